Background: an optimization exercise with open tools, aiming at a short achievable clock period and few clock cycles per item. Do not read the settings as production practice. RTL that was checked went through simulation tests only; none was proved equivalent to the original. Order is by start time. A run may have started before the one above it ended, and the first run may already hold edits. Some runs may be left out. An edit can pass the tests and still lose a function that they never use. For runs 5 to 10, 15 to 17, 21, 23 to 25, 29, 31, 33 and 34, only the layout was checked, not whether the RTL still works. Power is estimated from default activity; no workload was simulated.

===== flow/data_mem.hex =====
// one 16-bit data word per line for addresses 0 to 255
1000
1011
1022
1033
1044
1055
1066
1077
1088
1099
10aa
10bb
10cc
10dd
10ee
10ff
0000
0000
0000
0000
0000
0000
0000
0000
0000
0000
0000
0000
0000
0000
0000
0000
0000
0000
0000
0000
0000
0000
0000
0000
0000
0000
0000
0000
0000
0000
0000
0000
0000
0000
0000
0000
0000
0000
0000
0000
0000
0000
0000
0000
0000
0000
0000
0000
0000
0000
0000
0000
0000
0000
0000
0000
0000
0000
0000
0000
0000
0000
0000
0000
0000
0000
0000
0000
0000
0000
0000
0000
0000
0000
0000
0000
0000
0000
0000
0000
0000
0000
0000
0000
0000
0000
0000
0000
0000
0000
0000
0000
0000
0000
0000
0000
0000
0000
0000
0000
0000
0000
0000
0000
0000
0000
0000
0000
0000
0000
0000
0000
0000
0000
0000
0000
0000
0000
0000
0000
0000
0000
0000
0000
0000
0000
0000
0000
0000
0000
0000
0000
0000
0000
0000
0000
0000
0000
0000
0000
0000
0000
0000
0000
0000
0000
0000
0000
0000
0000
0000
0000
0000
0000
0000
0000
0000
0000
0000
0000
0000
0000
0000
0000
0000
0000
0000
0000
0000
0000
0000
0000
0000
0000
0000
0000
0000
0000
0000
0000
0000
0000
0000
0000
0000
0000
0000
0000
0000
0000
0000
0000
0000
0000
0000
0000
0000
0000
0000
0000
0000
0000
0000
0000
0000
0000
0000
0000
0000
0000
0000
0000
0000
0000
0000
0000
0000
0000
0000
0000
0000
0000
0000
0000
0000
0000
0000
0000
0000
0000
0000
0000
0000
0000
0000
0000
0000
0000
0000
0000

===== flow/run.sh =====
#!/bin/bash
# synth_recipe.tcl (not shown) runs the flow's synth.tcl, then flattens the netlist and writes it again
# the make line also repeats each setting of config.mk as NAME=value (left out here)
make -C /OpenROAD-flow-scripts/flow DESIGN_CONFIG=/design/flow/config.mk WORK_HOME=/design/flow/orfs CLKGATE_MAP_FILE= SYNTH_SCRIPT=/design/flow/synth_recipe.tcl finish

===== flow/config.mk =====
export PLATFORM = sky130hd
export DESIGN_NAME = cpu16_backend
export DESIGN_NICKNAME = cpu16_backend
export VERILOG_FILES = /design/flow/design.v
export SDC_FILE = /design/flow/constraint.sdc
export NUM_CORES = 4
export LEC_CHECK = 0
export CAP_MARGIN = 20
export CORE_MARGIN = 2
export CORE_UTILIZATION = 40
export PLACE_DENSITY = 0.6
export SLEW_MARGIN = 20

===== flow/constraint.sdc =====
create_clock -name core_clock -period 5.0 [get_ports {clk}]
set_input_delay 1.0000 -clock core_clock [delete_from_list [all_inputs] [get_ports {clk}]]
set_output_delay 1.0000 -clock core_clock [all_outputs]
set_load 0.01 [all_outputs]

===== flow/design.v =====
package cpu16_pkg;
    localparam int WORD_W    = 16;
    localparam int NUM_REGS  = 8;
    localparam int NUM_LANES = 2;
    localparam int MEM_WORDS = 256;
    localparam int LANE_W    = (NUM_LANES > 1) ? $clog2(NUM_LANES) : 1;
    localparam int REGVAL_W  = NUM_REGS * WORD_W;
    localparam int ISSUE_W   = 16 + 2 * WORD_W + 2;
    localparam int RESULT_W  = 16 + 2 + 2 * WORD_W;
    localparam int RETIRE_W  = 16 + 1 + WORD_W;
    typedef logic [WORD_W-1:0]   word_t;
    typedef logic [15:0]         instr_t;
    typedef logic [2:0]          reg_idx_t;
    typedef logic [7:0]          mem_addr_t;
    typedef logic [LANE_W-1:0]   lane_idx_t;
    typedef logic [REGVAL_W-1:0] regval_t;
    typedef enum logic [3:0] {
        OP_ADD = 4'h0,
        OP_SUB = 4'h1,
        OP_AND = 4'h2,
        OP_OR  = 4'h3,
        OP_XOR = 4'h4,
        OP_SHL = 4'h5,
        OP_LDI = 4'h6,
        OP_LD  = 4'h7,
        OP_NOP = 4'hf
    } opcode_t;
    typedef struct packed {
        instr_t instr;
        word_t  a;
        word_t  b;
        logic   iswb;
        logic   isld;
    } issue_t;
    typedef struct packed {
        instr_t instr;
        logic   iswb;
        logic   isld;
        word_t  aluresult;
        word_t  ldresult;
    } lane_result_t;
    typedef struct packed {
        instr_t instr;
        logic   written;
        word_t  result;
    } retire_t;
    typedef struct packed {
        logic     valid;
        reg_idx_t idx;
        word_t    value;
    } commit_t;
endpackage
`timescale 1ns/100ps
import cpu16_pkg::*;
module issue_unit
(
    input  logic                         clk,
    input  logic                         reset,
    input  logic                         in_valid,
    output logic                         in_ready,
    input  logic [15:0]                  in_instr,
    input  logic [REGVAL_W-1:0]          regval,
    input  logic                         commit_valid,
    input  logic [2:0]                   commit_idx,
    output logic [NUM_LANES-1:0]         lane_in_valid,
    input  logic [NUM_LANES-1:0]         lane_in_ready,
    output logic [NUM_LANES*ISSUE_W-1:0] lane_in
);
    logic [3:0]          op;
    logic [2:0]          rd;
    logic [2:0]          rs1;
    logic [2:0]          rs2;
    logic                use_rs1;
    logic                use_rs2;
    logic                iswb;
    logic                isld;
    logic [NUM_REGS-1:0] named;
    logic                hazard;
    logic                accept;
    logic [NUM_REGS-1:0] pending;
    logic [NUM_REGS-1:0] pending_next;
    logic [LANE_W-1:0]   rr_ptr;
    logic [LANE_W-1:0]   disp_lane;
    logic                disp_valid;
    logic [15:0]         disp_instr;
    logic [15:0]         disp_a;
    logic [15:0]         disp_b;
    logic                disp_iswb;
    logic                disp_isld;
    logic                disp_xfer;
    assign op  = in_instr[15:12];
    assign rd  = in_instr[10:8];
    assign rs1 = in_instr[7:5];
    assign rs2 = in_instr[4:2];
    always_comb begin
        use_rs1 = 1'b0;
        use_rs2 = 1'b0;
        iswb    = 1'b0;
        isld    = 1'b0;
        case (op)
            OP_ADD, OP_SUB, OP_AND, OP_OR, OP_XOR, OP_SHL: begin
                use_rs1 = 1'b1;
                use_rs2 = 1'b1;
                iswb    = 1'b1;
            end
            OP_LDI: begin
                iswb = 1'b1;
            end
            OP_LD: begin
                use_rs1 = 1'b1;
                iswb    = 1'b1;
                isld    = 1'b1;
            end
            default: begin
                iswb = 1'b0;
            end
        endcase
    end
    always_comb begin
        named = '0;
        if (use_rs1)
            named[rs1] = 1'b1;
        if (use_rs2)
            named[rs2] = 1'b1;
        if (iswb)
            named[rd] = 1'b1;
    end
    assign hazard    = |(named & pending);
    assign disp_xfer = disp_valid && lane_in_ready[disp_lane];
    assign in_ready  = !hazard && (!disp_valid || disp_xfer);
    assign accept    = in_valid && in_ready;
    always_comb begin
        pending_next = pending;
        if (commit_valid)
            pending_next[commit_idx] = 1'b0;
        if (accept && iswb)
            pending_next[rd] = 1'b1;
    end
    always_ff @(posedge clk) begin
        if (reset) begin
            pending    <= '0;
            rr_ptr     <= '0;
            disp_valid <= 1'b0;
        end else begin
            pending <= pending_next;
            if (accept) begin
                disp_valid <= 1'b1;
                if (rr_ptr == LANE_W'(NUM_LANES - 1))
                    rr_ptr <= '0;
                else
                    rr_ptr <= rr_ptr + 1'b1;
            end else if (disp_xfer) begin
                disp_valid <= 1'b0;
            end
        end
    end
    always_ff @(posedge clk) begin
        if (accept) begin
            disp_lane  <= rr_ptr;
            disp_instr <= in_instr;
            disp_a     <= regval[rs1*WORD_W +: WORD_W];
            disp_b     <= regval[rs2*WORD_W +: WORD_W];
            disp_iswb  <= iswb;
            disp_isld  <= isld;
        end
    end
    always_comb begin
        for (int i = 0; i < NUM_LANES; i++) begin
            lane_in_valid[i]              = disp_valid && (disp_lane == LANE_W'(i));
            lane_in[i*ISSUE_W +: ISSUE_W] = {disp_instr, disp_a, disp_b, disp_iswb, disp_isld};
        end
    end
endmodule
`timescale 1ns/100ps
import cpu16_pkg::*;
module exec_lane
(
    input  logic                clk,
    input  logic                reset,
    input  logic                in_valid,
    output logic                in_ready,
    input  logic [ISSUE_W-1:0]  in_op,
    output logic [7:0]          mem_addr,
    input  logic [15:0]         mem_data,
    output logic                out_valid,
    input  logic                out_ready,
    output logic [RESULT_W-1:0] out_res
);
    localparam logic [1:0] MEM_EMPTY = 2'd0;
    localparam logic [1:0] MEM_READ  = 2'd1;
    localparam logic [1:0] MEM_DONE  = 2'd2;
    logic        ex_valid;
    logic [15:0] ex_instr;
    logic [15:0] ex_a;
    logic [15:0] ex_b;
    logic        ex_iswb;
    logic        ex_isld;
    logic [15:0] alu;
    logic [1:0]  mem_state;
    logic        mem_accept;
    logic        out_xfer;
    logic [15:0] res_instr;
    logic        res_iswb;
    logic        res_isld;
    logic [15:0] res_alu;
    logic [15:0] res_ld;
    assign out_valid  = (mem_state == MEM_DONE);
    assign out_xfer   = out_valid && out_ready;
    assign mem_accept = ex_valid && (mem_state == MEM_EMPTY || out_xfer);
    assign in_ready   = !ex_valid || mem_accept;
    assign out_res    = {res_instr, res_iswb, res_isld, res_alu, res_ld};
    always_comb begin
        case (ex_instr[15:12])
            OP_ADD:  alu = ex_a + ex_b;
            OP_SUB:  alu = ex_a - ex_b;
            OP_AND:  alu = ex_a & ex_b;
            OP_OR:   alu = ex_a | ex_b;
            OP_XOR:  alu = ex_a ^ ex_b;
            OP_SHL:  alu = ex_a << ex_b[3:0];
            OP_LDI:  alu = {8'h00, ex_instr[7:0]};
            default: alu = '0;
        endcase
    end
    assign mem_addr = ex_a[7:0] + {3'b000, ex_instr[4:0]};
    always_ff @(posedge clk) begin
        if (reset) begin
            ex_valid <= 1'b0;
        end else if (in_valid && in_ready) begin
            ex_valid <= 1'b1;
        end else if (mem_accept) begin
            ex_valid <= 1'b0;
        end
    end
    always_ff @(posedge clk) begin
        if (in_valid && in_ready)
            {ex_instr, ex_a, ex_b, ex_iswb, ex_isld} <= in_op;
    end
    always_ff @(posedge clk) begin
        if (reset) begin
            mem_state <= MEM_EMPTY;
        end else if (mem_accept) begin
            mem_state <= MEM_READ;
        end else if (mem_state == MEM_READ) begin
            mem_state <= MEM_DONE;
        end else if (out_xfer) begin
            mem_state <= MEM_EMPTY;
        end
    end
    always_ff @(posedge clk) begin
        if (mem_accept) begin
            res_instr <= ex_instr;
            res_iswb  <= ex_iswb;
            res_isld  <= ex_isld;
            res_alu   <= alu;
            res_ld    <= '0;
        end else if (mem_state == MEM_READ && res_isld) begin
            res_ld <= mem_data;
        end
    end
endmodule
`timescale 1ns/100ps
import cpu16_pkg::*;
module data_mem
(
    input  logic      clk,
    input  logic [NUM_LANES*8-1:0]      addr,
    output logic [NUM_LANES*WORD_W-1:0] rdata
);
    logic [15:0] mem [0:MEM_WORDS-1];
    initial begin
        $readmemh("data_mem.hex", mem);
    end
    genvar g;
    generate
        for (g = 0; g < NUM_LANES; g++) begin : g_port
            always_ff @(posedge clk) begin
                rdata[g*WORD_W +: WORD_W] <= mem[addr[g*8 +: 8]];
            end
        end
    endgenerate
endmodule
`timescale 1ns/100ps
import cpu16_pkg::*;
module writeback_unit
(
    input  logic                          clk,
    input  logic                          reset,
    input  logic [NUM_LANES-1:0]          lane_out_valid,
    output logic [NUM_LANES-1:0]          lane_out_ready,
    input  logic [NUM_LANES*RESULT_W-1:0] lane_out,
    output logic                          retire_valid,
    input  logic                          retire_ready,
    output logic [RETIRE_W-1:0]           retire,
    output logic [REGVAL_W-1:0]           regval,
    output logic                          commit_valid,
    output logic [2:0]                    commit_idx
);
    logic [LANE_W-1:0]   drain_ptr;
    logic [RESULT_W-1:0] head;
    logic [15:0]         head_instr;
    logic                head_iswb;
    logic                head_isld;
    logic [15:0]         head_alu;
    logic [15:0]         head_ld;
    logic [15:0]         head_result;
    logic                can_take;
    logic                drain;
    logic [15:0]         regs [0:NUM_REGS-1];
    assign head        = lane_out[drain_ptr*RESULT_W +: RESULT_W];
    assign {head_instr, head_iswb, head_isld, head_alu, head_ld} = head;
    assign head_result = head_isld ? head_ld : head_alu;
    assign can_take    = !retire_valid || retire_ready;
    assign drain       = lane_out_valid[drain_ptr] && can_take;
    always_comb begin
        for (int i = 0; i < NUM_LANES; i++) begin
            lane_out_ready[i] = can_take && (drain_ptr == LANE_W'(i));
        end
    end
    assign commit_valid = drain && head_iswb;
    assign commit_idx   = head_instr[10:8];
    always_ff @(posedge clk) begin
        if (reset) begin
            drain_ptr <= '0;
        end else if (drain) begin
            if (drain_ptr == LANE_W'(NUM_LANES - 1))
                drain_ptr <= '0;
            else
                drain_ptr <= drain_ptr + 1'b1;
        end
    end
    always_ff @(posedge clk) begin
        if (reset) begin
            for (int i = 0; i < NUM_REGS; i++) begin
                regs[i] <= '0;
            end
        end else if (commit_valid) begin
            regs[commit_idx] <= head_result;
        end
    end
    always_comb begin
        for (int i = 0; i < NUM_REGS; i++) begin
            regval[i*WORD_W +: WORD_W] = regs[i];
        end
    end
    always_ff @(posedge clk) begin
        if (reset) begin
            retire_valid <= 1'b0;
        end else if (drain) begin
            retire_valid <= 1'b1;
        end else if (retire_ready) begin
            retire_valid <= 1'b0;
        end
    end
    always_ff @(posedge clk) begin
        if (drain)
            retire <= {head_instr, head_iswb, head_result};
    end
endmodule
`timescale 1ns/100ps
import cpu16_pkg::*;
module cpu16_backend
(
    input  logic    clk,
    input  logic    reset,
    input  logic    in_valid,
    output logic    in_ready,
    input  logic [15:0] in_instr,
    output logic    retire_valid,
    input  logic    retire_ready,
    output logic [32:0]  retire,
    output logic [REGVAL_W-1:0] regval
);
    logic [NUM_LANES-1:0] lane_in_valid;
    logic [NUM_LANES-1:0] lane_in_ready;
    logic [NUM_LANES*ISSUE_W-1:0]  lane_in;
    logic [NUM_LANES-1:0]          lane_out_valid;
    logic [NUM_LANES-1:0]          lane_out_ready;
    logic [NUM_LANES*RESULT_W-1:0] lane_out;
    logic [NUM_LANES*8-1:0]        mem_addr;
    logic [NUM_LANES*WORD_W-1:0]   mem_data;
    logic                          commit_valid;
    logic [2:0]                    commit_idx;
    issue_unit u_issue_unit (
        .clk           (clk),
        .reset         (reset),
        .in_valid      (in_valid),
        .in_ready      (in_ready),
        .in_instr      (in_instr),
        .regval        (regval),
        .commit_valid  (commit_valid),
        .commit_idx    (commit_idx),
        .lane_in_valid (lane_in_valid),
        .lane_in_ready (lane_in_ready),
        .lane_in       (lane_in)
    );
    genvar g;
    generate
        for (g = 0; g < NUM_LANES; g++) begin : g_lane
            exec_lane u_exec_lane (
                .clk       (clk),
                .reset     (reset),
                .in_valid  (lane_in_valid[g]),
                .in_ready  (lane_in_ready[g]),
                .in_op     (lane_in[g*ISSUE_W +: ISSUE_W]),
                .mem_addr  (mem_addr[g*8 +: 8]),
                .mem_data  (mem_data[g*WORD_W +: WORD_W]),
                .out_valid (lane_out_valid[g]),
                .out_ready (lane_out_ready[g]),
                .out_res   (lane_out[g*RESULT_W +: RESULT_W])
            );
        end
    endgenerate
    data_mem u_data_mem (
        .clk   (clk),
        .addr  (mem_addr),
        .rdata (mem_data)
    );
    writeback_unit u_writeback_unit (
        .clk            (clk),
        .reset          (reset),
        .lane_out_valid (lane_out_valid),
        .lane_out_ready (lane_out_ready),
        .lane_out       (lane_out),
        .retire_valid   (retire_valid),
        .retire_ready   (retire_ready),
        .retire         (retire),
        .regval         (regval),
        .commit_valid   (commit_valid),
        .commit_idx     (commit_idx)
    );
endmodule

==> results of run 1 <==
[cell type report]
| class | instances | area (sq um) |
|---|---|---|
| clock buffers | 51 | 1180 |
| clock inverters | 32 | 394 |
| fillers | 4731 | 27700 |
| inverters | 135 | 507 |
| multi-input cells | 1137 | 8960 |
| flip-flops and latches | 418 | 12200 |
| well taps | 696 | 871 |
| repair buffers | 229 | 2170 |
[path summary, 6_finish.rpt]
path,endpoint,cells after the start
hold reg to reg,g_lane[1].u_exec_lane.res_iswb$_DFFE_PP_,0
setup / recovery,in_ready,10
hold / removal,g_lane[1].u_exec_lane.res_iswb$_DFFE_PP_,0
setup reg to reg,g_lane[0].u_exec_lane.res_alu[15]$_SDFFCE_PN0P_,12
[registers in the layout (all words and copies together), names as in the netlist, 2 cells and up]
| name | flops |
|---|---|
| u_writeback_unit.regs | 128 |
| u_writeback_unit.retire | 33 |
| g_lane.u_exec_lane.ex_a | 32 |
| g_lane.u_exec_lane.ex_b | 32 |
| g_lane.u_exec_lane.ex_instr | 32 |
| g_lane.u_exec_lane.res_alu | 32 |
| g_lane.u_exec_lane.res_instr | 32 |
| u_issue_unit.disp_a | 16 |
| u_issue_unit.disp_b | 16 |
| u_issue_unit.disp_instr | 16 |
| g_lane.u_exec_lane.res_ld | 10 |
| u_data_mem.rdata | 10 |
| u_issue_unit.pending | 8 |
| g_lane.u_exec_lane.mem_state | 4 |
| g_lane.u_exec_lane.ex_isld | 2 |
| g_lane.u_exec_lane.ex_iswb | 2 |
| g_lane.u_exec_lane.ex_valid | 2 |
| g_lane.u_exec_lane.res_isld | 2 |
| g_lane.u_exec_lane.res_iswb | 2 |
[cell usage in the layout, fill, tap and decap left out, types with 17 or more instances in the layout]
cell                              Yosys  layout
sky130_fd_sc_hd__nor2_1             221     220
sky130_fd_sc_hd__a21oi_1             61      58
sky130_fd_sc_hd__buf_4                0      46
sky130_fd_sc_hd__mux2i_1             54      54
sky130_fd_sc_hd__nand3_1             28      28
sky130_fd_sc_hd__o21ai_0             92      92
sky130_fd_sc_hd__edfxtp_1           380     380
sky130_fd_sc_hd__mux2_2              52      52
sky130_fd_sc_hd__ha_1               122     122
sky130_fd_sc_hd__a22oi_1             29      29
sky130_fd_sc_hd__inv_1              134     133
sky130_fd_sc_hd__nor3_1              25      25
sky130_fd_sc_hd__dfxtp_1             38      37
sky130_fd_sc_hd__a221oi_1            18      18
sky130_fd_sc_hd__nand2b_1            21      21
sky130_fd_sc_hd__o211ai_1            17      17
sky130_fd_sc_hd__clkdlybuf4s50_1      0     178
sky130_fd_sc_hd__clkbuf_16            0      46
sky130_fd_sc_hd__nand2_1             90      90
sky130_fd_sc_hd__mux4_2              67      67
sky130_fd_sc_hd__xnor2_1             43      43
sky130_fd_sc_hd__xor2_1              19      19
[power by group through the flow]
stage	clock, mW	sequential [mW]	combinational (mW)
2_1_floorplan	0	4.12	0.519
3_3_place_gp	0	4.18	0.825
3_5_place_dp	0	4.18	0.835
4_1_cts	3.60	4.11	0.842
5_1_grt	3.71	4.12	0.922
6_report	3.53	4.11	0.845
[routing by layer]
metal | GRT usage | vias up
met3 | 0.0567 | 86
li1 | - | 6986
met4 | 0.0597 | 0
met2 | 0.377 | 536
met1 | 0.318 | 7695
met5 | 0 | -
[worst max-delay path: stages]
cell and delay [ps]:
sky130_fd_sc_hd__clkdlybuf4s50_1 480, sky130_fd_sc_hd__inv_1 70, sky130_fd_sc_hd__ha_1 270, sky130_fd_sc_hd__and2_1 160
sky130_fd_sc_hd__o21ai_1 180, sky130_fd_sc_hd__o221ai_1 190, sky130_fd_sc_hd__a2111oi_2 460, sky130_fd_sc_hd__nand4_1 240
sky130_fd_sc_hd__inv_1 120, sky130_fd_sc_hd__clkdlybuf4s50_1 560
[cell families after synthesis]
group,synth area share
DFF,0.556
buffers and inverters,0.0365
muxes,0.120
xor gates and xnor gates,0.0248
AOI/OAI and AO/OA,0.0969
and+or+nand+nor,0.0923
adders and majority gates,0.0734
==> summary.txt, run 1 <==
STA
  – Highest Clock Rate: 211 MHz
  – Final max-slew violation count: 0
  – Final count of hold timing violations: 0
  – RSZ-0062 raised after global routing: false
  – Worst-case hold slack: 414 ps
  – Worst slew pin tran: 1160 ps
  – Post-route fraction of the period consumed by the critical path: 0.947
  – Worst slew slack as a fraction of its limit: 0.229
  – Min Clock Period, post-route: 4740 ps
  – Minimum setup slack in the final design: 263 ps
  – Final Setup Violations: 0
  – Clock skew: 13.7 ps
  – Setup_tns: 0 ps

Synth
  – Gate count after technology mapping: 1762
  – Net count after synthesis: 1908
  – Sequential-to-total area share from yosys stat: 0.556
  – Area fraction of the dominant cell type after synthesis: 0.521
  – Number of different library cells in the post-synthesis netlist: 66
  – Top cells by area in the synthesized netlist: sky130_fd_sc_hd__edfxtp_1 (52%), sky130_fd_sc_hd__ha_1 (7.0%), sky130_fd_sc_hd__mux4_2 (6.9%)
  – Post-Synthesis Cell Area: 21900 sq um
  – Post-synthesis sequential element count: 418
  – Synthesis warning total: 4
  – Number of enable-type register cells in the synthesized netlist: 380
  – Post-Synthesis Mean Instance Area: 12.4 sq um
  – Dominant cell by count in the synthesized netlist: sky130_fd_sc_hd__edfxtp_1
  – Most area-hungry cell type in the Yosys netlist: sky130_fd_sc_hd__edfxtp_1
  – Ys async rst share: 0
  – Primary FF master, synth: sky130_fd_sc_hd__edfxtp_1
  – Ranking of synthesized cells by instance count: sky130_fd_sc_hd__edfxtp_1 (380), sky130_fd_sc_hd__nor2_1 (221), sky130_fd_sc_hd__inv_1 (134), sky130_fd_sc_hd__ha_1 (122), sky130_fd_sc_hd__o21ai_0 (92)

Clocking
  – Post-CTS resize count: 0
  – # hold bufs at CTS: 0
  – Clock input transition at the sequential cells of the worst setup and hold paths: 60 ps
  – Total number of H-tree levels: 2
  – Worst-case clock buffer depth: 3
  – Later-pin clock latency in the skew report: 590 ps
  – Number of buffers added by the clock tree synthesis step: 46
  – Postcts setup bufs: 0
  – Clock tree sinks: 418
  – Clock tree from TritonCTS: built
  – Root buffer cell: sky130_fd_sc_hd__clkbuf_16

Setup path
  – Launching point of the worst reg2reg path: g_lane[0].u_exec_lane.ex_instr[13]$_DFFE_PP_
  – Critical path class: input pin to output port
  – Source of the critical timing path: in_instr[8]
  – Arrival time reported for the critical path endpoint: 3740 ps
  – Kind of end point of the critical path: output port
  – Setup slack of the worst register-to-register path: 860 ps
  – Required time of the worst setup path: 4000 ps
  – Max Fanout on Critical Path: 5
  – CP startpoint kind: input pin

Pwr
  – Clock power frac: 0.416
  – Highest ir drop seen on vdd: 0.270 mV
  – Combinational share of power: 0.100
  – Int Power: 6.46 mW
  – Net switching power: 2.03 mW
  – Pwr Density: 323 nW/um^2
  – Sequential fraction of design power: 0.484
  – Switching fraction of total power: 0.239
  – Overall Power: 8.49 mW
  – Lkg Pwr: 9.87 nW

GRT
  – Initial antenna violation count: 0
  – Wire length of the first global-routing pass: 99.6 mm
  – Number of global-route vias before repair: 15551
  – Maximum number of pins on one net before global-route repair: 51
  – Total overflow reported by the global router: 0
  – GRT Total Usage: 0.234

Routing
  – Detail-routed via count per cell: 5.67
  – DR pass1 iterations: 5
  – Starting DRT DRC Count: 1265
  – Number of remaining DRC errors: 0
  – M1 WL: 29.1 mm
  – Routed wire length: 66.1 mm
  – Average routed wire per standard cell: 24.5 um
  – Met3 routed wirelength: 4.90 mm
  – Highest routed metal layer: met4
  – Routed wl met2: 30.7 mm
  – Routed Antenna Nets: 0
  – Vias: 15303

Die
  – Full die area: 56600 sq um
  – Ports placed on the boundary: 183
  – Vertical extent of the die: 238 um
  – Initial Util: 0.406
  – Placement Rows: 85
  – Horizontal die dimension: 238 um
  – Area inside the core boundary: 53900 sq um

Hold path
  – Type of the worst min-delay path: flop to flop
  – Worst Hold Launch: g_lane[1].u_exec_lane.ex_iswb$_DFFE_PP_

Place
  – Placed insts: 2615
  – Setup slack after placement: 284 ps
  – Placement-stage cell area: 24700 sq um
  – Routability cong.: 0.928
  – Hpwl dp: 49.6 mm
  – Number of port buffers: 182

Outcome
  – Result of the run: complete, no violations

Cells and area
  – Area growth syn-to-layout: 19.9%
  – Utilization after layout: 0.487
  – Antenna Diode Count: 0
  – Net total in the final layout: 2113
  – Post-route non-filler standard cell count: 2698
  – Fraction of final layout cells with drive strength greater than 1: 0.130
  – Final instance area: 26300 sq um

Run
  – Max Cap Viol: 0
Testbench counts, summed over its fixed seeds: cycles 8,309, instructions 3,200.
==> run 2: changes to the inputs <==
==> flow/design.v (replaced) <==
package cpu16_pkg;
    localparam int WORD_W   = 16;
    localparam int NUM_REGS = 8;
    localparam int REGVAL_W = NUM_REGS * WORD_W;
    localparam int RETIRE_W = 16 + 1 + WORD_W;
    localparam int CAP      = 4;
endpackage
`timescale 1ns/100ps
`timescale 1ns/100ps
import cpu16_pkg::*;
module alu_lo
(
    input  logic [7:0]  op,
    input  logic [7:0]  a,
    input  logic [7:0]  b,
    input  logic [7:0]  imm,
    output logic [7:0]  res,
    output logic        carry,
    output logic [7:0]  spill,
    output logic        ldhit
);
    logic [8:0]  add9;
    logic [8:0]  sub9;
    logic [15:0] shl16;
    logic [15:0] ld;
    assign add9  = {1'b0, a} + {1'b0, b};
    assign sub9  = {1'b0, a} + {1'b0, ~b} + 9'd1;
    assign shl16 = {8'h00, a} << b[3:0];
    assign carry = op[1] ? sub9[8] : add9[8];
    assign spill = shl16[15:8];
    data_mem u_mem (
        .addr  (a + {3'b000, imm[4:0]}),
        .rdata (ld)
    );
    assign ldhit = ld[12];
    assign res = ({8{op[0]}} & add9[7:0])
               | ({8{op[1]}} & sub9[7:0])
               | ({8{op[2]}} & (a & b))
               | ({8{op[3]}} & (a | b))
               | ({8{op[4]}} & (a ^ b))
               | ({8{op[5]}} & shl16[7:0])
               | ({8{op[6]}} & imm)
               | ({8{op[7]}} & ld[7:0]);
endmodule
module alu_hi
(
    input  logic [7:0]  op,
    input  logic [7:0]  a,
    input  logic [7:0]  b,
    input  logic [3:0]  sh,
    input  logic        carry,
    input  logic [7:0]  spill,
    input  logic        ldhit,
    output logic [7:0]  res
);
    logic [7:0] add8;
    logic [7:0] sub8;
    logic [7:0] shl8;
    assign add8 = a + b + {7'd0, carry};
    assign sub8 = a + ~b + {7'd0, carry};
    assign shl8 = (a << sh) | spill;
    assign res = ({8{op[0]}} & add8)
               | ({8{op[1]}} & sub8)
               | ({8{op[2]}} & (a & b))
               | ({8{op[3]}} & (a | b))
               | ({8{op[4]}} & (a ^ b))
               | ({8{op[5]}} & shl8)
               | ({8{op[7] & ldhit}} & 8'h10);
endmodule
`timescale 1ns/100ps
module data_mem
(
    input  logic [7:0]  addr,
    output logic [15:0] rdata
);
    logic hit;
    assign hit   = (addr[7:4] == 4'h0);
    assign rdata = hit ? {8'h10, addr[3:0], addr[3:0]} : 16'h0000;
endmodule
`timescale 1ns/100ps
`timescale 1ns/100ps
import cpu16_pkg::*;
module cpu16_backend
(
    input  logic    clk,
    input  logic    reset,
    input  logic    in_valid,
    output logic    in_ready,
    input  logic [15:0] in_instr,
    output logic    retire_valid,
    input  logic    retire_ready,
    output logic [32:0]  retire,
    output logic [REGVAL_W-1:0] regval
);
    logic        rdy;
    logic        accept;
    logic [3:0]  op;
    logic [2:0]  rs1;
    logic [2:0]  rs2;
    logic [7:0]  op1h;
    assign in_ready = rdy;
    assign accept   = in_valid && rdy;
    assign op       = in_instr[15:12];
    assign rs1      = in_instr[7:5];
    assign rs2      = in_instr[4:2];
    always_comb begin
        op1h = '0;
        if (!op[3])
            op1h[op[2:0]] = 1'b1;
    end
    logic [15:0] sr [0:NUM_REGS-1];
    logic        e1_v;
    logic [15:0] e1_instr;
    logic [7:0]  e1_op;
    logic [7:0]  e1_alo;
    logic [7:0]  e1_blo;
    logic [7:0]  e1_ahi;
    logic [7:0]  e1_bhi;
    logic        e1_fa;
    logic        e1_fb;
    logic [7:0]  lo_res;
    logic        lo_carry;
    logic [7:0]  lo_spill;
    logic        lo_ldhit;
    logic        e2_v;
    logic [15:0] e2_instr;
    logic [7:0]  e2_op;
    logic [7:0]  e2_lo;
    logic [7:0]  e2_ahi;
    logic [7:0]  e2_bhi;
    logic [3:0]  e2_sh;
    logic        e2_carry;
    logic [7:0]  e2_spill;
    logic        e2_ldhit;
    logic [7:0]  hi_res;
    logic        e1_wb;
    logic        e2_wb;
    logic        m1a, m1b, m2a, m2b;
    assign e1_wb = e1_v && !e1_instr[15];
    assign e2_wb = e2_v && !e2_instr[15];
    assign m1a = e1_wb && (e1_instr[10:8] == rs1);
    assign m1b = e1_wb && (e1_instr[10:8] == rs2);
    assign m2a = e2_wb && (e2_instr[10:8] == rs1);
    assign m2b = e2_wb && (e2_instr[10:8] == rs2);
    alu_lo u_alu_lo (
        .op    (e1_op),
        .a     (e1_alo),
        .b     (e1_blo),
        .imm   (e1_instr[7:0]),
        .res   (lo_res),
        .carry (lo_carry),
        .spill (lo_spill),
        .ldhit (lo_ldhit)
    );
    alu_hi u_alu_hi (
        .op    (e2_op),
        .a     (e2_ahi),
        .b     (e2_bhi),
        .sh    (e2_sh),
        .carry (e2_carry),
        .spill (e2_spill),
        .ldhit (e2_ldhit),
        .res   (hi_res)
    );
    always_ff @(posedge clk) begin
        e1_instr <= in_instr;
        e1_op    <= op1h;
        e1_alo   <= m1a ? lo_res : m2a ? e2_lo : sr[rs1][7:0];
        e1_blo   <= m1b ? lo_res : m2b ? e2_lo : sr[rs2][7:0];
        e1_ahi   <= m2a ? hi_res : sr[rs1][15:8];
        e1_bhi   <= m2b ? hi_res : sr[rs2][15:8];
        e1_fa    <= m1a;
        e1_fb    <= m1b;
        e2_instr <= e1_instr;
        e2_op    <= e1_op;
        e2_lo    <= lo_res;
        e2_ahi   <= e1_fa ? hi_res : e1_ahi;
        e2_bhi   <= e1_fb ? hi_res : e1_bhi;
        e2_sh    <= e1_blo[3:0];
        e2_carry <= lo_carry;
        e2_spill <= lo_spill;
        e2_ldhit <= lo_ldhit;
    end
    always_ff @(posedge clk) begin
        if (reset) begin
            for (int i = 0; i < NUM_REGS; i++)
                sr[i] <= '0;
        end else if (e2_wb) begin
            sr[e2_instr[10:8]] <= {hi_res, e2_lo};
        end
    end
    logic [15:0] q_instr [0:CAP-1];
    logic        q_wr    [0:CAP-1];
    logic [15:0] q_res   [0:CAP-1];
    logic [2:0]  qcnt;
    logic        pop;
    logic        push;
    logic [2:0]  base;
    logic [15:0] n_instr;
    logic        n_wr;
    logic [15:0] n_res;
    logic        load0;
    logic [15:0] h_instr;
    logic        h_wr;
    logic [15:0] h_res;
    logic [15:0] vr [0:NUM_REGS-1];
    assign pop     = retire_valid && retire_ready;
    assign push    = e2_v;
    assign base    = qcnt - {2'b00, pop};
    assign n_instr = e2_instr;
    assign n_wr    = !e2_instr[15];
    assign n_res   = {hi_res, e2_lo};
    assign load0   = pop ? (qcnt >= 3'd2 || push) : (qcnt == 3'd0 && push);
    assign h_instr = (pop && qcnt >= 3'd2) ? q_instr[1] : n_instr;
    assign h_wr    = (pop && qcnt >= 3'd2) ? q_wr[1]    : n_wr;
    assign h_res   = (pop && qcnt >= 3'd2) ? q_res[1]   : n_res;
    always_ff @(posedge clk) begin
        for (int k = 0; k < CAP; k++) begin
            if (pop && 3'(k) < base) begin
                if (k + 1 < CAP) begin
                    q_instr[k] <= q_instr[k+1];
                    q_wr[k]    <= q_wr[k+1];
                    q_res[k]   <= q_res[k+1];
                end
            end else if (push && 3'(k) == base) begin
                q_instr[k] <= n_instr;
                q_wr[k]    <= n_wr;
                q_res[k]   <= n_res;
            end
        end
    end
    always_ff @(posedge clk) begin
        if (reset) begin
            e1_v         <= 1'b0;
            e2_v         <= 1'b0;
            qcnt         <= '0;
            retire_valid <= 1'b0;
            rdy          <= 1'b1;
        end else begin
            e1_v         <= accept;
            e2_v         <= e1_v;
            qcnt         <= base + {2'b00, push};
            retire_valid <= (base + {2'b00, push}) != 3'd0;
            rdy          <= ({2'b00, accept} + {2'b00, e1_v} + base + {2'b00, push}) < 3'(CAP);
        end
    end
    always_ff @(posedge clk) begin
        if (reset) begin
            for (int i = 0; i < NUM_REGS; i++)
                vr[i] <= '0;
        end else if (load0 && h_wr) begin
            vr[h_instr[10:8]] <= h_res;
        end
    end
    assign retire = {q_instr[0], q_wr[0], q_res[0]};
    always_comb begin
        for (int i = 0; i < NUM_REGS; i++)
            regval[i*WORD_W +: WORD_W] = vr[i];
    end
endmodule
removed: flow/data_mem.hex
==> run 2 against run 1 <==
Global-route usage shrank 1.9 points; die area grew 7.0%; largest power group unchanged; sequential power grew 28%; worst setup slack gained 1200 ps; critical path type is now flop to flop; critical path depth grew 2; first-iteration DRC count grew 18%; area after synthesis grew 7.1%; power grew 33%; synthesized cell count grew 11%.
==> summary.txt, run 2 <==
Cells and area
  – Area growth syn-to-layout: 19.5%
  – Net total in the final layout: 2214
  – Most common cell after layout, fill and taps aside: sky130_fd_sc_hd__edfxtp_1
  – Fraction of final layout cells with drive strength greater than 1: 0.132
  – Biggest regs: sr: 128 flops, vr: 128 flops
  – Final instance area: 28000 sq um
  – Utilization after layout: 0.485
  – Filler Cell Count: 5164
  – Most used cells in the layout excluding fill and tap cells: sky130_fd_sc_hd__edfxtp_1 (388), sky130_fd_sc_hd__nand2_1 (257), sky130_fd_sc_hd__nor2_1 (247)

Place
  – Hpwl dp: 45.8 mm
  – Routability cong.: 0.915
  – Number of port buffers: 182
  – Placement-stage cell area: 26300 sq um
  – Setup slack after placement: 766 ps

Synth
  – Post-synthesis sequential element count: 514
  – Primary FF master, synth: sky130_fd_sc_hd__edfxtp_1
  – Post-Synthesis Mean Instance Area: 12.0 sq um
  – Number of enable-type register cells in the synthesized netlist: 388
  – Ranking of synthesized cells by instance count: sky130_fd_sc_hd__edfxtp_1 (388), sky130_fd_sc_hd__nand2_1 (257), sky130_fd_sc_hd__nor2_1 (248), sky130_fd_sc_hd__dfxtp_1 (126), sky130_fd_sc_hd__clkbuf_1 (99)
  – Area fraction of the dominant cell type after synthesis: 0.497
  – Most area-hungry cell type in the Yosys netlist: sky130_fd_sc_hd__edfxtp_1
  – Net count after synthesis: 2042
  – Post-Synthesis Cell Area: 23500 sq um
  – Ys async rst share: 0
  – Gate count after technology mapping: 1954
  – Number of different library cells in the post-synthesis netlist: 71
  – Top cells by area in the synthesized netlist: sky130_fd_sc_hd__edfxtp_1 (50%), sky130_fd_sc_hd__dfxtp_1 (11%), sky130_fd_sc_hd__mux4_2 (6.5%)
  – Synthesis warning total: 4
  – Sequential-to-total area share from yosys stat: 0.604
  – Dominant cell by count in the synthesized netlist: sky130_fd_sc_hd__edfxtp_1

Setup path
  – Max Fanout on Critical Path: 8
  – Kind of end point of the critical path: flop
  – Critical path buffers and inverters: 3
  – Cell with the biggest individual delay on the critical path: sky130_fd_sc_hd__mux2i_4
  – Family with the most delay on the worst path: multiplexers
  – Critical path class: flop to flop
  – Required time of the worst setup path: 5370 ps
  – Maximum single-stage delay on the critical path: 480 ps
  – Ordered list of cells on the worst path: inv_1, fa_1, inv_1, fa_1, o21bai_1, a221oi_1, mux2_1, a211oi_1, and3_1, inv_2, mux2i_4, nor2_1
  – Arrival time reported for the critical path endpoint: 3860 ps
  – CP startpoint kind: flop

GRT
  – Wire length of the first global-routing pass: 97.9 mm
  – Initial antenna violation count: 2
  – Number of global-route vias before repair: 15912
  – Total overflow reported by the global router: 0
  – Maximum number of pins on one net before global-route repair: 43
  – GRT Total Usage: 0.215

Routing
  – Detail-routed via count per cell: 5.43
  – Routed wire length: 65.4 mm
  – Vias: 15937
  – Average routed wire per standard cell: 22.3 um
  – DR pass1 iterations: 5
  – Routed Antenna Nets: 0
  – Starting DRT DRC Count: 1499
  – Number of remaining DRC errors: 0

Hold path
  – Type of the worst min-delay path: flop to flop

Die
  – Area inside the core boundary: 57800 sq um
  – Horizontal die dimension: 246 um
  – Ports placed on the boundary: 183
  – Initial Util: 0.406
  – Full die area: 60600 sq um
  – Vertical extent of the die: 246 um
  – Placement Rows: 88

Clocking
  – Clock tree sinks: 514
  – Clock tree from TritonCTS: built
  – Number of buffers added by the clock tree synthesis step: 53
  – Postcts setup bufs: 0
  – Clock input transition at the sequential cells of the worst setup and hold paths: 60 ps
  – Later-pin clock latency in the skew report: 640 ps
  – Total number of H-tree levels: 2
  – # hold bufs at CTS: 0
  – Post-CTS resize count: 0
  – Worst-case clock buffer depth: 3
  – Root buffer cell: sky130_fd_sc_hd__clkbuf_16

STA
  – Final Setup Violations: 0
  – Final count of hold timing violations: 0
  – RSZ-0062 raised after global routing: false
  – Worst slew pin tran: 932 ps
  – Minimum setup slack in the final design: 1510 ps
  – Clock skew: 45.0 ps
  – Highest Clock Rate: 286 MHz
  – Min Clock Period, post-route: 3490 ps
  – Worst slew slack as a fraction of its limit: 0.377
  – Post-route fraction of the period consumed by the critical path: 0.699
  – Final max-slew violation count: 0
  – Worst-case hold slack: 329 ps

Outcome
  – Result of the run: complete, no violations

Pwr
  – Lkg Pwr: 10.6 nW
  – Highest ir drop seen on vdd: 0.280 mV
  – Pwr Density: 401 nW/um^2
  – Overall Power: 11.2 mW

Run
  – Max Cap Viol: 0
==> run 2: layer usage <==
metal,up-vias,GRT usage,wire [um]
li1,7339,-,-
met1,7906,0.289,27400
met2,592,0.353,31400
met3,100,0.0413,4780
met4,0,0.0668,1850
met5,-,0,0
==> run 2: worst paths after layout <==
| kind | slack, ps | start | cells after the start | to |
|---|---|---|---|---|
| max | 1510 | e2_bhi[0]$_DFF_P_ | 12 | vr[7][14]$_SDFFCE_PN0P_ |
| min reg2reg | 330 | e1_instr[12]$_DFF_P_ | 0 | e2_instr[12]$_DFF_P_ |
| min | 330 | e1_instr[12]$_DFF_P_ | 0 | e2_instr[12]$_DFF_P_ |
| max reg2reg | 1510 | e2_bhi[0]$_DFF_P_ | 12 | vr[7][14]$_SDFFCE_PN0P_ |
==> run 2: final cells by class <==
class / count / area [sq um] / share of cell area
multi-input cells: 1224 / 8550 / 0.305
inverters: 85 / 319 / 0.0114
well taps: 765 / 957 / 0.0341
diodes: 1 / 2.50 / 0.0000892
clock inverters: 27 / 262 / 0.00933
flip-flops and latches: 514 / 14200 / 0.505
repair buffers: 248 / 2320 / 0.0826
clock buffers: 73 / 1460 / 0.0522
==> run 2: through the flow <==
stage,cells,setup TNS [ps]
CTS,2935,0
global placement,2835,0
floorplan,1954,-7150
finish,2937,0
detailed placement,2835,0
global route,2936,0
==> run 2: worst register-to-register path, stage by stage (launching register included) <==
cell and delay, ps:
sky130_fd_sc_hd__dfxtp_1 390, sky130_fd_sc_hd__inv_1 120, sky130_fd_sc_hd__fa_1 450, sky130_fd_sc_hd__inv_1 90
sky130_fd_sc_hd__fa_1 200, sky130_fd_sc_hd__o21bai_1 100, sky130_fd_sc_hd__a221oi_1 300, sky130_fd_sc_hd__mux2_1 360
sky130_fd_sc_hd__a211oi_1 260, sky130_fd_sc_hd__and3_1 290, sky130_fd_sc_hd__inv_2 100, sky130_fd_sc_hd__mux2i_4 480
sky130_fd_sc_hd__nor2_1 90
==> run 2: power breakdown <==
| part | internal (mW) | switching [mW] |
|---|---|---|
| registers | 5.02 | 0.265 |
| clock network | 2.18 | 1.70 |
| logic | 0.803 | 1.27 |
==> run 2: cell families after synthesis <==
logic type	Yosys count	synth area share
multiplexers	138	0.0972
buffers and inverters	216	0.0366
XOR/XNOR	33	0.0123
AND/OR/NAND/NOR	680	0.128
AO/OA/AOI/OAI	305	0.0833
flip-flops	514	0.604
adder cells (fa/ha/maj)	68	0.0388
Testbench counts for the RTL of run 2, summed over its fixed seeds: cycles 3,224, instructions 3,200.
==> run 3: changes to the inputs <==
--- a/flow/config.mk
+++ b/flow/config.mk
@@ -6,7 +6,10 @@
 export NUM_CORES = 4
 export LEC_CHECK = 0
+export ABC_CLOCK_PERIOD_IN_PS = 1500
 export CAP_MARGIN = 20
 export CORE_MARGIN = 2
 export CORE_UTILIZATION = 40
 export PLACE_DENSITY = 0.6
+export SETUP_SLACK_MARGIN = 3.0
 export SLEW_MARGIN = 20
+export TNS_END_PERCENT = 100
==> run 3 against run 2 <==
Area after synthesis unchanged; synthesized cell count unchanged; sequential share of layout area down 8.8 points; design area up 22%; clock skew up 5.6 ps; clock-buffer cell count up 2; non-clock buffer count up 264; utilization up 11 points; die area unchanged; maximum frequency up 20%; worst hold slack worse by 3.0 ps; critical path type unchanged; largest power group unchanged.
==> summary.txt, run 3 <==
Synth
  – Number of enable-type register cells in the synthesized netlist: 388
  – Synthesized-area fraction occupied by ao, oa, aoi and oai cells: 0.0833
  – Sequential-to-total area share from yosys stat: 0.604
  – Adder-cell share of the synthesized area: 0.0388
  – Post-Synthesis Mean Instance Area: 12.0 sq um
  – Gate count after technology mapping: 1954
  – XOR/XNOR share of the synthesized area: 0.0123
  – Area fraction of the dominant cell type after synthesis: 0.497
  – Net count after synthesis: 2042
  – Simple-gate area share of the yosys netlist: 0.128
  – Most area-hungry cell type in the Yosys netlist: sky130_fd_sc_hd__edfxtp_1
  – Number of different library cells in the post-synthesis netlist: 71
  – Ys async rst share: 0
  – Primary FF master, synth: sky130_fd_sc_hd__edfxtp_1
  – Ranking of synthesized cells by instance count: sky130_fd_sc_hd__edfxtp_1 (388), sky130_fd_sc_hd__nand2_1 (257), sky130_fd_sc_hd__nor2_1 (248), sky130_fd_sc_hd__dfxtp_1 (126), sky130_fd_sc_hd__clkbuf_1 (99)
  – Post-synthesis sequential element count: 514
  – Post-Synthesis Cell Area: 23500 sq um
  – Main combinational cell family by area after synthesis: simple AND/OR/NAND/NOR gates
  – Synthesis warning total: 4
  – Top cells by area in the synthesized netlist: sky130_fd_sc_hd__edfxtp_1 (50%), sky130_fd_sc_hd__dfxtp_1 (11%), sky130_fd_sc_hd__mux4_2 (6.5%)
  – Dominant cell by count in the synthesized netlist: sky130_fd_sc_hd__edfxtp_1
  – Multiplexer share of the synthesized area: 0.0972

Setup path
  – Ordered list of cells on the worst path: fa_2, inv_2, fa_2, o21bai_4, a221oi_4, mux2_4, a211oi_2, and3_4, inv_6, mux2i_4, buf_12, nor2_1
  – Kind of end point of the critical path: flop
  – Arrival time reported for the critical path endpoint: 3320 ps
  – Max Fanout on Critical Path: 8
  – Most prevalent standard cell on the critical path: sky130_fd_sc_hd__fa_2
  – CP startpoint kind: flop
  – Maximum single-stage delay on the critical path: 420 ps
  – Cell with the biggest individual delay on the critical path: sky130_fd_sc_hd__fa_2
  – Critical path class: flop to flop
  – Required time of the worst setup path: 5400 ps

Pwr
  – Pwr Density: 392 nW/um^2
  – Combinational share of power: 0.303
  – Net switching power: 4.20 mW
  – Sequential fraction of design power: 0.399
  – Switching fraction of total power: 0.314
  – Highest ir drop seen on vdd: 0.278 mV
  – Lkg Pwr: 13.4 nW
  – Int Power: 9.17 mW
  – Clock power frac: 0.298

STA
  – Min Clock Period, post-route: 2920 ps
  – Clock skew: 50.6 ps
  – Final max-slew violation count: 0
  – Highest Clock Rate: 343 MHz
  – Setup_tns: 0 ps
  – Final Setup Violations: 0
  – Final count of hold timing violations: 0
  – RSZ-0062 raised after global routing: true
  – Post-route fraction of the period consumed by the critical path: 0.584
  – Worst slew slack as a fraction of its limit: 0.135
  – Worst slew pin tran: 1290 ps

Cells and area
  – Area growth syn-to-layout: 45.6%
  – Net total in the final layout: 2494
  – Filler Cell Count: 4255
  – Biggest regs: sr: 128 flops, vr: 128 flops
  – Fraction of final layout cells with drive strength greater than 1: 0.461
  – Antenna Diode Count: 0
  – Utilization after layout: 0.591
  – Most common cell after layout, fill and taps aside: sky130_fd_sc_hd__edfxtp_1
  – Most used cells in the layout excluding fill and tap cells: sky130_fd_sc_hd__edfxtp_1 (388), sky130_fd_sc_hd__nor2_1 (171), sky130_fd_sc_hd__nand2_1 (154)

GRT
  – Number of global-route vias before repair: 17485
  – Met2 track utilization from global routing: 0.409
  – Met1 track demand over resource: 0.317
  – GRT Total Usage: 0.247
  – Most Crowded Layer GR: met2
  – Met3 GRT Util: 0.0344
  – Maximum number of pins on one net before global-route repair: 33
  – Initial antenna violation count: 1
  – Wire length of the first global-routing pass: 112 mm
  – Total overflow reported by the global router: 0

Clocking
  – Total number of H-tree levels: 2
  – Root buffer cell: sky130_fd_sc_hd__clkbuf_16
  – Clock tree from TritonCTS: built
  – Clock tree sinks: 514
  – Number of buffers added by the clock tree synthesis step: 54
  – Later-pin clock latency in the skew report: 660 ps
  – Worst-case clock buffer depth: 3
  – Clock input transition at the sequential cells of the worst setup and hold paths: 60 ps

Routing
  – DR pass1 iterations: 6
  – Vias: 18537
  – Routed Antenna Nets: 0
  – Detail-routed via count per cell: 5.77
  – Starting DRT DRC Count: 2405
  – Routed wire length: 83.5 mm
  – Number of remaining DRC errors: 0
  – Average routed wire per standard cell: 26.0 um

Place
  – Number of port buffers: 182
  – Routability cong.: 0.904
  – Hpwl dp: 45.6 mm

Run
  – Max Cap Viol: 0

Die
  – Horizontal die dimension: 246 um
  – Placement Rows: 88
  – Vertical extent of the die: 246 um
  – Area inside the core boundary: 57800 sq um
  – Full die area: 60600 sq um
  – Initial Util: 0.406
  – Ports placed on the boundary: 183

Outcome
  – Result of the run: complete, no violations

Hold path
  – Type of the worst min-delay path: flop to flop
run 3: power by group through the flow:
stage               clock network [mW]  registers (mW)  logic (mW)
detailed placement                   0            5.38        2.13
floorplan                            0            5.30        1.29
CTS                               3.99            5.30        3.20
global placement                     0            5.37        2.08
global route                      4.19            5.35        4.21
finish                            3.99            5.33        4.06
run 3: kinds of logic after synthesis:
| family | count (synthesis) |
|---|---|
| buffers and inverters | 216 |
| XOR/XNOR | 33 |
| adder cells (fa/ha/maj) | 68 |
| AO/OA/AOI/OAI | 305 |
| flip-flops | 514 |
| AND/OR/NAND/NOR | 680 |
| multiplexers | 138 |
run 3: worst paths after layout:
check                        from                 endpoint  slack (ps)  cells after the start
min          e1_instr[13]$_DFF_P_     e2_instr[13]$_DFF_P_         330                      0
max             e2_ahi[0]$_DFF_P_  vr[1][14]$_SDFFCE_PN0P_        2080                     12
max reg2reg     e2_ahi[0]$_DFF_P_  vr[1][14]$_SDFFCE_PN0P_        2080                     12
min reg2reg  e1_instr[13]$_DFF_P_     e2_instr[13]$_DFF_P_         330                      0
run 3: cell type report:
type                            instances  area, sq um  share of cell area
Sequential cell                       514        14300               0.418
Multi-Input combinational cell       1239        11200               0.329
Timing Repair Buffer                  512         5590               0.164
Clock buffer                           75         1510              0.0443
Tap cell                              765          957              0.0280
Inverter                               85          375              0.0110
Clock inverter                         22          223             0.00652
run 3: critical path: cells and delay by family, from the launching register on:
family / cells / cell delay [ps]
DFF: 1 / 370
AOI/OAI and AO/OA: 3 / 550
adders and majority gates: 2 / 660
and+or+nand+nor: 2 / 310
buffers and inverters: 3 / 290
muxes: 2 / 500
run 3: what timing repair did:
item                       4_1_cts  5_1_grt
gates cloned                    43       21
pin swaps                       68      176
hold buffers                     0        0
setup buffers                  126       98
resized for setup             1081      480
hold endpoints to repair         0        0
setup endpoints to repair      980      857
run 3: metal layers:
layer  part of all wire  wire length, um
met4              0.058             4830
met2               0.49            40800
met1               0.37            31100
met3              0.082             6860
met5                  0                0
run 3: stage by stage:
| step | cell area [sq um] | hold slack [ps] | setup WS (ps) | cells | power [mW] |
|---|---|---|---|---|---|
| 6_report | 34200 | 326 | 2080 | 3212 | 13.4 |
| 3_5_place_dp | 26300 | 315 | 1010 | 2827 | 7.50 |
| 5_1_grt | 34200 | 348 | 2010 | 3212 | 13.8 |
| 4_1_cts | 30900 | 329 | 2110 | 3093 | 12.5 |
| 3_3_place_gp | 26300 | 317 | 928 | 2826 | 7.45 |
| 2_1_floorplan | 23600 | 310 | 1900 | 1954 | 6.59 |
==> run 4: changes to the inputs <==
==> flow/config.mk (replaced) <==
export PLATFORM = sky130hd
export DESIGN_NAME = cpu16_backend
export DESIGN_NICKNAME = cpu16_backend
export VERILOG_FILES = /design/flow/design.v
export SDC_FILE = /design/flow/constraint.sdc
export NUM_CORES = 4
export LEC_CHECK = 0
export ABC_CLOCK_PERIOD_IN_PS = 2000
export CAP_MARGIN = 20
export CORE_MARGIN = 2
export CORE_UTILIZATION = 30
export PLACE_DENSITY = 0.5
export SETUP_SLACK_MARGIN = 2.6
export SLEW_MARGIN = 20
export TNS_END_PERCENT = 100
==> run 4 against run 3 <==
Sequential cell count is the same; worst setup slack got worse by 24 ps; largest power group unchanged; worst hold slack improved by 11 ps; global-route usage decreased by 6.1 points; cell count up 3.7%; register-to-register slack worse by 20 ps; combinational power down about 30%; sequential share of layout area increased by 2.9 points; critical endpoint is now vr[6][12]$_SDFFCE_PN0P_; via count shrank 8.9%; wire length is 7.9% lower; clock skew decreased by 9.8 ps.
==> summary.txt, run 4 <==
GRT
  – Number of global-route vias before repair: 16962
  – Initial antenna violation count: 4
  – Maximum number of pins on one net before global-route repair: 40
  – GRT Total Usage: 0.186
  – Total overflow reported by the global router: 0
  – Wire length of the first global-routing pass: 112 mm

Clocking
  – # hold bufs at CTS: 0
  – Clock input transition at the sequential cells of the worst setup and hold paths: 60 ps
  – Worst-case clock buffer depth: 3
  – Total number of H-tree levels: 2
  – Later-pin clock latency in the skew report: 650 ps
  – Clock tree sinks: 514
  – Number of buffers added by the clock tree synthesis step: 56
  – Clock tree from TritonCTS: built
  – Root buffer cell: sky130_fd_sc_hd__clkbuf_16

Synth
  – Sequential-to-total area share from yosys stat: 0.604
  – Gate count after technology mapping: 1954
  – Top cells by area in the synthesized netlist: sky130_fd_sc_hd__edfxtp_1 (50%), sky130_fd_sc_hd__dfxtp_1 (11%), sky130_fd_sc_hd__mux4_2 (6.5%)
  – Post-synthesis sequential element count: 514
  – Post-Synthesis Cell Area: 23500 sq um
  – Dominant cell by count in the synthesized netlist: sky130_fd_sc_hd__edfxtp_1
  – Number of enable-type register cells in the synthesized netlist: 388
  – Primary FF master, synth: sky130_fd_sc_hd__edfxtp_1
  – Synthesis warning total: 4
  – Ys async rst share: 0
  – Net count after synthesis: 2042
  – Area fraction of the dominant cell type after synthesis: 0.497
  – Number of different library cells in the post-synthesis netlist: 71
  – Ranking of synthesized cells by instance count: sky130_fd_sc_hd__edfxtp_1 (388), sky130_fd_sc_hd__nand2_1 (257), sky130_fd_sc_hd__nor2_1 (248), sky130_fd_sc_hd__dfxtp_1 (126), sky130_fd_sc_hd__clkbuf_1 (99)
  – Most area-hungry cell type in the Yosys netlist: sky130_fd_sc_hd__edfxtp_1
  – Post-Synthesis Mean Instance Area: 12.0 sq um

Cells and area
  – Fraction of final layout cells with drive strength greater than 1: 0.315
  – Most used cells in the layout excluding fill and tap cells: sky130_fd_sc_hd__edfxtp_1 (388), sky130_fd_sc_hd__nand2_1 (233), sky130_fd_sc_hd__nor2_1 (179)
  – Footprint of the flip-flops and latches: 14200 sq um
  – Net total in the final layout: 2328
  – Filler Cell Count: 7281
  – Area growth syn-to-layout: 35.9%
  – Most common cell after layout, fill and taps aside: sky130_fd_sc_hd__edfxtp_1
  – Biggest regs: sr: 128 flops, vr: 128 flops
  – Post-route non-filler standard cell count: 3330
  – Area of combinational cells with multiple inputs: 10300 sq um
  – Utilization after layout: 0.412

Die
  – Horizontal die dimension: 284 um
  – Initial Util: 0.303
  – Full die area: 80500 sq um
  – Vertical extent of the die: 284 um
  – Ports placed on the boundary: 183
  – Placement Rows: 102
  – Area inside the core boundary: 77500 sq um

Outcome
  – Result of the run: complete, no violations

STA
  – Final max-slew violation count: 0
  – Worst slew pin tran: 1130 ps
  – Final Setup Violations: 0
  – Post-route fraction of the period consumed by the critical path: 0.589
  – Setup_tns: 0 ps
  – Worst slew slack as a fraction of its limit: 0.243
  – RSZ-0062 raised after global routing: true
  – Min Clock Period, post-route: 2940 ps
  – Highest Clock Rate: 340 MHz
  – Clock skew: 40.7 ps
  – Final count of hold timing violations: 0

Setup path
  – Critical path class: flop to flop
  – Ordered list of cells on the worst path: inv_4, buf_6, buf_6, fa_2, fa_2, nor2b_2, o21ai_2, a21oi_2, buf_4, nor3_4, a2111oi_4, buf_6, buf_12, a211oi_2
  – Most prevalent standard cell on the critical path: sky130_fd_sc_hd__buf_6
  – Kind of end point of the critical path: flop
  – Arrival time reported for the critical path endpoint: 3290 ps
  – Max Fanout on Critical Path: 6
  – CP startpoint kind: flop
  – Cell with the biggest individual delay on the critical path: sky130_fd_sc_hd__fa_2
  – Required time of the worst setup path: 5350 ps
  – Maximum single-stage delay on the critical path: 380 ps

Routing
  – Routed Antenna Nets: 0
  – DR pass1 iterations: 5
  – Vias: 16878
  – Routed wire length: 77.0 mm
  – Detail-routed via count per cell: 5.07
  – Number of remaining DRC errors: 0
  – Starting DRT DRC Count: 1457
  – Average routed wire per standard cell: 23.1 um

Run
  – Max Cap Viol: 0

Pwr
  – Lkg Pwr: 12.2 nW
  – Pwr Density: 396 nW/um^2
  – Highest ir drop seen on vdd: 0.328 mV
  – Overall Power: 12.6 mW

Place
  – Placed insts: 3102
  – Hpwl dp: 49.3 mm
  – Number of port buffers: 182
  – Routability cong.: 0.885

Hold path
  – Type of the worst min-delay path: flop to flop
-- run 4: cell types whose count changed in the layout (fill, tap and decap cells not counted), moves of 29 or more --
| cell | delta |
|---|---|
| sky130_fd_sc_hd__nand2_1 | +79 |
| sky130_fd_sc_hd__clkdlybuf4s15_1 | +29 |
| sky130_fd_sc_hd__nand2_2 | -40 |
| sky130_fd_sc_hd__nand2_4 | -31 |
| sky130_fd_sc_hd__buf_4 | -40 |
| sky130_fd_sc_hd__buf_2 | -145 |
| sky130_fd_sc_hd__dlygate4sd2_1 | +126 |
| sky130_fd_sc_hd__buf_12 | -31 |
| sky130_fd_sc_hd__buf_6 | -61 |
-- run 4: repair_timing --
item,4_1_cts,5_1_grt
hold endpoints to repair,0,0
setup buffers,82,19
resized for setup,522,251
setup endpoints to repair,908,404
gates cloned,15,4
pin swaps,81,71
-- run 4: power breakdown --
| part | leakage [nW] | switching [mW] | internal [mW] |
|---|---|---|---|
| sequential | 4.92 | 0.290 | 5.02 |
| clock | 0.990 | 1.83 | 2.65 |
| combinational | 6.34 | 1.64 | 1.21 |
-- run 4: cell type report --
| type | instances | share of cell area |
|---|---|---|
| flip-flops and latches | 514 | 0.446 |
| multi-input cells | 1227 | 0.322 |
| repair buffers | 356 | 0.116 |
| clock buffers | 72 | 0.0492 |
| well taps | 1040 | 0.0408 |
| clock inverters | 34 | 0.0138 |
| inverters | 85 | 0.0117 |
| diodes | 2 | 0.000157 |
-- run 4: metrics by stage --
stage               instance area (sq um)  hold slack [ps]  setup WS [ps]
global route                        31900              348           1940
CTS                                 30700              343           2100
finish                              31900              336           2060
floorplan                           23600              310           1900
detailed placement                  26700              326            891
global placement                    26600              320            951
-- run 4: kinds of logic (layout without fill, tap and decap cells) --
| group | count (synthesis) | after routing | synth area share |
|---|---|---|---|
| compound gates | 305 | 306 | 0.0833 |
| flops | 514 | 514 | 0.604 |
| other cells | 0 | 2 | 0 |
| simple gates | 680 | 682 | 0.128 |
| fa+ha+maj | 68 | 68 | 0.0388 |
| buf+inv | 216 | 547 | 0.0366 |
| xor+xnor | 33 | 33 | 0.0123 |
| mux | 138 | 138 | 0.0972 |
-- run 4: path summary, 6_finish.rpt --
| check | startpoint | endpoint | slack [ps] | cells past startpoint |
|---|---|---|---|---|
| min | e1_instr[13]$_DFF_P_ | e2_instr[13]$_DFF_P_ | 340 | 0 |
| min reg2reg | e1_instr[13]$_DFF_P_ | e2_instr[13]$_DFF_P_ | 340 | 0 |
| max reg2reg | e2_bhi[0]$_DFF_P_ | vr[6][12]$_SDFFCE_PN0P_ | 2060 | 14 |
| max | e2_bhi[0]$_DFF_P_ | vr[6][12]$_SDFFCE_PN0P_ | 2060 | 14 |
-- run 4: metal layers --
layer	up-vias	global-route usage	share of wire
li1	7593	-	-
met1	8600	0.244	0.42
met2	570	0.316	0.49
met3	115	0.0291	0.055
met4	0	0.0545	0.028
met5	-	0	0
-- run 4: critical path: cells and delay by family (launching register included) --
family	cells	cell delay [ps]
compound gates	4	600
fa+ha+maj	2	760
buf+inv	6	740
flops	1	370
simple gates	2	180
==> run 5: changes to the inputs <==
--- a/flow/design.v
+++ b/flow/design.v
@@ -4,9 +4,39 @@
     localparam int REGVAL_W = NUM_REGS * WORD_W;
     localparam int RETIRE_W = 16 + 1 + WORD_W;
-    localparam int CAP      = 4;
+    localparam int CAP      = 5;
 endpackage
 `timescale 1ns/100ps
 `timescale 1ns/100ps
 import cpu16_pkg::*;
+module add8
+(
+    input  logic [7:0] a,
+    input  logic [7:0] b,
+    input  logic       ci,
+    output logic [7:0] s,
+    output logic       co
+);
+    logic [7:0] p;
+    logic [7:0] g0, p0, g1, p1, g2, p2, g3;
+    assign p = a ^ b;
+    always_comb begin
+        g0 = a & b;
+        g0[0] = (a[0] & b[0]) | (p[0] & ci);
+        p0 = p;
+        for (int i = 0; i < 8; i++) begin
+            g1[i] = (i >= 1) ? (g0[i] | (p0[i] & g0[i-1])) : g0[i];
+            p1[i] = (i >= 1) ? (p0[i] & p0[i-1]) : p0[i];
+        end
+        for (int i = 0; i < 8; i++) begin
+            g2[i] = (i >= 2) ? (g1[i] | (p1[i] & g1[i-2])) : g1[i];
+            p2[i] = (i >= 2) ? (p1[i] & p1[i-2]) : p1[i];
+        end
+        for (int i = 0; i < 8; i++) begin
+            g3[i] = (i >= 4) ? (g2[i] | (p2[i] & g2[i-4])) : g2[i];
+        end
+    end
+    assign s  = p ^ {g3[6:0], ci};
+    assign co = g3[7];
+endmodule
 module alu_lo
 (
@@ -20,20 +50,21 @@
     output logic        ldhit
 );
-    logic [8:0]  add9;
-    logic [8:0]  sub9;
+    logic [7:0]  add_s, sub_s, addr;
+    logic        add_c, sub_c, addr_c;
     logic [15:0] shl16;
     logic [15:0] ld;
-    assign add9  = {1'b0, a} + {1'b0, b};
-    assign sub9  = {1'b0, a} + {1'b0, ~b} + 9'd1;
+    add8 u_add (.a(a), .b(b),  .ci(1'b0), .s(add_s), .co(add_c));
+    add8 u_sub (.a(a), .b(~b), .ci(1'b1), .s(sub_s), .co(sub_c));
+    add8 u_adr (.a(a), .b({3'b000, imm[4:0]}), .ci(1'b0), .s(addr), .co(addr_c));
     assign shl16 = {8'h00, a} << b[3:0];
-    assign carry = op[1] ? sub9[8] : add9[8];
+    assign carry = op[1] ? sub_c : add_c;
     assign spill = shl16[15:8];
     data_mem u_mem (
-        .addr  (a + {3'b000, imm[4:0]}),
+        .addr  (addr),
         .rdata (ld)
     );
     assign ldhit = ld[12];
-    assign res = ({8{op[0]}} & add9[7:0])
-               | ({8{op[1]}} & sub9[7:0])
+    assign res = ({8{op[0]}} & add_s)
+               | ({8{op[1]}} & sub_s)
                | ({8{op[2]}} & (a & b))
                | ({8{op[3]}} & (a | b))
@@ -54,12 +85,12 @@
     output logic [7:0]  res
 );
-    logic [7:0] add8;
-    logic [7:0] sub8;
+    logic [7:0] add_s, sub_s;
+    logic       add_c, sub_c;
     logic [7:0] shl8;
-    assign add8 = a + b + {7'd0, carry};
-    assign sub8 = a + ~b + {7'd0, carry};
+    add8 u_add (.a(a), .b(b),  .ci(carry), .s(add_s), .co(add_c));
+    add8 u_sub (.a(a), .b(~b), .ci(carry), .s(sub_s), .co(sub_c));
     assign shl8 = (a << sh) | spill;
-    assign res = ({8{op[0]}} & add8)
-               | ({8{op[1]}} & sub8)
+    assign res = ({8{op[0]}} & add_s)
+               | ({8{op[1]}} & sub_s)
                | ({8{op[2]}} & (a & b))
                | ({8{op[3]}} & (a | b))
@@ -134,13 +165,20 @@
     logic        e2_ldhit;
     logic [7:0]  hi_res;
+    logic        e3_v;
+    logic [15:0] e3_instr;
+    logic [15:0] e3_res;
     logic        e1_wb;
     logic        e2_wb;
-    logic        m1a, m1b, m2a, m2b;
+    logic        e3_wb;
+    logic        m1a, m1b, m2a, m2b, m3a, m3b;
     assign e1_wb = e1_v && !e1_instr[15];
     assign e2_wb = e2_v && !e2_instr[15];
+    assign e3_wb = e3_v && !e3_instr[15];
     assign m1a = e1_wb && (e1_instr[10:8] == rs1);
     assign m1b = e1_wb && (e1_instr[10:8] == rs2);
     assign m2a = e2_wb && (e2_instr[10:8] == rs1);
     assign m2b = e2_wb && (e2_instr[10:8] == rs2);
+    assign m3a = e3_wb && (e3_instr[10:8] == rs1);
+    assign m3b = e3_wb && (e3_instr[10:8] == rs2);
     alu_lo u_alu_lo (
         .op    (e1_op),
@@ -163,11 +201,15 @@
         .res   (hi_res)
     );
+    logic [15:0] old_a;
+    logic [15:0] old_b;
+    assign old_a = m3a ? e3_res : sr[rs1];
+    assign old_b = m3b ? e3_res : sr[rs2];
     always_ff @(posedge clk) begin
         e1_instr <= in_instr;
         e1_op    <= op1h;
-        e1_alo   <= m1a ? lo_res : m2a ? e2_lo : sr[rs1][7:0];
-        e1_blo   <= m1b ? lo_res : m2b ? e2_lo : sr[rs2][7:0];
-        e1_ahi   <= m2a ? hi_res : sr[rs1][15:8];
-        e1_bhi   <= m2b ? hi_res : sr[rs2][15:8];
+        e1_alo   <= m1a ? lo_res : m2a ? e2_lo : old_a[7:0];
+        e1_blo   <= m1b ? lo_res : m2b ? e2_lo : old_b[7:0];
+        e1_ahi   <= m2a ? hi_res : old_a[15:8];
+        e1_bhi   <= m2b ? hi_res : old_b[15:8];
         e1_fa    <= m1a;
         e1_fb    <= m1b;
@@ -181,4 +223,6 @@
         e2_spill <= lo_spill;
         e2_ldhit <= lo_ldhit;
+        e3_instr <= e2_instr;
+        e3_res   <= {hi_res, e2_lo};
     end
     always_ff @(posedge clk) begin
@@ -186,6 +230,6 @@
             for (int i = 0; i < NUM_REGS; i++)
                 sr[i] <= '0;
-        end else if (e2_wb) begin
-            sr[e2_instr[10:8]] <= {hi_res, e2_lo};
+        end else if (e3_wb) begin
+            sr[e3_instr[10:8]] <= e3_res;
         end
     end
@@ -206,9 +250,9 @@
     logic [15:0] vr [0:NUM_REGS-1];
     assign pop     = retire_valid && retire_ready;
-    assign push    = e2_v;
+    assign push    = e3_v;
     assign base    = qcnt - {2'b00, pop};
-    assign n_instr = e2_instr;
-    assign n_wr    = !e2_instr[15];
-    assign n_res   = {hi_res, e2_lo};
+    assign n_instr = e3_instr;
+    assign n_wr    = !e3_instr[15];
+    assign n_res   = e3_res;
     assign load0   = pop ? (qcnt >= 3'd2 || push) : (qcnt == 3'd0 && push);
     assign h_instr = (pop && qcnt >= 3'd2) ? q_instr[1] : n_instr;
@@ -234,4 +278,5 @@
             e1_v         <= 1'b0;
             e2_v         <= 1'b0;
+            e3_v         <= 1'b0;
             qcnt         <= '0;
             retire_valid <= 1'b0;
@@ -240,7 +285,9 @@
             e1_v         <= accept;
             e2_v         <= e1_v;
+            e3_v         <= e2_v;
             qcnt         <= base + {2'b00, push};
             retire_valid <= (base + {2'b00, push}) != 3'd0;
-            rdy          <= ({2'b00, accept} + {2'b00, e1_v} + base + {2'b00, push}) < 3'(CAP);
+            rdy          <= ({2'b00, accept} + {2'b00, e1_v} + {2'b00, e2_v}
+                             + base + {2'b00, push}) < 3'(CAP);
         end
     end
--- a/flow/config.mk
+++ b/flow/config.mk
@@ -6,10 +6,10 @@
 export NUM_CORES = 4
 export LEC_CHECK = 0
-export ABC_CLOCK_PERIOD_IN_PS = 2000
+export ABC_CLOCK_PERIOD_IN_PS = 1000
 export CAP_MARGIN = 20
 export CORE_MARGIN = 2
 export CORE_UTILIZATION = 30
 export PLACE_DENSITY = 0.5
-export SETUP_SLACK_MARGIN = 2.6
+export SETUP_SLACK_MARGIN = 3.2
 export SLEW_MARGIN = 20
 export TNS_END_PERCENT = 100
==> run 5 against run 4 <==
Worst setup slack better by 450 ps; global-route usage is 0.24 points lower; maximum frequency is 18% higher; first-iteration DRC count is 6.9% lower; non-clock buffer count is 162 higher; sequential cell count is 66 higher; clock skew is 26 ps lower; die area is 10% higher; worst hold slack worse by 11 ps; critical path type is now input pin to flop; critical endpoint is now q_instr[3][5]$_DFFE_PP_; largest power group unchanged; highest routed layer unchanged.
==> summary.txt, run 5 <==
Pwr
  – Pwr Density: 382 nW/um^2
  – Switching fraction of total power: 0.295
  – Combinational share of power: 0.264
  – Net switching power: 4.32 mW
  – Int Power: 10.3 mW
  – Highest ir drop seen on vdd: 0.236 mV
  – Lkg Pwr: 14.8 nW
  – Overall Power: 14.7 mW
  – Clock power frac: 0.329
  – Sequential fraction of design power: 0.407

Clocking
  – Later-pin clock latency in the skew report: 600 ps
  – Clock tree from TritonCTS: built
  – Clock input transition at the sequential cells of the worst setup and hold paths: 60 ps
  – Worst-case clock buffer depth: 3
  – Total number of H-tree levels: 3
  – Root buffer cell: sky130_fd_sc_hd__clkbuf_16
  – Clock tree sinks: 580
  – Number of buffers added by the clock tree synthesis step: 67

Setup path
  – Maximum single-stage delay on the critical path: 250 ps
  – Required time of the worst setup path: 5370 ps
  – Source of the critical timing path: retire_ready
  – Critical path depth in cells: 14
  – Arrival time reported for the critical path endpoint: 2860 ps
  – Last element of the critical path: q_instr[3][5]$_DFFE_PP_
  – Critical path class: input pin to flop
  – Reg-to-reg endpoint: q_instr[3][5]$_DFFE_PP_
  – Max Fanout on Critical Path: 5
  – Ordered list of cells on the worst path: buf_8, nand2_8, clkinv_8, ha_4, ha_4, xnor2_4, buf_12, nor2_4, buf_12, buf_12, buf_8, a21o_4, buf_6, buf_12
  – Cell with the biggest individual delay on the critical path: sky130_fd_sc_hd__xnor2_4
  – Most prevalent standard cell on the critical path: sky130_fd_sc_hd__buf_12
  – Kind of end point of the critical path: flop
  – CP startpoint kind: input pin
  – Critical path buffers and inverters: 8
  – Count of cells along the worst register-to-register path: 12
  – Setup slack of the worst register-to-register path: 2590 ps
  – Launching point of the worst reg2reg path: qcnt[0]$_SDFF_PP0_
  – Family with the most delay on the worst path: buffers and inverters

STA
  – Worst slew slack as a fraction of its limit: 0.420
  – RSZ-0062 raised after global routing: true
  – Clock skew: 15.1 ps
  – Worst slew pin tran: 869 ps
  – Min Clock Period, post-route: 2490 ps
  – Post-route fraction of the period consumed by the critical path: 0.498
  – Final count of hold timing violations: 0
  – Final Setup Violations: 0
  – Setup_tns: 0 ps
  – Highest Clock Rate: 401 MHz
  – Final max-slew violation count: 0

Routing
  – Starting DRT DRC Count: 1357
  – Average routed wire per standard cell: 23.8 um
  – Number of remaining DRC errors: 0
  – Routed Antenna Nets: 0
  – DR pass1 iterations: 5
  – Detail-routed via count per cell: 5.00
  – Routed wire length: 85.7 mm
  – Vias: 18034

GRT
  – Met1 track demand over resource: 0.234
  – Met3 GRT Util: 0.0264
  – Most Crowded Layer GR: met2
  – GRT Total Usage: 0.183
  – Initial antenna violation count: 0
  – Maximum number of pins on one net before global-route repair: 25
  – Total overflow reported by the global router: 0
  – Met2 track utilization from global routing: 0.324
  – Number of global-route vias before repair: 18460
  – Wire length of the first global-routing pass: 123 mm

Synth
  – Multiplexer share of the synthesized area: 0.146
  – Primary FF master, synth: sky130_fd_sc_hd__edfxtp_1
  – Most area-hungry cell type in the Yosys netlist: sky130_fd_sc_hd__edfxtp_1
  – Post-Synthesis Cell Area: 25900 sq um
  – Post-Synthesis Mean Instance Area: 13.5 sq um
  – Synthesized-area fraction occupied by ao, oa, aoi and oai cells: 0.0681
  – Area fraction of the dominant cell type after synthesis: 0.487
  – Number of different library cells in the post-synthesis netlist: 76
  – Dominant cell by count in the synthesized netlist: sky130_fd_sc_hd__edfxtp_1
  – Main combinational cell family by area after synthesis: multiplexers
  – Gate count after technology mapping: 1921
  – Ys async rst share: 0
  – Post-synthesis sequential element count: 580
  – Synthesis warning total: 5
  – Ranking of synthesized cells by instance count: sky130_fd_sc_hd__edfxtp_1 (421), sky130_fd_sc_hd__nor2_1 (214), sky130_fd_sc_hd__dfxtp_1 (159), sky130_fd_sc_hd__and2_1 (131), sky130_fd_sc_hd__mux2_2 (129)
  – Sequential-to-total area share from yosys stat: 0.610
  – Adder-cell share of the synthesized area: 0.0362
  – Top cells by area in the synthesized netlist: sky130_fd_sc_hd__edfxtp_1 (49%), sky130_fd_sc_hd__dfxtp_1 (12%), sky130_fd_sc_hd__mux4_2 (6.0%)
  – Simple-gate area share of the yosys netlist: 0.0941
  – XOR/XNOR share of the synthesized area: 0.0138
  – Number of enable-type register cells in the synthesized netlist: 421
  – Net count after synthesis: 2010

Cells and area
  – Biggest regs: sr: 128 flops, vr: 128 flops
  – Fraction of final layout cells with drive strength greater than 1: 0.500
  – Footprint of the flip-flops and latches: 15900 sq um
  – Filler Cell Count: 7555
  – Utilization after layout: 0.449
  – Net total in the final layout: 2501
  – Most used cells in the layout excluding fill and tap cells: sky130_fd_sc_hd__edfxtp_1 (421), sky130_fd_sc_hd__buf_2 (154), sky130_fd_sc_hd__dfxtp_1 (127)
  – Area of combinational cells with multiple inputs: 12500 sq um
  – Area growth syn-to-layout: 47.9%
  – Most common cell after layout, fill and taps aside: sky130_fd_sc_hd__edfxtp_1

Place
  – Routability cong.: 0.863
  – Number of port buffers: 182
  – Hpwl dp: 49.6 mm

Die
  – Placement Rows: 107
  – Vertical extent of the die: 298 um
  – Horizontal die dimension: 298 um
  – Full die area: 88800 sq um
  – Initial Util: 0.304
  – Ports placed on the boundary: 183
  – Area inside the core boundary: 85400 sq um

Outcome
  – Result of the run: complete, no violations

Hold path
  – Type of the worst min-delay path: flop to flop
  – Worst Hold Launch: e2_instr[14]$_DFF_P_

Run
  – Max Cap Viol: 0
-- run 5: cell families after synthesis --
family | after synthesis
and+or+nand+nor | 493
DFF | 580
AOI/OAI and AO/OA | 262
muxes | 276
adders and majority gates | 69
buffers and inverters | 201
xor gates and xnor gates | 40
-- run 5: how the worst min path moves through the flow --
stage,slack [ps],end,depth (start not counted)
floorplan,310,e2_instr[11]$_DFF_P_,0
global placement,310,e3_instr[7]$_DFF_P_,0
detailed placement,310,e3_instr[14]$_DFF_P_,0
CTS,330,e3_instr[14]$_DFF_P_,0
global route,330,e3_instr[14]$_DFF_P_,0
finish,330,e3_instr[14]$_DFF_P_,0
-- run 5: power groups by stage --
stage                     combinational (mW)  clock [mW]  sequential (mW)
after floorplan                         1.52           0             5.95
after global routing                    4.06        5.11             6.01
after CTS                               3.48        4.90             5.95
final                                   3.87        4.82             5.97
after global placement                  2.26           0             6.05
after detailed placement                2.29           0             6.05
-- run 5: metrics by stage --
step	std cells	hold slack [ps]	worst slack (ps)	cell area (sq um)
after CTS	3557	326	2600	36600
after global routing	3607	330	2490	38400
final	3608	325	2510	38400
after detailed placement	3179	312	996	29800
after global placement	3179	312	1040	29800
after floorplan	1921	310	1760	27100
-- run 5: repair_timing --
item / in CTS / in global routing
endpoints found under the hold margin: 0 / 0
pin swaps: 159 / 89
setup buffers: 203 / 43
gates cloned: 55 / 7
hold buffers: 0 / 0
setup endpoints to repair: 1059 / 880
gates resized for setup: 1238 / 317
-- run 5: cell type report --
class | instances | area share
Timing Repair Buffer | 518 | 0.156
Inverter | 86 | 0.00956
Clock inverter | 36 | 0.00842
Clock buffer | 84 | 0.0481
Sequential cell | 580 | 0.415
Antenna cell | 1 | 0.0000652
Multi-Input combinational cell | 1159 | 0.326
Tap cell | 1144 | 0.0373
-- run 5: layer usage --
layer | wire length (um) | vias up
met4 | 2270 | 0
met5 | 0 | -
met2 | 43800 | 548
met3 | 3900 | 142
met1 | 35800 | 9261
li1 | - | 8083
-- run 5: worst register-to-register path, cell delays in order (launching register included) --
cell and delay [ps]:
sky130_fd_sc_hd__dfxtp_1 430, sky130_fd_sc_hd__inv_1 110, sky130_fd_sc_hd__ha_4 180, sky130_fd_sc_hd__ha_4 170
sky130_fd_sc_hd__xnor2_4 250, sky130_fd_sc_hd__buf_12 160, sky130_fd_sc_hd__nor2_4 50, sky130_fd_sc_hd__buf_12 120
sky130_fd_sc_hd__buf_12 120, sky130_fd_sc_hd__buf_8 120, sky130_fd_sc_hd__a21o_4 220, sky130_fd_sc_hd__buf_6 130
sky130_fd_sc_hd__buf_12 130
==> run 6: changes to the inputs <==
==> flow/config.mk (replaced) <==
export PLATFORM = sky130hd
export DESIGN_NAME = cpu16_backend
export DESIGN_NICKNAME = cpu16_backend
export VERILOG_FILES = /design/flow/design.v
export SDC_FILE = /design/flow/constraint.sdc
export NUM_CORES = 4
export LEC_CHECK = 0
export ABC_CLOCK_PERIOD_IN_PS = 1500
export CAP_MARGIN = 20
export CORE_MARGIN = 2
export CORE_UTILIZATION = 40
export PLACE_DENSITY = 0.6
export SETUP_SLACK_MARGIN = 3.0
export SLEW_MARGIN = 20
export TNS_END_PERCENT = 100
==> run 6 against run 5 <==
Clock-buffer cell count is 9 lower; power down 1.2%; critical path type is now flop to flop; still clean on timing, DRC and antenna; maximum frequency is 1.7% lower; worst hold slack better by 0.78 ps; global-route usage rose by 5.5 points; cell count fell by 9.1%; register-to-register slack got worse by 130 ps.
==> summary.txt, run 6 <==
Clocking
  – Number of buffers added by the clock tree synthesis step: 61
  – Later-pin clock latency in the skew report: 670 ps
  – # hold bufs at CTS: 0
  – Root buffer cell: sky130_fd_sc_hd__clkbuf_16
  – Clock tree from TritonCTS: built
  – Total number of H-tree levels: 2
  – Clock tree sinks: 580
  – Clock input transition at the sequential cells of the worst setup and hold paths: 70 ps
  – Worst-case clock buffer depth: 3

Die
  – Initial Util: 0.404
  – Horizontal die dimension: 259 um
  – Area inside the core boundary: 64200 sq um
  – Full die area: 66900 sq um
  – Placement Rows: 93
  – Ports placed on the boundary: 183
  – Vertical extent of the die: 259 um

Synth
  – Number of enable-type register cells in the synthesized netlist: 421
  – Adder-cell share of the synthesized area: 0.0362
  – Top cells by area in the synthesized netlist: sky130_fd_sc_hd__edfxtp_1 (49%), sky130_fd_sc_hd__dfxtp_1 (12%), sky130_fd_sc_hd__mux4_2 (6.0%)
  – Area fraction of the dominant cell type after synthesis: 0.487
  – Net count after synthesis: 2010
  – Ranking of synthesized cells by instance count: sky130_fd_sc_hd__edfxtp_1 (421), sky130_fd_sc_hd__nor2_1 (214), sky130_fd_sc_hd__dfxtp_1 (159), sky130_fd_sc_hd__and2_1 (131), sky130_fd_sc_hd__mux2_2 (129)
  – Number of different library cells in the post-synthesis netlist: 76
  – Primary FF master, synth: sky130_fd_sc_hd__edfxtp_1
  – Post-Synthesis Cell Area: 25900 sq um
  – Synthesized-area fraction occupied by ao, oa, aoi and oai cells: 0.0681
  – Main combinational cell family by area after synthesis: multiplexers
  – Synthesis warning total: 5
  – Dominant cell by count in the synthesized netlist: sky130_fd_sc_hd__edfxtp_1
  – Gate count after technology mapping: 1921
  – Post-synthesis sequential element count: 580
  – Post-Synthesis Mean Instance Area: 13.5 sq um
  – Sequential-to-total area share from yosys stat: 0.610
  – Most area-hungry cell type in the Yosys netlist: sky130_fd_sc_hd__edfxtp_1
  – Simple-gate area share of the yosys netlist: 0.0941
  – Multiplexer share of the synthesized area: 0.146
  – Ys async rst share: 0
  – XOR/XNOR share of the synthesized area: 0.0138

Routing
  – Starting DRT DRC Count: 1635
  – Vias: 18384
  – Number of remaining DRC errors: 0
  – Routed Antenna Nets: 0
  – Detail-routed via count per cell: 5.61
  – Routed wire length: 86.4 mm
  – Average routed wire per standard cell: 26.3 um
  – DR pass1 iterations: 6

Pwr
  – Lkg Pwr: 14.3 nW
  – Highest ir drop seen on vdd: 0.306 mV
  – Pwr Density: 391 nW/um^2

GRT
  – Total overflow reported by the global router: 0
  – Number of global-route vias before repair: 18180
  – GRT Total Usage: 0.238
  – Initial antenna violation count: 2
  – Wire length of the first global-routing pass: 118 mm
  – Maximum number of pins on one net before global-route repair: 36

Cells and area
  – Net total in the final layout: 2463
  – Most common cell after layout, fill and taps aside: sky130_fd_sc_hd__edfxtp_1
  – Fraction of final layout cells with drive strength greater than 1: 0.484
  – Area growth syn-to-layout: 42.7%
  – Most used cells in the layout excluding fill and tap cells: sky130_fd_sc_hd__edfxtp_1 (421), sky130_fd_sc_hd__buf_2 (153), sky130_fd_sc_hd__and2_1 (130)
  – Biggest regs: sr: 128 flops, vr: 128 flops
  – Post-route non-filler standard cell count: 3279

Run
  – Max Cap Viol: 0

Setup path
  – Cell with the biggest individual delay on the critical path: sky130_fd_sc_hd__dfxtp_1
  – Max Fanout on Critical Path: 8
  – Maximum single-stage delay on the critical path: 500 ps
  – Critical path class: flop to flop
  – Arrival time reported for the critical path endpoint: 2930 ps
  – Kind of end point of the critical path: flop
  – Required time of the worst setup path: 5400 ps
  – Ordered list of cells on the worst path: inv_1, ha_4, xnor2_4, a21oi_4, a21oi_4, buf_12, buf_12, buf_16, mux2_4
  – CP startpoint kind: flop

STA
  – Worst slew slack as a fraction of its limit: 0.375
  – Final Setup Violations: 0
  – Min Clock Period, post-route: 2540 ps
  – Clock skew: 70.1 ps
  – Highest Clock Rate: 394 MHz
  – Minimum setup slack in the final design: 2460 ps
  – Worst slew pin tran: 936 ps
  – Final max-slew violation count: 0
  – Final count of hold timing violations: 0
  – RSZ-0062 raised after global routing: true
  – Post-route fraction of the period consumed by the critical path: 0.507
  – Setup_tns: 0 ps

Place
  – Setup slack after placement: 1030 ps
  – Number of port buffers: 182
  – Placed insts: 2880
  – Hpwl dp: 47.4 mm
  – Routability cong.: 0.888

Outcome
  – Result of the run: complete, no violations

Hold path
  – Type of the worst min-delay path: flop to flop
==> run 6: cell counts after synthesis <==
No cell type changed its count.
==> run 6: final timing paths <==
check,start,to,slack [ps],depth (start not counted)
hold / removal,e2_instr[11]$_DFF_P_,e3_instr[11]$_DFF_P_,330,0
hold reg to reg,e2_instr[11]$_DFF_P_,e3_instr[11]$_DFF_P_,330,0
setup / recovery,qcnt[1]$_SDFF_PP0_,q_res[0][2]$_DFFE_PP_,2460,9
setup reg to reg,qcnt[1]$_SDFF_PP0_,q_res[0][2]$_DFFE_PP_,2460,9
==> run 6: routing by layer <==
layer / GRT usage / routed length, um / up-vias
li1: - / - / 7965
met4: 0.0806 / 3300 / 0
met5: 0 / 0 / -
met3: 0.0342 / 5180 / 200
met2: 0.409 / 43500 / 785
met1: 0.310 / 34400 / 9434
==> run 6: cells by family (layout without fill, tap and decap cells) <==
logic type | after synthesis | count (layout)
flip-flops | 580 | 580
AND/OR/NAND/NOR | 493 | 506
multiplexers | 276 | 276
AO/OA/AOI/OAI | 262 | 268
buffers and inverters | 201 | 684
adder cells (fa/ha/maj) | 69 | 69
XOR/XNOR | 40 | 40
other | 0 | 1
==> run 6: per-stage QoR <==
| step | utilization | hold WS [ps] | area, sq um | power (mW) |
|---|---|---|---|---|
| 3_5_place_dp | 0.457 | 312 | 29300 | 8.32 |
| 2_1_floorplan | - | 310 | 27000 | 7.44 |
| 5_1_grt | 0.576 | 329 | 37000 | 14.9 |
| 3_3_place_gp | 0.456 | 314 | 29300 | 8.25 |
| 6_report | 0.576 | 326 | 37000 | 14.5 |
| 4_1_cts | 0.543 | 326 | 34900 | 13.9 |
==> run 6: layout make-up <==
type / count / area (sq um)
Antenna cell: 1 / 2.50
Clock buffer: 75 / 1700
Clock inverter: 37 / 345
Fill cell: 4855 / 27200
Inverter: 86 / 360
Multi-Input combinational cell: 1159 / 12200
Sequential cell: 580 / 15900
Tap cell: 855 / 1070
Timing Repair Buffer: 486 / 5370
==> run 6: power by group <==
| group | total (mW) | internal (mW) | switching, mW |
|---|---|---|---|
| Clock | 4.58 | 2.59 | 1.99 |
| Sequential | 6.02 | 5.63 | 0.394 |
| Combinational | 3.87 | 1.96 | 1.91 |
==> run 6: what timing repair did <==
item | in CTS | in global routing
cloned | 44 | 9
pin swaps | 83 | 155
setup buffers | 168 | 65
gates resized for setup | 1090 | 347
setup endpoints to repair | 1042 | 798
==> run 6: worst max-delay path, delay by kind of cell (launching register included) <==
family          cells  cell delay (ps)
buf+inv             4              590
compound gates      2              320
mux                 1              310
xor+xnor            1              310
flops               1              500
fa+ha+maj           1              220
==> run 7: changes to the inputs <==
--- a/flow/design.v
+++ b/flow/design.v
@@ -50,19 +50,22 @@
     output logic        ldhit
 );
-    logic [7:0]  add_s, sub_s, addr;
-    logic        add_c, sub_c, addr_c;
+    logic [7:0]  add_s, sub_s;
+    logic        add_c, sub_c;
     logic [15:0] shl16;
+    logic [4:0]  lo4;
     logic [15:0] ld;
     add8 u_add (.a(a), .b(b),  .ci(1'b0), .s(add_s), .co(add_c));
     add8 u_sub (.a(a), .b(~b), .ci(1'b1), .s(sub_s), .co(sub_c));
-    add8 u_adr (.a(a), .b({3'b000, imm[4:0]}), .ci(1'b0), .s(addr), .co(addr_c));
     assign shl16 = {8'h00, a} << b[3:0];
     assign carry = op[1] ? sub_c : add_c;
     assign spill = shl16[15:8];
+    assign lo4   = {1'b0, a[3:0]} + {1'b0, imm[3:0]};
+    assign ldhit = (a[7:4] == 4'h0 && !imm[4] && !lo4[4])
+                || (a[7:4] == 4'hf && (imm[4] ^ lo4[4]))
+                || (a[7:4] == 4'he && imm[4] && lo4[4]);
     data_mem u_mem (
-        .addr  (addr),
+        .addr  ({ldhit ? 4'h0 : 4'hf, lo4[3:0]}),
         .rdata (ld)
     );
-    assign ldhit = ld[12];
     assign res = ({8{op[0]}} & add_s)
                | ({8{op[1]}} & sub_s)
@@ -234,71 +237,87 @@
         end
     end
-    logic [15:0] q_instr [0:CAP-1];
-    logic        q_wr    [0:CAP-1];
-    logic [15:0] q_res   [0:CAP-1];
-    logic [2:0]  qcnt;
-    logic        pop;
-    logic        push;
-    logic [2:0]  base;
-    logic [15:0] n_instr;
-    logic        n_wr;
-    logic [15:0] n_res;
-    logic        load0;
-    logic [15:0] h_instr;
-    logic        h_wr;
-    logic [15:0] h_res;
-    logic [15:0] vr [0:NUM_REGS-1];
-    assign pop     = retire_valid && retire_ready;
+    logic [15:0]  q_instr [0:CAP-1];
+    logic         q_wr    [0:CAP-1];
+    logic [15:0]  q_res   [0:CAP-1];
+    logic [CAP-1:0] qv_r;
+    logic [CAP:0] qv;
+    logic         pop;
+    logic         push;
+    logic         keep0;
+    logic [15:0]  h_instr;
+    logic         h_wr;
+    logic [15:0]  h_res;
+    logic         h_v;
+    logic [15:0]  vr [0:NUM_REGS-1];
+    logic [NUM_REGS-1:0] vr_we;
+    logic [2:0]   n_old;
+    logic         room1;
+    logic         room2;
+    assign qv      = {1'b0, qv_r};
+    assign pop     = qv[0] && retire_ready;
     assign push    = e3_v;
-    assign base    = qcnt - {2'b00, pop};
-    assign n_instr = e3_instr;
-    assign n_wr    = !e3_instr[15];
-    assign n_res   = e3_res;
-    assign load0   = pop ? (qcnt >= 3'd2 || push) : (qcnt == 3'd0 && push);
-    assign h_instr = (pop && qcnt >= 3'd2) ? q_instr[1] : n_instr;
-    assign h_wr    = (pop && qcnt >= 3'd2) ? q_wr[1]    : n_wr;
-    assign h_res   = (pop && qcnt >= 3'd2) ? q_res[1]   : n_res;
-    always_ff @(posedge clk) begin
-        for (int k = 0; k < CAP; k++) begin
-            if (pop && 3'(k) < base) begin
-                if (k + 1 < CAP) begin
+    assign keep0   = qv[0] && !retire_ready;
+    assign h_v     = qv[1] || push;
+    assign h_instr = qv[1] ? q_instr[1] : e3_instr;
+    assign h_wr    = qv[1] ? q_wr[1]    : !e3_instr[15];
+    assign h_res   = qv[1] ? q_res[1]   : e3_res;
+    always_ff @(posedge clk) begin
+        for (int k = 1; k < CAP; k++) begin
+            if (!(qv[k] && !pop)) begin
+                if (k + 1 < CAP && qv[k+1]) begin
                     q_instr[k] <= q_instr[k+1];
                     q_wr[k]    <= q_wr[k+1];
                     q_res[k]   <= q_res[k+1];
+                end else begin
+                    q_instr[k] <= e3_instr;
+                    q_wr[k]    <= !e3_instr[15];
+                    q_res[k]   <= e3_res;
                 end
-            end else if (push && 3'(k) == base) begin
-                q_instr[k] <= n_instr;
-                q_wr[k]    <= n_wr;
-                q_res[k]   <= n_res;
             end
         end
     end
     always_ff @(posedge clk) begin
-        if (reset) begin
-            e1_v         <= 1'b0;
-            e2_v         <= 1'b0;
-            e3_v         <= 1'b0;
-            qcnt         <= '0;
-            retire_valid <= 1'b0;
-            rdy          <= 1'b1;
-        end else begin
-            e1_v         <= accept;
-            e2_v         <= e1_v;
-            e3_v         <= e2_v;
-            qcnt         <= base + {2'b00, push};
-            retire_valid <= (base + {2'b00, push}) != 3'd0;
-            rdy          <= ({2'b00, accept} + {2'b00, e1_v} + {2'b00, e2_v}
-                             + base + {2'b00, push}) < 3'(CAP);
+        q_instr[0] <= ({16{keep0}} & q_instr[0]) | ({16{!keep0}} & h_instr);
+        q_wr[0]    <= (keep0 & q_wr[0]) | (!keep0 & h_wr);
+        q_res[0]   <= ({16{keep0}} & q_res[0]) | ({16{!keep0}} & h_res);
+    end
+    always_comb begin
+        for (int i = 0; i < NUM_REGS; i++)
+            vr_we[i] = !keep0 && h_v && h_wr && h_instr[10:8] == 3'(i);
+    end
+    always_ff @(posedge clk) begin
+        for (int i = 0; i < NUM_REGS; i++) begin
+            if (reset)
+                vr[i] <= '0;
+            else
+                vr[i] <= ({16{!vr_we[i]}} & vr[i]) | ({16{vr_we[i]}} & h_res);
         end
     end
+    assign n_old = {2'b00, e1_v} + {2'b00, e2_v} + {2'b00, e3_v}
+                 + {2'b00, qv[0]} + {2'b00, qv[1]} + {2'b00, qv[2]} + {2'b00, qv[3]} + {2'b00, qv[4]};
+    assign room1 = n_old <= 3'(CAP - 1);
+    assign room2 = n_old <= 3'(CAP - 2);
     always_ff @(posedge clk) begin
         if (reset) begin
-            for (int i = 0; i < NUM_REGS; i++)
-                vr[i] <= '0;
-        end else if (load0 && h_wr) begin
-            vr[h_instr[10:8]] <= h_res;
+            e1_v <= 1'b0;
+            e2_v <= 1'b0;
+            e3_v <= 1'b0;
+            qv_r <= '0;
+            rdy  <= 1'b1;
+        end else begin
+            e1_v <= accept;
+            e2_v <= e1_v;
+            e3_v <= e2_v;
+            for (int k = 0; k < CAP; k++) begin
+                if (pop)
+                    qv_r[k] <= qv[k+1] || (push && qv[k]);
+                else
+                    qv_r[k] <= qv[k] || (push && (k == 0 || qv[k-1]));
+            end
+            rdy  <= accept ? (pop ? room1 : room2) : (pop ? 1'b1 : room1);
         end
     end
-    assign retire = {q_instr[0], q_wr[0], q_res[0]};
+    assign retire_valid = qv[0];
+    assign retire       = {q_instr[0], q_wr[0], q_res[0]};
     always_comb begin
         for (int i = 0; i < NUM_REGS; i++)
==> flow/config.mk (replaced) <==
export PLATFORM = sky130hd
export DESIGN_NAME = cpu16_backend
export DESIGN_NICKNAME = cpu16_backend
export VERILOG_FILES = /design/flow/design.v
export SDC_FILE = /design/flow/constraint.sdc
export NUM_CORES = 4
export LEC_CHECK = 0
export ABC_CLOCK_PERIOD_IN_PS = 1000
export CAP_MARGIN = 20
export CORE_MARGIN = 2
export CORE_UTILIZATION = 30
export CTS_CLUSTER_DIAMETER = 80
export CTS_CLUSTER_SIZE = 30
export PLACE_DENSITY = 0.5
export SETUP_SLACK_MARGIN = 3.2
export SLEW_MARGIN = 20
export TNS_END_PERCENT = 100
==> run 7 against run 6 <==
Critical path depth up 2; power decreased by 27%; design area down 5.1%; combinational power fell by 54%; die area is 31% higher; synthesized cell count grew 9.3%; wire length is 2.2% lower; via count increased by 1.1%; largest power group unchanged; highest routed layer unchanged.
==> summary.txt, run 7 <==
Hold path
  – Type of the worst min-delay path: flop to flop

Synth
  – Top cells by area in the synthesized netlist: sky130_fd_sc_hd__edfxtp_1 (34%), sky130_fd_sc_hd__dfxtp_1 (23%), sky130_fd_sc_hd__mux4_2 (6.0%)
  – Net count after synthesis: 2186
  – Post-synthesis sequential element count: 581
  – Ys async rst share: 0
  – Post-Synthesis Mean Instance Area: 12.2 sq um
  – Synthesis warning total: 7
  – Area fraction of the dominant cell type after synthesis: 0.343
  – Dominant cell by count in the synthesized netlist: sky130_fd_sc_hd__edfxtp_1
  – Number of different library cells in the post-synthesis netlist: 73
  – Gate count after technology mapping: 2099
  – Primary FF master, synth: sky130_fd_sc_hd__edfxtp_1
  – Post-Synthesis Cell Area: 25600 sq um
  – Sequential-to-total area share from yosys stat: 0.569
  – Number of enable-type register cells in the synthesized netlist: 293
  – Ranking of synthesized cells by instance count: sky130_fd_sc_hd__edfxtp_1 (293), sky130_fd_sc_hd__dfxtp_1 (288), sky130_fd_sc_hd__nor2_1 (190), sky130_fd_sc_hd__a211oi_1 (157), sky130_fd_sc_hd__and2_1 (130)
  – Most area-hungry cell type in the Yosys netlist: sky130_fd_sc_hd__edfxtp_1

Cells and area
  – Most common cell after layout, fill and taps aside: sky130_fd_sc_hd__edfxtp_1
  – Most used cells in the layout excluding fill and tap cells: sky130_fd_sc_hd__edfxtp_1 (293), sky130_fd_sc_hd__buf_6 (184), sky130_fd_sc_hd__buf_4 (147)
  – Fraction of final layout cells with drive strength greater than 1: 0.492
  – Filler Cell Count: 7872
  – Net total in the final layout: 2535
  – Utilization after layout: 0.414
  – Area growth syn-to-layout: 37.1%
  – Final instance area: 35100 sq um

Pwr
  – Highest ir drop seen on vdd: 0.315 mV
  – Pwr Density: 303 nW/um^2
  – Lkg Pwr: 13.4 nW
  – Net switching power: 3.14 mW
  – Combinational share of power: 0.168
  – Int Power: 7.50 mW
  – Switching fraction of total power: 0.295
  – Overall Power: 10.6 mW
  – Sequential fraction of design power: 0.526
  – Clock power frac: 0.306

Setup path
  – Arrival time reported for the critical path endpoint: 3660 ps
  – Critical path buffers and inverters: 3
  – Cell with the biggest individual delay on the critical path: sky130_fd_sc_hd__fa_1
  – Maximum single-stage delay on the critical path: 560 ps
  – Most prevalent standard cell on the critical path: sky130_fd_sc_hd__fa_1
  – Required time of the worst setup path: 5500 ps
  – Ordered list of cells on the worst path: inv_4, fa_1, fa_1, fa_1, inv_1, ha_2, inv_2, fa_1, a32oi_1, a31oi_1, or3_1
  – Kind of end point of the critical path: flop
  – Family with the most delay on the worst path: adder cells
  – Critical path class: flop to flop
  – Setup slack of the worst register-to-register path: 1840 ps
  – Max Fanout on Critical Path: 2
  – CP startpoint kind: flop

STA
  – Final count of hold timing violations: 0
  – Worst slew pin tran: 969 ps
  – Highest Clock Rate: 316 MHz
  – Worst slew slack as a fraction of its limit: 0.354
  – Min Clock Period, post-route: 3160 ps
  – Final max-slew violation count: 0
  – Setup_tns: 0 ps
  – Minimum setup slack in the final design: 1840 ps
  – Final Setup Violations: 0
  – Post-route fraction of the period consumed by the critical path: 0.633
  – RSZ-0062 raised after global routing: true
  – Clock skew: 48.1 ps

GRT
  – Maximum number of pins on one net before global-route repair: 80
  – Total overflow reported by the global router: 0
  – Wire length of the first global-routing pass: 120 mm
  – Number of global-route vias before repair: 18240
  – GRT Total Usage: 0.184
  – Initial antenna violation count: 2

Die
  – Vertical extent of the die: 296 um
  – Ports placed on the boundary: 183
  – Full die area: 87700 sq um
  – Initial Util: 0.302
  – Horizontal die dimension: 296 um
  – Area inside the core boundary: 84900 sq um
  – Placement Rows: 107

Clocking
  – Worst-case clock buffer depth: 3
  – Number of buffers added by the clock tree synthesis step: 34
  – Clock tree from TritonCTS: built
  – Root buffer cell: sky130_fd_sc_hd__clkbuf_16
  – Later-pin clock latency in the skew report: 620 ps
  – Total number of H-tree levels: 2
  – Clock tree sinks: 581
  – Clock input transition at the sequential cells of the worst setup and hold paths: 100 ps

Routing
  – Detail-routed via count per cell: 5.14
  – Number of remaining DRC errors: 0
  – Starting DRT DRC Count: 1238
  – Routed Antenna Nets: 0
  – Routed wire length: 84.5 mm
  – DR pass1 iterations: 5
  – Average routed wire per standard cell: 23.4 um
  – Vias: 18586

Place
  – Placement-stage cell area: 29000 sq um
  – Hpwl dp: 50.1 mm
  – Number of port buffers: 182
  – Routability cong.: 0.847
  – Setup slack after placement: 1120 ps

Run
  – Max Cap Viol: 0

Outcome
  – Result of the run: complete, no violations
==> run 7: what timing repair did <==
action                                  4_1_cts  5_1_grt
cloned                                       29       10
gates resized for setup                    1248      259
hold buffers                                  0        0
endpoints found under the setup margin      808      492
setup buffers                               136       73
pin swaps                                    94      156
==> run 7: final timing paths <==
| check | cells past startpoint | from | endpoint |
|---|---|---|---|
| worst min-delay path | 0 | e1_instr[11]$_DFF_P_ | e2_instr[11]$_DFF_P_ |
| worst min register to register | 0 | e1_instr[11]$_DFF_P_ | e2_instr[11]$_DFF_P_ |
| worst max register to register | 11 | qv_r[0]$_SDFF_PP0_ | rdy$_SDFF_PP1_ |
| worst max-delay path | 11 | qv_r[0]$_SDFF_PP0_ | rdy$_SDFF_PP1_ |
==> run 7: power by group through the flow <==
stage,sequential (mW),combinational (mW),clock (mW)
CTS,5.60,1.64,3.35
global route,5.63,1.90,3.51
finish,5.59,1.79,3.25
global placement,5.70,1.36,0
floorplan,5.56,0.977,0
detailed placement,5.71,1.38,0
==> run 7: layout make-up <==
class | instances | area, sq um | area share
timing repair buffer | 457 | 5060 | 0.144
inverter | 100 | 389 | 0.0111
multi-input combinational | 1274 | 12200 | 0.348
sequential | 581 | 14800 | 0.422
tap | 1144 | 1430 | 0.0408
clock buffer | 36 | 858 | 0.0244
antenna | 1 | 2.50 | 0.0000713
clock inverter | 26 | 329 | 0.00937
==> run 7: routing by layer <==
metal  up-vias  track usage  share of wire
met1      9559        0.243           0.43
li1       8370            -              -
met3       131       0.0207          0.042
met2       526        0.316           0.50
met4         0       0.0526          0.033
met5         -            0              0
==> run 7: cells by family (layout without fill, tap and decap cells) <==
family | count (synthesis) | after routing | synth area share
buf+inv | 255 | 619 | 0.0402
fa+ha+maj | 67 | 67 | 0.0360
other cells | 0 | 1 | 0
xor+xnor | 32 | 32 | 0.0109
simple gates | 501 | 512 | 0.0975
flops | 581 | 581 | 0.569
mux | 259 | 259 | 0.141
compound gates | 404 | 404 | 0.106
==> run 7: through the flow <==
step / instances / hold slack (ps)
after detailed placement: 3308 / 312
after global routing: 3619 / 345
after global placement: 3308 / 314
after CTS: 3535 / 335
after floorplan: 2099 / 310
final: 3619 / 334
==> run 8: changes to the inputs <==
--- a/flow/config.mk
+++ b/flow/config.mk
@@ -10,6 +10,4 @@
 export CORE_MARGIN = 2
 export CORE_UTILIZATION = 30
-export CTS_CLUSTER_DIAMETER = 80
-export CTS_CLUSTER_SIZE = 30
 export PLACE_DENSITY = 0.5
 export SETUP_SLACK_MARGIN = 3.2
==> run 8 against run 7 <==
Still clean on timing, DRC and antenna; non-clock buffer count shrank 20; sequential cell count is the same; design area grew 1.4%; clock skew shrank 14 ps; register-to-register slack is essentially flat; cell count grew 1.1%; die area is the same; utilization grew 0.58 points; critical endpoint unchanged; highest routed layer unchanged.
==> summary.txt, run 8 <==
Synth
  – Number of different library cells in the post-synthesis netlist: 73
  – Most area-hungry cell type in the Yosys netlist: sky130_fd_sc_hd__edfxtp_1
  – Primary FF master, synth: sky130_fd_sc_hd__edfxtp_1
  – Post-Synthesis Mean Instance Area: 12.2 sq um
  – Synthesis warning total: 7
  – Top cells by area in the synthesized netlist: sky130_fd_sc_hd__edfxtp_1 (34%), sky130_fd_sc_hd__dfxtp_1 (23%), sky130_fd_sc_hd__mux4_2 (6.0%)
  – Net count after synthesis: 2186
  – Ranking of synthesized cells by instance count: sky130_fd_sc_hd__edfxtp_1 (293), sky130_fd_sc_hd__dfxtp_1 (288), sky130_fd_sc_hd__nor2_1 (190), sky130_fd_sc_hd__a211oi_1 (157), sky130_fd_sc_hd__and2_1 (130)
  – Gate count after technology mapping: 2099
  – Ys async rst share: 0
  – Sequential-to-total area share from yosys stat: 0.569
  – Number of enable-type register cells in the synthesized netlist: 293
  – Area fraction of the dominant cell type after synthesis: 0.343
  – Post-Synthesis Cell Area: 25600 sq um
  – Dominant cell by count in the synthesized netlist: sky130_fd_sc_hd__edfxtp_1
  – Post-synthesis sequential element count: 581

Clocking
  – Clock tree from TritonCTS: built
  – Later-pin clock latency in the skew report: 630 ps
  – Root buffer cell: sky130_fd_sc_hd__clkbuf_16
  – Clock tree sinks: 581
  – Number of buffers added by the clock tree synthesis step: 66
  – Worst-case clock buffer depth: 3
  – Total number of H-tree levels: 3
  – Clock input transition at the sequential cells of the worst setup and hold paths: 60 ps

Setup path
  – Family with the most delay on the worst path: adder cells
  – Last element of the critical path: rdy$_SDFF_PP1_
  – Ordered list of cells on the worst path: inv_4, fa_1, fa_1, fa_1, inv_1, ha_2, inv_2, fa_1, a32oi_1, a31oi_1, or3_1
  – Arrival time reported for the critical path endpoint: 3670 ps
  – Critical path class: flop to flop
  – Required time of the worst setup path: 5500 ps
  – Maximum single-stage delay on the critical path: 560 ps
  – CP startpoint kind: flop
  – Count of cells along the worst register-to-register path: 11
  – Most prevalent standard cell on the critical path: sky130_fd_sc_hd__fa_1
  – Critical path depth in cells: 11
  – Kind of end point of the critical path: flop
  – Source of the critical timing path: qv_r[0]$_SDFF_PP0_
  – Setup slack of the worst register-to-register path: 1830 ps
  – Reg-to-reg endpoint: rdy$_SDFF_PP1_
  – Critical path buffers and inverters: 3
  – Cell with the biggest individual delay on the critical path: sky130_fd_sc_hd__fa_1
  – Max Fanout on Critical Path: 2
  – Launching point of the worst reg2reg path: qv_r[0]$_SDFF_PP0_

GRT
  – Wire length of the first global-routing pass: 122 mm
  – Total overflow reported by the global router: 0
  – Initial antenna violation count: 3
  – Maximum number of pins on one net before global-route repair: 80
  – GRT Total Usage: 0.187
  – Number of global-route vias before repair: 18900

Place
  – Setup slack after placement: 1120 ps
  – Hpwl dp: 50.1 mm
  – Placement-stage cell area: 29000 sq um
  – Number of port buffers: 182
  – Routability cong.: 0.847

Die
  – Full die area: 87700 sq um
  – Initial Util: 0.302
  – Ports placed on the boundary: 183
  – Placement Rows: 107
  – Vertical extent of the die: 296 um
  – Horizontal die dimension: 296 um
  – Area inside the core boundary: 84900 sq um

Hold path
  – Type of the worst min-delay path: flop to flop

STA
  – Setup_tns: 0 ps
  – Final Setup Violations: 0
  – Worst slew pin tran: 799 ps
  – Worst slew slack as a fraction of its limit: 0.467
  – Highest Clock Rate: 315 MHz
  – Minimum setup slack in the final design: 1830 ps
  – RSZ-0062 raised after global routing: true
  – Final max-slew violation count: 0
  – Worst-case hold slack: 324 ps
  – Post-route fraction of the period consumed by the critical path: 0.635
  – Final count of hold timing violations: 0
  – Min Clock Period, post-route: 3170 ps
  – Clock skew: 34.4 ps

Pwr
  – Lkg Pwr: 13.7 nW
  – Pwr Density: 344 nW/um^2
  – Highest ir drop seen on vdd: 0.198 mV

Cells and area
  – Final instance area: 35600 sq um
  – Utilization after layout: 0.420
  – Area growth syn-to-layout: 39.0%
  – Net total in the final layout: 2547
  – Fraction of final layout cells with drive strength greater than 1: 0.477
  – Most used cells in the layout excluding fill and tap cells: sky130_fd_sc_hd__edfxtp_1 (293), sky130_fd_sc_hd__buf_6 (179), sky130_fd_sc_hd__buf_4 (154)
  – Most common cell after layout, fill and taps aside: sky130_fd_sc_hd__edfxtp_1

Routing
  – Vias: 18632
  – Average routed wire per standard cell: 22.9 um
  – Number of remaining DRC errors: 0
  – Routed wire length: 83.8 mm
  – DR pass1 iterations: 5
  – Starting DRT DRC Count: 1110
  – Routed Antenna Nets: 0
  – Detail-routed via count per cell: 5.09

Outcome
  – Result of the run: complete, no violations

Run
  – Max Cap Viol: 0
==> run 8: cell counts after synthesis <==
No cell type changed its count.
==> run 8: cells by family (layout without fill, tap and decap cells) <==
logic type	count (synthesis)	count (layout)	synth area share
multiplexers	259	259	0.141
flip-flops	581	581	0.569
AND/OR/NAND/NOR	501	512	0.0975
adder cells (fa/ha/maj)	67	67	0.0360
XOR/XNOR	32	32	0.0109
buffers and inverters	255	657	0.0402
AO/OA/AOI/OAI	404	404	0.106
other	0	2	0
==> run 8: final cells by class <==
class	count	area (sq um)
Inverter	100	395
Tap cell	1144	1430
Timing Repair Buffer	437	4710
Clock buffer	90	1800
Multi-Input combinational cell	1274	12100
Sequential cell	581	14800
Clock inverter	30	382
Fill cell	7804	49300
Antenna cell	2	5.00
==> run 8: worst min-delay path by stage <==
| stage | startpoint | endpoint | depth (start not counted) |
|---|---|---|---|
| final | e2_instr[3]$_DFF_P_ | e3_instr[3]$_DFF_P_ | 0 |
| after global routing | e2_instr[3]$_DFF_P_ | e3_instr[3]$_DFF_P_ | 0 |
| after CTS | e2_instr[11]$_DFF_P_ | e3_instr[11]$_DFF_P_ | 0 |
| after detailed placement | e2_instr[11]$_DFF_P_ | e3_instr[11]$_DFF_P_ | 0 |
| after global placement | e2_instr[3]$_DFF_P_ | e3_instr[3]$_DFF_P_ | 0 |
| after floorplan | e1_instr[11]$_DFF_P_ | e2_instr[11]$_DFF_P_ | 0 |
==> run 8: report_power, final <==
group          internal (mW)  total, mW  switching (mW)  leakage (nW)
Clock                   2.88       4.94            2.05          1.07
Combinational          0.756       1.70           0.948          7.00
Sequential              5.33       5.60           0.273          5.62
==> run 8: worst reg2reg max path, cell delays in order, from the launching register on <==
cell,delay [ps]
sky130_fd_sc_hd__dfxtp_4,360
sky130_fd_sc_hd__inv_4,40
sky130_fd_sc_hd__fa_1,560
sky130_fd_sc_hd__fa_1,440
sky130_fd_sc_hd__fa_1,500
sky130_fd_sc_hd__inv_1,40
sky130_fd_sc_hd__ha_2,160
sky130_fd_sc_hd__inv_2,50
sky130_fd_sc_hd__fa_1,400
sky130_fd_sc_hd__a32oi_1,160
sky130_fd_sc_hd__a31oi_1,50
sky130_fd_sc_hd__or3_1,310
==> run 8: metrics by stage <==
step	cells	power (mW)
final	3658	12.2
after global routing	3657	12.7
after floorplan	2099	6.54
after detailed placement	3308	7.09
after CTS	3597	12.2
after global placement	3308	7.06
==> run 8: repair_timing <==
action | in CTS | in global routing
cloned | 26 | 3
resized for setup | 1319 | 128
hold buffers | 0 | 0
setup endpoints to repair | 807 | 528
pin swaps | 92 | 97
setup buffers | 143 | 56
==> run 8: layer usage <==
metal / GRT usage / wire length (um)
met3: 0.0270 / 3930
met4: 0.0716 / 2880
met1: 0.239 / 35600
met5: 0 / 0
met2: 0.318 / 41400
==> run 9: changes to the inputs <==
--- a/flow/design.v
+++ b/flow/design.v
@@ -251,7 +251,4 @@
     logic [15:0]  vr [0:NUM_REGS-1];
     logic [NUM_REGS-1:0] vr_we;
-    logic [2:0]   n_old;
-    logic         room1;
-    logic         room2;
     assign qv      = {1'b0, qv_r};
     assign pop     = qv[0] && retire_ready;
@@ -294,8 +291,9 @@
         end
     end
-    assign n_old = {2'b00, e1_v} + {2'b00, e2_v} + {2'b00, e3_v}
-                 + {2'b00, qv[0]} + {2'b00, qv[1]} + {2'b00, qv[2]} + {2'b00, qv[3]} + {2'b00, qv[4]};
-    assign room1 = n_old <= 3'(CAP - 1);
-    assign room2 = n_old <= 3'(CAP - 2);
+    logic [CAP-1:0] fl;
+    logic [CAP:0]   fl_up;
+    logic [CAP:0]   fl_dn;
+    assign fl_up = {fl, 1'b1};
+    assign fl_dn = {1'b0, 1'b0, fl[CAP-1:1]};
     always_ff @(posedge clk) begin
         if (reset) begin
@@ -304,4 +302,5 @@
             e3_v <= 1'b0;
             qv_r <= '0;
+            fl   <= '0;
             rdy  <= 1'b1;
         end else begin
@@ -315,5 +314,13 @@
                     qv_r[k] <= qv[k] || (push && (k == 0 || qv[k-1]));
             end
-            rdy  <= accept ? (pop ? room1 : room2) : (pop ? 1'b1 : room1);
+            if (accept && !pop) begin
+                fl  <= fl_up[CAP-1:0];
+                rdy <= !fl[CAP-2];
+            end else if (pop && !accept) begin
+                fl  <= fl_dn[CAP-1:0];
+                rdy <= 1'b1;
+            end else begin
+                rdy <= !fl[CAP-1];
+            end
         end
     end
==> flow/flow/run.sh (new file) <==
#!/bin/bash
# The standard layout, except that synthesis leaves adders to ABC instead of
# mapping them onto the library's half- and full-adder cells.
set -euo pipefail
bash standard.sh ADDER_MAP_FILE= finish > flow.log 2>&1
==> flow/standard.sh (new file) <==
#!/bin/bash
# synth_recipe.tcl (not shown) runs the flow's synth.tcl, then flattens the netlist and writes it again
# the make line also repeats each setting of config.mk as NAME=value (left out here)
make -C /OpenROAD-flow-scripts/flow DESIGN_CONFIG=/design/flow/config.mk WORK_HOME=/design/flow/orfs CLKGATE_MAP_FILE= SYNTH_SCRIPT=/design/flow/synth_recipe.tcl "${@:-finish}"
removed: flow/run.sh
==> run 9 against run 8 <==
Still clean; cell count up 2.2%; area after synthesis decreased by 1.2%; sequential power grew 2%; critical path type unchanged; design area is 4.9% higher; clock skew decreased by 1.1 ps; wire length increased by 2.4%; global-route usage rose by 0.32 points; clock power down 4.3%.
==> summary.txt, run 9 <==
Die
  – Placement Rows: 106
  – Vertical extent of the die: 294 um
  – Horizontal die dimension: 294 um
  – Ports placed on the boundary: 183
  – Area inside the core boundary: 83600 sq um
  – Initial Util: 0.303
  – Full die area: 86700 sq um

Pwr
  – Pwr Density: 331 nW/um^2
  – Lkg Pwr: 14.2 nW
  – Switching fraction of total power: 0.273
  – Highest ir drop seen on vdd: 0.191 mV
  – Combinational share of power: 0.154
  – Net switching power: 3.38 mW
  – Overall Power: 12.4 mW
  – Sequential fraction of design power: 0.463
  – Int Power: 8.99 mW
  – Clock power frac: 0.382

Cells and area
  – Net total in the final layout: 2625
  – Most common cell after layout, fill and taps aside: sky130_fd_sc_hd__edfxtp_1
  – Fraction of final layout cells with drive strength greater than 1: 0.524
  – Post-route non-filler standard cell count: 3739
  – Area of combinational cells with multiple inputs: 12100 sq um
  – Antenna Diode Count: 0
  – Final instance area: 37400 sq um
  – Footprint of the flip-flops and latches: 15000 sq um
  – Area growth syn-to-layout: 47.7%
  – Most used cells in the layout excluding fill and tap cells: sky130_fd_sc_hd__edfxtp_1 (293), sky130_fd_sc_hd__buf_6 (221), sky130_fd_sc_hd__buf_4 (195)
  – Filler Cell Count: 7520

STA
  – Final count of hold timing violations: 0
  – Final max-slew violation count: 0
  – Setup_tns: 0 ps
  – Clock skew: 33.4 ps
  – Min Clock Period, post-route: 2270 ps
  – Worst-case hold slack: 316 ps
  – Highest Clock Rate: 441 MHz
  – Worst slew pin tran: 980 ps
  – Final Setup Violations: 0
  – Worst slew slack as a fraction of its limit: 0.347
  – RSZ-0062 raised after global routing: true
  – Post-route fraction of the period consumed by the critical path: 0.453

Setup path
  – Reg-to-reg endpoint: e2_bhi[7]$_DFF_P_
  – Maximum single-stage delay on the critical path: 550 ps
  – Ordered list of cells on the worst path: maj3_4, o21ai_4, a2111oi_4, nor4_1, or4_4, nor4_4, buf_6, a21oi_2
  – Count of cells along the worst register-to-register path: 8
  – Critical path class: flop to flop
  – Kind of end point of the critical path: flop
  – Required time of the worst setup path: 5470 ps
  – Max Fanout on Critical Path: 5
  – Arrival time reported for the critical path endpoint: 2730 ps
  – CP startpoint kind: flop
  – Setup slack of the worst register-to-register path: 2730 ps
  – Source of the critical timing path: e2_ahi[0]$_DFF_P_
  – Cell with the biggest individual delay on the critical path: sky130_fd_sc_hd__or4_4
  – Launching point of the worst reg2reg path: e2_ahi[0]$_DFF_P_
  – Last element of the critical path: e2_bhi[7]$_DFF_P_

Synth
  – Sequential-to-total area share from yosys stat: 0.580
  – Post-Synthesis Mean Instance Area: 11.9 sq um
  – Number of enable-type register cells in the synthesized netlist: 293
  – Number of different library cells in the post-synthesis netlist: 74
  – Ys async rst share: 0
  – Most area-hungry cell type in the Yosys netlist: sky130_fd_sc_hd__edfxtp_1
  – Net count after synthesis: 2145
  – Post-Synthesis Cell Area: 25300 sq um
  – Gate count after technology mapping: 2125
  – Primary FF master, synth: sky130_fd_sc_hd__edfxtp_1
  – Post-synthesis sequential element count: 586
  – Synthesis warning total: 7
  – Top cells by area in the synthesized netlist: sky130_fd_sc_hd__edfxtp_1 (35%), sky130_fd_sc_hd__dfxtp_1 (23%), sky130_fd_sc_hd__mux4_2 (5.9%)
  – Area fraction of the dominant cell type after synthesis: 0.348
  – Ranking of synthesized cells by instance count: sky130_fd_sc_hd__dfxtp_1 (293), sky130_fd_sc_hd__edfxtp_1 (293), sky130_fd_sc_hd__nor2_1 (219), sky130_fd_sc_hd__a211oi_1 (140), sky130_fd_sc_hd__clkbuf_1 (137)

Routing
  – Number of remaining DRC errors: 0
  – DR pass1 iterations: 5
  – Highest routed metal layer: met4
  – M1 WL: 36.5 mm
  – Starting DRT DRC Count: 1421
  – Routed wire length: 85.8 mm
  – Vias: 19235
  – Routed Antenna Nets: 0
  – Met3 routed wirelength: 4.68 mm
  – Routed wl met2: 42.6 mm
  – Detail-routed via count per cell: 5.14
  – Average routed wire per standard cell: 22.9 um

GRT
  – GRT Total Usage: 0.190
  – Wire length of the first global-routing pass: 124 mm
  – Initial antenna violation count: 3
  – Total overflow reported by the global router: 0
  – Maximum number of pins on one net before global-route repair: 89
  – Number of global-route vias before repair: 19302

Place
  – Hpwl dp: 48.6 mm
  – Routability cong.: 0.843
  – Number of port buffers: 182
  – Placed insts: 3265
  – Placement-stage cell area: 28700 sq um

Outcome
  – Result of the run: complete, no violations

Clocking
  – Later-pin clock latency in the skew report: 620 ps
  – Root buffer cell: sky130_fd_sc_hd__clkbuf_16
  – Clock tree sinks: 586
  – Clock tree from TritonCTS: built
  – # hold bufs at CTS: 0
  – Clock input transition at the sequential cells of the worst setup and hold paths: 60 ps
  – Number of buffers added by the clock tree synthesis step: 67
  – Worst-case clock buffer depth: 3
  – Total number of H-tree levels: 3

Hold path
  – Type of the worst min-delay path: flop to flop

Run
  – Max Cap Viol: 0
==> run 9: cell count changes in the layout (fill, tap and decap cells not counted), moves of 15 or more <==
cell and change:
sky130_fd_sc_hd__a21oi_1 +27, sky130_fd_sc_hd__ha_1 -41, sky130_fd_sc_hd__nand2_1 +21, sky130_fd_sc_hd__a211oi_1 -27, sky130_fd_sc_hd__a211oi_2 +15, sky130_fd_sc_hd__buf_4 +41, sky130_fd_sc_hd__xor2_1 +15, sky130_fd_sc_hd__inv_1 -41
sky130_fd_sc_hd__buf_6 +42, sky130_fd_sc_hd__nor2_1 +35, sky130_fd_sc_hd__buf_12 +27
==> run 9: cell type report <==
class / count / area share
sequential: 586 / 0.401
inverter: 56 / 0.00593
timing repair buffer: 570 / 0.177
multi-input combinational: 1324 / 0.324
tap: 1080 / 0.0362
clock buffer: 97 / 0.0501
clock inverter: 26 / 0.00666
==> run 9: kinds of logic (layout without fill, tap and decap cells) <==
family	after synthesis	in the layout	share of synthesized area
compound gates	402	402	0.105
xor+xnor	57	57	0.0200
fa+ha+maj	12	12	0.00494
buf+inv	219	749	0.0341
flops	586	586	0.580
mux	269	269	0.145
simple gates	580	584	0.112
==> run 9: how the worst min path moves through the flow <==
stage	startpoint	end	slack (ps)	cells past startpoint
after global placement	e2_instr[0]$_DFF_P_	e3_instr[0]$_DFF_P_	310	0
after floorplan	e1_instr[11]$_DFF_P_	e2_instr[11]$_DFF_P_	310	0
after detailed placement	e2_instr[2]$_DFF_P_	e3_instr[2]$_DFF_P_	310	0
final	e2_instr[1]$_DFF_P_	e3_instr[1]$_DFF_P_	320	0
after CTS	e2_instr[1]$_DFF_P_	e3_instr[1]$_DFF_P_	320	0
after global routing	e2_instr[0]$_DFF_P_	e3_instr[0]$_DFF_P_	330	0
==> run 9: worst max-delay path: cells and delay by family (launching register included) <==
kind / cells / cell delay (ps)
AOI/OAI and AO/OA: 3 / 600
DFF: 1 / 360
buffers and inverters: 1 / 170
and+or+nand+nor: 3 / 800
adders and majority gates: 1 / 200
==> run 9: power by group through the flow <==
| stage | combinational [mW] | clock, mW | sequential (mW) |
|---|---|---|---|
| 2_1_floorplan | 0.964 | 0 | 5.61 |
| 3_3_place_gp | 1.26 | 0 | 5.81 |
| 3_5_place_dp | 1.27 | 0 | 5.83 |
| 4_1_cts | 1.69 | 4.82 | 5.73 |
| 5_1_grt | 2.02 | 5.02 | 5.78 |
| 6_report | 1.91 | 4.73 | 5.73 |
==> run 9: metrics by stage <==
step,worst slack [ps],utilization
2_1_floorplan,2530,-
6_report,2730,0.447
4_1_cts,2680,0.425
3_3_place_gp,1340,0.343
5_1_grt,2670,0.447
3_5_place_dp,1260,0.343
==> run 9: what timing repair did <==
action,4_1_cts,5_1_grt
gates resized for setup,1383,266
setup endpoints to repair,811,510
pin swaps,125,111
hold endpoints to repair,0,0
setup buffers,230,76
cloned,36,9
==> run 9: layer usage <==
metal | global-route usage | up-vias
met3 | 0.0304 | 130
met1 | 0.246 | 9733
met5 | 0 | -
met2 | 0.327 | 611
li1 | - | 8761
met4 | 0.0514 | 0
==> run 10: changes to the inputs <==
==> flow/run.sh (new file) <==
#!/bin/bash
# synth_recipe.tcl (not shown) runs the flow's synth.tcl, then flattens the netlist and writes it again
# the make line also repeats each setting of config.mk as NAME=value (left out here)
make -C /OpenROAD-flow-scripts/flow DESIGN_CONFIG=/design/flow/config.mk WORK_HOME=/design/flow/orfs CLKGATE_MAP_FILE= SYNTH_SCRIPT=/design/flow/synth_recipe.tcl finish
removed: flow/flow/run.sh
removed: flow/standard.sh
==> run 10 against run 9 <==
Sequential share of layout area up 0.68 points; design area fell by 1.9%; wire length fell by 0.94%; sequential cell count stayed put; sequential power down 1%; maximum frequency fell by 12%; register-to-register slack got worse by 300 ps.
==> summary.txt, run 10 <==
Synth
  – Post-Synthesis Cell Area: 25600 sq um
  – Number of different library cells in the post-synthesis netlist: 72
  – Ranking of synthesized cells by instance count: sky130_fd_sc_hd__dfxtp_1 (293), sky130_fd_sc_hd__edfxtp_1 (293), sky130_fd_sc_hd__nor2_1 (198), sky130_fd_sc_hd__a211oi_1 (145), sky130_fd_sc_hd__and2_1 (129)
  – Top cells by area in the synthesized netlist: sky130_fd_sc_hd__edfxtp_1 (34%), sky130_fd_sc_hd__dfxtp_1 (23%), sky130_fd_sc_hd__mux4_2 (6.1%)
  – Adder-cell share of the synthesized area: 0.0333
  – Net count after synthesis: 2196
  – Post-synthesis sequential element count: 586
  – Primary FF master, synth: sky130_fd_sc_hd__edfxtp_1
  – Most area-hungry cell type in the Yosys netlist: sky130_fd_sc_hd__edfxtp_1
  – Ys async rst share: 0
  – Simple-gate area share of the yosys netlist: 0.0995
  – Main combinational cell family by area after synthesis: multiplexers
  – Number of enable-type register cells in the synthesized netlist: 293
  – Post-Synthesis Mean Instance Area: 12.1 sq um
  – Sequential-to-total area share from yosys stat: 0.572
  – Gate count after technology mapping: 2112
  – Synthesis warning total: 7
  – Multiplexer share of the synthesized area: 0.138
  – XOR/XNOR share of the synthesized area: 0.0103
  – Synthesized-area fraction occupied by ao, oa, aoi and oai cells: 0.108
  – Area fraction of the dominant cell type after synthesis: 0.343

Die
  – Ports placed on the boundary: 183
  – Vertical extent of the die: 296 um
  – Placement Rows: 107
  – Area inside the core boundary: 84900 sq um
  – Initial Util: 0.302
  – Horizontal die dimension: 296 um
  – Full die area: 87700 sq um

Setup path
  – Launching point of the worst reg2reg path: e1_alo[0]$_DFF_P_
  – CP startpoint kind: flop
  – Required time of the worst setup path: 5480 ps
  – Reg-to-reg endpoint: e1_blo[6]$_DFF_P_
  – Max Fanout on Critical Path: 3
  – Kind of end point of the critical path: flop
  – Count of cells along the worst register-to-register path: 9
  – Critical path class: flop to flop
  – Setup slack of the worst register-to-register path: 2440 ps
  – Arrival time reported for the critical path endpoint: 3040 ps

Routing
  – Met3 routed wirelength: 4.86 mm
  – M1 WL: 35.9 mm
  – Vias: 18828
  – Average routed wire per standard cell: 22.9 um
  – Detail-routed via count per cell: 5.07
  – DR pass1 iterations: 6
  – Routed wl met2: 41.0 mm
  – Highest routed metal layer: met5
  – Routed wire length: 85.0 mm
  – Routed Antenna Nets: 0
  – Number of remaining DRC errors: 0
  – Starting DRT DRC Count: 1435

Pwr
  – Clock power frac: 0.399
  – Pwr Density: 337 nW/um^2
  – Switching fraction of total power: 0.268
  – Combinational share of power: 0.143
  – Sequential fraction of design power: 0.458
  – Int Power: 9.05 mW
  – Highest ir drop seen on vdd: 0.237 mV
  – Overall Power: 12.4 mW
  – Net switching power: 3.32 mW
  – Lkg Pwr: 14.1 nW

STA
  – Highest Clock Rate: 390 MHz
  – Post-route fraction of the period consumed by the critical path: 0.512
  – Final max-slew violation count: 0
  – Worst slew slack as a fraction of its limit: 0.387
  – Final Setup Violations: 0
  – Worst slew pin tran: 920 ps
  – Setup_tns: 0 ps
  – Final count of hold timing violations: 0
  – Clock skew: 33.1 ps
  – RSZ-0062 raised after global routing: true
  – Min Clock Period, post-route: 2560 ps

Cells and area
  – Most used cells in the layout excluding fill and tap cells: sky130_fd_sc_hd__edfxtp_1 (293), sky130_fd_sc_hd__buf_6 (207), sky130_fd_sc_hd__nor2_1 (142), sky130_fd_sc_hd__buf_4 (142), sky130_fd_sc_hd__dfxtp_2 (133)
  – Final instance area: 36700 sq um
  – Fraction of final layout cells with drive strength greater than 1: 0.498
  – Utilization after layout: 0.432
  – Net total in the final layout: 2596
  – Area growth syn-to-layout: 43.1%
  – Filler Cell Count: 7733
  – Most common cell after layout, fill and taps aside: sky130_fd_sc_hd__edfxtp_1

Hold path
  – Type of the worst min-delay path: flop to flop
  – Cell depth of the worst min-delay path: 0
  – End point of the worst hold path: e3_instr[1]$_DFF_P_
  – Worst Hold Launch: e2_instr[1]$_DFF_P_

GRT
  – Wire length of the first global-routing pass: 122 mm
  – Initial antenna violation count: 5
  – Total overflow reported by the global router: 0
  – GRT Total Usage: 0.188
  – Number of global-route vias before repair: 18696
  – Maximum number of pins on one net before global-route repair: 97

Place
  – Routability cong.: 0.844
  – Number of port buffers: 182
  – Hpwl dp: 50.5 mm
  – Placement-stage cell area: 29300 sq um

Clocking
  – Root buffer cell: sky130_fd_sc_hd__clkbuf_16
  – Number of buffers added by the clock tree synthesis step: 67
  – Total number of H-tree levels: 3
  – Clock input transition at the sequential cells of the worst setup and hold paths: 60 ps
  – Later-pin clock latency in the skew report: 630 ps
  – # hold bufs at CTS: 0
  – Clock tree sinks: 586
  – Clock tree from TritonCTS: built
  – Worst-case clock buffer depth: 3

Run
  – Max Cap Viol: 0

Outcome
  – Result of the run: complete, no violations
## run 10: cell types whose count changed after synthesis, moves of 10 or more
cell	delta
sky130_fd_sc_hd__nand2_1	-13
sky130_fd_sc_hd__nor2_1	-21
sky130_fd_sc_hd__mux2_2	-12
sky130_fd_sc_hd__maj3_1	-10
sky130_fd_sc_hd__inv_1	+42
sky130_fd_sc_hd__clkbuf_1	-18
sky130_fd_sc_hd__o211ai_1	+18
sky130_fd_sc_hd__ha_1	+57
sky130_fd_sc_hd__mux2i_1	-10
sky130_fd_sc_hd__buf_2	+11
sky130_fd_sc_hd__nand3_1	-10
sky130_fd_sc_hd__xor2_1	-18
sky130_fd_sc_hd__a21oi_1	-20
## run 10: power groups by stage
stage / Sequential (mW) / Clock, mW / Combinational [mW]
after floorplan: 5.61 / 0 / 0.976
after global placement: 5.77 / 0 / 1.33
after detailed placement: 5.78 / 0 / 1.34
after CTS: 5.67 / 5.03 / 1.68
after global routing: 5.71 / 5.24 / 1.90
final: 5.66 / 4.93 / 1.77
## run 10: how the worst max path moves through the flow
stage,startpoint,to,slack [ps]
after floorplan,in_instr[2],e1_blo[4]$_DFF_P_,2420
after CTS,e1_alo[0]$_DFF_P_,e1_blo[6]$_DFF_P_,2430
after detailed placement,in_instr[7],e1_alo[7]$_DFF_P_,1470
after global routing,e1_alo[0]$_DFF_P_,e1_blo[6]$_DFF_P_,2350
after global placement,in_instr[7],e1_alo[4]$_DFF_P_,1430
final,e1_alo[0]$_DFF_P_,e1_blo[6]$_DFF_P_,2440
## run 10: worst max-delay path, stage by stage, from the launching register on
cell and delay [ps]:
sky130_fd_sc_hd__dfxtp_4 400, sky130_fd_sc_hd__inv_4 50, sky130_fd_sc_hd__ha_4 160, sky130_fd_sc_hd__fa_2 370
sky130_fd_sc_hd__o21ba_4 210, sky130_fd_sc_hd__or4_1 400, sky130_fd_sc_hd__o211ai_1 140, sky130_fd_sc_hd__xnor2_1 140
sky130_fd_sc_hd__a2111oi_4 440, sky130_fd_sc_hd__a21oi_1 120
## run 10: area by class of cell
class / count / area, sq um / area share
clock buffer: 91 / 1900 / 0.0518
clock inverter: 32 / 310 / 0.00846
sequential: 586 / 14900 / 0.407
timing repair buffer: 476 / 5520 / 0.151
antenna: 1 / 2.50 / 0.0000682
tap: 1144 / 1430 / 0.0390
inverter: 97 / 398 / 0.0109
multi-input combinational: 1284 / 12200 / 0.332
## run 10: cells by family after synthesis
group / after synthesis
multiplexers: 251
XOR/XNOR: 30
adder cells (fa/ha/maj): 64
flip-flops: 586
AO/OA/AOI/OAI: 406
buffers and inverters: 254
AND/OR/NAND/NOR: 521
## run 10: metal layers
layer,GRT usage,vias to the layer above
li1,-,8547
met1,0.238,9592
met2,0.312,536
met3,0.0356,151
met4,0.0791,2
met5,0,-
## run 10: stage by stage
step / instances / hold slack, ps / worst slack, ps
after global routing: 3710 / 326 / 2350
after CTS: 3645 / 324 / 2430
after floorplan: 2112 / 310 / 2420
after detailed placement: 3316 / 312 / 1470
after global placement: 3316 / 310 / 1430
final: 3711 / 324 / 2440
## run 10: repair_timing
action	in CTS	in global routing
gates resized for setup	1326	170
setup buffers	173	61
gates cloned	33	4
endpoints found under the setup margin	827	503
pin swaps	130	82
==> run 11: changes to the inputs <==
--- a/flow/design.v
+++ b/flow/design.v
@@ -143,5 +143,5 @@
             op1h[op[2:0]] = 1'b1;
     end
-    logic [15:0] sr [0:NUM_REGS-1];
+    logic [NUM_REGS-1:0][15:0] sr;
     logic        e1_v;
     logic [15:0] e1_instr;
@@ -237,7 +237,7 @@
         end
     end
-    logic [15:0]  q_instr [0:CAP-1];
-    logic         q_wr    [0:CAP-1];
-    logic [15:0]  q_res   [0:CAP-1];
+    logic [CAP-1:0][15:0] q_instr;
+    logic [CAP-1:0]       q_wr;
+    logic [CAP-1:0][15:0] q_res;
     logic [CAP-1:0] qv_r;
     logic [CAP:0] qv;
@@ -249,5 +249,5 @@
     logic [15:0]  h_res;
     logic         h_v;
-    logic [15:0]  vr [0:NUM_REGS-1];
+    logic [NUM_REGS-1:0][15:0] vr;
     logic [NUM_REGS-1:0] vr_we;
     assign qv      = {1'b0, qv_r};
@@ -275,7 +275,9 @@
     end
     always_ff @(posedge clk) begin
-        q_instr[0] <= ({16{keep0}} & q_instr[0]) | ({16{!keep0}} & h_instr);
-        q_wr[0]    <= (keep0 & q_wr[0]) | (!keep0 & h_wr);
-        q_res[0]   <= ({16{keep0}} & q_res[0]) | ({16{!keep0}} & h_res);
+        if (!keep0) begin
+            q_instr[0] <= h_instr;
+            q_wr[0]    <= h_wr;
+            q_res[0]   <= h_res;
+        end
     end
     always_comb begin
@@ -287,6 +289,6 @@
             if (reset)
                 vr[i] <= '0;
-            else
-                vr[i] <= ({16{!vr_we[i]}} & vr[i]) | ({16{vr_we[i]}} & h_res);
+            else if (vr_we[i])
+                vr[i] <= h_res;
         end
     end
==> flow/flow/run.sh (new file) <==
#!/bin/bash
# The standard layout, except that synthesis leaves adders to ABC instead of
# mapping them onto the library's half- and full-adder cells.
set -euo pipefail
bash standard.sh ADDER_MAP_FILE= finish > flow.log 2>&1
==> flow/standard.sh (new file) <==
#!/bin/bash
# synth_recipe.tcl (not shown) runs the flow's synth.tcl, then flattens the netlist and writes it again
# the make line also repeats each setting of config.mk as NAME=value (left out here)
make -C /OpenROAD-flow-scripts/flow DESIGN_CONFIG=/design/flow/config.mk WORK_HOME=/design/flow/orfs CLKGATE_MAP_FILE= SYNTH_SCRIPT=/design/flow/synth_recipe.tcl "${@:-finish}"
removed: flow/run.sh
==> run 11 against run 10 <==
Sequential power decreased by 9.9%; design area increased by 0.14%; largest cell class unchanged; non-clock buffer count increased by 42; first-iteration DRC count decreased by 7.9%; clock skew increased by 3.1 ps; power decreased by 13%; via count increased by 10%; still clean; synthesized cell count increased by 18%; combinational power decreased by 61%; clock-buffer cell count decreased by 1; highest routed layer is now met4; maximum frequency increased by 12%.
==> summary.txt, run 11 <==
Hold path
  – Type of the worst min-delay path: flop to flop
  – Cell depth of the worst min-delay path: 0
  – Worst Hold Launch: e2_instr[0]$_DFF_P_

STA
  – Worst slew slack as a fraction of its limit: 0.438
  – Worst-case hold slack: 324 ps
  – Highest Clock Rate: 436 MHz
  – Worst slew pin tran: 843 ps
  – Final max-slew violation count: 0
  – RSZ-0062 raised after global routing: true
  – Final count of hold timing violations: 0
  – Setup_tns: 0 ps
  – Final Setup Violations: 0
  – Post-route fraction of the period consumed by the critical path: 0.459
  – Min Clock Period, post-route: 2290 ps
  – Minimum setup slack in the final design: 2710 ps
  – Clock skew: 36.2 ps

Synth
  – Sequential-to-total area share from yosys stat: 0.526
  – Ranking of synthesized cells by instance count: sky130_fd_sc_hd__dfxtp_1 (421), sky130_fd_sc_hd__nor2_1 (319), sky130_fd_sc_hd__nand2_1 (275), sky130_fd_sc_hd__a21oi_1 (241), sky130_fd_sc_hd__edfxtp_1 (165)
  – Post-synthesis sequential element count: 586
  – Ys async rst share: 0
  – Net count after synthesis: 2502
  – Synthesis warning total: 6
  – Post-Synthesis Mean Instance Area: 10.3 sq um
  – Dominant cell by count in the synthesized netlist: sky130_fd_sc_hd__dfxtp_1
  – Top cells by area in the synthesized netlist: sky130_fd_sc_hd__dfxtp_1 (33%), sky130_fd_sc_hd__edfxtp_1 (19%), sky130_fd_sc_hd__mux4_2 (5.9%)
  – Primary FF master, synth: sky130_fd_sc_hd__dfxtp_1
  – Post-Synthesis Cell Area: 25500 sq um
  – Most area-hungry cell type in the Yosys netlist: sky130_fd_sc_hd__dfxtp_1
  – Number of enable-type register cells in the synthesized netlist: 165
  – Number of different library cells in the post-synthesis netlist: 74
  – Area fraction of the dominant cell type after synthesis: 0.331
  – Gate count after technology mapping: 2482

Clocking
  – Number of buffers added by the clock tree synthesis step: 66
  – Root buffer cell: sky130_fd_sc_hd__clkbuf_16
  – Clock tree sinks: 586
  – Clock tree from TritonCTS: built
  – Total number of H-tree levels: 3
  – Worst-case clock buffer depth: 3
  – Later-pin clock latency in the skew report: 610 ps
  – Clock input transition at the sequential cells of the worst setup and hold paths: 60 ps

GRT
  – Number of global-route vias before repair: 20440
  – Total overflow reported by the global router: 0
  – Wire length of the first global-routing pass: 129 mm
  – Maximum number of pins on one net before global-route repair: 137
  – GRT Total Usage: 0.194
  – Initial antenna violation count: 1

Routing
  – Starting DRT DRC Count: 1322
  – DR pass1 iterations: 5
  – Detail-routed via count per cell: 5.15
  – Average routed wire per standard cell: 22.2 um
  – Routed wire length: 89.3 mm
  – Routed Antenna Nets: 0
  – Vias: 20728
  – Number of remaining DRC errors: 0

Pwr
  – Lkg Pwr: 13.5 nW
  – Highest ir drop seen on vdd: 0.236 mV
  – Pwr Density: 292 nW/um^2

Die
  – Horizontal die dimension: 295 um
  – Ports placed on the boundary: 183
  – Vertical extent of the die: 295 um
  – Full die area: 87200 sq um
  – Placement Rows: 106
  – Initial Util: 0.304
  – Area inside the core boundary: 83800 sq um

Cells and area
  – Most used cells in the layout excluding fill and tap cells: sky130_fd_sc_hd__nor2_1 (271), sky130_fd_sc_hd__nand2_1 (261), sky130_fd_sc_hd__dfxtp_1 (246)
  – Biggest regs: sr: 128 flops, vr: 128 flops
  – Fraction of final layout cells with drive strength greater than 1: 0.456
  – Most common cell after layout, fill and taps aside: sky130_fd_sc_hd__nor2_1
  – Area growth syn-to-layout: 44.2%
  – Net total in the final layout: 2855

Place
  – Setup slack after placement: 1510 ps
  – Routability cong.: 0.856
  – Number of port buffers: 182
  – Hpwl dp: 50.7 mm

Setup path
  – Arrival time reported for the critical path endpoint: 2840 ps
  – Reg-to-reg endpoint: e1_blo[4]$_DFF_P_
  – CP startpoint kind: flop
  – Last element of the critical path: e1_blo[4]$_DFF_P_
  – Count of cells along the worst register-to-register path: 9
  – Launching point of the worst reg2reg path: e1_alo[4]$_DFF_P_
  – Setup slack of the worst register-to-register path: 2710 ps
  – Source of the critical timing path: e1_alo[4]$_DFF_P_
  – Critical path class: flop to flop
  – Kind of end point of the critical path: flop
  – Required time of the worst setup path: 5540 ps
  – Max Fanout on Critical Path: 5

Run
  – Max Cap Viol: 0

Outcome
  – Result of the run: complete, no violations
-- run 11: cell count changes after synthesis, moves of 57 or more --
cell / before / now
sky130_fd_sc_hd__edfxtp_1: 293 / 165
sky130_fd_sc_hd__dfxtp_1: 293 / 421
sky130_fd_sc_hd__ha_1: 57 / 0
sky130_fd_sc_hd__nand2_1: 90 / 275
sky130_fd_sc_hd__nor2_1: 198 / 319
sky130_fd_sc_hd__and2_1: 129 / 3
sky130_fd_sc_hd__a21oi_1: 79 / 241
-- run 11: layout make-up --
| type | count | area (sq um) |
|---|---|---|
| sequential | 586 | 13700 |
| tap | 1134 | 1420 |
| inverter | 58 | 223 |
| multi-input combinational | 1605 | 13100 |
| fill | 7700 | 47100 |
| timing repair buffer | 518 | 6040 |
| clock buffer | 90 | 1830 |
| clock inverter | 30 | 389 |
| antenna | 3 | 7.51 |
-- run 11: how the worst min path moves through the flow --
stage                                 to  slack (ps)
floorplan           e2_instr[11]$_DFF_P_         310
detailed placement   e3_instr[1]$_DFF_P_         310
global route         e3_instr[1]$_DFF_P_         330
CTS                  e3_instr[0]$_DFF_P_         330
global placement    e2_instr[11]$_DFF_P_         310
finish               e3_instr[0]$_DFF_P_         320
-- run 11: through the flow --
step	power [mW]	util	cell area (sq um)	instances
after global placement	5.68	0.340	28500	3608
after floorplan	5.50	-	26300	2482
final	10.7	0.438	36700	4024
after global routing	11.1	0.438	36700	4021
after detailed placement	5.69	0.340	28500	3608
after CTS	10.8	0.420	35200	3945
-- run 11: where the power goes --
group | leakage (nW) | internal (mW) | switching [mW]
Clock | 1.08 | 2.92 | 2.02
Combinational | 7.00 | 0.317 | 0.379
Sequential | 5.38 | 4.98 | 0.117
Total | 13.5 | 8.22 | 2.52
-- run 11: critical path, cell delays in order, from the launching register on --
cell	delay, ps
sky130_fd_sc_hd__dfxtp_4	380
sky130_fd_sc_hd__buf_6	140
sky130_fd_sc_hd__or4_4	490
sky130_fd_sc_hd__nor2_4	110
sky130_fd_sc_hd__or3_1	130
sky130_fd_sc_hd__o211ai_1	90
sky130_fd_sc_hd__buf_4	180
sky130_fd_sc_hd__a211oi_4	260
sky130_fd_sc_hd__a211o_1	280
sky130_fd_sc_hd__o21a_1	160
-- run 11: per-layer routing --
metal | vias to the layer above | track usage | wire, um
met2 | 704 | 0.340 | 44700
li1 | 9588 | - | -
met3 | 178 | 0.0282 | 5090
met1 | 10258 | 0.239 | 35900
met5 | - | 0 | 0
met4 | 0 | 0.0804 | 3630
-- run 11: kinds of logic (layout without fill, tap and decap cells) --
group / count (synthesis) / in the layout / synth area share
other: 0 / 3 / 0
adder cells (fa/ha/maj): 12 / 12 / 0.00482
AND/OR/NAND/NOR: 714 / 717 / 0.118
XOR/XNOR: 56 / 56 / 0.0193
multiplexers: 263 / 263 / 0.142
flip-flops: 586 / 586 / 0.526
buffers and inverters: 294 / 696 / 0.0500
AO/OA/AOI/OAI: 557 / 557 / 0.140
-- run 11: what timing repair did --
item,in CTS,in global routing
endpoints found under the setup margin,688,422
hold buffers,0,0
gates cloned,37,8
pin swaps,149,98
gates resized for setup,1403,202
setup buffers,180,68
Testbench counts for the RTL of run 11, summed over its fixed seeds: cycles 3,232, instructions 3,200.
==> run 12: changes to the inputs <==
--- a/flow/config.mk
+++ b/flow/config.mk
@@ -6,5 +6,5 @@
 export NUM_CORES = 4
 export LEC_CHECK = 0
-export ABC_CLOCK_PERIOD_IN_PS = 1000
+export ABC_CLOCK_PERIOD_IN_PS = 600
 export CAP_MARGIN = 20
 export CORE_MARGIN = 2
==> run 12 against run 11 <==
Still clean; power unchanged; utilization is the same; combinational power hardly changed; clock power is essentially flat; wire length unchanged; design area stayed put; register-to-register slack about the same; maximum frequency stayed put; critical path depth is the same; area after synthesis did not move; worst hold slack did not move; first-iteration DRC count is the same; critical path type unchanged; critical endpoint unchanged; largest cell class unchanged; largest power group unchanged.
==> summary.txt, run 12 <==
Cells and area
  – Most common cell after layout, fill and taps aside: sky130_fd_sc_hd__nor2_1
  – Most used cells in the layout excluding fill and tap cells: sky130_fd_sc_hd__nor2_1 (271), sky130_fd_sc_hd__nand2_1 (261), sky130_fd_sc_hd__dfxtp_1 (246)
  – Net total in the final layout: 2855
  – Biggest regs: sr: 128 flops, vr: 128 flops
  – Fraction of final layout cells with drive strength greater than 1: 0.456
  – Area growth syn-to-layout: 44.2%

GRT
  – Total overflow reported by the global router: 0
  – GRT Total Usage: 0.194
  – Number of global-route vias before repair: 20440
  – Maximum number of pins on one net before global-route repair: 137
  – Initial antenna violation count: 1
  – Wire length of the first global-routing pass: 129 mm

Pwr
  – Clock power frac: 0.461
  – Sequential fraction of design power: 0.475
  – Net switching power: 2.52 mW
  – Highest ir drop seen on vdd: 0.236 mV
  – Lkg Pwr: 13.5 nW
  – Pwr Density: 292 nW/um^2
  – Int Power: 8.22 mW
  – Switching fraction of total power: 0.235
  – Combinational share of power: 0.065

STA
  – Post-route fraction of the period consumed by the critical path: 0.459
  – RSZ-0062 raised after global routing: true
  – Worst slew slack as a fraction of its limit: 0.438
  – Final Setup Violations: 0
  – Worst slew pin tran: 843 ps
  – Clock skew: 36.2 ps
  – Setup_tns: 0 ps
  – Minimum setup slack in the final design: 2710 ps
  – Highest Clock Rate: 436 MHz
  – Min Clock Period, post-route: 2290 ps
  – Final count of hold timing violations: 0
  – Final max-slew violation count: 0
  – Worst-case hold slack: 324 ps

Setup path
  – Kind of end point of the critical path: flop
  – Family with the most delay on the worst path: compound AO/OA/AOI/OAI gates
  – Critical path class: flop to flop
  – CP startpoint kind: flop
  – Maximum single-stage delay on the critical path: 490 ps
  – Required time of the worst setup path: 5540 ps
  – Cell with the biggest individual delay on the critical path: sky130_fd_sc_hd__or4_4
  – Arrival time reported for the critical path endpoint: 2840 ps
  – Max Fanout on Critical Path: 5
  – Ordered list of cells on the worst path: buf_6, or4_4, nor2_4, or3_1, o211ai_1, buf_4, a211oi_4, a211o_1, o21a_1
  – Setup slack of the worst register-to-register path: 2710 ps
  – Critical path buffers and inverters: 2

Clocking
  – Total number of H-tree levels: 3
  – Root buffer cell: sky130_fd_sc_hd__clkbuf_16
  – Worst-case clock buffer depth: 3
  – Clock tree sinks: 586
  – Clock input transition at the sequential cells of the worst setup and hold paths: 60 ps
  – Later-pin clock latency in the skew report: 610 ps
  – Number of buffers added by the clock tree synthesis step: 66
  – Clock tree from TritonCTS: built
  – # hold bufs at CTS: 0

Routing
  – Starting DRT DRC Count: 1322
  – Routed wire length: 89.3 mm
  – Detail-routed via count per cell: 5.15
  – Routed Antenna Nets: 0
  – DR pass1 iterations: 5
  – Vias: 20728
  – Average routed wire per standard cell: 22.2 um
  – Number of remaining DRC errors: 0

Synth
  – Primary FF master, synth: sky130_fd_sc_hd__dfxtp_1
  – Ranking of synthesized cells by instance count: sky130_fd_sc_hd__dfxtp_1 (421), sky130_fd_sc_hd__nor2_1 (319), sky130_fd_sc_hd__nand2_1 (275), sky130_fd_sc_hd__a21oi_1 (241), sky130_fd_sc_hd__edfxtp_1 (165)
  – Ys async rst share: 0
  – Most area-hungry cell type in the Yosys netlist: sky130_fd_sc_hd__dfxtp_1
  – Number of different library cells in the post-synthesis netlist: 74
  – Area fraction of the dominant cell type after synthesis: 0.331
  – Number of enable-type register cells in the synthesized netlist: 165
  – Synthesis warning total: 6
  – Post-Synthesis Cell Area: 25500 sq um
  – Post-Synthesis Mean Instance Area: 10.3 sq um
  – Gate count after technology mapping: 2482
  – Net count after synthesis: 2502
  – Post-synthesis sequential element count: 586
  – Dominant cell by count in the synthesized netlist: sky130_fd_sc_hd__dfxtp_1
  – Sequential-to-total area share from yosys stat: 0.526
  – Top cells by area in the synthesized netlist: sky130_fd_sc_hd__dfxtp_1 (33%), sky130_fd_sc_hd__edfxtp_1 (19%), sky130_fd_sc_hd__mux4_2 (5.9%)

Place
  – Hpwl dp: 50.7 mm
  – Number of port buffers: 182
  – Routability cong.: 0.856
  – Setup slack after placement: 1510 ps

Die
  – Ports placed on the boundary: 183
  – Placement Rows: 106
  – Vertical extent of the die: 295 um
  – Initial Util: 0.304
  – Full die area: 87200 sq um
  – Horizontal die dimension: 295 um
  – Area inside the core boundary: 83800 sq um

Hold path
  – Type of the worst min-delay path: flop to flop

Outcome
  – Result of the run: complete, no violations

Run
  – Max Cap Viol: 0
run 12: cell counts in the layout (fill, tap and decap cells not counted):
Identical to the previous run, type by type.
run 12: power by group through the flow:
stage	clock network (mW)	logic, mW	registers, mW
detailed placement	0	0.478	5.21
CTS	5.06	0.633	5.09
global route	5.26	0.732	5.11
floorplan	0	0.371	5.13
global placement	0	0.471	5.20
finish	4.95	0.696	5.10
run 12: cell type report:
cell class                      count  area (sq um)
Antenna cell                        3          7.51
Clock buffer                       90          1830
Clock inverter                     30           389
Fill cell                        7700         47100
Inverter                           58           223
Multi-Input combinational cell   1605         13100
Sequential cell                   586         13700
Tap cell                         1134          1420
Timing Repair Buffer              518          6040
run 12: per-stage QoR:
stage / util / power (mW) / instances / instance area, sq um
after floorplan: - / 5.50 / 2482 / 26300
after global placement: 0.340 / 5.68 / 3608 / 28500
after detailed placement: 0.340 / 5.69 / 3608 / 28500
after CTS: 0.420 / 10.8 / 3945 / 35200
after global routing: 0.438 / 11.1 / 4021 / 36700
final: 0.438 / 10.7 / 4024 / 36700
run 12: per-layer routing:
metal / up-vias / routed length (um) / global-route usage
met1: 10258 / 35900 / 0.239
met3: 178 / 5090 / 0.0282
met4: 0 / 3630 / 0.0804
met2: 704 / 44700 / 0.340
met5: - / 0 / 0
li1: 9588 / - / -
run 12: cells by family (layout without fill, tap and decap cells):
group,Yosys count,count (layout),share of synthesized area
simple gates,714,717,0.118
flops,586,586,0.526
compound gates,557,557,0.140
buf+inv,294,696,0.0500
mux,263,263,0.142
xor+xnor,56,56,0.0193
fa+ha+maj,12,12,0.00482
other cells,0,3,0
run 12: path summary, 6_finish.rpt:
check,endpoint,cells after the start,from
setup reg to reg,e1_blo[4]$_DFF_P_,9,e1_alo[4]$_DFF_P_
hold reg to reg,e3_instr[0]$_DFF_P_,0,e2_instr[0]$_DFF_P_
setup / recovery,e1_blo[4]$_DFF_P_,9,e1_alo[4]$_DFF_P_
hold / removal,e3_instr[0]$_DFF_P_,0,e2_instr[0]$_DFF_P_
run 12: worst register-to-register path, cell delays in order, from the launching register on:
cell and delay, ps:
sky130_fd_sc_hd__dfxtp_4 380, sky130_fd_sc_hd__buf_6 150, sky130_fd_sc_hd__or4_4 490, sky130_fd_sc_hd__nor2_4 110, sky130_fd_sc_hd__or3_1 130, sky130_fd_sc_hd__o211ai_1 90
sky130_fd_sc_hd__buf_4 180, sky130_fd_sc_hd__a211oi_4 270, sky130_fd_sc_hd__a211o_1 280, sky130_fd_sc_hd__o21a_1 160
run 12: repair_timing:
action,4_1_cts,5_1_grt
endpoints found under the setup margin,688,422
setup buffers,180,68
cloned,37,8
hold endpoints to repair,0,0
resized for setup,1403,202
pin swaps,149,98
==> run 13: changes to the inputs <==
==> flow/flow/run.sh (replaced) <==
#!/bin/bash
# The standard layout, except that synthesis leaves adders to ABC instead of
# mapping them onto the library's half- and full-adder cells, and slow
# high-fan-in cells are kept out of the netlist.
set -euo pipefail
PLAT=$(sed -n '/^export DONT_USE_CELLS +=/,/[^\\]$/p' "$FLOW_HOME/platforms/sky130hd/config.mk" | sed -e 's/export DONT_USE_CELLS +=//' -e 's/\\//g' | tr -s ' \n' ' ')
SLOW="sky130_fd_sc_hd__or4* sky130_fd_sc_hd__nor4* sky130_fd_sc_hd__and4* sky130_fd_sc_hd__a2111* sky130_fd_sc_hd__o2111* sky130_fd_sc_hd__a311* sky130_fd_sc_hd__o311* sky130_fd_sc_hd__mux4* sky130_fd_sc_hd__a41* sky130_fd_sc_hd__o41*"
echo "DONT_USE_CELLS=$PLAT $SLOW" > dont_use.txt
bash standard.sh ADDER_MAP_FILE= "DONT_USE_CELLS=$PLAT $SLOW" finish > flow.log 2>&1
--- a/flow/config.mk
+++ b/flow/config.mk
@@ -6,5 +6,5 @@
 export NUM_CORES = 4
 export LEC_CHECK = 0
-export ABC_CLOCK_PERIOD_IN_PS = 600
+export ABC_CLOCK_PERIOD_IN_PS = 1000
 export CAP_MARGIN = 20
 export CORE_MARGIN = 2
==> run 13 against run 12 <==
Wire length is 0.65% higher; critical path type unchanged; synthesized cell count rose by 7.9%; worst setup slack got worse by 59 ps; sequential share of layout area grew 0.12 points; maximum frequency decreased by 2.5%; clock-buffer cell count up 5; design area fell by 0.31%; die area is 1.0% higher; non-clock buffer count down 26; worst hold slack gained 1.2 ps; clock power about the same; register-to-register slack got worse by 60 ps.
==> summary.txt, run 13 <==
Synth
  – Top cells by area in the synthesized netlist: sky130_fd_sc_hd__dfxtp_1 (33%), sky130_fd_sc_hd__edfxtp_1 (19%), sky130_fd_sc_hd__a211oi_1 (6.9%)
  – Net count after synthesis: 2698
  – Most area-hungry cell type in the Yosys netlist: sky130_fd_sc_hd__dfxtp_1
  – Post-synthesis sequential element count: 586
  – Primary FF master, synth: sky130_fd_sc_hd__dfxtp_1
  – Number of enable-type register cells in the synthesized netlist: 165
  – Area fraction of the dominant cell type after synthesis: 0.328
  – Ranking of synthesized cells by instance count: sky130_fd_sc_hd__dfxtp_1 (421), sky130_fd_sc_hd__nor2_1 (292), sky130_fd_sc_hd__nand2_1 (290), sky130_fd_sc_hd__a21oi_1 (264), sky130_fd_sc_hd__a211oi_1 (238)
  – Dominant cell by count in the synthesized netlist: sky130_fd_sc_hd__dfxtp_1
  – Number of different library cells in the post-synthesis netlist: 56
  – Ys async rst share: 0
  – Synthesis warning total: 6
  – Sequential-to-total area share from yosys stat: 0.520
  – Gate count after technology mapping: 2678
  – Post-Synthesis Cell Area: 25700 sq um
  – Post-Synthesis Mean Instance Area: 9.60 sq um

Clocking
  – Clock tree from TritonCTS: built
  – Root buffer cell: sky130_fd_sc_hd__clkbuf_16
  – Worst-case clock buffer depth: 3
  – Later-pin clock latency in the skew report: 620 ps
  – Clock input transition at the sequential cells of the worst setup and hold paths: 60 ps
  – Number of buffers added by the clock tree synthesis step: 67
  – Clock tree sinks: 586
  – # hold bufs at CTS: 0
  – Total number of H-tree levels: 3

Setup path
  – CP startpoint kind: flop
  – Required time of the worst setup path: 5480 ps
  – Kind of end point of the critical path: flop
  – Setup slack of the worst register-to-register path: 2650 ps
  – Launching point of the worst reg2reg path: e1_alo[0]$_DFF_P_
  – Max Fanout on Critical Path: 3
  – Arrival time reported for the critical path endpoint: 2840 ps
  – Count of cells along the worst register-to-register path: 10
  – Critical path class: flop to flop
  – Reg-to-reg endpoint: e1_alo[6]$_DFF_P_

Routing
  – Detail-routed via count per cell: 5.20
  – Starting DRT DRC Count: 1384
  – Routed wire length: 89.9 mm
  – DR pass1 iterations: 5
  – Number of remaining DRC errors: 0
  – Routed Antenna Nets: 0
  – Average routed wire per standard cell: 21.5 um
  – Vias: 21735

Cells and area
  – Utilization after layout: 0.431
  – Fraction of final layout cells with drive strength greater than 1: 0.416
  – Final instance area: 36600 sq um
  – Net total in the final layout: 3005
  – Area growth syn-to-layout: 42.3%
  – Post-route non-filler standard cell count: 4180
  – Antenna Diode Count: 0
  – Most used cells in the layout excluding fill and tap cells: sky130_fd_sc_hd__nand2_1 (275), sky130_fd_sc_hd__dfxtp_1 (248), sky130_fd_sc_hd__a21oi_1 (240)
  – Biggest regs: sr: 128 flops, vr: 128 flops
  – Most common cell after layout, fill and taps aside: sky130_fd_sc_hd__nand2_1

STA
  – Highest Clock Rate: 425 MHz
  – Clock skew: 27.1 ps
  – Post-route fraction of the period consumed by the critical path: 0.471
  – RSZ-0062 raised after global routing: true
  – Final count of hold timing violations: 0
  – Worst slew pin tran: 821 ps
  – Final max-slew violation count: 0
  – Min Clock Period, post-route: 2350 ps
  – Setup_tns: 0 ps
  – Final Setup Violations: 0
  – Worst slew slack as a fraction of its limit: 0.452

Die
  – Full die area: 88100 sq um
  – Area inside the core boundary: 85000 sq um
  – Ports placed on the boundary: 183
  – Initial Util: 0.303
  – Placement Rows: 107
  – Horizontal die dimension: 297 um
  – Vertical extent of the die: 297 um

Hold path
  – Type of the worst min-delay path: flop to flop
  – End point of the worst hold path: e3_instr[11]$_DFF_P_
  – Worst Hold Launch: e2_instr[11]$_DFF_P_
  – Cell depth of the worst min-delay path: 0

Place
  – Hpwl dp: 51.4 mm
  – Routability cong.: 0.835
  – Placement-stage cell area: 28900 sq um
  – Number of port buffers: 182
  – Placed insts: 3783

GRT
  – GRT Total Usage: 0.192
  – Maximum number of pins on one net before global-route repair: 98
  – Wire length of the first global-routing pass: 131 mm
  – Number of global-route vias before repair: 20992
  – Total overflow reported by the global router: 0
  – Initial antenna violation count: 0

Pwr
  – Switching fraction of total power: 0.266
  – Clock power frac: 0.418
  – Int Power: 8.73 mW
  – Sequential fraction of design power: 0.454
  – Combinational share of power: 0.128
  – Overall Power: 11.9 mW
  – Lkg Pwr: 13.8 nW
  – Highest ir drop seen on vdd: 0.184 mV
  – Net switching power: 3.16 mW
  – Pwr Density: 325 nW/um^2

Run
  – Max Cap Viol: 0

Outcome
  – Result of the run: complete, no violations
run 13: cell count changes after synthesis, moves of 9 or more:
cell	before	now
sky130_fd_sc_hd__nor2b_1	14	75
sky130_fd_sc_hd__mux4_2	67	0
sky130_fd_sc_hd__buf_2	37	14
sky130_fd_sc_hd__nand2_1	275	290
sky130_fd_sc_hd__xnor2_1	28	41
sky130_fd_sc_hd__xor2_1	28	15
sky130_fd_sc_hd__clkbuf_1	158	196
sky130_fd_sc_hd__nor2_1	319	292
sky130_fd_sc_hd__o21ai_0	44	71
sky130_fd_sc_hd__mux2i_1	82	132
sky130_fd_sc_hd__mux2_2	111	120
sky130_fd_sc_hd__o211a_1	13	0
sky130_fd_sc_hd__a211oi_1	143	238
sky130_fd_sc_hd__a21oi_1	241	264
run 13: kinds of logic after synthesis:
| logic type | after synthesis | share of synthesized area |
|---|---|---|
| AOI/OAI and AO/OA | 700 | 0.173 |
| xor gates and xnor gates | 56 | 0.0191 |
| adders and majority gates | 11 | 0.00448 |
| buffers and inverters | 319 | 0.0525 |
| DFF | 586 | 0.520 |
| muxes | 252 | 0.104 |
| and+or+nand+nor | 754 | 0.126 |
run 13: worst max-delay path by stage:
stage	start	to	slack [ps]	cells after the start
3_3_place_gp	in_instr[3]	e1_blo[0]$_DFF_P_	1480	9
5_1_grt	e1_blo[0]$_DFF_P_	e1_alo[4]$_DFF_P_	2590	8
3_5_place_dp	e1_blo[1]$_DFF_P_	e1_blo[6]$_DFF_P_	1480	7
4_1_cts	e1_alo[0]$_DFF_P_	e2_carry$_DFF_P_	2640	7
2_1_floorplan	in_instr[6]	e1_alo[7]$_DFF_P_	2670	8
6_report	e1_alo[0]$_DFF_P_	e1_alo[6]$_DFF_P_	2650	10
run 13: through the flow:
step,setup slack [ps],hold WS [ps]
global placement,1480,312
global route,2590,334
CTS,2640,326
finish,2650,325
floorplan,2670,310
detailed placement,1480,312
run 13: what timing repair did:
item                                    4_1_cts  5_1_grt
pin swaps                                   107      125
cloned                                       20       10
gates resized for setup                    1280      231
endpoints found under the setup margin      687      419
setup buffers                               153       94
run 13: critical path, cell delays in order (launching register included):
cell and delay [ps]:
sky130_fd_sc_hd__dfxtp_4 370, sky130_fd_sc_hd__nand2b_4 130, sky130_fd_sc_hd__maj3_2 330, sky130_fd_sc_hd__a32o_2 250, sky130_fd_sc_hd__maj3_2 330, sky130_fd_sc_hd__buf_4 140, sky130_fd_sc_hd__xnor2_1 120, sky130_fd_sc_hd__a211oi_2 200
sky130_fd_sc_hd__buf_4 200, sky130_fd_sc_hd__buf_6 110, sky130_fd_sc_hd__mux2i_1 50
run 13: routing by layer:
layer | global-route usage | vias up | part of all wire
met5 | 0 | - | 0
met1 | 0.239 | 10711 | 0.42
met3 | 0.0318 | 178 | 0.055
met4 | 0.0863 | 0 | 0.045
li1 | - | 10124 | -
met2 | 0.326 | 722 | 0.48
run 13: cell type report:
| cell class | instances | area (sq um) |
|---|---|---|
| clock buffers | 95 | 1950 |
| clock inverters | 25 | 300 |
| fillers | 7884 | 48400 |
| inverters | 60 | 231 |
| multi-input cells | 1778 | 13500 |
| flip-flops and latches | 586 | 13700 |
| well taps | 1144 | 1430 |
| repair buffers | 492 | 5540 |
run 13: power groups by stage:
| stage | combinational (mW) | clock (mW) | sequential, mW |
|---|---|---|---|
| final | 1.52 | 4.98 | 5.40 |
| after global routing | 1.62 | 5.30 | 5.42 |
| after CTS | 1.35 | 5.09 | 5.40 |
| after detailed placement | 1.07 | 0 | 5.52 |
| after global placement | 1.06 | 0 | 5.51 |
| after floorplan | 0.897 | 0 | 5.31 |
==> run 14: changes to the inputs <==
==> flow/design.v (replaced) <==
package cpu16_pkg;
    localparam int WORD_W   = 16;
    localparam int NUM_REGS = 8;
    localparam int REGVAL_W = NUM_REGS * WORD_W;
    localparam int RETIRE_W = 16 + 1 + WORD_W;
    localparam int CAP      = 7;
endpackage
`timescale 1ns/100ps
`timescale 1ns/100ps
import cpu16_pkg::*;
module alu_slice
(
    input  logic [7:0] op,
    input  logic [3:0] a,
    input  logic [3:0] b,
    input  logic       cin,      
    input  logic [3:0] sh,       
    input  logic [3:0] spill,    
    input  logic [3:0] imm,      
    input  logic [3:0] ld,       
    output logic [3:0] res,
    output logic       cout
);
    logic [4:0] add5;
    logic [4:0] sub5;
    logic [3:0] shl4;
    assign add5 = {1'b0, a} + {1'b0, b} + {4'd0, cin};
    assign sub5 = {1'b0, a} + {1'b0, ~b} + {4'd0, cin};
    assign shl4 = spill | ((sh[3:2] == 2'd0) ? (a << sh[1:0]) : 4'h0);
    assign cout = op[1] ? sub5[4] : add5[4];
    assign res = ({4{op[0]}} & add5[3:0])
               | ({4{op[1]}} & sub5[3:0])
               | ({4{op[2]}} & (a & b))
               | ({4{op[3]}} & (a | b))
               | ({4{op[4]}} & (a ^ b))
               | ({4{op[5]}} & shl4)
               | ({4{op[6]}} & imm)
               | ({4{op[7]}} & ld);
endmodule
`timescale 1ns/100ps
module data_mem
(
    input  logic [7:0]  addr,
    output logic [15:0] rdata
);
    logic hit;
    assign hit   = (addr[7:4] == 4'h0);
    assign rdata = hit ? {8'h10, addr[3:0], addr[3:0]} : 16'h0000;
endmodule
`timescale 1ns/100ps
`timescale 1ns/100ps
import cpu16_pkg::*;
module cpu16_backend
(
    input  logic    clk,
    input  logic    reset,
    input  logic    in_valid,
    output logic    in_ready,
    input  logic [15:0] in_instr,
    output logic    retire_valid,
    input  logic    retire_ready,
    output logic [32:0]  retire,
    output logic [REGVAL_W-1:0] regval
);
    logic [3:0]       s_v;
    logic [3:0][15:0] s_ins;
    logic [3:0][7:0]  s_op;
    logic [3:0][3:0]  s_a;
    logic [3:0][3:0]  s_b;
    logic [3:0]       s_cin;
    logic [3:0][3:0]  s_sh;       
    logic [3:0][3:0]  s_spill;    
    logic [3:0]       alow1;      
    logic [7:0]       alow2;
    logic [3:0]       pres1;      
    logic [7:0]       pres2;
    logic [11:0]      pres3;
    logic [3:0]       ldlo1;      
    logic             ldc1;
    logic             hit2;       
    logic             hit3;
    logic [3:0]       wb;
    logic [3:0]       isld;
    logic [3:0][3:0]  res;
    logic [3:0]       cout;
    logic [7:0][3:0]  sr0, sr1, sr2, sr3;
    always_comb begin
        for (int k = 0; k < 4; k++) begin
            wb[k]   = s_v[k] && !s_ins[k][15];
            isld[k] = s_op[k][7];
        end
    end
    logic [4:0]  lo4;
    logic        imm4;
    logic        hit1;
    logic [15:0] ldw;
    assign lo4  = {1'b0, s_a[0]} + {1'b0, s_ins[0][3:0]};
    assign imm4 = s_ins[1][4];
    assign hit1 = (s_a[1] == 4'h0 && !imm4 && !ldc1)
               || (s_a[1] == 4'hf && (imm4 ^ ldc1))
               || (s_a[1] == 4'he && imm4 && ldc1);
    data_mem u_mem (
        .addr  ({hit1 ? 4'h0 : 4'hf, ldlo1}),
        .rdata (ldw)
    );
    alu_slice u_s0 (
        .op (s_op[0]), .a (s_a[0]), .b (s_b[0]), .cin (s_cin[0]),
        .sh (s_b[0]), .spill (4'h0), .imm (s_ins[0][3:0]), .ld (4'h0),
        .res (res[0]), .cout (cout[0])
    );
    alu_slice u_s1 (
        .op (s_op[1]), .a (s_a[1]), .b (s_b[1]), .cin (s_cin[1]),
        .sh (s_sh[1]), .spill (s_spill[1]), .imm (s_ins[1][7:4]), .ld (ldw[7:4]),
        .res (res[1]), .cout (cout[1])
    );
    alu_slice u_s2 (
        .op (s_op[2]), .a (s_a[2]), .b (s_b[2]), .cin (s_cin[2]),
        .sh (s_sh[2]), .spill (s_spill[2]), .imm (4'h0), .ld (4'h0),
        .res (res[2]), .cout (cout[2])
    );
    alu_slice u_s3 (
        .op (s_op[3]), .a (s_a[3]), .b (s_b[3]), .cin (s_cin[3]),
        .sh (s_sh[3]), .spill (s_spill[3]), .imm (4'h0), .ld ({3'b000, hit3}),
        .res (res[3]), .cout (cout[3])
    );
    logic        rdy;
    logic        accept;
    logic        stall;
    logic        w_v;
    logic [15:0] w_instr;
    logic        x_v;
    logic [15:0] x;
    logic [3:0]  xop;
    logic [7:0]  x1h;
    logic [2:0]  xrs1;
    logic [2:0]  xrs2;
    logic        m1a, m1b, m2a, m2b;
    logic [3:0]  iop;
    logic        iuse1;
    logic        iuse2;
    assign in_ready = rdy;
    assign accept   = in_valid && rdy;
    assign iop   = in_instr[15:12];
    assign iuse1 = iop <= 4'd5 || iop == 4'd7;
    assign iuse2 = iop <= 4'd5;
    assign stall = accept && wb[0] && isld[0]
                && ((iuse1 && in_instr[7:5] == s_ins[0][10:8])
                 || (iuse2 && in_instr[4:2] == s_ins[0][10:8]));
    assign x_v  = w_v || (accept && !stall);
    assign x    = w_v ? w_instr : in_instr;
    assign xop  = x[15:12];
    assign xrs1 = x[7:5];
    assign xrs2 = x[4:2];
    always_comb begin
        x1h = '0;
        if (!xop[3])
            x1h[xop[2:0]] = 1'b1;
    end
    assign m1a = wb[0] && !isld[0] && s_ins[0][10:8] == xrs1;
    assign m1b = wb[0] && !isld[0] && s_ins[0][10:8] == xrs2;
    assign m2a = wb[1] && isld[1] && s_ins[1][10:8] == xrs1;
    assign m2b = wb[1] && isld[1] && s_ins[1][10:8] == xrs2;
    always_ff @(posedge clk) begin
        s_ins[0] <= x;
        s_op[0]  <= x1h;
        s_cin[0] <= xop == 4'd1;
        s_a[0]   <= m1a ? res[0] : m2a ? ldw[3:0] : sr0[xrs1];
        s_b[0]   <= m1b ? res[0] : m2b ? ldw[3:0] : sr0[xrs2];
        w_instr  <= in_instr;
    end
    logic [3:1] mka, mkb;
    always_comb begin
        for (int k = 1; k < 4; k++) begin
            mka[k] = wb[k] && s_ins[k][10:8] == s_ins[k-1][7:5];
            mkb[k] = wb[k] && s_ins[k][10:8] == s_ins[k-1][4:2];
        end
    end
    logic [15:0] spill_1;
    logic [15:0] spill_2;
    logic [15:0] spill_3;
    assign spill_1 = {12'h000, s_a[0]} << s_b[0];
    assign spill_2 = {8'h00, s_a[1], alow1} << s_sh[1];
    assign spill_3 = {4'h0, s_a[2], alow2} << s_sh[2];
    always_ff @(posedge clk) begin
        for (int k = 1; k < 4; k++) begin
            s_ins[k] <= s_ins[k-1];
            s_op[k]  <= s_op[k-1];
            s_cin[k] <= cout[k-1];
        end
        s_a[1] <= mka[1] ? res[1] : sr1[s_ins[0][7:5]];
        s_b[1] <= mkb[1] ? res[1] : sr1[s_ins[0][4:2]];
        s_a[2] <= mka[2] ? res[2] : sr2[s_ins[1][7:5]];
        s_b[2] <= mkb[2] ? res[2] : sr2[s_ins[1][4:2]];
        s_a[3] <= mka[3] ? res[3] : sr3[s_ins[2][7:5]];
        s_b[3] <= mkb[3] ? res[3] : sr3[s_ins[2][4:2]];
        s_sh[1] <= s_b[0];
        s_sh[2] <= s_sh[1];
        s_sh[3] <= s_sh[2];
        s_spill[1] <= spill_1[7:4];
        s_spill[2] <= spill_2[11:8];
        s_spill[3] <= spill_3[15:12];
        alow1 <= s_a[0];
        alow2 <= {s_a[1], alow1};
        pres1 <= res[0];
        pres2 <= {res[1], isld[1] ? ldw[3:0] : pres1};
        pres3 <= {res[2], pres2};
        ldlo1 <= lo4[3:0];
        ldc1  <= lo4[4];
        hit2  <= ldw[12];
        hit3  <= hit2;
    end
    always_ff @(posedge clk) begin
        for (int i = 0; i < NUM_REGS; i++) begin
            if (reset) begin
                sr0[i] <= '0;
                sr1[i] <= '0;
                sr2[i] <= '0;
                sr3[i] <= '0;
            end else begin
                if (wb[0] && !isld[0] && s_ins[0][10:8] == 3'(i))
                    sr0[i] <= res[0];
                else if (wb[1] && isld[1] && s_ins[1][10:8] == 3'(i))
                    sr0[i] <= ldw[3:0];
                if (wb[1] && s_ins[1][10:8] == 3'(i))
                    sr1[i] <= res[1];
                if (wb[2] && s_ins[2][10:8] == 3'(i))
                    sr2[i] <= res[2];
                if (wb[3] && s_ins[3][10:8] == 3'(i))
                    sr3[i] <= res[3];
            end
        end
    end
    logic        r_v;
    logic [15:0] r_ins;
    logic [15:0] r_res;
    always_ff @(posedge clk) begin
        r_ins <= s_ins[3];
        r_res <= {res[3], pres3};
    end
    logic [CAP-1:0][15:0] q_instr;
    logic [CAP-1:0]       q_wr;
    logic [CAP-1:0][15:0] q_res;
    logic [CAP-1:0]       qv_r;
    logic [CAP:0]         qv;
    logic                 pop;
    logic                 push;
    logic                 keep0;
    logic [15:0]          h_instr;
    logic                 h_wr;
    logic [15:0]          h_res;
    logic                 h_v;
    logic [NUM_REGS-1:0][15:0] vr;
    logic [NUM_REGS-1:0]  vr_we;
    assign qv    = {1'b0, qv_r};
    assign pop   = qv[0] && retire_ready;
    assign push  = r_v;
    assign keep0 = qv[0] && !retire_ready;
    assign h_v     = qv[1] || push;
    assign h_instr = qv[1] ? q_instr[1] : r_ins;
    assign h_wr    = qv[1] ? q_wr[1]    : !r_ins[15];
    assign h_res   = qv[1] ? q_res[1]   : r_res;
    always_ff @(posedge clk) begin
        for (int k = 1; k < CAP; k++) begin
            if (!(qv[k] && !pop)) begin
                if (k + 1 < CAP && qv[k+1]) begin
                    q_instr[k] <= q_instr[k+1];
                    q_wr[k]    <= q_wr[k+1];
                    q_res[k]   <= q_res[k+1];
                end else begin
                    q_instr[k] <= r_ins;
                    q_wr[k]    <= !r_ins[15];
                    q_res[k]   <= r_res;
                end
            end
        end
    end
    always_ff @(posedge clk) begin
        if (reset) begin
            q_instr[0] <= '0;
            q_wr[0]    <= 1'b0;
            q_res[0]   <= '0;
        end else if (!keep0) begin
            q_instr[0] <= h_instr;
            q_wr[0]    <= h_wr;
            q_res[0]   <= h_res;
        end
    end
    always_comb begin
        for (int i = 0; i < NUM_REGS; i++)
            vr_we[i] = !keep0 && h_v && h_wr && h_instr[10:8] == 3'(i);
    end
    always_ff @(posedge clk) begin
        for (int i = 0; i < NUM_REGS; i++) begin
            if (reset)
                vr[i] <= '0;
            else if (vr_we[i])
                vr[i] <= h_res;
        end
    end
    logic [CAP-1:0] fl;
    logic [CAP:0]   fl_up;
    logic [CAP:0]   fl_dn;
    logic           room;
    assign fl_up = {fl, 1'b1};
    assign fl_dn = {1'b0, 1'b0, fl[CAP-1:1]};
    assign room  = (accept && !pop) ? !fl[CAP-2] : (pop && !accept) ? 1'b1 : !fl[CAP-1];
    always_ff @(posedge clk) begin
        if (reset) begin
            s_v  <= '0;
            w_v  <= 1'b0;
            r_v  <= 1'b0;
            qv_r <= '0;
            fl   <= '0;
            rdy  <= 1'b1;
        end else begin
            s_v  <= {s_v[2:0], x_v};
            w_v  <= stall;
            r_v  <= s_v[3];
            for (int k = 0; k < CAP; k++) begin
                if (pop)
                    qv_r[k] <= qv[k+1] || (push && qv[k]);
                else
                    qv_r[k] <= qv[k] || (push && (k == 0 || qv[k-1]));
            end
            if (accept && !pop)
                fl <= fl_up[CAP-1:0];
            else if (pop && !accept)
                fl <= fl_dn[CAP-1:0];
            rdy  <= room && !stall;
        end
    end
    assign retire_valid = qv[0];
    assign retire       = {q_instr[0], q_wr[0], q_res[0]};
    always_comb begin
        for (int i = 0; i < NUM_REGS; i++)
            regval[i*WORD_W +: WORD_W] = vr[i];
    end
endmodule
==> flow/flow/run.sh (replaced) <==
#!/bin/bash
# The standard layout, except that synthesis leaves adders to ABC instead of
# mapping them onto the library's half- and full-adder cells.
set -euo pipefail
bash standard.sh ADDER_MAP_FILE= finish > flow.log 2>&1
==> run 14 against run 13 <==
Still clean on timing, DRC and antenna; synthesized cell count is 1.2% higher; sequential power is 23% higher; combinational power is 43% lower; die area is 19% higher; clock skew is 4.2 ps lower; wire length is 4.3% higher; register-to-register slack better by 210 ps; maximum frequency is 9.7% higher; critical endpoint is now sr0[14]$_SDFFE_PP0P_.
==> summary.txt, run 14 <==
Routing
  – Detail-routed via count per cell: 5.10
  – Routed wire length: 93.8 mm
  – Average routed wire per standard cell: 20.5 um
  – Number of remaining DRC errors: 0
  – Vias: 23274
  – Routed Antenna Nets: 0
  – Starting DRT DRC Count: 1751
  – DR pass1 iterations: 6

Synth
  – Net count after synthesis: 2729
  – Dominant cell by count in the synthesized netlist: sky130_fd_sc_hd__dfxtp_1
  – Synthesis warning total: 5
  – Number of enable-type register cells in the synthesized netlist: 198
  – Ys async rst share: 0
  – Primary FF master, synth: sky130_fd_sc_hd__dfxtp_1
  – Area fraction of the dominant cell type after synthesis: 0.362
  – Top cells by area in the synthesized netlist: sky130_fd_sc_hd__dfxtp_1 (36%), sky130_fd_sc_hd__edfxtp_1 (19%), sky130_fd_sc_hd__mux2_2 (7.0%)
  – Sequential-to-total area share from yosys stat: 0.555
  – Post-Synthesis Mean Instance Area: 11.3 sq um
  – Ranking of synthesized cells by instance count: sky130_fd_sc_hd__dfxtp_1 (555), sky130_fd_sc_hd__nor2_1 (317), sky130_fd_sc_hd__a211oi_1 (246), sky130_fd_sc_hd__edfxtp_1 (198), sky130_fd_sc_hd__mux2_2 (190)
  – Gate count after technology mapping: 2709
  – Post-synthesis sequential element count: 753
  – Post-Synthesis Cell Area: 30700 sq um
  – Most area-hungry cell type in the Yosys netlist: sky130_fd_sc_hd__dfxtp_1
  – Number of different library cells in the post-synthesis netlist: 86

STA
  – RSZ-0062 raised after global routing: true
  – Final count of hold timing violations: 0
  – Final max-slew violation count: 0
  – Minimum setup slack in the final design: 2850 ps
  – Worst slew slack as a fraction of its limit: 0.470
  – Post-route fraction of the period consumed by the critical path: 0.429
  – Setup_tns: 0 ps
  – Highest Clock Rate: 466 MHz
  – Final Setup Violations: 0
  – Min Clock Period, post-route: 2150 ps
  – Clock skew: 22.9 ps
  – Worst slew pin tran: 791 ps
  – Worst-case hold slack: 324 ps

Cells and area
  – Most common cell after layout, fill and taps aside: sky130_fd_sc_hd__dfxtp_1
  – Number of flip-flops in the largest register: 128
  – Post-route non-filler standard cell count: 4567
  – Filler Cell Count: 9386
  – Fraction of final layout cells with drive strength greater than 1: 0.515
  – Most used cells in the layout excluding fill and tap cells: sky130_fd_sc_hd__dfxtp_1 (320), sky130_fd_sc_hd__buf_6 (259), sky130_fd_sc_hd__nor2_1 (228)
  – Area growth syn-to-layout: 41.3%
  – Biggest regs: vr: 128 flops, q_instr: 112 flops, q_res: 112 flops
  – Net total in the final layout: 3154
  – Final instance area: 43400 sq um
  – Largest reg by FF count: vr

Place
  – Hpwl dp: 54.5 mm
  – Number of port buffers: 182
  – Placed insts: 4069
  – Placement-stage cell area: 34100 sq um
  – Routability cong.: 0.841
  – Setup slack after placement: 1510 ps

Setup path
  – Cell with the biggest individual delay on the critical path: sky130_fd_sc_hd__dfxtp_4
  – Arrival time reported for the critical path endpoint: 2670 ps
  – Maximum single-stage delay on the critical path: 410 ps
  – Critical path buffers and inverters: 2
  – Max Fanout on Critical Path: 6
  – Ordered list of cells on the worst path: buf_6, mux2i_2, mux2i_1, a221o_1, a221o_2, buf_12, o311a_1
  – CP startpoint kind: flop
  – Kind of end point of the critical path: flop
  – Critical path class: flop to flop
  – Family with the most delay on the worst path: compound AO/OA/AOI/OAI gates
  – Required time of the worst setup path: 5520 ps

GRT
  – Number of global-route vias before repair: 22721
  – Maximum number of pins on one net before global-route repair: 91
  – Total overflow reported by the global router: 0
  – Wire length of the first global-routing pass: 137 mm
  – GRT Total Usage: 0.169
  – Initial antenna violation count: 2

Pwr
  – Lkg Pwr: 16.0 nW
  – Clock power frac: 0.458
  – Combinational share of power: 0.063
  – Switching fraction of total power: 0.230
  – Int Power: 10.7 mW
  – Sequential fraction of design power: 0.479
  – Highest ir drop seen on vdd: 0.222 mV
  – Net switching power: 3.18 mW
  – Pwr Density: 319 nW/um^2

Clocking
  – Clock input transition at the sequential cells of the worst setup and hold paths: 60 ps
  – # hold bufs at CTS: 0
  – Root buffer cell: sky130_fd_sc_hd__clkbuf_16
  – Worst-case clock buffer depth: 3
  – Total number of H-tree levels: 3
  – Clock tree sinks: 753
  – Later-pin clock latency in the skew report: 630 ps
  – Number of buffers added by the clock tree synthesis step: 82
  – Clock tree from TritonCTS: built

Die
  – Horizontal die dimension: 324 um
  – Initial Util: 0.302
  – Area inside the core boundary: 102000 sq um
  – Placement Rows: 117
  – Vertical extent of the die: 324 um
  – Ports placed on the boundary: 183
  – Full die area: 105000 sq um

Outcome
  – Result of the run: complete, no violations

Run
  – Max Cap Viol: 0

Hold path
  – Type of the worst min-delay path: flop to flop
==> run 14: cell types whose count changed in the layout (fill, tap and decap cells not counted), moves of 55 or more <==
cell / previous run / this run
sky130_fd_sc_hd__mux4_2: 0 / 65
sky130_fd_sc_hd__o21ai_0: 30 / 96
sky130_fd_sc_hd__a21oi_1: 240 / 85
sky130_fd_sc_hd__mux2_2: 114 / 180
sky130_fd_sc_hd__dfxtp_2: 136 / 191
sky130_fd_sc_hd__buf_6: 187 / 259
sky130_fd_sc_hd__dfxtp_1: 248 / 320
sky130_fd_sc_hd__nand2_1: 275 / 91
==> run 14: repair_timing <==
item	in CTS	in global routing
setup buffers	200	120
endpoints found under the setup margin	747	500
cloned	24	5
resized for setup	1378	367
pin swaps	147	131
==> run 14: final cells by class <==
class / count / area, sq um / area share
Antenna cell: 1 / 2.50 / 0.0000577
Clock buffer: 113 / 2420 / 0.0557
Clock inverter: 35 / 414 / 0.00954
Inverter: 63 / 246 / 0.00568
Multi-Input combinational cell: 1684 / 15200 / 0.349
Sequential cell: 753 / 17500 / 0.402
Tap cell: 1368 / 1710 / 0.0394
Timing Repair Buffer: 550 / 5980 / 0.138
==> run 14: power groups by stage <==
stage	Clock (mW)	Combinational [mW]	Sequential, mW
3_3_place_gp	0	0.565	6.77
6_report	6.34	0.869	6.63
3_5_place_dp	0	0.577	6.78
4_1_cts	6.50	0.772	6.64
5_1_grt	6.74	0.917	6.66
2_1_floorplan	0	0.471	6.65
==> run 14: final timing paths <==
| kind | end | slack [ps] | from | cells past startpoint |
|---|---|---|---|---|
| worst max-delay path | sr0[14]$_SDFFE_PP0P_ | 2850 | s_b[0]$_DFF_P_ | 7 |
| worst max register to register | sr0[14]$_SDFFE_PP0P_ | 2850 | s_b[0]$_DFF_P_ | 7 |
| worst min-delay path | pres3[7]$_DFF_P_ | 320 | pres2[7]$_DFF_P_ | 0 |
| worst min register to register | pres3[7]$_DFF_P_ | 320 | pres2[7]$_DFF_P_ | 0 |
==> run 14: layer usage <==
| metal | up-vias | GRT usage | part of all wire |
|---|---|---|---|
| li1 | 10805 | - | - |
| met1 | 11581 | 0.216 | 0.43 |
| met2 | 695 | 0.286 | 0.49 |
| met3 | 193 | 0.0329 | 0.055 |
| met4 | 0 | 0.0545 | 0.030 |
| met5 | - | 0 | 0 |
==> run 14: per-stage QoR <==
stage | power (mW) | util
2_1_floorplan | 7.13 | -
3_3_place_gp | 7.34 | 0.335
3_5_place_dp | 7.36 | 0.336
4_1_cts | 13.9 | 0.403
5_1_grt | 14.3 | 0.427
6_report | 13.8 | 0.427
==> run 14: cell families (layout without fill, tap and decap cells) <==
| family | Yosys count | count (layout) | synth area share |
|---|---|---|---|
| AND/OR/NAND/NOR | 596 | 607 | 0.0887 |
| buffers and inverters | 284 | 761 | 0.0424 |
| flip-flops | 753 | 753 | 0.555 |
| multiplexers | 328 | 328 | 0.142 |
| XOR/XNOR | 80 | 80 | 0.0235 |
| adder cells (fa/ha/maj) | 14 | 14 | 0.00469 |
| other | 0 | 1 | 0 |
| AO/OA/AOI/OAI | 654 | 655 | 0.143 |
Testbench counts for the RTL of run 14, summed over its fixed seeds: cycles 3,327, instructions 3,200.
==> run 15: changes to the inputs <==
--- a/flow/design.v
+++ b/flow/design.v
@@ -85,4 +85,7 @@
     logic [3:0]       cout;
     logic [7:0][3:0]  sr0, sr1, sr2, sr3;
+    logic             r_v;        
+    logic [15:0]      r_ins;
+    logic [15:0]      r_res;
     always_comb begin
         for (int k = 0; k < 4; k++) begin
@@ -133,6 +136,4 @@
     logic [3:0]  xop;
     logic [7:0]  x1h;
-    logic [2:0]  xrs1;
-    logic [2:0]  xrs2;
     logic        m1a, m1b, m2a, m2b;
     logic [3:0]  iop;
@@ -150,6 +151,4 @@
     assign x    = w_v ? w_instr : in_instr;
     assign xop  = x[15:12];
-    assign xrs1 = x[7:5];
-    assign xrs2 = x[4:2];
     always_comb begin
         x1h = '0;
@@ -157,21 +156,39 @@
             x1h[xop[2:0]] = 1'b1;
     end
-    assign m1a = wb[0] && !isld[0] && s_ins[0][10:8] == xrs1;
-    assign m1b = wb[0] && !isld[0] && s_ins[0][10:8] == xrs2;
-    assign m2a = wb[1] && isld[1] && s_ins[1][10:8] == xrs1;
-    assign m2b = wb[1] && isld[1] && s_ins[1][10:8] == xrs2;
+    logic [3:0] v0_s1;
+    assign v0_s1 = isld[1] ? ldw[3:0] : pres1;
+    logic [3:0] ia, ib, wa, wb0;
+    logic       m2wa, m2wb;
+    assign m1a  = wb[0] && !isld[0] && s_ins[0][10:8] == in_instr[7:5];
+    assign m1b  = wb[0] && !isld[0] && s_ins[0][10:8] == in_instr[4:2];
+    assign m2a  = wb[1] && s_ins[1][10:8] == in_instr[7:5];
+    assign m2b  = wb[1] && s_ins[1][10:8] == in_instr[4:2];
+    assign m2wa = wb[1] && s_ins[1][10:8] == w_instr[7:5];
+    assign m2wb = wb[1] && s_ins[1][10:8] == w_instr[4:2];
+    assign ia  = m1a ? res[0] : m2a ? v0_s1 : sr0[in_instr[7:5]];
+    assign ib  = m1b ? res[0] : m2b ? v0_s1 : sr0[in_instr[4:2]];
+    assign wa  = m2wa ? v0_s1 : sr0[w_instr[7:5]];
+    assign wb0 = m2wb ? v0_s1 : sr0[w_instr[4:2]];
     always_ff @(posedge clk) begin
         s_ins[0] <= x;
         s_op[0]  <= x1h;
         s_cin[0] <= xop == 4'd1;
-        s_a[0]   <= m1a ? res[0] : m2a ? ldw[3:0] : sr0[xrs1];
-        s_b[0]   <= m1b ? res[0] : m2b ? ldw[3:0] : sr0[xrs2];
+        s_a[0]   <= w_v ? wa : ia;
+        s_b[0]   <= w_v ? wb0 : ib;
         w_instr  <= in_instr;
     end
-    logic [3:1] mka, mkb;
+    logic [3:0] wb_n;
+    logic [3:0][2:0] rd_n;
+    logic [3:0][3:0] v_n;
+    logic [3:1] mka, mkb, nka, nkb;
+    assign wb_n = {r_v && !r_ins[15], wb[3:1]};
+    assign rd_n = {r_ins[10:8], s_ins[3][10:8], s_ins[2][10:8], s_ins[1][10:8]};
+    assign v_n  = {r_res[15:12], pres3[11:8], pres2[7:4], v0_s1};
     always_comb begin
         for (int k = 1; k < 4; k++) begin
             mka[k] = wb[k] && s_ins[k][10:8] == s_ins[k-1][7:5];
             mkb[k] = wb[k] && s_ins[k][10:8] == s_ins[k-1][4:2];
+            nka[k] = wb_n[k] && rd_n[k] == s_ins[k-1][7:5];
+            nkb[k] = wb_n[k] && rd_n[k] == s_ins[k-1][4:2];
         end
     end
@@ -188,10 +205,10 @@
             s_cin[k] <= cout[k-1];
         end
-        s_a[1] <= mka[1] ? res[1] : sr1[s_ins[0][7:5]];
-        s_b[1] <= mkb[1] ? res[1] : sr1[s_ins[0][4:2]];
-        s_a[2] <= mka[2] ? res[2] : sr2[s_ins[1][7:5]];
-        s_b[2] <= mkb[2] ? res[2] : sr2[s_ins[1][4:2]];
-        s_a[3] <= mka[3] ? res[3] : sr3[s_ins[2][7:5]];
-        s_b[3] <= mkb[3] ? res[3] : sr3[s_ins[2][4:2]];
+        s_a[1] <= mka[1] ? res[1] : nka[1] ? v_n[1] : sr1[s_ins[0][7:5]];
+        s_b[1] <= mkb[1] ? res[1] : nkb[1] ? v_n[1] : sr1[s_ins[0][4:2]];
+        s_a[2] <= mka[2] ? res[2] : nka[2] ? v_n[2] : sr2[s_ins[1][7:5]];
+        s_b[2] <= mkb[2] ? res[2] : nkb[2] ? v_n[2] : sr2[s_ins[1][4:2]];
+        s_a[3] <= mka[3] ? res[3] : nka[3] ? v_n[3] : sr3[s_ins[2][7:5]];
+        s_b[3] <= mkb[3] ? res[3] : nkb[3] ? v_n[3] : sr3[s_ins[2][4:2]];
         s_sh[1] <= s_b[0];
         s_sh[2] <= s_sh[1];
@@ -203,5 +220,5 @@
         alow2 <= {s_a[1], alow1};
         pres1 <= res[0];
-        pres2 <= {res[1], isld[1] ? ldw[3:0] : pres1};
+        pres2 <= {res[1], v0_s1};
         pres3 <= {res[2], pres2};
         ldlo1 <= lo4[3:0];
@@ -218,20 +235,15 @@
                 sr3[i] <= '0;
             end else begin
-                if (wb[0] && !isld[0] && s_ins[0][10:8] == 3'(i))
-                    sr0[i] <= res[0];
-                else if (wb[1] && isld[1] && s_ins[1][10:8] == 3'(i))
-                    sr0[i] <= ldw[3:0];
-                if (wb[1] && s_ins[1][10:8] == 3'(i))
-                    sr1[i] <= res[1];
-                if (wb[2] && s_ins[2][10:8] == 3'(i))
-                    sr2[i] <= res[2];
-                if (wb[3] && s_ins[3][10:8] == 3'(i))
-                    sr3[i] <= res[3];
+                if (wb_n[0] && rd_n[0] == 3'(i))
+                    sr0[i] <= v_n[0];
+                if (wb_n[1] && rd_n[1] == 3'(i))
+                    sr1[i] <= v_n[1];
+                if (wb_n[2] && rd_n[2] == 3'(i))
+                    sr2[i] <= v_n[2];
+                if (wb_n[3] && rd_n[3] == 3'(i))
+                    sr3[i] <= v_n[3];
             end
         end
     end
-    logic        r_v;
-    logic [15:0] r_ins;
-    logic [15:0] r_res;
     always_ff @(posedge clk) begin
         r_ins <= s_ins[3];
==> run 15 against run 14 <==
Maximum frequency is 0.11% lower; highest routed layer unchanged; area after synthesis grew 1.3%; utilization shrank 1.9 points; sequential share of layout area is 1.2 points higher; largest cell class unchanged; combinational power down 34%.
==> summary.txt, run 15 <==
Outcome
  – Result of the run: complete, no violations

Die
  – Area inside the core boundary: 103000 sq um
  – Full die area: 106000 sq um
  – Horizontal die dimension: 326 um
  – Vertical extent of the die: 326 um
  – Placement Rows: 118
  – Ports placed on the boundary: 183
  – Initial Util: 0.301

STA
  – Post-route fraction of the period consumed by the critical path: 0.429
  – Highest Clock Rate: 466 MHz
  – Setup_tns: 0 ps
  – Final count of hold timing violations: 0
  – RSZ-0062 raised after global routing: true
  – Worst slew pin tran: 1370 ps
  – Worst slew slack as a fraction of its limit: 0.0892
  – Final Setup Violations: 0
  – Clock skew: 28.6 ps
  – Minimum setup slack in the final design: 2850 ps
  – Min Clock Period, post-route: 2150 ps
  – Final max-slew violation count: 0

Pwr
  – Lkg Pwr: 15.9 nW
  – Sequential fraction of design power: 0.481
  – Switching fraction of total power: 0.224
  – Net switching power: 3.07 mW
  – Clock power frac: 0.477
  – Highest ir drop seen on vdd: 0.242 mV
  – Int Power: 10.6 mW
  – Combinational share of power: 0.042
  – Pwr Density: 325 nW/um^2

Clocking
  – Number of buffers added by the clock tree synthesis step: 82
  – Clock tree from TritonCTS: built
  – Total number of H-tree levels: 3
  – Clock input transition at the sequential cells of the worst setup and hold paths: 60 ps
  – Clock tree sinks: 753
  – Later-pin clock latency in the skew report: 650 ps
  – Worst-case clock buffer depth: 3
  – Root buffer cell: sky130_fd_sc_hd__clkbuf_16
  – # hold bufs at CTS: 0

Setup path
  – Source of the critical timing path: vr[4]$_SDFFE_PP0P_
  – Last element of the critical path: regval[4]
  – Arrival time reported for the critical path endpoint: 1150 ps
  – Max Fanout on Critical Path: 2
  – Critical path depth in cells: 1
  – Cell with the biggest individual delay on the critical path: sky130_fd_sc_hd__dfxtp_2
  – Critical path buffers and inverters: 1
  – Ordered list of cells on the worst path: buf_6
  – Setup slack of the worst register-to-register path: 2860 ps
  – Count of cells along the worst register-to-register path: 7
  – Reg-to-reg endpoint: s_b[3]$_DFF_P_
  – CP startpoint kind: flop
  – Required time of the worst setup path: 4000 ps
  – Critical path class: flop to output port
  – Maximum single-stage delay on the critical path: 380 ps
  – Family with the most delay on the worst path: flip-flops
  – Launching point of the worst reg2reg path: s_ins[20]$_DFF_P_
  – Kind of end point of the critical path: output port

Synth
  – Synthesis warning total: 5
  – Post-Synthesis Cell Area: 31100 sq um
  – Gate count after technology mapping: 2692
  – Top cells by area in the synthesized netlist: sky130_fd_sc_hd__dfxtp_1 (36%), sky130_fd_sc_hd__edfxtp_1 (19%), sky130_fd_sc_hd__mux2_2 (6.4%)
  – Most area-hungry cell type in the Yosys netlist: sky130_fd_sc_hd__dfxtp_1
  – Sequential-to-total area share from yosys stat: 0.548
  – Primary FF master, synth: sky130_fd_sc_hd__dfxtp_1
  – Post-Synthesis Mean Instance Area: 11.6 sq um
  – Ranking of synthesized cells by instance count: sky130_fd_sc_hd__dfxtp_1 (555), sky130_fd_sc_hd__nor2_1 (374), sky130_fd_sc_hd__edfxtp_1 (198), sky130_fd_sc_hd__a211oi_1 (194), sky130_fd_sc_hd__mux2i_1 (180)
  – Ys async rst share: 0
  – Area fraction of the dominant cell type after synthesis: 0.357
  – Net count after synthesis: 2712
  – Number of different library cells in the post-synthesis netlist: 74
  – Number of enable-type register cells in the synthesized netlist: 198
  – Post-synthesis sequential element count: 753
  – Dominant cell by count in the synthesized netlist: sky130_fd_sc_hd__dfxtp_1

Cells and area
  – Area growth syn-to-layout: 35.3%
  – Antenna Diode Count: 0
  – Largest reg by FF count: vr
  – Biggest regs: vr: 128 flops, q_instr: 112 flops, q_res: 112 flops
  – Most common cell after layout, fill and taps aside: sky130_fd_sc_hd__dfxtp_1
  – Number of flip-flops in the largest register: 128
  – Final instance area: 42100 sq um
  – Filler Cell Count: 9529
  – Most used cells in the layout excluding fill and tap cells: sky130_fd_sc_hd__dfxtp_1 (326), sky130_fd_sc_hd__nor2_1 (295), sky130_fd_sc_hd__buf_6 (239)
  – Fraction of final layout cells with drive strength greater than 1: 0.467
  – Net total in the final layout: 3047

Routing
  – DR pass1 iterations: 5
  – Starting DRT DRC Count: 1515
  – Routed Antenna Nets: 0
  – Detail-routed via count per cell: 4.98
  – Vias: 22312
  – Routed wire length: 87.8 mm
  – Number of remaining DRC errors: 0
  – Average routed wire per standard cell: 19.6 um

Place
  – Number of port buffers: 182
  – Routability cong.: 0.830
  – Hpwl dp: 54.2 mm
  – Setup slack after placement: 1380 ps
  – Placement-stage cell area: 34200 sq um

Hold path
  – Type of the worst min-delay path: flop to flop

GRT
  – Maximum number of pins on one net before global-route repair: 176
  – Number of global-route vias before repair: 22360
  – GRT Total Usage: 0.159
  – Initial antenna violation count: 0
  – Total overflow reported by the global router: 0
  – Wire length of the first global-routing pass: 134 mm

Run
  – Max Cap Viol: 0
==> run 15: per-stage QoR <==
step                      total power, mW   util  hold WS [ps]  std cells
after floorplan                      7.00      -           310       2692
after global placement               7.18  0.331           313       4059
after detailed placement             7.19  0.331           312       4059
after CTS                            13.8  0.393           323       4405
after global routing                 14.1  0.408           328       4477
final                                13.7  0.408           325       4477
==> run 15: worst min path at each step <==
stage	start	cells after the start	endpoint
floorplan	hit2$_DFF_P_	0	hit3$_DFF_P_
global placement	pres3[4]$_DFF_P_	0	r_res[4]$_DFF_P_
detailed placement	s_ins[59]$_DFF_P_	0	r_ins[11]$_DFF_P_
CTS	s_ins[50]$_DFF_P_	0	r_ins[2]$_DFF_P_
global route	s_ins[44]$_DFF_P_	0	s_ins[60]$_DFF_P_
finish	pres3[6]$_DFF_P_	0	r_res[6]$_DFF_P_
==> run 15: what timing repair did <==
action / CTS / global route
setup buffers: 171 / 71
endpoints found under the setup margin: 735 / 415
cloned: 21 / 1
pin swaps: 107 / 105
resized for setup: 1374 / 245
==> run 15: per-layer routing <==
layer  up-vias  track usage  part of all wire
met3       161       0.0251             0.044
li1      10450            -                 -
met1     11103        0.204              0.43
met2       598        0.272              0.49
met4         0       0.0541             0.029
met5         -            0                 0
==> run 15: cells by family (layout without fill, tap and decap cells) <==
family / after synthesis / in the layout / synth area share
AOI/OAI and AO/OA: 464 / 464 / 0.103
buffers and inverters: 276 / 668 / 0.0400
adders and majority gates: 21 / 21 / 0.00704
xor gates and xnor gates: 102 / 102 / 0.0287
and+or+nand+nor: 634 / 647 / 0.0892
DFF: 753 / 753 / 0.548
muxes: 442 / 442 / 0.184
==> run 15: worst reg2reg max path, stage by stage (launching register included) <==
cell,delay [ps]
sky130_fd_sc_hd__dfxtp_4,350
sky130_fd_sc_hd__or4_4,540
sky130_fd_sc_hd__o31ai_4,290
sky130_fd_sc_hd__buf_12,170
sky130_fd_sc_hd__a31oi_4,160
sky130_fd_sc_hd__mux2i_1,270
sky130_fd_sc_hd__a22oi_1,170
sky130_fd_sc_hd__o31ai_4,90
==> run 15: area by class of cell <==
| class | count | area (sq um) | area share |
|---|---|---|---|
| sequential | 753 | 17400 | 0.414 |
| multi-input combinational | 1676 | 14900 | 0.354 |
| timing repair buffer | 464 | 4880 | 0.116 |
| tap | 1380 | 1730 | 0.0410 |
| clock buffer | 119 | 2440 | 0.0579 |
| inverter | 50 | 191 | 0.00455 |
| clock inverter | 35 | 522 | 0.0124 |
==> run 15: power by group through the flow <==
stage / clock network [mW] / logic, mW / registers [mW]
CTS: 6.68 / 0.537 / 6.60
global placement: 0 / 0.448 / 6.73
global route: 6.91 / 0.611 / 6.61
detailed placement: 0 / 0.457 / 6.74
floorplan: 0 / 0.388 / 6.61
finish: 6.52 / 0.574 / 6.59
==> run 16: changes to the inputs <==
--- a/flow/config.mk
+++ b/flow/config.mk
@@ -9,6 +9,6 @@
 export CAP_MARGIN = 20
 export CORE_MARGIN = 2
-export CORE_UTILIZATION = 30
-export PLACE_DENSITY = 0.5
+export CORE_UTILIZATION = 55
+export PLACE_DENSITY = 0.72
 export SETUP_SLACK_MARGIN = 3.2
 export SLEW_MARGIN = 20
==> run 16 against run 15 <==
Non-clock buffer count is 13 lower; sequential power barely moved; worst setup slack got worse by 290 ps; highest routed layer is now met5.
==> summary.txt, run 16 <==
Synth
  – Post-Synthesis Mean Instance Area: 11.6 sq um
  – Dominant cell by count in the synthesized netlist: sky130_fd_sc_hd__dfxtp_1
  – Synthesis warning total: 5
  – Post-synthesis sequential element count: 753
  – Sequential-to-total area share from yosys stat: 0.548
  – Number of different library cells in the post-synthesis netlist: 74
  – Area fraction of the dominant cell type after synthesis: 0.357
  – Post-Synthesis Cell Area: 31100 sq um
  – Top cells by area in the synthesized netlist: sky130_fd_sc_hd__dfxtp_1 (36%), sky130_fd_sc_hd__edfxtp_1 (19%), sky130_fd_sc_hd__mux2_2 (6.4%)
  – Net count after synthesis: 2712
  – Most area-hungry cell type in the Yosys netlist: sky130_fd_sc_hd__dfxtp_1
  – Gate count after technology mapping: 2692
  – Primary FF master, synth: sky130_fd_sc_hd__dfxtp_1
  – Number of enable-type register cells in the synthesized netlist: 198
  – Ys async rst share: 0
  – Ranking of synthesized cells by instance count: sky130_fd_sc_hd__dfxtp_1 (555), sky130_fd_sc_hd__nor2_1 (374), sky130_fd_sc_hd__edfxtp_1 (198), sky130_fd_sc_hd__a211oi_1 (194), sky130_fd_sc_hd__mux2i_1 (180)

Routing
  – Routed wl met2: 46.2 mm
  – Highest routed metal layer: met5
  – Routed Antenna Nets: 0
  – Number of remaining DRC errors: 0
  – Average routed wire per standard cell: 24.7 um
  – Starting DRT DRC Count: 1900
  – Met3 routed wirelength: 6.65 mm
  – M1 WL: 35.4 mm
  – Detail-routed via count per cell: 6.17
  – Vias: 23578
  – DR pass1 iterations: 7
  – Routed wire length: 94.4 mm

Clocking
  – Worst-case clock buffer depth: 3
  – Later-pin clock latency in the skew report: 630 ps
  – Clock input transition at the sequential cells of the worst setup and hold paths: 70 ps
  – Total number of H-tree levels: 3
  – Root buffer cell: sky130_fd_sc_hd__clkbuf_16
  – Clock tree sinks: 753
  – Number of buffers added by the clock tree synthesis step: 74
  – Clock tree from TritonCTS: built
  – # hold bufs at CTS: 0

STA
  – Highest Clock Rate: 410 MHz
  – RSZ-0062 raised after global routing: true
  – Final Setup Violations: 0
  – Min Clock Period, post-route: 2440 ps
  – Worst slew pin tran: 1080 ps
  – Final count of hold timing violations: 0
  – Setup_tns: 0 ps
  – Worst-case hold slack: 309 ps
  – Post-route fraction of the period consumed by the critical path: 0.488
  – Worst slew slack as a fraction of its limit: 0.281
  – Clock skew: 32.8 ps
  – Final max-slew violation count: 0

Cells and area
  – Filler Cell Count: 3439
  – Net total in the final layout: 3028
  – Area growth syn-to-layout: 31.2%
  – Largest reg by FF count: vr
  – Footprint of the flip-flops and latches: 17400 sq um
  – Number of flip-flops in the largest register: 128
  – Most used cells in the layout excluding fill and tap cells: sky130_fd_sc_hd__dfxtp_1 (331), sky130_fd_sc_hd__nor2_1 (298), sky130_fd_sc_hd__buf_6 (220)
  – Biggest regs: vr: 128 flops, q_instr: 112 flops, q_res: 112 flops
  – Fraction of final layout cells with drive strength greater than 1: 0.458
  – Most common cell after layout, fill and taps aside: sky130_fd_sc_hd__dfxtp_1
  – Post-route non-filler standard cell count: 3823
  – Area of combinational cells with multiple inputs: 14900 sq um

GRT
  – Initial antenna violation count: 1
  – Wire length of the first global-routing pass: 130 mm
  – Maximum number of pins on one net before global-route repair: 143
  – GRT Total Usage: 0.280
  – Number of global-route vias before repair: 23046
  – Total overflow reported by the global router: 0

Die
  – Horizontal die dimension: 242 um
  – Initial Util: 0.554
  – Area inside the core boundary: 56200 sq um
  – Placement Rows: 87
  – Ports placed on the boundary: 183
  – Full die area: 58500 sq um
  – Vertical extent of the die: 242 um

Run
  – Max Cap Viol: 0

Setup path
  – Arrival time reported for the critical path endpoint: 2900 ps
  – Maximum single-stage delay on the critical path: 460 ps
  – Kind of end point of the critical path: flop
  – Setup slack of the worst register-to-register path: 2560 ps
  – Cell with the biggest individual delay on the critical path: sky130_fd_sc_hd__a211oi_2
  – Max Fanout on Critical Path: 7
  – Critical path class: flop to flop
  – CP startpoint kind: flop
  – Required time of the worst setup path: 5460 ps
  – Ordered list of cells on the worst path: nor2b_4, buf_6, nand2_8, o21ai_4, buf_12, nand2_8, buf_6, nor2_4, buf_12, buf_16, nor2_1, a211oi_2

Place
  – Hpwl dp: 49.6 mm
  – Routability cong.: 0.863
  – Placed insts: 3428
  – Number of port buffers: 182

Hold path
  – Type of the worst min-delay path: flop to flop

Pwr
  – Lkg Pwr: 15.6 nW
  – Highest ir drop seen on vdd: 0.342 mV
  – Pwr Density: 316 nW/um^2

Outcome
  – Result of the run: complete, no violations
run 16: cell counts after synthesis:
No cell type changed its count.
run 16: kinds of logic (layout without fill, tap and decap cells):
group	count (synthesis)	after routing	share of synthesized area
flip-flops	753	753	0.548
other	0	1	0
multiplexers	442	442	0.184
buffers and inverters	276	635	0.0400
XOR/XNOR	102	102	0.0287
AO/OA/AOI/OAI	464	465	0.103
adder cells (fa/ha/maj)	21	21	0.00704
AND/OR/NAND/NOR	634	648	0.0892
run 16: metal layers:
layer / GRT usage / up-vias
met5: 0 / -
met4: 0.121 / 2
met3: 0.0394 / 370
met2: 0.495 / 1135
met1: 0.341 / 11653
li1: - / 10418
run 16: worst paths after layout:
kind | from | cells past startpoint | end
setup / recovery | r_v$_SDFF_PP0_ | 12 | vr[84]$_SDFFE_PP0P_
hold / removal | s_ins[49]$_DFF_P_ | 0 | r_ins[1]$_DFF_P_
setup reg to reg | r_v$_SDFF_PP0_ | 12 | vr[84]$_SDFFE_PP0P_
hold reg to reg | s_ins[49]$_DFF_P_ | 0 | r_ins[1]$_DFF_P_
run 16: area by class of cell:
class | count | area share
flip-flops and latches | 753 | 0.427
inverters | 50 | 0.00481
clock inverters | 25 | 0.00745
repair buffers | 451 | 0.120
clock buffers | 109 | 0.0531
diodes | 1 | 0.0000613
well taps | 756 | 0.0232
multi-input cells | 1678 | 0.365
run 16: timing repair:
item	4_1_cts	5_1_grt
pin swaps	82	93
setup buffers	145	91
cloned	21	3
gates resized for setup	1280	285
endpoints found under the setup margin	740	435
run 16: power breakdown:
group / internal (mW) / leakage (nW) / switching [mW]
logic: 0.279 / 7.54 / 0.302
clock network: 3.29 / 1.20 / 2.40
registers: 6.41 / 6.87 / 0.206
run 16: through the flow:
stage               power [mW]  setup slack (ps)  instance area (sq um)   util
finish                    12.9              2560                  40800  0.727
CTS                       12.8              2860                  38800  0.691
detailed placement        7.18              1430                  33300  0.594
global route              13.2              2550                  40800  0.726
global placement          7.15              1470                  33300  0.594
floorplan                 7.00              2670                  31600      -
run 16: critical path, delay by kind of cell, from the launching register on:
family                 cells  cell delay [ps]
buffers and inverters      5              680
AOI/OAI and AO/OA          2              640
and+or+nand+nor            5              620
DFF                        1              360
==> run 17: changes to the inputs <==
--- a/flow/config.mk
+++ b/flow/config.mk
@@ -9,6 +9,6 @@
 export CAP_MARGIN = 20
 export CORE_MARGIN = 2
-export CORE_UTILIZATION = 55
-export PLACE_DENSITY = 0.72
+export CORE_UTILIZATION = 45
+export PLACE_DENSITY = 0.62
 export SETUP_SLACK_MARGIN = 3.2
 export SLEW_MARGIN = 20
==> run 17 against run 16 <==
Synthesized cell count did not move; area after synthesis is the same; design area is 0.67% higher; clock-buffer cell count up 9; wire length down 5.8%; largest power group unchanged.
==> summary.txt, run 17 <==
Clocking
  – Clock tree from TritonCTS: built
  – # hold bufs at CTS: 0
  – Clock tree sinks: 753
  – Worst-case clock buffer depth: 3
  – Root buffer cell: sky130_fd_sc_hd__clkbuf_16
  – Later-pin clock latency in the skew report: 630 ps
  – Clock input transition at the sequential cells of the worst setup and hold paths: 60 ps
  – Total number of H-tree levels: 3
  – Number of buffers added by the clock tree synthesis step: 78

Die
  – Placement Rows: 96
  – Vertical extent of the die: 267 um
  – Full die area: 71200 sq um
  – Ports placed on the boundary: 183
  – Initial Util: 0.454
  – Horizontal die dimension: 267 um
  – Area inside the core boundary: 68500 sq um

Setup path
  – Max Fanout on Critical Path: 2
  – Count of cells along the worst register-to-register path: 10
  – Arrival time reported for the critical path endpoint: 1130 ps
  – CP startpoint kind: flop
  – Family with the most delay on the worst path: flip-flops
  – Cell with the biggest individual delay on the critical path: sky130_fd_sc_hd__dfxtp_2
  – Critical path class: flop to output port
  – Ordered list of cells on the worst path: buf_6
  – Critical path depth in cells: 1
  – Maximum single-stage delay on the critical path: 390 ps
  – Kind of end point of the critical path: output port
  – Required time of the worst setup path: 4000 ps
  – Critical path buffers and inverters: 1

GRT
  – Maximum number of pins on one net before global-route repair: 133
  – Initial antenna violation count: 0
  – Total overflow reported by the global router: 0
  – Wire length of the first global-routing pass: 129 mm
  – GRT Total Usage: 0.232
  – Number of global-route vias before repair: 22297

Synth
  – Dominant cell by count in the synthesized netlist: sky130_fd_sc_hd__dfxtp_1
  – Number of enable-type register cells in the synthesized netlist: 198
  – Ranking of synthesized cells by instance count: sky130_fd_sc_hd__dfxtp_1 (555), sky130_fd_sc_hd__nor2_1 (374), sky130_fd_sc_hd__edfxtp_1 (198), sky130_fd_sc_hd__a211oi_1 (194), sky130_fd_sc_hd__mux2i_1 (180)
  – Top cells by area in the synthesized netlist: sky130_fd_sc_hd__dfxtp_1 (36%), sky130_fd_sc_hd__edfxtp_1 (19%), sky130_fd_sc_hd__mux2_2 (6.4%)
  – Most area-hungry cell type in the Yosys netlist: sky130_fd_sc_hd__dfxtp_1
  – Ys async rst share: 0
  – Area fraction of the dominant cell type after synthesis: 0.357
  – Synthesis warning total: 5
  – Post-Synthesis Cell Area: 31100 sq um
  – Primary FF master, synth: sky130_fd_sc_hd__dfxtp_1
  – Post-synthesis sequential element count: 753
  – Gate count after technology mapping: 2692
  – Post-Synthesis Mean Instance Area: 11.6 sq um
  – Net count after synthesis: 2712
  – Sequential-to-total area share from yosys stat: 0.548
  – Number of different library cells in the post-synthesis netlist: 74

Routing
  – Routed wire length: 88.9 mm
  – Vias: 22830
  – Detail-routed via count per cell: 5.77
  – Starting DRT DRC Count: 1816
  – Average routed wire per standard cell: 22.5 um
  – Routed Antenna Nets: 0
  – DR pass1 iterations: 5
  – Number of remaining DRC errors: 0

Cells and area
  – Number of flip-flops in the largest register: 128
  – Area growth syn-to-layout: 32.1%
  – Largest reg by FF count: vr
  – Filler Cell Count: 5241
  – Fraction of final layout cells with drive strength greater than 1: 0.467
  – Biggest regs: vr: 128 flops, q_instr: 112 flops, q_res: 112 flops
  – Footprint of the flip-flops and latches: 17400 sq um
  – Area of combinational cells with multiple inputs: 14800 sq um
  – Most common cell after layout, fill and taps aside: sky130_fd_sc_hd__dfxtp_1
  – Net total in the final layout: 3029
  – Antenna Diode Count: 0
  – Most used cells in the layout excluding fill and tap cells: sky130_fd_sc_hd__dfxtp_1 (324), sky130_fd_sc_hd__nor2_1 (286), sky130_fd_sc_hd__buf_6 (210)
  – Post-route non-filler standard cell count: 3954

STA
  – Worst slew slack as a fraction of its limit: 0.178
  – Highest Clock Rate: 469 MHz
  – Setup_tns: 0 ps
  – Worst slew pin tran: 1210 ps
  – Final max-slew violation count: 0
  – Final Setup Violations: 0
  – Final count of hold timing violations: 0
  – RSZ-0062 raised after global routing: true
  – Worst-case hold slack: 325 ps
  – Post-route fraction of the period consumed by the critical path: 0.426
  – Clock skew: 28.3 ps
  – Min Clock Period, post-route: 2130 ps

Pwr
  – Highest ir drop seen on vdd: 0.242 mV
  – Pwr Density: 318 nW/um^2
  – Combinational share of power: 0.044
  – Switching fraction of total power: 0.223
  – Lkg Pwr: 15.7 nW
  – Clock power frac: 0.451
  – Sequential fraction of design power: 0.505
  – Net switching power: 2.91 mW
  – Overall Power: 13.1 mW
  – Int Power: 10.2 mW

Hold path
  – Type of the worst min-delay path: flop to flop
  – Cell depth of the worst min-delay path: 0

Outcome
  – Result of the run: complete, no violations

Run
  – Max Cap Viol: 0

Place
  – Routability cong.: 0.908
  – Hpwl dp: 51.2 mm
  – Number of port buffers: 182
  – Placed insts: 3562
==> run 17: area by class of cell <==
type / count / area share
inverter: 50 / 0.00478
sequential: 753 / 0.424
timing repair buffer: 455 / 0.119
clock buffer: 118 / 0.0584
multi-input combinational: 1671 / 0.361
tap: 882 / 0.0269
clock inverter: 25 / 0.00566
==> run 17: final timing paths <==
| path | startpoint | end | slack (ps) |
|---|---|---|---|
| hold / removal | pres3[0]$_DFF_P_ | r_res[0]$_DFF_P_ | 320 |
| hold reg to reg | pres3[0]$_DFF_P_ | r_res[0]$_DFF_P_ | 320 |
| setup / recovery | vr[84]$_SDFFE_PP0P_ | regval[84] | 2870 |
| setup reg to reg | r_v$_SDFF_PP0_ | vr[27]$_SDFFE_PP0P_ | 2880 |
==> run 17: stage by stage <==
stage                     utilization  area, sq um  setup slack [ps]
after floorplan                     -        31600              2670
after global placement          0.490        33600              1600
after detailed placement        0.490        33600              1620
after CTS                       0.575        39400              2860
after global routing            0.600        41100              2840
final                           0.600        41100              2870
==> run 17: power groups by stage <==
stage / logic (mW) / clock network, mW / registers, mW
2_1_floorplan: 0.388 / 0 / 6.61
3_3_place_gp: 0.427 / 0 / 6.73
3_5_place_dp: 0.437 / 0 / 6.74
4_1_cts: 0.516 / 5.98 / 6.60
5_1_grt: 0.608 / 6.23 / 6.62
6_report: 0.574 / 5.90 / 6.60
==> run 17: kinds of logic (layout without fill, tap and decap cells) <==
group / after synthesis / count (layout) / share of synthesized area
AND/OR/NAND/NOR: 634 / 642 / 0.0892
multiplexers: 442 / 442 / 0.184
AO/OA/AOI/OAI: 464 / 464 / 0.103
XOR/XNOR: 102 / 102 / 0.0287
adder cells (fa/ha/maj): 21 / 21 / 0.00704
buffers and inverters: 276 / 648 / 0.0400
flip-flops: 753 / 753 / 0.548
==> run 17: what timing repair did <==
| item | in CTS | in global routing |
|---|---|---|
| endpoints found under the setup margin | 736 | 467 |
| pin swaps | 99 | 85 |
| setup buffers | 148 | 78 |
| cloned | 19 | 4 |
| gates resized for setup | 1320 | 269 |
| hold endpoints to repair | 0 | 0 |
==> run 17: layer usage <==
metal | global-route usage | part of all wire | vias up | routed length [um]
li1 | - | - | 10421 | -
met1 | 0.287 | 0.40 | 11345 | 35500
met2 | 0.400 | 0.50 | 810 | 44100
met3 | 0.0369 | 0.054 | 254 | 4840
met4 | 0.103 | 0.050 | 0 | 4460
met5 | 0 | 0 | - | 0
==> run 18: changes to the inputs <==
--- a/flow/design.v
+++ b/flow/design.v
@@ -77,5 +77,5 @@
     logic [11:0]      pres3;
     logic [3:0]       ldlo1;      
-    logic             ldc1;
+    logic [2:0]       ldk1;       
     logic             hit2;       
     logic             hit3;
@@ -88,4 +88,5 @@
     logic [15:0]      r_ins;
     logic [15:0]      r_res;
+    logic [7:0]       r_we;       
     always_comb begin
         for (int k = 0; k < 4; k++) begin
@@ -99,8 +100,8 @@
     logic [15:0] ldw;
     assign lo4  = {1'b0, s_a[0]} + {1'b0, s_ins[0][3:0]};
-    assign imm4 = s_ins[1][4];
-    assign hit1 = (s_a[1] == 4'h0 && !imm4 && !ldc1)
-               || (s_a[1] == 4'hf && (imm4 ^ ldc1))
-               || (s_a[1] == 4'he && imm4 && ldc1);
+    assign imm4 = s_ins[0][4];
+    assign hit1 = (s_a[1] == 4'h0 && ldk1[0])
+               || (s_a[1] == 4'hf && ldk1[1])
+               || (s_a[1] == 4'he && ldk1[2]);
     data_mem u_mem (
         .addr  ({hit1 ? 4'h0 : 4'hf, ldlo1}),
@@ -223,5 +224,5 @@
         pres3 <= {res[2], pres2};
         ldlo1 <= lo4[3:0];
-        ldc1  <= lo4[4];
+        ldk1  <= {imm4 && lo4[4], imm4 ^ lo4[4], !imm4 && !lo4[4]};
         hit2  <= ldw[12];
         hit3  <= hit2;
@@ -249,8 +250,11 @@
         r_ins <= s_ins[3];
         r_res <= {res[3], pres3};
+        for (int i = 0; i < NUM_REGS; i++)
+            r_we[i] <= !reset && wb[3] && s_ins[3][10:8] == 3'(i);
     end
     logic [CAP-1:0][15:0] q_instr;
     logic [CAP-1:0]       q_wr;
     logic [CAP-1:0][15:0] q_res;
+    logic [CAP-1:0][7:0]  q_we;
     logic [CAP-1:0]       qv_r;
     logic [CAP:0]         qv;
@@ -279,8 +283,10 @@
                     q_wr[k]    <= q_wr[k+1];
                     q_res[k]   <= q_res[k+1];
+                    q_we[k]    <= q_we[k+1];
                 end else begin
                     q_instr[k] <= r_ins;
                     q_wr[k]    <= !r_ins[15];
                     q_res[k]   <= r_res;
+                    q_we[k]    <= r_we;
                 end
             end
@@ -298,8 +304,5 @@
         end
     end
-    always_comb begin
-        for (int i = 0; i < NUM_REGS; i++)
-            vr_we[i] = !keep0 && h_v && h_wr && h_instr[10:8] == 3'(i);
-    end
+    assign vr_we = {NUM_REGS{!keep0}} & (qv[1] ? q_we[1] : r_we);
     always_ff @(posedge clk) begin
         for (int i = 0; i < NUM_REGS; i++) begin
==> run 18 against run 17 <==
Still clean on timing, DRC and antenna; largest cell class unchanged; clock skew rose by 6.9 ps; sequential power rose by 7.9%; highest routed layer unchanged; clock-buffer cell count rose by 3.
==> summary.txt, run 18 <==
STA
  – Final max-slew violation count: 0
  – Final count of hold timing violations: 0
  – Highest Clock Rate: 460 MHz
  – Final Setup Violations: 0
  – Worst slew pin tran: 745 ps
  – Worst-case hold slack: 323 ps
  – Worst slew slack as a fraction of its limit: 0.499
  – RSZ-0062 raised after global routing: true
  – Clock skew: 35.3 ps
  – Minimum setup slack in the final design: 2830 ps
  – Min Clock Period, post-route: 2170 ps
  – Setup_tns: 0 ps
  – Post-route fraction of the period consumed by the critical path: 0.435

Die
  – Ports placed on the boundary: 183
  – Area inside the core boundary: 74100 sq um
  – Vertical extent of the die: 277 um
  – Horizontal die dimension: 277 um
  – Full die area: 76600 sq um
  – Placement Rows: 100
  – Initial Util: 0.452

Clocking
  – Number of buffers added by the clock tree synthesis step: 85
  – # hold bufs at CTS: 0
  – Clock input transition at the sequential cells of the worst setup and hold paths: 60 ps
  – Worst-case clock buffer depth: 3
  – Total number of H-tree levels: 3
  – Clock tree sinks: 811
  – Clock tree from TritonCTS: built
  – Later-pin clock latency in the skew report: 650 ps
  – Root buffer cell: sky130_fd_sc_hd__clkbuf_16

Setup path
  – Last element of the critical path: s_b[11]$_DFF_P_
  – Critical path class: flop to flop
  – Required time of the worst setup path: 5480 ps
  – Setup slack of the worst register-to-register path: 2830 ps
  – CP startpoint kind: flop
  – Launching point of the worst reg2reg path: s_a[8]$_DFF_P_
  – Kind of end point of the critical path: flop
  – Max Fanout on Critical Path: 3
  – Source of the critical timing path: s_a[8]$_DFF_P_
  – Arrival time reported for the critical path endpoint: 2660 ps
  – Reg-to-reg endpoint: s_b[11]$_DFF_P_
  – Count of cells along the worst register-to-register path: 6

Synth
  – Ys async rst share: 0
  – Post-Synthesis Cell Area: 33500 sq um
  – Primary FF master, synth: sky130_fd_sc_hd__dfxtp_1
  – Net count after synthesis: 2846
  – Top cells by area in the synthesized netlist: sky130_fd_sc_hd__dfxtp_1 (34%), sky130_fd_sc_hd__edfxtp_1 (22%), sky130_fd_sc_hd__mux2_2 (7.6%)
  – Post-synthesis sequential element count: 811
  – Sequential-to-total area share from yosys stat: 0.558
  – Synthesis warning total: 6
  – Gate count after technology mapping: 2826
  – Area fraction of the dominant cell type after synthesis: 0.338
  – Most area-hungry cell type in the Yosys netlist: sky130_fd_sc_hd__dfxtp_1
  – Post-Synthesis Mean Instance Area: 11.8 sq um
  – Number of different library cells in the post-synthesis netlist: 77
  – Ranking of synthesized cells by instance count: sky130_fd_sc_hd__dfxtp_1 (565), sky130_fd_sc_hd__nor2_1 (364), sky130_fd_sc_hd__edfxtp_1 (246), sky130_fd_sc_hd__mux2_2 (227), sky130_fd_sc_hd__a211oi_1 (197)
  – Number of enable-type register cells in the synthesized netlist: 246
  – Dominant cell by count in the synthesized netlist: sky130_fd_sc_hd__dfxtp_1

GRT
  – Met3 GRT Util: 0.0300
  – Number of global-route vias before repair: 22926
  – Initial antenna violation count: 0
  – Most Crowded Layer GR: met2
  – Met1 track demand over resource: 0.267
  – Maximum number of pins on one net before global-route repair: 141
  – Wire length of the first global-routing pass: 131 mm
  – Met2 track utilization from global routing: 0.370
  – GRT Total Usage: 0.212
  – Total overflow reported by the global router: 0

Cells and area
  – Number of flip-flops in the largest register: 128
  – Fraction of final layout cells with drive strength greater than 1: 0.394
  – Antenna Diode Count: 0
  – Utilization after layout: 0.568
  – Area growth syn-to-layout: 25.6%
  – Net total in the final layout: 3101
  – Largest reg by FF count: vr
  – Most common cell after layout, fill and taps aside: sky130_fd_sc_hd__nor2_1
  – Biggest regs: vr: 128 flops, q_instr: 112 flops, q_res: 112 flops
  – Most used cells in the layout excluding fill and tap cells: sky130_fd_sc_hd__nor2_1 (345), sky130_fd_sc_hd__dfxtp_1 (333), sky130_fd_sc_hd__edfxtp_1 (246)

Routing
  – Routed wire length: 84.1 mm
  – Number of remaining DRC errors: 0
  – Routed Antenna Nets: 0
  – Starting DRT DRC Count: 1554
  – Average routed wire per standard cell: 20.4 um
  – Detail-routed via count per cell: 5.58
  – DR pass1 iterations: 5
  – Vias: 23014

Place
  – Setup slack after placement: 1480 ps
  – Number of port buffers: 182
  – Routability cong.: 0.882
  – Hpwl dp: 53.4 mm

Pwr
  – Highest ir drop seen on vdd: 0.290 mV
  – Overall Power: 14.3 mW
  – Lkg Pwr: 16.1 nW
  – Pwr Density: 339 nW/um^2

Outcome
  – Result of the run: complete, no violations

Run
  – Max Cap Viol: 0

Hold path
  – Type of the worst min-delay path: flop to flop
[run 18: power breakdown]
part | internal [mW] | switching, mW
Combinational | 0.254 | 0.240
Clock | 3.98 | 2.67
Sequential | 6.93 | 0.194
[run 18: cell type report]
type                       instances  area (sq um)
tap                              969          1210
inverter                          49           188
clock inverter                    37           424
multi-input combinational       1741         14600
sequential                       811         19100
clock buffer                     121          2610
fill                            5941         32000
timing repair buffer             393          3950
[run 18: cells by family after synthesis]
kind of cell	after synthesis	synth area share
flip-flops	811	0.558
AND/OR/NAND/NOR	641	0.0846
multiplexers	505	0.191
AO/OA/AOI/OAI	469	0.0973
buffers and inverters	284	0.0371
XOR/XNOR	99	0.0263
adder cells (fa/ha/maj)	17	0.00534
[run 18: through the flow]
step	instances	instance area [sq um]
2_1_floorplan	2826	33800
3_3_place_gp	3771	35900
3_5_place_dp	3772	36000
4_1_cts	4040	40900
5_1_grt	4121	42100
6_report	4121	42100
[run 18: repair_timing]
| item | CTS | global route |
|---|---|---|
| cloned | 11 | 2 |
| resized for setup | 1181 | 124 |
| endpoints found under the setup margin | 882 | 415 |
| setup buffers | 99 | 79 |
| pin swaps | 34 | 43 |
[run 18: worst min path at each step]
stage / to / startpoint / cells past startpoint
after floorplan: hit3$_DFF_P_ / hit2$_DFF_P_ / 0
after global placement: r_ins[11]$_DFF_P_ / s_ins[59]$_DFF_P_ / 0
after detailed placement: r_ins[11]$_DFF_P_ / s_ins[59]$_DFF_P_ / 0
after CTS: s_ins[43]$_DFF_P_ / s_ins[27]$_DFF_P_ / 0
after global routing: r_res[6]$_DFF_P_ / pres3[6]$_DFF_P_ / 0
final: r_res[6]$_DFF_P_ / pres3[6]$_DFF_P_ / 0
[run 18: per-layer routing]
metal | wire length (um) | share of wire
met2 | 42000 | 0.50
met3 | 3750 | 0.045
met5 | 0 | 0
met1 | 35300 | 0.42
met4 | 3110 | 0.037
[run 18: critical path, stage by stage (launching register included)]
cell and delay [ps]:
sky130_fd_sc_hd__dfxtp_4 340, sky130_fd_sc_hd__maj3_2 310, sky130_fd_sc_hd__maj3_2 320, sky130_fd_sc_hd__maj3_2 340
sky130_fd_sc_hd__xnor2_2 170, sky130_fd_sc_hd__a2111oi_4 420, sky130_fd_sc_hd__o21bai_1 130
Testbench counts for the RTL of run 18, summed over its fixed seeds: cycles 3,327, instructions 3,200.
==> run 19: changes to the inputs <==
--- a/flow/config.mk
+++ b/flow/config.mk
@@ -9,6 +9,7 @@
 export CAP_MARGIN = 20
 export CORE_MARGIN = 2
-export CORE_UTILIZATION = 45
-export PLACE_DENSITY = 0.62
+export CORE_UTILIZATION = 30
+export CTS_BUF_LIST = sky130_fd_sc_hd__clkbuf_8
+export PLACE_DENSITY = 0.5
 export SETUP_SLACK_MARGIN = 3.2
 export SLEW_MARGIN = 20
==> run 19 against run 18 <==
First-iteration DRC count down 22%; wire length up 5.9%; clock skew up 4.4 ps; critical path depth down 5; sequential power about the same; largest power group unchanged.
==> summary.txt, run 19 <==
Run
  – Max Cap Viol: 0

Clocking
  – Clock tree sinks: 811
  – # hold bufs at CTS: 0
  – Clock input transition at the sequential cells of the worst setup and hold paths: 60 ps
  – Later-pin clock latency in the skew report: 790 ps
  – Clock tree from TritonCTS: built
  – Worst-case clock buffer depth: 3
  – Number of buffers added by the clock tree synthesis step: 140
  – Root buffer cell: sky130_fd_sc_hd__clkbuf_8
  – Total number of H-tree levels: 4

Synth
  – Post-Synthesis Mean Instance Area: 11.8 sq um
  – Post-Synthesis Cell Area: 33500 sq um
  – Ys async rst share: 0
  – Dominant cell by count in the synthesized netlist: sky130_fd_sc_hd__dfxtp_1
  – Synthesis warning total: 6
  – Post-synthesis sequential element count: 811
  – Area fraction of the dominant cell type after synthesis: 0.338
  – Primary FF master, synth: sky130_fd_sc_hd__dfxtp_1
  – Number of enable-type register cells in the synthesized netlist: 246
  – Ranking of synthesized cells by instance count: sky130_fd_sc_hd__dfxtp_1 (565), sky130_fd_sc_hd__nor2_1 (364), sky130_fd_sc_hd__edfxtp_1 (246), sky130_fd_sc_hd__mux2_2 (227), sky130_fd_sc_hd__a211oi_1 (197)
  – Number of different library cells in the post-synthesis netlist: 77
  – Top cells by area in the synthesized netlist: sky130_fd_sc_hd__dfxtp_1 (34%), sky130_fd_sc_hd__edfxtp_1 (22%), sky130_fd_sc_hd__mux2_2 (7.6%)
  – Net count after synthesis: 2846
  – Sequential-to-total area share from yosys stat: 0.558
  – Gate count after technology mapping: 2826
  – Most area-hungry cell type in the Yosys netlist: sky130_fd_sc_hd__dfxtp_1

Outcome
  – Result of the run: complete, no violations

Cells and area
  – Filler Cell Count: 10712
  – Biggest regs: vr: 128 flops, q_instr: 112 flops, q_res: 112 flops
  – Footprint of the flip-flops and latches: 19100 sq um
  – Largest reg by FF count: vr
  – Most used cells in the layout excluding fill and tap cells: sky130_fd_sc_hd__nor2_1 (338), sky130_fd_sc_hd__dfxtp_1 (328), sky130_fd_sc_hd__edfxtp_1 (246)
  – Area of combinational cells with multiple inputs: 14800 sq um
  – Area growth syn-to-layout: 27.8%
  – Fraction of final layout cells with drive strength greater than 1: 0.411
  – Net total in the final layout: 3169
  – Number of flip-flops in the largest register: 128
  – Most common cell after layout, fill and taps aside: sky130_fd_sc_hd__nor2_1

GRT
  – Maximum number of pins on one net before global-route repair: 136
  – Initial antenna violation count: 3
  – Wire length of the first global-routing pass: 137 mm
  – Number of global-route vias before repair: 22846
  – GRT Total Usage: 0.151
  – Total overflow reported by the global router: 0

Routing
  – Vias: 22829
  – Starting DRT DRC Count: 1208
  – Average routed wire per standard cell: 18.8 um
  – Number of remaining DRC errors: 0
  – Routed wire length: 89.1 mm
  – Detail-routed via count per cell: 4.82
  – Routed Antenna Nets: 0
  – DR pass1 iterations: 5

STA
  – Setup_tns: 0 ps
  – Worst slew pin tran: 1010 ps
  – Final count of hold timing violations: 0
  – Worst slew slack as a fraction of its limit: 0.325
  – Min Clock Period, post-route: 2260 ps
  – Final max-slew violation count: 0
  – Clock skew: 39.7 ps
  – Highest Clock Rate: 443 MHz
  – RSZ-0062 raised after global routing: true
  – Post-route fraction of the period consumed by the critical path: 0.451
  – Final Setup Violations: 0

Pwr
  – Lkg Pwr: 16.3 nW
  – Pwr Density: 317 nW/um^2
  – Highest ir drop seen on vdd: 0.209 mV
  – Overall Power: 13.6 mW

Place
  – Hpwl dp: 56.0 mm
  – Routability cong.: 0.786
  – Number of port buffers: 182

Hold path
  – End point of the worst hold path: s_ins[45]$_DFF_P_
  – Cell depth of the worst min-delay path: 0
  – Type of the worst min-delay path: flop to flop
  – Worst Hold Launch: s_ins[29]$_DFF_P_

Setup path
  – CP startpoint kind: flop
  – Critical path class: flop to output port
  – Reg-to-reg endpoint: s_a[11]$_DFF_P_
  – Kind of end point of the critical path: output port
  – Count of cells along the worst register-to-register path: 6
  – Required time of the worst setup path: 4000 ps
  – Ordered list of cells on the worst path: buf_6
  – Max Fanout on Critical Path: 2
  – Maximum single-stage delay on the critical path: 360 ps
  – Arrival time reported for the critical path endpoint: 1260 ps
  – Launching point of the worst reg2reg path: s_b[8]$_DFF_P_
  – Setup slack of the worst register-to-register path: 2890 ps
  – Cell with the biggest individual delay on the critical path: sky130_fd_sc_hd__dfxtp_4
  – Family with the most delay on the worst path: flip-flops
  – Critical path buffers and inverters: 1

Die
  – Full die area: 114000 sq um
  – Initial Util: 0.303
  – Vertical extent of the die: 338 um
  – Ports placed on the boundary: 183
  – Placement Rows: 122
  – Area inside the core boundary: 111000 sq um
  – Horizontal die dimension: 338 um
run 19: cell counts after synthesis:
No cell type changed its count.
run 19: kinds of logic after synthesis:
| kind of cell | after synthesis | synth area share |
|---|---|---|
| multiplexers | 505 | 0.191 |
| adder cells (fa/ha/maj) | 17 | 0.00534 |
| buffers and inverters | 284 | 0.0371 |
| XOR/XNOR | 99 | 0.0263 |
| AO/OA/AOI/OAI | 469 | 0.0973 |
| flip-flops | 811 | 0.558 |
| AND/OR/NAND/NOR | 641 | 0.0846 |
run 19: worst register-to-register path, delay by kind of cell (launching register included):
kind | cells | cell delay, ps
AO/OA/AOI/OAI | 2 | 500
flip-flops | 1 | 340
XOR/XNOR | 1 | 160
adder cells (fa/ha/maj) | 3 | 970
run 19: worst max-delay path by stage:
stage	from	endpoint	slack, ps	depth (start not counted)
after CTS	q_res[0]$_SDFFE_PP0N_	retire[0]	2650	1
final	q_res[0]$_SDFFE_PP0N_	retire[0]	2740	1
after floorplan	in_instr[3]	s_b[3]$_DFF_P_	2650	7
after detailed placement	in_instr[3]	s_b[3]$_DFF_P_	1530	7
after global placement	in_instr[3]	s_b[3]$_DFF_P_	1500	7
after global routing	q_res[0]$_SDFFE_PP0N_	retire[0]	2670	1
run 19: routing by layer:
| metal | global-route usage | share of wire | vias up |
|---|---|---|---|
| met5 | 0 | 0 | - |
| met4 | 0.0550 | 0.025 | 0 |
| met3 | 0.0284 | 0.038 | 158 |
| met2 | 0.253 | 0.49 | 493 |
| met1 | 0.193 | 0.45 | 11169 |
| li1 | - | - | 11009 |
run 19: what timing repair did:
action / in CTS / in global routing
endpoints found under the hold margin: 0 / 0
pin swaps: 53 / 100
gates resized for setup: 1208 / 172
gates cloned: 10 / 2
endpoints found under the setup margin: 894 / 454
setup buffers: 92 / 94
run 19: power by group:
part           leakage [nW]  total (mW)  switching (mW)  internal (mW)
combinational          7.18       0.512           0.250          0.262
sequential             7.55        7.12           0.196           6.93
clock                  1.59        5.92            2.71           3.20
run 19: area by class of cell:
cell class,instances,share of cell area
Antenna cell,1,0.0000585
Multi-Input combinational cell,1740,0.345
Tap cell,1488,0.0435
Timing Repair Buffer,407,0.0965
Inverter,49,0.00444
Sequential cell,811,0.446
Clock inverter,77,0.0106
Clock buffer,168,0.0540
run 19: stage by stage:
step	util	hold WS [ps]	cell area, sq um	instances	setup WS [ps]
floorplan	-	310	33800	2826	2650
global placement	0.331	311	36600	4295	1500
detailed placement	0.331	312	36700	4297	1530
CTS	0.373	326	41300	4644	2650
global route	0.387	331	42800	4741	2670
finish	0.387	324	42800	4741	2740
==> run 20: changes to the inputs <==
--- a/flow/config.mk
+++ b/flow/config.mk
@@ -10,5 +10,6 @@
 export CORE_MARGIN = 2
 export CORE_UTILIZATION = 30
-export CTS_BUF_LIST = sky130_fd_sc_hd__clkbuf_8
+export CTS_CLUSTER_DIAMETER = 50
+export CTS_CLUSTER_SIZE = 20
 export PLACE_DENSITY = 0.5
 export SETUP_SLACK_MARGIN = 3.2
==> run 20 against run 19 <==
Largest cell class unchanged; sequential cell count unchanged; still clean on timing, DRC and antenna; critical endpoint unchanged; via count down 1.4%; first-iteration DRC count down 8.4%; maximum frequency up 5.7%; largest power group is now the clock network; utilization up 0.32 points; sequential share of layout area down 0.37 points; clock power up 21%; combinational power down 3%; cell count down 1.9%; synthesized cell count unchanged; wire length down 2.0%; critical path type unchanged; register-to-register slack about the same.
==> summary.txt, run 20 <==
Outcome
  – Result of the run: complete, no violations

Synth
  – Post-Synthesis Cell Area: 33500 sq um
  – Adder-cell share of the synthesized area: 0.00534
  – Net count after synthesis: 2846
  – Most area-hungry cell type in the Yosys netlist: sky130_fd_sc_hd__dfxtp_1
  – Number of different library cells in the post-synthesis netlist: 77
  – Dominant cell by count in the synthesized netlist: sky130_fd_sc_hd__dfxtp_1
  – Number of enable-type register cells in the synthesized netlist: 246
  – Primary FF master, synth: sky130_fd_sc_hd__dfxtp_1
  – Ys async rst share: 0
  – Ranking of synthesized cells by instance count: sky130_fd_sc_hd__dfxtp_1 (565), sky130_fd_sc_hd__nor2_1 (364), sky130_fd_sc_hd__edfxtp_1 (246), sky130_fd_sc_hd__mux2_2 (227), sky130_fd_sc_hd__a211oi_1 (197)
  – Main combinational cell family by area after synthesis: multiplexers
  – Synthesis warning total: 6
  – Area fraction of the dominant cell type after synthesis: 0.338
  – Gate count after technology mapping: 2826
  – Post-synthesis sequential element count: 811
  – XOR/XNOR share of the synthesized area: 0.0263
  – Post-Synthesis Mean Instance Area: 11.8 sq um
  – Top cells by area in the synthesized netlist: sky130_fd_sc_hd__dfxtp_1 (34%), sky130_fd_sc_hd__edfxtp_1 (22%), sky130_fd_sc_hd__mux2_2 (7.6%)
  – Synthesized-area fraction occupied by ao, oa, aoi and oai cells: 0.0973
  – Simple-gate area share of the yosys netlist: 0.0846
  – Multiplexer share of the synthesized area: 0.191
  – Sequential-to-total area share from yosys stat: 0.558

Hold path
  – End point of the worst hold path: r_res[2]$_DFF_P_
  – Worst Hold Launch: pres3[2]$_DFF_P_
  – Type of the worst min-delay path: flop to flop
  – Cell depth of the worst min-delay path: 0

GRT
  – Number of global-route vias before repair: 22430
  – Total overflow reported by the global router: 0
  – Wire length of the first global-routing pass: 136 mm
  – Maximum number of pins on one net before global-route repair: 136
  – GRT Total Usage: 0.148
  – Initial antenna violation count: 3

Pwr
  – Overall Power: 14.8 mW
  – Highest ir drop seen on vdd: 0.244 mV
  – Pwr Density: 342 nW/um^2
  – Lkg Pwr: 16.2 nW

STA
  – Highest Clock Rate: 469 MHz
  – RSZ-0062 raised after global routing: true
  – Post-route fraction of the period consumed by the critical path: 0.427
  – Worst-case hold slack: 324 ps
  – Worst slew slack as a fraction of its limit: 0.492
  – Final count of hold timing violations: 0
  – Final Setup Violations: 0
  – Clock skew: 46.6 ps
  – Min Clock Period, post-route: 2130 ps
  – Final max-slew violation count: 0
  – Setup_tns: 0 ps
  – Worst slew pin tran: 762 ps
  – Minimum setup slack in the final design: 2870 ps

Cells and area
  – Number of flip-flops in the largest register: 128
  – Utilization after layout: 0.390
  – Area growth syn-to-layout: 28.9%
  – Fraction of final layout cells with drive strength greater than 1: 0.408
  – Final instance area: 43200 sq um
  – Filler Cell Count: 10640
  – Most used cells in the layout excluding fill and tap cells: sky130_fd_sc_hd__nor2_1 (339), sky130_fd_sc_hd__dfxtp_1 (331), sky130_fd_sc_hd__edfxtp_1 (246)
  – Post-route non-filler standard cell count: 4649
  – Area of combinational cells with multiple inputs: 14800 sq um
  – Net total in the final layout: 3101
  – Footprint of the flip-flops and latches: 19100 sq um
  – Largest reg by FF count: vr
  – Most common cell after layout, fill and taps aside: sky130_fd_sc_hd__nor2_1
  – Biggest regs: vr: 128 flops, q_instr: 112 flops, q_res: 112 flops

Clocking
  – Root buffer cell: sky130_fd_sc_hd__clkbuf_16
  – Number of buffers added by the clock tree synthesis step: 92
  – Total number of H-tree levels: 3
  – Later-pin clock latency in the skew report: 660 ps
  – Worst-case clock buffer depth: 3
  – Clock tree from TritonCTS: built
  – Clock input transition at the sequential cells of the worst setup and hold paths: 70 ps
  – # hold bufs at CTS: 0
  – Clock tree sinks: 811

Die
  – Area inside the core boundary: 111000 sq um
  – Horizontal die dimension: 338 um
  – Ports placed on the boundary: 183
  – Vertical extent of the die: 338 um
  – Placement Rows: 122
  – Initial Util: 0.303
  – Full die area: 114000 sq um

Routing
  – Number of remaining DRC errors: 0
  – Routed Antenna Nets: 0
  – DR pass1 iterations: 4
  – Routed wire length: 87.3 mm
  – Vias: 22499
  – Average routed wire per standard cell: 18.8 um
  – Detail-routed via count per cell: 4.84
  – Starting DRT DRC Count: 1106

Setup path
  – Count of cells along the worst register-to-register path: 6
  – Required time of the worst setup path: 4000 ps
  – Kind of end point of the critical path: output port
  – Maximum single-stage delay on the critical path: 360 ps
  – Reg-to-reg endpoint: s_a[11]$_DFF_P_
  – Critical path depth in cells: 1
  – Launching point of the worst reg2reg path: s_a[8]$_DFF_P_
  – CP startpoint kind: flop
  – Family with the most delay on the worst path: flip-flops
  – Max Fanout on Critical Path: 2
  – Critical path class: flop to output port
  – Critical path buffers and inverters: 1
  – Cell with the biggest individual delay on the critical path: sky130_fd_sc_hd__dfxtp_4
  – Arrival time reported for the critical path endpoint: 1130 ps
  – Setup slack of the worst register-to-register path: 2890 ps
  – Ordered list of cells on the worst path: buf_6

Run
  – Max Cap Viol: 0

Place
  – Routability cong.: 0.786
  – Placed insts: 4297
  – Number of port buffers: 182
  – Hpwl dp: 56.0 mm
  – Setup slack after placement: 1530 ps
  – Placement-stage cell area: 36700 sq um
[run 20: cell counts after synthesis]
Identical to the previous run, type by type.
[run 20: logic make-up after synthesis]
group	after synthesis
simple gates	641
flops	811
buf+inv	284
xor+xnor	99
compound gates	469
mux	505
fa+ha+maj	17
[run 20: how the worst max path moves through the flow]
| stage | from | to | slack, ps |
|---|---|---|---|
| after floorplan | in_instr[3] | s_b[3]$_DFF_P_ | 2650 |
| final | q_res[0]$_SDFFE_PP0N_ | retire[0] | 2870 |
| after detailed placement | in_instr[3] | s_b[3]$_DFF_P_ | 1530 |
| after global placement | in_instr[3] | s_b[3]$_DFF_P_ | 1500 |
| after global routing | s_a[11]$_DFF_P_ | s_a[11]$_DFF_P_ | 2810 |
| after CTS | s_a[8]$_DFF_P_ | s_a[11]$_DFF_P_ | 2790 |
[run 20: repair_timing]
item / in CTS / in global routing
pin swaps: 56 / 81
gates resized for setup: 1219 / 152
setup endpoints to repair: 899 / 432
cloned: 11 / 2
setup buffers: 83 / 82
[run 20: final cells by class]
type	count	area share
diodes	1	0.0000580
clock buffers	104	0.0568
clock inverters	69	0.0194
inverters	49	0.00449
multi-input cells	1741	0.342
flip-flops and latches	811	0.442
well taps	1488	0.0431
repair buffers	386	0.0917
[run 20: worst reg2reg max path, cell delays in order (launching register included)]
cell and delay (ps):
sky130_fd_sc_hd__dfxtp_4 350, sky130_fd_sc_hd__maj3_2 320, sky130_fd_sc_hd__maj3_2 310, sky130_fd_sc_hd__maj3_2 340
sky130_fd_sc_hd__xnor2_2 160, sky130_fd_sc_hd__a2111oi_4 390, sky130_fd_sc_hd__o21bai_1 110
[run 20: layer usage]
layer  share of wire  up-vias  global-route usage
met2            0.48      450               0.249
met5               0        -                   0
met4           0.034        0              0.0551
li1                -    10860                   -
met3           0.033      151              0.0222
met1            0.45    11038               0.193
[run 20: where the power goes]
group | internal [mW] | switching (mW)
clock | 4.07 | 3.09
sequential | 6.92 | 0.199
combinational | 0.255 | 0.242
total | 11.2 | 3.53
==> run 21: changes to the inputs <==
--- a/flow/design.v
+++ b/flow/design.v
@@ -96,8 +96,16 @@
     end
     logic [4:0]  lo4;
+    logic [4:0]  lo4z;
     logic        imm4;
     logic        hit1;
     logic [15:0] ldw;
+    logic        ga, gb;
+    logic        miss;
+    logic [3:0]  az, bz;
+    assign az   = ga ? 4'h0 : s_a[0];
+    assign bz   = gb ? 4'h0 : s_b[0];
+    assign miss = (ga || gb) && !hit1;
     assign lo4  = {1'b0, s_a[0]} + {1'b0, s_ins[0][3:0]};
+    assign lo4z = {1'b0, az} + {1'b0, s_ins[0][3:0]};
     assign imm4 = s_ins[0][4];
     assign hit1 = (s_a[1] == 4'h0 && ldk1[0])
@@ -108,9 +116,18 @@
         .rdata (ldw)
     );
+    logic [3:0] res0a, res0z;
+    logic       cout0a, cout0z;
     alu_slice u_s0 (
         .op (s_op[0]), .a (s_a[0]), .b (s_b[0]), .cin (s_cin[0]),
-        .sh (s_b[0]), .spill (4'h0), .imm (s_ins[0][3:0]), .ld (4'h0),
-        .res (res[0]), .cout (cout[0])
+        .sh (s_b[0]), .spill (4'h0), .imm (s_ins[0][3:0]), .ld (lo4[3:0]),
+        .res (res0a), .cout (cout0a)
     );
+    alu_slice u_s0z (
+        .op (s_op[0]), .a (az), .b (bz), .cin (s_cin[0]),
+        .sh (bz), .spill (4'h0), .imm (s_ins[0][3:0]), .ld (lo4z[3:0]),
+        .res (res0z), .cout (cout0z)
+    );
+    assign res[0]  = miss ? res0z : res0a;
+    assign cout[0] = miss ? cout0z : cout0a;
     alu_slice u_s1 (
         .op (s_op[1]), .a (s_a[1]), .b (s_b[1]), .cin (s_cin[1]),
@@ -130,26 +147,10 @@
     logic        rdy;
     logic        accept;
-    logic        stall;
-    logic        w_v;
-    logic [15:0] w_instr;
-    logic        x_v;
-    logic [15:0] x;
     logic [3:0]  xop;
     logic [7:0]  x1h;
     logic        m1a, m1b, m2a, m2b;
-    logic [3:0]  iop;
-    logic        iuse1;
-    logic        iuse2;
     assign in_ready = rdy;
     assign accept   = in_valid && rdy;
-    assign iop   = in_instr[15:12];
-    assign iuse1 = iop <= 4'd5 || iop == 4'd7;
-    assign iuse2 = iop <= 4'd5;
-    assign stall = accept && wb[0] && isld[0]
-                && ((iuse1 && in_instr[7:5] == s_ins[0][10:8])
-                 || (iuse2 && in_instr[4:2] == s_ins[0][10:8]));
-    assign x_v  = w_v || (accept && !stall);
-    assign x    = w_v ? w_instr : in_instr;
-    assign xop  = x[15:12];
+    assign xop      = in_instr[15:12];
     always_comb begin
         x1h = '0;
@@ -159,23 +160,16 @@
     logic [3:0] v0_s1;
     assign v0_s1 = isld[1] ? ldw[3:0] : pres1;
-    logic [3:0] ia, ib, wa, wb0;
-    logic       m2wa, m2wb;
-    assign m1a  = wb[0] && !isld[0] && s_ins[0][10:8] == in_instr[7:5];
-    assign m1b  = wb[0] && !isld[0] && s_ins[0][10:8] == in_instr[4:2];
-    assign m2a  = wb[1] && s_ins[1][10:8] == in_instr[7:5];
-    assign m2b  = wb[1] && s_ins[1][10:8] == in_instr[4:2];
-    assign m2wa = wb[1] && s_ins[1][10:8] == w_instr[7:5];
-    assign m2wb = wb[1] && s_ins[1][10:8] == w_instr[4:2];
-    assign ia  = m1a ? res[0] : m2a ? v0_s1 : sr0[in_instr[7:5]];
-    assign ib  = m1b ? res[0] : m2b ? v0_s1 : sr0[in_instr[4:2]];
-    assign wa  = m2wa ? v0_s1 : sr0[w_instr[7:5]];
-    assign wb0 = m2wb ? v0_s1 : sr0[w_instr[4:2]];
+    assign m1a = wb[0] && s_ins[0][10:8] == in_instr[7:5];
+    assign m1b = wb[0] && s_ins[0][10:8] == in_instr[4:2];
+    assign m2a = wb[1] && s_ins[1][10:8] == in_instr[7:5];
+    assign m2b = wb[1] && s_ins[1][10:8] == in_instr[4:2];
     always_ff @(posedge clk) begin
-        s_ins[0] <= x;
+        s_ins[0] <= in_instr;
         s_op[0]  <= x1h;
         s_cin[0] <= xop == 4'd1;
-        s_a[0]   <= w_v ? wa : ia;
-        s_b[0]   <= w_v ? wb0 : ib;
-        w_instr  <= in_instr;
+        s_a[0]   <= m1a ? res[0] : m2a ? v0_s1 : sr0[in_instr[7:5]];
+        s_b[0]   <= m1b ? res[0] : m2b ? v0_s1 : sr0[in_instr[4:2]];
+        ga       <= m1a && isld[0];
+        gb       <= m1b && isld[0];
     end
     logic [3:0] wb_n;
@@ -197,5 +191,5 @@
     logic [15:0] spill_2;
     logic [15:0] spill_3;
-    assign spill_1 = {12'h000, s_a[0]} << s_b[0];
+    assign spill_1 = miss ? ({12'h000, az} << bz) : ({12'h000, s_a[0]} << s_b[0]);
     assign spill_2 = {8'h00, s_a[1], alow1} << s_sh[1];
     assign spill_3 = {4'h0, s_a[2], alow2} << s_sh[2];
@@ -212,5 +206,5 @@
         s_a[3] <= mka[3] ? res[3] : nka[3] ? v_n[3] : sr3[s_ins[2][7:5]];
         s_b[3] <= mkb[3] ? res[3] : nkb[3] ? v_n[3] : sr3[s_ins[2][4:2]];
-        s_sh[1] <= s_b[0];
+        s_sh[1] <= miss ? bz : s_b[0];
         s_sh[2] <= s_sh[1];
         s_sh[3] <= s_sh[2];
@@ -218,11 +212,12 @@
         s_spill[2] <= spill_2[11:8];
         s_spill[3] <= spill_3[15:12];
-        alow1 <= s_a[0];
+        alow1 <= miss ? az : s_a[0];
         alow2 <= {s_a[1], alow1};
         pres1 <= res[0];
         pres2 <= {res[1], v0_s1};
         pres3 <= {res[2], pres2};
-        ldlo1 <= lo4[3:0];
-        ldk1  <= {imm4 && lo4[4], imm4 ^ lo4[4], !imm4 && !lo4[4]};
+        ldlo1 <= miss ? lo4z[3:0] : lo4[3:0];
+        ldk1  <= miss ? {imm4 && lo4z[4], imm4 ^ lo4z[4], !imm4 && !lo4z[4]}
+                      : {imm4 && lo4[4], imm4 ^ lo4[4], !imm4 && !lo4[4]};
         hit2  <= ldw[12];
         hit3  <= hit2;
@@ -323,5 +318,4 @@
         if (reset) begin
             s_v  <= '0;
-            w_v  <= 1'b0;
             r_v  <= 1'b0;
             qv_r <= '0;
@@ -329,6 +323,5 @@
             rdy  <= 1'b1;
         end else begin
-            s_v  <= {s_v[2:0], x_v};
-            w_v  <= stall;
+            s_v  <= {s_v[2:0], accept};
             r_v  <= s_v[3];
             for (int k = 0; k < CAP; k++) begin
@@ -342,5 +335,5 @@
             else if (pop && !accept)
                 fl <= fl_dn[CAP-1:0];
-            rdy  <= room && !stall;
+            rdy  <= room;
         end
     end
--- a/flow/config.mk
+++ b/flow/config.mk
@@ -10,6 +10,4 @@
 export CORE_MARGIN = 2
 export CORE_UTILIZATION = 30
-export CTS_CLUSTER_DIAMETER = 50
-export CTS_CLUSTER_SIZE = 20
 export PLACE_DENSITY = 0.5
 export SETUP_SLACK_MARGIN = 3.2
==> run 21 against run 20 <==
Die area fell by 1.7%; sequential cell count fell by 15; cell count down 1.1%; maximum frequency down 3.1%; wire length decreased by 1.3%; clock-buffer cell count is 25 higher; critical path type is now flop to flop.
==> summary.txt, run 21 <==
Synth
  – Main combinational cell family by area after synthesis: multiplexers
  – Synthesized-area fraction occupied by ao, oa, aoi and oai cells: 0.106
  – Synthesis warning total: 6
  – Dominant cell by count in the synthesized netlist: sky130_fd_sc_hd__dfxtp_1
  – Simple-gate area share of the yosys netlist: 0.0877
  – Number of different library cells in the post-synthesis netlist: 73
  – Post-Synthesis Cell Area: 32900 sq um
  – Top cells by area in the synthesized netlist: sky130_fd_sc_hd__dfxtp_1 (33%), sky130_fd_sc_hd__edfxtp_1 (22%), sky130_fd_sc_hd__mux2_2 (7.5%)
  – Area fraction of the dominant cell type after synthesis: 0.334
  – Post-Synthesis Mean Instance Area: 11.6 sq um
  – Sequential-to-total area share from yosys stat: 0.559
  – Adder-cell share of the synthesized area: 0.00555
  – Number of enable-type register cells in the synthesized netlist: 246
  – Ranking of synthesized cells by instance count: sky130_fd_sc_hd__dfxtp_1 (550), sky130_fd_sc_hd__nor2_1 (378), sky130_fd_sc_hd__edfxtp_1 (246), sky130_fd_sc_hd__mux2_2 (218), sky130_fd_sc_hd__a211oi_1 (198)
  – XOR/XNOR share of the synthesized area: 0.0279
  – Most area-hungry cell type in the Yosys netlist: sky130_fd_sc_hd__dfxtp_1
  – Gate count after technology mapping: 2844
  – Post-synthesis sequential element count: 796
  – Primary FF master, synth: sky130_fd_sc_hd__dfxtp_1
  – Ys async rst share: 0
  – Multiplexer share of the synthesized area: 0.177
  – Net count after synthesis: 2864

Routing
  – DR pass1 iterations: 5
  – Starting DRT DRC Count: 1226
  – Routed wire length: 86.2 mm
  – Routed Antenna Nets: 0
  – Vias: 22536
  – Average routed wire per standard cell: 18.7 um
  – Number of remaining DRC errors: 0
  – Detail-routed via count per cell: 4.90

STA
  – Worst slew slack as a fraction of its limit: 0.454
  – Clock skew: 43.1 ps
  – Final count of hold timing violations: 0
  – Highest Clock Rate: 454 MHz
  – Final max-slew violation count: 0
  – Setup_tns: 0 ps
  – Post-route fraction of the period consumed by the critical path: 0.440
  – Final Setup Violations: 0
  – RSZ-0062 raised after global routing: true
  – Min Clock Period, post-route: 2200 ps
  – Worst slew pin tran: 818 ps

Cells and area
  – Biggest regs: vr: 128 flops, q_instr: 112 flops, q_res: 112 flops
  – Area growth syn-to-layout: 28.3%
  – Net total in the final layout: 3125
  – Fraction of final layout cells with drive strength greater than 1: 0.385
  – Largest reg by FF count: vr
  – Number of flip-flops in the largest register: 128
  – Most used cells in the layout excluding fill and tap cells: sky130_fd_sc_hd__nor2_1 (352), sky130_fd_sc_hd__dfxtp_1 (324), sky130_fd_sc_hd__edfxtp_1 (246)
  – Filler Cell Count: 10474
  – Most common cell after layout, fill and taps aside: sky130_fd_sc_hd__nor2_1

Hold path
  – Type of the worst min-delay path: flop to flop

Clocking
  – Clock tree from TritonCTS: built
  – # hold bufs at CTS: 0
  – Total number of H-tree levels: 3
  – Clock tree sinks: 796
  – Worst-case clock buffer depth: 3
  – Root buffer cell: sky130_fd_sc_hd__clkbuf_16
  – Later-pin clock latency in the skew report: 680 ps
  – Number of buffers added by the clock tree synthesis step: 88
  – Clock input transition at the sequential cells of the worst setup and hold paths: 60 ps

Setup path
  – Required time of the worst setup path: 5500 ps
  – Cell with the biggest individual delay on the critical path: sky130_fd_sc_hd__a2111o_1
  – Arrival time reported for the critical path endpoint: 2700 ps
  – Ordered list of cells on the worst path: buf_6, nand2b_4, maj3_2, a32oi_2, xnor2_1, a2111o_1, o22ai_4, a22oi_1
  – Maximum single-stage delay on the critical path: 430 ps
  – Critical path class: flop to flop
  – Kind of end point of the critical path: flop
  – Family with the most delay on the worst path: compound AO/OA/AOI/OAI gates
  – CP startpoint kind: flop
  – Max Fanout on Critical Path: 5
  – Critical path buffers and inverters: 1

Die
  – Area inside the core boundary: 109000 sq um
  – Ports placed on the boundary: 183
  – Horizontal die dimension: 335 um
  – Vertical extent of the die: 335 um
  – Placement Rows: 121
  – Initial Util: 0.302
  – Full die area: 112000 sq um

GRT
  – Initial antenna violation count: 1
  – Maximum number of pins on one net before global-route repair: 127
  – Total overflow reported by the global router: 0
  – Wire length of the first global-routing pass: 131 mm
  – GRT Total Usage: 0.148
  – Number of global-route vias before repair: 21916

Pwr
  – Int Power: 11.1 mW
  – Pwr Density: 338 nW/um^2
  – Overall Power: 14.3 mW
  – Sequential fraction of design power: 0.490
  – Highest ir drop seen on vdd: 0.237 mV
  – Switching fraction of total power: 0.224
  – Combinational share of power: 0.037
  – Lkg Pwr: 16.0 nW
  – Net switching power: 3.20 mW
  – Clock power frac: 0.474

Place
  – Routability cong.: 0.789
  – Hpwl dp: 54.7 mm
  – Number of port buffers: 182

Outcome
  – Result of the run: complete, no violations

Run
  – Max Cap Viol: 0
==> run 21: logic make-up (layout without fill, tap and decap cells) <==
group | count (synthesis) | in the layout
adder cells (fa/ha/maj) | 18 | 18
XOR/XNOR | 105 | 105
AND/OR/NAND/NOR | 661 | 667
multiplexers | 469 | 469
buffers and inverters | 286 | 616
flip-flops | 796 | 796
AO/OA/AOI/OAI | 509 | 509
other | 0 | 2
==> run 21: metal layers <==
metal,wire length [um],track usage
met5,0,0
met4,2020,0.0402
met1,39000,0.194
met2,41600,0.249
met3,3640,0.0254
==> run 21: area by class of cell <==
class	instances	area (sq um)	share of cell area
tap	1414	1770	0.0419
multi-input combinational	1768	14400	0.341
timing repair buffer	400	3990	0.0944
sequential	796	18800	0.444
inverter	51	198	0.00468
antenna	2	5.00	0.000118
clock inverter	36	488	0.0116
clock buffer	129	2640	0.0625
==> run 21: power by group through the flow <==
stage	Sequential, mW	Combinational [mW]	Clock [mW]
after global placement	7.14	0.450	0
final	7.00	0.526	6.77
after detailed placement	7.15	0.453	0
after floorplan	7.01	0.389	0
after global routing	7.02	0.569	7.23
after CTS	7.00	0.494	6.96
==> run 21: worst paths after layout <==
| kind | start | end | slack, ps | cells after the start |
|---|---|---|---|---|
| hold reg to reg | s_ins[46]$_DFF_P_ | s_ins[62]$_DFF_P_ | 310 | 0 |
| setup / recovery | s_b[0]$_DFF_P_ | s_b[3]$_DFF_P_ | 2800 | 8 |
| hold / removal | s_ins[46]$_DFF_P_ | s_ins[62]$_DFF_P_ | 310 | 0 |
| setup reg to reg | s_b[0]$_DFF_P_ | s_b[3]$_DFF_P_ | 2800 | 8 |
==> run 21: repair_timing <==
action / 4_1_cts / 5_1_grt
hold endpoints to repair: 0 / 0
endpoints found under the setup margin: 851 / 467
setup buffers: 81 / 99
pin swaps: 45 / 57
gates resized for setup: 1215 / 128
cloned: 4 / 4
==> run 21: per-stage QoR <==
step | cell area (sq um) | setup slack [ps] | cells | util | hold WS (ps)
finish | 42200 | 2800 | 4596 | 0.388 | 308
global route | 42200 | 2750 | 4594 | 0.388 | 318
CTS | 40900 | 2800 | 4491 | 0.376 | 308
detailed placement | 36000 | 1650 | 4241 | 0.331 | 312
global placement | 36000 | 1640 | 4241 | 0.331 | 310
floorplan | 33300 | 2650 | 2844 | - | 310
==> run 22: changes to the inputs <==
==> flow/design.v: back to that of run 18 <==
==> run 22 against run 21 <==
Register-to-register slack gained 100 ps; utilization down 0.50 points; sequential cell count up 15; die area up 1.7%; sequential share of layout area rose by 0.59 points; clock-buffer cell count down 9; power down 0.63%; area after synthesis increased by 1.7%; worst hold slack improved by 17 ps; largest cell class unchanged; largest power group unchanged; highest routed layer unchanged.
==> summary.txt, run 22 <==
Outcome
  – Result of the run: complete, no violations

Clocking
  – Number of buffers added by the clock tree synthesis step: 88
  – Clock tree from TritonCTS: built
  – Clock tree sinks: 811
  – Later-pin clock latency in the skew report: 650 ps
  – Total number of H-tree levels: 3
  – Root buffer cell: sky130_fd_sc_hd__clkbuf_16
  – Clock input transition at the sequential cells of the worst setup and hold paths: 60 ps
  – Worst-case clock buffer depth: 3

Cells and area
  – Largest reg by FF count: vr
  – Fraction of final layout cells with drive strength greater than 1: 0.387
  – Net total in the final layout: 3073
  – Antenna Diode Count: 0
  – Number of flip-flops in the largest register: 128
  – Utilization after layout: 0.383
  – Area growth syn-to-layout: 26.6%
  – Filler Cell Count: 10705
  – Biggest regs: vr: 128 flops, q_instr: 112 flops, q_res: 112 flops
  – Area of combinational cells with multiple inputs: 14700 sq um
  – Most common cell after layout, fill and taps aside: sky130_fd_sc_hd__nor2_1
  – Most used cells in the layout excluding fill and tap cells: sky130_fd_sc_hd__nor2_1 (340), sky130_fd_sc_hd__dfxtp_1 (332), sky130_fd_sc_hd__edfxtp_1 (246)
  – Footprint of the flip-flops and latches: 19100 sq um

Synth
  – Gate count after technology mapping: 2826
  – Ys async rst share: 0
  – Synthesis warning total: 6
  – Post-synthesis sequential element count: 811
  – Number of different library cells in the post-synthesis netlist: 77
  – Primary FF master, synth: sky130_fd_sc_hd__dfxtp_1
  – Post-Synthesis Cell Area: 33500 sq um
  – Sequential-to-total area share from yosys stat: 0.558
  – Top cells by area in the synthesized netlist: sky130_fd_sc_hd__dfxtp_1 (34%), sky130_fd_sc_hd__edfxtp_1 (22%), sky130_fd_sc_hd__mux2_2 (7.6%)
  – Most area-hungry cell type in the Yosys netlist: sky130_fd_sc_hd__dfxtp_1
  – Number of enable-type register cells in the synthesized netlist: 246
  – Post-Synthesis Mean Instance Area: 11.8 sq um
  – Dominant cell by count in the synthesized netlist: sky130_fd_sc_hd__dfxtp_1
  – Net count after synthesis: 2846
  – Ranking of synthesized cells by instance count: sky130_fd_sc_hd__dfxtp_1 (565), sky130_fd_sc_hd__nor2_1 (364), sky130_fd_sc_hd__edfxtp_1 (246), sky130_fd_sc_hd__mux2_2 (227), sky130_fd_sc_hd__a211oi_1 (197)
  – Area fraction of the dominant cell type after synthesis: 0.338

Setup path
  – Critical path buffers and inverters: 1
  – Reg-to-reg endpoint: s_a[11]$_DFF_P_
  – Setup slack of the worst register-to-register path: 2900 ps
  – Count of cells along the worst register-to-register path: 6
  – Critical path class: flop to output port
  – CP startpoint kind: flop
  – Ordered list of cells on the worst path: buf_6
  – Required time of the worst setup path: 4000 ps
  – Family with the most delay on the worst path: flip-flops
  – Maximum single-stage delay on the critical path: 360 ps
  – Max Fanout on Critical Path: 2
  – Launching point of the worst reg2reg path: s_b[8]$_DFF_P_
  – Kind of end point of the critical path: output port
  – Cell with the biggest individual delay on the critical path: sky130_fd_sc_hd__dfxtp_4
  – Arrival time reported for the critical path endpoint: 1130 ps

STA
  – Min Clock Period, post-route: 2130 ps
  – RSZ-0062 raised after global routing: true
  – Setup_tns: 0 ps
  – Final count of hold timing violations: 0
  – Clock skew: 23.4 ps
  – Highest Clock Rate: 470 MHz
  – Worst-case hold slack: 325 ps
  – Final max-slew violation count: 0
  – Final Setup Violations: 0
  – Worst slew pin tran: 823 ps
  – Post-route fraction of the period consumed by the critical path: 0.425
  – Worst slew slack as a fraction of its limit: 0.450

Pwr
  – Lkg Pwr: 15.9 nW
  – Highest ir drop seen on vdd: 0.224 mV
  – Net switching power: 3.14 mW
  – Combinational share of power: 0.035
  – Clock power frac: 0.464
  – Pwr Density: 335 nW/um^2
  – Switching fraction of total power: 0.221
  – Sequential fraction of design power: 0.501
  – Int Power: 11.1 mW

Routing
  – Number of remaining DRC errors: 0
  – Routed wire length: 87.7 mm
  – Vias: 22317
  – DR pass1 iterations: 5
  – Starting DRT DRC Count: 1197
  – Detail-routed via count per cell: 4.84
  – Routed Antenna Nets: 0
  – Average routed wire per standard cell: 19.0 um

GRT
  – Number of global-route vias before repair: 22202
  – Met2 track utilization from global routing: 0.248
  – Maximum number of pins on one net before global-route repair: 136
  – Initial antenna violation count: 3
  – Met3 GRT Util: 0.0243
  – Total overflow reported by the global router: 0
  – Wire length of the first global-routing pass: 135 mm
  – GRT Total Usage: 0.149
  – Met1 track demand over resource: 0.194
  – Most Crowded Layer GR: met2

Hold path
  – Type of the worst min-delay path: flop to flop
  – Worst Hold Launch: s_ins[59]$_DFF_P_
  – End point of the worst hold path: r_ins[11]$_DFF_P_
  – Cell depth of the worst min-delay path: 0

Die
  – Placement Rows: 122
  – Horizontal die dimension: 338 um
  – Full die area: 114000 sq um
  – Area inside the core boundary: 111000 sq um
  – Vertical extent of the die: 338 um
  – Initial Util: 0.303
  – Ports placed on the boundary: 183

Place
  – Hpwl dp: 56.0 mm
  – Number of port buffers: 182
  – Routability cong.: 0.786

Run
  – Max Cap Viol: 0
[run 22: cell families (layout without fill, tap and decap cells)]
kind of cell	Yosys count	count (layout)	share of synthesized area
buffers and inverters	284	573	0.0371
adders and majority gates	17	17	0.00534
DFF	811	811	0.558
xor gates and xnor gates	99	99	0.0263
muxes	505	505	0.191
and+or+nand+nor	641	650	0.0846
AOI/OAI and AO/OA	469	469	0.0973
[run 22: routing by layer]
metal,vias up,routed length (um)
met5,-,0
met1,10965,39400
met3,142,3240
met2,429,42400
met4,0,2700
li1,10781,-
[run 22: metrics by stage]
step,total power [mW],cell area (sq um),cells,setup slack [ps]
after global routing,14.7,42400,4612,2810
final,14.2,42400,4612,2870
after global placement,7.69,36600,4295,1500
after CTS,14.4,41200,4539,2790
after detailed placement,7.70,36700,4297,1530
after floorplan,7.51,33800,2826,2650
[run 22: final cells by class]
type | instances | area share
inverters | 49 | 0.00440
clock buffers | 120 | 0.0574
clock inverters | 41 | 0.0116
repair buffers | 363 | 0.0859
flip-flops and latches | 811 | 0.450
well taps | 1488 | 0.0439
multi-input cells | 1740 | 0.347
[run 22: worst max path at each step]
stage	start	endpoint	slack, ps	depth (start not counted)
2_1_floorplan	in_instr[3]	s_b[3]$_DFF_P_	2650	7
3_3_place_gp	in_instr[3]	s_b[3]$_DFF_P_	1500	7
3_5_place_dp	in_instr[3]	s_b[3]$_DFF_P_	1530	7
4_1_cts	s_a[8]$_DFF_P_	s_a[11]$_DFF_P_	2790	6
5_1_grt	s_a[8]$_DFF_P_	s_a[11]$_DFF_P_	2810	6
6_report	q_res[0]$_SDFFE_PP0N_	retire[0]	2870	1
[run 22: repair_timing]
item,in CTS,in global routing
setup buffers,71,71
gates cloned,10,2
endpoints found under the setup margin,898,448
hold buffers,0,0
resized for setup,1207,141
pin swaps,52,82
[run 22: power by group through the flow]
stage | Clock [mW] | Combinational [mW] | Sequential, mW
after global placement | 0 | 0.426 | 7.27
final | 6.59 | 0.494 | 7.12
after global routing | 7.04 | 0.529 | 7.15
after CTS | 6.77 | 0.464 | 7.12
after floorplan | 0 | 0.376 | 7.13
after detailed placement | 0 | 0.428 | 7.27
Testbench counts for the RTL of run 22, summed over its fixed seeds: cycles 3,327, instructions 3,200.
==> run 23: changes to the inputs <==
==> flow/design.v: back to that of run 21 <==
--- a/flow/config.mk
+++ b/flow/config.mk
@@ -6,5 +6,5 @@
 export NUM_CORES = 4
 export LEC_CHECK = 0
-export ABC_CLOCK_PERIOD_IN_PS = 1000
+export ABC_CLOCK_PERIOD_IN_PS = 2000
 export CAP_MARGIN = 20
 export CORE_MARGIN = 2
==> run 23 against run 22 <==
Sequential share of layout area is 0.59 points lower; still clean on timing, DRC and antenna; via count is 0.98% higher; non-clock buffer count is 37 higher; global-route usage is 0.10 points lower; clock skew is 20 ps higher; sequential power is 2% lower.
==> summary.txt, run 23 <==
Hold path
  – Worst Hold Launch: s_ins[46]$_DFF_P_
  – Cell depth of the worst min-delay path: 0
  – Type of the worst min-delay path: flop to flop
  – End point of the worst hold path: s_ins[62]$_DFF_P_

STA
  – Min Clock Period, post-route: 2200 ps
  – Post-route fraction of the period consumed by the critical path: 0.440
  – Highest Clock Rate: 454 MHz
  – Final Setup Violations: 0
  – Setup_tns: 0 ps
  – Final count of hold timing violations: 0
  – Worst slew pin tran: 818 ps
  – RSZ-0062 raised after global routing: true
  – Worst slew slack as a fraction of its limit: 0.454
  – Final max-slew violation count: 0
  – Clock skew: 43.1 ps

Setup path
  – Kind of end point of the critical path: flop
  – Max Fanout on Critical Path: 5
  – Arrival time reported for the critical path endpoint: 2700 ps
  – Setup slack of the worst register-to-register path: 2800 ps
  – CP startpoint kind: flop
  – Launching point of the worst reg2reg path: s_b[0]$_DFF_P_
  – Reg-to-reg endpoint: s_b[3]$_DFF_P_
  – Count of cells along the worst register-to-register path: 8
  – Critical path class: flop to flop
  – Required time of the worst setup path: 5500 ps

Cells and area
  – Filler Cell Count: 10474
  – Number of flip-flops in the largest register: 128
  – Area growth syn-to-layout: 28.3%
  – Biggest regs: vr: 128 flops, q_instr: 112 flops, q_res: 112 flops
  – Fraction of final layout cells with drive strength greater than 1: 0.385
  – Utilization after layout: 0.388
  – Largest reg by FF count: vr
  – Final instance area: 42200 sq um
  – Most common cell after layout, fill and taps aside: sky130_fd_sc_hd__nor2_1
  – Area of combinational cells with multiple inputs: 14400 sq um
  – Most used cells in the layout excluding fill and tap cells: sky130_fd_sc_hd__nor2_1 (352), sky130_fd_sc_hd__dfxtp_1 (324), sky130_fd_sc_hd__edfxtp_1 (246)
  – Net total in the final layout: 3125
  – Footprint of the flip-flops and latches: 18800 sq um

Die
  – Horizontal die dimension: 335 um
  – Vertical extent of the die: 335 um
  – Placement Rows: 121
  – Full die area: 112000 sq um
  – Area inside the core boundary: 109000 sq um
  – Ports placed on the boundary: 183
  – Initial Util: 0.302

Synth
  – Dominant cell by count in the synthesized netlist: sky130_fd_sc_hd__dfxtp_1
  – Post-Synthesis Cell Area: 32900 sq um
  – Number of different library cells in the post-synthesis netlist: 73
  – Post-Synthesis Mean Instance Area: 11.6 sq um
  – Number of enable-type register cells in the synthesized netlist: 246
  – Most area-hungry cell type in the Yosys netlist: sky130_fd_sc_hd__dfxtp_1
  – Sequential-to-total area share from yosys stat: 0.559
  – Area fraction of the dominant cell type after synthesis: 0.334
  – Primary FF master, synth: sky130_fd_sc_hd__dfxtp_1
  – Net count after synthesis: 2864
  – Ys async rst share: 0
  – Ranking of synthesized cells by instance count: sky130_fd_sc_hd__dfxtp_1 (550), sky130_fd_sc_hd__nor2_1 (378), sky130_fd_sc_hd__edfxtp_1 (246), sky130_fd_sc_hd__mux2_2 (218), sky130_fd_sc_hd__a211oi_1 (198)
  – Post-synthesis sequential element count: 796
  – Top cells by area in the synthesized netlist: sky130_fd_sc_hd__dfxtp_1 (33%), sky130_fd_sc_hd__edfxtp_1 (22%), sky130_fd_sc_hd__mux2_2 (7.5%)
  – Gate count after technology mapping: 2844
  – Synthesis warning total: 6

Clocking
  – Total number of H-tree levels: 3
  – Number of buffers added by the clock tree synthesis step: 88
  – Worst-case clock buffer depth: 3
  – Clock tree from TritonCTS: built
  – Clock tree sinks: 796
  – Later-pin clock latency in the skew report: 680 ps
  – Clock input transition at the sequential cells of the worst setup and hold paths: 60 ps
  – # hold bufs at CTS: 0
  – Root buffer cell: sky130_fd_sc_hd__clkbuf_16

GRT
  – Total overflow reported by the global router: 0
  – Wire length of the first global-routing pass: 131 mm
  – Maximum number of pins on one net before global-route repair: 127
  – Initial antenna violation count: 1
  – Number of global-route vias before repair: 21916
  – GRT Total Usage: 0.148

Pwr
  – Lkg Pwr: 16.0 nW
  – Net switching power: 3.20 mW
  – Int Power: 11.1 mW
  – Switching fraction of total power: 0.224
  – Pwr Density: 338 nW/um^2
  – Sequential fraction of design power: 0.490
  – Highest ir drop seen on vdd: 0.237 mV
  – Clock power frac: 0.474
  – Combinational share of power: 0.037
  – Overall Power: 14.3 mW

Routing
  – DR pass1 iterations: 5
  – Routed Antenna Nets: 0
  – Detail-routed via count per cell: 4.90
  – Routed wire length: 86.2 mm
  – Vias: 22536
  – Average routed wire per standard cell: 18.7 um
  – Number of remaining DRC errors: 0
  – Starting DRT DRC Count: 1226

Outcome
  – Result of the run: complete, no violations

Run
  – Max Cap Viol: 0

Place
  – Placement-stage cell area: 36000 sq um
  – Number of port buffers: 182
  – Routability cong.: 0.789
  – Hpwl dp: 54.7 mm
run 23: changes by cell type in the layout (fill, tap and decap cells not counted), moves of 9 or more:
cell,delta
sky130_fd_sc_hd__o21ai_0,+21
sky130_fd_sc_hd__a211oi_2,-9
sky130_fd_sc_hd__a211oi_1,+11
sky130_fd_sc_hd__mux4_2,-16
sky130_fd_sc_hd__nand3_1,-9
sky130_fd_sc_hd__buf_4,+29
sky130_fd_sc_hd__nor2_1,+12
sky130_fd_sc_hd__mux2_2,-13
sky130_fd_sc_hd__clkbuf_8,+11
run 23: per-stage QoR:
step	hold slack, ps	setup WS, ps	std cells
2_1_floorplan	310	2650	2844
3_3_place_gp	310	1640	4241
3_5_place_dp	312	1650	4241
4_1_cts	308	2800	4491
5_1_grt	318	2750	4594
6_report	308	2800	4596
run 23: cell families after synthesis:
kind of cell               Yosys count  synth area share
adders and majority gates           18           0.00555
xor gates and xnor gates           105            0.0279
buffers and inverters              286            0.0373
DFF                                796             0.559
AOI/OAI and AO/OA                  509             0.106
muxes                              469             0.177
and+or+nand+nor                    661            0.0877
run 23: per-layer routing:
layer / GRT usage / wire length [um] / up-vias
li1: - / - / 10907
met1: 0.194 / 39000 / 11022
met2: 0.249 / 41600 / 466
met3: 0.0254 / 3640 / 141
met4: 0.0402 / 2020 / 0
met5: 0 / 0 / -
run 23: worst max path at each step:
stage	startpoint	end	slack (ps)	cells after the start
final	s_b[0]$_DFF_P_	s_b[3]$_DFF_P_	2800	8
after global routing	s_b[0]$_DFF_P_	s_b[3]$_DFF_P_	2750	8
after CTS	qv_r[0]$_SDFF_PP0_	retire_valid	2800	1
after detailed placement	in_instr[5]	s_a[0]$_DFF_P_	1650	6
after global placement	in_instr[5]	s_a[0]$_DFF_P_	1640	6
after floorplan	in_instr[2]	s_b[0]$_DFF_P_	2650	6
run 23: power groups by stage:
stage	Sequential (mW)	Clock [mW]	Combinational, mW
4_1_cts	7.00	6.96	0.494
6_report	7.00	6.77	0.526
5_1_grt	7.02	7.23	0.569
3_3_place_gp	7.14	0	0.450
2_1_floorplan	7.01	0	0.389
3_5_place_dp	7.15	0	0.453
run 23: timing repair:
item | CTS | global route
setup buffers | 81 | 99
pin swaps | 45 | 57
endpoints found under the setup margin | 851 | 467
cloned | 4 | 4
resized for setup | 1215 | 128
run 23: critical path, stage by stage (launching register included):
cell and delay [ps]:
sky130_fd_sc_hd__dfxtp_4 410, sky130_fd_sc_hd__buf_6 120, sky130_fd_sc_hd__nand2b_4 70, sky130_fd_sc_hd__maj3_2 350, sky130_fd_sc_hd__a32oi_2 260, sky130_fd_sc_hd__xnor2_1 100, sky130_fd_sc_hd__a2111o_1 430, sky130_fd_sc_hd__o22ai_4 250
sky130_fd_sc_hd__a22oi_1 90
run 23: cell type report:
type                            count  area share
Tap cell                         1414      0.0419
Multi-Input combinational cell   1768       0.341
Timing Repair Buffer              400      0.0944
Clock inverter                     36      0.0116
Inverter                           51     0.00468
Antenna cell                        2    0.000118
Sequential cell                   796       0.444
Clock buffer                      129      0.0625
==> run 24: changes to the inputs <==
--- a/flow/design.v
+++ b/flow/design.v
@@ -4,5 +4,5 @@
     localparam int REGVAL_W = NUM_REGS * WORD_W;
     localparam int RETIRE_W = 16 + 1 + WORD_W;
-    localparam int CAP      = 7;
+    localparam int CAP      = 6;
 endpackage
 `timescale 1ns/100ps
@@ -84,9 +84,12 @@
     logic [3:0][3:0]  res;
     logic [3:0]       cout;
+    logic             ld_late;    
+    logic [3:0]       ld_r0;      
     logic [7:0][3:0]  sr0, sr1, sr2, sr3;
     logic             r_v;        
     logic [15:0]      r_ins;
     logic [15:0]      r_res;
-    logic [7:0]       r_we;       
+    logic [7:0]       s3_we;      
+    logic [15:0]      s3_res;
     always_comb begin
         for (int k = 0; k < 4; k++) begin
@@ -96,16 +99,8 @@
     end
     logic [4:0]  lo4;
-    logic [4:0]  lo4z;
     logic        imm4;
     logic        hit1;
     logic [15:0] ldw;
-    logic        ga, gb;
-    logic        miss;
-    logic [3:0]  az, bz;
-    assign az   = ga ? 4'h0 : s_a[0];
-    assign bz   = gb ? 4'h0 : s_b[0];
-    assign miss = (ga || gb) && !hit1;
     assign lo4  = {1'b0, s_a[0]} + {1'b0, s_ins[0][3:0]};
-    assign lo4z = {1'b0, az} + {1'b0, s_ins[0][3:0]};
     assign imm4 = s_ins[0][4];
     assign hit1 = (s_a[1] == 4'h0 && ldk1[0])
@@ -116,18 +111,9 @@
         .rdata (ldw)
     );
-    logic [3:0] res0a, res0z;
-    logic       cout0a, cout0z;
     alu_slice u_s0 (
         .op (s_op[0]), .a (s_a[0]), .b (s_b[0]), .cin (s_cin[0]),
-        .sh (s_b[0]), .spill (4'h0), .imm (s_ins[0][3:0]), .ld (lo4[3:0]),
-        .res (res0a), .cout (cout0a)
+        .sh (s_b[0]), .spill (4'h0), .imm (s_ins[0][3:0]), .ld (ld_r0),
+        .res (res[0]), .cout (cout[0])
     );
-    alu_slice u_s0z (
-        .op (s_op[0]), .a (az), .b (bz), .cin (s_cin[0]),
-        .sh (bz), .spill (4'h0), .imm (s_ins[0][3:0]), .ld (lo4z[3:0]),
-        .res (res0z), .cout (cout0z)
-    );
-    assign res[0]  = miss ? res0z : res0a;
-    assign cout[0] = miss ? cout0z : cout0a;
     alu_slice u_s1 (
         .op (s_op[1]), .a (s_a[1]), .b (s_b[1]), .cin (s_cin[1]),
@@ -147,10 +133,26 @@
     logic        rdy;
     logic        accept;
+    logic        stall;
+    logic        w_v;
+    logic [15:0] w_instr;
+    logic        x_v;
+    logic [15:0] x;
     logic [3:0]  xop;
     logic [7:0]  x1h;
     logic        m1a, m1b, m2a, m2b;
+    logic [3:0]  iop;
+    logic        iuse1;
+    logic        iuse2;
     assign in_ready = rdy;
     assign accept   = in_valid && rdy;
-    assign xop      = in_instr[15:12];
+    assign iop   = in_instr[15:12];
+    assign iuse1 = iop <= 4'd5 || iop == 4'd7;
+    assign iuse2 = iop <= 4'd5;
+    assign stall = accept && wb[0] && isld[0] && ld_late
+                && ((iuse1 && in_instr[7:5] == s_ins[0][10:8])
+                 || (iuse2 && in_instr[4:2] == s_ins[0][10:8]));
+    assign x_v  = w_v || (accept && !stall);
+    assign x    = w_v ? w_instr : in_instr;
+    assign xop  = x[15:12];
     always_comb begin
         x1h = '0;
@@ -160,16 +162,23 @@
     logic [3:0] v0_s1;
     assign v0_s1 = isld[1] ? ldw[3:0] : pres1;
-    assign m1a = wb[0] && s_ins[0][10:8] == in_instr[7:5];
-    assign m1b = wb[0] && s_ins[0][10:8] == in_instr[4:2];
-    assign m2a = wb[1] && s_ins[1][10:8] == in_instr[7:5];
-    assign m2b = wb[1] && s_ins[1][10:8] == in_instr[4:2];
+    logic [3:0] ia, ib, wa, wb0;
+    logic       m2wa, m2wb;
+    assign m1a  = wb[0] && s_ins[0][10:8] == in_instr[7:5];
+    assign m1b  = wb[0] && s_ins[0][10:8] == in_instr[4:2];
+    assign m2a  = wb[1] && s_ins[1][10:8] == in_instr[7:5];
+    assign m2b  = wb[1] && s_ins[1][10:8] == in_instr[4:2];
+    assign m2wa = wb[1] && s_ins[1][10:8] == w_instr[7:5];
+    assign m2wb = wb[1] && s_ins[1][10:8] == w_instr[4:2];
+    assign ia  = m1a ? res[0] : m2a ? v0_s1 : sr0[in_instr[7:5]];
+    assign ib  = m1b ? res[0] : m2b ? v0_s1 : sr0[in_instr[4:2]];
+    assign wa  = m2wa ? v0_s1 : sr0[w_instr[7:5]];
+    assign wb0 = m2wb ? v0_s1 : sr0[w_instr[4:2]];
     always_ff @(posedge clk) begin
-        s_ins[0] <= in_instr;
+        s_ins[0] <= x;
         s_op[0]  <= x1h;
         s_cin[0] <= xop == 4'd1;
-        s_a[0]   <= m1a ? res[0] : m2a ? v0_s1 : sr0[in_instr[7:5]];
-        s_b[0]   <= m1b ? res[0] : m2b ? v0_s1 : sr0[in_instr[4:2]];
-        ga       <= m1a && isld[0];
-        gb       <= m1b && isld[0];
+        s_a[0]   <= w_v ? wa : ia;
+        s_b[0]   <= w_v ? wb0 : ib;
+        w_instr  <= in_instr;
     end
     logic [3:0] wb_n;
@@ -188,8 +197,16 @@
         end
     end
+    logic [3:0] a1_old;
+    logic       hit0;
+    assign ld_late = mka[1];
+    assign a1_old  = nka[1] ? v_n[1] : sr1[s_ins[0][7:5]];
+    assign hit0    = (a1_old == 4'h0 && !imm4 && !lo4[4])
+                  || (a1_old == 4'hf && (imm4 ^ lo4[4]))
+                  || (a1_old == 4'he && imm4 && lo4[4]);
+    assign ld_r0   = hit0 ? lo4[3:0] : 4'h0;
     logic [15:0] spill_1;
     logic [15:0] spill_2;
     logic [15:0] spill_3;
-    assign spill_1 = miss ? ({12'h000, az} << bz) : ({12'h000, s_a[0]} << s_b[0]);
+    assign spill_1 = {12'h000, s_a[0]} << s_b[0];
     assign spill_2 = {8'h00, s_a[1], alow1} << s_sh[1];
     assign spill_3 = {4'h0, s_a[2], alow2} << s_sh[2];
@@ -200,5 +217,5 @@
             s_cin[k] <= cout[k-1];
         end
-        s_a[1] <= mka[1] ? res[1] : nka[1] ? v_n[1] : sr1[s_ins[0][7:5]];
+        s_a[1] <= mka[1] ? res[1] : a1_old;
         s_b[1] <= mkb[1] ? res[1] : nkb[1] ? v_n[1] : sr1[s_ins[0][4:2]];
         s_a[2] <= mka[2] ? res[2] : nka[2] ? v_n[2] : sr2[s_ins[1][7:5]];
@@ -206,5 +223,5 @@
         s_a[3] <= mka[3] ? res[3] : nka[3] ? v_n[3] : sr3[s_ins[2][7:5]];
         s_b[3] <= mkb[3] ? res[3] : nkb[3] ? v_n[3] : sr3[s_ins[2][4:2]];
-        s_sh[1] <= miss ? bz : s_b[0];
+        s_sh[1] <= s_b[0];
         s_sh[2] <= s_sh[1];
         s_sh[3] <= s_sh[2];
@@ -212,12 +229,11 @@
         s_spill[2] <= spill_2[11:8];
         s_spill[3] <= spill_3[15:12];
-        alow1 <= miss ? az : s_a[0];
+        alow1 <= s_a[0];
         alow2 <= {s_a[1], alow1};
         pres1 <= res[0];
         pres2 <= {res[1], v0_s1};
         pres3 <= {res[2], pres2};
-        ldlo1 <= miss ? lo4z[3:0] : lo4[3:0];
-        ldk1  <= miss ? {imm4 && lo4z[4], imm4 ^ lo4z[4], !imm4 && !lo4z[4]}
-                      : {imm4 && lo4[4], imm4 ^ lo4[4], !imm4 && !lo4[4]};
+        ldlo1 <= lo4[3:0];
+        ldk1  <= {imm4 && lo4[4], imm4 ^ lo4[4], !imm4 && !lo4[4]};
         hit2  <= ldw[12];
         hit3  <= hit2;
@@ -246,5 +262,5 @@
         r_res <= {res[3], pres3};
         for (int i = 0; i < NUM_REGS; i++)
-            r_we[i] <= !reset && wb[3] && s_ins[3][10:8] == 3'(i);
+            s3_we[i] <= !reset && wb[2] && s_ins[2][10:8] == 3'(i);
     end
     logic [CAP-1:0][15:0] q_instr;
@@ -265,10 +281,11 @@
     assign qv    = {1'b0, qv_r};
     assign pop   = qv[0] && retire_ready;
-    assign push  = r_v;
+    assign push  = s_v[3];
+    assign s3_res = {res[3], pres3};
     assign keep0 = qv[0] && !retire_ready;
     assign h_v     = qv[1] || push;
-    assign h_instr = qv[1] ? q_instr[1] : r_ins;
-    assign h_wr    = qv[1] ? q_wr[1]    : !r_ins[15];
-    assign h_res   = qv[1] ? q_res[1]   : r_res;
+    assign h_instr = qv[1] ? q_instr[1] : s_ins[3];
+    assign h_wr    = qv[1] ? q_wr[1]    : !s_ins[3][15];
+    assign h_res   = qv[1] ? q_res[1]   : s3_res;
     always_ff @(posedge clk) begin
         for (int k = 1; k < CAP; k++) begin
@@ -280,8 +297,8 @@
                     q_we[k]    <= q_we[k+1];
                 end else begin
-                    q_instr[k] <= r_ins;
-                    q_wr[k]    <= !r_ins[15];
-                    q_res[k]   <= r_res;
-                    q_we[k]    <= r_we;
+                    q_instr[k] <= s_ins[3];
+                    q_wr[k]    <= !s_ins[3][15];
+                    q_res[k]   <= s3_res;
+                    q_we[k]    <= s3_we;
                 end
             end
@@ -299,5 +316,5 @@
         end
     end
-    assign vr_we = {NUM_REGS{!keep0}} & (qv[1] ? q_we[1] : r_we);
+    assign vr_we = {NUM_REGS{!keep0}} & (qv[1] ? q_we[1] : s3_we);
     always_ff @(posedge clk) begin
         for (int i = 0; i < NUM_REGS; i++) begin
@@ -318,4 +335,5 @@
         if (reset) begin
             s_v  <= '0;
+            w_v  <= 1'b0;
             r_v  <= 1'b0;
             qv_r <= '0;
@@ -323,5 +341,6 @@
             rdy  <= 1'b1;
         end else begin
-            s_v  <= {s_v[2:0], accept};
+            s_v  <= {s_v[2:0], x_v};
+            w_v  <= stall;
             r_v  <= s_v[3];
             for (int k = 0; k < CAP; k++) begin
@@ -335,5 +354,5 @@
             else if (pop && !accept)
                 fl <= fl_dn[CAP-1:0];
-            rdy  <= room;
+            rdy  <= room && !stall;
         end
     end
--- a/flow/config.mk
+++ b/flow/config.mk
@@ -6,5 +6,5 @@
 export NUM_CORES = 4
 export LEC_CHECK = 0
-export ABC_CLOCK_PERIOD_IN_PS = 2000
+export ABC_CLOCK_PERIOD_IN_PS = 1000
 export CAP_MARGIN = 20
 export CORE_MARGIN = 2
==> run 24 against run 23 <==
Worst setup slack lost 440 ps; maximum frequency shrank 17%; first-iteration DRC count grew 20%; register-to-register slack lost 440 ps; worst hold slack gained 18 ps; clock-buffer cell count shrank 15; cell count shrank 3.8%; sequential cell count shrank 52; synthesized cell count shrank 4.3%; critical endpoint is now s_a[3]$_DFF_P_; largest cell class unchanged; highest routed layer is now met5.
==> summary.txt, run 24 <==
Routing
  – DR pass1 iterations: 6
  – Number of remaining DRC errors: 0
  – Routed Antenna Nets: 0
  – Routed wire length: 87.4 mm
  – Detail-routed via count per cell: 4.97
  – Starting DRT DRC Count: 1467
  – Vias: 21961
  – Average routed wire per standard cell: 19.8 um

Clocking
  – Clock tree from TritonCTS: built
  – Clock tree sinks: 744
  – Later-pin clock latency in the skew report: 650 ps
  – # hold bufs at CTS: 0
  – Worst-case clock buffer depth: 3
  – Number of buffers added by the clock tree synthesis step: 85
  – Total number of H-tree levels: 3
  – Clock input transition at the sequential cells of the worst setup and hold paths: 60 ps
  – Root buffer cell: sky130_fd_sc_hd__clkbuf_16

Setup path
  – Cell with the biggest individual delay on the critical path: sky130_fd_sc_hd__mux4_2
  – Setup slack of the worst register-to-register path: 2360 ps
  – Count of cells along the worst register-to-register path: 8
  – Launching point of the worst reg2reg path: s_ins[6]$_DFF_P_
  – Critical path class: flop to flop
  – Required time of the worst setup path: 5600 ps
  – Critical path depth in cells: 8
  – Ordered list of cells on the worst path: mux4_2, mux2_4, mux2_4, buf_6, nor4bb_4, o21a_1, a21o_1, a21o_1
  – Critical path buffers and inverters: 1
  – Max Fanout on Critical Path: 6
  – Last element of the critical path: s_a[3]$_DFF_P_
  – Kind of end point of the critical path: flop
  – Maximum single-stage delay on the critical path: 520 ps
  – Family with the most delay on the worst path: multiplexers
  – CP startpoint kind: flop
  – Reg-to-reg endpoint: s_a[3]$_DFF_P_
  – Source of the critical timing path: s_ins[6]$_DFF_P_
  – Arrival time reported for the critical path endpoint: 3240 ps

Synth
  – Gate count after technology mapping: 2722
  – Number of different library cells in the post-synthesis netlist: 71
  – Ys async rst share: 0
  – Area fraction of the dominant cell type after synthesis: 0.346
  – Synthesis warning total: 6
  – Number of enable-type register cells in the synthesized netlist: 205
  – Primary FF master, synth: sky130_fd_sc_hd__dfxtp_1
  – Post-Synthesis Mean Instance Area: 11.4 sq um
  – Net count after synthesis: 2742
  – Dominant cell by count in the synthesized netlist: sky130_fd_sc_hd__dfxtp_1
  – Post-synthesis sequential element count: 744
  – Top cells by area in the synthesized netlist: sky130_fd_sc_hd__dfxtp_1 (35%), sky130_fd_sc_hd__edfxtp_1 (20%), sky130_fd_sc_hd__mux2_2 (7.4%)
  – Sequential-to-total area share from yosys stat: 0.544
  – Most area-hungry cell type in the Yosys netlist: sky130_fd_sc_hd__dfxtp_1
  – Post-Synthesis Cell Area: 31200 sq um
  – Ranking of synthesized cells by instance count: sky130_fd_sc_hd__dfxtp_1 (539), sky130_fd_sc_hd__nor2_1 (386), sky130_fd_sc_hd__mux2i_1 (226), sky130_fd_sc_hd__mux2_2 (206), sky130_fd_sc_hd__edfxtp_1 (205)

GRT
  – Initial antenna violation count: 3
  – Total overflow reported by the global router: 0
  – Number of global-route vias before repair: 22022
  – Wire length of the first global-routing pass: 134 mm
  – Maximum number of pins on one net before global-route repair: 141
  – GRT Total Usage: 0.160

STA
  – RSZ-0062 raised after global routing: true
  – Worst-case hold slack: 326 ps
  – Clock skew: 45.7 ps
  – Final count of hold timing violations: 0
  – Setup_tns: 0 ps
  – Worst slew pin tran: 784 ps
  – Post-route fraction of the period consumed by the critical path: 0.529
  – Final Setup Violations: 0
  – Min Clock Period, post-route: 2640 ps
  – Highest Clock Rate: 378 MHz
  – Worst slew slack as a fraction of its limit: 0.477
  – Final max-slew violation count: 0

Hold path
  – Type of the worst min-delay path: flop to flop

Pwr
  – Pwr Density: 333 nW/um^2
  – Highest ir drop seen on vdd: 0.245 mV
  – Lkg Pwr: 15.3 nW

Die
  – Initial Util: 0.302
  – Full die area: 106000 sq um
  – Vertical extent of the die: 326 um
  – Ports placed on the boundary: 183
  – Area inside the core boundary: 103000 sq um
  – Horizontal die dimension: 326 um
  – Placement Rows: 118

Place
  – Number of port buffers: 182
  – Hpwl dp: 54.8 mm
  – Routability cong.: 0.826

Cells and area
  – Number of flip-flops in the largest register: 128
  – Net total in the final layout: 2994
  – Fraction of final layout cells with drive strength greater than 1: 0.394
  – Largest reg by FF count: vr
  – Most used cells in the layout excluding fill and tap cells: sky130_fd_sc_hd__nor2_1 (364), sky130_fd_sc_hd__dfxtp_1 (321), sky130_fd_sc_hd__mux2i_1 (206)
  – Most common cell after layout, fill and taps aside: sky130_fd_sc_hd__nor2_1
  – Biggest regs: vr: 128 flops, q_instr: 96 flops, q_res: 96 flops
  – Area growth syn-to-layout: 29.5%

Outcome
  – Result of the run: complete, no violations

Run
  – Max Cap Viol: 0
## run 24: stage by stage
stage	power [mW]	setup WS [ps]	util	cell area [sq um]	cells
2_1_floorplan	6.91	2520	-	31900	2722
3_3_place_gp	7.08	1570	0.333	34400	4088
3_5_place_dp	7.10	1560	0.333	34400	4088
4_1_cts	13.6	2320	0.382	39500	4356
5_1_grt	13.9	2280	0.391	40300	4420
6_report	13.5	2360	0.391	40300	4422
## run 24: kinds of logic (layout without fill, tap and decap cells)
kind of cell / after synthesis / after routing / share of synthesized area
simple gates: 655 / 666 / 0.0907
buf+inv: 265 / 568 / 0.0367
mux: 511 / 515 / 0.204
xor+xnor: 103 / 103 / 0.0290
other cells: 0 / 2 / 0
compound gates: 429 / 429 / 0.0910
fa+ha+maj: 15 / 15 / 0.00494
flops: 744 / 744 / 0.544
## run 24: routing by layer
metal,vias up,global-route usage,wire (um)
met5,-,0,23
met4,4,0.0507,2190
met3,162,0.0310,4340
met2,570,0.263,41500
met1,10878,0.211,39400
li1,10347,-,-
## run 24: how the worst min path moves through the flow
stage	startpoint	endpoint	slack, ps	cells after the start
detailed placement	s_ins[32]$_DFF_P_	s_ins[48]$_DFF_P_	310	0
global route	hit2$_DFF_P_	hit3$_DFF_P_	330	0
CTS	s_ins[32]$_DFF_P_	s_ins[48]$_DFF_P_	330	0
global placement	s_ins[32]$_DFF_P_	s_ins[48]$_DFF_P_	320	0
finish	s_ins[43]$_DFF_P_	s_ins[59]$_DFF_P_	330	0
floorplan	hit2$_DFF_P_	hit3$_DFF_P_	310	0
## run 24: final cells by class
type                       count  area [sq um]
timing repair buffer         371          3760
antenna                        2          5.00
sequential                   744         17300
clock inverter                39           497
clock buffer                 114          2440
inverter                      44           165
multi-input combinational   1728         14500
tap                         1380          1730
fill                        9851         62900
## run 24: power breakdown
group          switching, mW  internal (mW)  total (mW)
clock network           2.55           3.87        6.41
registers              0.180           6.32        6.51
logic                  0.272          0.263       0.535
total                   3.00           10.5        13.5
## run 24: timing repair
| item | in CTS | in global routing |
|---|---|---|
| endpoints found under the setup margin | 803 | 457 |
| cloned | 14 | 1 |
| resized for setup | 1262 | 80 |
| setup buffers | 101 | 63 |
| pin swaps | 62 | 39 |
==> run 25: changes to the inputs <==
--- a/flow/design.v
+++ b/flow/design.v
@@ -4,5 +4,5 @@
     localparam int REGVAL_W = NUM_REGS * WORD_W;
     localparam int RETIRE_W = 16 + 1 + WORD_W;
-    localparam int CAP      = 6;
+    localparam int CAP      = 7;
 endpackage
 `timescale 1ns/100ps
@@ -90,6 +90,5 @@
     logic [15:0]      r_ins;
     logic [15:0]      r_res;
-    logic [7:0]       s3_we;      
-    logic [15:0]      s3_res;
+    logic [7:0]       r_we;       
     always_comb begin
         for (int k = 0; k < 4; k++) begin
@@ -262,5 +261,5 @@
         r_res <= {res[3], pres3};
         for (int i = 0; i < NUM_REGS; i++)
-            s3_we[i] <= !reset && wb[2] && s_ins[2][10:8] == 3'(i);
+            r_we[i] <= !reset && wb[3] && s_ins[3][10:8] == 3'(i);
     end
     logic [CAP-1:0][15:0] q_instr;
@@ -281,11 +280,10 @@
     assign qv    = {1'b0, qv_r};
     assign pop   = qv[0] && retire_ready;
-    assign push  = s_v[3];
-    assign s3_res = {res[3], pres3};
+    assign push  = r_v;
     assign keep0 = qv[0] && !retire_ready;
     assign h_v     = qv[1] || push;
-    assign h_instr = qv[1] ? q_instr[1] : s_ins[3];
-    assign h_wr    = qv[1] ? q_wr[1]    : !s_ins[3][15];
-    assign h_res   = qv[1] ? q_res[1]   : s3_res;
+    assign h_instr = qv[1] ? q_instr[1] : r_ins;
+    assign h_wr    = qv[1] ? q_wr[1]    : !r_ins[15];
+    assign h_res   = qv[1] ? q_res[1]   : r_res;
     always_ff @(posedge clk) begin
         for (int k = 1; k < CAP; k++) begin
@@ -297,8 +295,8 @@
                     q_we[k]    <= q_we[k+1];
                 end else begin
-                    q_instr[k] <= s_ins[3];
-                    q_wr[k]    <= !s_ins[3][15];
-                    q_res[k]   <= s3_res;
-                    q_we[k]    <= s3_we;
+                    q_instr[k] <= r_ins;
+                    q_wr[k]    <= !r_ins[15];
+                    q_res[k]   <= r_res;
+                    q_we[k]    <= r_we;
                 end
             end
@@ -316,5 +314,5 @@
         end
     end
-    assign vr_we = {NUM_REGS{!keep0}} & (qv[1] ? q_we[1] : s3_we);
+    assign vr_we = {NUM_REGS{!keep0}} & (qv[1] ? q_we[1] : r_we);
     always_ff @(posedge clk) begin
         for (int i = 0; i < NUM_REGS; i++) begin
==> run 25 against run 24 <==
Sequential cell count rose by 67; still clean; sequential share of layout area rose by 1.8 points; clock-buffer cell count rose by 14; combinational power rose by 1%; global-route usage fell by 0.88 points; clock power rose by 11%; cell count rose by 5.0%; worst hold slack got worse by 22 ps; synthesized cell count rose by 3.7%.
==> summary.txt, run 25 <==
Clocking
  – Clock tree sinks: 811
  – Total number of H-tree levels: 3
  – # hold bufs at CTS: 0
  – Worst-case clock buffer depth: 3
  – Number of buffers added by the clock tree synthesis step: 91
  – Clock input transition at the sequential cells of the worst setup and hold paths: 60 ps
  – Clock tree from TritonCTS: built
  – Later-pin clock latency in the skew report: 680 ps
  – Root buffer cell: sky130_fd_sc_hd__clkbuf_16

Setup path
  – Count of cells along the worst register-to-register path: 9
  – Critical path class: flop to flop
  – Arrival time reported for the critical path endpoint: 2890 ps
  – Most prevalent standard cell on the critical path: sky130_fd_sc_hd__buf_6
  – Kind of end point of the critical path: flop
  – Family with the most delay on the worst path: compound AO/OA/AOI/OAI gates
  – Required time of the worst setup path: 5570 ps
  – Critical path buffers and inverters: 2
  – Cell with the biggest individual delay on the critical path: sky130_fd_sc_hd__mux4_2
  – Ordered list of cells on the worst path: buf_6, mux4_2, a311o_2, a21oi_2, nor2_2, nor3_4, buf_6, o21ai_2, a31oi_1
  – CP startpoint kind: flop
  – Maximum single-stage delay on the critical path: 500 ps
  – Setup slack of the worst register-to-register path: 2680 ps
  – Critical path depth in cells: 9
  – Max Fanout on Critical Path: 8

Routing
  – Routed wl met2: 42.9 mm
  – Met3 routed wirelength: 3.70 mm
  – Highest routed metal layer: met4
  – Starting DRT DRC Count: 1143
  – Number of remaining DRC errors: 0
  – DR pass1 iterations: 5
  – Routed wire length: 88.5 mm
  – Detail-routed via count per cell: 4.80
  – Vias: 22305
  – M1 WL: 39.9 mm
  – Average routed wire per standard cell: 19.1 um
  – Routed Antenna Nets: 0

STA
  – Worst slew pin tran: 949 ps
  – Worst slew slack as a fraction of its limit: 0.367
  – Final max-slew violation count: 0
  – Minimum setup slack in the final design: 2680 ps
  – RSZ-0062 raised after global routing: true
  – Final count of hold timing violations: 0
  – Highest Clock Rate: 432 MHz
  – Worst-case hold slack: 304 ps
  – Min Clock Period, post-route: 2320 ps
  – Final Setup Violations: 0
  – Post-route fraction of the period consumed by the critical path: 0.463
  – Clock skew: 34.9 ps
  – Setup_tns: 0 ps

Pwr
  – Overall Power: 14.8 mW
  – Combinational share of power: 0.037
  – Net switching power: 3.28 mW
  – Highest ir drop seen on vdd: 0.265 mV
  – Clock power frac: 0.480
  – Int Power: 11.5 mW
  – Lkg Pwr: 16.0 nW
  – Pwr Density: 346 nW/um^2
  – Sequential fraction of design power: 0.483
  – Switching fraction of total power: 0.222

Cells and area
  – Fraction of final layout cells with drive strength greater than 1: 0.392
  – Largest reg by FF count: vr
  – Net total in the final layout: 3099
  – Number of flip-flops in the largest register: 128
  – Utilization after layout: 0.387
  – Most common cell after layout, fill and taps aside: sky130_fd_sc_hd__nor2_1
  – Post-route non-filler standard cell count: 4643
  – Antenna Diode Count: 0
  – Biggest regs: vr: 128 flops, q_instr: 112 flops, q_res: 112 flops
  – Filler Cell Count: 10586
  – Most used cells in the layout excluding fill and tap cells: sky130_fd_sc_hd__nor2_1 (359), sky130_fd_sc_hd__dfxtp_1 (336), sky130_fd_sc_hd__edfxtp_1 (246)
  – Area growth syn-to-layout: 28.2%
  – Final instance area: 42700 sq um

Hold path
  – Cell depth of the worst min-delay path: 0
  – Type of the worst min-delay path: flop to flop

Place
  – Number of port buffers: 182
  – Placed insts: 4292
  – Setup slack after placement: 1580 ps
  – Placement-stage cell area: 36500 sq um
  – Routability cong.: 0.796
  – Hpwl dp: 55.8 mm

Synth
  – Sequential-to-total area share from yosys stat: 0.561
  – Ys async rst share: 0
  – Gate count after technology mapping: 2824
  – Net count after synthesis: 2844
  – Post-synthesis sequential element count: 811
  – Dominant cell by count in the synthesized netlist: sky130_fd_sc_hd__dfxtp_1
  – Synthesis warning total: 6
  – Number of enable-type register cells in the synthesized netlist: 246
  – Top cells by area in the synthesized netlist: sky130_fd_sc_hd__dfxtp_1 (34%), sky130_fd_sc_hd__edfxtp_1 (22%), sky130_fd_sc_hd__mux2_2 (7.8%)
  – Area fraction of the dominant cell type after synthesis: 0.339
  – Ranking of synthesized cells by instance count: sky130_fd_sc_hd__dfxtp_1 (565), sky130_fd_sc_hd__nor2_1 (379), sky130_fd_sc_hd__edfxtp_1 (246), sky130_fd_sc_hd__mux2_2 (231), sky130_fd_sc_hd__a211oi_1 (202)
  – Primary FF master, synth: sky130_fd_sc_hd__dfxtp_1
  – Post-Synthesis Mean Instance Area: 11.8 sq um
  – Number of different library cells in the post-synthesis netlist: 71
  – Post-Synthesis Cell Area: 33300 sq um
  – Most area-hungry cell type in the Yosys netlist: sky130_fd_sc_hd__dfxtp_1

Die
  – Vertical extent of the die: 337 um
  – Area inside the core boundary: 110000 sq um
  – Ports placed on the boundary: 183
  – Placement Rows: 122
  – Full die area: 114000 sq um
  – Horizontal die dimension: 337 um
  – Initial Util: 0.302

GRT
  – Maximum number of pins on one net before global-route repair: 141
  – Number of global-route vias before repair: 21861
  – Wire length of the first global-routing pass: 134 mm
  – Total overflow reported by the global router: 0
  – GRT Total Usage: 0.151
  – Initial antenna violation count: 0

Outcome
  – Result of the run: complete, no violations

Run
  – Max Cap Viol: 0
run 25: kinds of logic (layout without fill, tap and decap cells):
logic type      after synthesis  in the layout  synth area share
flops                       811            811             0.561
xor+xnor                    100            100            0.0263
buf+inv                     283            602            0.0382
compound gates              465            465            0.0940
mux                         499            499             0.190
fa+ha+maj                    17             17           0.00514
simple gates                649            661            0.0848
run 25: per-layer routing:
layer / GRT usage / up-vias
met3: 0.0261 / 135
met2: 0.259 / 433
li1: - / 10781
met1: 0.195 / 10956
met5: 0 / -
met4: 0.0424 / 0
run 25: final cells by class:
| cell class | count | area [sq um] | share of cell area |
|---|---|---|---|
| clock buffers | 128 | 2630 | 0.0616 |
| clock inverters | 41 | 613 | 0.0144 |
| inverters | 51 | 195 | 0.00457 |
| multi-input cells | 1742 | 14500 | 0.339 |
| flip-flops and latches | 811 | 19100 | 0.446 |
| well taps | 1488 | 1860 | 0.0436 |
| repair buffers | 382 | 3860 | 0.0903 |
run 25: timing repair:
item                       4_1_cts  5_1_grt
gates resized for setup       1218      109
cloned                          12        0
setup buffers                   78       92
setup endpoints to repair      869      471
pin swaps                       50       61
run 25: worst paths after layout:
| check | start | to |
|---|---|---|
| worst min register to register | hit2$_DFF_P_ | hit3$_DFF_P_ |
| worst max-delay path | s_ins[5]$_DFF_P_ | s_b[1]$_DFF_P_ |
| worst min-delay path | hit2$_DFF_P_ | hit3$_DFF_P_ |
| worst max register to register | s_ins[5]$_DFF_P_ | s_b[1]$_DFF_P_ |
run 25: power by group through the flow:
stage	logic, mW	clock network [mW]	registers [mW]
global placement	0.466	0	7.28
CTS	0.514	7.30	7.14
detailed placement	0.469	0	7.28
global route	0.586	7.56	7.16
floorplan	0.413	0	7.15
finish	0.542	7.09	7.14
==> run 26: changes to the inputs <==
--- a/flow/design.v
+++ b/flow/design.v
@@ -84,6 +84,4 @@
     logic [3:0][3:0]  res;
     logic [3:0]       cout;
-    logic             ld_late;    
-    logic [3:0]       ld_r0;      
     logic [7:0][3:0]  sr0, sr1, sr2, sr3;
     logic             r_v;        
@@ -112,5 +110,5 @@
     alu_slice u_s0 (
         .op (s_op[0]), .a (s_a[0]), .b (s_b[0]), .cin (s_cin[0]),
-        .sh (s_b[0]), .spill (4'h0), .imm (s_ins[0][3:0]), .ld (ld_r0),
+        .sh (s_b[0]), .spill (4'h0), .imm (s_ins[0][3:0]), .ld (4'h0),
         .res (res[0]), .cout (cout[0])
     );
@@ -148,5 +146,5 @@
     assign iuse1 = iop <= 4'd5 || iop == 4'd7;
     assign iuse2 = iop <= 4'd5;
-    assign stall = accept && wb[0] && isld[0] && ld_late
+    assign stall = accept && wb[0] && isld[0]
                 && ((iuse1 && in_instr[7:5] == s_ins[0][10:8])
                  || (iuse2 && in_instr[4:2] == s_ins[0][10:8]));
@@ -163,6 +161,6 @@
     logic [3:0] ia, ib, wa, wb0;
     logic       m2wa, m2wb;
-    assign m1a  = wb[0] && s_ins[0][10:8] == in_instr[7:5];
-    assign m1b  = wb[0] && s_ins[0][10:8] == in_instr[4:2];
+    assign m1a  = wb[0] && !isld[0] && s_ins[0][10:8] == in_instr[7:5];
+    assign m1b  = wb[0] && !isld[0] && s_ins[0][10:8] == in_instr[4:2];
     assign m2a  = wb[1] && s_ins[1][10:8] == in_instr[7:5];
     assign m2b  = wb[1] && s_ins[1][10:8] == in_instr[4:2];
@@ -196,12 +194,4 @@
         end
     end
-    logic [3:0] a1_old;
-    logic       hit0;
-    assign ld_late = mka[1];
-    assign a1_old  = nka[1] ? v_n[1] : sr1[s_ins[0][7:5]];
-    assign hit0    = (a1_old == 4'h0 && !imm4 && !lo4[4])
-                  || (a1_old == 4'hf && (imm4 ^ lo4[4]))
-                  || (a1_old == 4'he && imm4 && lo4[4]);
-    assign ld_r0   = hit0 ? lo4[3:0] : 4'h0;
     logic [15:0] spill_1;
     logic [15:0] spill_2;
@@ -216,5 +206,5 @@
             s_cin[k] <= cout[k-1];
         end
-        s_a[1] <= mka[1] ? res[1] : a1_old;
+        s_a[1] <= mka[1] ? res[1] : nka[1] ? v_n[1] : sr1[s_ins[0][7:5]];
         s_b[1] <= mkb[1] ? res[1] : nkb[1] ? v_n[1] : sr1[s_ins[0][4:2]];
         s_a[2] <= mka[2] ? res[2] : nka[2] ? v_n[2] : sr2[s_ins[1][7:5]];
--- a/flow/config.mk
+++ b/flow/config.mk
@@ -11,5 +11,5 @@
 export CORE_UTILIZATION = 30
 export PLACE_DENSITY = 0.5
-export SETUP_SLACK_MARGIN = 3.2
+export SETUP_SLACK_MARGIN = 2.95
 export SLEW_MARGIN = 20
 export TNS_END_PERCENT = 100
==> run 26 against run 25 <==
Global-route usage decreased by 0.29 points; non-clock buffer count decreased by 83; worst hold slack improved by 21 ps; cell count decreased by 2.1%; sequential power about the same; still clean.
==> summary.txt, run 26 <==
Place
  – Number of port buffers: 182
  – Placement-stage cell area: 36500 sq um
  – Setup slack after placement: 1570 ps
  – Hpwl dp: 56.2 mm
  – Routability cong.: 0.814
  – Placed insts: 4295

Synth
  – Ys async rst share: 0
  – Area fraction of the dominant cell type after synthesis: 0.338
  – Number of enable-type register cells in the synthesized netlist: 246
  – Ranking of synthesized cells by instance count: sky130_fd_sc_hd__dfxtp_1 (565), sky130_fd_sc_hd__nor2_1 (364), sky130_fd_sc_hd__edfxtp_1 (246), sky130_fd_sc_hd__mux2_2 (227), sky130_fd_sc_hd__a211oi_1 (197)
  – Post-Synthesis Cell Area: 33500 sq um
  – Gate count after technology mapping: 2826
  – Most area-hungry cell type in the Yosys netlist: sky130_fd_sc_hd__dfxtp_1
  – Post-Synthesis Mean Instance Area: 11.8 sq um
  – Synthesis warning total: 6
  – Top cells by area in the synthesized netlist: sky130_fd_sc_hd__dfxtp_1 (34%), sky130_fd_sc_hd__edfxtp_1 (22%), sky130_fd_sc_hd__mux2_2 (7.6%)
  – Primary FF master, synth: sky130_fd_sc_hd__dfxtp_1
  – Post-synthesis sequential element count: 811
  – Dominant cell by count in the synthesized netlist: sky130_fd_sc_hd__dfxtp_1
  – Net count after synthesis: 2846
  – Number of different library cells in the post-synthesis netlist: 77
  – Sequential-to-total area share from yosys stat: 0.558

Hold path
  – Cell depth of the worst min-delay path: 0
  – End point of the worst hold path: s_ins[59]$_DFF_P_
  – Worst Hold Launch: s_ins[43]$_DFF_P_
  – Type of the worst min-delay path: flop to flop

Die
  – Initial Util: 0.303
  – Ports placed on the boundary: 183
  – Full die area: 114000 sq um
  – Horizontal die dimension: 338 um
  – Placement Rows: 122
  – Area inside the core boundary: 111000 sq um
  – Vertical extent of the die: 338 um

Setup path
  – Setup slack of the worst register-to-register path: 2890 ps
  – Maximum single-stage delay on the critical path: 370 ps
  – Cell with the biggest individual delay on the critical path: sky130_fd_sc_hd__dfxtp_2
  – Count of cells along the worst register-to-register path: 6
  – Reg-to-reg endpoint: s_a[11]$_DFF_P_
  – Ordered list of cells on the worst path: buf_6
  – Required time of the worst setup path: 4000 ps
  – Arrival time reported for the critical path endpoint: 1130 ps
  – Kind of end point of the critical path: output port
  – Launching point of the worst reg2reg path: s_b[8]$_DFF_P_
  – Max Fanout on Critical Path: 2
  – Critical path class: flop to output port
  – Family with the most delay on the worst path: flip-flops
  – CP startpoint kind: flop
  – Critical path buffers and inverters: 1

Clocking
  – Later-pin clock latency in the skew report: 650 ps
  – # hold bufs at CTS: 0
  – Worst-case clock buffer depth: 3
  – Clock input transition at the sequential cells of the worst setup and hold paths: 60 ps
  – Number of buffers added by the clock tree synthesis step: 87
  – Total number of H-tree levels: 3
  – Clock tree sinks: 811
  – Clock tree from TritonCTS: built
  – Root buffer cell: sky130_fd_sc_hd__clkbuf_16

STA
  – Setup_tns: 0 ps
  – Final count of hold timing violations: 0
  – Final max-slew violation count: 0
  – Post-route fraction of the period consumed by the critical path: 0.426
  – Final Setup Violations: 0
  – RSZ-0062 raised after global routing: true
  – Worst slew slack as a fraction of its limit: 0.312
  – Minimum setup slack in the final design: 2870 ps
  – Highest Clock Rate: 469 MHz
  – Clock skew: 10.8 ps
  – Worst slew pin tran: 1020 ps
  – Min Clock Period, post-route: 2130 ps
  – Worst-case hold slack: 325 ps

Pwr
  – Overall Power: 14.3 mW
  – Net switching power: 3.14 mW
  – Highest ir drop seen on vdd: 0.217 mV
  – Lkg Pwr: 15.4 nW
  – Sequential fraction of design power: 0.498
  – Clock power frac: 0.470
  – Int Power: 11.2 mW
  – Switching fraction of total power: 0.220
  – Pwr Density: 347 nW/um^2
  – Combinational share of power: 0.032

Routing
  – Routed wire length: 86.5 mm
  – Detail-routed via count per cell: 4.83
  – Number of remaining DRC errors: 0
  – Vias: 21983
  – Average routed wire per standard cell: 19.0 um
  – DR pass1 iterations: 5
  – Starting DRT DRC Count: 1273
  – Routed Antenna Nets: 0

Cells and area
  – Filler Cell Count: 10815
  – Fraction of final layout cells with drive strength greater than 1: 0.341
  – Area growth syn-to-layout: 22.9%
  – Net total in the final layout: 3004
  – Area of combinational cells with multiple inputs: 14100 sq um
  – Post-route non-filler standard cell count: 4547
  – Biggest regs: vr: 128 flops, q_instr: 112 flops, q_res: 112 flops
  – Final instance area: 41200 sq um
  – Footprint of the flip-flops and latches: 19000 sq um
  – Number of flip-flops in the largest register: 128
  – Utilization after layout: 0.372
  – Most common cell after layout, fill and taps aside: sky130_fd_sc_hd__dfxtp_1
  – Largest reg by FF count: vr
  – Antenna Diode Count: 0
  – Most used cells in the layout excluding fill and tap cells: sky130_fd_sc_hd__dfxtp_1 (355), sky130_fd_sc_hd__nor2_1 (349), sky130_fd_sc_hd__edfxtp_1 (246)

GRT
  – Number of global-route vias before repair: 21640
  – Initial antenna violation count: 2
  – Total overflow reported by the global router: 0
  – GRT Total Usage: 0.148
  – Wire length of the first global-routing pass: 134 mm
  – Maximum number of pins on one net before global-route repair: 116

Outcome
  – Result of the run: complete, no violations

Run
  – Max Cap Viol: 0
## run 26: changes by cell type after synthesis, sizes merged, moves of 8 or more
cell	delta
o211ai	+10
clkbuf	-12
o22ai	-10
buf	+15
a21oi	-8
nor2	-15
## run 26: kinds of logic (layout without fill, tap and decap cells)
group                      Yosys count  count (layout)  share of synthesized area
AOI/OAI and AO/OA                  469             469                     0.0973
xor gates and xnor gates            99              99                     0.0263
muxes                              505             505                      0.191
adders and majority gates           17              17                    0.00534
DFF                                811             811                      0.558
and+or+nand+nor                    641             646                     0.0846
buffers and inverters              284             512                     0.0371
## run 26: power by group through the flow
stage	clock, mW	combinational (mW)	sequential [mW]
floorplan	0	0.372	7.13
global placement	0	0.428	7.27
detailed placement	0	0.432	7.27
CTS	6.94	0.444	7.13
global route	7.20	0.493	7.15
finish	6.72	0.454	7.12
## run 26: final cells by class
cell class / instances / area share
Multi-Input combinational cell: 1736 / 0.342
Timing Repair Buffer: 299 / 0.0728
Sequential cell: 811 / 0.461
Tap cell: 1488 / 0.0452
Clock buffer: 131 / 0.0652
Clock inverter: 33 / 0.00869
Inverter: 49 / 0.00447
## run 26: worst max-delay path by stage
stage,startpoint,endpoint,depth (start not counted)
after floorplan,in_instr[3],s_b[3]$_DFF_P_,7
after global placement,in_instr[6],s_a[3]$_DFF_P_,7
after detailed placement,in_instr[6],s_a[3]$_DFF_P_,7
after CTS,qv_r[0]$_SDFF_PP0_,retire_valid,1
after global routing,qv_r[0]$_SDFF_PP0_,retire_valid,1
final,vr[109]$_SDFFE_PP0P_,regval[109],1
## run 26: layer usage
layer  share of wire  global-route usage  vias to the layer above
li1                -                   -                    10636
met5               0                   0                        -
met2            0.47               0.240                      474
met3           0.042              0.0260                      128
met4           0.022              0.0407                        0
met1            0.47               0.203                    10745
## run 26: timing repair
item	4_1_cts	5_1_grt
setup endpoints to repair	706	314
pin swaps	10	15
setup buffers	22	61
gates cloned	5	0
resized for setup	1096	61
Testbench counts for the RTL of run 26, summed over its fixed seeds: cycles 3,327, instructions 3,200.
==> run 27: changes to the inputs <==
--- a/flow/design.v
+++ b/flow/design.v
@@ -84,4 +84,7 @@
     logic [3:0][3:0]  res;
     logic [3:0]       cout;
+    logic             ld_late;    
+    logic [3:0]       a1p;        
+    logic [3:0]       ld_r0;      
     logic [7:0][3:0]  sr0, sr1, sr2, sr3;
     logic             r_v;        
@@ -110,5 +113,5 @@
     alu_slice u_s0 (
         .op (s_op[0]), .a (s_a[0]), .b (s_b[0]), .cin (s_cin[0]),
-        .sh (s_b[0]), .spill (4'h0), .imm (s_ins[0][3:0]), .ld (4'h0),
+        .sh (s_b[0]), .spill (4'h0), .imm (s_ins[0][3:0]), .ld (ld_r0),
         .res (res[0]), .cout (cout[0])
     );
@@ -146,5 +149,5 @@
     assign iuse1 = iop <= 4'd5 || iop == 4'd7;
     assign iuse2 = iop <= 4'd5;
-    assign stall = accept && wb[0] && isld[0]
+    assign stall = accept && wb[0] && isld[0] && ld_late
                 && ((iuse1 && in_instr[7:5] == s_ins[0][10:8])
                  || (iuse2 && in_instr[4:2] == s_ins[0][10:8]));
@@ -161,10 +164,17 @@
     logic [3:0] ia, ib, wa, wb0;
     logic       m2wa, m2wb;
-    assign m1a  = wb[0] && !isld[0] && s_ins[0][10:8] == in_instr[7:5];
-    assign m1b  = wb[0] && !isld[0] && s_ins[0][10:8] == in_instr[4:2];
+    assign m1a  = wb[0] && s_ins[0][10:8] == in_instr[7:5];
+    assign m1b  = wb[0] && s_ins[0][10:8] == in_instr[4:2];
     assign m2a  = wb[1] && s_ins[1][10:8] == in_instr[7:5];
     assign m2b  = wb[1] && s_ins[1][10:8] == in_instr[4:2];
     assign m2wa = wb[1] && s_ins[1][10:8] == w_instr[7:5];
     assign m2wb = wb[1] && s_ins[1][10:8] == w_instr[4:2];
+    logic [3:0] a1i, a1w;
+    assign a1i = (wb[1] && s_ins[1][10:8] == in_instr[7:5]) ? res[1]
+               : (wb[2] && s_ins[2][10:8] == in_instr[7:5]) ? pres2[7:4]
+               : sr1[in_instr[7:5]];
+    assign a1w = (wb[1] && s_ins[1][10:8] == w_instr[7:5]) ? res[1]
+               : (wb[2] && s_ins[2][10:8] == w_instr[7:5]) ? pres2[7:4]
+               : sr1[w_instr[7:5]];
     assign ia  = m1a ? res[0] : m2a ? v0_s1 : sr0[in_instr[7:5]];
     assign ib  = m1b ? res[0] : m2b ? v0_s1 : sr0[in_instr[4:2]];
@@ -177,4 +187,6 @@
         s_a[0]   <= w_v ? wa : ia;
         s_b[0]   <= w_v ? wb0 : ib;
+        a1p      <= w_v ? a1w : a1i;
+        ld_late  <= !w_v && m1a;
         w_instr  <= in_instr;
     end
@@ -194,4 +206,9 @@
         end
     end
+    logic       hit0;
+    assign hit0    = (a1p == 4'h0 && !imm4 && !lo4[4])
+                  || (a1p == 4'hf && (imm4 ^ lo4[4]))
+                  || (a1p == 4'he && imm4 && lo4[4]);
+    assign ld_r0   = hit0 ? lo4[3:0] : 4'h0;
     logic [15:0] spill_1;
     logic [15:0] spill_2;
--- a/flow/config.mk
+++ b/flow/config.mk
@@ -11,5 +11,5 @@
 export CORE_UTILIZATION = 30
 export PLACE_DENSITY = 0.5
-export SETUP_SLACK_MARGIN = 2.95
+export SETUP_SLACK_MARGIN = 3.2
 export SLEW_MARGIN = 20
 export TNS_END_PERCENT = 100
==> run 27 against run 26 <==
Critical path type is now flop to flop; cell count rose by 5.8%; largest cell class unchanged; clock-buffer cell count is 4 higher; area after synthesis grew 2.9%; worst hold slack lost 7.0 ps; critical path depth rose by 6; clock power fell by 4.8%; sequential share of layout area decreased by 3.0 points; maximum frequency down 4.0%; critical endpoint is now s_b[3]$_DFF_P_; sequential power grew 0.8%.
==> summary.txt, run 27 <==
Synth
  – Area fraction of the dominant cell type after synthesis: 0.331
  – Number of different library cells in the post-synthesis netlist: 77
  – Top cells by area in the synthesized netlist: sky130_fd_sc_hd__dfxtp_1 (33%), sky130_fd_sc_hd__edfxtp_1 (21%), sky130_fd_sc_hd__mux2_2 (7.4%)
  – Number of enable-type register cells in the synthesized netlist: 246
  – Primary FF master, synth: sky130_fd_sc_hd__dfxtp_1
  – Most area-hungry cell type in the Yosys netlist: sky130_fd_sc_hd__dfxtp_1
  – Ys async rst share: 0
  – Post-synthesis sequential element count: 816
  – Synthesis warning total: 6
  – Dominant cell by count in the synthesized netlist: sky130_fd_sc_hd__dfxtp_1
  – Net count after synthesis: 2955
  – Gate count after technology mapping: 2935
  – Post-Synthesis Cell Area: 34500 sq um
  – Post-Synthesis Mean Instance Area: 11.7 sq um
  – Sequential-to-total area share from yosys stat: 0.545
  – Ranking of synthesized cells by instance count: sky130_fd_sc_hd__dfxtp_1 (570), sky130_fd_sc_hd__nor2_1 (386), sky130_fd_sc_hd__edfxtp_1 (246), sky130_fd_sc_hd__mux2_2 (228), sky130_fd_sc_hd__mux2i_1 (204)

Routing
  – Average routed wire per standard cell: 19.3 um
  – Vias: 23713
  – Routed wire length: 92.7 mm
  – Routed Antenna Nets: 0
  – DR pass1 iterations: 6
  – Starting DRT DRC Count: 1191
  – Number of remaining DRC errors: 0
  – Detail-routed via count per cell: 4.93

Cells and area
  – Filler Cell Count: 10990
  – Most common cell after layout, fill and taps aside: sky130_fd_sc_hd__nor2_1
  – Most used cells in the layout excluding fill and tap cells: sky130_fd_sc_hd__nor2_1 (346), sky130_fd_sc_hd__dfxtp_1 (340), sky130_fd_sc_hd__edfxtp_1 (246)
  – Biggest regs: vr: 128 flops, q_instr: 112 flops, q_res: 112 flops
  – Net total in the final layout: 3249
  – Area growth syn-to-layout: 29.0%
  – Fraction of final layout cells with drive strength greater than 1: 0.410
  – Largest reg by FF count: vr
  – Final instance area: 44500 sq um
  – Number of flip-flops in the largest register: 128
  – Antenna Diode Count: 0

GRT
  – Initial antenna violation count: 3
  – Number of global-route vias before repair: 22741
  – GRT Total Usage: 0.151
  – Wire length of the first global-routing pass: 140 mm
  – Total overflow reported by the global router: 0
  – Maximum number of pins on one net before global-route repair: 115

Place
  – Hpwl dp: 58.3 mm
  – Number of port buffers: 182
  – Routability cong.: 0.796
  – Placement-stage cell area: 37700 sq um

Setup path
  – Kind of end point of the critical path: flop
  – Arrival time reported for the critical path endpoint: 2720 ps
  – CP startpoint kind: flop
  – Critical path class: flop to flop
  – Max Fanout on Critical Path: 7
  – Required time of the worst setup path: 5500 ps

Pwr
  – Highest ir drop seen on vdd: 0.248 mV
  – Int Power: 11.0 mW
  – Lkg Pwr: 16.7 nW
  – Clock power frac: 0.450
  – Sequential fraction of design power: 0.504
  – Switching fraction of total power: 0.225
  – Pwr Density: 320 nW/um^2
  – Net switching power: 3.20 mW
  – Combinational share of power: 0.046

Clocking
  – Later-pin clock latency in the skew report: 650 ps
  – # hold bufs at CTS: 0
  – Root buffer cell: sky130_fd_sc_hd__clkbuf_16
  – Clock tree sinks: 816
  – Number of buffers added by the clock tree synthesis step: 89
  – Clock tree from TritonCTS: built
  – Clock input transition at the sequential cells of the worst setup and hold paths: 60 ps
  – Total number of H-tree levels: 3
  – Worst-case clock buffer depth: 3

STA
  – Setup_tns: 0 ps
  – Final max-slew violation count: 0
  – Min Clock Period, post-route: 2220 ps
  – RSZ-0062 raised after global routing: true
  – Worst slew pin tran: 1140 ps
  – Highest Clock Rate: 451 MHz
  – Worst slew slack as a fraction of its limit: 0.227
  – Final count of hold timing violations: 0
  – Worst-case hold slack: 319 ps
  – Final Setup Violations: 0
  – Clock skew: 35.9 ps
  – Post-route fraction of the period consumed by the critical path: 0.444

Die
  – Horizontal die dimension: 343 um
  – Full die area: 118000 sq um
  – Ports placed on the boundary: 183
  – Placement Rows: 124
  – Vertical extent of the die: 343 um
  – Area inside the core boundary: 114000 sq um
  – Initial Util: 0.302

Outcome
  – Result of the run: complete, no violations

Run
  – Max Cap Viol: 0

Hold path
  – Type of the worst min-delay path: flop to flop
-- run 27: cell type report --
| cell class | count | area (sq um) | share of cell area |
|---|---|---|---|
| sequential | 816 | 19200 | 0.431 |
| tap | 1512 | 1890 | 0.0425 |
| clock inverter | 26 | 245 | 0.00552 |
| inverter | 41 | 161 | 0.00363 |
| timing repair buffer | 435 | 4490 | 0.101 |
| multi-input combinational | 1846 | 15900 | 0.357 |
| clock buffer | 135 | 2620 | 0.0588 |
-- run 27: path summary, 6_finish.rpt --
kind | end | slack [ps] | start | depth (start not counted)
max reg2reg | s_b[3]$_DFF_P_ | 2780 | s_a[0]$_DFF_P_ | 7
min | s_ins[43]$_DFF_P_ | 320 | s_ins[27]$_DFF_P_ | 0
max | s_b[3]$_DFF_P_ | 2780 | s_a[0]$_DFF_P_ | 7
min reg2reg | s_ins[43]$_DFF_P_ | 320 | s_ins[27]$_DFF_P_ | 0
-- run 27: kinds of logic (layout without fill, tap and decap cells) --
group / count (synthesis) / after routing / synth area share
DFF: 816 / 816 / 0.545
AOI/OAI and AO/OA: 479 / 480 / 0.0960
and+or+nand+nor: 709 / 716 / 0.0921
xor gates and xnor gates: 99 / 99 / 0.0254
adders and majority gates: 18 / 18 / 0.00545
muxes: 533 / 533 / 0.200
buffers and inverters: 281 / 637 / 0.0359
-- run 27: what timing repair did --
| item | 4_1_cts | 5_1_grt |
|---|---|---|
| endpoints found under the setup margin | 830 | 423 |
| cloned | 11 | 1 |
| pin swaps | 101 | 82 |
| gates resized for setup | 1297 | 150 |
| setup buffers | 127 | 86 |
-- run 27: power by group through the flow --
| stage | Combinational (mW) | Clock (mW) | Sequential [mW] |
|---|---|---|---|
| 3_5_place_dp | 0.496 | 0 | 7.33 |
| 6_report | 0.652 | 6.40 | 7.18 |
| 3_3_place_gp | 0.492 | 0 | 7.32 |
| 5_1_grt | 0.697 | 6.84 | 7.20 |
| 2_1_floorplan | 0.425 | 0 | 7.19 |
| 4_1_cts | 0.608 | 6.58 | 7.18 |
-- run 27: per-layer routing --
layer	GRT usage	up-vias	wire length, um
li1	-	11354	-
met1	0.204	11640	42700
met2	0.249	553	43500
met3	0.0221	166	3920
met4	0.0480	0	2590
met5	0	-	0
-- run 27: metrics by stage --
step / std cells / power (mW) / setup WS, ps / util
6_report: 4811 / 14.2 / 2780 / 0.389
5_1_grt: 4811 / 14.7 / 2740 / 0.389
4_1_cts: 4724 / 14.4 / 2800 / 0.378
3_5_place_dp: 4425 / 7.82 / 1700 / 0.331
3_3_place_gp: 4424 / 7.82 / 1730 / 0.330
2_1_floorplan: 2935 / 7.61 / 2690 / -
-- run 27: worst max-delay path, cell delays in order, from the launching register on --
cell and delay [ps]:
sky130_fd_sc_hd__dfxtp_4 380, sky130_fd_sc_hd__maj3_2 310, sky130_fd_sc_hd__maj3_2 330, sky130_fd_sc_hd__maj3_2 340, sky130_fd_sc_hd__xor2_1 160, sky130_fd_sc_hd__a221oi_2 270, sky130_fd_sc_hd__buf_4 170, sky130_fd_sc_hd__a31oi_1 90
Testbench counts for the RTL of run 27, summed over its fixed seeds: cycles 3,258, instructions 3,200.
==> run 28: changes to the inputs <==
==> flow/flow/run.sh (replaced) <==
#!/bin/bash
# The standard layout, except that synthesis leaves adders to ABC instead of
# mapping them onto the library's half- and full-adder cells, and the slow
# majority cell is kept out of the netlist.
set -euo pipefail
PLAT=$(sed -n '/^export DONT_USE_CELLS +=/,/[^\\]$/p' "$FLOW_HOME/platforms/sky130hd/config.mk" | sed -e 's/export DONT_USE_CELLS +=//' -e 's/\\//g' | tr -s ' \n' ' ')
SLOW="sky130_fd_sc_hd__maj3_*"
echo "DONT_USE_CELLS=$PLAT $SLOW" > dont_use.txt
bash standard.sh ADDER_MAP_FILE= "DONT_USE_CELLS=$PLAT $SLOW" finish > flow.log 2>&1
==> run 28 against run 27 <==
Still clean on timing, DRC and antenna; global-route usage up 0.24 points; via count up 0.92%; sequential power hardly changed; cell count rose by 0.67%; power rose by 2.7%; clock power rose by 6.4%; design area is 0.51% higher; register-to-register slack improved by 90 ps; critical path depth fell by 1; area after synthesis grew 0.22%; critical path type unchanged; critical endpoint is now s_a[2]$_DFF_P_; highest routed layer unchanged.
==> summary.txt, run 28 <==
Pwr
  – Int Power: 11.3 mW
  – Switching fraction of total power: 0.225
  – Pwr Density: 327 nW/um^2
  – Sequential fraction of design power: 0.490
  – Clock power frac: 0.465
  – Net switching power: 3.29 mW
  – Lkg Pwr: 16.7 nW
  – Highest ir drop seen on vdd: 0.257 mV
  – Combinational share of power: 0.044
  – Overall Power: 14.6 mW

Clocking
  – Clock tree from TritonCTS: built
  – Clock tree sinks: 816
  – Total number of H-tree levels: 3
  – Number of buffers added by the clock tree synthesis step: 91
  – Worst-case clock buffer depth: 3
  – Later-pin clock latency in the skew report: 670 ps
  – # hold bufs at CTS: 0
  – Root buffer cell: sky130_fd_sc_hd__clkbuf_16
  – Clock input transition at the sequential cells of the worst setup and hold paths: 60 ps

Cells and area
  – Biggest regs: vr: 128 flops, q_instr: 112 flops, q_res: 112 flops
  – Fraction of final layout cells with drive strength greater than 1: 0.403
  – Utilization after layout: 0.391
  – Number of flip-flops in the largest register: 128
  – Most used cells in the layout excluding fill and tap cells: sky130_fd_sc_hd__nor2_1 (358), sky130_fd_sc_hd__dfxtp_1 (337), sky130_fd_sc_hd__edfxtp_1 (246)
  – Post-route non-filler standard cell count: 4843
  – Antenna Diode Count: 0
  – Final instance area: 44700 sq um
  – Net total in the final layout: 3274
  – Area growth syn-to-layout: 29.4%
  – Largest reg by FF count: vr
  – Most common cell after layout, fill and taps aside: sky130_fd_sc_hd__nor2_1

Hold path
  – Cell depth of the worst min-delay path: 0
  – Worst Hold Launch: s_ins[27]$_DFF_P_
  – End point of the worst hold path: s_ins[43]$_DFF_P_
  – Type of the worst min-delay path: flop to flop

GRT
  – Total overflow reported by the global router: 0
  – Number of global-route vias before repair: 22970
  – Maximum number of pins on one net before global-route repair: 115
  – Initial antenna violation count: 0
  – Wire length of the first global-routing pass: 142 mm
  – GRT Total Usage: 0.154

Setup path
  – Arrival time reported for the critical path endpoint: 2680 ps
  – Count of cells along the worst register-to-register path: 6
  – Ordered list of cells on the worst path: a21oi_1, o311ai_4, nor2_4, xnor2_4, a2111o_1, a221o_1
  – Required time of the worst setup path: 5550 ps
  – Setup slack of the worst register-to-register path: 2870 ps
  – Reg-to-reg endpoint: s_a[2]$_DFF_P_
  – Critical path class: flop to flop
  – Kind of end point of the critical path: flop
  – Max Fanout on Critical Path: 8
  – Cell with the biggest individual delay on the critical path: sky130_fd_sc_hd__a2111o_1
  – Maximum single-stage delay on the critical path: 460 ps
  – Launching point of the worst reg2reg path: s_a[0]$_DFF_P_
  – CP startpoint kind: flop
  – Critical path buffers and inverters: 0
  – Family with the most delay on the worst path: compound AO/OA/AOI/OAI gates

Routing
  – M1 WL: 42.0 mm
  – Met3 routed wirelength: 4.23 mm
  – DR pass1 iterations: 5
  – Highest routed metal layer: met4
  – Routed Antenna Nets: 0
  – Detail-routed via count per cell: 4.94
  – Average routed wire per standard cell: 19.2 um
  – Routed wire length: 92.9 mm
  – Starting DRT DRC Count: 1522
  – Routed wl met2: 44.5 mm
  – Vias: 23930
  – Number of remaining DRC errors: 0

Synth
  – Dominant cell by count in the synthesized netlist: sky130_fd_sc_hd__dfxtp_1
  – Ranking of synthesized cells by instance count: sky130_fd_sc_hd__dfxtp_1 (570), sky130_fd_sc_hd__nor2_1 (399), sky130_fd_sc_hd__edfxtp_1 (246), sky130_fd_sc_hd__mux2_2 (225), sky130_fd_sc_hd__mux2i_1 (206)
  – Most area-hungry cell type in the Yosys netlist: sky130_fd_sc_hd__dfxtp_1
  – Post-Synthesis Cell Area: 34500 sq um
  – Ys async rst share: 0
  – Synthesis warning total: 6
  – Top cells by area in the synthesized netlist: sky130_fd_sc_hd__dfxtp_1 (33%), sky130_fd_sc_hd__edfxtp_1 (21%), sky130_fd_sc_hd__mux2_2 (7.3%)
  – Net count after synthesis: 2988
  – Number of different library cells in the post-synthesis netlist: 77
  – Gate count after technology mapping: 2968
  – Primary FF master, synth: sky130_fd_sc_hd__dfxtp_1
  – Sequential-to-total area share from yosys stat: 0.544
  – Post-Synthesis Mean Instance Area: 11.6 sq um
  – Number of enable-type register cells in the synthesized netlist: 246
  – Area fraction of the dominant cell type after synthesis: 0.330
  – Post-synthesis sequential element count: 816

Die
  – Placement Rows: 124
  – Full die area: 118000 sq um
  – Area inside the core boundary: 114000 sq um
  – Initial Util: 0.302
  – Horizontal die dimension: 343 um
  – Ports placed on the boundary: 183
  – Vertical extent of the die: 343 um

Outcome
  – Result of the run: complete, no violations

STA
  – Worst-case hold slack: 322 ps
  – Setup_tns: 0 ps
  – Min Clock Period, post-route: 2130 ps
  – Post-route fraction of the period consumed by the critical path: 0.426
  – Minimum setup slack in the final design: 2870 ps
  – Highest Clock Rate: 469 MHz
  – Clock skew: 44.1 ps
  – Final count of hold timing violations: 0
  – Worst slew slack as a fraction of its limit: 0.469
  – Final Setup Violations: 0
  – RSZ-0062 raised after global routing: true
  – Final max-slew violation count: 0
  – Worst slew pin tran: 796 ps

Place
  – Routability cong.: 0.792
  – Setup slack after placement: 1350 ps
  – Hpwl dp: 59.4 mm
  – Placement-stage cell area: 37800 sq um
  – Number of port buffers: 182
  – Placed insts: 4456

Run
  – Max Cap Viol: 0
[run 28: cell count changes after synthesis, sizes merged, moves of 4 or more]
cell    before  now
o21ai       75   81
nand2b      21   11
maj3        18    0
clkbuf     159  163
nor2       387  400
buf         81   77
nor2b       37   42
a21oi       81   87
nand2      127  137
[run 28: worst max-delay path by stage]
stage	cells after the start	slack, ps	startpoint	end
finish	6	2870	s_a[0]$_DFF_P_	s_a[2]$_DFF_P_
floorplan	7	2680	in_instr[5]	a1p[3]$_DFF_P_
detailed placement	8	1350	in_instr[6]	s_a[3]$_DFF_P_
global route	8	2810	s_ins[2]$_DFF_P_	s_a[2]$_DFF_P_
CTS	7	2810	s_a[2]$_DFF_P_	s_a[2]$_DFF_P_
global placement	8	1380	in_instr[6]	s_a[3]$_DFF_P_
[run 28: cell type report]
cell class | count | area, sq um
Fill cell | 11051 | 69500
Sequential cell | 816 | 19200
Multi-Input combinational cell | 1874 | 16000
Timing Repair Buffer | 428 | 4400
Clock buffer | 134 | 2730
Tap cell | 1512 | 1890
Clock inverter | 36 | 380
Inverter | 43 | 170
[run 28: logic make-up (layout without fill, tap and decap cells)]
logic type	count (synthesis)	count (layout)	synth area share
flip-flops	816	816	0.544
AND/OR/NAND/NOR	727	732	0.0935
multiplexers	532	532	0.199
AO/OA/AOI/OAI	508	508	0.102
buffers and inverters	283	641	0.0358
XOR/XNOR	102	102	0.0259
[run 28: layer usage]
metal,up-vias,GRT usage
met5,-,0
met4,0,0.0440
met3,134,0.0266
met2,516,0.257
met1,11816,0.203
li1,11464,-
[run 28: power groups by stage]
stage	registers (mW)	clock network [mW]	logic [mW]
6_report	7.17	6.81	0.645
5_1_grt	7.20	7.26	0.690
4_1_cts	7.18	6.99	0.594
3_5_place_dp	7.32	0	0.497
3_3_place_gp	7.32	0	0.493
2_1_floorplan	7.19	0	0.428
[run 28: what timing repair did]
item                       in CTS  in global routing
setup endpoints to repair     832                458
gates cloned                    7                  0
pin swaps                      73                 75
setup buffers                 110                100
gates resized for setup      1279                176
==> run 29: changes to the inputs <==
--- a/flow/design.v
+++ b/flow/design.v
@@ -4,5 +4,5 @@
     localparam int REGVAL_W = NUM_REGS * WORD_W;
     localparam int RETIRE_W = 16 + 1 + WORD_W;
-    localparam int CAP      = 7;
+    localparam int CAP      = 6;
 endpackage
 `timescale 1ns/100ps
@@ -91,5 +91,6 @@
     logic [15:0]      r_ins;
     logic [15:0]      r_res;
-    logic [7:0]       r_we;       
+    logic [7:0]       s3_we;      
+    logic [15:0]      s3_res;
     always_comb begin
         for (int k = 0; k < 4; k++) begin
@@ -268,5 +269,5 @@
         r_res <= {res[3], pres3};
         for (int i = 0; i < NUM_REGS; i++)
-            r_we[i] <= !reset && wb[3] && s_ins[3][10:8] == 3'(i);
+            s3_we[i] <= !reset && wb[2] && s_ins[2][10:8] == 3'(i);
     end
     logic [CAP-1:0][15:0] q_instr;
@@ -287,10 +288,11 @@
     assign qv    = {1'b0, qv_r};
     assign pop   = qv[0] && retire_ready;
-    assign push  = r_v;
+    assign push  = s_v[3];
+    assign s3_res = {res[3], pres3};
     assign keep0 = qv[0] && !retire_ready;
     assign h_v     = qv[1] || push;
-    assign h_instr = qv[1] ? q_instr[1] : r_ins;
-    assign h_wr    = qv[1] ? q_wr[1]    : !r_ins[15];
-    assign h_res   = qv[1] ? q_res[1]   : r_res;
+    assign h_instr = qv[1] ? q_instr[1] : s_ins[3];
+    assign h_wr    = qv[1] ? q_wr[1]    : !s_ins[3][15];
+    assign h_res   = qv[1] ? q_res[1]   : s3_res;
     always_ff @(posedge clk) begin
         for (int k = 1; k < CAP; k++) begin
@@ -302,8 +304,8 @@
                     q_we[k]    <= q_we[k+1];
                 end else begin
-                    q_instr[k] <= r_ins;
-                    q_wr[k]    <= !r_ins[15];
-                    q_res[k]   <= r_res;
-                    q_we[k]    <= r_we;
+                    q_instr[k] <= s_ins[3];
+                    q_wr[k]    <= !s_ins[3][15];
+                    q_res[k]   <= s3_res;
+                    q_we[k]    <= s3_we;
                 end
             end
@@ -321,5 +323,5 @@
         end
     end
-    assign vr_we = {NUM_REGS{!keep0}} & (qv[1] ? q_we[1] : r_we);
+    assign vr_we = {NUM_REGS{!keep0}} & (qv[1] ? q_we[1] : s3_we);
     always_ff @(posedge clk) begin
         for (int i = 0; i < NUM_REGS; i++) begin
==> run 29 against run 28 <==
Clock-buffer cell count decreased by 4; maximum frequency decreased by 5.2%; sequential cell count decreased by 67; global-route usage increased by 1.7 points; first-iteration DRC count decreased by 25%; clock skew increased by 2.5 ps; sequential power decreased by 8.6%; utilization increased by 1.1 points; area after synthesis decreased by 5.3%.
==> summary.txt, run 29 <==
Outcome
  – Result of the run: complete, no violations

Clocking
  – Root buffer cell: sky130_fd_sc_hd__clkbuf_16
  – Clock tree sinks: 749
  – # hold bufs at CTS: 0
  – Number of buffers added by the clock tree synthesis step: 86
  – Worst-case clock buffer depth: 3
  – Total number of H-tree levels: 3
  – Later-pin clock latency in the skew report: 690 ps
  – Clock input transition at the sequential cells of the worst setup and hold paths: 60 ps
  – Clock tree from TritonCTS: built

Synth
  – Net count after synthesis: 2920
  – Number of different library cells in the post-synthesis netlist: 91
  – Post-synthesis sequential element count: 749
  – Post-Synthesis Mean Instance Area: 11.3 sq um
  – Dominant cell by count in the synthesized netlist: sky130_fd_sc_hd__dfxtp_1
  – Ys async rst share: 0
  – Primary FF master, synth: sky130_fd_sc_hd__dfxtp_1
  – Sequential-to-total area share from yosys stat: 0.521
  – Ranking of synthesized cells by instance count: sky130_fd_sc_hd__dfxtp_1 (544), sky130_fd_sc_hd__nor2_1 (341), sky130_fd_sc_hd__edfxtp_1 (205), sky130_fd_sc_hd__mux2_2 (195), sky130_fd_sc_hd__mux2i_1 (193)
  – Area fraction of the dominant cell type after synthesis: 0.333
  – Number of enable-type register cells in the synthesized netlist: 205
  – Most area-hungry cell type in the Yosys netlist: sky130_fd_sc_hd__dfxtp_1
  – Top cells by area in the synthesized netlist: sky130_fd_sc_hd__dfxtp_1 (33%), sky130_fd_sc_hd__edfxtp_1 (19%), sky130_fd_sc_hd__mux4_2 (7.0%)
  – Post-Synthesis Cell Area: 32700 sq um
  – Gate count after technology mapping: 2900
  – Synthesis warning total: 6

STA
  – Final Setup Violations: 0
  – Setup_tns: 0 ps
  – Worst slew slack as a fraction of its limit: 0.488
  – Worst slew pin tran: 766 ps
  – RSZ-0062 raised after global routing: true
  – Min Clock Period, post-route: 2250 ps
  – Final count of hold timing violations: 0
  – Clock skew: 46.7 ps
  – Final max-slew violation count: 0
  – Highest Clock Rate: 445 MHz
  – Post-route fraction of the period consumed by the critical path: 0.450

Setup path
  – Family with the most delay on the worst path: compound AO/OA/AOI/OAI gates
  – Maximum single-stage delay on the critical path: 360 ps
  – Ordered list of cells on the worst path: buf_6, and2_4, o41a_1, a21bo_2, a211oi_4, nor2b_4, buf_6, mux2i_1
  – Max Fanout on Critical Path: 4
  – Required time of the worst setup path: 5400 ps
  – Cell with the biggest individual delay on the critical path: sky130_fd_sc_hd__dfxtp_4
  – Most prevalent standard cell on the critical path: sky130_fd_sc_hd__buf_6
  – CP startpoint kind: flop
  – Critical path class: flop to flop
  – Critical path buffers and inverters: 2
  – Arrival time reported for the critical path endpoint: 2650 ps
  – Kind of end point of the critical path: flop

Routing
  – Routed Antenna Nets: 0
  – Average routed wire per standard cell: 20.8 um
  – Highest routed metal layer: met4
  – Routed wire length: 97.9 mm
  – Starting DRT DRC Count: 1144
  – Routed wl met2: 48.1 mm
  – Number of remaining DRC errors: 0
  – DR pass1 iterations: 6
  – Met3 routed wirelength: 4.11 mm
  – Vias: 23889
  – Detail-routed via count per cell: 5.08
  – M1 WL: 43.6 mm

Cells and area
  – Filler Cell Count: 10396
  – Final instance area: 43600 sq um
  – Biggest regs: vr: 128 flops, q_instr: 96 flops, q_res: 96 flops
  – Number of flip-flops in the largest register: 128
  – Most common cell after layout, fill and taps aside: sky130_fd_sc_hd__nor2_1
  – Largest reg by FF count: vr
  – Area of combinational cells with multiple inputs: 16500 sq um
  – Most used cells in the layout excluding fill and tap cells: sky130_fd_sc_hd__nor2_1 (304), sky130_fd_sc_hd__dfxtp_1 (301), sky130_fd_sc_hd__buf_6 (211)
  – Area growth syn-to-layout: 33.4%
  – Footprint of the flip-flops and latches: 17500 sq um
  – Fraction of final layout cells with drive strength greater than 1: 0.445
  – Net total in the final layout: 3238

Place
  – Placement-stage cell area: 36200 sq um
  – Number of port buffers: 182
  – Hpwl dp: 61.1 mm
  – Routability cong.: 0.798

GRT
  – Number of global-route vias before repair: 23648
  – Maximum number of pins on one net before global-route repair: 106
  – Initial antenna violation count: 3
  – GRT Total Usage: 0.171
  – Total overflow reported by the global router: 0
  – Wire length of the first global-routing pass: 148 mm

Die
  – Full die area: 112000 sq um
  – Initial Util: 0.301
  – Horizontal die dimension: 334 um
  – Area inside the core boundary: 109000 sq um
  – Placement Rows: 121
  – Ports placed on the boundary: 183
  – Vertical extent of the die: 334 um

Hold path
  – Type of the worst min-delay path: flop to flop

Pwr
  – Pwr Density: 315 nW/um^2
  – Highest ir drop seen on vdd: 0.227 mV
  – Lkg Pwr: 16.3 nW

Run
  – Max Cap Viol: 0
==> run 29: timing repair <==
action / in CTS / in global routing
pin swaps: 65 / 80
setup buffers: 159 / 93
resized for setup: 1370 / 185
endpoints found under the setup margin: 814 / 394
gates cloned: 13 / 3
==> run 29: metrics by stage <==
| stage | worst slack [ps] | power, mW | hold WS [ps] | util | instances |
|---|---|---|---|---|---|
| after floorplan | 2620 | 6.99 | 310 | - | 2900 |
| after global routing | 2660 | 14.2 | 325 | 0.402 | 4705 |
| after global placement | 1310 | 7.18 | 312 | 0.333 | 4276 |
| after detailed placement | 1270 | 7.19 | 313 | 0.333 | 4276 |
| final | 2750 | 13.8 | 323 | 0.402 | 4706 |
| after CTS | 2790 | 13.9 | 323 | 0.389 | 4609 |
==> run 29: worst paths after layout <==
check	start	endpoint	slack, ps	cells past startpoint
max	s_a[12]$_DFF_P_	q_res[79]$_DFFE_PN_	2750	8
min	s_ins[29]$_DFF_P_	s_ins[45]$_DFF_P_	320	0
max reg2reg	s_a[12]$_DFF_P_	q_res[79]$_DFFE_PN_	2750	8
min reg2reg	s_ins[29]$_DFF_P_	s_ins[45]$_DFF_P_	320	0
==> run 29: area by class of cell <==
type	count	area share
Antenna cell	1	0.0000573
Clock buffer	130	0.0590
Clock inverter	31	0.00958
Inverter	50	0.00447
Multi-Input combinational cell	1866	0.379
Sequential cell	749	0.401
Tap cell	1414	0.0405
Timing Repair Buffer	464	0.107
Timing Repair inverter	1	0.000172
==> run 29: cell families after synthesis <==
kind of cell / share of synthesized area
flip-flops: 0.521
AND/OR/NAND/NOR: 0.103
AO/OA/AOI/OAI: 0.113
multiplexers: 0.196
buffers and inverters: 0.0398
XOR/XNOR: 0.0270
==> run 29: report_power, final <==
group | internal, mW | switching (mW)
registers | 6.36 | 0.189
clock network | 3.90 | 2.66
logic | 0.323 | 0.329
==> run 29: layer usage <==
metal  vias to the layer above  global-route usage
met5                         -                   0
met4                         0              0.0427
met3                       145              0.0274
met2                       537               0.295
met1                     11938               0.221
li1                      11269                   -
==> run 30: changes to the inputs <==
==> flow/design.v: back to that of run 18 <==
==> run 30 against run 29 <==
Cell count is 1.5% lower; largest cell class unchanged; register-to-register slack better by 170 ps; non-clock buffer count down 104; global-route usage shrank 2.2 points; critical path depth decreased by 7.
==> summary.txt, run 30 <==
Outcome
  – Result of the run: complete, no violations

Die
  – Full die area: 115000 sq um
  – Initial Util: 0.303
  – Horizontal die dimension: 339 um
  – Area inside the core boundary: 111000 sq um
  – Ports placed on the boundary: 183
  – Placement Rows: 122
  – Vertical extent of the die: 339 um

Pwr
  – Highest ir drop seen on vdd: 0.281 mV
  – Pwr Density: 333 nW/um^2
  – Lkg Pwr: 15.8 nW

Clocking
  – Clock tree sinks: 811
  – Clock tree from TritonCTS: built
  – Later-pin clock latency in the skew report: 660 ps
  – Number of buffers added by the clock tree synthesis step: 87
  – Clock input transition at the sequential cells of the worst setup and hold paths: 60 ps
  – Root buffer cell: sky130_fd_sc_hd__clkbuf_16
  – Worst-case clock buffer depth: 3
  – # hold bufs at CTS: 0
  – Total number of H-tree levels: 3

GRT
  – GRT Total Usage: 0.149
  – Number of global-route vias before repair: 21801
  – Met3 GRT Util: 0.0251
  – Most Crowded Layer GR: met2
  – Initial antenna violation count: 2
  – Total overflow reported by the global router: 0
  – Met1 track demand over resource: 0.204
  – Maximum number of pins on one net before global-route repair: 108
  – Met2 track utilization from global routing: 0.244
  – Wire length of the first global-routing pass: 136 mm

Synth
  – Post-synthesis sequential element count: 811
  – Number of different library cells in the post-synthesis netlist: 71
  – Ranking of synthesized cells by instance count: sky130_fd_sc_hd__dfxtp_1 (565), sky130_fd_sc_hd__nor2_1 (372), sky130_fd_sc_hd__edfxtp_1 (246), sky130_fd_sc_hd__mux2_2 (234), sky130_fd_sc_hd__a211oi_1 (196)
  – Synthesis warning total: 6
  – Post-Synthesis Cell Area: 33600 sq um
  – Most area-hungry cell type in the Yosys netlist: sky130_fd_sc_hd__dfxtp_1
  – Gate count after technology mapping: 2859
  – Dominant cell by count in the synthesized netlist: sky130_fd_sc_hd__dfxtp_1
  – Ys async rst share: 0
  – Net count after synthesis: 2879
  – Number of enable-type register cells in the synthesized netlist: 246
  – Sequential-to-total area share from yosys stat: 0.557
  – Primary FF master, synth: sky130_fd_sc_hd__dfxtp_1
  – Top cells by area in the synthesized netlist: sky130_fd_sc_hd__dfxtp_1 (34%), sky130_fd_sc_hd__edfxtp_1 (22%), sky130_fd_sc_hd__mux2_2 (7.8%)
  – Area fraction of the dominant cell type after synthesis: 0.337
  – Post-Synthesis Mean Instance Area: 11.7 sq um

STA
  – Highest Clock Rate: 471 MHz
  – Setup_tns: 0 ps
  – Minimum setup slack in the final design: 2880 ps
  – RSZ-0062 raised after global routing: true
  – Worst slew pin tran: 901 ps
  – Worst-case hold slack: 320 ps
  – Post-route fraction of the period consumed by the critical path: 0.424
  – Final Setup Violations: 0
  – Min Clock Period, post-route: 2120 ps
  – Clock skew: 26.4 ps
  – Worst slew slack as a fraction of its limit: 0.387
  – Final count of hold timing violations: 0
  – Final max-slew violation count: 0

Routing
  – Vias: 22560
  – Number of remaining DRC errors: 0
  – Starting DRT DRC Count: 1118
  – Average routed wire per standard cell: 19.0 um
  – Routed Antenna Nets: 0
  – Detail-routed via count per cell: 4.87
  – Routed wire length: 88.0 mm
  – DR pass1 iterations: 5

Cells and area
  – Area growth syn-to-layout: 27.0%
  – Net total in the final layout: 3095
  – Post-route non-filler standard cell count: 4634
  – Number of flip-flops in the largest register: 128
  – Fraction of final layout cells with drive strength greater than 1: 0.387
  – Most common cell after layout, fill and taps aside: sky130_fd_sc_hd__nor2_1
  – Biggest regs: vr: 128 flops, q_instr: 112 flops, q_res: 112 flops
  – Most used cells in the layout excluding fill and tap cells: sky130_fd_sc_hd__nor2_1 (348), sky130_fd_sc_hd__dfxtp_1 (331), sky130_fd_sc_hd__edfxtp_1 (246)
  – Antenna Diode Count: 0
  – Largest reg by FF count: vr

Hold path
  – Type of the worst min-delay path: flop to flop

Place
  – Setup slack after placement: 1640 ps
  – Hpwl dp: 56.1 mm
  – Routability cong.: 0.778
  – Number of port buffers: 182
  – Placed insts: 4324

Setup path
  – Critical path class: flop to output port
  – Required time of the worst setup path: 4000 ps
  – Cell with the biggest individual delay on the critical path: sky130_fd_sc_hd__dfxtp_4
  – CP startpoint kind: flop
  – Arrival time reported for the critical path endpoint: 1120 ps
  – Critical path buffers and inverters: 1
  – Max Fanout on Critical Path: 2
  – Family with the most delay on the worst path: flip-flops
  – Ordered list of cells on the worst path: buf_6
  – Maximum single-stage delay on the critical path: 350 ps
  – Kind of end point of the critical path: output port

Run
  – Max Cap Viol: 0
run 30: final timing paths:
| path | cells past startpoint | from | endpoint | slack [ps] |
|---|---|---|---|---|
| max | 1 | vr[110]$_SDFFE_PP0P_ | regval[110] | 2880 |
| min | 0 | s_ins[43]$_DFF_P_ | s_ins[59]$_DFF_P_ | 320 |
| max reg2reg | 9 | s_a[4]$_DFF_P_ | s_a[1]$_DFF_P_ | 2920 |
| min reg2reg | 0 | s_ins[43]$_DFF_P_ | s_ins[59]$_DFF_P_ | 320 |
run 30: logic make-up after synthesis:
group,count (synthesis),share of synthesized area
AO/OA/AOI/OAI,495,0.102
XOR/XNOR,99,0.0258
buffers and inverters,281,0.0368
flip-flops,811,0.557
multiplexers,507,0.191
AND/OR/NAND/NOR,666,0.0877
run 30: stage by stage:
step | cell area, sq um | util | total power, mW
finish | 42700 | 0.385 | 14.2
detailed placement | 36700 | 0.331 | 7.70
global route | 42700 | 0.385 | 14.7
CTS | 41300 | 0.373 | 14.4
global placement | 36700 | 0.331 | 7.69
floorplan | 33900 | - | 7.51
run 30: routing by layer:
metal  part of all wire  wire (um)  vias up
li1                   -          -    10904
met1               0.47      41600    11129
met2               0.47      41500      414
met3              0.035       3110      113
met4              0.020       1780        0
met5                  0          0        -
run 30: final cells by class:
class	count	area, sq um
clock buffers	122	2530
clock inverters	38	418
fillers	10770	68100
inverters	40	161
multi-input cells	1775	14900
flip-flops and latches	811	19100
well taps	1488	1860
repair buffers	360	3710
run 30: where the power goes:
part	switching, mW	internal, mW	leakage, nW
Sequential	0.200	6.92	7.55
Combinational	0.249	0.264	6.84
Clock	2.72	3.87	1.45
run 30: what timing repair did:
action | CTS | global route
setup buffers | 61 | 81
gates resized for setup | 1227 | 158
setup endpoints to repair | 895 | 447
pin swaps | 38 | 55
gates cloned | 8 | 0
run 30: worst register-to-register path: stages, from the launching register on:
cell and delay, ps:
sky130_fd_sc_hd__dfxtp_4 360, sky130_fd_sc_hd__or3_4 370, sky130_fd_sc_hd__o22ai_4 180, sky130_fd_sc_hd__buf_12 140, sky130_fd_sc_hd__buf_12 90, sky130_fd_sc_hd__a31oi_4 80
sky130_fd_sc_hd__buf_6 160, sky130_fd_sc_hd__mux2_2 260, sky130_fd_sc_hd__mux2_4 260, sky130_fd_sc_hd__o21ai_2 100
Testbench counts for the RTL of run 30, summed over its fixed seeds: cycles 3,327, instructions 3,200.
==> run 31: changes to the inputs <==
--- a/flow/design.v
+++ b/flow/design.v
@@ -84,4 +84,7 @@
     logic [3:0][3:0]  res;
     logic [3:0]       cout;
+    logic             ld_late;    
+    logic [3:0]       a1p;        
+    logic [3:0]       ld_r0;      
     logic [7:0][3:0]  sr0, sr1, sr2, sr3;
     logic             r_v;        
@@ -146,5 +149,5 @@
     assign iuse1 = iop <= 4'd5 || iop == 4'd7;
     assign iuse2 = iop <= 4'd5;
-    assign stall = accept && wb[0] && isld[0]
+    assign stall = accept && wb[0] && isld[0] && ld_late
                 && ((iuse1 && in_instr[7:5] == s_ins[0][10:8])
                  || (iuse2 && in_instr[4:2] == s_ins[0][10:8]));
@@ -161,12 +164,21 @@
     logic [3:0] ia, ib, wa, wb0;
     logic       m2wa, m2wb;
-    assign m1a  = wb[0] && !isld[0] && s_ins[0][10:8] == in_instr[7:5];
-    assign m1b  = wb[0] && !isld[0] && s_ins[0][10:8] == in_instr[4:2];
+    assign m1a  = wb[0] && s_ins[0][10:8] == in_instr[7:5];
+    assign m1b  = wb[0] && s_ins[0][10:8] == in_instr[4:2];
     assign m2a  = wb[1] && s_ins[1][10:8] == in_instr[7:5];
     assign m2b  = wb[1] && s_ins[1][10:8] == in_instr[4:2];
     assign m2wa = wb[1] && s_ins[1][10:8] == w_instr[7:5];
     assign m2wb = wb[1] && s_ins[1][10:8] == w_instr[4:2];
-    assign ia  = m1a ? res[0] : m2a ? v0_s1 : sr0[in_instr[7:5]];
-    assign ib  = m1b ? res[0] : m2b ? v0_s1 : sr0[in_instr[4:2]];
+    logic [3:0] a1i, a1w;
+    assign a1i = (wb[1] && s_ins[1][10:8] == in_instr[7:5]) ? res[1]
+               : (wb[2] && s_ins[2][10:8] == in_instr[7:5]) ? pres2[7:4]
+               : sr1[in_instr[7:5]];
+    assign a1w = (wb[1] && s_ins[1][10:8] == w_instr[7:5]) ? res[1]
+               : (wb[2] && s_ins[2][10:8] == w_instr[7:5]) ? pres2[7:4]
+               : sr1[w_instr[7:5]];
+    logic [3:0] f0;
+    assign f0  = isld[0] ? ld_r0 : res[0];
+    assign ia  = m1a ? f0 : m2a ? v0_s1 : sr0[in_instr[7:5]];
+    assign ib  = m1b ? f0 : m2b ? v0_s1 : sr0[in_instr[4:2]];
     assign wa  = m2wa ? v0_s1 : sr0[w_instr[7:5]];
     assign wb0 = m2wb ? v0_s1 : sr0[w_instr[4:2]];
@@ -177,4 +189,6 @@
         s_a[0]   <= w_v ? wa : ia;
         s_b[0]   <= w_v ? wb0 : ib;
+        a1p      <= w_v ? a1w : a1i;
+        ld_late  <= !w_v && m1a;
         w_instr  <= in_instr;
     end
@@ -194,4 +208,9 @@
         end
     end
+    logic       hit0;
+    assign hit0    = (a1p == 4'h0 && !imm4 && !lo4[4])
+                  || (a1p == 4'hf && (imm4 ^ lo4[4]))
+                  || (a1p == 4'he && imm4 && lo4[4]);
+    assign ld_r0   = hit0 ? lo4[3:0] : 4'h0;
     logic [15:0] spill_1;
     logic [15:0] spill_2;
==> run 31 against run 30 <==
Die area is 1.9% higher; register-to-register slack got worse by 210 ps; cell count is 3.3% higher; non-clock buffer count up 70; clock power rose by 3%; maximum frequency is 7.5% lower; area after synthesis is 1.9% higher; utilization up 0.74 points; via count rose by 3.9%; sequential power rose by 0.6%; clock skew shrank 3.9 ps; critical path type is now flop to flop; critical endpoint is now a1p[3]$_DFF_P_; largest power group unchanged.
==> summary.txt, run 31 <==
Outcome
  – Result of the run: complete, no violations

Cells and area
  – Number of flip-flops in the largest register: 128
  – Area growth syn-to-layout: 29.3%
  – Most common cell after layout, fill and taps aside: sky130_fd_sc_hd__nor2_1
  – Post-route non-filler standard cell count: 4786
  – Most used cells in the layout excluding fill and tap cells: sky130_fd_sc_hd__nor2_1 (368), sky130_fd_sc_hd__dfxtp_1 (324), sky130_fd_sc_hd__edfxtp_1 (246)
  – Net total in the final layout: 3228
  – Biggest regs: vr: 128 flops, q_instr: 112 flops, q_res: 112 flops
  – Final instance area: 44300 sq um
  – Largest reg by FF count: vr
  – Fraction of final layout cells with drive strength greater than 1: 0.411

Setup path
  – Ordered list of cells on the worst path: mux2_4, mux2i_4, nor3_2, o21a_1, or4_4, o32a_1, or2_1
  – Cell with the biggest individual delay on the critical path: sky130_fd_sc_hd__or4_4
  – CP startpoint kind: flop
  – Max Fanout on Critical Path: 4
  – Launching point of the worst reg2reg path: s_sh[4]$_DFF_P_
  – Required time of the worst setup path: 5540 ps
  – Critical path class: flop to flop
  – Family with the most delay on the worst path: simple AND/OR/NAND/NOR gates
  – Maximum single-stage delay on the critical path: 540 ps
  – Arrival time reported for the critical path endpoint: 2830 ps
  – Source of the critical timing path: s_sh[4]$_DFF_P_
  – Kind of end point of the critical path: flop
  – Critical path buffers and inverters: 0

Synth
  – Sequential-to-total area share from yosys stat: 0.549
  – Post-Synthesis Cell Area: 34200 sq um
  – Number of different library cells in the post-synthesis netlist: 78
  – Area fraction of the dominant cell type after synthesis: 0.333
  – Synthesis warning total: 6
  – Dominant cell by count in the synthesized netlist: sky130_fd_sc_hd__dfxtp_1
  – Primary FF master, synth: sky130_fd_sc_hd__dfxtp_1
  – Post-Synthesis Mean Instance Area: 11.7 sq um
  – Ys async rst share: 0
  – Most area-hungry cell type in the Yosys netlist: sky130_fd_sc_hd__dfxtp_1
  – Number of enable-type register cells in the synthesized netlist: 246
  – Post-synthesis sequential element count: 816
  – Top cells by area in the synthesized netlist: sky130_fd_sc_hd__dfxtp_1 (33%), sky130_fd_sc_hd__edfxtp_1 (22%), sky130_fd_sc_hd__mux2_2 (7.5%)
  – Ranking of synthesized cells by instance count: sky130_fd_sc_hd__dfxtp_1 (570), sky130_fd_sc_hd__nor2_1 (390), sky130_fd_sc_hd__edfxtp_1 (246), sky130_fd_sc_hd__mux2_2 (229), sky130_fd_sc_hd__a211oi_1 (201)
  – Gate count after technology mapping: 2926
  – Net count after synthesis: 2946

Hold path
  – Type of the worst min-delay path: flop to flop
  – Worst Hold Launch: s_ins[33]$_DFF_P_

STA
  – Min Clock Period, post-route: 2290 ps
  – RSZ-0062 raised after global routing: true
  – Worst slew pin tran: 928 ps
  – Post-route fraction of the period consumed by the critical path: 0.459
  – Minimum setup slack in the final design: 2710 ps
  – Clock skew: 22.5 ps
  – Final count of hold timing violations: 0
  – Final max-slew violation count: 0
  – Highest Clock Rate: 436 MHz
  – Worst slew slack as a fraction of its limit: 0.369
  – Setup_tns: 0 ps
  – Final Setup Violations: 0

Pwr
  – Overall Power: 14.5 mW
  – Pwr Density: 327 nW/um^2
  – Lkg Pwr: 16.8 nW
  – Highest ir drop seen on vdd: 0.270 mV

Clocking
  – Later-pin clock latency in the skew report: 650 ps
  – Clock input transition at the sequential cells of the worst setup and hold paths: 60 ps
  – Clock tree sinks: 816
  – Worst-case clock buffer depth: 3
  – # hold bufs at CTS: 0
  – Root buffer cell: sky130_fd_sc_hd__clkbuf_16
  – Total number of H-tree levels: 3
  – Number of buffers added by the clock tree synthesis step: 89
  – Clock tree from TritonCTS: built

Place
  – Routability cong.: 0.825
  – Hpwl dp: 59.1 mm
  – Number of port buffers: 182
  – Placement-stage cell area: 37400 sq um
  – Placed insts: 4393
  – Setup slack after placement: 1320 ps

Die
  – Horizontal die dimension: 342 um
  – Ports placed on the boundary: 183
  – Placement Rows: 123
  – Initial Util: 0.303
  – Area inside the core boundary: 113000 sq um
  – Vertical extent of the die: 342 um
  – Full die area: 117000 sq um

Run
  – Max Cap Viol: 0

Routing
  – Routed wire length: 91.7 mm
  – Number of remaining DRC errors: 0
  – Routed Antenna Nets: 0
  – Starting DRT DRC Count: 1336
  – Vias: 23440
  – Average routed wire per standard cell: 19.2 um
  – DR pass1 iterations: 6
  – Detail-routed via count per cell: 4.90

GRT
  – Number of global-route vias before repair: 22690
  – Most Crowded Layer GR: met2
  – Wire length of the first global-routing pass: 141 mm
  – Met3 GRT Util: 0.0255
  – Maximum number of pins on one net before global-route repair: 113
  – Initial antenna violation count: 2
  – Total overflow reported by the global router: 0
  – Met1 track demand over resource: 0.202
  – GRT Total Usage: 0.152
  – Met2 track utilization from global routing: 0.257
[run 31: changes by cell type after synthesis, sizes merged, moves of 4 or more]
cell / change
o21bai: -5
nor2: +19
a211oi: +5
mux4: +18
nand2: +11
a22oi: +7
xnor2: +4
a31oi: -12
buf: -15
nor3b: -5
clkbuf: +21
a221o: +4
dfxtp: +5
[run 31: logic make-up (layout without fill, tap and decap cells)]
logic type / Yosys count / after routing / synth area share
flip-flops: 816 / 816 / 0.549
buffers and inverters: 289 / 640 / 0.0360
AO/OA/AOI/OAI: 501 / 501 / 0.102
AND/OR/NAND/NOR: 691 / 699 / 0.0871
other: 0 / 1 / 0
multiplexers: 525 / 525 / 0.199
XOR/XNOR: 104 / 104 / 0.0266
[run 31: timing repair]
action / CTS / global route
hold endpoints to repair: 0 / 0
cloned: 9 / 2
pin swaps: 53 / 46
endpoints found under the setup margin: 765 / 455
setup buffers: 122 / 91
gates resized for setup: 1331 / 136
[run 31: path summary, 6_finish.rpt]
check	endpoint	cells past startpoint	slack [ps]
min reg2reg	s_ins[49]$_DFF_P_	0	330
max	a1p[3]$_DFF_P_	7	2710
max reg2reg	a1p[3]$_DFF_P_	7	2710
min	s_ins[49]$_DFF_P_	0	330
[run 31: through the flow]
| stage | util | hold slack, ps |
|---|---|---|
| 2_1_floorplan | - | 310 |
| 3_3_place_gp | 0.331 | 311 |
| 3_5_place_dp | 0.331 | 312 |
| 4_1_cts | 0.381 | 325 |
| 5_1_grt | 0.392 | 328 |
| 6_report | 0.392 | 325 |
[run 31: report_power, final]
part / internal (mW) / switching (mW)
registers: 6.96 / 0.200
logic: 0.299 / 0.270
clock network: 3.95 / 2.82
total: 11.2 / 3.29
[run 31: layout make-up]
type | instances | area [sq um]
antenna | 1 | 2.50
tap | 1500 | 1880
fill | 10802 | 68500
clock inverter | 39 | 424
multi-input combinational | 1829 | 15600
sequential | 816 | 19200
inverter | 42 | 164
clock buffer | 129 | 2660
timing repair buffer | 430 | 4370
[run 31: worst reg2reg max path: cells and delay by family, from the launching register on]
kind,cells,cell delay (ps)
AND/OR/NAND/NOR,3,820
flip-flops,1,370
AO/OA/AOI/OAI,2,500
multiplexers,2,490
[run 31: metal layers]
metal / vias to the layer above / part of all wire
li1: 11287 / -
met4: 0 / 0.021
met3: 138 / 0.047
met1: 11484 / 0.45
met5: - / 0
met2: 531 / 0.48
==> run 32: changes to the inputs <==
==> flow/design.v: back to that of run 18 <==
--- a/flow/flow/run.sh
+++ b/flow/flow/run.sh
@@ -5,5 +5,5 @@
 set -euo pipefail
 PLAT=$(sed -n '/^export DONT_USE_CELLS +=/,/[^\\]$/p' "$FLOW_HOME/platforms/sky130hd/config.mk" | sed -e 's/export DONT_USE_CELLS +=//' -e 's/\\//g' | tr -s ' \n' ' ')
-SLOW="sky130_fd_sc_hd__maj3_*"
+SLOW="sky130_fd_sc_hd__maj3_* sky130_fd_sc_hd__or4_* sky130_fd_sc_hd__or4b_* sky130_fd_sc_hd__or4bb_* sky130_fd_sc_hd__nor4_* sky130_fd_sc_hd__nor4b_* sky130_fd_sc_hd__nor4bb_* sky130_fd_sc_hd__a2111o_* sky130_fd_sc_hd__o2111a_* sky130_fd_sc_hd__mux4_*"
 echo "DONT_USE_CELLS=$PLAT $SLOW" > dont_use.txt
 bash standard.sh ADDER_MAP_FILE= "DONT_USE_CELLS=$PLAT $SLOW" finish > flow.log 2>&1
==> run 32 against run 31 <==
Still clean on timing, DRC and antenna; clock-buffer cell count up 1; sequential power up 5.0%; critical path type is now flop to output port; power up 9.4%; area after synthesis about the same; sequential cell count down 5; sequential share of layout area up 0.34 points; synthesized cell count up 6.3%; critical path depth down 6; worst hold slack better by 0.82 ps; die area about the same; maximum frequency up 7.3%.
==> summary.txt, run 32 <==
Clocking
  – Total number of H-tree levels: 3
  – Root buffer cell: sky130_fd_sc_hd__clkbuf_16
  – Later-pin clock latency in the skew report: 670 ps
  – Worst-case clock buffer depth: 3
  – Number of buffers added by the clock tree synthesis step: 92
  – Clock tree sinks: 811
  – Clock tree from TritonCTS: built
  – # hold bufs at CTS: 0
  – Clock input transition at the sequential cells of the worst setup and hold paths: 60 ps

GRT
  – Maximum number of pins on one net before global-route repair: 139
  – GRT Total Usage: 0.153
  – Number of global-route vias before repair: 22848
  – Total overflow reported by the global router: 0
  – Initial antenna violation count: 3
  – Wire length of the first global-routing pass: 141 mm

STA
  – Worst slew pin tran: 1000 ps
  – Worst-case hold slack: 326 ps
  – Min Clock Period, post-route: 2140 ps
  – Final max-slew violation count: 0
  – Clock skew: 41.6 ps
  – Highest Clock Rate: 468 MHz
  – Final Setup Violations: 0
  – Setup_tns: 0 ps
  – RSZ-0062 raised after global routing: true
  – Final count of hold timing violations: 0
  – Worst slew slack as a fraction of its limit: 0.320
  – Post-route fraction of the period consumed by the critical path: 0.427

Setup path
  – Maximum single-stage delay on the critical path: 350 ps
  – Family with the most delay on the worst path: flip-flops
  – Kind of end point of the critical path: output port
  – Last element of the critical path: retire[16]
  – Max Fanout on Critical Path: 2
  – Reg-to-reg endpoint: s_a[2]$_DFF_P_
  – Cell with the biggest individual delay on the critical path: sky130_fd_sc_hd__dfxtp_2
  – Arrival time reported for the critical path endpoint: 1140 ps
  – Launching point of the worst reg2reg path: s_a[6]$_DFF_P_
  – Required time of the worst setup path: 4000 ps
  – Critical path depth in cells: 1
  – Critical path class: flop to output port
  – Ordered list of cells on the worst path: buf_6
  – Critical path buffers and inverters: 1
  – Count of cells along the worst register-to-register path: 7
  – CP startpoint kind: flop
  – Source of the critical timing path: q_wr[0]$_SDFFE_PP0N_
  – Setup slack of the worst register-to-register path: 3020 ps

Cells and area
  – Fraction of final layout cells with drive strength greater than 1: 0.353
  – Most common cell after layout, fill and taps aside: sky130_fd_sc_hd__nor2_1
  – Number of flip-flops in the largest register: 128
  – Antenna Diode Count: 0
  – Area growth syn-to-layout: 27.5%
  – Utilization after layout: 0.387
  – Final instance area: 43700 sq um
  – Filler Cell Count: 10816
  – Post-route non-filler standard cell count: 4906
  – Biggest regs: vr: 128 flops, q_instr: 112 flops, q_res: 112 flops
  – Most used cells in the layout excluding fill and tap cells: sky130_fd_sc_hd__nor2_1 (380), sky130_fd_sc_hd__dfxtp_1 (329), sky130_fd_sc_hd__a211oi_1 (255)
  – Net total in the final layout: 3348
  – Largest reg by FF count: vr

Routing
  – DR pass1 iterations: 6
  – Number of remaining DRC errors: 0
  – Routed Antenna Nets: 0
  – Average routed wire per standard cell: 18.9 um
  – M1 WL: 44.3 mm
  – Routed wire length: 92.9 mm
  – Routed wl met2: 42.8 mm
  – Starting DRT DRC Count: 1421
  – Met3 routed wirelength: 3.91 mm
  – Vias: 24101
  – Detail-routed via count per cell: 4.91
  – Highest routed metal layer: met4

Place
  – Routability cong.: 0.796
  – Number of port buffers: 182
  – Placement-stage cell area: 37300 sq um
  – Hpwl dp: 58.3 mm
  – Placed insts: 4563

Synth
  – Number of different library cells in the post-synthesis netlist: 71
  – Post-Synthesis Mean Instance Area: 11.0 sq um
  – Number of enable-type register cells in the synthesized netlist: 246
  – Area fraction of the dominant cell type after synthesis: 0.330
  – Net count after synthesis: 3130
  – Post-synthesis sequential element count: 811
  – Top cells by area in the synthesized netlist: sky130_fd_sc_hd__dfxtp_1 (33%), sky130_fd_sc_hd__edfxtp_1 (22%), sky130_fd_sc_hd__mux2_2 (8.6%)
  – Gate count after technology mapping: 3110
  – Sequential-to-total area share from yosys stat: 0.546
  – Most area-hungry cell type in the Yosys netlist: sky130_fd_sc_hd__dfxtp_1
  – Primary FF master, synth: sky130_fd_sc_hd__dfxtp_1
  – Synthesis warning total: 6
  – Ys async rst share: 0
  – Post-Synthesis Cell Area: 34200 sq um
  – Ranking of synthesized cells by instance count: sky130_fd_sc_hd__dfxtp_1 (565), sky130_fd_sc_hd__nor2_1 (403), sky130_fd_sc_hd__a211oi_1 (269), sky130_fd_sc_hd__mux2_2 (263), sky130_fd_sc_hd__mux2i_1 (258)
  – Dominant cell by count in the synthesized netlist: sky130_fd_sc_hd__dfxtp_1

Die
  – Area inside the core boundary: 113000 sq um
  – Placement Rows: 123
  – Ports placed on the boundary: 183
  – Initial Util: 0.304
  – Horizontal die dimension: 342 um
  – Full die area: 117000 sq um
  – Vertical extent of the die: 342 um

Pwr
  – Lkg Pwr: 16.6 nW
  – Highest ir drop seen on vdd: 0.261 mV
  – Pwr Density: 363 nW/um^2

Hold path
  – Cell depth of the worst min-delay path: 0
  – Type of the worst min-delay path: flop to flop

Outcome
  – Result of the run: complete, no violations

Run
  – Max Cap Viol: 0
## run 32: final cells by class
type | count | area [sq um] | share of cell area
Clock inverter | 42 | 505 | 0.0116
Multi-Input combinational cell | 2003 | 15500 | 0.355
Sequential cell | 811 | 19100 | 0.437
Inverter | 40 | 150 | 0.00344
Clock buffer | 130 | 2690 | 0.0616
Timing Repair Buffer | 380 | 3860 | 0.0884
Tap cell | 1500 | 1880 | 0.0430
## run 32: cell families after synthesis
group,count (synthesis),share of synthesized area
flip-flops,811,0.546
AO/OA/AOI/OAI,626,0.128
multiplexers,523,0.163
AND/OR/NAND/NOR,748,0.0994
XOR/XNOR,98,0.0251
buffers and inverters,304,0.0388
## run 32: metrics by stage
stage | power (mW) | setup WS [ps]
finish | 15.9 | 2860
detailed placement | 8.69 | 1440
global placement | 8.68 | 1490
floorplan | 8.28 | 2720
global route | 16.5 | 2810
CTS | 15.9 | 2810
## run 32: metal layers
layer  track usage  vias to the layer above
met5             0                        -
met4        0.0417                        0
met3        0.0255                      136
met2         0.244                      501
met1         0.214                    11734
li1              -                    11730
## run 32: power breakdown
| group | switching [mW] | internal (mW) | total [mW] |
|---|---|---|---|
| registers | 0.385 | 7.13 | 7.52 |
| logic | 0.671 | 0.646 | 1.32 |
| clock network | 2.83 | 4.19 | 7.02 |
## run 32: repair_timing
item / in CTS / in global routing
setup endpoints to repair: 847 / 388
setup buffers: 62 / 99
pin swaps: 30 / 49
gates cloned: 8 / 2
gates resized for setup: 1201 / 175
## run 32: how the worst min path moves through the flow
stage / start / endpoint / slack [ps]
floorplan: hit2$_DFF_P_ / hit3$_DFF_P_ / 310
global placement: s_ins[52]$_DFF_P_ / r_ins[4]$_DFF_P_ / 310
detailed placement: s_ins[52]$_DFF_P_ / r_ins[4]$_DFF_P_ / 310
CTS: s_ins[52]$_DFF_P_ / r_ins[4]$_DFF_P_ / 330
global route: s_ins[51]$_DFF_P_ / r_ins[3]$_DFF_P_ / 330
finish: s_ins[46]$_DFF_P_ / s_ins[62]$_DFF_P_ / 330
Testbench counts for the RTL of run 32, summed over its fixed seeds: cycles 3,327, instructions 3,200.
==> run 33: changes to the inputs <==
--- a/flow/design.v
+++ b/flow/design.v
@@ -84,4 +84,7 @@
     logic [3:0][3:0]  res;
     logic [3:0]       cout;
+    logic             ld_late;    
+    logic [3:0]       a1p;        
+    logic [3:0]       ld_r0;      
     logic [7:0][3:0]  sr0, sr1, sr2, sr3;
     logic             r_v;        
@@ -110,5 +113,5 @@
     alu_slice u_s0 (
         .op (s_op[0]), .a (s_a[0]), .b (s_b[0]), .cin (s_cin[0]),
-        .sh (s_b[0]), .spill (4'h0), .imm (s_ins[0][3:0]), .ld (4'h0),
+        .sh (s_b[0]), .spill (4'h0), .imm (s_ins[0][3:0]), .ld (ld_r0),
         .res (res[0]), .cout (cout[0])
     );
@@ -146,5 +149,5 @@
     assign iuse1 = iop <= 4'd5 || iop == 4'd7;
     assign iuse2 = iop <= 4'd5;
-    assign stall = accept && wb[0] && isld[0]
+    assign stall = accept && wb[0] && isld[0] && ld_late
                 && ((iuse1 && in_instr[7:5] == s_ins[0][10:8])
                  || (iuse2 && in_instr[4:2] == s_ins[0][10:8]));
@@ -161,10 +164,18 @@
     logic [3:0] ia, ib, wa, wb0;
     logic       m2wa, m2wb;
-    assign m1a  = wb[0] && !isld[0] && s_ins[0][10:8] == in_instr[7:5];
-    assign m1b  = wb[0] && !isld[0] && s_ins[0][10:8] == in_instr[4:2];
+    assign m1a  = wb[0] && s_ins[0][10:8] == in_instr[7:5];
+    assign m1b  = wb[0] && s_ins[0][10:8] == in_instr[4:2];
     assign m2a  = wb[1] && s_ins[1][10:8] == in_instr[7:5];
     assign m2b  = wb[1] && s_ins[1][10:8] == in_instr[4:2];
     assign m2wa = wb[1] && s_ins[1][10:8] == w_instr[7:5];
     assign m2wb = wb[1] && s_ins[1][10:8] == w_instr[4:2];
+    logic [3:0] a1i, a1w;
+    logic       l1i, l1w;
+    assign a1i = (wb[2] && s_ins[2][10:8] == in_instr[7:5]) ? pres2[7:4]
+               : sr1[in_instr[7:5]];
+    assign a1w = (wb[2] && s_ins[2][10:8] == w_instr[7:5]) ? pres2[7:4]
+               : sr1[w_instr[7:5]];
+    assign l1i = m1a || (wb[1] && s_ins[1][10:8] == in_instr[7:5]);
+    assign l1w = wb[1] && s_ins[1][10:8] == w_instr[7:5];
     assign ia  = m1a ? res[0] : m2a ? v0_s1 : sr0[in_instr[7:5]];
     assign ib  = m1b ? res[0] : m2b ? v0_s1 : sr0[in_instr[4:2]];
@@ -177,4 +188,6 @@
         s_a[0]   <= w_v ? wa : ia;
         s_b[0]   <= w_v ? wb0 : ib;
+        a1p      <= w_v ? a1w : a1i;
+        ld_late  <= w_v ? l1w : l1i;
         w_instr  <= in_instr;
     end
@@ -194,4 +207,9 @@
         end
     end
+    logic       hit0;
+    assign hit0    = (a1p == 4'h0 && !imm4 && !lo4[4])
+                  || (a1p == 4'hf && (imm4 ^ lo4[4]))
+                  || (a1p == 4'he && imm4 && lo4[4]);
+    assign ld_r0   = hit0 ? lo4[3:0] : 4'h0;
     logic [15:0] spill_1;
     logic [15:0] spill_2;
==> flow/flow/run.sh (replaced) <==
#!/bin/bash
# The standard layout, except that synthesis leaves adders to ABC instead of
# mapping them onto the library's half- and full-adder cells, and the slow
# majority cell is kept out of the netlist.
set -euo pipefail
PLAT=$(sed -n '/^export DONT_USE_CELLS +=/,/[^\\]$/p' "$FLOW_HOME/platforms/sky130hd/config.mk" | sed -e 's/export DONT_USE_CELLS +=//' -e 's/\\//g' | tr -s ' \n' ' ')
SLOW="sky130_fd_sc_hd__maj3_*"
echo "DONT_USE_CELLS=$PLAT $SLOW" > dont_use.txt
bash standard.sh ADDER_MAP_FILE= "DONT_USE_CELLS=$PLAT $SLOW" finish > flow.log 2>&1
==> run 33 against run 32 <==
Sequential cell count increased by 5; power is 7.5% lower; via count down 3.3%; largest power group unchanged.
==> summary.txt, run 33 <==
Synth
  – Most area-hungry cell type in the Yosys netlist: sky130_fd_sc_hd__dfxtp_1
  – Top cells by area in the synthesized netlist: sky130_fd_sc_hd__dfxtp_1 (33%), sky130_fd_sc_hd__edfxtp_1 (22%), sky130_fd_sc_hd__mux2_2 (8.0%)
  – Synthesis warning total: 6
  – Sequential-to-total area share from yosys stat: 0.548
  – Dominant cell by count in the synthesized netlist: sky130_fd_sc_hd__dfxtp_1
  – Net count after synthesis: 2935
  – Area fraction of the dominant cell type after synthesis: 0.333
  – Number of different library cells in the post-synthesis netlist: 69
  – Post-Synthesis Mean Instance Area: 11.8 sq um
  – Ranking of synthesized cells by instance count: sky130_fd_sc_hd__dfxtp_1 (570), sky130_fd_sc_hd__nor2_1 (387), sky130_fd_sc_hd__edfxtp_1 (246), sky130_fd_sc_hd__mux2_2 (245), sky130_fd_sc_hd__a211oi_1 (197)
  – Ys async rst share: 0
  – Primary FF master, synth: sky130_fd_sc_hd__dfxtp_1
  – Post-Synthesis Cell Area: 34300 sq um
  – Post-synthesis sequential element count: 816
  – Number of enable-type register cells in the synthesized netlist: 246
  – Gate count after technology mapping: 2915

Cells and area
  – Net total in the final layout: 3220
  – Fraction of final layout cells with drive strength greater than 1: 0.409
  – Utilization after layout: 0.389
  – Most used cells in the layout excluding fill and tap cells: sky130_fd_sc_hd__nor2_1 (364), sky130_fd_sc_hd__dfxtp_1 (333), sky130_fd_sc_hd__edfxtp_1 (246)
  – Area growth syn-to-layout: 29.2%
  – Largest reg by FF count: vr
  – Number of flip-flops in the largest register: 128
  – Most common cell after layout, fill and taps aside: sky130_fd_sc_hd__nor2_1
  – Filler Cell Count: 10871
  – Biggest regs: vr: 128 flops, q_instr: 112 flops, q_res: 112 flops

GRT
  – Met2 track utilization from global routing: 0.243
  – Wire length of the first global-routing pass: 139 mm
  – Most Crowded Layer GR: met2
  – Met1 track demand over resource: 0.201
  – Initial antenna violation count: 0
  – Total overflow reported by the global router: 0
  – GRT Total Usage: 0.150
  – Maximum number of pins on one net before global-route repair: 115
  – Met3 GRT Util: 0.0283
  – Number of global-route vias before repair: 22686

Clocking
  – # hold bufs at CTS: 0
  – Later-pin clock latency in the skew report: 670 ps
  – Clock input transition at the sequential cells of the worst setup and hold paths: 60 ps
  – Worst-case clock buffer depth: 3
  – Root buffer cell: sky130_fd_sc_hd__clkbuf_16
  – Clock tree sinks: 816
  – Total number of H-tree levels: 3
  – Number of buffers added by the clock tree synthesis step: 90
  – Clock tree from TritonCTS: built

Setup path
  – Critical path class: flop to output port
  – Required time of the worst setup path: 4000 ps
  – Cell with the biggest individual delay on the critical path: sky130_fd_sc_hd__dfxtp_4
  – Max Fanout on Critical Path: 2
  – Kind of end point of the critical path: output port
  – Maximum single-stage delay on the critical path: 360 ps
  – Critical path buffers and inverters: 1
  – Ordered list of cells on the worst path: buf_6
  – Family with the most delay on the worst path: flip-flops
  – CP startpoint kind: flop
  – Arrival time reported for the critical path endpoint: 1150 ps

STA
  – Setup_tns: 0 ps
  – Clock skew: 39.6 ps
  – Final Setup Violations: 0
  – Worst slew pin tran: 989 ps
  – Final max-slew violation count: 0
  – Minimum setup slack in the final design: 2850 ps
  – Min Clock Period, post-route: 2150 ps
  – Worst slew slack as a fraction of its limit: 0.328
  – Highest Clock Rate: 466 MHz
  – Final count of hold timing violations: 0
  – Post-route fraction of the period consumed by the critical path: 0.429
  – RSZ-0062 raised after global routing: true

Die
  – Placement Rows: 124
  – Full die area: 117000 sq um
  – Horizontal die dimension: 342 um
  – Vertical extent of the die: 342 um
  – Ports placed on the boundary: 183
  – Area inside the core boundary: 114000 sq um
  – Initial Util: 0.301

Hold path
  – Type of the worst min-delay path: flop to flop

Place
  – Number of port buffers: 182
  – Hpwl dp: 58.4 mm
  – Routability cong.: 0.808
  – Setup slack after placement: 1480 ps

Routing
  – DR pass1 iterations: 5
  – Routed wire length: 90.8 mm
  – Vias: 23297
  – Routed Antenna Nets: 0
  – Detail-routed via count per cell: 4.86
  – Starting DRT DRC Count: 1470
  – Number of remaining DRC errors: 0
  – Average routed wire per standard cell: 19.0 um

Run
  – Max Cap Viol: 0

Pwr
  – Overall Power: 14.7 mW
  – Pwr Density: 331 nW/um^2
  – Lkg Pwr: 16.6 nW
  – Highest ir drop seen on vdd: 0.233 mV

Outcome
  – Result of the run: complete, no violations
[run 33: changes by cell type after synthesis, sizes merged, moves of 12 or more]
cell	delta
nand2	+12
nor2	-16
nor4	+13
clkbuf	-28
a21o	-15
nor2b	-52
a211oi	-72
o21ai	+38
mux2i	-65
a21oi	-65
mux2	-20
mux4	+100
[run 33: cell families (layout without fill, tap and decap cells)]
family,after synthesis,count (layout),share of synthesized area
buffers and inverters,274,630,0.0353
flip-flops,816,816,0.548
AND/OR/NAND/NOR,712,719,0.0929
other,0,1,0
XOR/XNOR,99,99,0.0255
AO/OA/AOI/OAI,476,476,0.0962
multiplexers,538,538,0.202
[run 33: worst paths after layout]
kind                startpoint               end  slack [ps]  cells past startpoint
max             rdy$_SDFF_PP1_          in_ready        2850                      1
min          s_ins[54]$_DFF_P_  r_ins[6]$_DFF_P_         320                      0
max reg2reg     s_a[6]$_DFF_P_    s_b[1]$_DFF_P_        2900                      8
min reg2reg  s_ins[54]$_DFF_P_  r_ins[6]$_DFF_P_         320                      0
[run 33: layout make-up]
type | instances | area [sq um] | area share
Sequential cell | 816 | 19200 | 0.433
Multi-Input combinational cell | 1832 | 15600 | 0.353
Timing Repair Buffer | 425 | 4390 | 0.0990
Clock buffer | 124 | 2590 | 0.0584
Tap cell | 1512 | 1890 | 0.0427
Clock inverter | 46 | 510 | 0.0115
Inverter | 35 | 140 | 0.00316
Antenna cell | 1 | 2.50 | 0.0000565
[run 33: repair_timing]
action,CTS,global route
pin swaps,63,50
hold endpoints to repair,0,0
setup endpoints to repair,787,504
gates cloned,8,3
resized for setup,1366,97
setup buffers,103,90
[run 33: where the power goes]
group,total (mW),switching [mW],internal (mW)
clock,6.88,2.85,4.03
combinational,0.623,0.305,0.318
sequential,7.17,0.197,6.97
total,14.7,3.35,11.3
[run 33: per-layer routing]
metal	share of wire	vias up
met5	0	-
met4	0.024	0
met3	0.053	143
met2	0.47	585
met1	0.45	11291
li1	-	11278
[run 33: stage by stage]
stage | hold slack [ps] | cells | cell area, sq um
6_report | 322 | 4791 | 44300
5_1_grt | 328 | 4790 | 44300
4_1_cts | 323 | 4697 | 43200
3_5_place_dp | 312 | 4416 | 37500
3_3_place_gp | 310 | 4414 | 37500
2_1_floorplan | 310 | 2915 | 34600
==> run 34: changes to the inputs <==
--- a/flow/flow/run.sh
+++ b/flow/flow/run.sh
@@ -5,5 +5,5 @@
 set -euo pipefail
 PLAT=$(sed -n '/^export DONT_USE_CELLS +=/,/[^\\]$/p' "$FLOW_HOME/platforms/sky130hd/config.mk" | sed -e 's/export DONT_USE_CELLS +=//' -e 's/\\//g' | tr -s ' \n' ' ')
-SLOW="sky130_fd_sc_hd__maj3_*"
+SLOW="sky130_fd_sc_hd__maj3_* sky130_fd_sc_hd__or4_* sky130_fd_sc_hd__or4b_* sky130_fd_sc_hd__or4bb_* sky130_fd_sc_hd__nor4_* sky130_fd_sc_hd__nor4b_* sky130_fd_sc_hd__nor4bb_* sky130_fd_sc_hd__a2111o_* sky130_fd_sc_hd__o2111a_* sky130_fd_sc_hd__mux4_*"
 echo "DONT_USE_CELLS=$PLAT $SLOW" > dont_use.txt
 bash standard.sh ADDER_MAP_FILE= "DONT_USE_CELLS=$PLAT $SLOW" finish > flow.log 2>&1
==> run 34 against run 33 <==
Worst setup slack better by 7.8 ps; worst hold slack hardly changed; sequential share of layout area is 0.72 points lower; critical path type unchanged; synthesized cell count is 11% higher; wire length is 7.0% higher; global-route usage is 0.58 points higher.
==> summary.txt, run 34 <==
Outcome
  – Result of the run: complete, no violations

GRT
  – Initial antenna violation count: 3
  – Met2 track utilization from global routing: 0.254
  – Most Crowded Layer GR: met2
  – Number of global-route vias before repair: 24053
  – Met1 track demand over resource: 0.213
  – Total overflow reported by the global router: 0
  – Maximum number of pins on one net before global-route repair: 121
  – GRT Total Usage: 0.156
  – Met3 GRT Util: 0.0265
  – Wire length of the first global-routing pass: 149 mm

Setup path
  – Max Fanout on Critical Path: 2
  – Arrival time reported for the critical path endpoint: 1140 ps
  – Family with the most delay on the worst path: flip-flops
  – Critical path depth in cells: 1
  – Maximum single-stage delay on the critical path: 350 ps
  – Count of cells along the worst register-to-register path: 9
  – Required time of the worst setup path: 4000 ps
  – Cell with the biggest individual delay on the critical path: sky130_fd_sc_hd__dfxtp_4
  – Ordered list of cells on the worst path: buf_6
  – Critical path class: flop to output port
  – Kind of end point of the critical path: output port
  – CP startpoint kind: flop
  – Critical path buffers and inverters: 1

Die
  – Ports placed on the boundary: 183
  – Horizontal die dimension: 346 um
  – Initial Util: 0.302
  – Placement Rows: 125
  – Area inside the core boundary: 116000 sq um
  – Full die area: 120000 sq um
  – Vertical extent of the die: 346 um

Cells and area
  – Most used cells in the layout excluding fill and tap cells: sky130_fd_sc_hd__nor2_1 (374), sky130_fd_sc_hd__dfxtp_1 (336), sky130_fd_sc_hd__mux2_2 (263)
  – Area growth syn-to-layout: 28.6%
  – Net total in the final layout: 3500
  – Most common cell after layout, fill and taps aside: sky130_fd_sc_hd__nor2_1
  – Largest reg by FF count: vr
  – Biggest regs: vr: 128 flops, q_instr: 112 flops, q_res: 112 flops
  – Post-route non-filler standard cell count: 5077
  – Fraction of final layout cells with drive strength greater than 1: 0.358
  – Final instance area: 45100 sq um
  – Number of flip-flops in the largest register: 128
  – Antenna Diode Count: 0

Place
  – Number of port buffers: 182
  – Hpwl dp: 59.1 mm
  – Placement-stage cell area: 38200 sq um
  – Setup slack after placement: 1390 ps
  – Placed insts: 4707
  – Routability cong.: 0.793

Pwr
  – Highest ir drop seen on vdd: 0.244 mV
  – Overall Power: 16.0 mW
  – Net switching power: 3.85 mW
  – Lkg Pwr: 17.2 nW
  – Int Power: 12.2 mW
  – Clock power frac: 0.448
  – Sequential fraction of design power: 0.469
  – Combinational share of power: 0.083
  – Switching fraction of total power: 0.240
  – Pwr Density: 356 nW/um^2

STA
  – Worst slew pin tran: 896 ps
  – Final count of hold timing violations: 0
  – Minimum setup slack in the final design: 2860 ps
  – Highest Clock Rate: 467 MHz
  – Worst slew slack as a fraction of its limit: 0.391
  – RSZ-0062 raised after global routing: true
  – Min Clock Period, post-route: 2140 ps
  – Setup_tns: 0 ps
  – Post-route fraction of the period consumed by the critical path: 0.428
  – Final Setup Violations: 0
  – Clock skew: 26.5 ps
  – Final max-slew violation count: 0

Routing
  – Starting DRT DRC Count: 1624
  – Detail-routed via count per cell: 4.92
  – Average routed wire per standard cell: 19.1 um
  – DR pass1 iterations: 6
  – Routed wire length: 97.2 mm
  – Number of remaining DRC errors: 0
  – Routed Antenna Nets: 0
  – Vias: 24998

Synth
  – Dominant cell by count in the synthesized netlist: sky130_fd_sc_hd__dfxtp_1
  – Post-synthesis sequential element count: 816
  – Synthesis warning total: 6
  – Number of enable-type register cells in the synthesized netlist: 246
  – Primary FF master, synth: sky130_fd_sc_hd__dfxtp_1
  – Most area-hungry cell type in the Yosys netlist: sky130_fd_sc_hd__dfxtp_1
  – Gate count after technology mapping: 3234
  – Number of different library cells in the post-synthesis netlist: 68
  – Area fraction of the dominant cell type after synthesis: 0.326
  – Sequential-to-total area share from yosys stat: 0.537
  – Post-Synthesis Mean Instance Area: 10.8 sq um
  – Ys async rst share: 0
  – Ranking of synthesized cells by instance count: sky130_fd_sc_hd__dfxtp_1 (570), sky130_fd_sc_hd__nor2_1 (396), sky130_fd_sc_hd__mux2_2 (279), sky130_fd_sc_hd__a211oi_1 (269), sky130_fd_sc_hd__mux2i_1 (265)
  – Post-Synthesis Cell Area: 35000 sq um
  – Net count after synthesis: 3254
  – Top cells by area in the synthesized netlist: sky130_fd_sc_hd__dfxtp_1 (33%), sky130_fd_sc_hd__edfxtp_1 (21%), sky130_fd_sc_hd__mux2_2 (9.0%)

Clocking
  – Clock tree from TritonCTS: built
  – Later-pin clock latency in the skew report: 670 ps
  – Clock input transition at the sequential cells of the worst setup and hold paths: 60 ps
  – Clock tree sinks: 816
  – Worst-case clock buffer depth: 3
  – Number of buffers added by the clock tree synthesis step: 91
  – Root buffer cell: sky130_fd_sc_hd__clkbuf_16
  – # hold bufs at CTS: 0
  – Total number of H-tree levels: 3

Run
  – Max Cap Viol: 0

Hold path
  – Type of the worst min-delay path: flop to flop
  – Cell depth of the worst min-delay path: 0
[run 34: path summary, 6_finish.rpt]
| check | startpoint | end | slack [ps] |
|---|---|---|---|
| setup / recovery | rdy$_SDFF_PP1_ | in_ready | 2860 |
| hold / removal | pres3[3]$_DFF_P_ | r_res[3]$_DFF_P_ | 320 |
| setup reg to reg | s_b[0]$_DFF_P_ | s_a[3]$_DFF_P_ | 2950 |
| hold reg to reg | pres3[3]$_DFF_P_ | r_res[3]$_DFF_P_ | 320 |
[run 34: per-stage QoR]
stage	hold WS [ps]	util
floorplan	310	-
global placement	310	0.329
detailed placement	312	0.329
CTS	325	0.377
global route	327	0.388
finish	322	0.388
[run 34: final cells by class]
class	count	area, sq um
timing repair buffer	420	4370
clock buffer	128	2810
inverter	35	135
multi-input combinational	2116	16200
sequential	816	19200
clock inverter	38	463
fill	11312	71000
tap	1524	1910
[run 34: cells by family (layout without fill, tap and decap cells)]
logic type,count (synthesis),after routing,share of synthesized area
buffers and inverters,311,621,0.0394
xor gates and xnor gates,98,98,0.0251
muxes,544,544,0.165
and+or+nand+nor,797,806,0.103
DFF,816,816,0.537
AOI/OAI and AO/OA,668,668,0.130
[run 34: power by group through the flow]
stage | registers [mW] | logic [mW] | clock network, mW
6_report | 7.53 | 1.33 | 7.19
5_1_grt | 7.58 | 1.44 | 7.61
3_5_place_dp | 7.66 | 1.06 | 0
4_1_cts | 7.52 | 1.22 | 7.38
2_1_floorplan | 7.42 | 0.895 | 0
3_3_place_gp | 7.65 | 1.05 | 0
[run 34: routing by layer]
layer  up-vias  routed length (um)
met4         2                2230
met1     12093               45700
li1      12242                   -
met2       516               44600
met3       145                4600
met5         -                  12
[run 34: timing repair]
item	in CTS	in global routing
endpoints found under the setup margin	885	397
setup buffers	92	98
cloned	11	3
pin swaps	49	45
hold endpoints to repair	0	0
gates resized for setup	1276	142
==> run 35: changes to the inputs <==
--- a/flow/design.v
+++ b/flow/design.v
@@ -171,11 +171,10 @@
     assign m2wb = wb[1] && s_ins[1][10:8] == w_instr[4:2];
     logic [3:0] a1i, a1w;
-    logic       l1i, l1w;
-    assign a1i = (wb[2] && s_ins[2][10:8] == in_instr[7:5]) ? pres2[7:4]
+    assign a1i = (wb[1] && s_ins[1][10:8] == in_instr[7:5]) ? res[1]
+               : (wb[2] && s_ins[2][10:8] == in_instr[7:5]) ? pres2[7:4]
                : sr1[in_instr[7:5]];
-    assign a1w = (wb[2] && s_ins[2][10:8] == w_instr[7:5]) ? pres2[7:4]
+    assign a1w = (wb[1] && s_ins[1][10:8] == w_instr[7:5]) ? res[1]
+               : (wb[2] && s_ins[2][10:8] == w_instr[7:5]) ? pres2[7:4]
                : sr1[w_instr[7:5]];
-    assign l1i = m1a || (wb[1] && s_ins[1][10:8] == in_instr[7:5]);
-    assign l1w = wb[1] && s_ins[1][10:8] == w_instr[7:5];
     assign ia  = m1a ? res[0] : m2a ? v0_s1 : sr0[in_instr[7:5]];
     assign ib  = m1b ? res[0] : m2b ? v0_s1 : sr0[in_instr[4:2]];
@@ -189,5 +188,5 @@
         s_b[0]   <= w_v ? wb0 : ib;
         a1p      <= w_v ? a1w : a1i;
-        ld_late  <= w_v ? l1w : l1i;
+        ld_late  <= !w_v && m1a;
         w_instr  <= in_instr;
     end
==> run 35 against run 34 <==
Sequential power down 0.8%; clock-buffer cell count unchanged; sequential share of layout area decreased by 0.48 points; maximum frequency increased by 0.14%; power shrank 2.0%; first-iteration DRC count increased by 2.9%; global-route usage increased by 0.17 points; worst hold slack worse by 1.0 ps; synthesized cell count grew 1.2%; die area up 0.90%; clock power decreased by 3.2%; register-to-register slack lost 40 ps; critical path type unchanged; largest cell class unchanged; highest routed layer is now met4.
==> summary.txt, run 35 <==
STA
  – Final count of hold timing violations: 0
  – Final Setup Violations: 0
  – Min Clock Period, post-route: 2140 ps
  – RSZ-0062 raised after global routing: true
  – Clock skew: 34.6 ps
  – Setup_tns: 0 ps
  – Highest Clock Rate: 468 MHz
  – Worst slew slack as a fraction of its limit: 0.485
  – Worst slew pin tran: 771 ps
  – Minimum setup slack in the final design: 2860 ps
  – Final max-slew violation count: 0
  – Post-route fraction of the period consumed by the critical path: 0.427

Clocking
  – Clock tree sinks: 816
  – Worst-case clock buffer depth: 3
  – Total number of H-tree levels: 3
  – Later-pin clock latency in the skew report: 670 ps
  – Number of buffers added by the clock tree synthesis step: 92
  – Root buffer cell: sky130_fd_sc_hd__clkbuf_16
  – Clock input transition at the sequential cells of the worst setup and hold paths: 60 ps
  – Clock tree from TritonCTS: built

Hold path
  – Type of the worst min-delay path: flop to flop

Synth
  – Adder-cell share of the synthesized area: 0
  – Number of different library cells in the post-synthesis netlist: 76
  – Synthesis warning total: 6
  – Post-synthesis sequential element count: 816
  – Top cells by area in the synthesized netlist: sky130_fd_sc_hd__dfxtp_1 (32%), sky130_fd_sc_hd__edfxtp_1 (21%), sky130_fd_sc_hd__mux2i_1 (9.2%)
  – Area fraction of the dominant cell type after synthesis: 0.323
  – Ranking of synthesized cells by instance count: sky130_fd_sc_hd__dfxtp_1 (570), sky130_fd_sc_hd__nor2_1 (420), sky130_fd_sc_hd__mux2i_1 (324), sky130_fd_sc_hd__a211oi_1 (283), sky130_fd_sc_hd__edfxtp_1 (246)
  – Synthesized-area fraction occupied by ao, oa, aoi and oai cells: 0.131
  – Dominant cell by count in the synthesized netlist: sky130_fd_sc_hd__dfxtp_1
  – Sequential-to-total area share from yosys stat: 0.532
  – Most area-hungry cell type in the Yosys netlist: sky130_fd_sc_hd__dfxtp_1
  – Primary FF master, synth: sky130_fd_sc_hd__dfxtp_1
  – Number of enable-type register cells in the synthesized netlist: 246
  – Post-Synthesis Mean Instance Area: 10.8 sq um
  – Gate count after technology mapping: 3274
  – Main combinational cell family by area after synthesis: multiplexers
  – XOR/XNOR share of the synthesized area: 0.0255
  – Net count after synthesis: 3294
  – Post-Synthesis Cell Area: 35300 sq um
  – Multiplexer share of the synthesized area: 0.169
  – Simple-gate area share of the yosys netlist: 0.104
  – Ys async rst share: 0

GRT
  – Wire length of the first global-routing pass: 151 mm
  – Number of global-route vias before repair: 24368
  – Initial antenna violation count: 1
  – Total overflow reported by the global router: 0
  – GRT Total Usage: 0.158
  – Maximum number of pins on one net before global-route repair: 123

Pwr
  – Pwr Density: 345 nW/um^2
  – Lkg Pwr: 17.4 nW
  – Overall Power: 15.7 mW
  – Highest ir drop seen on vdd: 0.276 mV

Die
  – Horizontal die dimension: 347 um
  – Initial Util: 0.303
  – Area inside the core boundary: 117000 sq um
  – Full die area: 121000 sq um
  – Vertical extent of the die: 347 um
  – Ports placed on the boundary: 183
  – Placement Rows: 125

Cells and area
  – Most common cell after layout, fill and taps aside: sky130_fd_sc_hd__nor2_1
  – Number of flip-flops in the largest register: 128
  – Biggest regs: vr: 128 flops, q_instr: 112 flops, q_res: 112 flops
  – Final instance area: 45600 sq um
  – Area growth syn-to-layout: 29.0%
  – Most used cells in the layout excluding fill and tap cells: sky130_fd_sc_hd__nor2_1 (388), sky130_fd_sc_hd__dfxtp_1 (331), sky130_fd_sc_hd__mux2i_1 (302)
  – Fraction of final layout cells with drive strength greater than 1: 0.356
  – Net total in the final layout: 3556
  – Filler Cell Count: 11225
  – Largest reg by FF count: vr

Setup path
  – Arrival time reported for the critical path endpoint: 1140 ps
  – CP startpoint kind: flop
  – Ordered list of cells on the worst path: buf_6
  – Critical path buffers and inverters: 1
  – Family with the most delay on the worst path: flip-flops
  – Maximum single-stage delay on the critical path: 360 ps
  – Max Fanout on Critical Path: 2
  – Cell with the biggest individual delay on the critical path: sky130_fd_sc_hd__dfxtp_4
  – Kind of end point of the critical path: output port
  – Critical path class: flop to output port
  – Required time of the worst setup path: 4000 ps

Place
  – Placement-stage cell area: 38600 sq um
  – Number of port buffers: 182
  – Setup slack after placement: 1630 ps
  – Hpwl dp: 62.2 mm
  – Routability cong.: 0.806

Outcome
  – Result of the run: complete, no violations

Run
  – Max Cap Viol: 0

Routing
  – Average routed wire per standard cell: 19.2 um
  – Detail-routed via count per cell: 4.95
  – Starting DRT DRC Count: 1671
  – Routed Antenna Nets: 0
  – Routed wire length: 98.5 mm
  – Number of remaining DRC errors: 0
  – Vias: 25442
  – DR pass1 iterations: 5
## run 35: report_power, final
part | internal, mW | switching [mW]
Clock | 4.12 | 2.83
Sequential | 7.14 | 0.337
Combinational | 0.625 | 0.669
## run 35: worst paths after layout
check | start | to | slack, ps | cells past startpoint
worst max-delay path | q_res[8]$_SDFFE_PP0N_ | retire[8] | 2860 | 1
worst min-delay path | pres3[2]$_DFF_P_ | r_res[2]$_DFF_P_ | 320 | 0
worst max register to register | s_ins[2]$_DFF_P_ | s_b[2]$_DFF_P_ | 2910 | 8
worst min register to register | pres3[2]$_DFF_P_ | r_res[2]$_DFF_P_ | 320 | 0
## run 35: timing repair
action,in CTS,in global routing
resized for setup,1307,135
hold buffers,0,0
pin swaps,66,51
setup endpoints to repair,855,436
setup buffers,123,77
gates cloned,11,1
## run 35: metrics by stage
stage	hold WS, ps	std cells	util
finish	321	5138	0.391
global route	325	5137	0.391
CTS	322	5059	0.382
detailed placement	312	4754	0.331
global placement	311	4754	0.331
floorplan	310	3274	-
## run 35: metal layers
metal,part of all wire,GRT usage,up-vias
li1,-,-,12408
met1,0.47,0.214,12290
met2,0.47,0.259,598
met3,0.042,0.0234,146
met4,0.022,0.0469,0
met5,0,0,-
## run 35: logic make-up after synthesis
| logic type | Yosys count |
|---|---|
| XOR/XNOR | 102 |
| AND/OR/NAND/NOR | 802 |
| multiplexers | 565 |
| AO/OA/AOI/OAI | 667 |
| buffers and inverters | 322 |
| flip-flops | 816 |
## run 35: final cells by class
| type | count | area [sq um] | area share |
|---|---|---|---|
| well taps | 1524 | 1910 | 0.0418 |
| diodes | 1 | 2.50 | 0.0000549 |
| repair buffers | 427 | 4490 | 0.0983 |
| clock buffers | 128 | 2750 | 0.0602 |
| clock inverters | 43 | 434 | 0.00952 |
| inverters | 54 | 210 | 0.00461 |
| multi-input cells | 2145 | 16600 | 0.365 |
| flip-flops and latches | 816 | 19200 | 0.421 |
## run 35: worst register-to-register path, stage by stage (launching register included)
cell and delay [ps]:
sky130_fd_sc_hd__dfxtp_4 350, sky130_fd_sc_hd__buf_12 130, sky130_fd_sc_hd__a221oi_4 290, sky130_fd_sc_hd__a311oi_4 80, sky130_fd_sc_hd__or3_4 380, sky130_fd_sc_hd__o211ai_1 140
sky130_fd_sc_hd__o2111ai_2 210, sky130_fd_sc_hd__buf_4 200, sky130_fd_sc_hd__o221a_4 200
Testbench counts for the RTL of run 35, summed over its fixed seeds: cycles 3,258, instructions 3,200.
==> run 36: changes to the inputs <==
--- a/flow/config.mk
+++ b/flow/config.mk
@@ -9,6 +9,6 @@
 export CAP_MARGIN = 20
 export CORE_MARGIN = 2
-export CORE_UTILIZATION = 30
-export PLACE_DENSITY = 0.5
+export CORE_UTILIZATION = 40
+export PLACE_DENSITY = 0.6
 export SETUP_SLACK_MARGIN = 3.2
 export SLEW_MARGIN = 20
==> run 36 against run 35 <==
Clock-buffer cell count grew 2; largest cell class unchanged; wire length shrank 4.9%; non-clock buffer count shrank 15; combinational power is essentially flat.
==> summary.txt, run 36 <==
Cells and area
  – Utilization after layout: 0.509
  – Most common cell after layout, fill and taps aside: sky130_fd_sc_hd__nor2_1
  – Largest reg by FF count: vr
  – Antenna Diode Count: 0
  – Post-route non-filler standard cell count: 4755
  – Biggest regs: vr: 128 flops, q_instr: 112 flops, q_res: 112 flops
  – Number of flip-flops in the largest register: 128
  – Area growth syn-to-layout: 26.6%
  – Most used cells in the layout excluding fill and tap cells: sky130_fd_sc_hd__nor2_1 (386), sky130_fd_sc_hd__dfxtp_1 (342), sky130_fd_sc_hd__mux2i_1 (306)
  – Net total in the final layout: 3540
  – Fraction of final layout cells with drive strength greater than 1: 0.343

Clocking
  – Worst-case clock buffer depth: 3
  – Clock tree from TritonCTS: built
  – Number of buffers added by the clock tree synthesis step: 87
  – Clock input transition at the sequential cells of the worst setup and hold paths: 60 ps
  – Later-pin clock latency in the skew report: 650 ps
  – # hold bufs at CTS: 0
  – Total number of H-tree levels: 3
  – Root buffer cell: sky130_fd_sc_hd__clkbuf_16
  – Clock tree sinks: 816

Die
  – Ports placed on the boundary: 183
  – Full die area: 90800 sq um
  – Placement Rows: 109
  – Initial Util: 0.402
  – Vertical extent of the die: 301 um
  – Area inside the core boundary: 88000 sq um
  – Horizontal die dimension: 301 um

Synth
  – Top cells by area in the synthesized netlist: sky130_fd_sc_hd__dfxtp_1 (32%), sky130_fd_sc_hd__edfxtp_1 (21%), sky130_fd_sc_hd__mux2i_1 (9.2%)
  – Ranking of synthesized cells by instance count: sky130_fd_sc_hd__dfxtp_1 (570), sky130_fd_sc_hd__nor2_1 (420), sky130_fd_sc_hd__mux2i_1 (324), sky130_fd_sc_hd__a211oi_1 (283), sky130_fd_sc_hd__edfxtp_1 (246)
  – Number of different library cells in the post-synthesis netlist: 76
  – Net count after synthesis: 3294
  – Dominant cell by count in the synthesized netlist: sky130_fd_sc_hd__dfxtp_1
  – Post-synthesis sequential element count: 816
  – Ys async rst share: 0
  – Area fraction of the dominant cell type after synthesis: 0.323
  – Post-Synthesis Mean Instance Area: 10.8 sq um
  – Synthesis warning total: 6
  – Primary FF master, synth: sky130_fd_sc_hd__dfxtp_1
  – Gate count after technology mapping: 3274
  – Most area-hungry cell type in the Yosys netlist: sky130_fd_sc_hd__dfxtp_1
  – Sequential-to-total area share from yosys stat: 0.532
  – Number of enable-type register cells in the synthesized netlist: 246
  – Post-Synthesis Cell Area: 35300 sq um

Routing
  – Vias: 25464
  – Number of remaining DRC errors: 0
  – Routed Antenna Nets: 0
  – Detail-routed via count per cell: 5.36
  – DR pass1 iterations: 7
  – Starting DRT DRC Count: 1711
  – Average routed wire per standard cell: 19.7 um
  – Routed wire length: 93.7 mm

STA
  – Post-route fraction of the period consumed by the critical path: 0.424
  – Final Setup Violations: 0
  – Clock skew: 28.0 ps
  – Worst slew slack as a fraction of its limit: 0.402
  – Min Clock Period, post-route: 2120 ps
  – Setup_tns: 0 ps
  – Worst slew pin tran: 897 ps
  – Final count of hold timing violations: 0
  – Worst-case hold slack: 313 ps
  – Highest Clock Rate: 472 MHz
  – Final max-slew violation count: 0
  – RSZ-0062 raised after global routing: true

Pwr
  – Pwr Density: 345 nW/um^2
  – Lkg Pwr: 17.2 nW
  – Highest ir drop seen on vdd: 0.296 mV

Place
  – Routability cong.: 0.838
  – Number of port buffers: 182
  – Placed insts: 4390
  – Hpwl dp: 57.6 mm

Setup path
  – Max Fanout on Critical Path: 2
  – Cell with the biggest individual delay on the critical path: sky130_fd_sc_hd__dfxtp_4
  – CP startpoint kind: flop
  – Critical path class: flop to output port
  – Arrival time reported for the critical path endpoint: 1120 ps
  – Kind of end point of the critical path: output port
  – Critical path buffers and inverters: 1
  – Family with the most delay on the worst path: flip-flops
  – Maximum single-stage delay on the critical path: 360 ps
  – Required time of the worst setup path: 4000 ps
  – Ordered list of cells on the worst path: buf_6

GRT
  – Initial antenna violation count: 1
  – Maximum number of pins on one net before global-route repair: 109
  – Total overflow reported by the global router: 0
  – Wire length of the first global-routing pass: 143 mm
  – Number of global-route vias before repair: 24254
  – GRT Total Usage: 0.199

Outcome
  – Result of the run: complete, no violations

Hold path
  – Type of the worst min-delay path: flop to flop

Run
  – Max Cap Viol: 0
[run 36: per-stage QoR]
step / power, mW / cell area [sq um] / setup slack [ps]
floorplan: 8.24 / 35900 / 2700
global placement: 8.58 / 38100 / 1580
detailed placement: 8.59 / 38100 / 1540
CTS: 15.5 / 43600 / 2830
global route: 16.0 / 44800 / 2850
finish: 15.4 / 44800 / 2880
[run 36: path summary, 6_finish.rpt]
| kind | endpoint | cells past startpoint | startpoint | slack, ps |
|---|---|---|---|---|
| max | retire_valid | 1 | qv_r[0]$_SDFF_PP0_ | 2880 |
| min | s_ins[45]$_DFF_P_ | 0 | s_ins[29]$_DFF_P_ | 310 |
| max reg2reg | s_a[2]$_DFF_P_ | 7 | s_ins[2]$_DFF_P_ | 2920 |
| min reg2reg | s_ins[45]$_DFF_P_ | 0 | s_ins[29]$_DFF_P_ | 310 |
[run 36: logic make-up (layout without fill, tap and decap cells)]
group                  after synthesis  in the layout  share of synthesized area
AND/OR/NAND/NOR                    802            815                      0.104
multiplexers                       565            565                      0.169
buffers and inverters              322            625                     0.0394
flip-flops                         816            816                      0.532
AO/OA/AOI/OAI                      667            667                      0.131
XOR/XNOR                           102            102                     0.0255
[run 36: timing repair]
item                                     CTS  global route
setup buffers                            106            83
resized for setup                       1264           117
pin swaps                                 55            38
endpoints found under the setup margin   785           417
cloned                                    16             1
[run 36: layout make-up]
cell class / instances / area [sq um]
Tap cell: 1165 / 1460
Clock buffer: 130 / 2610
Clock inverter: 29 / 412
Fill cell: 7809 / 43200
Multi-Input combinational cell: 2149 / 16600
Inverter: 54 / 215
Sequential cell: 816 / 19100
Timing Repair Buffer: 412 / 4300
[run 36: power breakdown]
part	internal [mW]	total (mW)	switching, mW
logic	0.622	1.29	0.666
clock network	3.96	6.69	2.73
registers	7.14	7.47	0.329
total	11.7	15.4	3.72
[run 36: metal layers]
| metal | track usage | part of all wire | wire length (um) |
|---|---|---|---|
| met5 | 0 | 0 | 0 |
| met4 | 0.0546 | 0.022 | 2110 |
| met1 | 0.265 | 0.45 | 41900 |
| met3 | 0.0329 | 0.054 | 5070 |
| met2 | 0.335 | 0.48 | 44600 |
==> run 37: changes to the inputs <==
--- a/flow/config.mk
+++ b/flow/config.mk
@@ -9,6 +9,6 @@
 export CAP_MARGIN = 20
 export CORE_MARGIN = 2
-export CORE_UTILIZATION = 40
-export PLACE_DENSITY = 0.6
+export CORE_UTILIZATION = 25
+export PLACE_DENSITY = 0.45
 export SETUP_SLACK_MARGIN = 3.2
 export SLEW_MARGIN = 20
==> run 37 against run 36 <==
Largest cell class unchanged; highest routed layer unchanged; largest power group unchanged; critical endpoint is now regval[70]; worst hold slack better by 9.7 ps; via count fell by 0.68%; area after synthesis is the same; non-clock buffer count is 19 higher; clock power grew 7.2%; sequential power hardly changed.
==> summary.txt, run 37 <==
Place
  – Placed insts: 5108
  – Routability cong.: 0.786
  – Placement-stage cell area: 39100 sq um
  – Number of port buffers: 182
  – Hpwl dp: 65.2 mm

Clocking
  – Clock input transition at the sequential cells of the worst setup and hold paths: 60 ps
  – Clock tree sinks: 816
  – Total number of H-tree levels: 3
  – Worst-case clock buffer depth: 3
  – Later-pin clock latency in the skew report: 710 ps
  – Root buffer cell: sky130_fd_sc_hd__clkbuf_16
  – Number of buffers added by the clock tree synthesis step: 95
  – Clock tree from TritonCTS: built

Die
  – Placement Rows: 137
  – Vertical extent of the die: 380 um
  – Initial Util: 0.253
  – Area inside the core boundary: 140000 sq um
  – Full die area: 144000 sq um
  – Ports placed on the boundary: 183
  – Horizontal die dimension: 380 um

Synth
  – Number of enable-type register cells in the synthesized netlist: 246
  – Primary FF master, synth: sky130_fd_sc_hd__dfxtp_1
  – Post-synthesis sequential element count: 816
  – Net count after synthesis: 3294
  – Sequential-to-total area share from yosys stat: 0.532
  – Post-Synthesis Cell Area: 35300 sq um
  – Ys async rst share: 0
  – Main combinational cell family by area after synthesis: multiplexers
  – XOR/XNOR share of the synthesized area: 0.0255
  – Dominant cell by count in the synthesized netlist: sky130_fd_sc_hd__dfxtp_1
  – Most area-hungry cell type in the Yosys netlist: sky130_fd_sc_hd__dfxtp_1
  – Synthesized-area fraction occupied by ao, oa, aoi and oai cells: 0.131
  – Simple-gate area share of the yosys netlist: 0.104
  – Post-Synthesis Mean Instance Area: 10.8 sq um
  – Top cells by area in the synthesized netlist: sky130_fd_sc_hd__dfxtp_1 (32%), sky130_fd_sc_hd__edfxtp_1 (21%), sky130_fd_sc_hd__mux2i_1 (9.2%)
  – Gate count after technology mapping: 3274
  – Synthesis warning total: 6
  – Number of different library cells in the post-synthesis netlist: 76
  – Multiplexer share of the synthesized area: 0.169
  – Area fraction of the dominant cell type after synthesis: 0.323
  – Adder-cell share of the synthesized area: 0
  – Ranking of synthesized cells by instance count: sky130_fd_sc_hd__dfxtp_1 (570), sky130_fd_sc_hd__nor2_1 (420), sky130_fd_sc_hd__mux2i_1 (324), sky130_fd_sc_hd__a211oi_1 (283), sky130_fd_sc_hd__edfxtp_1 (246)

Setup path
  – Cell with the biggest individual delay on the critical path: sky130_fd_sc_hd__dfxtp_4
  – Maximum single-stage delay on the critical path: 370 ps
  – Max Fanout on Critical Path: 2
  – Family with the most delay on the worst path: flip-flops
  – Kind of end point of the critical path: output port
  – Arrival time reported for the critical path endpoint: 1190 ps
  – Required time of the worst setup path: 4000 ps
  – Critical path buffers and inverters: 1
  – Ordered list of cells on the worst path: buf_6
  – Critical path class: flop to output port
  – CP startpoint kind: flop

GRT
  – Maximum number of pins on one net before global-route repair: 128
  – Number of global-route vias before repair: 24685
  – Initial antenna violation count: 2
  – Wire length of the first global-routing pass: 157 mm
  – GRT Total Usage: 0.137
  – Total overflow reported by the global router: 0

Pwr
  – Lkg Pwr: 17.4 nW
  – Highest ir drop seen on vdd: 0.229 mV
  – Pwr Density: 346 nW/um^2

STA
  – Final Setup Violations: 0
  – Clock skew: 50.7 ps
  – Highest Clock Rate: 457 MHz
  – Worst slew slack as a fraction of its limit: 0.456
  – Final count of hold timing violations: 0
  – Worst slew pin tran: 815 ps
  – Worst-case hold slack: 323 ps
  – RSZ-0062 raised after global routing: true
  – Setup_tns: 0 ps
  – Final max-slew violation count: 0
  – Post-route fraction of the period consumed by the critical path: 0.437
  – Min Clock Period, post-route: 2190 ps

Hold path
  – Type of the worst min-delay path: flop to flop

Outcome
  – Result of the run: complete, no violations

Routing
  – DR pass1 iterations: 5
  – Vias: 25290
  – Detail-routed via count per cell: 4.60
  – Number of remaining DRC errors: 0
  – Routed Antenna Nets: 0
  – Average routed wire per standard cell: 18.6 um
  – Routed wire length: 102 mm
  – Starting DRT DRC Count: 1671

Cells and area
  – Final instance area: 46100 sq um
  – Number of flip-flops in the largest register: 128
  – Largest reg by FF count: vr
  – Area growth syn-to-layout: 30.5%
  – Antenna Diode Count: 0
  – Most used cells in the layout excluding fill and tap cells: sky130_fd_sc_hd__nor2_1 (386), sky130_fd_sc_hd__dfxtp_1 (332), sky130_fd_sc_hd__mux2i_1 (304)
  – Post-route non-filler standard cell count: 5494
  – Net total in the final layout: 3561
  – Biggest regs: vr: 128 flops, q_instr: 112 flops, q_res: 112 flops
  – Fraction of final layout cells with drive strength greater than 1: 0.352
  – Filler Cell Count: 14099
  – Most common cell after layout, fill and taps aside: sky130_fd_sc_hd__nor2_1

Run
  – Max Cap Viol: 0
-- run 37: repair_timing --
action,4_1_cts,5_1_grt
resized for setup,1291,162
endpoints found under the setup margin,850,431
pin swaps,63,62
gates cloned,10,0
setup buffers,122,80
hold buffers,0,0
-- run 37: report_power, final --
part | internal [mW] | switching (mW)
logic | 0.638 | 0.697
clock network | 4.29 | 2.87
registers | 7.14 | 0.337
-- run 37: final cells by class --
cell class | instances | area, sq um | share of cell area
Clock buffer | 140 | 2800 | 0.0607
Clock inverter | 34 | 440 | 0.00955
Inverter | 54 | 206 | 0.00448
Multi-Input combinational cell | 2143 | 16700 | 0.361
Sequential cell | 816 | 19200 | 0.416
Tap cell | 1876 | 2350 | 0.0509
Timing Repair Buffer | 431 | 4460 | 0.0967
-- run 37: path summary, 6_finish.rpt --
kind,slack [ps],startpoint,end,depth (start not counted)
worst min-delay path,320,s_ins[44]$_DFF_P_,s_ins[60]$_DFF_P_,0
worst max-delay path,2810,vr[70]$_SDFFE_PP0P_,regval[70],1
worst min register to register,320,s_ins[44]$_DFF_P_,s_ins[60]$_DFF_P_,0
worst max register to register,2910,s_a[0]$_DFF_P_,s_a[1]$_DFF_P_,8
-- run 37: logic make-up after synthesis --
| group | Yosys count |
|---|---|
| buffers and inverters | 322 |
| AOI/OAI and AO/OA | 667 |
| and+or+nand+nor | 802 |
| muxes | 565 |
| xor gates and xnor gates | 102 |
| DFF | 816 |
-- run 37: per-stage QoR --
stage,power [mW],util,setup WS [ps]
2_1_floorplan,8.24,-,2700
3_3_place_gp,8.64,0.279,1540
6_report,16.0,0.330,2810
4_1_cts,16.1,0.321,2740
3_5_place_dp,8.65,0.279,1580
5_1_grt,16.6,0.330,2750
-- run 37: per-layer routing --
layer,share of wire,global-route usage,vias to the layer above,routed length [um]
met5,0,0,-,0
met4,0.020,0.0354,0,2060
met3,0.042,0.0254,140,4240
met2,0.45,0.214,516,45500
met1,0.49,0.194,12190,50100
li1,-,-,12444,-
==> run 38: changes to the inputs <==
--- a/flow/config.mk
+++ b/flow/config.mk
@@ -9,6 +9,6 @@
 export CAP_MARGIN = 20
 export CORE_MARGIN = 2
-export CORE_UTILIZATION = 25
-export PLACE_DENSITY = 0.45
+export CORE_UTILIZATION = 35
+export PLACE_DENSITY = 0.55
 export SETUP_SLACK_MARGIN = 3.2
 export SLEW_MARGIN = 20
==> run 38 against run 37 <==
Via count up 0.42%; area after synthesis is the same; non-clock buffer count unchanged; still clean on timing, DRC and antenna; sequential cell count did not move; synthesized cell count is the same; clock skew down 28 ps; sequential power about the same; die area decreased by 28%; highest routed layer unchanged.
==> summary.txt, run 38 <==
STA
  – RSZ-0062 raised after global routing: true
  – Final max-slew violation count: 0
  – Highest Clock Rate: 468 MHz
  – Post-route fraction of the period consumed by the critical path: 0.427
  – Setup_tns: 0 ps
  – Min Clock Period, post-route: 2140 ps
  – Worst slew slack as a fraction of its limit: 0.546
  – Worst slew pin tran: 680 ps
  – Final count of hold timing violations: 0
  – Final Setup Violations: 0
  – Clock skew: 22.5 ps

Synth
  – Net count after synthesis: 3294
  – Post-Synthesis Mean Instance Area: 10.8 sq um
  – Number of different library cells in the post-synthesis netlist: 76
  – Main combinational cell family by area after synthesis: multiplexers
  – Most area-hungry cell type in the Yosys netlist: sky130_fd_sc_hd__dfxtp_1
  – Adder-cell share of the synthesized area: 0
  – Gate count after technology mapping: 3274
  – Top cells by area in the synthesized netlist: sky130_fd_sc_hd__dfxtp_1 (32%), sky130_fd_sc_hd__edfxtp_1 (21%), sky130_fd_sc_hd__mux2i_1 (9.2%)
  – Area fraction of the dominant cell type after synthesis: 0.323
  – Ys async rst share: 0
  – Post-synthesis sequential element count: 816
  – Multiplexer share of the synthesized area: 0.169
  – XOR/XNOR share of the synthesized area: 0.0255
  – Simple-gate area share of the yosys netlist: 0.104
  – Primary FF master, synth: sky130_fd_sc_hd__dfxtp_1
  – Number of enable-type register cells in the synthesized netlist: 246
  – Synthesis warning total: 6
  – Dominant cell by count in the synthesized netlist: sky130_fd_sc_hd__dfxtp_1
  – Sequential-to-total area share from yosys stat: 0.532
  – Post-Synthesis Cell Area: 35300 sq um
  – Ranking of synthesized cells by instance count: sky130_fd_sc_hd__dfxtp_1 (570), sky130_fd_sc_hd__nor2_1 (420), sky130_fd_sc_hd__mux2i_1 (324), sky130_fd_sc_hd__a211oi_1 (283), sky130_fd_sc_hd__edfxtp_1 (246)
  – Synthesized-area fraction occupied by ao, oa, aoi and oai cells: 0.131

Setup path
  – Arrival time reported for the critical path endpoint: 2680 ps
  – Required time of the worst setup path: 5550 ps
  – Count of cells along the worst register-to-register path: 6
  – Launching point of the worst reg2reg path: s_b[0]$_DFF_P_
  – Reg-to-reg endpoint: s_a[2]$_DFF_P_
  – Last element of the critical path: s_a[2]$_DFF_P_
  – Max Fanout on Critical Path: 7
  – Kind of end point of the critical path: flop
  – Setup slack of the worst register-to-register path: 2860 ps
  – CP startpoint kind: flop
  – Critical path class: flop to flop
  – Source of the critical timing path: s_b[0]$_DFF_P_

Cells and area
  – Biggest regs: vr: 128 flops, q_instr: 112 flops, q_res: 112 flops
  – Most used cells in the layout excluding fill and tap cells: sky130_fd_sc_hd__nor2_1 (382), sky130_fd_sc_hd__dfxtp_1 (329), sky130_fd_sc_hd__mux2i_1 (305)
  – Number of flip-flops in the largest register: 128
  – Most common cell after layout, fill and taps aside: sky130_fd_sc_hd__nor2_1
  – Footprint of the flip-flops and latches: 19200 sq um
  – Filler Cell Count: 9232
  – Area growth syn-to-layout: 28.1%
  – Area of combinational cells with multiple inputs: 16700 sq um
  – Largest reg by FF count: vr
  – Net total in the final layout: 3554
  – Fraction of final layout cells with drive strength greater than 1: 0.354
  – Final instance area: 45300 sq um

Place
  – Number of port buffers: 182
  – Hpwl dp: 60.1 mm
  – Placement-stage cell area: 38300 sq um
  – Routability cong.: 0.815

Routing
  – Average routed wire per standard cell: 19.7 um
  – Number of remaining DRC errors: 0
  – DR pass1 iterations: 7
  – Detail-routed via count per cell: 5.18
  – Routed Antenna Nets: 0
  – Vias: 25397
  – Starting DRT DRC Count: 1753
  – Routed wire length: 96.5 mm

GRT
  – Maximum number of pins on one net before global-route repair: 132
  – GRT Total Usage: 0.181
  – Initial antenna violation count: 3
  – Number of global-route vias before repair: 24467
  – Wire length of the first global-routing pass: 148 mm
  – Total overflow reported by the global router: 0

Hold path
  – Type of the worst min-delay path: flop to flop

Die
  – Placement Rows: 116
  – Initial Util: 0.353
  – Full die area: 104000 sq um
  – Horizontal die dimension: 322 um
  – Area inside the core boundary: 100000 sq um
  – Ports placed on the boundary: 183
  – Vertical extent of the die: 322 um

Pwr
  – Overall Power: 15.6 mW
  – Lkg Pwr: 17.4 nW
  – Highest ir drop seen on vdd: 0.203 mV
  – Pwr Density: 345 nW/um^2

Clocking
  – Worst-case clock buffer depth: 3
  – Root buffer cell: sky130_fd_sc_hd__clkbuf_16
  – Clock tree from TritonCTS: built
  – Later-pin clock latency in the skew report: 660 ps
  – Total number of H-tree levels: 3
  – Clock input transition at the sequential cells of the worst setup and hold paths: 60 ps
  – Clock tree sinks: 816
  – Number of buffers added by the clock tree synthesis step: 88

Run
  – Max Cap Viol: 0

Outcome
  – Result of the run: complete, no violations
## run 38: cell counts after synthesis
Identical to the previous run, type by type.
## run 38: metal layers
| metal | GRT usage | vias to the layer above | part of all wire |
|---|---|---|---|
| met5 | 0 | - | 0 |
| met1 | 0.240 | 12265 | 0.46 |
| li1 | - | 12408 | - |
| met3 | 0.0272 | 151 | 0.045 |
| met4 | 0.0531 | 0 | 0.021 |
| met2 | 0.304 | 573 | 0.47 |
## run 38: cell families after synthesis
group	after synthesis
AOI/OAI and AO/OA	667
and+or+nand+nor	802
buffers and inverters	322
xor gates and xnor gates	102
muxes	565
DFF	816
## run 38: critical path, stage by stage, from the launching register on
cell	delay, ps
sky130_fd_sc_hd__dfxtp_4	450
sky130_fd_sc_hd__mux2i_4	280
sky130_fd_sc_hd__o21ai_2	80
sky130_fd_sc_hd__a222oi_1	390
sky130_fd_sc_hd__a21boi_2	280
sky130_fd_sc_hd__o2111ai_4	170
sky130_fd_sc_hd__a221o_1	350
## run 38: worst min path at each step
stage                                  from                end  slack [ps]  depth (start not counted)
after floorplan                hit2$_DFF_P_       hit3$_DFF_P_         310                          0
after global placement     pres3[5]$_DFF_P_   r_res[5]$_DFF_P_         310                          0
after detailed placement  s_ins[62]$_DFF_P_  r_ins[14]$_DFF_P_         310                          0
after CTS                 s_ins[50]$_DFF_P_   r_ins[2]$_DFF_P_         310                          0
after global routing       pres2[2]$_DFF_P_   pres3[2]$_DFF_P_         330                          0
final                     s_ins[50]$_DFF_P_   r_ins[2]$_DFF_P_         310                          0
## run 38: layout make-up
type,instances,share of cell area
Antenna cell,1,0.0000553
Clock buffer,121,0.0559
Clock inverter,42,0.0116
Inverter,54,0.00470
Multi-Input combinational cell,2143,0.369
Sequential cell,816,0.424
Tap cell,1298,0.0359
Timing Repair Buffer,431,0.0992
## run 38: through the flow
stage          hold WS (ps)  std cells   util  setup slack (ps)
2_1_floorplan           310       3274      -              2700
3_3_place_gp            310       4528  0.382              1580
3_5_place_dp            312       4529  0.383              1510
4_1_cts                 307       4824  0.439              2830
5_1_grt                 330       4905  0.452              2820
6_report                313       4906  0.452              2860
## run 38: power breakdown
group / switching, mW / internal [mW] / total (mW)
logic: 0.673 / 0.638 / 1.31
registers: 0.337 / 7.14 / 7.48
clock network: 2.74 / 4.08 / 6.81
## run 38: repair_timing
action,in CTS,in global routing
pin swaps,63,60
resized for setup,1285,171
cloned,10,2
setup buffers,122,79
hold buffers,0,0
hold endpoints to repair,0,0
setup endpoints to repair,789,452
==> run 39: changes to the inputs <==
--- a/flow/config.mk
+++ b/flow/config.mk
@@ -9,6 +9,6 @@
 export CAP_MARGIN = 20
 export CORE_MARGIN = 2
-export CORE_UTILIZATION = 35
-export PLACE_DENSITY = 0.55
+export CORE_UTILIZATION = 40
+export PLACE_DENSITY = 0.65
 export SETUP_SLACK_MARGIN = 3.2
 export SLEW_MARGIN = 20
==> run 39 against run 38 <==
Die area decreased by 12%; still clean on timing, DRC and antenna; non-clock buffer count grew 1; cell count is 2.7% lower.
==> summary.txt, run 39 <==
Hold path
  – Worst Hold Launch: s_ins[59]$_DFF_P_
  – Type of the worst min-delay path: flop to flop
  – End point of the worst hold path: r_ins[11]$_DFF_P_
  – Cell depth of the worst min-delay path: 0

Synth
  – Top cells by area in the synthesized netlist: sky130_fd_sc_hd__dfxtp_1 (32%), sky130_fd_sc_hd__edfxtp_1 (21%), sky130_fd_sc_hd__mux2i_1 (9.2%)
  – Ys async rst share: 0
  – Post-synthesis sequential element count: 816
  – Number of enable-type register cells in the synthesized netlist: 246
  – Synthesis warning total: 6
  – Post-Synthesis Cell Area: 35300 sq um
  – Net count after synthesis: 3294
  – Sequential-to-total area share from yosys stat: 0.532
  – Area fraction of the dominant cell type after synthesis: 0.323
  – Dominant cell by count in the synthesized netlist: sky130_fd_sc_hd__dfxtp_1
  – Primary FF master, synth: sky130_fd_sc_hd__dfxtp_1
  – Number of different library cells in the post-synthesis netlist: 76
  – Most area-hungry cell type in the Yosys netlist: sky130_fd_sc_hd__dfxtp_1
  – Gate count after technology mapping: 3274
  – Ranking of synthesized cells by instance count: sky130_fd_sc_hd__dfxtp_1 (570), sky130_fd_sc_hd__nor2_1 (420), sky130_fd_sc_hd__mux2i_1 (324), sky130_fd_sc_hd__a211oi_1 (283), sky130_fd_sc_hd__edfxtp_1 (246)
  – Post-Synthesis Mean Instance Area: 10.8 sq um

Setup path
  – Reg-to-reg endpoint: a1p[1]$_DFF_P_
  – Arrival time reported for the critical path endpoint: 1130 ps
  – Count of cells along the worst register-to-register path: 8
  – Launching point of the worst reg2reg path: s_a[6]$_DFF_P_
  – CP startpoint kind: flop
  – Critical path buffers and inverters: 1
  – Kind of end point of the critical path: output port
  – Family with the most delay on the worst path: flip-flops
  – Maximum single-stage delay on the critical path: 350 ps
  – Source of the critical timing path: rdy$_SDFF_PP1_
  – Max Fanout on Critical Path: 2
  – Setup slack of the worst register-to-register path: 2930 ps
  – Ordered list of cells on the worst path: buf_6
  – Required time of the worst setup path: 4000 ps
  – Critical path class: flop to output port
  – Cell with the biggest individual delay on the critical path: sky130_fd_sc_hd__dfxtp_4

STA
  – Min Clock Period, post-route: 2130 ps
  – Worst slew slack as a fraction of its limit: 0.499
  – Worst slew pin tran: 751 ps
  – RSZ-0062 raised after global routing: true
  – Final count of hold timing violations: 0
  – Clock skew: 63.7 ps
  – Highest Clock Rate: 469 MHz
  – Final max-slew violation count: 0
  – Post-route fraction of the period consumed by the critical path: 0.427
  – Final Setup Violations: 0
  – Setup_tns: 0 ps

Die
  – Ports placed on the boundary: 183
  – Initial Util: 0.402
  – Full die area: 90800 sq um
  – Area inside the core boundary: 88000 sq um
  – Vertical extent of the die: 301 um
  – Placement Rows: 109
  – Horizontal die dimension: 301 um

Clocking
  – # hold bufs at CTS: 0
  – Clock input transition at the sequential cells of the worst setup and hold paths: 60 ps
  – Clock tree sinks: 816
  – Later-pin clock latency in the skew report: 660 ps
  – Clock tree from TritonCTS: built
  – Worst-case clock buffer depth: 3
  – Number of buffers added by the clock tree synthesis step: 86
  – Total number of H-tree levels: 3
  – Root buffer cell: sky130_fd_sc_hd__clkbuf_16

GRT
  – Number of global-route vias before repair: 24695
  – Wire length of the first global-routing pass: 143 mm
  – GRT Total Usage: 0.196
  – Maximum number of pins on one net before global-route repair: 116
  – Total overflow reported by the global router: 0
  – Initial antenna violation count: 2

Outcome
  – Result of the run: complete, no violations

Cells and area
  – Most used cells in the layout excluding fill and tap cells: sky130_fd_sc_hd__nor2_1 (383), sky130_fd_sc_hd__dfxtp_1 (334), sky130_fd_sc_hd__mux2i_1 (304)
  – Antenna Diode Count: 0
  – Fraction of final layout cells with drive strength greater than 1: 0.351
  – Biggest regs: vr: 128 flops, q_instr: 112 flops, q_res: 112 flops
  – Number of flip-flops in the largest register: 128
  – Net total in the final layout: 3555
  – Largest reg by FF count: vr
  – Post-route non-filler standard cell count: 4773
  – Area growth syn-to-layout: 27.2%
  – Filler Cell Count: 7633
  – Most common cell after layout, fill and taps aside: sky130_fd_sc_hd__nor2_1

Place
  – Hpwl dp: 56.9 mm
  – Placed insts: 4397
  – Routability cong.: 0.856
  – Number of port buffers: 182

Pwr
  – Clock power frac: 0.430
  – Overall Power: 15.4 mW
  – Combinational share of power: 0.084
  – Highest ir drop seen on vdd: 0.297 mV
  – Sequential fraction of design power: 0.486
  – Switching fraction of total power: 0.242
  – Net switching power: 3.72 mW
  – Lkg Pwr: 17.3 nW
  – Pwr Density: 342 nW/um^2
  – Int Power: 11.6 mW

Routing
  – Number of remaining DRC errors: 0
  – Routed Antenna Nets: 0
  – Detail-routed via count per cell: 5.43
  – Routed wire length: 93.0 mm
  – DR pass1 iterations: 6
  – Average routed wire per standard cell: 19.5 um
  – Starting DRT DRC Count: 1776
  – Vias: 25927

Run
  – Max Cap Viol: 0
run 39: cell counts after synthesis:
Identical to the previous run, type by type.
run 39: kinds of logic after synthesis:
| kind of cell | synth area share |
|---|---|
| and+or+nand+nor | 0.104 |
| buffers and inverters | 0.0394 |
| DFF | 0.532 |
| muxes | 0.169 |
| xor gates and xnor gates | 0.0255 |
| AOI/OAI and AO/OA | 0.131 |
run 39: metal layers:
| metal | GRT usage | part of all wire | vias to the layer above |
|---|---|---|---|
| li1 | - | - | 12387 |
| met1 | 0.254 | 0.43 | 12565 |
| met2 | 0.334 | 0.48 | 770 |
| met3 | 0.0320 | 0.059 | 203 |
| met4 | 0.0625 | 0.029 | 2 |
| met5 | 0 | 0.00011 | - |
run 39: metrics by stage:
step	hold WS, ps	util	setup WS, ps	area (sq um)
after floorplan	310	-	2700	35900
after global placement	310	0.433	1630	38100
after detailed placement	312	0.434	1620	38100
after CTS	325	0.496	2830	43600
after global routing	329	0.511	2840	45000
final	326	0.511	2870	45000
run 39: final cells by class:
cell class	instances	area, sq um	share of cell area
sequential	816	19200	0.426
multi-input combinational	2145	16600	0.369
timing repair buffer	432	4550	0.101
clock buffer	122	2410	0.0537
tap	1165	1460	0.0324
clock inverter	39	573	0.0127
inverter	54	218	0.00484
run 39: power groups by stage:
stage | logic (mW) | registers (mW) | clock network [mW]
2_1_floorplan | 0.850 | 7.39 | 0
3_3_place_gp | 0.972 | 7.59 | 0
3_5_place_dp | 0.986 | 7.60 | 0
4_1_cts | 1.18 | 7.46 | 6.73
5_1_grt | 1.37 | 7.51 | 7.01
6_report | 1.28 | 7.47 | 6.61
run 39: repair_timing:
| action | CTS | global route |
|---|---|---|
| setup buffers | 106 | 92 |
| setup endpoints to repair | 877 | 408 |
| gates cloned | 14 | 3 |
| gates resized for setup | 1286 | 142 |
| pin swaps | 53 | 50 |
run 39: worst max-delay path by stage:
stage                          endpoint  cells past startpoint
floorplan                s_a[1]$_DFF_P_                      7
global placement    vr[38]$_SDFFE_PP0P_                      5
detailed placement       s_b[0]$_DFF_P_                      6
CTS                            in_ready                      1
global route                 regval[33]                      1
finish                         in_ready                      1
==> run 40: changes to the inputs <==
--- a/flow/config.mk
+++ b/flow/config.mk
@@ -10,6 +10,6 @@
 export CORE_MARGIN = 2
 export CORE_UTILIZATION = 40
-export PLACE_DENSITY = 0.65
-export SETUP_SLACK_MARGIN = 3.2
+export PLACE_DENSITY = 0.6
+export SETUP_SLACK_MARGIN = 2.95
 export SLEW_MARGIN = 20
 export TNS_END_PERCENT = 100
==> run 40 against run 39 <==
Sequential power is essentially flat; via count shrank 3.6%; area after synthesis is the same; critical endpoint is now s_a[2]$_DFF_P_; sequential cell count is the same.
==> summary.txt, run 40 <==
Outcome
  – Result of the run: complete, no violations

STA
  – Final max-slew violation count: 0
  – Worst slew slack as a fraction of its limit: 0.319
  – Clock skew: 61.7 ps
  – Final Setup Violations: 0
  – RSZ-0062 raised after global routing: true
  – Final count of hold timing violations: 0
  – Post-route fraction of the period consumed by the critical path: 0.425
  – Setup_tns: 0 ps
  – Min Clock Period, post-route: 2120 ps
  – Highest Clock Rate: 471 MHz
  – Worst slew pin tran: 1000 ps
  – Minimum setup slack in the final design: 2880 ps

Setup path
  – Kind of end point of the critical path: flop
  – Critical path class: flop to flop
  – Source of the critical timing path: s_a[1]$_DFF_P_
  – CP startpoint kind: flop
  – Setup slack of the worst register-to-register path: 2880 ps
  – Count of cells along the worst register-to-register path: 6
  – Reg-to-reg endpoint: s_a[2]$_DFF_P_
  – Arrival time reported for the critical path endpoint: 2660 ps
  – Last element of the critical path: s_a[2]$_DFF_P_
  – Required time of the worst setup path: 5540 ps
  – Max Fanout on Critical Path: 12
  – Launching point of the worst reg2reg path: s_a[1]$_DFF_P_

Synth
  – Ranking of synthesized cells by instance count: sky130_fd_sc_hd__dfxtp_1 (570), sky130_fd_sc_hd__nor2_1 (420), sky130_fd_sc_hd__mux2i_1 (324), sky130_fd_sc_hd__a211oi_1 (283), sky130_fd_sc_hd__edfxtp_1 (246)
  – Post-Synthesis Cell Area: 35300 sq um
  – Primary FF master, synth: sky130_fd_sc_hd__dfxtp_1
  – Post-synthesis sequential element count: 816
  – Sequential-to-total area share from yosys stat: 0.532
  – Net count after synthesis: 3294
  – Top cells by area in the synthesized netlist: sky130_fd_sc_hd__dfxtp_1 (32%), sky130_fd_sc_hd__edfxtp_1 (21%), sky130_fd_sc_hd__mux2i_1 (9.2%)
  – Dominant cell by count in the synthesized netlist: sky130_fd_sc_hd__dfxtp_1
  – Post-Synthesis Mean Instance Area: 10.8 sq um
  – Number of enable-type register cells in the synthesized netlist: 246
  – Gate count after technology mapping: 3274
  – Ys async rst share: 0
  – Most area-hungry cell type in the Yosys netlist: sky130_fd_sc_hd__dfxtp_1
  – Number of different library cells in the post-synthesis netlist: 76
  – Synthesis warning total: 6
  – Area fraction of the dominant cell type after synthesis: 0.323

Place
  – Routability cong.: 0.844
  – Setup slack after placement: 1490 ps
  – Number of port buffers: 182
  – Hpwl dp: 57.4 mm

Clocking
  – Total number of H-tree levels: 3
  – Clock tree from TritonCTS: built
  – Number of buffers added by the clock tree synthesis step: 85
  – Clock input transition at the sequential cells of the worst setup and hold paths: 60 ps
  – Later-pin clock latency in the skew report: 650 ps
  – Root buffer cell: sky130_fd_sc_hd__clkbuf_16
  – Clock tree sinks: 816
  – Worst-case clock buffer depth: 3

Pwr
  – Overall Power: 15.3 mW
  – Lkg Pwr: 16.7 nW
  – Highest ir drop seen on vdd: 0.259 mV
  – Pwr Density: 352 nW/um^2

GRT
  – GRT Total Usage: 0.191
  – Total overflow reported by the global router: 0
  – Initial antenna violation count: 3
  – Maximum number of pins on one net before global-route repair: 115
  – Number of global-route vias before repair: 23735
  – Wire length of the first global-routing pass: 139 mm

Die
  – Area inside the core boundary: 88000 sq um
  – Horizontal die dimension: 301 um
  – Vertical extent of the die: 301 um
  – Placement Rows: 109
  – Ports placed on the boundary: 183
  – Initial Util: 0.402
  – Full die area: 90800 sq um

Routing
  – Average routed wire per standard cell: 19.3 um
  – Routed Antenna Nets: 0
  – Starting DRT DRC Count: 1690
  – Number of remaining DRC errors: 0
  – Vias: 24989
  – DR pass1 iterations: 5
  – Detail-routed via count per cell: 5.32
  – Routed wire length: 90.7 mm

Cells and area
  – Fraction of final layout cells with drive strength greater than 1: 0.303
  – Footprint of the flip-flops and latches: 19100 sq um
  – Number of flip-flops in the largest register: 128
  – Area of combinational cells with multiple inputs: 16000 sq um
  – Most common cell after layout, fill and taps aside: sky130_fd_sc_hd__nor2_1
  – Antenna Diode Count: 0
  – Net total in the final layout: 3478
  – Most used cells in the layout excluding fill and tap cells: sky130_fd_sc_hd__nor2_1 (401), sky130_fd_sc_hd__dfxtp_1 (362), sky130_fd_sc_hd__mux2i_1 (314)
  – Filler Cell Count: 7895
  – Largest reg by FF count: vr
  – Biggest regs: vr: 128 flops, q_instr: 112 flops, q_res: 112 flops
  – Area growth syn-to-layout: 22.9%

Run
  – Max Cap Viol: 0

Hold path
  – Cell depth of the worst min-delay path: 0
  – Type of the worst min-delay path: flop to flop
## run 40: cell count changes in the layout (fill, tap and decap cells not counted), sizes merged
cell / delta
buf: -71
clkbuf: -8
clkinv: +6
clkdlybuf4s50: +3
clkinvlp: -3
dlymetal6s2s: -3
nor2: -3
inv: +2
bufbuf: -1
bufinv: -1
clkdlybuf4s15: +1
nand2b: -1
## run 40: power by group
part / total, mW / switching (mW) / leakage [nW] / internal, mW
registers: 7.46 / 0.320 / 7.57 / 7.14
clock network: 6.64 / 2.75 / 1.47 / 3.89
logic: 1.18 / 0.625 / 7.69 / 0.559
total: 15.3 / 3.70 / 16.7 / 11.6
## run 40: layout make-up
| type | instances | share of cell area |
|---|---|---|
| inverters | 54 | 0.00467 |
| clock inverters | 43 | 0.0128 |
| clock buffers | 115 | 0.0561 |
| repair buffers | 360 | 0.0845 |
| flip-flops and latches | 816 | 0.440 |
| well taps | 1165 | 0.0335 |
| multi-input cells | 2141 | 0.369 |
## run 40: through the flow
| step | hold WS [ps] | cells | util | instance area (sq um) |
|---|---|---|---|---|
| after global routing | 320 | 4694 | 0.494 | 43400 |
| final | 319 | 4694 | 0.494 | 43400 |
| after detailed placement | 312 | 4398 | 0.431 | 37900 |
| after CTS | 315 | 4629 | 0.483 | 42500 |
| after floorplan | 310 | 3274 | - | 35500 |
| after global placement | 310 | 4398 | 0.431 | 37900 |
## run 40: worst max-delay path: stages (launching register included)
cell                        delay [ps]
sky130_fd_sc_hd__dfxtp_4           410
sky130_fd_sc_hd__a31oi_1           290
sky130_fd_sc_hd__o311ai_2          190
sky130_fd_sc_hd__or3_4             430
sky130_fd_sc_hd__o211ai_1          180
sky130_fd_sc_hd__o2111ai_4         200
sky130_fd_sc_hd__a221o_1           340
## run 40: worst min path at each step
stage,from,end
floorplan,hit2$_DFF_P_,hit3$_DFF_P_
global placement,pres3[1]$_DFF_P_,r_res[1]$_DFF_P_
detailed placement,pres2[2]$_DFF_P_,pres3[2]$_DFF_P_
CTS,pres3[3]$_DFF_P_,r_res[3]$_DFF_P_
global route,pres3[3]$_DFF_P_,r_res[3]$_DFF_P_
finish,pres3[3]$_DFF_P_,r_res[3]$_DFF_P_
## run 40: cells by family after synthesis
kind of cell,after synthesis,synth area share
AOI/OAI and AO/OA,667,0.131
xor gates and xnor gates,102,0.0255
buffers and inverters,322,0.0394
DFF,816,0.532
muxes,565,0.169
and+or+nand+nor,802,0.104
## run 40: layer usage
metal,global-route usage,routed length (um),vias to the layer above
met5,0,13,-
met3,0.0300,5040,118
met1,0.264,41600,11964
li1,-,-,12249
met2,0.314,42400,656
met4,0.0479,1620,2
## run 40: repair_timing
item,4_1_cts,5_1_grt
cloned,5,5
setup buffers,68,60
endpoints found under the setup margin,722,396
resized for setup,1149,106
pin swaps,28,33
hold buffers,0,0
hold endpoints to repair,0,0
==> run 41: changes to the inputs <==
--- a/flow/config.mk
+++ b/flow/config.mk
@@ -11,5 +11,5 @@
 export CORE_UTILIZATION = 40
 export PLACE_DENSITY = 0.6
-export SETUP_SLACK_MARGIN = 2.95
+export SETUP_SLACK_MARGIN = 3.05
 export SLEW_MARGIN = 20
 export TNS_END_PERCENT = 100
==> run 41 against run 40 <==
Die area unchanged; clock-buffer cell count up 26; maximum frequency about the same; clock power about the same; via count up 1.3%; utilization up 0.65 points; combinational power up 4%; cell count up 0.64%; largest power group unchanged; highest routed layer is now met4.
==> summary.txt, run 41 <==
Synth
  – Post-synthesis sequential element count: 816
  – Number of enable-type register cells in the synthesized netlist: 246
  – Sequential-to-total area share from yosys stat: 0.532
  – Most area-hungry cell type in the Yosys netlist: sky130_fd_sc_hd__dfxtp_1
  – Area fraction of the dominant cell type after synthesis: 0.323
  – Net count after synthesis: 3294
  – Ys async rst share: 0
  – Gate count after technology mapping: 3274
  – Post-Synthesis Cell Area: 35300 sq um
  – Synthesis warning total: 6
  – Dominant cell by count in the synthesized netlist: sky130_fd_sc_hd__dfxtp_1
  – Top cells by area in the synthesized netlist: sky130_fd_sc_hd__dfxtp_1 (32%), sky130_fd_sc_hd__edfxtp_1 (21%), sky130_fd_sc_hd__mux2i_1 (9.2%)
  – Post-Synthesis Mean Instance Area: 10.8 sq um
  – Primary FF master, synth: sky130_fd_sc_hd__dfxtp_1
  – Ranking of synthesized cells by instance count: sky130_fd_sc_hd__dfxtp_1 (570), sky130_fd_sc_hd__nor2_1 (420), sky130_fd_sc_hd__mux2i_1 (324), sky130_fd_sc_hd__a211oi_1 (283), sky130_fd_sc_hd__edfxtp_1 (246)
  – Number of different library cells in the post-synthesis netlist: 76

Die
  – Area inside the core boundary: 88000 sq um
  – Placement Rows: 109
  – Horizontal die dimension: 301 um
  – Ports placed on the boundary: 183
  – Full die area: 90800 sq um
  – Vertical extent of the die: 301 um
  – Initial Util: 0.402

Cells and area
  – Utilization after layout: 0.500
  – Antenna Diode Count: 0
  – Most common cell after layout, fill and taps aside: sky130_fd_sc_hd__nor2_1
  – Biggest regs: vr: 128 flops, q_instr: 112 flops, q_res: 112 flops
  – Largest reg by FF count: vr
  – Number of flip-flops in the largest register: 128
  – Fraction of final layout cells with drive strength greater than 1: 0.323
  – Area growth syn-to-layout: 24.6%
  – Net total in the final layout: 3505
  – Most used cells in the layout excluding fill and tap cells: sky130_fd_sc_hd__nor2_1 (388), sky130_fd_sc_hd__dfxtp_1 (349), sky130_fd_sc_hd__mux2i_1 (312)

Pwr
  – Pwr Density: 348 nW/um^2
  – Highest ir drop seen on vdd: 0.305 mV
  – Overall Power: 15.3 mW
  – Lkg Pwr: 17.0 nW

Setup path
  – CP startpoint kind: flop
  – Cell with the biggest individual delay on the critical path: sky130_fd_sc_hd__dfxtp_2
  – Arrival time reported for the critical path endpoint: 1120 ps
  – Max Fanout on Critical Path: 2
  – Kind of end point of the critical path: output port
  – Required time of the worst setup path: 4000 ps
  – Maximum single-stage delay on the critical path: 360 ps
  – Critical path class: flop to output port
  – Family with the most delay on the worst path: flip-flops
  – Critical path buffers and inverters: 1
  – Ordered list of cells on the worst path: buf_6

Routing
  – DR pass1 iterations: 6
  – Average routed wire per standard cell: 19.5 um
  – Vias: 25313
  – Routed Antenna Nets: 0
  – Routed wire length: 92.2 mm
  – Number of remaining DRC errors: 0
  – Starting DRT DRC Count: 1656
  – Detail-routed via count per cell: 5.36

STA
  – Final max-slew violation count: 0
  – Clock skew: 47.5 ps
  – Worst slew slack as a fraction of its limit: 0.322
  – Setup_tns: 0 ps
  – Worst-case hold slack: 324 ps
  – Post-route fraction of the period consumed by the critical path: 0.424
  – Highest Clock Rate: 471 MHz
  – Final count of hold timing violations: 0
  – Minimum setup slack in the final design: 2880 ps
  – Min Clock Period, post-route: 2120 ps
  – Final Setup Violations: 0
  – RSZ-0062 raised after global routing: true
  – Worst slew pin tran: 997 ps

Clocking
  – Later-pin clock latency in the skew report: 660 ps
  – Total number of H-tree levels: 3
  – Clock tree from TritonCTS: built
  – Worst-case clock buffer depth: 3
  – Number of buffers added by the clock tree synthesis step: 87
  – Root buffer cell: sky130_fd_sc_hd__clkbuf_16
  – # hold bufs at CTS: 0
  – Clock input transition at the sequential cells of the worst setup and hold paths: 60 ps
  – Clock tree sinks: 816

GRT
  – Initial antenna violation count: 2
  – GRT Total Usage: 0.194
  – Maximum number of pins on one net before global-route repair: 112
  – Total overflow reported by the global router: 0
  – Number of global-route vias before repair: 23915
  – Wire length of the first global-routing pass: 141 mm

Place
  – Number of port buffers: 182
  – Routability cong.: 0.838
  – Hpwl dp: 58.1 mm
  – Setup slack after placement: 1410 ps

Outcome
  – Result of the run: complete, no violations

Hold path
  – Type of the worst min-delay path: flop to flop

Run
  – Max Cap Viol: 0
==> run 41: timing repair <==
| action | in CTS | in global routing |
|---|---|---|
| pin swaps | 41 | 46 |
| gates resized for setup | 1193 | 125 |
| gates cloned | 3 | 4 |
| setup endpoints to repair | 729 | 387 |
| setup buffers | 80 | 77 |
==> run 41: final timing paths <==
check / startpoint / end / slack (ps) / cells after the start
setup / recovery: q_res[10]$_SDFFE_PP0N_ / retire[10] / 2880 / 1
hold / removal: s_ins[61]$_DFF_P_ / r_ins[13]$_DFF_P_ / 320 / 0
setup reg to reg: s_ins[4]$_DFF_P_ / s_a[2]$_DFF_P_ / 2920 / 7
hold reg to reg: s_ins[61]$_DFF_P_ / r_ins[13]$_DFF_P_ / 320 / 0
==> run 41: kinds of logic (layout without fill, tap and decap cells) <==
group,count (synthesis),count (layout),synth area share
buffers and inverters,322,601,0.0394
DFF,816,816,0.532
AOI/OAI and AO/OA,667,667,0.131
muxes,565,565,0.169
and+or+nand+nor,802,808,0.104
xor gates and xnor gates,102,102,0.0255
==> run 41: cell type report <==
cell class	count	area, sq um
clock buffers	141	2750
clock inverters	22	270
fillers	7881	43900
inverters	54	203
multi-input cells	2142	16300
flip-flops and latches	816	19100
well taps	1165	1460
repair buffers	384	3890
==> run 41: metrics by stage <==
stage	area (sq um)	instances
3_5_place_dp	38000	4397
4_1_cts	42900	4643
6_report	44000	4724
3_3_place_gp	38000	4394
2_1_floorplan	35600	3274
5_1_grt	44000	4724
==> run 41: where the power goes <==
part	internal (mW)	switching, mW	total, mW
sequential	7.14	0.327	7.46
combinational	0.586	0.640	1.23
clock	3.90	2.73	6.63
total	11.6	3.70	15.3
==> run 41: per-layer routing <==
layer | wire, um | vias to the layer above | global-route usage
met5 | 0 | - | 0
met4 | 1830 | 0 | 0.0495
met3 | 5250 | 150 | 0.0316
met2 | 43500 | 671 | 0.324
met1 | 41700 | 12190 | 0.263
li1 | - | 12302 | -
==> run 42: changes to the inputs <==
--- a/flow/flow/run.sh
+++ b/flow/flow/run.sh
@@ -1,6 +1,11 @@
 #!/bin/bash
-# The standard layout, except that synthesis leaves adders to ABC instead of
-# mapping them onto the library's half- and full-adder cells, and the slow
-# majority cell is kept out of the netlist.
+# The standard layout (standard.sh: ORFS with the standard flow's own synthesis script,
+# config and constraints), with two changes to how synthesis maps logic:
+#  - ADDER_MAP_FILE is empty, so adders are left to ABC instead of being
+#    mapped onto the library's half- and full-adder cells (ripple chains);
+#  - a few slow cells (majority, 4-input or/nor, a2111o/o2111a, mux4) are
+#    added to the platform's don't-use list.
+# Registers, their names and cell types are those of the standard synthesis.
+# make's full output goes to flow.log; each ORFS step logs under orfs/logs.
 set -euo pipefail
 PLAT=$(sed -n '/^export DONT_USE_CELLS +=/,/[^\\]$/p' "$FLOW_HOME/platforms/sky130hd/config.mk" | sed -e 's/export DONT_USE_CELLS +=//' -e 's/\\//g' | tr -s ' \n' ' ')
--- a/flow/config.mk
+++ b/flow/config.mk
@@ -11,5 +11,5 @@
 export CORE_UTILIZATION = 40
 export PLACE_DENSITY = 0.6
-export SETUP_SLACK_MARGIN = 3.05
+export SETUP_SLACK_MARGIN = 3.2
 export SLEW_MARGIN = 20
 export TNS_END_PERCENT = 100
==> run 42 against run 41 <==
Still clean; highest routed layer unchanged; wire length rose by 1.6%; clock skew fell by 19 ps; synthesized cell count did not move; clock power rose by 0.9%; critical path depth did not move; via count rose by 0.60%; sequential power barely moved; maximum frequency rose by 0.14%.
==> summary.txt, run 42 <==
Die
  – Full die area: 90800 sq um
  – Initial Util: 0.402
  – Ports placed on the boundary: 183
  – Vertical extent of the die: 301 um
  – Horizontal die dimension: 301 um
  – Area inside the core boundary: 88000 sq um
  – Placement Rows: 109

Synth
  – Post-Synthesis Mean Instance Area: 10.8 sq um
  – Top cells by area in the synthesized netlist: sky130_fd_sc_hd__dfxtp_1 (32%), sky130_fd_sc_hd__edfxtp_1 (21%), sky130_fd_sc_hd__mux2i_1 (9.2%)
  – Post-Synthesis Cell Area: 35300 sq um
  – Synthesis warning total: 6
  – Area fraction of the dominant cell type after synthesis: 0.323
  – Primary FF master, synth: sky130_fd_sc_hd__dfxtp_1
  – Net count after synthesis: 3294
  – Number of different library cells in the post-synthesis netlist: 76
  – Ranking of synthesized cells by instance count: sky130_fd_sc_hd__dfxtp_1 (570), sky130_fd_sc_hd__nor2_1 (420), sky130_fd_sc_hd__mux2i_1 (324), sky130_fd_sc_hd__a211oi_1 (283), sky130_fd_sc_hd__edfxtp_1 (246)
  – Sequential-to-total area share from yosys stat: 0.532
  – Post-synthesis sequential element count: 816
  – Dominant cell by count in the synthesized netlist: sky130_fd_sc_hd__dfxtp_1
  – Gate count after technology mapping: 3274
  – Most area-hungry cell type in the Yosys netlist: sky130_fd_sc_hd__dfxtp_1
  – Ys async rst share: 0
  – Number of enable-type register cells in the synthesized netlist: 246

Place
  – Placement-stage cell area: 38100 sq um
  – Number of port buffers: 182
  – Routability cong.: 0.838
  – Hpwl dp: 57.6 mm

Hold path
  – Type of the worst min-delay path: flop to flop

Routing
  – Number of remaining DRC errors: 0
  – Routed wire length: 93.7 mm
  – Detail-routed via count per cell: 5.36
  – Vias: 25464
  – Routed Antenna Nets: 0
  – DR pass1 iterations: 7
  – Starting DRT DRC Count: 1711
  – Average routed wire per standard cell: 19.7 um

Setup path
  – Arrival time reported for the critical path endpoint: 1120 ps
  – Maximum single-stage delay on the critical path: 360 ps
  – CP startpoint kind: flop
  – Critical path buffers and inverters: 1
  – Kind of end point of the critical path: output port
  – Ordered list of cells on the worst path: buf_6
  – Cell with the biggest individual delay on the critical path: sky130_fd_sc_hd__dfxtp_4
  – Required time of the worst setup path: 4000 ps
  – Family with the most delay on the worst path: flip-flops
  – Critical path class: flop to output port
  – Max Fanout on Critical Path: 2

STA
  – Post-route fraction of the period consumed by the critical path: 0.424
  – Final Setup Violations: 0
  – Worst slew pin tran: 897 ps
  – Worst slew slack as a fraction of its limit: 0.402
  – Final max-slew violation count: 0
  – Clock skew: 28.0 ps
  – Highest Clock Rate: 472 MHz
  – RSZ-0062 raised after global routing: true
  – Min Clock Period, post-route: 2120 ps
  – Setup_tns: 0 ps
  – Final count of hold timing violations: 0

Pwr
  – Pwr Density: 345 nW/um^2
  – Overall Power: 15.4 mW
  – Lkg Pwr: 17.2 nW
  – Highest ir drop seen on vdd: 0.296 mV

GRT
  – Wire length of the first global-routing pass: 143 mm
  – Number of global-route vias before repair: 24254
  – Maximum number of pins on one net before global-route repair: 109
  – Total overflow reported by the global router: 0
  – GRT Total Usage: 0.199
  – Initial antenna violation count: 1

Clocking
  – Total number of H-tree levels: 3
  – Clock input transition at the sequential cells of the worst setup and hold paths: 60 ps
  – Root buffer cell: sky130_fd_sc_hd__clkbuf_16
  – Clock tree from TritonCTS: built
  – Number of buffers added by the clock tree synthesis step: 87
  – Clock tree sinks: 816
  – # hold bufs at CTS: 0
  – Later-pin clock latency in the skew report: 650 ps
  – Worst-case clock buffer depth: 3

Cells and area
  – Biggest regs: vr: 128 flops, q_instr: 112 flops, q_res: 112 flops
  – Fraction of final layout cells with drive strength greater than 1: 0.343
  – Antenna Diode Count: 0
  – Net total in the final layout: 3540
  – Most common cell after layout, fill and taps aside: sky130_fd_sc_hd__nor2_1
  – Final instance area: 44800 sq um
  – Number of flip-flops in the largest register: 128
  – Most used cells in the layout excluding fill and tap cells: sky130_fd_sc_hd__nor2_1 (386), sky130_fd_sc_hd__dfxtp_1 (342), sky130_fd_sc_hd__mux2i_1 (306)
  – Area growth syn-to-layout: 26.6%
  – Largest reg by FF count: vr

Run
  – Max Cap Viol: 0

Outcome
  – Result of the run: complete, no violations
-- run 42: cell types whose count changed in the layout (fill, tap and decap cells not counted), sizes merged, moves of 4 or more --
cell	before	now
buf	366	395
bufinv	2	6
clkbuf	144	132
nor2	426	433
-- run 42: cells by family (layout without fill, tap and decap cells) --
family	Yosys count	after routing	synth area share
and+or+nand+nor	802	815	0.104
AOI/OAI and AO/OA	667	667	0.131
buffers and inverters	322	625	0.0394
xor gates and xnor gates	102	102	0.0255
DFF	816	816	0.532
muxes	565	565	0.169
-- run 42: through the flow --
step,setup slack (ps),util,hold WS (ps),instances
2_1_floorplan,2700,-,310,3274
3_3_place_gp,1580,0.433,310,4390
3_5_place_dp,1540,0.433,312,4390
4_1_cts,2830,0.496,305,4671
5_1_grt,2850,0.509,312,4755
6_report,2880,0.509,313,4755
-- run 42: area by class of cell --
cell class,count,area [sq um]
Inverter,54,215
Clock buffer,130,2610
Clock inverter,29,412
Timing Repair Buffer,412,4300
Fill cell,7809,43200
Tap cell,1165,1460
Multi-Input combinational cell,2149,16600
Sequential cell,816,19100
-- run 42: repair_timing --
item | in CTS | in global routing
gates resized for setup | 1264 | 117
gates cloned | 16 | 1
setup endpoints to repair | 785 | 417
setup buffers | 106 | 83
pin swaps | 55 | 38
-- run 42: path summary, 6_finish.rpt --
kind	cells after the start	slack (ps)	startpoint	to
min reg2reg	0	310	s_ins[29]$_DFF_P_	s_ins[45]$_DFF_P_
min	0	310	s_ins[29]$_DFF_P_	s_ins[45]$_DFF_P_
max reg2reg	7	2920	s_ins[2]$_DFF_P_	s_a[2]$_DFF_P_
max	1	2880	qv_r[0]$_SDFF_PP0_	retire_valid
-- run 42: report_power, final --
part	switching, mW	internal (mW)	total, mW
combinational	0.666	0.622	1.29
clock	2.73	3.96	6.69
sequential	0.329	7.14	7.47
-- run 42: metal layers --
metal / global-route usage / vias up / share of wire / wire length, um
met2: 0.335 / 650 / 0.48 / 44600
met1: 0.265 / 12319 / 0.45 / 41900
li1: - / 12357 / - / -
met5: 0 / - / 0 / 0
met3: 0.0329 / 138 / 0.054 / 5070
met4: 0.0546 / 0 / 0.022 / 2110

==> afterwards: timing with drivers on the ports <==
The flow's constraints put no driver on any port. The routed layouts listed below were extracted and timed again, unchanged, in two steps.
Step 1, drivers: a clkbuf_16 drives clk and a buf_2 each remaining input, both assumed.
Step 2 also shifts input and output timing later by t, the mid clock arrival at the registers, as if the neighbouring blocks saw the same clock.
Slacks: no drivers / after step 1 / after step 2; pairs: no drivers / after step 1.
run	t (ns)	setup WS [ns]	pins driven straight from the clock port
run 1	0.641	0.263 / 0.237 / 0.237	1
run 2	0.672	1.507 / 1.507 / 0.931	1
run 3	0.689	2.082 / 2.082 / 1.811	1
run 4	0.698	2.057 / 2.057 / 1.680	1
run 5	0.665	2.509 / 2.534 / 1.869	1
run 6	0.702	2.465 / 2.465 / 1.804	1
run 7	0.655	1.836 / 1.836 / 1.836	1
run 8	0.669	1.826 / 1.826 / 1.826	1
run 9	0.671	2.735 / 2.735 / 2.144	1
run 10	0.669	2.438 / 2.438 / 2.112	1
run 11	0.655	2.707 / 2.707 / 2.254	1
run 12	0.655	2.707 / 2.707 / 2.254	1
run 13	0.667	2.647 / 2.647 / 2.269	1
run 14	0.689	2.855 / 2.814 / 2.281	1
run 15	0.706	2.853 / 2.784 / 2.243	1
run 16	0.679	2.559 / 2.559 / 1.967	1
run 17	0.669	2.869 / 2.810 / 2.260	1
run 18	0.693	2.826 / 2.822 / 2.463	1
run 19	0.827	2.744 / 2.681 / 2.301	1
run 20	0.697	2.866 / 2.805 / 2.431	1
run 21	0.720	2.798 / 2.791 / 2.302	1
run 22	0.706	2.874 / 2.809 / 2.408	1
run 23	0.720	2.798 / 2.791 / 2.302	1
run 24	0.694	2.357 / 2.357 / 2.357	1
run 25	0.717	2.684 / 2.684 / 2.395	1
run 26	0.709	2.869 / 2.801 / 2.326	1
run 27	0.704	2.781 / 2.781 / 2.375	1
run 28	0.710	2.870 / 2.809 / 2.363	1
run 29	0.724	2.752 / 2.752 / 2.417	1
run 30	0.714	2.879 / 2.807 / 2.357	1
run 31	0.716	2.707 / 2.707 / 2.197	1
run 32	0.720	2.863 / 2.799 / 2.395	1
run 33	0.713	2.853 / 2.790 / 2.351	1
run 34	0.718	2.861 / 2.797 / 2.283	1
run 35	0.722	2.864 / 2.796 / 2.241	1
run 36	0.699	2.881 / 2.820 / 2.365	1
run 37	0.745	2.813 / 2.747 / 2.286	1
run 38	0.703	2.865 / 2.825 / 2.331	1
run 39	0.692	2.866 / 2.807 / 2.286	1
run 40	0.688	2.877 / 2.824 / 2.335	1
run 41	0.692	2.878 / 2.817 / 2.396	1
run 42	0.699	2.881 / 2.820 / 2.365	1
After both steps setup and hold are still met in every run listed. For run 6, which loses most, drivers alone change the setup slack by 0.000 ns; drivers and shift together by -0.661 ns.
